This is an optimization exercise on Yosys and OpenROAD, whose aim is small area, a short achievable clock period and few clock cycles per item, not a production implementation. Where RTL was checked, it was by simulation tests only, not by an equivalence proof against the original. Runs are listed by start time; runs that overlapped did not see each other's results, and the first one shown may already differ from the original design. Not every run is shown, and edits may drop behaviour that the tests do not exercise. Function not checked in runs 11, 16, 20 and 22: the RTL went through the layout flow alone. Power figures rest on the tool's default switching activity, not on a simulated workload.

==> flow/design.v <==
package scm_pkg;
    localparam int SAMPLE_COUNT = 16;
    localparam int SAMPLE_BITS  = 16;
    localparam int IN_BITS      = 16;
    localparam int RAW_BITS     = 24;
    localparam int MEAN_BITS    = 24;
    localparam int COUNT_BITS   = 5;
    localparam int FRAC_BITS    = 8;
    localparam int COUNT_MAX    = 31;
    localparam int MEAN_MIN_MAG = 8388608;
    localparam int MEAN_MAX     = 8388607;
    localparam int IDX_BITS   = $clog2(SAMPLE_COUNT);
    localparam int CNT_BITS   = $clog2(SAMPLE_COUNT + 1);
    localparam int SUM_BITS   = SAMPLE_BITS + IDX_BITS + 1;
    localparam int SQ_BITS    = 2 * SAMPLE_BITS;
    localparam int SQSUM_BITS = 2 * SAMPLE_BITS + IDX_BITS;
    localparam int WIDE_BITS  = 2 * SUM_BITS;
    localparam int NUM_BITS   = SUM_BITS + FRAC_BITS;
    localparam int STEP_BITS  = $clog2(NUM_BITS);
    localparam int OUT_BITS   = ((MEAN_BITS + COUNT_BITS + 7) / 8) * 8;
    typedef struct packed {
        logic load;
        logic square;
        logic accum;
        logic spread_mul;
        logic spread_sub;
        logic rd;
        logic dev;
        logic dev_sq;
        logic cmp;
        logic div_init;
        logic div_step;
        logic finish;
    } t_cmd;
    typedef struct packed {
        logic batch_full;
        logic last_entry;
        logic div_done;
        logic out_free;
    } t_stat;
    typedef enum logic [11:0] {
        ST_IDLE       = 12'b0000_0000_0001,
        ST_SQUARE     = 12'b0000_0000_0010,
        ST_ACCUM      = 12'b0000_0000_0100,
        ST_SPREAD_MUL = 12'b0000_0000_1000,
        ST_SPREAD_SUB = 12'b0000_0001_0000,
        ST_READ       = 12'b0000_0010_0000,
        ST_DEV        = 12'b0000_0100_0000,
        ST_DEV_SQ     = 12'b0000_1000_0000,
        ST_CMP        = 12'b0001_0000_0000,
        ST_DIV_INIT   = 12'b0010_0000_0000,
        ST_DIV        = 12'b0100_0000_0000,
        ST_FINISH     = 12'b1000_0000_0000
    } t_state;
endpackage
import scm_pkg::*;
module scm_ctrl (
    input  logic           i_clk,
    input  logic           i_rst_n,
    input  scm_pkg::t_stat i_stat,
    input  logic           i_s_tvalid,
    output logic           o_s_tready,
    output scm_pkg::t_cmd  o_cmd,
    output scm_pkg::t_state o_state
);
    scm_pkg::t_state r_state;
    scm_pkg::t_state n_state;
    always_ff @(posedge i_clk) begin
        if (!i_rst_n) begin
            r_state <= ST_IDLE;
        end else begin
            r_state <= n_state;
        end
    end
    always_comb begin
        n_state = r_state;
        o_cmd   = '0;
        case (r_state)
            ST_IDLE: begin
                o_cmd.load = i_s_tvalid;
                if (i_s_tvalid) begin
                    n_state = ST_SQUARE;
                end
            end
            ST_SQUARE: begin
                o_cmd.square = 1'b1;
                n_state      = ST_ACCUM;
            end
            ST_ACCUM: begin
                o_cmd.accum = 1'b1;
                n_state     = i_stat.batch_full ? ST_SPREAD_MUL : ST_IDLE;
            end
            ST_SPREAD_MUL: begin
                o_cmd.spread_mul = 1'b1;
                n_state          = ST_SPREAD_SUB;
            end
            ST_SPREAD_SUB: begin
                o_cmd.spread_sub = 1'b1;
                n_state          = ST_READ;
            end
            ST_READ: begin
                o_cmd.rd = 1'b1;
                n_state  = ST_DEV;
            end
            ST_DEV: begin
                o_cmd.dev = 1'b1;
                n_state   = ST_DEV_SQ;
            end
            ST_DEV_SQ: begin
                o_cmd.dev_sq = 1'b1;
                n_state      = ST_CMP;
            end
            ST_CMP: begin
                o_cmd.cmp = 1'b1;
                n_state   = i_stat.last_entry ? ST_DIV_INIT : ST_READ;
            end
            ST_DIV_INIT: begin
                o_cmd.div_init = 1'b1;
                n_state        = ST_DIV;
            end
            ST_DIV: begin
                o_cmd.div_step = 1'b1;
                if (i_stat.div_done) begin
                    n_state = ST_FINISH;
                end
            end
            ST_FINISH: begin
                o_cmd.finish = i_stat.out_free;
                if (i_stat.out_free) begin
                    n_state = ST_IDLE;
                end
            end
            default: begin
                n_state = ST_IDLE;
            end
        endcase
    end
    assign o_s_tready = (r_state == ST_IDLE);
    assign o_state    = r_state;
endmodule
import scm_pkg::*;
module scm_datapath (
    input  logic                             i_clk,
    input  logic                             i_rst_n,
    input  scm_pkg::t_cmd                    i_cmd,
    output scm_pkg::t_stat                   o_stat,
    input  logic [scm_pkg::IN_BITS-1:0]      i_sample,
    input  logic                             i_m_tready,
    output logic                             o_m_tvalid,
    output logic [scm_pkg::MEAN_BITS-1:0]    o_mean,
    output logic [scm_pkg::COUNT_BITS-1:0]   o_count
);
    localparam logic signed [SUM_BITS:0] N_CONST = (SUM_BITS + 1)'(SAMPLE_COUNT);
    logic [SAMPLE_BITS-1:0] r_mem [SAMPLE_COUNT];
    logic        [RAW_BITS-1:0]    w_raw;
    logic signed [SAMPLE_BITS-1:0] w_x;
    logic signed [SAMPLE_BITS-1:0] r_x;
    logic signed [SQ_BITS-1:0]     r_sq;
    logic signed [SUM_BITS-1:0]    r_sum;
    logic        [SQSUM_BITS-1:0]  r_sqsum;
    logic        [CNT_BITS-1:0]    r_fill;
    logic signed [WIDE_BITS-1:0]   r_s2;
    logic        [WIDE_BITS-1:0]   r_nq;
    logic signed [WIDE_BITS-1:0]   w_diff;
    logic        [WIDE_BITS-1:0]   r_spread;
    logic        [IDX_BITS-1:0]    r_idx;
    logic signed [SAMPLE_BITS-1:0] r_rdata;
    logic signed [SAMPLE_BITS-1:0] r_cx;
    logic signed [SUM_BITS:0]      w_dev;
    logic        [SUM_BITS-1:0]    r_mag;
    logic        [WIDE_BITS-1:0]   r_dsq;
    logic signed [SUM_BITS-1:0]    r_ksum;
    logic        [CNT_BITS-1:0]    r_kept;
    logic                          r_neg;
    logic        [SUM_BITS-1:0]    w_kmag;
    logic        [NUM_BITS-1:0]    r_quo;
    logic        [CNT_BITS-1:0]    r_rem;
    logic        [STEP_BITS-1:0]   r_step;
    logic        [CNT_BITS:0]      w_shift;
    logic        [CNT_BITS:0]      w_trial;
    logic                          w_ge;
    logic signed [NUM_BITS:0]      w_qsigned;
    logic        [MEAN_BITS-1:0]   w_mean;
    logic        [COUNT_BITS-1:0]  w_count;
    logic                          r_out_valid;
    logic        [MEAN_BITS-1:0]   r_out_mean;
    logic        [COUNT_BITS-1:0]  r_out_count;
    assign w_raw  = {{(RAW_BITS - IN_BITS){1'b0}}, i_sample};
    assign w_x    = w_raw[SAMPLE_BITS-1:0];
    assign w_diff = $signed(r_nq) - r_s2;
    assign w_dev  = (SUM_BITS + 1)'(r_rdata) * N_CONST - (SUM_BITS + 1)'(r_sum);
    assign w_kmag = r_ksum[SUM_BITS-1] ? SUM_BITS'(-r_ksum) : r_ksum;
    assign w_shift = {r_rem, r_quo[NUM_BITS-1]};
    assign w_ge    = (w_shift >= {1'b0, r_kept});
    assign w_trial = w_shift - {1'b0, r_kept};
    assign w_qsigned = r_neg ? -$signed({1'b0, r_quo}) : $signed({1'b0, r_quo});
    always_comb begin
        if (r_kept == '0) begin
            w_mean = '0;
        end else if (r_neg && (64'(r_quo) > 64'(MEAN_MIN_MAG))) begin
            w_mean = {1'b1, {(MEAN_BITS - 1){1'b0}}};
        end else if (!r_neg && (64'(r_quo) > 64'(MEAN_MAX))) begin
            w_mean = {1'b0, {(MEAN_BITS - 1){1'b1}}};
        end else begin
            w_mean = MEAN_BITS'(w_qsigned);
        end
        if (32'(r_kept) > 32'(COUNT_MAX)) begin
            w_count = COUNT_BITS'(COUNT_MAX);
        end else begin
            w_count = COUNT_BITS'(r_kept);
        end
    end
    always_ff @(posedge i_clk) begin
        if (i_cmd.load) begin
            r_mem[r_fill[IDX_BITS-1:0]] <= w_x;
        end
        if (i_cmd.rd) begin
            r_rdata <= r_mem[r_idx];
        end
    end
    always_ff @(posedge i_clk) begin
        if (i_cmd.load) begin
            r_x <= w_x;
        end
        if (i_cmd.square) begin
            r_sq <= r_x * r_x;
        end
        if (i_cmd.spread_mul) begin
            r_s2 <= r_sum * r_sum;
            r_nq <= WIDE_BITS'(r_sqsum) * WIDE_BITS'(SAMPLE_COUNT);
        end
        if (i_cmd.spread_sub) begin
            r_spread <= w_diff[WIDE_BITS-1] ? '0 : w_diff;
        end
        if (i_cmd.dev) begin
            r_cx  <= r_rdata;
            r_mag <= w_dev[SUM_BITS] ? SUM_BITS'(-w_dev) : w_dev[SUM_BITS-1:0];
        end
        if (i_cmd.dev_sq) begin
            r_dsq <= WIDE_BITS'(r_mag) * WIDE_BITS'(r_mag);
        end
        if (i_cmd.div_init) begin
            r_neg <= r_ksum[SUM_BITS-1];
            r_quo <= {w_kmag, {FRAC_BITS{1'b0}}};
            r_rem <= '0;
        end else if (i_cmd.div_step) begin
            r_quo <= {r_quo[NUM_BITS-2:0], w_ge};
            r_rem <= w_ge ? w_trial[CNT_BITS-1:0] : w_shift[CNT_BITS-1:0];
        end
        if (i_cmd.finish) begin
            r_out_mean  <= w_mean;
            r_out_count <= w_count;
        end
    end
    always_ff @(posedge i_clk) begin
        if (!i_rst_n) begin
            r_sum       <= '0;
            r_sqsum     <= '0;
            r_fill      <= '0;
            r_idx       <= '0;
            r_ksum      <= '0;
            r_kept      <= '0;
            r_step      <= '0;
            r_out_valid <= 1'b0;
        end else begin
            if (i_cmd.accum) begin
                r_sum   <= r_sum + SUM_BITS'(r_x);
                r_sqsum <= r_sqsum + SQSUM_BITS'($unsigned(r_sq));
                r_fill  <= r_fill + 1'b1;
            end
            if (i_cmd.spread_sub) begin
                r_idx  <= '0;
                r_ksum <= '0;
                r_kept <= '0;
            end
            if (i_cmd.cmp) begin
                r_idx <= r_idx + 1'b1;
                if (r_dsq <= r_spread) begin
                    r_ksum <= r_ksum + SUM_BITS'(r_cx);
                    r_kept <= r_kept + 1'b1;
                end
            end
            if (i_cmd.div_init) begin
                r_step <= '0;
            end else if (i_cmd.div_step) begin
                r_step <= r_step + 1'b1;
            end
            if (i_cmd.finish) begin
                r_sum       <= '0;
                r_sqsum     <= '0;
                r_fill      <= '0;
                r_out_valid <= 1'b1;
            end else if (i_m_tready) begin
                r_out_valid <= 1'b0;
            end
        end
    end
    assign o_stat.batch_full = (r_fill == CNT_BITS'(SAMPLE_COUNT - 1));
    assign o_stat.last_entry = (r_idx == IDX_BITS'(SAMPLE_COUNT - 1));
    assign o_stat.div_done   = (r_step == STEP_BITS'(NUM_BITS - 1));
    assign o_stat.out_free   = !r_out_valid || i_m_tready;
    assign o_m_tvalid = r_out_valid;
    assign o_mean     = r_out_mean;
    assign o_count    = r_out_count;
endmodule
import scm_pkg::*;
module sigma_clipped_mean_unit (
    input  logic                            i_clk,
    input  logic                            i_rst_n,
    input  logic                            s_axis_tvalid,
    output logic                            s_axis_tready,
    input  logic [scm_pkg::IN_BITS-1:0]     s_axis_tdata,   
    output logic                            m_axis_tvalid,
    input  logic                            m_axis_tready,
    output logic [scm_pkg::OUT_BITS-1:0]    m_axis_tdata    
);
    scm_pkg::t_cmd                  w_cmd;
    scm_pkg::t_stat                 w_stat;
    scm_pkg::t_state                w_state;
    logic [MEAN_BITS-1:0]  w_mean;
    logic [COUNT_BITS-1:0] w_count;
    scm_ctrl u_ctrl (
        .i_clk      (i_clk),
        .i_rst_n    (i_rst_n),
        .i_stat     (w_stat),
        .i_s_tvalid (s_axis_tvalid),
        .o_s_tready (s_axis_tready),
        .o_cmd      (w_cmd),
        .o_state    (w_state)
    );
    scm_datapath u_datapath (
        .i_clk      (i_clk),
        .i_rst_n    (i_rst_n),
        .i_cmd      (w_cmd),
        .o_stat     (w_stat),
        .i_sample   (s_axis_tdata),
        .i_m_tready (m_axis_tready),
        .o_m_tvalid (m_axis_tvalid),
        .o_mean     (w_mean),
        .o_count    (w_count)
    );
    assign m_axis_tdata = {(OUT_BITS - MEAN_BITS - COUNT_BITS)'(0), w_count, w_mean};
endmodule
==> flow/run.sh <==
#!/bin/bash
# synth_recipe.tcl (not shown) runs the flow's synth.tcl, then flattens the netlist and writes it again
# the make line also repeats each setting of config.mk as NAME=value (left out here)
make -C /OpenROAD-flow-scripts/flow DESIGN_CONFIG=/design/flow/config.mk WORK_HOME=/design/flow/orfs CLKGATE_MAP_FILE= SYNTH_SCRIPT=/design/flow/synth_recipe.tcl finish
==> flow/config.mk <==
export PLATFORM = sky130hd
export DESIGN_NAME = sigma_clipped_mean_unit
export DESIGN_NICKNAME = sigma_clipped_mean_unit
export VERILOG_FILES = /design/flow/design.v
export SDC_FILE = /design/flow/constraint.sdc
export NUM_CORES = 4
export LEC_CHECK = 0
export CAP_MARGIN = 20
export CORE_MARGIN = 2
export CORE_UTILIZATION = 40
export SLEW_MARGIN = 20
==> flow/constraint.sdc <==
create_clock -name core_clock -period 10.0 [get_ports {i_clk}]
set_input_delay 2.0000 -clock core_clock [delete_from_list [all_inputs] [get_ports {i_clk}]]
set_output_delay 2.0000 -clock core_clock [all_outputs]
set_load 0.01 [all_outputs]
==> summary.txt, run 1 <==
* Status: timing/DRC/antenna clean
* Top post-synthesis cells by area: fa_1 28%, edfxtp_1 25%, ha_1 9.9%
* Ys flop type: edfxtp_1
* H-tree depth at 3
* Worst Reg-to-Reg Cells at 24
* Power, Total at 21.4 mW
* Crit. End Element: register
* Highest clock rate at 115 MHz
* Worst setup slack after placement at 1.42 ns
* Core Rows at 152
* Post-synth EDFFs at 565
* RR Startpoint: u_datapath.r_sum[18]
* TritonCTS Buffers at 75
* Post-synth ARST share at 0%
* Vias in the first global route at 49.0k
* Io pins at 54
* Final WS setup at 1.33 ns
* Proportion of layout cells with a drive suffix above 1 at 5.15%
* Post-CTS setup buffer count at 0
* Most numerous cell in the Yosys netlist: inv_1
* Root Driver: clkbuf_16
* # fillers at 16.1k
* Core area at 171000 sq um
* DP Cell Count at 8814
* CTS sink cnt at 688
* Switching share of power at 45.0%
* Cell-internal power at 11.8 mW
* Initial antenna violation count at 5
* Period Utilization, post-route at 86.7%
* WS Path Type: register to register
* DP Area at 72300 sq um
* CP max FO at 16
* Non-filler instance count after layout at 8956
* Hold buffers post-CTS at 0
* CP peak stage delay at 0.80 ns
* Post-DP HPWL at 137000 um
* Final hold viol count at 0
* Post-cts gate resize count at 0
* Initial Util at 40.2%
* Port bufs at 50
* Nets at 8122
* Seq cells post-synth at 688
* Rel. slew slack at 26.4%
* Setup violators final at 0
* Crit path DAT at 9.08 ns
* Post-synth top area cell: fa_1
* CTS tree: done
* DRC Markers at 0
* VDD IR max at 0.000992 V
* Critical path's slowest cell: clkinv_1
* Clk network pwr share at 12.9%
* Grt ovf at 0
* Maximum buffer depth of the clock tree at 3
* Router iterations before antenna repair at 5
* R2r endpoint: u_datapath.r_s2[34]
* Sequential element share of the synthesized area at 28.2%
* Pin count of the biggest net entering global routing at 78
* Register area at 19400 sq um
* Clk latency of the worst-skew pair at 0.70 ns
* Fin util at 43.6%
* Vias at 45.9k
* Wire length per cell at 19.4 um
* Syn Std Cell Area at 68900 sq um
* Hold Path Depth at 0
* Worst-path clk slew at 0.06 ns
* Worst R2R Setup Slack at 1.33 ns
* Hold Path Class: register to register
* RSZ-0062 raised after global routing: no
* Setup TNS at 0 ns
* Worst EP required at 10.41 ns
* Post-synth cell types at 100
* Leakage power at 33.9 nW
* Die area at 176000 sq um
* Yosys warns at 2
* Worst path most repeated cell: fa_1
* Max-Cap Viols at 0
* Cells after synthesis at 6564
* Syn avg cell area at 10.5 sq um
* Gr usage total at 20.4%
* Slew Limit Fails at 0
* Die Span Y at 419 um
* Vias/cell at 5.13
* Critical-path cell list: clkinv_1 > nor2_1 > fa_1 > fa_1 > inv_1 > fa_1 > inv_1 > fa_1 > fa_1 > fa_1 > inv_1 > fa_1 > inv_1 > ha_1 > a21oi_1 > nand2_1 > a221oi_1 > nand3_1 > nor2_1 > o21ai_1 > o311a_1 > o21a_1 > nor2_1 > xnor2_1
* Gate power share at 68.0%
* Net switching power at 9.63 mW
* Worst setup SP type: register
* Seq pwr share at 19.2%
* Initial DRC Count at 2909
* Layout area overhead at 8.43%
* Crit path time final at 8.67 ns
* Setup Skew at 0.0472 ns
* Pwr dens at 286 nW/um^2
* Placer Congestion at 0.907
* Multi-input gate area at 43500 sq um
* Die width at 419 um
* Final Hold Slack at 0.458 ns
* Synth top area share at 28.3%
* Worst Max-Slew Pin Slew at 1.10 ns
* Most frequent cells after synthesis: 1408 x inv_1, 974 x fa_1, 565 x edfxtp_1, 547 x ha_1, 543 x nand2_1
* HP Start: u_datapath.r_sqsum[35]
* Hold endpoint: u_datapath.r_nq[39]
* Antenna Nets Post-Route at 0
* Post-route cell area at 74700 sq um
* First-pass GRT wire length at 278000 um
* Routed WL at 174000 um
worst max-delay path by stage:
stage / start / endpoint / cells past startpoint / slack (ns)
after floorplan: u_datapath.r_sum[20] / u_datapath.r_s2[41] / 26 / 2.72
after global placement: u_datapath.r_sum[18] / u_datapath.r_s2[34] / 24 / 1.53
after detailed placement: u_datapath.r_sum[18] / u_datapath.r_s2[34] / 24 / 1.42
after CTS: u_datapath.r_sum[18] / u_datapath.r_s2[34] / 24 / 1.36
after global routing: u_datapath.r_sum[18] / u_datapath.r_s2[40] / 24 / 1.01
final: u_datapath.r_sum[18] / u_datapath.r_s2[34] / 24 / 1.33
metal layers:
| layer | wire (um) | track usage (%) | vias to the layer above |
|---|---|---|---|
| met2 | 85300 | 34.9 | 1181 |
| met3 | 7740 | 2.24 | 255 |
| met5 | 0 | 0 | - |
| li1 | - | - | 21274 |
| met4 | 5510 | 6.32 | 0 |
| met1 | 75400 | 27.1 | 23227 |
power groups by stage:
stage,clock [mW],sequential [mW],combinational (mW)
after floorplan,0,4.13,10.9
after global routing,2.92,4.10,16.5
final,2.76,4.10,14.5
after detailed placement,0,4.16,14.5
after global placement,0,4.16,14.3
after CTS,2.82,4.10,14.6
cells by family (layout without fill, tap and decap cells):
family,after synthesis,in the layout,share of synthesized area (%)
AND/OR/NAND/NOR,1511,1511,10.4
AO/OA/AOI/OAI,839,839,7.75
other,1,6,0.00544
multiplexers,95,95,2.84
flip-flops,688,688,28.2
XOR/XNOR,289,289,3.67
adder cells (fa/ha/maj),1521,1521,38.2
buffers and inverters,1620,1697,8.89
sequential cells by signal, indices dropped and copies added, names as in the netlist, 12 cells and up:
register and cells:
u_datapath.r_mem 256, u_datapath.r_dsq 41, u_datapath.r_s2 41, u_datapath.r_spread 40
u_datapath.r_nq 36, u_datapath.r_sqsum 36, u_datapath.r_sq 31, u_datapath.r_quo 29
u_datapath.r_out_mean 24, u_datapath.r_ksum 21, u_datapath.r_mag 21, u_datapath.r_sum 21
u_datapath.r_cx 16, u_datapath.r_rdata 16, u_datapath.r_x 16, u_ctrl.r_state 12
layout make-up:
type,count,area share [%]
well taps,2310,3.87
flip-flops and latches,688,26.0
repair buffers,136,1.53
multi-input cells,4258,58.2
inverters,1422,7.14
diodes,3,0.0100
clock buffers,88,2.59
clock inverters,51,0.695
worst max-delay path: cells and delay by family, from the launching register on:
family	cells	cell delay (ns)
AOI/OAI and AO/OA	5	1.54
and+or+nand+nor	5	1.14
DFF	1	0.79
adders and majority gates	8	3.86
xor gates and xnor gates	1	0.08
buffers and inverters	5	1.00
layout by cell type, fill, tap and decap left out, types with 99 or more instances in the layout:
cell	n
fa_1	974
inv_1	1407
xnor2_1	189
xor2_1	99
o21ai_0	159
nand2_1	543
nor2_1	344
edfxtp_1	565
dfxtp_1	121
ha_1	547
and2_1	181
a21oi_1	277
Testbench counts, summed over its fixed seeds: cycles 27,848, items 192.
==> inputs of run 2 (changes only) <==
==> flow/design.v (replaced) <==
package scm_pkg;
    localparam int RING_LEN  = 19;    
    localparam int TAP       = 16;    
    localparam int SUM_BITS  = 20;    
    localparam int QSUM_BITS = 35;    
    localparam int DEV_BITS  = 21;    
    localparam int DSQ_BITS  = 41;    
    localparam int SPR_BITS  = 39;    
endpackage
module scm_div3 (
    input  logic [3:0] i_rem,
    input  logic [2:0] i_num,    
    input  logic [4:0] i_div,
    output logic [3:0] o_rem,
    output logic [2:0] o_quo
);
    logic [4:0] t0, t1, t2;
    logic [3:0] r0, r1;
    always_comb begin
        t0 = {i_rem, i_num[2]};
        o_quo[2] = (t0 >= i_div);
        r0 = o_quo[2] ? 4'(t0 - i_div) : t0[3:0];
        t1 = {r0, i_num[1]};
        o_quo[1] = (t1 >= i_div);
        r1 = o_quo[1] ? 4'(t1 - i_div) : t1[3:0];
        t2 = {r1, i_num[0]};
        o_quo[0] = (t2 >= i_div);
        o_rem = o_quo[0] ? 4'(t2 - i_div) : t2[3:0];
    end
endmodule
module scm_sq1 (
    input  logic [15:0] i_x,
    input  logic [34:0] i_qs,
    input  logic [34:0] i_qc,
    output logic [34:0] o_s,
    output logic [34:0] o_c
);
    wire a_w0 = (i_x[7]) ^ (i_x[0] & i_x[13]);
    wire a_w1 = (i_x[7]) & (i_x[0] & i_x[13]);
    wire a_w2 = (i_x[0] & i_x[14]) ^ (i_x[1] & i_x[13]);
    wire a_w3 = (i_x[0] & i_x[14]) & (i_x[1] & i_x[13]);
    wire a_w4 = (i_x[8]) ^ (~(i_x[0] & i_x[15])) ^ (i_x[1] & i_x[14]);
    wire a_w5 = ((i_x[8]) & (~(i_x[0] & i_x[15]))) | ((i_x[8]) & (i_x[1] & i_x[14])) | ((~(i_x[0] & i_x[15])) & (i_x[1] & i_x[14]));
    wire a_w6 = (i_x[2] & i_x[13]) ^ (i_x[3] & i_x[12]) ^ (i_x[4] & i_x[11]);
    wire a_w7 = ((i_x[2] & i_x[13]) & (i_x[3] & i_x[12])) | ((i_x[2] & i_x[13]) & (i_x[4] & i_x[11])) | ((i_x[3] & i_x[12]) & (i_x[4] & i_x[11]));
    wire a_w8 = (~(i_x[1] & i_x[15])) ^ (i_x[2] & i_x[14]) ^ (i_x[3] & i_x[13]);
    wire a_w9 = ((~(i_x[1] & i_x[15])) & (i_x[2] & i_x[14])) | ((~(i_x[1] & i_x[15])) & (i_x[3] & i_x[13])) | ((i_x[2] & i_x[14]) & (i_x[3] & i_x[13]));
    wire a_w10 = (i_x[9]) ^ (~(i_x[2] & i_x[15])) ^ (i_x[3] & i_x[14]);
    wire a_w11 = ((i_x[9]) & (~(i_x[2] & i_x[15]))) | ((i_x[9]) & (i_x[3] & i_x[14])) | ((~(i_x[2] & i_x[15])) & (i_x[3] & i_x[14]));
    wire a_w12 = (i_x[4]) ^ (i_x[0] & i_x[7]);
    wire a_w13 = (i_x[4]) & (i_x[0] & i_x[7]);
    wire a_w14 = (i_x[0] & i_x[8]) ^ (i_x[1] & i_x[7]);
    wire a_w15 = (i_x[0] & i_x[8]) & (i_x[1] & i_x[7]);
    wire a_w16 = (i_x[5]) ^ (i_x[0] & i_x[9]) ^ (i_x[1] & i_x[8]);
    wire a_w17 = ((i_x[5]) & (i_x[0] & i_x[9])) | ((i_x[5]) & (i_x[1] & i_x[8])) | ((i_x[0] & i_x[9]) & (i_x[1] & i_x[8]));
    wire a_w18 = (i_x[2] & i_x[7]) ^ (i_x[3] & i_x[6]);
    wire a_w19 = (i_x[2] & i_x[7]) & (i_x[3] & i_x[6]);
    wire a_w20 = (i_x[0] & i_x[10]) ^ (i_x[1] & i_x[9]) ^ (i_x[2] & i_x[8]);
    wire a_w21 = ((i_x[0] & i_x[10]) & (i_x[1] & i_x[9])) | ((i_x[0] & i_x[10]) & (i_x[2] & i_x[8])) | ((i_x[1] & i_x[9]) & (i_x[2] & i_x[8]));
    wire a_w22 = (i_x[3] & i_x[7]) ^ (i_x[4] & i_x[6]);
    wire a_w23 = (i_x[3] & i_x[7]) & (i_x[4] & i_x[6]);
    wire a_w24 = (i_x[6]) ^ (i_x[0] & i_x[11]) ^ (i_x[1] & i_x[10]);
    wire a_w25 = ((i_x[6]) & (i_x[0] & i_x[11])) | ((i_x[6]) & (i_x[1] & i_x[10])) | ((i_x[0] & i_x[11]) & (i_x[1] & i_x[10]));
    wire a_w26 = (i_x[2] & i_x[9]) ^ (i_x[3] & i_x[8]) ^ (i_x[4] & i_x[7]);
    wire a_w27 = ((i_x[2] & i_x[9]) & (i_x[3] & i_x[8])) | ((i_x[2] & i_x[9]) & (i_x[4] & i_x[7])) | ((i_x[3] & i_x[8]) & (i_x[4] & i_x[7]));
    wire a_w28 = (i_x[5] & i_x[6]) ^ (i_qs[12]);
    wire a_w29 = (i_x[5] & i_x[6]) & (i_qs[12]);
    wire a_w30 = (i_x[0] & i_x[12]) ^ (i_x[1] & i_x[11]) ^ (i_x[2] & i_x[10]);
    wire a_w31 = ((i_x[0] & i_x[12]) & (i_x[1] & i_x[11])) | ((i_x[0] & i_x[12]) & (i_x[2] & i_x[10])) | ((i_x[1] & i_x[11]) & (i_x[2] & i_x[10]));
    wire a_w32 = (i_x[3] & i_x[9]) ^ (i_x[4] & i_x[8]) ^ (i_x[5] & i_x[7]);
    wire a_w33 = ((i_x[3] & i_x[9]) & (i_x[4] & i_x[8])) | ((i_x[3] & i_x[9]) & (i_x[5] & i_x[7])) | ((i_x[4] & i_x[8]) & (i_x[5] & i_x[7]));
    wire a_w34 = (i_qs[13]) ^ (i_qc[13]);
    wire a_w35 = (i_qs[13]) & (i_qc[13]);
    wire a_w36 = (a_w0) ^ (i_x[1] & i_x[12]) ^ (i_x[2] & i_x[11]);
    wire a_w37 = ((a_w0) & (i_x[1] & i_x[12])) | ((a_w0) & (i_x[2] & i_x[11])) | ((i_x[1] & i_x[12]) & (i_x[2] & i_x[11]));
    wire a_w38 = (i_x[3] & i_x[10]) ^ (i_x[4] & i_x[9]) ^ (i_x[5] & i_x[8]);
    wire a_w39 = ((i_x[3] & i_x[10]) & (i_x[4] & i_x[9])) | ((i_x[3] & i_x[10]) & (i_x[5] & i_x[8])) | ((i_x[4] & i_x[9]) & (i_x[5] & i_x[8]));
    wire a_w40 = (i_x[6] & i_x[7]) ^ (i_qs[14]) ^ (i_qc[14]);
    wire a_w41 = ((i_x[6] & i_x[7]) & (i_qs[14])) | ((i_x[6] & i_x[7]) & (i_qc[14])) | ((i_qs[14]) & (i_qc[14]));
    wire a_w42 = (a_w2) ^ (i_x[2] & i_x[12]) ^ (i_x[3] & i_x[11]);
    wire a_w43 = ((a_w2) & (i_x[2] & i_x[12])) | ((a_w2) & (i_x[3] & i_x[11])) | ((i_x[2] & i_x[12]) & (i_x[3] & i_x[11]));
    wire a_w44 = (i_x[4] & i_x[10]) ^ (i_x[5] & i_x[9]) ^ (i_x[6] & i_x[8]);
    wire a_w45 = ((i_x[4] & i_x[10]) & (i_x[5] & i_x[9])) | ((i_x[4] & i_x[10]) & (i_x[6] & i_x[8])) | ((i_x[5] & i_x[9]) & (i_x[6] & i_x[8]));
    wire a_w46 = (i_qs[15]) ^ (i_qc[15]) ^ (a_w1);
    wire a_w47 = ((i_qs[15]) & (i_qc[15])) | ((i_qs[15]) & (a_w1)) | ((i_qc[15]) & (a_w1));
    wire a_w48 = (a_w4) ^ (a_w6) ^ (i_x[5] & i_x[10]);
    wire a_w49 = ((a_w4) & (a_w6)) | ((a_w4) & (i_x[5] & i_x[10])) | ((a_w6) & (i_x[5] & i_x[10]));
    wire a_w50 = (i_x[6] & i_x[9]) ^ (i_x[7] & i_x[8]) ^ (i_qs[16]);
    wire a_w51 = ((i_x[6] & i_x[9]) & (i_x[7] & i_x[8])) | ((i_x[6] & i_x[9]) & (i_qs[16])) | ((i_x[7] & i_x[8]) & (i_qs[16]));
    wire a_w52 = (i_qc[16]) ^ (1'b1) ^ (a_w3);
    wire a_w53 = ((i_qc[16]) & (1'b1)) | ((i_qc[16]) & (a_w3)) | ((1'b1) & (a_w3));
    wire a_w54 = (a_w8) ^ (i_x[4] & i_x[12]) ^ (i_x[5] & i_x[11]);
    wire a_w55 = ((a_w8) & (i_x[4] & i_x[12])) | ((a_w8) & (i_x[5] & i_x[11])) | ((i_x[4] & i_x[12]) & (i_x[5] & i_x[11]));
    wire a_w56 = (i_x[6] & i_x[10]) ^ (i_x[7] & i_x[9]) ^ (i_qs[17]);
    wire a_w57 = ((i_x[6] & i_x[10]) & (i_x[7] & i_x[9])) | ((i_x[6] & i_x[10]) & (i_qs[17])) | ((i_x[7] & i_x[9]) & (i_qs[17]));
    wire a_w58 = (i_qc[17]) ^ (a_w5) ^ (a_w7);
    wire a_w59 = ((i_qc[17]) & (a_w5)) | ((i_qc[17]) & (a_w7)) | ((a_w5) & (a_w7));
    wire a_w60 = (a_w10) ^ (i_x[4] & i_x[13]) ^ (i_x[5] & i_x[12]);
    wire a_w61 = ((a_w10) & (i_x[4] & i_x[13])) | ((a_w10) & (i_x[5] & i_x[12])) | ((i_x[4] & i_x[13]) & (i_x[5] & i_x[12]));
    wire a_w62 = (i_x[6] & i_x[11]) ^ (i_x[7] & i_x[10]) ^ (i_x[8] & i_x[9]);
    wire a_w63 = ((i_x[6] & i_x[11]) & (i_x[7] & i_x[10])) | ((i_x[6] & i_x[11]) & (i_x[8] & i_x[9])) | ((i_x[7] & i_x[10]) & (i_x[8] & i_x[9]));
    wire a_w64 = (i_qs[18]) ^ (i_qc[18]) ^ (a_w9);
    wire a_w65 = ((i_qs[18]) & (i_qc[18])) | ((i_qs[18]) & (a_w9)) | ((i_qc[18]) & (a_w9));
    wire a_w66 = (~(i_x[3] & i_x[15])) ^ (i_x[4] & i_x[14]) ^ (i_x[5] & i_x[13]);
    wire a_w67 = ((~(i_x[3] & i_x[15])) & (i_x[4] & i_x[14])) | ((~(i_x[3] & i_x[15])) & (i_x[5] & i_x[13])) | ((i_x[4] & i_x[14]) & (i_x[5] & i_x[13]));
    wire a_w68 = (i_x[6] & i_x[12]) ^ (i_x[7] & i_x[11]) ^ (i_x[8] & i_x[10]);
    wire a_w69 = ((i_x[6] & i_x[12]) & (i_x[7] & i_x[11])) | ((i_x[6] & i_x[12]) & (i_x[8] & i_x[10])) | ((i_x[7] & i_x[11]) & (i_x[8] & i_x[10]));
    wire a_w70 = (i_qs[19]) ^ (i_qc[19]) ^ (a_w11);
    wire a_w71 = ((i_qs[19]) & (i_qc[19])) | ((i_qs[19]) & (a_w11)) | ((i_qc[19]) & (a_w11));
    wire a_w72 = (i_x[10]) ^ (~(i_x[4] & i_x[15])) ^ (i_x[5] & i_x[14]);
    wire a_w73 = ((i_x[10]) & (~(i_x[4] & i_x[15]))) | ((i_x[10]) & (i_x[5] & i_x[14])) | ((~(i_x[4] & i_x[15])) & (i_x[5] & i_x[14]));
    wire a_w74 = (i_x[6] & i_x[13]) ^ (i_x[7] & i_x[12]) ^ (i_x[8] & i_x[11]);
    wire a_w75 = ((i_x[6] & i_x[13]) & (i_x[7] & i_x[12])) | ((i_x[6] & i_x[13]) & (i_x[8] & i_x[11])) | ((i_x[7] & i_x[12]) & (i_x[8] & i_x[11]));
    wire a_w76 = (i_x[9] & i_x[10]) ^ (i_qs[20]) ^ (i_qc[20]);
    wire a_w77 = ((i_x[9] & i_x[10]) & (i_qs[20])) | ((i_x[9] & i_x[10]) & (i_qc[20])) | ((i_qs[20]) & (i_qc[20]));
    wire a_w78 = (~(i_x[5] & i_x[15])) ^ (i_x[6] & i_x[14]) ^ (i_x[7] & i_x[13]);
    wire a_w79 = ((~(i_x[5] & i_x[15])) & (i_x[6] & i_x[14])) | ((~(i_x[5] & i_x[15])) & (i_x[7] & i_x[13])) | ((i_x[6] & i_x[14]) & (i_x[7] & i_x[13]));
    wire a_w80 = (i_x[8] & i_x[12]) ^ (i_x[9] & i_x[11]) ^ (i_qs[21]);
    wire a_w81 = ((i_x[8] & i_x[12]) & (i_x[9] & i_x[11])) | ((i_x[8] & i_x[12]) & (i_qs[21])) | ((i_x[9] & i_x[11]) & (i_qs[21]));
    wire a_w82 = (i_x[11]) ^ (~(i_x[6] & i_x[15])) ^ (i_x[7] & i_x[14]);
    wire a_w83 = ((i_x[11]) & (~(i_x[6] & i_x[15]))) | ((i_x[11]) & (i_x[7] & i_x[14])) | ((~(i_x[6] & i_x[15])) & (i_x[7] & i_x[14]));
    wire a_w84 = (i_x[8] & i_x[13]) ^ (i_x[9] & i_x[12]) ^ (i_x[10] & i_x[11]);
    wire a_w85 = ((i_x[8] & i_x[13]) & (i_x[9] & i_x[12])) | ((i_x[8] & i_x[13]) & (i_x[10] & i_x[11])) | ((i_x[9] & i_x[12]) & (i_x[10] & i_x[11]));
    wire a_w86 = (~(i_x[7] & i_x[15])) ^ (i_x[8] & i_x[14]) ^ (i_x[9] & i_x[13]);
    wire a_w87 = ((~(i_x[7] & i_x[15])) & (i_x[8] & i_x[14])) | ((~(i_x[7] & i_x[15])) & (i_x[9] & i_x[13])) | ((i_x[8] & i_x[14]) & (i_x[9] & i_x[13]));
    wire a_w88 = (i_x[12]) ^ (~(i_x[8] & i_x[15])) ^ (i_x[9] & i_x[14]);
    wire a_w89 = ((i_x[12]) & (~(i_x[8] & i_x[15]))) | ((i_x[12]) & (i_x[9] & i_x[14])) | ((~(i_x[8] & i_x[15])) & (i_x[9] & i_x[14]));
    wire a_w90 = (i_x[2]) ^ (i_x[0] & i_x[3]);
    wire a_w91 = (i_x[2]) & (i_x[0] & i_x[3]);
    wire a_w92 = (i_x[0] & i_x[4]) ^ (i_x[1] & i_x[3]);
    wire a_w93 = (i_x[0] & i_x[4]) & (i_x[1] & i_x[3]);
    wire a_w94 = (i_x[3]) ^ (i_x[0] & i_x[5]) ^ (i_x[1] & i_x[4]);
    wire a_w95 = ((i_x[3]) & (i_x[0] & i_x[5])) | ((i_x[3]) & (i_x[1] & i_x[4])) | ((i_x[0] & i_x[5]) & (i_x[1] & i_x[4]));
    wire a_w96 = (i_x[2] & i_x[3]) ^ (i_qs[6]);
    wire a_w97 = (i_x[2] & i_x[3]) & (i_qs[6]);
    wire a_w98 = (i_x[0] & i_x[6]) ^ (i_x[1] & i_x[5]) ^ (i_x[2] & i_x[4]);
    wire a_w99 = ((i_x[0] & i_x[6]) & (i_x[1] & i_x[5])) | ((i_x[0] & i_x[6]) & (i_x[2] & i_x[4])) | ((i_x[1] & i_x[5]) & (i_x[2] & i_x[4]));
    wire a_w100 = (i_qs[7]) ^ (i_qc[7]);
    wire a_w101 = (i_qs[7]) & (i_qc[7]);
    wire a_w102 = (a_w12) ^ (i_x[1] & i_x[6]) ^ (i_x[2] & i_x[5]);
    wire a_w103 = ((a_w12) & (i_x[1] & i_x[6])) | ((a_w12) & (i_x[2] & i_x[5])) | ((i_x[1] & i_x[6]) & (i_x[2] & i_x[5]));
    wire a_w104 = (i_x[3] & i_x[4]) ^ (i_qs[8]) ^ (i_qc[8]);
    wire a_w105 = ((i_x[3] & i_x[4]) & (i_qs[8])) | ((i_x[3] & i_x[4]) & (i_qc[8])) | ((i_qs[8]) & (i_qc[8]));
    wire a_w106 = (a_w14) ^ (i_x[2] & i_x[6]) ^ (i_x[3] & i_x[5]);
    wire a_w107 = ((a_w14) & (i_x[2] & i_x[6])) | ((a_w14) & (i_x[3] & i_x[5])) | ((i_x[2] & i_x[6]) & (i_x[3] & i_x[5]));
    wire a_w108 = (i_qs[9]) ^ (i_qc[9]) ^ (a_w13);
    wire a_w109 = ((i_qs[9]) & (i_qc[9])) | ((i_qs[9]) & (a_w13)) | ((i_qc[9]) & (a_w13));
    wire a_w110 = (a_w16) ^ (a_w18) ^ (i_x[4] & i_x[5]);
    wire a_w111 = ((a_w16) & (a_w18)) | ((a_w16) & (i_x[4] & i_x[5])) | ((a_w18) & (i_x[4] & i_x[5]));
    wire a_w112 = (i_qs[10]) ^ (i_qc[10]) ^ (a_w15);
    wire a_w113 = ((i_qs[10]) & (i_qc[10])) | ((i_qs[10]) & (a_w15)) | ((i_qc[10]) & (a_w15));
    wire a_w114 = (a_w20) ^ (a_w22) ^ (i_qs[11]);
    wire a_w115 = ((a_w20) & (a_w22)) | ((a_w20) & (i_qs[11])) | ((a_w22) & (i_qs[11]));
    wire a_w116 = (i_qc[11]) ^ (a_w17) ^ (a_w19);
    wire a_w117 = ((i_qc[11]) & (a_w17)) | ((i_qc[11]) & (a_w19)) | ((a_w17) & (a_w19));
    wire a_w118 = (a_w24) ^ (a_w26) ^ (a_w28);
    wire a_w119 = ((a_w24) & (a_w26)) | ((a_w24) & (a_w28)) | ((a_w26) & (a_w28));
    wire a_w120 = (i_qc[12]) ^ (a_w21) ^ (a_w23);
    wire a_w121 = ((i_qc[12]) & (a_w21)) | ((i_qc[12]) & (a_w23)) | ((a_w21) & (a_w23));
    wire a_w122 = (a_w30) ^ (a_w32) ^ (a_w34);
    wire a_w123 = ((a_w30) & (a_w32)) | ((a_w30) & (a_w34)) | ((a_w32) & (a_w34));
    wire a_w124 = (a_w25) ^ (a_w27) ^ (a_w29);
    wire a_w125 = ((a_w25) & (a_w27)) | ((a_w25) & (a_w29)) | ((a_w27) & (a_w29));
    wire a_w126 = (a_w36) ^ (a_w38) ^ (a_w40);
    wire a_w127 = ((a_w36) & (a_w38)) | ((a_w36) & (a_w40)) | ((a_w38) & (a_w40));
    wire a_w128 = (a_w31) ^ (a_w33) ^ (a_w35);
    wire a_w129 = ((a_w31) & (a_w33)) | ((a_w31) & (a_w35)) | ((a_w33) & (a_w35));
    wire a_w130 = (a_w42) ^ (a_w44) ^ (a_w46);
    wire a_w131 = ((a_w42) & (a_w44)) | ((a_w42) & (a_w46)) | ((a_w44) & (a_w46));
    wire a_w132 = (a_w37) ^ (a_w39) ^ (a_w41);
    wire a_w133 = ((a_w37) & (a_w39)) | ((a_w37) & (a_w41)) | ((a_w39) & (a_w41));
    wire a_w134 = (a_w48) ^ (a_w50) ^ (a_w52);
    wire a_w135 = ((a_w48) & (a_w50)) | ((a_w48) & (a_w52)) | ((a_w50) & (a_w52));
    wire a_w136 = (a_w43) ^ (a_w45) ^ (a_w47);
    wire a_w137 = ((a_w43) & (a_w45)) | ((a_w43) & (a_w47)) | ((a_w45) & (a_w47));
    wire a_w138 = (a_w54) ^ (a_w56) ^ (a_w58);
    wire a_w139 = ((a_w54) & (a_w56)) | ((a_w54) & (a_w58)) | ((a_w56) & (a_w58));
    wire a_w140 = (a_w49) ^ (a_w51) ^ (a_w53);
    wire a_w141 = ((a_w49) & (a_w51)) | ((a_w49) & (a_w53)) | ((a_w51) & (a_w53));
    wire a_w142 = (a_w60) ^ (a_w62) ^ (a_w64);
    wire a_w143 = ((a_w60) & (a_w62)) | ((a_w60) & (a_w64)) | ((a_w62) & (a_w64));
    wire a_w144 = (a_w55) ^ (a_w57) ^ (a_w59);
    wire a_w145 = ((a_w55) & (a_w57)) | ((a_w55) & (a_w59)) | ((a_w57) & (a_w59));
    wire a_w146 = (a_w66) ^ (a_w68) ^ (a_w70);
    wire a_w147 = ((a_w66) & (a_w68)) | ((a_w66) & (a_w70)) | ((a_w68) & (a_w70));
    wire a_w148 = (a_w61) ^ (a_w63) ^ (a_w65);
    wire a_w149 = ((a_w61) & (a_w63)) | ((a_w61) & (a_w65)) | ((a_w63) & (a_w65));
    wire a_w150 = (a_w72) ^ (a_w74) ^ (a_w76);
    wire a_w151 = ((a_w72) & (a_w74)) | ((a_w72) & (a_w76)) | ((a_w74) & (a_w76));
    wire a_w152 = (a_w67) ^ (a_w69) ^ (a_w71);
    wire a_w153 = ((a_w67) & (a_w69)) | ((a_w67) & (a_w71)) | ((a_w69) & (a_w71));
    wire a_w154 = (a_w78) ^ (a_w80) ^ (i_qc[21]);
    wire a_w155 = ((a_w78) & (a_w80)) | ((a_w78) & (i_qc[21])) | ((a_w80) & (i_qc[21]));
    wire a_w156 = (a_w73) ^ (a_w75) ^ (a_w77);
    wire a_w157 = ((a_w73) & (a_w75)) | ((a_w73) & (a_w77)) | ((a_w75) & (a_w77));
    wire a_w158 = (a_w82) ^ (a_w84) ^ (i_qs[22]);
    wire a_w159 = ((a_w82) & (a_w84)) | ((a_w82) & (i_qs[22])) | ((a_w84) & (i_qs[22]));
    wire a_w160 = (i_qc[22]) ^ (a_w79) ^ (a_w81);
    wire a_w161 = ((i_qc[22]) & (a_w79)) | ((i_qc[22]) & (a_w81)) | ((a_w79) & (a_w81));
    wire a_w162 = (a_w86) ^ (i_x[10] & i_x[12]) ^ (i_qs[23]);
    wire a_w163 = ((a_w86) & (i_x[10] & i_x[12])) | ((a_w86) & (i_qs[23])) | ((i_x[10] & i_x[12]) & (i_qs[23]));
    wire a_w164 = (i_qc[23]) ^ (a_w83) ^ (a_w85);
    wire a_w165 = ((i_qc[23]) & (a_w83)) | ((i_qc[23]) & (a_w85)) | ((a_w83) & (a_w85));
    wire a_w166 = (a_w88) ^ (i_x[10] & i_x[13]) ^ (i_x[11] & i_x[12]);
    wire a_w167 = ((a_w88) & (i_x[10] & i_x[13])) | ((a_w88) & (i_x[11] & i_x[12])) | ((i_x[10] & i_x[13]) & (i_x[11] & i_x[12]));
    wire a_w168 = (i_qs[24]) ^ (i_qc[24]) ^ (a_w87);
    wire a_w169 = ((i_qs[24]) & (i_qc[24])) | ((i_qs[24]) & (a_w87)) | ((i_qc[24]) & (a_w87));
    wire a_w170 = (~(i_x[9] & i_x[15])) ^ (i_x[10] & i_x[14]) ^ (i_x[11] & i_x[13]);
    wire a_w171 = ((~(i_x[9] & i_x[15])) & (i_x[10] & i_x[14])) | ((~(i_x[9] & i_x[15])) & (i_x[11] & i_x[13])) | ((i_x[10] & i_x[14]) & (i_x[11] & i_x[13]));
    wire a_w172 = (i_qs[25]) ^ (i_qc[25]) ^ (a_w89);
    wire a_w173 = ((i_qs[25]) & (i_qc[25])) | ((i_qs[25]) & (a_w89)) | ((i_qc[25]) & (a_w89));
    wire a_w174 = (i_x[13]) ^ (~(i_x[10] & i_x[15])) ^ (i_x[11] & i_x[14]);
    wire a_w175 = ((i_x[13]) & (~(i_x[10] & i_x[15]))) | ((i_x[13]) & (i_x[11] & i_x[14])) | ((~(i_x[10] & i_x[15])) & (i_x[11] & i_x[14]));
    wire a_w176 = (i_x[12] & i_x[13]) ^ (i_qs[26]) ^ (i_qc[26]);
    wire a_w177 = ((i_x[12] & i_x[13]) & (i_qs[26])) | ((i_x[12] & i_x[13]) & (i_qc[26])) | ((i_qs[26]) & (i_qc[26]));
    wire a_w178 = (~(i_x[11] & i_x[15])) ^ (i_x[12] & i_x[14]) ^ (i_qs[27]);
    wire a_w179 = ((~(i_x[11] & i_x[15])) & (i_x[12] & i_x[14])) | ((~(i_x[11] & i_x[15])) & (i_qs[27])) | ((i_x[12] & i_x[14]) & (i_qs[27]));
    wire a_w180 = (i_x[14]) ^ (~(i_x[12] & i_x[15])) ^ (i_x[13] & i_x[14]);
    wire a_w181 = ((i_x[14]) & (~(i_x[12] & i_x[15]))) | ((i_x[14]) & (i_x[13] & i_x[14])) | ((~(i_x[12] & i_x[15])) & (i_x[13] & i_x[14]));
    wire a_w182 = (i_x[1]) ^ (i_x[0] & i_x[1]);
    wire a_w183 = (i_x[1]) & (i_x[0] & i_x[1]);
    wire a_w184 = (i_x[0] & i_x[2]) ^ (i_qs[3]);
    wire a_w185 = (i_x[0] & i_x[2]) & (i_qs[3]);
    wire a_w186 = (a_w90) ^ (i_x[1] & i_x[2]) ^ (i_qs[4]);
    wire a_w187 = ((a_w90) & (i_x[1] & i_x[2])) | ((a_w90) & (i_qs[4])) | ((i_x[1] & i_x[2]) & (i_qs[4]));
    wire a_w188 = (a_w92) ^ (i_qs[5]) ^ (i_qc[5]);
    wire a_w189 = ((a_w92) & (i_qs[5])) | ((a_w92) & (i_qc[5])) | ((i_qs[5]) & (i_qc[5]));
    wire a_w190 = (a_w94) ^ (a_w96) ^ (i_qc[6]);
    wire a_w191 = ((a_w94) & (a_w96)) | ((a_w94) & (i_qc[6])) | ((a_w96) & (i_qc[6]));
    wire a_w192 = (a_w98) ^ (a_w100) ^ (a_w95);
    wire a_w193 = ((a_w98) & (a_w100)) | ((a_w98) & (a_w95)) | ((a_w100) & (a_w95));
    wire a_w194 = (a_w102) ^ (a_w104) ^ (a_w99);
    wire a_w195 = ((a_w102) & (a_w104)) | ((a_w102) & (a_w99)) | ((a_w104) & (a_w99));
    wire a_w196 = (a_w106) ^ (a_w108) ^ (a_w103);
    wire a_w197 = ((a_w106) & (a_w108)) | ((a_w106) & (a_w103)) | ((a_w108) & (a_w103));
    wire a_w198 = (a_w110) ^ (a_w112) ^ (a_w107);
    wire a_w199 = ((a_w110) & (a_w112)) | ((a_w110) & (a_w107)) | ((a_w112) & (a_w107));
    wire a_w200 = (a_w114) ^ (a_w116) ^ (a_w111);
    wire a_w201 = ((a_w114) & (a_w116)) | ((a_w114) & (a_w111)) | ((a_w116) & (a_w111));
    wire a_w202 = (a_w118) ^ (a_w120) ^ (a_w115);
    wire a_w203 = ((a_w118) & (a_w120)) | ((a_w118) & (a_w115)) | ((a_w120) & (a_w115));
    wire a_w204 = (a_w122) ^ (a_w124) ^ (a_w119);
    wire a_w205 = ((a_w122) & (a_w124)) | ((a_w122) & (a_w119)) | ((a_w124) & (a_w119));
    wire a_w206 = (a_w126) ^ (a_w128) ^ (a_w123);
    wire a_w207 = ((a_w126) & (a_w128)) | ((a_w126) & (a_w123)) | ((a_w128) & (a_w123));
    wire a_w208 = (a_w130) ^ (a_w132) ^ (a_w127);
    wire a_w209 = ((a_w130) & (a_w132)) | ((a_w130) & (a_w127)) | ((a_w132) & (a_w127));
    wire a_w210 = (a_w134) ^ (a_w136) ^ (a_w131);
    wire a_w211 = ((a_w134) & (a_w136)) | ((a_w134) & (a_w131)) | ((a_w136) & (a_w131));
    wire a_w212 = (a_w138) ^ (a_w140) ^ (a_w135);
    wire a_w213 = ((a_w138) & (a_w140)) | ((a_w138) & (a_w135)) | ((a_w140) & (a_w135));
    wire a_w214 = (a_w142) ^ (a_w144) ^ (a_w139);
    wire a_w215 = ((a_w142) & (a_w144)) | ((a_w142) & (a_w139)) | ((a_w144) & (a_w139));
    wire a_w216 = (a_w146) ^ (a_w148) ^ (a_w143);
    wire a_w217 = ((a_w146) & (a_w148)) | ((a_w146) & (a_w143)) | ((a_w148) & (a_w143));
    wire a_w218 = (a_w150) ^ (a_w152) ^ (a_w147);
    wire a_w219 = ((a_w150) & (a_w152)) | ((a_w150) & (a_w147)) | ((a_w152) & (a_w147));
    wire a_w220 = (a_w154) ^ (a_w156) ^ (a_w151);
    wire a_w221 = ((a_w154) & (a_w156)) | ((a_w154) & (a_w151)) | ((a_w156) & (a_w151));
    wire a_w222 = (a_w158) ^ (a_w160) ^ (a_w155);
    wire a_w223 = ((a_w158) & (a_w160)) | ((a_w158) & (a_w155)) | ((a_w160) & (a_w155));
    wire a_w224 = (a_w162) ^ (a_w164) ^ (a_w159);
    wire a_w225 = ((a_w162) & (a_w164)) | ((a_w162) & (a_w159)) | ((a_w164) & (a_w159));
    wire a_w226 = (a_w166) ^ (a_w168) ^ (a_w163);
    wire a_w227 = ((a_w166) & (a_w168)) | ((a_w166) & (a_w163)) | ((a_w168) & (a_w163));
    wire a_w228 = (a_w170) ^ (a_w172) ^ (a_w167);
    wire a_w229 = ((a_w170) & (a_w172)) | ((a_w170) & (a_w167)) | ((a_w172) & (a_w167));
    wire a_w230 = (a_w174) ^ (a_w176) ^ (a_w171);
    wire a_w231 = ((a_w174) & (a_w176)) | ((a_w174) & (a_w171)) | ((a_w176) & (a_w171));
    wire a_w232 = (a_w178) ^ (i_qc[27]) ^ (a_w175);
    wire a_w233 = ((a_w178) & (i_qc[27])) | ((a_w178) & (a_w175)) | ((i_qc[27]) & (a_w175));
    wire a_w234 = (a_w180) ^ (i_qs[28]) ^ (i_qc[28]);
    wire a_w235 = ((a_w180) & (i_qs[28])) | ((a_w180) & (i_qc[28])) | ((i_qs[28]) & (i_qc[28]));
    wire a_w236 = (~(i_x[13] & i_x[15])) ^ (i_qs[29]) ^ (i_qc[29]);
    wire a_w237 = ((~(i_x[13] & i_x[15])) & (i_qs[29])) | ((~(i_x[13] & i_x[15])) & (i_qc[29])) | ((i_qs[29]) & (i_qc[29]));
    wire a_w238 = (i_x[15]) ^ (~(i_x[14] & i_x[15])) ^ (i_qs[30]);
    wire a_w239 = ((i_x[15]) & (~(i_x[14] & i_x[15]))) | ((i_x[15]) & (i_qs[30])) | ((~(i_x[14] & i_x[15])) & (i_qs[30]));
    wire a_w240 = (i_qs[31]) ^ (i_qc[31]);
    wire a_w241 = (i_qs[31]) & (i_qc[31]);
    wire a_w242 = (i_qs[32]) ^ (i_qc[32]);
    wire a_w243 = (i_qs[32]) & (i_qc[32]);
    wire a_w244 = (i_qs[33]) ^ (i_qc[33]);
    wire a_w245 = (i_qs[33]) & (i_qc[33]);
    wire a_w246 = (i_qs[34]) ^ (i_qc[34]);
    wire a_w247 = (i_qs[34]) & (i_qc[34]);
    wire a_w248 = (i_x[0]) ^ (i_qs[0]);
    wire a_w249 = (i_x[0]) & (i_qs[0]);
    wire a_w250 = (i_qs[1]) ^ (i_qc[1]);
    wire a_w251 = (i_qs[1]) & (i_qc[1]);
    wire a_w252 = (a_w182) ^ (i_qs[2]) ^ (i_qc[2]);
    wire a_w253 = ((a_w182) & (i_qs[2])) | ((a_w182) & (i_qc[2])) | ((i_qs[2]) & (i_qc[2]));
    wire a_w254 = (a_w184) ^ (i_qc[3]) ^ (a_w183);
    wire a_w255 = ((a_w184) & (i_qc[3])) | ((a_w184) & (a_w183)) | ((i_qc[3]) & (a_w183));
    wire a_w256 = (a_w186) ^ (i_qc[4]) ^ (a_w185);
    wire a_w257 = ((a_w186) & (i_qc[4])) | ((a_w186) & (a_w185)) | ((i_qc[4]) & (a_w185));
    wire a_w258 = (a_w188) ^ (a_w91) ^ (a_w187);
    wire a_w259 = ((a_w188) & (a_w91)) | ((a_w188) & (a_w187)) | ((a_w91) & (a_w187));
    wire a_w260 = (a_w190) ^ (a_w93) ^ (a_w189);
    wire a_w261 = ((a_w190) & (a_w93)) | ((a_w190) & (a_w189)) | ((a_w93) & (a_w189));
    wire a_w262 = (a_w192) ^ (a_w97) ^ (a_w191);
    wire a_w263 = ((a_w192) & (a_w97)) | ((a_w192) & (a_w191)) | ((a_w97) & (a_w191));
    wire a_w264 = (a_w194) ^ (a_w101) ^ (a_w193);
    wire a_w265 = ((a_w194) & (a_w101)) | ((a_w194) & (a_w193)) | ((a_w101) & (a_w193));
    wire a_w266 = (a_w196) ^ (a_w105) ^ (a_w195);
    wire a_w267 = ((a_w196) & (a_w105)) | ((a_w196) & (a_w195)) | ((a_w105) & (a_w195));
    wire a_w268 = (a_w198) ^ (a_w109) ^ (a_w197);
    wire a_w269 = ((a_w198) & (a_w109)) | ((a_w198) & (a_w197)) | ((a_w109) & (a_w197));
    wire a_w270 = (a_w200) ^ (a_w113) ^ (a_w199);
    wire a_w271 = ((a_w200) & (a_w113)) | ((a_w200) & (a_w199)) | ((a_w113) & (a_w199));
    wire a_w272 = (a_w202) ^ (a_w117) ^ (a_w201);
    wire a_w273 = ((a_w202) & (a_w117)) | ((a_w202) & (a_w201)) | ((a_w117) & (a_w201));
    wire a_w274 = (a_w204) ^ (a_w121) ^ (a_w203);
    wire a_w275 = ((a_w204) & (a_w121)) | ((a_w204) & (a_w203)) | ((a_w121) & (a_w203));
    wire a_w276 = (a_w206) ^ (a_w125) ^ (a_w205);
    wire a_w277 = ((a_w206) & (a_w125)) | ((a_w206) & (a_w205)) | ((a_w125) & (a_w205));
    wire a_w278 = (a_w208) ^ (a_w129) ^ (a_w207);
    wire a_w279 = ((a_w208) & (a_w129)) | ((a_w208) & (a_w207)) | ((a_w129) & (a_w207));
    wire a_w280 = (a_w210) ^ (a_w133) ^ (a_w209);
    wire a_w281 = ((a_w210) & (a_w133)) | ((a_w210) & (a_w209)) | ((a_w133) & (a_w209));
    wire a_w282 = (a_w212) ^ (a_w137) ^ (a_w211);
    wire a_w283 = ((a_w212) & (a_w137)) | ((a_w212) & (a_w211)) | ((a_w137) & (a_w211));
    wire a_w284 = (a_w214) ^ (a_w141) ^ (a_w213);
    wire a_w285 = ((a_w214) & (a_w141)) | ((a_w214) & (a_w213)) | ((a_w141) & (a_w213));
    wire a_w286 = (a_w216) ^ (a_w145) ^ (a_w215);
    wire a_w287 = ((a_w216) & (a_w145)) | ((a_w216) & (a_w215)) | ((a_w145) & (a_w215));
    wire a_w288 = (a_w218) ^ (a_w149) ^ (a_w217);
    wire a_w289 = ((a_w218) & (a_w149)) | ((a_w218) & (a_w217)) | ((a_w149) & (a_w217));
    wire a_w290 = (a_w220) ^ (a_w153) ^ (a_w219);
    wire a_w291 = ((a_w220) & (a_w153)) | ((a_w220) & (a_w219)) | ((a_w153) & (a_w219));
    wire a_w292 = (a_w222) ^ (a_w157) ^ (a_w221);
    wire a_w293 = ((a_w222) & (a_w157)) | ((a_w222) & (a_w221)) | ((a_w157) & (a_w221));
    wire a_w294 = (a_w224) ^ (a_w161) ^ (a_w223);
    wire a_w295 = ((a_w224) & (a_w161)) | ((a_w224) & (a_w223)) | ((a_w161) & (a_w223));
    wire a_w296 = (a_w226) ^ (a_w165) ^ (a_w225);
    wire a_w297 = ((a_w226) & (a_w165)) | ((a_w226) & (a_w225)) | ((a_w165) & (a_w225));
    wire a_w298 = (a_w228) ^ (a_w169) ^ (a_w227);
    wire a_w299 = ((a_w228) & (a_w169)) | ((a_w228) & (a_w227)) | ((a_w169) & (a_w227));
    wire a_w300 = (a_w230) ^ (a_w173) ^ (a_w229);
    wire a_w301 = ((a_w230) & (a_w173)) | ((a_w230) & (a_w229)) | ((a_w173) & (a_w229));
    wire a_w302 = (a_w232) ^ (a_w177) ^ (a_w231);
    wire a_w303 = ((a_w232) & (a_w177)) | ((a_w232) & (a_w231)) | ((a_w177) & (a_w231));
    wire a_w304 = (a_w234) ^ (a_w179) ^ (a_w233);
    wire a_w305 = ((a_w234) & (a_w179)) | ((a_w234) & (a_w233)) | ((a_w179) & (a_w233));
    wire a_w306 = (a_w236) ^ (a_w181) ^ (a_w235);
    wire a_w307 = ((a_w236) & (a_w181)) | ((a_w236) & (a_w235)) | ((a_w181) & (a_w235));
    wire a_w308 = (a_w238) ^ (i_qc[30]) ^ (a_w237);
    wire a_w309 = ((a_w238) & (i_qc[30])) | ((a_w238) & (a_w237)) | ((i_qc[30]) & (a_w237));
    wire a_w310 = (a_w240) ^ (1'b1) ^ (a_w239);
    wire a_w311 = ((a_w240) & (1'b1)) | ((a_w240) & (a_w239)) | ((1'b1) & (a_w239));
    wire a_w312 = (a_w242) ^ (1'b1) ^ (a_w241);
    wire a_w313 = ((a_w242) & (1'b1)) | ((a_w242) & (a_w241)) | ((1'b1) & (a_w241));
    wire a_w314 = (a_w244) ^ (1'b1) ^ (a_w243);
    wire a_w315 = ((a_w244) & (1'b1)) | ((a_w244) & (a_w243)) | ((1'b1) & (a_w243));
    wire a_w316 = (a_w246) ^ (1'b1) ^ (a_w245);
    wire a_w317 = ((a_w246) & (1'b1)) | ((a_w246) & (a_w245)) | ((1'b1) & (a_w245));
    assign o_s = {a_w316, a_w314, a_w312, a_w310, a_w308, a_w306, a_w304, a_w302, a_w300, a_w298, a_w296, a_w294, a_w292, a_w290, a_w288, a_w286, a_w284, a_w282, a_w280, a_w278, a_w276, a_w274, a_w272, a_w270, a_w268, a_w266, a_w264, a_w262, a_w260, a_w258, a_w256, a_w254, a_w252, a_w250, a_w248};
    assign o_c = {a_w315, a_w313, a_w311, a_w309, a_w307, a_w305, a_w303, a_w301, a_w299, a_w297, a_w295, a_w293, a_w291, a_w289, a_w287, a_w285, a_w283, a_w281, a_w279, a_w277, a_w275, a_w273, a_w271, a_w269, a_w267, a_w265, a_w263, a_w261, a_w259, a_w257, a_w255, a_w253, a_w251, a_w249, i_qc[0]};
endmodule
module scm_sq2 (
    input  logic [20:0] i_d,
    output logic [40:0] o_s,
    output logic [40:0] o_c
);
    wire b_w0 = (i_d[9]) ^ (i_d[0] & i_d[17]);
    wire b_w1 = (i_d[9]) & (i_d[0] & i_d[17]);
    wire b_w2 = (i_d[0] & i_d[18]) ^ (i_d[1] & i_d[17]);
    wire b_w3 = (i_d[0] & i_d[18]) & (i_d[1] & i_d[17]);
    wire b_w4 = (i_d[10]) ^ (i_d[0] & i_d[19]) ^ (i_d[1] & i_d[18]);
    wire b_w5 = ((i_d[10]) & (i_d[0] & i_d[19])) | ((i_d[10]) & (i_d[1] & i_d[18])) | ((i_d[0] & i_d[19]) & (i_d[1] & i_d[18]));
    wire b_w6 = (i_d[2] & i_d[17]) ^ (i_d[3] & i_d[16]);
    wire b_w7 = (i_d[2] & i_d[17]) & (i_d[3] & i_d[16]);
    wire b_w8 = (~(i_d[0] & i_d[20])) ^ (i_d[1] & i_d[19]) ^ (i_d[2] & i_d[18]);
    wire b_w9 = ((~(i_d[0] & i_d[20])) & (i_d[1] & i_d[19])) | ((~(i_d[0] & i_d[20])) & (i_d[2] & i_d[18])) | ((i_d[1] & i_d[19]) & (i_d[2] & i_d[18]));
    wire b_w10 = (i_d[3] & i_d[17]) ^ (i_d[4] & i_d[16]) ^ (i_d[5] & i_d[15]);
    wire b_w11 = ((i_d[3] & i_d[17]) & (i_d[4] & i_d[16])) | ((i_d[3] & i_d[17]) & (i_d[5] & i_d[15])) | ((i_d[4] & i_d[16]) & (i_d[5] & i_d[15]));
    wire b_w12 = (i_d[11]) ^ (~(i_d[1] & i_d[20])) ^ (i_d[2] & i_d[19]);
    wire b_w13 = ((i_d[11]) & (~(i_d[1] & i_d[20]))) | ((i_d[11]) & (i_d[2] & i_d[19])) | ((~(i_d[1] & i_d[20])) & (i_d[2] & i_d[19]));
    wire b_w14 = (i_d[3] & i_d[18]) ^ (i_d[4] & i_d[17]) ^ (i_d[5] & i_d[16]);
    wire b_w15 = ((i_d[3] & i_d[18]) & (i_d[4] & i_d[17])) | ((i_d[3] & i_d[18]) & (i_d[5] & i_d[16])) | ((i_d[4] & i_d[17]) & (i_d[5] & i_d[16]));
    wire b_w16 = (~(i_d[2] & i_d[20])) ^ (i_d[3] & i_d[19]) ^ (i_d[4] & i_d[18]);
    wire b_w17 = ((~(i_d[2] & i_d[20])) & (i_d[3] & i_d[19])) | ((~(i_d[2] & i_d[20])) & (i_d[4] & i_d[18])) | ((i_d[3] & i_d[19]) & (i_d[4] & i_d[18]));
    wire b_w18 = (i_d[12]) ^ (~(i_d[3] & i_d[20])) ^ (i_d[4] & i_d[19]);
    wire b_w19 = ((i_d[12]) & (~(i_d[3] & i_d[20]))) | ((i_d[12]) & (i_d[4] & i_d[19])) | ((~(i_d[3] & i_d[20])) & (i_d[4] & i_d[19]));
    wire b_w20 = (i_d[6]) ^ (i_d[0] & i_d[11]);
    wire b_w21 = (i_d[6]) & (i_d[0] & i_d[11]);
    wire b_w22 = (i_d[0] & i_d[12]) ^ (i_d[1] & i_d[11]);
    wire b_w23 = (i_d[0] & i_d[12]) & (i_d[1] & i_d[11]);
    wire b_w24 = (i_d[7]) ^ (i_d[0] & i_d[13]) ^ (i_d[1] & i_d[12]);
    wire b_w25 = ((i_d[7]) & (i_d[0] & i_d[13])) | ((i_d[7]) & (i_d[1] & i_d[12])) | ((i_d[0] & i_d[13]) & (i_d[1] & i_d[12]));
    wire b_w26 = (i_d[2] & i_d[11]) ^ (i_d[3] & i_d[10]);
    wire b_w27 = (i_d[2] & i_d[11]) & (i_d[3] & i_d[10]);
    wire b_w28 = (i_d[0] & i_d[14]) ^ (i_d[1] & i_d[13]) ^ (i_d[2] & i_d[12]);
    wire b_w29 = ((i_d[0] & i_d[14]) & (i_d[1] & i_d[13])) | ((i_d[0] & i_d[14]) & (i_d[2] & i_d[12])) | ((i_d[1] & i_d[13]) & (i_d[2] & i_d[12]));
    wire b_w30 = (i_d[3] & i_d[11]) ^ (i_d[4] & i_d[10]);
    wire b_w31 = (i_d[3] & i_d[11]) & (i_d[4] & i_d[10]);
    wire b_w32 = (i_d[8]) ^ (i_d[0] & i_d[15]) ^ (i_d[1] & i_d[14]);
    wire b_w33 = ((i_d[8]) & (i_d[0] & i_d[15])) | ((i_d[8]) & (i_d[1] & i_d[14])) | ((i_d[0] & i_d[15]) & (i_d[1] & i_d[14]));
    wire b_w34 = (i_d[2] & i_d[13]) ^ (i_d[3] & i_d[12]) ^ (i_d[4] & i_d[11]);
    wire b_w35 = ((i_d[2] & i_d[13]) & (i_d[3] & i_d[12])) | ((i_d[2] & i_d[13]) & (i_d[4] & i_d[11])) | ((i_d[3] & i_d[12]) & (i_d[4] & i_d[11]));
    wire b_w36 = (i_d[5] & i_d[10]) ^ (i_d[6] & i_d[9]);
    wire b_w37 = (i_d[5] & i_d[10]) & (i_d[6] & i_d[9]);
    wire b_w38 = (i_d[0] & i_d[16]) ^ (i_d[1] & i_d[15]) ^ (i_d[2] & i_d[14]);
    wire b_w39 = ((i_d[0] & i_d[16]) & (i_d[1] & i_d[15])) | ((i_d[0] & i_d[16]) & (i_d[2] & i_d[14])) | ((i_d[1] & i_d[15]) & (i_d[2] & i_d[14]));
    wire b_w40 = (i_d[3] & i_d[13]) ^ (i_d[4] & i_d[12]) ^ (i_d[5] & i_d[11]);
    wire b_w41 = ((i_d[3] & i_d[13]) & (i_d[4] & i_d[12])) | ((i_d[3] & i_d[13]) & (i_d[5] & i_d[11])) | ((i_d[4] & i_d[12]) & (i_d[5] & i_d[11]));
    wire b_w42 = (i_d[6] & i_d[10]) ^ (i_d[7] & i_d[9]);
    wire b_w43 = (i_d[6] & i_d[10]) & (i_d[7] & i_d[9]);
    wire b_w44 = (b_w0) ^ (i_d[1] & i_d[16]) ^ (i_d[2] & i_d[15]);
    wire b_w45 = ((b_w0) & (i_d[1] & i_d[16])) | ((b_w0) & (i_d[2] & i_d[15])) | ((i_d[1] & i_d[16]) & (i_d[2] & i_d[15]));
    wire b_w46 = (i_d[3] & i_d[14]) ^ (i_d[4] & i_d[13]) ^ (i_d[5] & i_d[12]);
    wire b_w47 = ((i_d[3] & i_d[14]) & (i_d[4] & i_d[13])) | ((i_d[3] & i_d[14]) & (i_d[5] & i_d[12])) | ((i_d[4] & i_d[13]) & (i_d[5] & i_d[12]));
    wire b_w48 = (i_d[6] & i_d[11]) ^ (i_d[7] & i_d[10]) ^ (i_d[8] & i_d[9]);
    wire b_w49 = ((i_d[6] & i_d[11]) & (i_d[7] & i_d[10])) | ((i_d[6] & i_d[11]) & (i_d[8] & i_d[9])) | ((i_d[7] & i_d[10]) & (i_d[8] & i_d[9]));
    wire b_w50 = (b_w2) ^ (i_d[2] & i_d[16]) ^ (i_d[3] & i_d[15]);
    wire b_w51 = ((b_w2) & (i_d[2] & i_d[16])) | ((b_w2) & (i_d[3] & i_d[15])) | ((i_d[2] & i_d[16]) & (i_d[3] & i_d[15]));
    wire b_w52 = (i_d[4] & i_d[14]) ^ (i_d[5] & i_d[13]) ^ (i_d[6] & i_d[12]);
    wire b_w53 = ((i_d[4] & i_d[14]) & (i_d[5] & i_d[13])) | ((i_d[4] & i_d[14]) & (i_d[6] & i_d[12])) | ((i_d[5] & i_d[13]) & (i_d[6] & i_d[12]));
    wire b_w54 = (i_d[7] & i_d[11]) ^ (i_d[8] & i_d[10]) ^ (b_w1);
    wire b_w55 = ((i_d[7] & i_d[11]) & (i_d[8] & i_d[10])) | ((i_d[7] & i_d[11]) & (b_w1)) | ((i_d[8] & i_d[10]) & (b_w1));
    wire b_w56 = (b_w4) ^ (b_w6) ^ (i_d[4] & i_d[15]);
    wire b_w57 = ((b_w4) & (b_w6)) | ((b_w4) & (i_d[4] & i_d[15])) | ((b_w6) & (i_d[4] & i_d[15]));
    wire b_w58 = (i_d[5] & i_d[14]) ^ (i_d[6] & i_d[13]) ^ (i_d[7] & i_d[12]);
    wire b_w59 = ((i_d[5] & i_d[14]) & (i_d[6] & i_d[13])) | ((i_d[5] & i_d[14]) & (i_d[7] & i_d[12])) | ((i_d[6] & i_d[13]) & (i_d[7] & i_d[12]));
    wire b_w60 = (i_d[8] & i_d[11]) ^ (i_d[9] & i_d[10]) ^ (b_w3);
    wire b_w61 = ((i_d[8] & i_d[11]) & (i_d[9] & i_d[10])) | ((i_d[8] & i_d[11]) & (b_w3)) | ((i_d[9] & i_d[10]) & (b_w3));
    wire b_w62 = (b_w8) ^ (b_w10) ^ (i_d[6] & i_d[14]);
    wire b_w63 = ((b_w8) & (b_w10)) | ((b_w8) & (i_d[6] & i_d[14])) | ((b_w10) & (i_d[6] & i_d[14]));
    wire b_w64 = (i_d[7] & i_d[13]) ^ (i_d[8] & i_d[12]) ^ (i_d[9] & i_d[11]);
    wire b_w65 = ((i_d[7] & i_d[13]) & (i_d[8] & i_d[12])) | ((i_d[7] & i_d[13]) & (i_d[9] & i_d[11])) | ((i_d[8] & i_d[12]) & (i_d[9] & i_d[11]));
    wire b_w66 = (1'b1) ^ (b_w5) ^ (b_w7);
    wire b_w67 = ((1'b1) & (b_w5)) | ((1'b1) & (b_w7)) | ((b_w5) & (b_w7));
    wire b_w68 = (b_w12) ^ (b_w14) ^ (i_d[6] & i_d[15]);
    wire b_w69 = ((b_w12) & (b_w14)) | ((b_w12) & (i_d[6] & i_d[15])) | ((b_w14) & (i_d[6] & i_d[15]));
    wire b_w70 = (i_d[7] & i_d[14]) ^ (i_d[8] & i_d[13]) ^ (i_d[9] & i_d[12]);
    wire b_w71 = ((i_d[7] & i_d[14]) & (i_d[8] & i_d[13])) | ((i_d[7] & i_d[14]) & (i_d[9] & i_d[12])) | ((i_d[8] & i_d[13]) & (i_d[9] & i_d[12]));
    wire b_w72 = (i_d[10] & i_d[11]) ^ (b_w9) ^ (b_w11);
    wire b_w73 = ((i_d[10] & i_d[11]) & (b_w9)) | ((i_d[10] & i_d[11]) & (b_w11)) | ((b_w9) & (b_w11));
    wire b_w74 = (b_w16) ^ (i_d[5] & i_d[17]) ^ (i_d[6] & i_d[16]);
    wire b_w75 = ((b_w16) & (i_d[5] & i_d[17])) | ((b_w16) & (i_d[6] & i_d[16])) | ((i_d[5] & i_d[17]) & (i_d[6] & i_d[16]));
    wire b_w76 = (i_d[7] & i_d[15]) ^ (i_d[8] & i_d[14]) ^ (i_d[9] & i_d[13]);
    wire b_w77 = ((i_d[7] & i_d[15]) & (i_d[8] & i_d[14])) | ((i_d[7] & i_d[15]) & (i_d[9] & i_d[13])) | ((i_d[8] & i_d[14]) & (i_d[9] & i_d[13]));
    wire b_w78 = (i_d[10] & i_d[12]) ^ (b_w13) ^ (b_w15);
    wire b_w79 = ((i_d[10] & i_d[12]) & (b_w13)) | ((i_d[10] & i_d[12]) & (b_w15)) | ((b_w13) & (b_w15));
    wire b_w80 = (b_w18) ^ (i_d[5] & i_d[18]) ^ (i_d[6] & i_d[17]);
    wire b_w81 = ((b_w18) & (i_d[5] & i_d[18])) | ((b_w18) & (i_d[6] & i_d[17])) | ((i_d[5] & i_d[18]) & (i_d[6] & i_d[17]));
    wire b_w82 = (i_d[7] & i_d[16]) ^ (i_d[8] & i_d[15]) ^ (i_d[9] & i_d[14]);
    wire b_w83 = ((i_d[7] & i_d[16]) & (i_d[8] & i_d[15])) | ((i_d[7] & i_d[16]) & (i_d[9] & i_d[14])) | ((i_d[8] & i_d[15]) & (i_d[9] & i_d[14]));
    wire b_w84 = (i_d[10] & i_d[13]) ^ (i_d[11] & i_d[12]) ^ (b_w17);
    wire b_w85 = ((i_d[10] & i_d[13]) & (i_d[11] & i_d[12])) | ((i_d[10] & i_d[13]) & (b_w17)) | ((i_d[11] & i_d[12]) & (b_w17));
    wire b_w86 = (~(i_d[4] & i_d[20])) ^ (i_d[5] & i_d[19]) ^ (i_d[6] & i_d[18]);
    wire b_w87 = ((~(i_d[4] & i_d[20])) & (i_d[5] & i_d[19])) | ((~(i_d[4] & i_d[20])) & (i_d[6] & i_d[18])) | ((i_d[5] & i_d[19]) & (i_d[6] & i_d[18]));
    wire b_w88 = (i_d[7] & i_d[17]) ^ (i_d[8] & i_d[16]) ^ (i_d[9] & i_d[15]);
    wire b_w89 = ((i_d[7] & i_d[17]) & (i_d[8] & i_d[16])) | ((i_d[7] & i_d[17]) & (i_d[9] & i_d[15])) | ((i_d[8] & i_d[16]) & (i_d[9] & i_d[15]));
    wire b_w90 = (i_d[10] & i_d[14]) ^ (i_d[11] & i_d[13]) ^ (b_w19);
    wire b_w91 = ((i_d[10] & i_d[14]) & (i_d[11] & i_d[13])) | ((i_d[10] & i_d[14]) & (b_w19)) | ((i_d[11] & i_d[13]) & (b_w19));
    wire b_w92 = (i_d[13]) ^ (~(i_d[5] & i_d[20])) ^ (i_d[6] & i_d[19]);
    wire b_w93 = ((i_d[13]) & (~(i_d[5] & i_d[20]))) | ((i_d[13]) & (i_d[6] & i_d[19])) | ((~(i_d[5] & i_d[20])) & (i_d[6] & i_d[19]));
    wire b_w94 = (i_d[7] & i_d[18]) ^ (i_d[8] & i_d[17]) ^ (i_d[9] & i_d[16]);
    wire b_w95 = ((i_d[7] & i_d[18]) & (i_d[8] & i_d[17])) | ((i_d[7] & i_d[18]) & (i_d[9] & i_d[16])) | ((i_d[8] & i_d[17]) & (i_d[9] & i_d[16]));
    wire b_w96 = (i_d[10] & i_d[15]) ^ (i_d[11] & i_d[14]) ^ (i_d[12] & i_d[13]);
    wire b_w97 = ((i_d[10] & i_d[15]) & (i_d[11] & i_d[14])) | ((i_d[10] & i_d[15]) & (i_d[12] & i_d[13])) | ((i_d[11] & i_d[14]) & (i_d[12] & i_d[13]));
    wire b_w98 = (~(i_d[6] & i_d[20])) ^ (i_d[7] & i_d[19]) ^ (i_d[8] & i_d[18]);
    wire b_w99 = ((~(i_d[6] & i_d[20])) & (i_d[7] & i_d[19])) | ((~(i_d[6] & i_d[20])) & (i_d[8] & i_d[18])) | ((i_d[7] & i_d[19]) & (i_d[8] & i_d[18]));
    wire b_w100 = (i_d[9] & i_d[17]) ^ (i_d[10] & i_d[16]) ^ (i_d[11] & i_d[15]);
    wire b_w101 = ((i_d[9] & i_d[17]) & (i_d[10] & i_d[16])) | ((i_d[9] & i_d[17]) & (i_d[11] & i_d[15])) | ((i_d[10] & i_d[16]) & (i_d[11] & i_d[15]));
    wire b_w102 = (i_d[14]) ^ (~(i_d[7] & i_d[20])) ^ (i_d[8] & i_d[19]);
    wire b_w103 = ((i_d[14]) & (~(i_d[7] & i_d[20]))) | ((i_d[14]) & (i_d[8] & i_d[19])) | ((~(i_d[7] & i_d[20])) & (i_d[8] & i_d[19]));
    wire b_w104 = (i_d[9] & i_d[18]) ^ (i_d[10] & i_d[17]) ^ (i_d[11] & i_d[16]);
    wire b_w105 = ((i_d[9] & i_d[18]) & (i_d[10] & i_d[17])) | ((i_d[9] & i_d[18]) & (i_d[11] & i_d[16])) | ((i_d[10] & i_d[17]) & (i_d[11] & i_d[16]));
    wire b_w106 = (~(i_d[8] & i_d[20])) ^ (i_d[9] & i_d[19]) ^ (i_d[10] & i_d[18]);
    wire b_w107 = ((~(i_d[8] & i_d[20])) & (i_d[9] & i_d[19])) | ((~(i_d[8] & i_d[20])) & (i_d[10] & i_d[18])) | ((i_d[9] & i_d[19]) & (i_d[10] & i_d[18]));
    wire b_w108 = (i_d[15]) ^ (~(i_d[9] & i_d[20])) ^ (i_d[10] & i_d[19]);
    wire b_w109 = ((i_d[15]) & (~(i_d[9] & i_d[20]))) | ((i_d[15]) & (i_d[10] & i_d[19])) | ((~(i_d[9] & i_d[20])) & (i_d[10] & i_d[19]));
    wire b_w110 = (i_d[4]) ^ (i_d[0] & i_d[7]);
    wire b_w111 = (i_d[4]) & (i_d[0] & i_d[7]);
    wire b_w112 = (i_d[0] & i_d[8]) ^ (i_d[1] & i_d[7]);
    wire b_w113 = (i_d[0] & i_d[8]) & (i_d[1] & i_d[7]);
    wire b_w114 = (i_d[5]) ^ (i_d[0] & i_d[9]) ^ (i_d[1] & i_d[8]);
    wire b_w115 = ((i_d[5]) & (i_d[0] & i_d[9])) | ((i_d[5]) & (i_d[1] & i_d[8])) | ((i_d[0] & i_d[9]) & (i_d[1] & i_d[8]));
    wire b_w116 = (i_d[2] & i_d[7]) ^ (i_d[3] & i_d[6]);
    wire b_w117 = (i_d[2] & i_d[7]) & (i_d[3] & i_d[6]);
    wire b_w118 = (i_d[0] & i_d[10]) ^ (i_d[1] & i_d[9]) ^ (i_d[2] & i_d[8]);
    wire b_w119 = ((i_d[0] & i_d[10]) & (i_d[1] & i_d[9])) | ((i_d[0] & i_d[10]) & (i_d[2] & i_d[8])) | ((i_d[1] & i_d[9]) & (i_d[2] & i_d[8]));
    wire b_w120 = (i_d[3] & i_d[7]) ^ (i_d[4] & i_d[6]);
    wire b_w121 = (i_d[3] & i_d[7]) & (i_d[4] & i_d[6]);
    wire b_w122 = (b_w20) ^ (i_d[1] & i_d[10]) ^ (i_d[2] & i_d[9]);
    wire b_w123 = ((b_w20) & (i_d[1] & i_d[10])) | ((b_w20) & (i_d[2] & i_d[9])) | ((i_d[1] & i_d[10]) & (i_d[2] & i_d[9]));
    wire b_w124 = (i_d[3] & i_d[8]) ^ (i_d[4] & i_d[7]) ^ (i_d[5] & i_d[6]);
    wire b_w125 = ((i_d[3] & i_d[8]) & (i_d[4] & i_d[7])) | ((i_d[3] & i_d[8]) & (i_d[5] & i_d[6])) | ((i_d[4] & i_d[7]) & (i_d[5] & i_d[6]));
    wire b_w126 = (b_w22) ^ (i_d[2] & i_d[10]) ^ (i_d[3] & i_d[9]);
    wire b_w127 = ((b_w22) & (i_d[2] & i_d[10])) | ((b_w22) & (i_d[3] & i_d[9])) | ((i_d[2] & i_d[10]) & (i_d[3] & i_d[9]));
    wire b_w128 = (i_d[4] & i_d[8]) ^ (i_d[5] & i_d[7]) ^ (b_w21);
    wire b_w129 = ((i_d[4] & i_d[8]) & (i_d[5] & i_d[7])) | ((i_d[4] & i_d[8]) & (b_w21)) | ((i_d[5] & i_d[7]) & (b_w21));
    wire b_w130 = (b_w24) ^ (b_w26) ^ (i_d[4] & i_d[9]);
    wire b_w131 = ((b_w24) & (b_w26)) | ((b_w24) & (i_d[4] & i_d[9])) | ((b_w26) & (i_d[4] & i_d[9]));
    wire b_w132 = (i_d[5] & i_d[8]) ^ (i_d[6] & i_d[7]) ^ (b_w23);
    wire b_w133 = ((i_d[5] & i_d[8]) & (i_d[6] & i_d[7])) | ((i_d[5] & i_d[8]) & (b_w23)) | ((i_d[6] & i_d[7]) & (b_w23));
    wire b_w134 = (b_w28) ^ (b_w30) ^ (i_d[5] & i_d[9]);
    wire b_w135 = ((b_w28) & (b_w30)) | ((b_w28) & (i_d[5] & i_d[9])) | ((b_w30) & (i_d[5] & i_d[9]));
    wire b_w136 = (i_d[6] & i_d[8]) ^ (b_w25) ^ (b_w27);
    wire b_w137 = ((i_d[6] & i_d[8]) & (b_w25)) | ((i_d[6] & i_d[8]) & (b_w27)) | ((b_w25) & (b_w27));
    wire b_w138 = (b_w32) ^ (b_w34) ^ (b_w36);
    wire b_w139 = ((b_w32) & (b_w34)) | ((b_w32) & (b_w36)) | ((b_w34) & (b_w36));
    wire b_w140 = (i_d[7] & i_d[8]) ^ (b_w29) ^ (b_w31);
    wire b_w141 = ((i_d[7] & i_d[8]) & (b_w29)) | ((i_d[7] & i_d[8]) & (b_w31)) | ((b_w29) & (b_w31));
    wire b_w142 = (b_w38) ^ (b_w40) ^ (b_w42);
    wire b_w143 = ((b_w38) & (b_w40)) | ((b_w38) & (b_w42)) | ((b_w40) & (b_w42));
    wire b_w144 = (b_w33) ^ (b_w35) ^ (b_w37);
    wire b_w145 = ((b_w33) & (b_w35)) | ((b_w33) & (b_w37)) | ((b_w35) & (b_w37));
    wire b_w146 = (b_w44) ^ (b_w46) ^ (b_w48);
    wire b_w147 = ((b_w44) & (b_w46)) | ((b_w44) & (b_w48)) | ((b_w46) & (b_w48));
    wire b_w148 = (b_w39) ^ (b_w41) ^ (b_w43);
    wire b_w149 = ((b_w39) & (b_w41)) | ((b_w39) & (b_w43)) | ((b_w41) & (b_w43));
    wire b_w150 = (b_w50) ^ (b_w52) ^ (b_w54);
    wire b_w151 = ((b_w50) & (b_w52)) | ((b_w50) & (b_w54)) | ((b_w52) & (b_w54));
    wire b_w152 = (b_w45) ^ (b_w47) ^ (b_w49);
    wire b_w153 = ((b_w45) & (b_w47)) | ((b_w45) & (b_w49)) | ((b_w47) & (b_w49));
    wire b_w154 = (b_w56) ^ (b_w58) ^ (b_w60);
    wire b_w155 = ((b_w56) & (b_w58)) | ((b_w56) & (b_w60)) | ((b_w58) & (b_w60));
    wire b_w156 = (b_w51) ^ (b_w53) ^ (b_w55);
    wire b_w157 = ((b_w51) & (b_w53)) | ((b_w51) & (b_w55)) | ((b_w53) & (b_w55));
    wire b_w158 = (b_w62) ^ (b_w64) ^ (b_w66);
    wire b_w159 = ((b_w62) & (b_w64)) | ((b_w62) & (b_w66)) | ((b_w64) & (b_w66));
    wire b_w160 = (b_w57) ^ (b_w59) ^ (b_w61);
    wire b_w161 = ((b_w57) & (b_w59)) | ((b_w57) & (b_w61)) | ((b_w59) & (b_w61));
    wire b_w162 = (b_w68) ^ (b_w70) ^ (b_w72);
    wire b_w163 = ((b_w68) & (b_w70)) | ((b_w68) & (b_w72)) | ((b_w70) & (b_w72));
    wire b_w164 = (b_w63) ^ (b_w65) ^ (b_w67);
    wire b_w165 = ((b_w63) & (b_w65)) | ((b_w63) & (b_w67)) | ((b_w65) & (b_w67));
    wire b_w166 = (b_w74) ^ (b_w76) ^ (b_w78);
    wire b_w167 = ((b_w74) & (b_w76)) | ((b_w74) & (b_w78)) | ((b_w76) & (b_w78));
    wire b_w168 = (b_w69) ^ (b_w71) ^ (b_w73);
    wire b_w169 = ((b_w69) & (b_w71)) | ((b_w69) & (b_w73)) | ((b_w71) & (b_w73));
    wire b_w170 = (b_w80) ^ (b_w82) ^ (b_w84);
    wire b_w171 = ((b_w80) & (b_w82)) | ((b_w80) & (b_w84)) | ((b_w82) & (b_w84));
    wire b_w172 = (b_w75) ^ (b_w77) ^ (b_w79);
    wire b_w173 = ((b_w75) & (b_w77)) | ((b_w75) & (b_w79)) | ((b_w77) & (b_w79));
    wire b_w174 = (b_w86) ^ (b_w88) ^ (b_w90);
    wire b_w175 = ((b_w86) & (b_w88)) | ((b_w86) & (b_w90)) | ((b_w88) & (b_w90));
    wire b_w176 = (b_w81) ^ (b_w83) ^ (b_w85);
    wire b_w177 = ((b_w81) & (b_w83)) | ((b_w81) & (b_w85)) | ((b_w83) & (b_w85));
    wire b_w178 = (b_w92) ^ (b_w94) ^ (b_w96);
    wire b_w179 = ((b_w92) & (b_w94)) | ((b_w92) & (b_w96)) | ((b_w94) & (b_w96));
    wire b_w180 = (b_w87) ^ (b_w89) ^ (b_w91);
    wire b_w181 = ((b_w87) & (b_w89)) | ((b_w87) & (b_w91)) | ((b_w89) & (b_w91));
    wire b_w182 = (b_w98) ^ (b_w100) ^ (i_d[12] & i_d[14]);
    wire b_w183 = ((b_w98) & (b_w100)) | ((b_w98) & (i_d[12] & i_d[14])) | ((b_w100) & (i_d[12] & i_d[14]));
    wire b_w184 = (b_w93) ^ (b_w95) ^ (b_w97);
    wire b_w185 = ((b_w93) & (b_w95)) | ((b_w93) & (b_w97)) | ((b_w95) & (b_w97));
    wire b_w186 = (b_w102) ^ (b_w104) ^ (i_d[12] & i_d[15]);
    wire b_w187 = ((b_w102) & (b_w104)) | ((b_w102) & (i_d[12] & i_d[15])) | ((b_w104) & (i_d[12] & i_d[15]));
    wire b_w188 = (i_d[13] & i_d[14]) ^ (b_w99) ^ (b_w101);
    wire b_w189 = ((i_d[13] & i_d[14]) & (b_w99)) | ((i_d[13] & i_d[14]) & (b_w101)) | ((b_w99) & (b_w101));
    wire b_w190 = (b_w106) ^ (i_d[11] & i_d[17]) ^ (i_d[12] & i_d[16]);
    wire b_w191 = ((b_w106) & (i_d[11] & i_d[17])) | ((b_w106) & (i_d[12] & i_d[16])) | ((i_d[11] & i_d[17]) & (i_d[12] & i_d[16]));
    wire b_w192 = (i_d[13] & i_d[15]) ^ (b_w103) ^ (b_w105);
    wire b_w193 = ((i_d[13] & i_d[15]) & (b_w103)) | ((i_d[13] & i_d[15]) & (b_w105)) | ((b_w103) & (b_w105));
    wire b_w194 = (b_w108) ^ (i_d[11] & i_d[18]) ^ (i_d[12] & i_d[17]);
    wire b_w195 = ((b_w108) & (i_d[11] & i_d[18])) | ((b_w108) & (i_d[12] & i_d[17])) | ((i_d[11] & i_d[18]) & (i_d[12] & i_d[17]));
    wire b_w196 = (i_d[13] & i_d[16]) ^ (i_d[14] & i_d[15]) ^ (b_w107);
    wire b_w197 = ((i_d[13] & i_d[16]) & (i_d[14] & i_d[15])) | ((i_d[13] & i_d[16]) & (b_w107)) | ((i_d[14] & i_d[15]) & (b_w107));
    wire b_w198 = (~(i_d[10] & i_d[20])) ^ (i_d[11] & i_d[19]) ^ (i_d[12] & i_d[18]);
    wire b_w199 = ((~(i_d[10] & i_d[20])) & (i_d[11] & i_d[19])) | ((~(i_d[10] & i_d[20])) & (i_d[12] & i_d[18])) | ((i_d[11] & i_d[19]) & (i_d[12] & i_d[18]));
    wire b_w200 = (i_d[13] & i_d[17]) ^ (i_d[14] & i_d[16]) ^ (b_w109);
    wire b_w201 = ((i_d[13] & i_d[17]) & (i_d[14] & i_d[16])) | ((i_d[13] & i_d[17]) & (b_w109)) | ((i_d[14] & i_d[16]) & (b_w109));
    wire b_w202 = (i_d[16]) ^ (~(i_d[11] & i_d[20])) ^ (i_d[12] & i_d[19]);
    wire b_w203 = ((i_d[16]) & (~(i_d[11] & i_d[20]))) | ((i_d[16]) & (i_d[12] & i_d[19])) | ((~(i_d[11] & i_d[20])) & (i_d[12] & i_d[19]));
    wire b_w204 = (i_d[13] & i_d[18]) ^ (i_d[14] & i_d[17]) ^ (i_d[15] & i_d[16]);
    wire b_w205 = ((i_d[13] & i_d[18]) & (i_d[14] & i_d[17])) | ((i_d[13] & i_d[18]) & (i_d[15] & i_d[16])) | ((i_d[14] & i_d[17]) & (i_d[15] & i_d[16]));
    wire b_w206 = (~(i_d[12] & i_d[20])) ^ (i_d[13] & i_d[19]) ^ (i_d[14] & i_d[18]);
    wire b_w207 = ((~(i_d[12] & i_d[20])) & (i_d[13] & i_d[19])) | ((~(i_d[12] & i_d[20])) & (i_d[14] & i_d[18])) | ((i_d[13] & i_d[19]) & (i_d[14] & i_d[18]));
    wire b_w208 = (i_d[17]) ^ (~(i_d[13] & i_d[20])) ^ (i_d[14] & i_d[19]);
    wire b_w209 = ((i_d[17]) & (~(i_d[13] & i_d[20]))) | ((i_d[17]) & (i_d[14] & i_d[19])) | ((~(i_d[13] & i_d[20])) & (i_d[14] & i_d[19]));
    wire b_w210 = (i_d[3]) ^ (i_d[0] & i_d[5]);
    wire b_w211 = (i_d[3]) & (i_d[0] & i_d[5]);
    wire b_w212 = (i_d[0] & i_d[6]) ^ (i_d[1] & i_d[5]);
    wire b_w213 = (i_d[0] & i_d[6]) & (i_d[1] & i_d[5]);
    wire b_w214 = (b_w110) ^ (i_d[1] & i_d[6]) ^ (i_d[2] & i_d[5]);
    wire b_w215 = ((b_w110) & (i_d[1] & i_d[6])) | ((b_w110) & (i_d[2] & i_d[5])) | ((i_d[1] & i_d[6]) & (i_d[2] & i_d[5]));
    wire b_w216 = (b_w112) ^ (i_d[2] & i_d[6]) ^ (i_d[3] & i_d[5]);
    wire b_w217 = ((b_w112) & (i_d[2] & i_d[6])) | ((b_w112) & (i_d[3] & i_d[5])) | ((i_d[2] & i_d[6]) & (i_d[3] & i_d[5]));
    wire b_w218 = (b_w114) ^ (b_w116) ^ (i_d[4] & i_d[5]);
    wire b_w219 = ((b_w114) & (b_w116)) | ((b_w114) & (i_d[4] & i_d[5])) | ((b_w116) & (i_d[4] & i_d[5]));
    wire b_w220 = (b_w118) ^ (b_w120) ^ (b_w115);
    wire b_w221 = ((b_w118) & (b_w120)) | ((b_w118) & (b_w115)) | ((b_w120) & (b_w115));
    wire b_w222 = (b_w122) ^ (b_w124) ^ (b_w119);
    wire b_w223 = ((b_w122) & (b_w124)) | ((b_w122) & (b_w119)) | ((b_w124) & (b_w119));
    wire b_w224 = (b_w126) ^ (b_w128) ^ (b_w123);
    wire b_w225 = ((b_w126) & (b_w128)) | ((b_w126) & (b_w123)) | ((b_w128) & (b_w123));
    wire b_w226 = (b_w130) ^ (b_w132) ^ (b_w127);
    wire b_w227 = ((b_w130) & (b_w132)) | ((b_w130) & (b_w127)) | ((b_w132) & (b_w127));
    wire b_w228 = (b_w134) ^ (b_w136) ^ (b_w131);
    wire b_w229 = ((b_w134) & (b_w136)) | ((b_w134) & (b_w131)) | ((b_w136) & (b_w131));
    wire b_w230 = (b_w138) ^ (b_w140) ^ (b_w135);
    wire b_w231 = ((b_w138) & (b_w140)) | ((b_w138) & (b_w135)) | ((b_w140) & (b_w135));
    wire b_w232 = (b_w142) ^ (b_w144) ^ (b_w139);
    wire b_w233 = ((b_w142) & (b_w144)) | ((b_w142) & (b_w139)) | ((b_w144) & (b_w139));
    wire b_w234 = (b_w146) ^ (b_w148) ^ (b_w143);
    wire b_w235 = ((b_w146) & (b_w148)) | ((b_w146) & (b_w143)) | ((b_w148) & (b_w143));
    wire b_w236 = (b_w150) ^ (b_w152) ^ (b_w147);
    wire b_w237 = ((b_w150) & (b_w152)) | ((b_w150) & (b_w147)) | ((b_w152) & (b_w147));
    wire b_w238 = (b_w154) ^ (b_w156) ^ (b_w151);
    wire b_w239 = ((b_w154) & (b_w156)) | ((b_w154) & (b_w151)) | ((b_w156) & (b_w151));
    wire b_w240 = (b_w158) ^ (b_w160) ^ (b_w155);
    wire b_w241 = ((b_w158) & (b_w160)) | ((b_w158) & (b_w155)) | ((b_w160) & (b_w155));
    wire b_w242 = (b_w162) ^ (b_w164) ^ (b_w159);
    wire b_w243 = ((b_w162) & (b_w164)) | ((b_w162) & (b_w159)) | ((b_w164) & (b_w159));
    wire b_w244 = (b_w166) ^ (b_w168) ^ (b_w163);
    wire b_w245 = ((b_w166) & (b_w168)) | ((b_w166) & (b_w163)) | ((b_w168) & (b_w163));
    wire b_w246 = (b_w170) ^ (b_w172) ^ (b_w167);
    wire b_w247 = ((b_w170) & (b_w172)) | ((b_w170) & (b_w167)) | ((b_w172) & (b_w167));
    wire b_w248 = (b_w174) ^ (b_w176) ^ (b_w171);
    wire b_w249 = ((b_w174) & (b_w176)) | ((b_w174) & (b_w171)) | ((b_w176) & (b_w171));
    wire b_w250 = (b_w178) ^ (b_w180) ^ (b_w175);
    wire b_w251 = ((b_w178) & (b_w180)) | ((b_w178) & (b_w175)) | ((b_w180) & (b_w175));
    wire b_w252 = (b_w182) ^ (b_w184) ^ (b_w179);
    wire b_w253 = ((b_w182) & (b_w184)) | ((b_w182) & (b_w179)) | ((b_w184) & (b_w179));
    wire b_w254 = (b_w186) ^ (b_w188) ^ (b_w183);
    wire b_w255 = ((b_w186) & (b_w188)) | ((b_w186) & (b_w183)) | ((b_w188) & (b_w183));
    wire b_w256 = (b_w190) ^ (b_w192) ^ (b_w187);
    wire b_w257 = ((b_w190) & (b_w192)) | ((b_w190) & (b_w187)) | ((b_w192) & (b_w187));
    wire b_w258 = (b_w194) ^ (b_w196) ^ (b_w191);
    wire b_w259 = ((b_w194) & (b_w196)) | ((b_w194) & (b_w191)) | ((b_w196) & (b_w191));
    wire b_w260 = (b_w198) ^ (b_w200) ^ (b_w195);
    wire b_w261 = ((b_w198) & (b_w200)) | ((b_w198) & (b_w195)) | ((b_w200) & (b_w195));
    wire b_w262 = (b_w202) ^ (b_w204) ^ (b_w199);
    wire b_w263 = ((b_w202) & (b_w204)) | ((b_w202) & (b_w199)) | ((b_w204) & (b_w199));
    wire b_w264 = (b_w206) ^ (i_d[15] & i_d[17]) ^ (b_w203);
    wire b_w265 = ((b_w206) & (i_d[15] & i_d[17])) | ((b_w206) & (b_w203)) | ((i_d[15] & i_d[17]) & (b_w203));
    wire b_w266 = (b_w208) ^ (i_d[15] & i_d[18]) ^ (i_d[16] & i_d[17]);
    wire b_w267 = ((b_w208) & (i_d[15] & i_d[18])) | ((b_w208) & (i_d[16] & i_d[17])) | ((i_d[15] & i_d[18]) & (i_d[16] & i_d[17]));
    wire b_w268 = (~(i_d[14] & i_d[20])) ^ (i_d[15] & i_d[19]) ^ (i_d[16] & i_d[18]);
    wire b_w269 = ((~(i_d[14] & i_d[20])) & (i_d[15] & i_d[19])) | ((~(i_d[14] & i_d[20])) & (i_d[16] & i_d[18])) | ((i_d[15] & i_d[19]) & (i_d[16] & i_d[18]));
    wire b_w270 = (i_d[18]) ^ (~(i_d[15] & i_d[20])) ^ (i_d[16] & i_d[19]);
    wire b_w271 = ((i_d[18]) & (~(i_d[15] & i_d[20]))) | ((i_d[18]) & (i_d[16] & i_d[19])) | ((~(i_d[15] & i_d[20])) & (i_d[16] & i_d[19]));
    wire b_w272 = (i_d[2]) ^ (i_d[0] & i_d[3]);
    wire b_w273 = (i_d[2]) & (i_d[0] & i_d[3]);
    wire b_w274 = (i_d[0] & i_d[4]) ^ (i_d[1] & i_d[3]);
    wire b_w275 = (i_d[0] & i_d[4]) & (i_d[1] & i_d[3]);
    wire b_w276 = (b_w210) ^ (i_d[1] & i_d[4]) ^ (i_d[2] & i_d[3]);
    wire b_w277 = ((b_w210) & (i_d[1] & i_d[4])) | ((b_w210) & (i_d[2] & i_d[3])) | ((i_d[1] & i_d[4]) & (i_d[2] & i_d[3]));
    wire b_w278 = (b_w212) ^ (i_d[2] & i_d[4]) ^ (b_w211);
    wire b_w279 = ((b_w212) & (i_d[2] & i_d[4])) | ((b_w212) & (b_w211)) | ((i_d[2] & i_d[4]) & (b_w211));
    wire b_w280 = (b_w214) ^ (i_d[3] & i_d[4]) ^ (b_w213);
    wire b_w281 = ((b_w214) & (i_d[3] & i_d[4])) | ((b_w214) & (b_w213)) | ((i_d[3] & i_d[4]) & (b_w213));
    wire b_w282 = (b_w216) ^ (b_w111) ^ (b_w215);
    wire b_w283 = ((b_w216) & (b_w111)) | ((b_w216) & (b_w215)) | ((b_w111) & (b_w215));
    wire b_w284 = (b_w218) ^ (b_w113) ^ (b_w217);
    wire b_w285 = ((b_w218) & (b_w113)) | ((b_w218) & (b_w217)) | ((b_w113) & (b_w217));
    wire b_w286 = (b_w220) ^ (b_w117) ^ (b_w219);
    wire b_w287 = ((b_w220) & (b_w117)) | ((b_w220) & (b_w219)) | ((b_w117) & (b_w219));
    wire b_w288 = (b_w222) ^ (b_w121) ^ (b_w221);
    wire b_w289 = ((b_w222) & (b_w121)) | ((b_w222) & (b_w221)) | ((b_w121) & (b_w221));
    wire b_w290 = (b_w224) ^ (b_w125) ^ (b_w223);
    wire b_w291 = ((b_w224) & (b_w125)) | ((b_w224) & (b_w223)) | ((b_w125) & (b_w223));
    wire b_w292 = (b_w226) ^ (b_w129) ^ (b_w225);
    wire b_w293 = ((b_w226) & (b_w129)) | ((b_w226) & (b_w225)) | ((b_w129) & (b_w225));
    wire b_w294 = (b_w228) ^ (b_w133) ^ (b_w227);
    wire b_w295 = ((b_w228) & (b_w133)) | ((b_w228) & (b_w227)) | ((b_w133) & (b_w227));
    wire b_w296 = (b_w230) ^ (b_w137) ^ (b_w229);
    wire b_w297 = ((b_w230) & (b_w137)) | ((b_w230) & (b_w229)) | ((b_w137) & (b_w229));
    wire b_w298 = (b_w232) ^ (b_w141) ^ (b_w231);
    wire b_w299 = ((b_w232) & (b_w141)) | ((b_w232) & (b_w231)) | ((b_w141) & (b_w231));
    wire b_w300 = (b_w234) ^ (b_w145) ^ (b_w233);
    wire b_w301 = ((b_w234) & (b_w145)) | ((b_w234) & (b_w233)) | ((b_w145) & (b_w233));
    wire b_w302 = (b_w236) ^ (b_w149) ^ (b_w235);
    wire b_w303 = ((b_w236) & (b_w149)) | ((b_w236) & (b_w235)) | ((b_w149) & (b_w235));
    wire b_w304 = (b_w238) ^ (b_w153) ^ (b_w237);
    wire b_w305 = ((b_w238) & (b_w153)) | ((b_w238) & (b_w237)) | ((b_w153) & (b_w237));
    wire b_w306 = (b_w240) ^ (b_w157) ^ (b_w239);
    wire b_w307 = ((b_w240) & (b_w157)) | ((b_w240) & (b_w239)) | ((b_w157) & (b_w239));
    wire b_w308 = (b_w242) ^ (b_w161) ^ (b_w241);
    wire b_w309 = ((b_w242) & (b_w161)) | ((b_w242) & (b_w241)) | ((b_w161) & (b_w241));
    wire b_w310 = (b_w244) ^ (b_w165) ^ (b_w243);
    wire b_w311 = ((b_w244) & (b_w165)) | ((b_w244) & (b_w243)) | ((b_w165) & (b_w243));
    wire b_w312 = (b_w246) ^ (b_w169) ^ (b_w245);
    wire b_w313 = ((b_w246) & (b_w169)) | ((b_w246) & (b_w245)) | ((b_w169) & (b_w245));
    wire b_w314 = (b_w248) ^ (b_w173) ^ (b_w247);
    wire b_w315 = ((b_w248) & (b_w173)) | ((b_w248) & (b_w247)) | ((b_w173) & (b_w247));
    wire b_w316 = (b_w250) ^ (b_w177) ^ (b_w249);
    wire b_w317 = ((b_w250) & (b_w177)) | ((b_w250) & (b_w249)) | ((b_w177) & (b_w249));
    wire b_w318 = (b_w252) ^ (b_w181) ^ (b_w251);
    wire b_w319 = ((b_w252) & (b_w181)) | ((b_w252) & (b_w251)) | ((b_w181) & (b_w251));
    wire b_w320 = (b_w254) ^ (b_w185) ^ (b_w253);
    wire b_w321 = ((b_w254) & (b_w185)) | ((b_w254) & (b_w253)) | ((b_w185) & (b_w253));
    wire b_w322 = (b_w256) ^ (b_w189) ^ (b_w255);
    wire b_w323 = ((b_w256) & (b_w189)) | ((b_w256) & (b_w255)) | ((b_w189) & (b_w255));
    wire b_w324 = (b_w258) ^ (b_w193) ^ (b_w257);
    wire b_w325 = ((b_w258) & (b_w193)) | ((b_w258) & (b_w257)) | ((b_w193) & (b_w257));
    wire b_w326 = (b_w260) ^ (b_w197) ^ (b_w259);
    wire b_w327 = ((b_w260) & (b_w197)) | ((b_w260) & (b_w259)) | ((b_w197) & (b_w259));
    wire b_w328 = (b_w262) ^ (b_w201) ^ (b_w261);
    wire b_w329 = ((b_w262) & (b_w201)) | ((b_w262) & (b_w261)) | ((b_w201) & (b_w261));
    wire b_w330 = (b_w264) ^ (b_w205) ^ (b_w263);
    wire b_w331 = ((b_w264) & (b_w205)) | ((b_w264) & (b_w263)) | ((b_w205) & (b_w263));
    wire b_w332 = (b_w266) ^ (b_w207) ^ (b_w265);
    wire b_w333 = ((b_w266) & (b_w207)) | ((b_w266) & (b_w265)) | ((b_w207) & (b_w265));
    wire b_w334 = (b_w268) ^ (b_w209) ^ (b_w267);
    wire b_w335 = ((b_w268) & (b_w209)) | ((b_w268) & (b_w267)) | ((b_w209) & (b_w267));
    wire b_w336 = (b_w270) ^ (i_d[17] & i_d[18]) ^ (b_w269);
    wire b_w337 = ((b_w270) & (i_d[17] & i_d[18])) | ((b_w270) & (b_w269)) | ((i_d[17] & i_d[18]) & (b_w269));
    wire b_w338 = (~(i_d[16] & i_d[20])) ^ (i_d[17] & i_d[19]) ^ (b_w271);
    wire b_w339 = ((~(i_d[16] & i_d[20])) & (i_d[17] & i_d[19])) | ((~(i_d[16] & i_d[20])) & (b_w271)) | ((i_d[17] & i_d[19]) & (b_w271));
    wire b_w340 = (i_d[19]) ^ (~(i_d[17] & i_d[20])) ^ (i_d[18] & i_d[19]);
    wire b_w341 = ((i_d[19]) & (~(i_d[17] & i_d[20]))) | ((i_d[19]) & (i_d[18] & i_d[19])) | ((~(i_d[17] & i_d[20])) & (i_d[18] & i_d[19]));
    assign o_s = {i_d[20], ~(i_d[18] & i_d[20]), b_w340, b_w338, b_w336, b_w334, b_w332, b_w330, b_w328, b_w326, b_w324, b_w322, b_w320, b_w318, b_w316, b_w314, b_w312, b_w310, b_w308, b_w306, b_w304, b_w302, b_w300, b_w298, b_w296, b_w294, b_w292, b_w290, b_w288, b_w286, b_w284, b_w282, b_w280, b_w278, b_w276, b_w274, b_w272, i_d[0] & i_d[2], i_d[1], 1'b0, i_d[0]};
    assign o_c = {~(i_d[19] & i_d[20]), b_w341, b_w339, b_w337, b_w335, b_w333, b_w331, b_w329, b_w327, b_w325, b_w323, b_w321, b_w319, b_w317, b_w315, b_w313, b_w311, b_w309, b_w307, b_w305, b_w303, b_w301, b_w299, b_w297, b_w295, b_w293, b_w291, b_w289, b_w287, b_w285, b_w283, b_w281, b_w279, b_w277, b_w275, b_w273, i_d[1] & i_d[2], 1'b0, i_d[0] & i_d[1], 1'b0, 1'b0};
endmodule
import scm_pkg::*;
module sigma_clipped_mean_unit (
    input  logic        i_clk,
    input  logic        i_rst_n,
    input  logic        s_axis_tvalid,
    output logic        s_axis_tready,
    input  logic [15:0] s_axis_tdata,    
    output logic        m_axis_tvalid,
    input  logic        m_axis_tready,
    output logic [31:0] m_axis_tdata     
);
    localparam int TAIL = RING_LEN - 1;
    logic [RING_LEN-1:0][15:0] r_x;
    logic [RING_LEN-1:0]       r_v;       
    logic [RING_LEN-1:0]       r_p;       
    logic                      r_ev1;     
    logic                      r_ev2;     
    logic                      r_hn;      
    logic                      r_fresh;   
    logic                      r_full;    
    logic [3:0]                r_fill;
    logic                      r_lpar;    
    logic signed [SUM_BITS-1:0] r_s;
    logic [QSUM_BITS-1:0]      r_qs, r_qc;
    logic                      r_epar;    
    logic [4:0]                r_ecnt;    
    logic                      r_s2;      
    logic                      r_sp;      
    logic signed [SUM_BITS-1:0] r_sthr;
    logic [DEV_BITS-1:0]       r_d;
    logic [DSQ_BITS-1:0]       r_e2s, r_e2c;
    logic [SPR_BITS-1:0]       r_spr;
    logic signed [SUM_BITS-1:0] r_ks;
    logic [4:0]                r_k;
    logic [4:0]                r_kcnt;
    logic                      r_busy, r_fix, r_ovalid, r_neg;
    logic [2:0]                r_dcnt;
    logic [3:0]                r_rem;
    logic [23:0]               r_quo;
    logic [4:0]                r_kd;
    wire tail_rec = r_v[TAIL] & ~r_ev2;
    assign s_axis_tready = ~tail_rec & ~r_full;
    wire accept   = s_axis_tvalid & s_axis_tready;
    wire div_idle = ~r_busy & ~r_fix & ~r_ovalid;
    wire edone    = r_ecnt[4];
    wire launch   = r_full & edone & div_idle;
    always_ff @(posedge i_clk) begin
        r_x <= {r_x[RING_LEN-2:0], tail_rec ? r_x[TAIL] : s_axis_tdata};
        r_p <= {r_p[RING_LEN-2:0], tail_rec ? r_p[TAIL] : r_lpar};
        if (!i_rst_n) begin
            r_v <= '0;
        end else begin
            r_v <= {r_v[RING_LEN-2:0], tail_rec | accept};
        end
    end
    wire        clr = r_hn & r_fresh;
    wire [15:0] xg  = r_hn ? r_x[0] : 16'd0;
    wire signed [SUM_BITS-1:0] s_next = (clr ? SUM_BITS'(0) : r_s) + SUM_BITS'($signed(xg));
    logic [QSUM_BITS-1:0] qs_next, qc_next;
    scm_sq1 u_sq1 (
        .i_x  (xg),
        .i_qs (clr ? QSUM_BITS'(0) : r_qs),
        .i_qc (clr ? QSUM_BITS'(0) : r_qc),
        .o_s  (qs_next),
        .o_c  (qc_next)
    );
    always_ff @(posedge i_clk) begin
        r_s  <= s_next;
        r_qs <= qs_next;
        r_qc <= qc_next;
        if (!i_rst_n) begin
            r_hn    <= 1'b0;
            r_fresh <= 1'b1;
            r_full  <= 1'b0;
            r_fill  <= '0;
            r_lpar  <= 1'b0;
        end else begin
            r_hn <= accept;
            if (launch) begin
                r_fresh <= 1'b1;
            end else if (r_hn) begin
                r_fresh <= 1'b0;
            end
            if (accept) begin
                r_fill <= r_fill + 1'b1;
                if (r_fill == 4'd15) begin
                    r_full <= 1'b1;
                end
            end
            if (launch) begin
                r_full <= 1'b0;
                r_lpar <= ~r_lpar;
            end
        end
    end
    wire cons = r_v[TAP] & (r_p[TAP] == r_epar) & ~edone;
    wire signed [DEV_BITS-1:0] d_tap = {r_x[TAP][15], r_x[TAP], 4'b0000} - DEV_BITS'(r_sthr);
    logic [DSQ_BITS-1:0] e2s_next, e2c_next;
    scm_sq2 u_sq2 (
        .i_d (r_d),
        .o_s (e2s_next),
        .o_c (e2c_next)
    );
    wire [QSUM_BITS-1:0] q_sum   = r_qs + r_qc;
    wire [SPR_BITS-1:0]  s2_sum  = SPR_BITS'(r_e2s) + SPR_BITS'(r_e2c);
    wire [SPR_BITS-1:0]  spr_new = {q_sum, 4'b0000} - s2_sum;
    wire [DSQ_BITS-1:0]  k_sum   = r_e2s + r_e2c + ~{{(DSQ_BITS - SPR_BITS){1'b0}}, r_spr};
    wire                 keep    = k_sum[DSQ_BITS-1];    
    always_ff @(posedge i_clk) begin
        r_d   <= launch ? DEV_BITS'(s_next) : d_tap;
        r_e2s <= e2s_next;
        r_e2c <= e2c_next;
        if (launch) begin
            r_sthr <= s_next;
            r_epar <= r_lpar;
        end
        if (r_sp) begin
            r_spr <= spr_new;
        end
        if (!i_rst_n) begin
            r_ecnt <= 5'd16;
            r_ev1  <= 1'b0;
            r_ev2  <= 1'b0;
            r_s2   <= 1'b0;
            r_sp   <= 1'b0;
        end else begin
            r_ev1 <= cons;
            r_ev2 <= r_ev1;
            r_s2  <= launch;
            r_sp  <= r_s2;
            if (launch) begin
                r_ecnt <= '0;
            end else if (cons) begin
                r_ecnt <= r_ecnt + 1'b1;
            end
        end
    end
    wire xfer = r_kcnt[4] & div_idle;
    always_ff @(posedge i_clk) begin
        if (!i_rst_n) begin
            r_ks   <= '0;
            r_k    <= '0;
            r_kcnt <= '0;
        end else if (xfer) begin
            r_ks   <= '0;
            r_k    <= '0;
            r_kcnt <= '0;
        end else if (r_ev2) begin
            r_kcnt <= r_kcnt + 1'b1;
            if (keep) begin
                r_ks <= r_ks + SUM_BITS'($signed(r_x[TAIL]));
                r_k  <= r_k + 1'b1;
            end
        end
    end
    wire [SUM_BITS-1:0] ks_mag = r_ks[SUM_BITS-1] ? SUM_BITS'(-r_ks) : SUM_BITS'(r_ks);
    logic [3:0] rem_next;
    logic [2:0] quo_bits;
    scm_div3 u_div (
        .i_rem (r_rem),
        .i_num (r_quo[23:21]),
        .i_div (r_kd),
        .o_rem (rem_next),
        .o_quo (quo_bits)
    );
    always_ff @(posedge i_clk) begin
        if (xfer) begin
            r_neg <= r_ks[SUM_BITS-1];
            r_rem <= ks_mag[19:16];
            r_quo <= {ks_mag[15:0], 8'h00};
            r_kd  <= r_k;
        end else if (r_busy) begin
            r_rem <= rem_next;
            r_quo <= {r_quo[20:0], quo_bits};
        end else if (r_fix && r_neg) begin
            r_quo <= -r_quo;
        end
        if (!i_rst_n) begin
            r_busy   <= 1'b0;
            r_fix    <= 1'b0;
            r_ovalid <= 1'b0;
            r_dcnt   <= '0;
        end else begin
            if (xfer) begin
                r_busy <= 1'b1;
                r_dcnt <= '0;
            end else if (r_busy) begin
                r_dcnt <= r_dcnt + 1'b1;
                if (r_dcnt == 3'd7) begin
                    r_busy <= 1'b0;
                    r_fix  <= 1'b1;
                end
            end
            if (r_fix) begin
                r_fix    <= 1'b0;
                r_ovalid <= 1'b1;
            end else if (r_ovalid && m_axis_tready) begin
                r_ovalid <= 1'b0;
            end
        end
    end
    assign m_axis_tvalid = r_ovalid;
    assign m_axis_tdata  = {3'b000, r_kd, r_quo};
endmodule
==> run 2 against run 1 <==
Against the previous run:
- sequential power down 13%
- worst hold slack worse by 0.15 ns
- combinational power fell by 55%
- critical path depth decreased by 1
- clock-buffer cell count increased by 9
- clock skew shrank 0.023 ns
- utilization grew 1.5 points
- maximum frequency is 49% higher
- power decreased by 40%
- global-route usage is 3.5 points lower
- critical path type unchanged
- critical endpoint is now r_spr[38]
==> summary.txt, run 2 <==
* Status: timing/DRC/antenna clean
* Worst EP required at 10.37 ns (-0.04 ns)
* Core area at 90100 sq um (-47%)
* DRC Markers at 0 (unchanged)
* Pin count of the biggest net entering global routing at 90 (+15%)
* Non-filler instance count after layout at 4728 (-47%)
* Critical path's slowest cell: fa_1
* Hold Path Class: register to register
* VDD IR max at 0.000308 V (-69%)
* Simple logic cell fraction of the synthesized area at 13.2% (+2.7 points)
* Grt ovf at 0 (unchanged)
* Rel. slew slack at 21.4% (-5.0 points)
* Die width at 306 um (-27%)
* CTS tree: done
* Wire length per cell at 16.2 um (-17%)
* Post-DP HPWL at 56100 um (-59%)
* Maximum buffer depth of the clock tree at 3 (unchanged)
* Commonest non-fill, non-tap cell in the layout: dfxtp_1
* Post-synth top area cell: dfxtp_1
* First-pass GRT wire length at 125000 um (-55%)
* Complex-gate fraction of the synthesized area at 8.36% (+0.62 points)
* Post-CTS setup buffer count at 0 (unchanged)
* Post-cts gate resize count at 0 (unchanged)
* Routed WL at 76400 um (-56%)
* CTS sink cnt at 676 (-1.7%)
* Hold buffers post-CTS at 0 (unchanged)
* Die area at 93500 sq um (-47%)
* Post-synth EDFFs at 85 (-85%)
* Slew Limit Fails at 0 (unchanged)
* H-tree depth at 3 (unchanged)
* DP Cell Count at 4602 (-48%)
* Final hold viol count at 0 (unchanged)
* Max reg flops at 304 (+19%)
* Root Driver: clkbuf_16
* Yosys warns at 2 (unchanged)
* Vias at 23.1k (-50%)
* Vias/cell at 4.88 (-4.8%)
* Clk latency of the worst-skew pair at 0.64 ns (-0.06 ns)
* Initial DRC Count at 1073 (-63%)
* Layout area overhead at 11.5%
* Router iterations before antenna repair at 7 (+2)
* Worst path most repeated cell: xnor2_1
* Seq cells post-synth at 676 (-1.7%)
* Fraction of synthesized area in multiplexers at 1.15% (-1.7 points)
* Critical-path cell list: ha_1 > fa_1 > a21o_1 > a211oi_1 > o31a_2 > a211oi_2 > o2111ai_1 > a31oi_1 > o21ai_2 > nand2_1 > a31oi_1 > xnor2_1 > fa_1 > ha_1 > a21o_1 > a211oi_1 > nand2_1 > nor2_1 > o211ai_2 > a31o_1 > a211oi_2 > xnor2_1 > xnor2_1
* Setup Skew at 0.0241 ns (-0.0231 ns)
* Max-Cap Viols at 0 (unchanged)
* Crit path time final at 5.81 ns (-2.85 ns)
* Most frequent cells after synthesis: 591 x dfxtp_1, 483 x inv_1, 360 x fa_1, 244 x and2_1, 229 x ha_1
* Post-synth cell types at 86 (-14%)
* Synth top area share at 32.5% (+4.2 points)
* Sequential element share of the synthesized area at 39.5% (+11 points)
* Core Rows at 110 (-28%)
* XOR/XNOR Fraction of Synth Area at 3.94% (+0.27 points)
* Port bufs at 50 (unchanged)
* Antenna Nets Post-Route at 0 (unchanged)
* Worst setup SP type: register
* Pwr dens at 314 nW/um^2 (+9.7%)
* Placer Congestion at 0.840 (-7.4%)
* Crit path DAT at 6.19 ns (-2.89 ns)
* Top post-synthesis cells by area: dfxtp_1 32%, fa_1 20%, ha_1 7.9%
* Largest family of logic cells by synthesized area: adder cells
* Worst-path clk slew at 0.07 ns (about the same)
* Leakage power at 18.8 nW (-45%)
* Setup TNS at 0 ns (unchanged)
* Adder-Cell Fraction of Synth Area at 27.6% (-11 points)
* Die Span Y at 306 um (-27%)
* Period Utilization, post-route at 58.1% (-29 points)
* Nets at 4106 (-49%)
* Io pins at 54 (unchanged)
* CP max FO at 6 (-10)
* WS Path Type: register to register
* CP peak stage delay at 0.44 ns (-0.36 ns)
* Fin util at 45.1% (+1.5 points)
* Initial Util at 40.4% (+0.18 points)
* Syn Std Cell Area at 36400 sq um (-47%)
* Most frequent cells in the layout: 589 x dfxtp_1, 483 x inv_1, 360 x fa_1, 244 x and2_1, 229 x ha_1
* Cells after synthesis at 3458 (-47%)
* Proportion of layout cells with a drive suffix above 1 at 5.72% (+0.57 points)
* Initial antenna violation count at 3 (-2)
* Post-synth ARST share at 0% (unchanged)
* Ys flop type: dfxtp_1
* Gr usage total at 16.9% (-3.5 points)
* Setup violators final at 0 (unchanged)
* TritonCTS Buffers at 68 (-9.3%)
* RSZ-0062 raised after global routing: no
* Highest clock rate at 172 MHz (+49%)
* Most numerous cell in the Yosys netlist: dfxtp_1
* Worst Max-Slew Pin Slew at 1.17 ns (+0.0674 ns)
* Crit. End Element: register
* Syn avg cell area at 10.5 sq um (+0.32%)
* Vias in the first global route at 23.9k (-51%)
## run 2: cell type report
| class | count | area (sq um) |
|---|---|---|
| inverter | 484 | 1820 |
| sequential | 676 | 14400 |
| clock inverter | 27 | 338 |
| fill | 8385 | 49500 |
| antenna | 1 | 2.50 |
| multi-input combinational | 2181 | 19800 |
| timing repair buffer | 86 | 774 |
| clock buffer | 97 | 2060 |
| tap | 1176 | 1470 |
## run 2: where the power goes
part,switching [mW],internal (mW),leakage [nW]
combinational,3.71,2.85,11.9
clock,1.13,1.52,1.18
sequential,0.150,3.40,5.73
total,4.99,7.77,18.8
## run 2: critical path: cells and delay by family, from the launching register on
kind | cells | cell delay (ns)
and+or+nand+nor | 3 | 0.34
DFF | 1 | 0.31
adders and majority gates | 4 | 1.49
xor gates and xnor gates | 3 | 0.42
AOI/OAI and AO/OA | 13 | 3.00
## run 2: cell families (layout without fill, tap and decap cells)
logic type,after synthesis,count (layout)
other cells,1,4
buf+inv,603,694
mux,39,39
flops,676,676
fa+ha+maj,589,589
xor+xnor,164,164
compound gates,472,472
simple gates,914,914
## run 2: final timing paths
kind | startpoint | slack, ns | to | cells past startpoint
setup / recovery | r_qs[1] | 4.19 | r_spr[38] | 23
hold / removal | r_x[187] | 0.31 | r_x[203] | 0
setup reg to reg | r_qs[1] | 4.19 | r_spr[38] | 23
hold reg to reg | r_x[187] | 0.31 | r_x[203] | 0
## run 2: through the flow
step	hold slack, ns	power, mW	worst slack [ns]	cell area (sq um)
2_1_floorplan	0.310	8.71	4.78	36400
3_3_place_gp	0.310	10.1	4.36	38200
3_5_place_dp	0.312	10.2	4.31	38200
4_1_cts	0.309	12.9	4.29	40600
5_1_grt	0.320	14.0	3.73	40600
6_report	0.312	12.8	4.19	40600
## run 2: routing by layer
metal	wire length, um	up-vias	GRT usage [%]	part of all wire [%]
li1	-	11304	-	-
met1	34900	11252	22.4	46
met2	35700	396	28.0	47
met3	3160	127	2.54	4.1
met4	2640	0	6.12	3.5
met5	0	-	0	0
Testbench counts for the RTL of run 2, summed over its fixed seeds: cycles 3,496, items 192.
==> inputs of run 3 (changes only) <==
--- a/flow/design.v
+++ b/flow/design.v
@@ -7,25 +7,25 @@
     localparam int DSQ_BITS  = 41;    
     localparam int SPR_BITS  = 39;    
 endpackage
-module scm_div3 (
+module scm_div2 (
     input  logic [3:0] i_rem,
-    input  logic [2:0] i_num,    
+    input  logic [1:0] i_num,    
     input  logic [4:0] i_div,
     output logic [3:0] o_rem,
-    output logic [2:0] o_quo
+    output logic [1:0] o_quo
 );
-    logic [4:0] t0, t1, t2;
-    logic [3:0] r0, r1;
+    logic [5:0] d0, d1;
+    logic [4:0] t0, t1;
+    logic [3:0] r0;
     always_comb begin
-        t0 = {i_rem, i_num[2]};
-        o_quo[2] = (t0 >= i_div);
-        r0 = o_quo[2] ? 4'(t0 - i_div) : t0[3:0];
-        t1 = {r0, i_num[1]};
-        o_quo[1] = (t1 >= i_div);
-        r1 = o_quo[1] ? 4'(t1 - i_div) : t1[3:0];
-        t2 = {r1, i_num[0]};
-        o_quo[0] = (t2 >= i_div);
-        o_rem = o_quo[0] ? 4'(t2 - i_div) : t2[3:0];
+        t0 = {i_rem, i_num[1]};
+        d0 = {1'b0, t0} - {1'b0, i_div};
+        o_quo[1] = ~d0[5];
+        r0 = o_quo[1] ? d0[3:0] : t0[3:0];
+        t1 = {r0, i_num[0]};
+        d1 = {1'b0, t1} - {1'b0, i_div};
+        o_quo[0] = ~d1[5];
+        o_rem = o_quo[0] ? d1[3:0] : t1[3:0];
     end
 endmodule
 module scm_sq1 (
@@ -706,6 +706,695 @@
     assign o_s = {i_d[20], ~(i_d[18] & i_d[20]), b_w340, b_w338, b_w336, b_w334, b_w332, b_w330, b_w328, b_w326, b_w324, b_w322, b_w320, b_w318, b_w316, b_w314, b_w312, b_w310, b_w308, b_w306, b_w304, b_w302, b_w300, b_w298, b_w296, b_w294, b_w292, b_w290, b_w288, b_w286, b_w284, b_w282, b_w280, b_w278, b_w276, b_w274, b_w272, i_d[0] & i_d[2], i_d[1], 1'b0, i_d[0]};
     assign o_c = {~(i_d[19] & i_d[20]), b_w341, b_w339, b_w337, b_w335, b_w333, b_w331, b_w329, b_w327, b_w325, b_w323, b_w321, b_w319, b_w317, b_w315, b_w313, b_w311, b_w309, b_w307, b_w305, b_w303, b_w301, b_w299, b_w297, b_w295, b_w293, b_w291, b_w289, b_w287, b_w285, b_w283, b_w281, b_w279, b_w277, b_w275, b_w273, i_d[1] & i_d[2], 1'b0, i_d[0] & i_d[1], 1'b0, 1'b0};
 endmodule
+module scm_spread (
+    input  logic [34:0] i_qs,
+    input  logic [34:0] i_qc,
+    input  logic [38:0] i_e2s,
+    input  logic [38:0] i_e2c,
+    output logic [38:0] o_spr
+);
+    logic [38:0] ts, tc;
+    wire c_w0 = (i_qs[0]) ^ (i_qc[0]);
+    wire c_w1 = (i_qs[0]) & (i_qc[0]);
+    wire c_w2 = (i_qs[1]) ^ (i_qc[1]) ^ (~(i_e2s[5]));
+    wire c_w3 = ((i_qs[1]) & (i_qc[1])) | ((i_qs[1]) & (~(i_e2s[5]))) | ((i_qc[1]) & (~(i_e2s[5])));
+    wire c_w4 = (i_qs[2]) ^ (i_qc[2]) ^ (~(i_e2s[6]));
+    wire c_w5 = ((i_qs[2]) & (i_qc[2])) | ((i_qs[2]) & (~(i_e2s[6]))) | ((i_qc[2]) & (~(i_e2s[6])));
+    wire c_w6 = (i_qs[3]) ^ (i_qc[3]) ^ (~(i_e2s[7]));
+    wire c_w7 = ((i_qs[3]) & (i_qc[3])) | ((i_qs[3]) & (~(i_e2s[7]))) | ((i_qc[3]) & (~(i_e2s[7])));
+    wire c_w8 = (i_qs[4]) ^ (i_qc[4]) ^ (~(i_e2s[8]));
+    wire c_w9 = ((i_qs[4]) & (i_qc[4])) | ((i_qs[4]) & (~(i_e2s[8]))) | ((i_qc[4]) & (~(i_e2s[8])));
+    wire c_w10 = (i_qs[5]) ^ (i_qc[5]) ^ (~(i_e2s[9]));
+    wire c_w11 = ((i_qs[5]) & (i_qc[5])) | ((i_qs[5]) & (~(i_e2s[9]))) | ((i_qc[5]) & (~(i_e2s[9])));
+    wire c_w12 = (i_qs[6]) ^ (i_qc[6]) ^ (~(i_e2s[10]));
+    wire c_w13 = ((i_qs[6]) & (i_qc[6])) | ((i_qs[6]) & (~(i_e2s[10]))) | ((i_qc[6]) & (~(i_e2s[10])));
+    wire c_w14 = (i_qs[7]) ^ (i_qc[7]) ^ (~(i_e2s[11]));
+    wire c_w15 = ((i_qs[7]) & (i_qc[7])) | ((i_qs[7]) & (~(i_e2s[11]))) | ((i_qc[7]) & (~(i_e2s[11])));
+    wire c_w16 = (i_qs[8]) ^ (i_qc[8]) ^ (~(i_e2s[12]));
+    wire c_w17 = ((i_qs[8]) & (i_qc[8])) | ((i_qs[8]) & (~(i_e2s[12]))) | ((i_qc[8]) & (~(i_e2s[12])));
+    wire c_w18 = (i_qs[9]) ^ (i_qc[9]) ^ (~(i_e2s[13]));
+    wire c_w19 = ((i_qs[9]) & (i_qc[9])) | ((i_qs[9]) & (~(i_e2s[13]))) | ((i_qc[9]) & (~(i_e2s[13])));
+    wire c_w20 = (i_qs[10]) ^ (i_qc[10]) ^ (~(i_e2s[14]));
+    wire c_w21 = ((i_qs[10]) & (i_qc[10])) | ((i_qs[10]) & (~(i_e2s[14]))) | ((i_qc[10]) & (~(i_e2s[14])));
+    wire c_w22 = (i_qs[11]) ^ (i_qc[11]) ^ (~(i_e2s[15]));
+    wire c_w23 = ((i_qs[11]) & (i_qc[11])) | ((i_qs[11]) & (~(i_e2s[15]))) | ((i_qc[11]) & (~(i_e2s[15])));
+    wire c_w24 = (i_qs[12]) ^ (i_qc[12]) ^ (~(i_e2s[16]));
+    wire c_w25 = ((i_qs[12]) & (i_qc[12])) | ((i_qs[12]) & (~(i_e2s[16]))) | ((i_qc[12]) & (~(i_e2s[16])));
+    wire c_w26 = (i_qs[13]) ^ (i_qc[13]) ^ (~(i_e2s[17]));
+    wire c_w27 = ((i_qs[13]) & (i_qc[13])) | ((i_qs[13]) & (~(i_e2s[17]))) | ((i_qc[13]) & (~(i_e2s[17])));
+    wire c_w28 = (i_qs[14]) ^ (i_qc[14]) ^ (~(i_e2s[18]));
+    wire c_w29 = ((i_qs[14]) & (i_qc[14])) | ((i_qs[14]) & (~(i_e2s[18]))) | ((i_qc[14]) & (~(i_e2s[18])));
+    wire c_w30 = (i_qs[15]) ^ (i_qc[15]) ^ (~(i_e2s[19]));
+    wire c_w31 = ((i_qs[15]) & (i_qc[15])) | ((i_qs[15]) & (~(i_e2s[19]))) | ((i_qc[15]) & (~(i_e2s[19])));
+    wire c_w32 = (i_qs[16]) ^ (i_qc[16]) ^ (~(i_e2s[20]));
+    wire c_w33 = ((i_qs[16]) & (i_qc[16])) | ((i_qs[16]) & (~(i_e2s[20]))) | ((i_qc[16]) & (~(i_e2s[20])));
+    wire c_w34 = (i_qs[17]) ^ (i_qc[17]) ^ (~(i_e2s[21]));
+    wire c_w35 = ((i_qs[17]) & (i_qc[17])) | ((i_qs[17]) & (~(i_e2s[21]))) | ((i_qc[17]) & (~(i_e2s[21])));
+    wire c_w36 = (i_qs[18]) ^ (i_qc[18]) ^ (~(i_e2s[22]));
+    wire c_w37 = ((i_qs[18]) & (i_qc[18])) | ((i_qs[18]) & (~(i_e2s[22]))) | ((i_qc[18]) & (~(i_e2s[22])));
+    wire c_w38 = (i_qs[19]) ^ (i_qc[19]) ^ (~(i_e2s[23]));
+    wire c_w39 = ((i_qs[19]) & (i_qc[19])) | ((i_qs[19]) & (~(i_e2s[23]))) | ((i_qc[19]) & (~(i_e2s[23])));
+    wire c_w40 = (i_qs[20]) ^ (i_qc[20]) ^ (~(i_e2s[24]));
+    wire c_w41 = ((i_qs[20]) & (i_qc[20])) | ((i_qs[20]) & (~(i_e2s[24]))) | ((i_qc[20]) & (~(i_e2s[24])));
+    wire c_w42 = (i_qs[21]) ^ (i_qc[21]) ^ (~(i_e2s[25]));
+    wire c_w43 = ((i_qs[21]) & (i_qc[21])) | ((i_qs[21]) & (~(i_e2s[25]))) | ((i_qc[21]) & (~(i_e2s[25])));
+    wire c_w44 = (i_qs[22]) ^ (i_qc[22]) ^ (~(i_e2s[26]));
+    wire c_w45 = ((i_qs[22]) & (i_qc[22])) | ((i_qs[22]) & (~(i_e2s[26]))) | ((i_qc[22]) & (~(i_e2s[26])));
+    wire c_w46 = (i_qs[23]) ^ (i_qc[23]) ^ (~(i_e2s[27]));
+    wire c_w47 = ((i_qs[23]) & (i_qc[23])) | ((i_qs[23]) & (~(i_e2s[27]))) | ((i_qc[23]) & (~(i_e2s[27])));
+    wire c_w48 = (i_qs[24]) ^ (i_qc[24]) ^ (~(i_e2s[28]));
+    wire c_w49 = ((i_qs[24]) & (i_qc[24])) | ((i_qs[24]) & (~(i_e2s[28]))) | ((i_qc[24]) & (~(i_e2s[28])));
+    wire c_w50 = (i_qs[25]) ^ (i_qc[25]) ^ (~(i_e2s[29]));
+    wire c_w51 = ((i_qs[25]) & (i_qc[25])) | ((i_qs[25]) & (~(i_e2s[29]))) | ((i_qc[25]) & (~(i_e2s[29])));
+    wire c_w52 = (i_qs[26]) ^ (i_qc[26]) ^ (~(i_e2s[30]));
+    wire c_w53 = ((i_qs[26]) & (i_qc[26])) | ((i_qs[26]) & (~(i_e2s[30]))) | ((i_qc[26]) & (~(i_e2s[30])));
+    wire c_w54 = (i_qs[27]) ^ (i_qc[27]) ^ (~(i_e2s[31]));
+    wire c_w55 = ((i_qs[27]) & (i_qc[27])) | ((i_qs[27]) & (~(i_e2s[31]))) | ((i_qc[27]) & (~(i_e2s[31])));
+    wire c_w56 = (i_qs[28]) ^ (i_qc[28]) ^ (~(i_e2s[32]));
+    wire c_w57 = ((i_qs[28]) & (i_qc[28])) | ((i_qs[28]) & (~(i_e2s[32]))) | ((i_qc[28]) & (~(i_e2s[32])));
+    wire c_w58 = (i_qs[29]) ^ (i_qc[29]) ^ (~(i_e2s[33]));
+    wire c_w59 = ((i_qs[29]) & (i_qc[29])) | ((i_qs[29]) & (~(i_e2s[33]))) | ((i_qc[29]) & (~(i_e2s[33])));
+    wire c_w60 = (i_qs[30]) ^ (i_qc[30]) ^ (~(i_e2s[34]));
+    wire c_w61 = ((i_qs[30]) & (i_qc[30])) | ((i_qs[30]) & (~(i_e2s[34]))) | ((i_qc[30]) & (~(i_e2s[34])));
+    wire c_w62 = (i_qs[31]) ^ (i_qc[31]) ^ (~(i_e2s[35]));
+    wire c_w63 = ((i_qs[31]) & (i_qc[31])) | ((i_qs[31]) & (~(i_e2s[35]))) | ((i_qc[31]) & (~(i_e2s[35])));
+    wire c_w64 = (i_qs[32]) ^ (i_qc[32]) ^ (~(i_e2s[36]));
+    wire c_w65 = ((i_qs[32]) & (i_qc[32])) | ((i_qs[32]) & (~(i_e2s[36]))) | ((i_qc[32]) & (~(i_e2s[36])));
+    wire c_w66 = (i_qs[33]) ^ (i_qc[33]) ^ (~(i_e2s[37]));
+    wire c_w67 = ((i_qs[33]) & (i_qc[33])) | ((i_qs[33]) & (~(i_e2s[37]))) | ((i_qc[33]) & (~(i_e2s[37])));
+    wire c_w68 = (i_qs[34]) ^ (i_qc[34]) ^ (~(i_e2s[38]));
+    wire c_w69 = ((i_qs[34]) & (i_qc[34])) | ((i_qs[34]) & (~(i_e2s[38]))) | ((i_qc[34]) & (~(i_e2s[38])));
+    wire c_w70 = (~(i_e2s[1])) ^ (~(i_e2c[1]));
+    wire c_w71 = (~(i_e2s[1])) & (~(i_e2c[1]));
+    wire c_w72 = (~(i_e2s[2])) ^ (~(i_e2c[2]));
+    wire c_w73 = (~(i_e2s[2])) & (~(i_e2c[2]));
+    wire c_w74 = (~(i_e2s[3])) ^ (~(i_e2c[3]));
+    wire c_w75 = (~(i_e2s[3])) & (~(i_e2c[3]));
+    wire c_w76 = (c_w0) ^ (~(i_e2s[4])) ^ (~(i_e2c[4]));
+    wire c_w77 = ((c_w0) & (~(i_e2s[4]))) | ((c_w0) & (~(i_e2c[4]))) | ((~(i_e2s[4])) & (~(i_e2c[4])));
+    wire c_w78 = (c_w2) ^ (~(i_e2c[5])) ^ (c_w1);
+    wire c_w79 = ((c_w2) & (~(i_e2c[5]))) | ((c_w2) & (c_w1)) | ((~(i_e2c[5])) & (c_w1));
+    wire c_w80 = (c_w4) ^ (~(i_e2c[6])) ^ (c_w3);
+    wire c_w81 = ((c_w4) & (~(i_e2c[6]))) | ((c_w4) & (c_w3)) | ((~(i_e2c[6])) & (c_w3));
+    wire c_w82 = (c_w6) ^ (~(i_e2c[7])) ^ (c_w5);
+    wire c_w83 = ((c_w6) & (~(i_e2c[7]))) | ((c_w6) & (c_w5)) | ((~(i_e2c[7])) & (c_w5));
+    wire c_w84 = (c_w8) ^ (~(i_e2c[8])) ^ (c_w7);
+    wire c_w85 = ((c_w8) & (~(i_e2c[8]))) | ((c_w8) & (c_w7)) | ((~(i_e2c[8])) & (c_w7));
+    wire c_w86 = (c_w10) ^ (~(i_e2c[9])) ^ (c_w9);
+    wire c_w87 = ((c_w10) & (~(i_e2c[9]))) | ((c_w10) & (c_w9)) | ((~(i_e2c[9])) & (c_w9));
+    wire c_w88 = (c_w12) ^ (~(i_e2c[10])) ^ (c_w11);
+    wire c_w89 = ((c_w12) & (~(i_e2c[10]))) | ((c_w12) & (c_w11)) | ((~(i_e2c[10])) & (c_w11));
+    wire c_w90 = (c_w14) ^ (~(i_e2c[11])) ^ (c_w13);
+    wire c_w91 = ((c_w14) & (~(i_e2c[11]))) | ((c_w14) & (c_w13)) | ((~(i_e2c[11])) & (c_w13));
+    wire c_w92 = (c_w16) ^ (~(i_e2c[12])) ^ (c_w15);
+    wire c_w93 = ((c_w16) & (~(i_e2c[12]))) | ((c_w16) & (c_w15)) | ((~(i_e2c[12])) & (c_w15));
+    wire c_w94 = (c_w18) ^ (~(i_e2c[13])) ^ (c_w17);
+    wire c_w95 = ((c_w18) & (~(i_e2c[13]))) | ((c_w18) & (c_w17)) | ((~(i_e2c[13])) & (c_w17));
+    wire c_w96 = (c_w20) ^ (~(i_e2c[14])) ^ (c_w19);
+    wire c_w97 = ((c_w20) & (~(i_e2c[14]))) | ((c_w20) & (c_w19)) | ((~(i_e2c[14])) & (c_w19));
+    wire c_w98 = (c_w22) ^ (~(i_e2c[15])) ^ (c_w21);
+    wire c_w99 = ((c_w22) & (~(i_e2c[15]))) | ((c_w22) & (c_w21)) | ((~(i_e2c[15])) & (c_w21));
+    wire c_w100 = (c_w24) ^ (~(i_e2c[16])) ^ (c_w23);
+    wire c_w101 = ((c_w24) & (~(i_e2c[16]))) | ((c_w24) & (c_w23)) | ((~(i_e2c[16])) & (c_w23));
+    wire c_w102 = (c_w26) ^ (~(i_e2c[17])) ^ (c_w25);
+    wire c_w103 = ((c_w26) & (~(i_e2c[17]))) | ((c_w26) & (c_w25)) | ((~(i_e2c[17])) & (c_w25));
+    wire c_w104 = (c_w28) ^ (~(i_e2c[18])) ^ (c_w27);
+    wire c_w105 = ((c_w28) & (~(i_e2c[18]))) | ((c_w28) & (c_w27)) | ((~(i_e2c[18])) & (c_w27));
+    wire c_w106 = (c_w30) ^ (~(i_e2c[19])) ^ (c_w29);
+    wire c_w107 = ((c_w30) & (~(i_e2c[19]))) | ((c_w30) & (c_w29)) | ((~(i_e2c[19])) & (c_w29));
+    wire c_w108 = (c_w32) ^ (~(i_e2c[20])) ^ (c_w31);
+    wire c_w109 = ((c_w32) & (~(i_e2c[20]))) | ((c_w32) & (c_w31)) | ((~(i_e2c[20])) & (c_w31));
+    wire c_w110 = (c_w34) ^ (~(i_e2c[21])) ^ (c_w33);
+    wire c_w111 = ((c_w34) & (~(i_e2c[21]))) | ((c_w34) & (c_w33)) | ((~(i_e2c[21])) & (c_w33));
+    wire c_w112 = (c_w36) ^ (~(i_e2c[22])) ^ (c_w35);
+    wire c_w113 = ((c_w36) & (~(i_e2c[22]))) | ((c_w36) & (c_w35)) | ((~(i_e2c[22])) & (c_w35));
+    wire c_w114 = (c_w38) ^ (~(i_e2c[23])) ^ (c_w37);
+    wire c_w115 = ((c_w38) & (~(i_e2c[23]))) | ((c_w38) & (c_w37)) | ((~(i_e2c[23])) & (c_w37));
+    wire c_w116 = (c_w40) ^ (~(i_e2c[24])) ^ (c_w39);
+    wire c_w117 = ((c_w40) & (~(i_e2c[24]))) | ((c_w40) & (c_w39)) | ((~(i_e2c[24])) & (c_w39));
+    wire c_w118 = (c_w42) ^ (~(i_e2c[25])) ^ (c_w41);
+    wire c_w119 = ((c_w42) & (~(i_e2c[25]))) | ((c_w42) & (c_w41)) | ((~(i_e2c[25])) & (c_w41));
+    wire c_w120 = (c_w44) ^ (~(i_e2c[26])) ^ (c_w43);
+    wire c_w121 = ((c_w44) & (~(i_e2c[26]))) | ((c_w44) & (c_w43)) | ((~(i_e2c[26])) & (c_w43));
+    wire c_w122 = (c_w46) ^ (~(i_e2c[27])) ^ (c_w45);
+    wire c_w123 = ((c_w46) & (~(i_e2c[27]))) | ((c_w46) & (c_w45)) | ((~(i_e2c[27])) & (c_w45));
+    wire c_w124 = (c_w48) ^ (~(i_e2c[28])) ^ (c_w47);
+    wire c_w125 = ((c_w48) & (~(i_e2c[28]))) | ((c_w48) & (c_w47)) | ((~(i_e2c[28])) & (c_w47));
+    wire c_w126 = (c_w50) ^ (~(i_e2c[29])) ^ (c_w49);
+    wire c_w127 = ((c_w50) & (~(i_e2c[29]))) | ((c_w50) & (c_w49)) | ((~(i_e2c[29])) & (c_w49));
+    wire c_w128 = (c_w52) ^ (~(i_e2c[30])) ^ (c_w51);
+    wire c_w129 = ((c_w52) & (~(i_e2c[30]))) | ((c_w52) & (c_w51)) | ((~(i_e2c[30])) & (c_w51));
+    wire c_w130 = (c_w54) ^ (~(i_e2c[31])) ^ (c_w53);
+    wire c_w131 = ((c_w54) & (~(i_e2c[31]))) | ((c_w54) & (c_w53)) | ((~(i_e2c[31])) & (c_w53));
+    wire c_w132 = (c_w56) ^ (~(i_e2c[32])) ^ (c_w55);
+    wire c_w133 = ((c_w56) & (~(i_e2c[32]))) | ((c_w56) & (c_w55)) | ((~(i_e2c[32])) & (c_w55));
+    wire c_w134 = (c_w58) ^ (~(i_e2c[33])) ^ (c_w57);
+    wire c_w135 = ((c_w58) & (~(i_e2c[33]))) | ((c_w58) & (c_w57)) | ((~(i_e2c[33])) & (c_w57));
+    wire c_w136 = (c_w60) ^ (~(i_e2c[34])) ^ (c_w59);
+    wire c_w137 = ((c_w60) & (~(i_e2c[34]))) | ((c_w60) & (c_w59)) | ((~(i_e2c[34])) & (c_w59));
+    wire c_w138 = (c_w62) ^ (~(i_e2c[35])) ^ (c_w61);
+    wire c_w139 = ((c_w62) & (~(i_e2c[35]))) | ((c_w62) & (c_w61)) | ((~(i_e2c[35])) & (c_w61));
+    wire c_w140 = (c_w64) ^ (~(i_e2c[36])) ^ (c_w63);
+    wire c_w141 = ((c_w64) & (~(i_e2c[36]))) | ((c_w64) & (c_w63)) | ((~(i_e2c[36])) & (c_w63));
+    wire c_w142 = (c_w66) ^ (~(i_e2c[37])) ^ (c_w65);
+    wire c_w143 = ((c_w66) & (~(i_e2c[37]))) | ((c_w66) & (c_w65)) | ((~(i_e2c[37])) & (c_w65));
+    wire c_w144 = (c_w68) ^ (~(i_e2c[38])) ^ (c_w67);
+    wire c_w145 = ((c_w68) & (~(i_e2c[38]))) | ((c_w68) & (c_w67)) | ((~(i_e2c[38])) & (c_w67));
+    assign ts = {c_w144, c_w142, c_w140, c_w138, c_w136, c_w134, c_w132, c_w130, c_w128, c_w126, c_w124, c_w122, c_w120, c_w118, c_w116, c_w114, c_w112, c_w110, c_w108, c_w106, c_w104, c_w102, c_w100, c_w98, c_w96, c_w94, c_w92, c_w90, c_w88, c_w86, c_w84, c_w82, c_w80, c_w78, c_w76, c_w74, c_w72, c_w70, ~(i_e2s[0])};
+    assign tc = {c_w143, c_w141, c_w139, c_w137, c_w135, c_w133, c_w131, c_w129, c_w127, c_w125, c_w123, c_w121, c_w119, c_w117, c_w115, c_w113, c_w111, c_w109, c_w107, c_w105, c_w103, c_w101, c_w99, c_w97, c_w95, c_w93, c_w91, c_w89, c_w87, c_w85, c_w83, c_w81, c_w79, c_w77, c_w75, c_w73, c_w71, 1'b1, ~(i_e2c[0])};
+    wire cp_0 = (ts[0]) & (tc[0]);
+    wire cp_1 = (ts[0]) ^ (tc[0]);
+    wire cp_2 = (ts[1]) & (tc[1]);
+    wire cp_3 = (ts[1]) ^ (tc[1]);
+    wire cp_4 = (ts[2]) & (tc[2]);
+    wire cp_5 = (ts[2]) ^ (tc[2]);
+    wire cp_6 = (ts[3]) & (tc[3]);
+    wire cp_7 = (ts[3]) ^ (tc[3]);
+    wire cp_8 = (ts[4]) & (tc[4]);
+    wire cp_9 = (ts[4]) ^ (tc[4]);
+    wire cp_10 = (ts[5]) & (tc[5]);
+    wire cp_11 = (ts[5]) ^ (tc[5]);
+    wire cp_12 = (ts[6]) & (tc[6]);
+    wire cp_13 = (ts[6]) ^ (tc[6]);
+    wire cp_14 = (ts[7]) & (tc[7]);
+    wire cp_15 = (ts[7]) ^ (tc[7]);
+    wire cp_16 = (ts[8]) & (tc[8]);
+    wire cp_17 = (ts[8]) ^ (tc[8]);
+    wire cp_18 = (ts[9]) & (tc[9]);
+    wire cp_19 = (ts[9]) ^ (tc[9]);
+    wire cp_20 = (ts[10]) & (tc[10]);
+    wire cp_21 = (ts[10]) ^ (tc[10]);
+    wire cp_22 = (ts[11]) & (tc[11]);
+    wire cp_23 = (ts[11]) ^ (tc[11]);
+    wire cp_24 = (ts[12]) & (tc[12]);
+    wire cp_25 = (ts[12]) ^ (tc[12]);
+    wire cp_26 = (ts[13]) & (tc[13]);
+    wire cp_27 = (ts[13]) ^ (tc[13]);
+    wire cp_28 = (ts[14]) & (tc[14]);
+    wire cp_29 = (ts[14]) ^ (tc[14]);
+    wire cp_30 = (ts[15]) & (tc[15]);
+    wire cp_31 = (ts[15]) ^ (tc[15]);
+    wire cp_32 = (ts[16]) & (tc[16]);
+    wire cp_33 = (ts[16]) ^ (tc[16]);
+    wire cp_34 = (ts[17]) & (tc[17]);
+    wire cp_35 = (ts[17]) ^ (tc[17]);
+    wire cp_36 = (ts[18]) & (tc[18]);
+    wire cp_37 = (ts[18]) ^ (tc[18]);
+    wire cp_38 = (ts[19]) & (tc[19]);
+    wire cp_39 = (ts[19]) ^ (tc[19]);
+    wire cp_40 = (ts[20]) & (tc[20]);
+    wire cp_41 = (ts[20]) ^ (tc[20]);
+    wire cp_42 = (ts[21]) & (tc[21]);
+    wire cp_43 = (ts[21]) ^ (tc[21]);
+    wire cp_44 = (ts[22]) & (tc[22]);
+    wire cp_45 = (ts[22]) ^ (tc[22]);
+    wire cp_46 = (ts[23]) & (tc[23]);
+    wire cp_47 = (ts[23]) ^ (tc[23]);
+    wire cp_48 = (ts[24]) & (tc[24]);
+    wire cp_49 = (ts[24]) ^ (tc[24]);
+    wire cp_50 = (ts[25]) & (tc[25]);
+    wire cp_51 = (ts[25]) ^ (tc[25]);
+    wire cp_52 = (ts[26]) & (tc[26]);
+    wire cp_53 = (ts[26]) ^ (tc[26]);
+    wire cp_54 = (ts[27]) & (tc[27]);
+    wire cp_55 = (ts[27]) ^ (tc[27]);
+    wire cp_56 = (ts[28]) & (tc[28]);
+    wire cp_57 = (ts[28]) ^ (tc[28]);
+    wire cp_58 = (ts[29]) & (tc[29]);
+    wire cp_59 = (ts[29]) ^ (tc[29]);
+    wire cp_60 = (ts[30]) & (tc[30]);
+    wire cp_61 = (ts[30]) ^ (tc[30]);
+    wire cp_62 = (ts[31]) & (tc[31]);
+    wire cp_63 = (ts[31]) ^ (tc[31]);
+    wire cp_64 = (ts[32]) & (tc[32]);
+    wire cp_65 = (ts[32]) ^ (tc[32]);
+    wire cp_66 = (ts[33]) & (tc[33]);
+    wire cp_67 = (ts[33]) ^ (tc[33]);
+    wire cp_68 = (ts[34]) & (tc[34]);
+    wire cp_69 = (ts[34]) ^ (tc[34]);
+    wire cp_70 = (ts[35]) & (tc[35]);
+    wire cp_71 = (ts[35]) ^ (tc[35]);
+    wire cp_72 = (ts[36]) & (tc[36]);
+    wire cp_73 = (ts[36]) ^ (tc[36]);
+    wire cp_74 = (ts[37]) & (tc[37]);
+    wire cp_75 = (ts[37]) ^ (tc[37]);
+    wire cp_76 = (ts[38]) & (tc[38]);
+    wire cp_77 = (ts[38]) ^ (tc[38]);
+    wire cp_78 = cp_2 | (cp_3 & cp_0);
+    wire cp_79 = cp_3 & cp_1;
+    wire cp_80 = cp_6 | (cp_7 & cp_4);
+    wire cp_81 = cp_7 & cp_5;
+    wire cp_82 = cp_10 | (cp_11 & cp_8);
+    wire cp_83 = cp_11 & cp_9;
+    wire cp_84 = cp_14 | (cp_15 & cp_12);
+    wire cp_85 = cp_15 & cp_13;
+    wire cp_86 = cp_18 | (cp_19 & cp_16);
+    wire cp_87 = cp_19 & cp_17;
+    wire cp_88 = cp_22 | (cp_23 & cp_20);
+    wire cp_89 = cp_23 & cp_21;
+    wire cp_90 = cp_26 | (cp_27 & cp_24);
+    wire cp_91 = cp_27 & cp_25;
+    wire cp_92 = cp_30 | (cp_31 & cp_28);
+    wire cp_93 = cp_31 & cp_29;
+    wire cp_94 = cp_34 | (cp_35 & cp_32);
+    wire cp_95 = cp_35 & cp_33;
+    wire cp_96 = cp_38 | (cp_39 & cp_36);
+    wire cp_97 = cp_39 & cp_37;
+    wire cp_98 = cp_42 | (cp_43 & cp_40);
+    wire cp_99 = cp_43 & cp_41;
+    wire cp_100 = cp_46 | (cp_47 & cp_44);
+    wire cp_101 = cp_47 & cp_45;
+    wire cp_102 = cp_50 | (cp_51 & cp_48);
+    wire cp_103 = cp_51 & cp_49;
+    wire cp_104 = cp_54 | (cp_55 & cp_52);
+    wire cp_105 = cp_55 & cp_53;
+    wire cp_106 = cp_58 | (cp_59 & cp_56);
+    wire cp_107 = cp_59 & cp_57;
+    wire cp_108 = cp_62 | (cp_63 & cp_60);
+    wire cp_109 = cp_63 & cp_61;
+    wire cp_110 = cp_66 | (cp_67 & cp_64);
+    wire cp_111 = cp_67 & cp_65;
+    wire cp_112 = cp_70 | (cp_71 & cp_68);
+    wire cp_113 = cp_71 & cp_69;
+    wire cp_114 = cp_74 | (cp_75 & cp_72);
+    wire cp_115 = cp_75 & cp_73;
+    wire cp_116 = cp_80 | (cp_81 & cp_78);
+    wire cp_117 = cp_81 & cp_79;
+    wire cp_118 = cp_84 | (cp_85 & cp_82);
+    wire cp_119 = cp_85 & cp_83;
+    wire cp_120 = cp_88 | (cp_89 & cp_86);
+    wire cp_121 = cp_89 & cp_87;
+    wire cp_122 = cp_92 | (cp_93 & cp_90);
+    wire cp_123 = cp_93 & cp_91;
+    wire cp_124 = cp_96 | (cp_97 & cp_94);
+    wire cp_125 = cp_97 & cp_95;
+    wire cp_126 = cp_100 | (cp_101 & cp_98);
+    wire cp_127 = cp_101 & cp_99;
+    wire cp_128 = cp_104 | (cp_105 & cp_102);
+    wire cp_129 = cp_105 & cp_103;
+    wire cp_130 = cp_108 | (cp_109 & cp_106);
+    wire cp_131 = cp_109 & cp_107;
+    wire cp_132 = cp_112 | (cp_113 & cp_110);
+    wire cp_133 = cp_113 & cp_111;
+    wire cp_134 = cp_118 | (cp_119 & cp_116);
+    wire cp_135 = cp_119 & cp_117;
+    wire cp_136 = cp_122 | (cp_123 & cp_120);
+    wire cp_137 = cp_123 & cp_121;
+    wire cp_138 = cp_126 | (cp_127 & cp_124);
+    wire cp_139 = cp_127 & cp_125;
+    wire cp_140 = cp_130 | (cp_131 & cp_128);
+    wire cp_141 = cp_131 & cp_129;
+    wire cp_142 = cp_136 | (cp_137 & cp_134);
+    wire cp_143 = cp_137 & cp_135;
+    wire cp_144 = cp_140 | (cp_141 & cp_138);
+    wire cp_145 = cp_141 & cp_139;
+    wire cp_146 = cp_144 | (cp_145 & cp_142);
+    wire cp_147 = cp_145 & cp_143;
+    wire cp_148 = cp_138 | (cp_139 & cp_142);
+    wire cp_149 = cp_139 & cp_143;
+    wire cp_150 = cp_120 | (cp_121 & cp_134);
+    wire cp_151 = cp_121 & cp_135;
+    wire cp_152 = cp_124 | (cp_125 & cp_142);
+    wire cp_153 = cp_125 & cp_143;
+    wire cp_154 = cp_128 | (cp_129 & cp_148);
+    wire cp_155 = cp_129 & cp_149;
+    wire cp_156 = cp_132 | (cp_133 & cp_146);
+    wire cp_157 = cp_133 & cp_147;
+    wire cp_158 = cp_82 | (cp_83 & cp_116);
+    wire cp_159 = cp_83 & cp_117;
+    wire cp_160 = cp_86 | (cp_87 & cp_134);
+    wire cp_161 = cp_87 & cp_135;
+    wire cp_162 = cp_90 | (cp_91 & cp_150);
+    wire cp_163 = cp_91 & cp_151;
+    wire cp_164 = cp_94 | (cp_95 & cp_142);
+    wire cp_165 = cp_95 & cp_143;
+    wire cp_166 = cp_98 | (cp_99 & cp_152);
+    wire cp_167 = cp_99 & cp_153;
+    wire cp_168 = cp_102 | (cp_103 & cp_148);
+    wire cp_169 = cp_103 & cp_149;
+    wire cp_170 = cp_106 | (cp_107 & cp_154);
+    wire cp_171 = cp_107 & cp_155;
+    wire cp_172 = cp_110 | (cp_111 & cp_146);
+    wire cp_173 = cp_111 & cp_147;
+    wire cp_174 = cp_114 | (cp_115 & cp_156);
+    wire cp_175 = cp_115 & cp_157;
+    wire cp_176 = cp_4 | (cp_5 & cp_78);
+    wire cp_177 = cp_5 & cp_79;
+    wire cp_178 = cp_8 | (cp_9 & cp_116);
+    wire cp_179 = cp_9 & cp_117;
+    wire cp_180 = cp_12 | (cp_13 & cp_158);
+    wire cp_181 = cp_13 & cp_159;
+    wire cp_182 = cp_16 | (cp_17 & cp_134);
+    wire cp_183 = cp_17 & cp_135;
+    wire cp_184 = cp_20 | (cp_21 & cp_160);
+    wire cp_185 = cp_21 & cp_161;
+    wire cp_186 = cp_24 | (cp_25 & cp_150);
+    wire cp_187 = cp_25 & cp_151;
+    wire cp_188 = cp_28 | (cp_29 & cp_162);
+    wire cp_189 = cp_29 & cp_163;
+    wire cp_190 = cp_32 | (cp_33 & cp_142);
+    wire cp_191 = cp_33 & cp_143;
+    wire cp_192 = cp_36 | (cp_37 & cp_164);
+    wire cp_193 = cp_37 & cp_165;
+    wire cp_194 = cp_40 | (cp_41 & cp_152);
+    wire cp_195 = cp_41 & cp_153;
+    wire cp_196 = cp_44 | (cp_45 & cp_166);
+    wire cp_197 = cp_45 & cp_167;
+    wire cp_198 = cp_48 | (cp_49 & cp_148);
+    wire cp_199 = cp_49 & cp_149;
+    wire cp_200 = cp_52 | (cp_53 & cp_168);
+    wire cp_201 = cp_53 & cp_169;
+    wire cp_202 = cp_56 | (cp_57 & cp_154);
+    wire cp_203 = cp_57 & cp_155;
+    wire cp_204 = cp_60 | (cp_61 & cp_170);
+    wire cp_205 = cp_61 & cp_171;
+    wire cp_206 = cp_64 | (cp_65 & cp_146);
+    wire cp_207 = cp_65 & cp_147;
+    wire cp_208 = cp_68 | (cp_69 & cp_172);
+    wire cp_209 = cp_69 & cp_173;
+    wire cp_210 = cp_72 | (cp_73 & cp_156);
+    wire cp_211 = cp_73 & cp_157;
+    wire cp_212 = cp_76 | (cp_77 & cp_174);
+    wire cp_213 = cp_77 & cp_175;
+    assign o_spr = {(cp_77 ^ cp_174), (cp_75 ^ cp_210), (cp_73 ^ cp_156), (cp_71 ^ cp_208), (cp_69 ^ cp_172), (cp_67 ^ cp_206), (cp_65 ^ cp_146), (cp_63 ^ cp_204), (cp_61 ^ cp_170), (cp_59 ^ cp_202), (cp_57 ^ cp_154), (cp_55 ^ cp_200), (cp_53 ^ cp_168), (cp_51 ^ cp_198), (cp_49 ^ cp_148), (cp_47 ^ cp_196), (cp_45 ^ cp_166), (cp_43 ^ cp_194), (cp_41 ^ cp_152), (cp_39 ^ cp_192), (cp_37 ^ cp_164), (cp_35 ^ cp_190), (cp_33 ^ cp_142), (cp_31 ^ cp_188), (cp_29 ^ cp_162), (cp_27 ^ cp_186), (cp_25 ^ cp_150), (cp_23 ^ cp_184), (cp_21 ^ cp_160), (cp_19 ^ cp_182), (cp_17 ^ cp_134), (cp_15 ^ cp_180), (cp_13 ^ cp_158), (cp_11 ^ cp_178), (cp_9 ^ cp_116), (cp_7 ^ cp_176), (cp_5 ^ cp_78), (cp_3 ^ cp_0), (cp_1 ^ 1'b0)};
+endmodule
+module scm_keep (
+    input  logic [40:0] i_e2s,
+    input  logic [40:0] i_e2c,
+    input  logic [38:0] i_spr,
+    output logic o_keep
+);
+    logic [40:0] ts, tc;
+    wire k_w0 = (i_e2s[0]) ^ (i_e2c[0]);
+    wire k_w1 = (i_e2s[0]) & (i_e2c[0]);
+    wire k_w2 = (i_e2s[1]) ^ (i_e2c[1]) ^ (~(i_spr[1]));
+    wire k_w3 = ((i_e2s[1]) & (i_e2c[1])) | ((i_e2s[1]) & (~(i_spr[1]))) | ((i_e2c[1]) & (~(i_spr[1])));
+    wire k_w4 = (i_e2s[2]) ^ (i_e2c[2]) ^ (~(i_spr[2]));
+    wire k_w5 = ((i_e2s[2]) & (i_e2c[2])) | ((i_e2s[2]) & (~(i_spr[2]))) | ((i_e2c[2]) & (~(i_spr[2])));
+    wire k_w6 = (i_e2s[3]) ^ (i_e2c[3]) ^ (~(i_spr[3]));
+    wire k_w7 = ((i_e2s[3]) & (i_e2c[3])) | ((i_e2s[3]) & (~(i_spr[3]))) | ((i_e2c[3]) & (~(i_spr[3])));
+    wire k_w8 = (i_e2s[4]) ^ (i_e2c[4]) ^ (~(i_spr[4]));
+    wire k_w9 = ((i_e2s[4]) & (i_e2c[4])) | ((i_e2s[4]) & (~(i_spr[4]))) | ((i_e2c[4]) & (~(i_spr[4])));
+    wire k_w10 = (i_e2s[5]) ^ (i_e2c[5]) ^ (~(i_spr[5]));
+    wire k_w11 = ((i_e2s[5]) & (i_e2c[5])) | ((i_e2s[5]) & (~(i_spr[5]))) | ((i_e2c[5]) & (~(i_spr[5])));
+    wire k_w12 = (i_e2s[6]) ^ (i_e2c[6]) ^ (~(i_spr[6]));
+    wire k_w13 = ((i_e2s[6]) & (i_e2c[6])) | ((i_e2s[6]) & (~(i_spr[6]))) | ((i_e2c[6]) & (~(i_spr[6])));
+    wire k_w14 = (i_e2s[7]) ^ (i_e2c[7]) ^ (~(i_spr[7]));
+    wire k_w15 = ((i_e2s[7]) & (i_e2c[7])) | ((i_e2s[7]) & (~(i_spr[7]))) | ((i_e2c[7]) & (~(i_spr[7])));
+    wire k_w16 = (i_e2s[8]) ^ (i_e2c[8]) ^ (~(i_spr[8]));
+    wire k_w17 = ((i_e2s[8]) & (i_e2c[8])) | ((i_e2s[8]) & (~(i_spr[8]))) | ((i_e2c[8]) & (~(i_spr[8])));
+    wire k_w18 = (i_e2s[9]) ^ (i_e2c[9]) ^ (~(i_spr[9]));
+    wire k_w19 = ((i_e2s[9]) & (i_e2c[9])) | ((i_e2s[9]) & (~(i_spr[9]))) | ((i_e2c[9]) & (~(i_spr[9])));
+    wire k_w20 = (i_e2s[10]) ^ (i_e2c[10]) ^ (~(i_spr[10]));
+    wire k_w21 = ((i_e2s[10]) & (i_e2c[10])) | ((i_e2s[10]) & (~(i_spr[10]))) | ((i_e2c[10]) & (~(i_spr[10])));
+    wire k_w22 = (i_e2s[11]) ^ (i_e2c[11]) ^ (~(i_spr[11]));
+    wire k_w23 = ((i_e2s[11]) & (i_e2c[11])) | ((i_e2s[11]) & (~(i_spr[11]))) | ((i_e2c[11]) & (~(i_spr[11])));
+    wire k_w24 = (i_e2s[12]) ^ (i_e2c[12]) ^ (~(i_spr[12]));
+    wire k_w25 = ((i_e2s[12]) & (i_e2c[12])) | ((i_e2s[12]) & (~(i_spr[12]))) | ((i_e2c[12]) & (~(i_spr[12])));
+    wire k_w26 = (i_e2s[13]) ^ (i_e2c[13]) ^ (~(i_spr[13]));
+    wire k_w27 = ((i_e2s[13]) & (i_e2c[13])) | ((i_e2s[13]) & (~(i_spr[13]))) | ((i_e2c[13]) & (~(i_spr[13])));
+    wire k_w28 = (i_e2s[14]) ^ (i_e2c[14]) ^ (~(i_spr[14]));
+    wire k_w29 = ((i_e2s[14]) & (i_e2c[14])) | ((i_e2s[14]) & (~(i_spr[14]))) | ((i_e2c[14]) & (~(i_spr[14])));
+    wire k_w30 = (i_e2s[15]) ^ (i_e2c[15]) ^ (~(i_spr[15]));
+    wire k_w31 = ((i_e2s[15]) & (i_e2c[15])) | ((i_e2s[15]) & (~(i_spr[15]))) | ((i_e2c[15]) & (~(i_spr[15])));
+    wire k_w32 = (i_e2s[16]) ^ (i_e2c[16]) ^ (~(i_spr[16]));
+    wire k_w33 = ((i_e2s[16]) & (i_e2c[16])) | ((i_e2s[16]) & (~(i_spr[16]))) | ((i_e2c[16]) & (~(i_spr[16])));
+    wire k_w34 = (i_e2s[17]) ^ (i_e2c[17]) ^ (~(i_spr[17]));
+    wire k_w35 = ((i_e2s[17]) & (i_e2c[17])) | ((i_e2s[17]) & (~(i_spr[17]))) | ((i_e2c[17]) & (~(i_spr[17])));
+    wire k_w36 = (i_e2s[18]) ^ (i_e2c[18]) ^ (~(i_spr[18]));
+    wire k_w37 = ((i_e2s[18]) & (i_e2c[18])) | ((i_e2s[18]) & (~(i_spr[18]))) | ((i_e2c[18]) & (~(i_spr[18])));
+    wire k_w38 = (i_e2s[19]) ^ (i_e2c[19]) ^ (~(i_spr[19]));
+    wire k_w39 = ((i_e2s[19]) & (i_e2c[19])) | ((i_e2s[19]) & (~(i_spr[19]))) | ((i_e2c[19]) & (~(i_spr[19])));
+    wire k_w40 = (i_e2s[20]) ^ (i_e2c[20]) ^ (~(i_spr[20]));
+    wire k_w41 = ((i_e2s[20]) & (i_e2c[20])) | ((i_e2s[20]) & (~(i_spr[20]))) | ((i_e2c[20]) & (~(i_spr[20])));
+    wire k_w42 = (i_e2s[21]) ^ (i_e2c[21]) ^ (~(i_spr[21]));
+    wire k_w43 = ((i_e2s[21]) & (i_e2c[21])) | ((i_e2s[21]) & (~(i_spr[21]))) | ((i_e2c[21]) & (~(i_spr[21])));
+    wire k_w44 = (i_e2s[22]) ^ (i_e2c[22]) ^ (~(i_spr[22]));
+    wire k_w45 = ((i_e2s[22]) & (i_e2c[22])) | ((i_e2s[22]) & (~(i_spr[22]))) | ((i_e2c[22]) & (~(i_spr[22])));
+    wire k_w46 = (i_e2s[23]) ^ (i_e2c[23]) ^ (~(i_spr[23]));
+    wire k_w47 = ((i_e2s[23]) & (i_e2c[23])) | ((i_e2s[23]) & (~(i_spr[23]))) | ((i_e2c[23]) & (~(i_spr[23])));
+    wire k_w48 = (i_e2s[24]) ^ (i_e2c[24]) ^ (~(i_spr[24]));
+    wire k_w49 = ((i_e2s[24]) & (i_e2c[24])) | ((i_e2s[24]) & (~(i_spr[24]))) | ((i_e2c[24]) & (~(i_spr[24])));
+    wire k_w50 = (i_e2s[25]) ^ (i_e2c[25]) ^ (~(i_spr[25]));
+    wire k_w51 = ((i_e2s[25]) & (i_e2c[25])) | ((i_e2s[25]) & (~(i_spr[25]))) | ((i_e2c[25]) & (~(i_spr[25])));
+    wire k_w52 = (i_e2s[26]) ^ (i_e2c[26]) ^ (~(i_spr[26]));
+    wire k_w53 = ((i_e2s[26]) & (i_e2c[26])) | ((i_e2s[26]) & (~(i_spr[26]))) | ((i_e2c[26]) & (~(i_spr[26])));
+    wire k_w54 = (i_e2s[27]) ^ (i_e2c[27]) ^ (~(i_spr[27]));
+    wire k_w55 = ((i_e2s[27]) & (i_e2c[27])) | ((i_e2s[27]) & (~(i_spr[27]))) | ((i_e2c[27]) & (~(i_spr[27])));
+    wire k_w56 = (i_e2s[28]) ^ (i_e2c[28]) ^ (~(i_spr[28]));
+    wire k_w57 = ((i_e2s[28]) & (i_e2c[28])) | ((i_e2s[28]) & (~(i_spr[28]))) | ((i_e2c[28]) & (~(i_spr[28])));
+    wire k_w58 = (i_e2s[29]) ^ (i_e2c[29]) ^ (~(i_spr[29]));
+    wire k_w59 = ((i_e2s[29]) & (i_e2c[29])) | ((i_e2s[29]) & (~(i_spr[29]))) | ((i_e2c[29]) & (~(i_spr[29])));
+    wire k_w60 = (i_e2s[30]) ^ (i_e2c[30]) ^ (~(i_spr[30]));
+    wire k_w61 = ((i_e2s[30]) & (i_e2c[30])) | ((i_e2s[30]) & (~(i_spr[30]))) | ((i_e2c[30]) & (~(i_spr[30])));
+    wire k_w62 = (i_e2s[31]) ^ (i_e2c[31]) ^ (~(i_spr[31]));
+    wire k_w63 = ((i_e2s[31]) & (i_e2c[31])) | ((i_e2s[31]) & (~(i_spr[31]))) | ((i_e2c[31]) & (~(i_spr[31])));
+    wire k_w64 = (i_e2s[32]) ^ (i_e2c[32]) ^ (~(i_spr[32]));
+    wire k_w65 = ((i_e2s[32]) & (i_e2c[32])) | ((i_e2s[32]) & (~(i_spr[32]))) | ((i_e2c[32]) & (~(i_spr[32])));
+    wire k_w66 = (i_e2s[33]) ^ (i_e2c[33]) ^ (~(i_spr[33]));
+    wire k_w67 = ((i_e2s[33]) & (i_e2c[33])) | ((i_e2s[33]) & (~(i_spr[33]))) | ((i_e2c[33]) & (~(i_spr[33])));
+    wire k_w68 = (i_e2s[34]) ^ (i_e2c[34]) ^ (~(i_spr[34]));
+    wire k_w69 = ((i_e2s[34]) & (i_e2c[34])) | ((i_e2s[34]) & (~(i_spr[34]))) | ((i_e2c[34]) & (~(i_spr[34])));
+    wire k_w70 = (i_e2s[35]) ^ (i_e2c[35]) ^ (~(i_spr[35]));
+    wire k_w71 = ((i_e2s[35]) & (i_e2c[35])) | ((i_e2s[35]) & (~(i_spr[35]))) | ((i_e2c[35]) & (~(i_spr[35])));
+    wire k_w72 = (i_e2s[36]) ^ (i_e2c[36]) ^ (~(i_spr[36]));
+    wire k_w73 = ((i_e2s[36]) & (i_e2c[36])) | ((i_e2s[36]) & (~(i_spr[36]))) | ((i_e2c[36]) & (~(i_spr[36])));
+    wire k_w74 = (i_e2s[37]) ^ (i_e2c[37]) ^ (~(i_spr[37]));
+    wire k_w75 = ((i_e2s[37]) & (i_e2c[37])) | ((i_e2s[37]) & (~(i_spr[37]))) | ((i_e2c[37]) & (~(i_spr[37])));
+    wire k_w76 = (i_e2s[38]) ^ (i_e2c[38]) ^ (~(i_spr[38]));
+    wire k_w77 = ((i_e2s[38]) & (i_e2c[38])) | ((i_e2s[38]) & (~(i_spr[38]))) | ((i_e2c[38]) & (~(i_spr[38])));
+    wire k_w78 = (i_e2s[39]) ^ (i_e2c[39]) ^ (1'b1);
+    wire k_w79 = ((i_e2s[39]) & (i_e2c[39])) | ((i_e2s[39]) & (1'b1)) | ((i_e2c[39]) & (1'b1));
+    wire k_w80 = (i_e2s[40]) ^ (i_e2c[40]) ^ (1'b1);
+    wire k_w81 = ((i_e2s[40]) & (i_e2c[40])) | ((i_e2s[40]) & (1'b1)) | ((i_e2c[40]) & (1'b1));
+    assign ts = {k_w80, k_w78, k_w76, k_w74, k_w72, k_w70, k_w68, k_w66, k_w64, k_w62, k_w60, k_w58, k_w56, k_w54, k_w52, k_w50, k_w48, k_w46, k_w44, k_w42, k_w40, k_w38, k_w36, k_w34, k_w32, k_w30, k_w28, k_w26, k_w24, k_w22, k_w20, k_w18, k_w16, k_w14, k_w12, k_w10, k_w8, k_w6, k_w4, k_w2, k_w0};
+    assign tc = {k_w79, k_w77, k_w75, k_w73, k_w71, k_w69, k_w67, k_w65, k_w63, k_w61, k_w59, k_w57, k_w55, k_w53, k_w51, k_w49, k_w47, k_w45, k_w43, k_w41, k_w39, k_w37, k_w35, k_w33, k_w31, k_w29, k_w27, k_w25, k_w23, k_w21, k_w19, k_w17, k_w15, k_w13, k_w11, k_w9, k_w7, k_w5, k_w3, k_w1, ~(i_spr[0])};
+    wire kp_0 = (ts[0]) & (tc[0]);
+    wire kp_1 = (ts[0]) ^ (tc[0]);
+    wire kp_2 = (ts[1]) & (tc[1]);
+    wire kp_3 = (ts[1]) ^ (tc[1]);
+    wire kp_4 = (ts[2]) & (tc[2]);
+    wire kp_5 = (ts[2]) ^ (tc[2]);
+    wire kp_6 = (ts[3]) & (tc[3]);
+    wire kp_7 = (ts[3]) ^ (tc[3]);
+    wire kp_8 = (ts[4]) & (tc[4]);
+    wire kp_9 = (ts[4]) ^ (tc[4]);
+    wire kp_10 = (ts[5]) & (tc[5]);
+    wire kp_11 = (ts[5]) ^ (tc[5]);
+    wire kp_12 = (ts[6]) & (tc[6]);
+    wire kp_13 = (ts[6]) ^ (tc[6]);
+    wire kp_14 = (ts[7]) & (tc[7]);
+    wire kp_15 = (ts[7]) ^ (tc[7]);
+    wire kp_16 = (ts[8]) & (tc[8]);
+    wire kp_17 = (ts[8]) ^ (tc[8]);
+    wire kp_18 = (ts[9]) & (tc[9]);
+    wire kp_19 = (ts[9]) ^ (tc[9]);
+    wire kp_20 = (ts[10]) & (tc[10]);
+    wire kp_21 = (ts[10]) ^ (tc[10]);
+    wire kp_22 = (ts[11]) & (tc[11]);
+    wire kp_23 = (ts[11]) ^ (tc[11]);
+    wire kp_24 = (ts[12]) & (tc[12]);
+    wire kp_25 = (ts[12]) ^ (tc[12]);
+    wire kp_26 = (ts[13]) & (tc[13]);
+    wire kp_27 = (ts[13]) ^ (tc[13]);
+    wire kp_28 = (ts[14]) & (tc[14]);
+    wire kp_29 = (ts[14]) ^ (tc[14]);
+    wire kp_30 = (ts[15]) & (tc[15]);
+    wire kp_31 = (ts[15]) ^ (tc[15]);
+    wire kp_32 = (ts[16]) & (tc[16]);
+    wire kp_33 = (ts[16]) ^ (tc[16]);
+    wire kp_34 = (ts[17]) & (tc[17]);
+    wire kp_35 = (ts[17]) ^ (tc[17]);
+    wire kp_36 = (ts[18]) & (tc[18]);
+    wire kp_37 = (ts[18]) ^ (tc[18]);
+    wire kp_38 = (ts[19]) & (tc[19]);
+    wire kp_39 = (ts[19]) ^ (tc[19]);
+    wire kp_40 = (ts[20]) & (tc[20]);
+    wire kp_41 = (ts[20]) ^ (tc[20]);
+    wire kp_42 = (ts[21]) & (tc[21]);
+    wire kp_43 = (ts[21]) ^ (tc[21]);
+    wire kp_44 = (ts[22]) & (tc[22]);
+    wire kp_45 = (ts[22]) ^ (tc[22]);
+    wire kp_46 = (ts[23]) & (tc[23]);
+    wire kp_47 = (ts[23]) ^ (tc[23]);
+    wire kp_48 = (ts[24]) & (tc[24]);
+    wire kp_49 = (ts[24]) ^ (tc[24]);
+    wire kp_50 = (ts[25]) & (tc[25]);
+    wire kp_51 = (ts[25]) ^ (tc[25]);
+    wire kp_52 = (ts[26]) & (tc[26]);
+    wire kp_53 = (ts[26]) ^ (tc[26]);
+    wire kp_54 = (ts[27]) & (tc[27]);
+    wire kp_55 = (ts[27]) ^ (tc[27]);
+    wire kp_56 = (ts[28]) & (tc[28]);
+    wire kp_57 = (ts[28]) ^ (tc[28]);
+    wire kp_58 = (ts[29]) & (tc[29]);
+    wire kp_59 = (ts[29]) ^ (tc[29]);
+    wire kp_60 = (ts[30]) & (tc[30]);
+    wire kp_61 = (ts[30]) ^ (tc[30]);
+    wire kp_62 = (ts[31]) & (tc[31]);
+    wire kp_63 = (ts[31]) ^ (tc[31]);
+    wire kp_64 = (ts[32]) & (tc[32]);
+    wire kp_65 = (ts[32]) ^ (tc[32]);
+    wire kp_66 = (ts[33]) & (tc[33]);
+    wire kp_67 = (ts[33]) ^ (tc[33]);
+    wire kp_68 = (ts[34]) & (tc[34]);
+    wire kp_69 = (ts[34]) ^ (tc[34]);
+    wire kp_70 = (ts[35]) & (tc[35]);
+    wire kp_71 = (ts[35]) ^ (tc[35]);
+    wire kp_72 = (ts[36]) & (tc[36]);
+    wire kp_73 = (ts[36]) ^ (tc[36]);
+    wire kp_74 = (ts[37]) & (tc[37]);
+    wire kp_75 = (ts[37]) ^ (tc[37]);
+    wire kp_76 = (ts[38]) & (tc[38]);
+    wire kp_77 = (ts[38]) ^ (tc[38]);
+    wire kp_78 = (ts[39]) & (tc[39]);
+    wire kp_79 = (ts[39]) ^ (tc[39]);
+    wire kp_80 = kp_2 | (kp_3 & kp_0);
+    wire kp_81 = kp_3 & kp_1;
+    wire kp_82 = kp_6 | (kp_7 & kp_4);
+    wire kp_83 = kp_7 & kp_5;
+    wire kp_84 = kp_10 | (kp_11 & kp_8);
+    wire kp_85 = kp_11 & kp_9;
+    wire kp_86 = kp_14 | (kp_15 & kp_12);
+    wire kp_87 = kp_15 & kp_13;
+    wire kp_88 = kp_18 | (kp_19 & kp_16);
+    wire kp_89 = kp_19 & kp_17;
+    wire kp_90 = kp_22 | (kp_23 & kp_20);
+    wire kp_91 = kp_23 & kp_21;
+    wire kp_92 = kp_26 | (kp_27 & kp_24);
+    wire kp_93 = kp_27 & kp_25;
+    wire kp_94 = kp_30 | (kp_31 & kp_28);
+    wire kp_95 = kp_31 & kp_29;
+    wire kp_96 = kp_34 | (kp_35 & kp_32);
+    wire kp_97 = kp_35 & kp_33;
+    wire kp_98 = kp_38 | (kp_39 & kp_36);
+    wire kp_99 = kp_39 & kp_37;
+    wire kp_100 = kp_42 | (kp_43 & kp_40);
+    wire kp_101 = kp_43 & kp_41;
+    wire kp_102 = kp_46 | (kp_47 & kp_44);
+    wire kp_103 = kp_47 & kp_45;
+    wire kp_104 = kp_50 | (kp_51 & kp_48);
+    wire kp_105 = kp_51 & kp_49;
+    wire kp_106 = kp_54 | (kp_55 & kp_52);
+    wire kp_107 = kp_55 & kp_53;
+    wire kp_108 = kp_58 | (kp_59 & kp_56);
+    wire kp_109 = kp_59 & kp_57;
+    wire kp_110 = kp_62 | (kp_63 & kp_60);
+    wire kp_111 = kp_63 & kp_61;
+    wire kp_112 = kp_66 | (kp_67 & kp_64);
+    wire kp_113 = kp_67 & kp_65;
+    wire kp_114 = kp_70 | (kp_71 & kp_68);
+    wire kp_115 = kp_71 & kp_69;
+    wire kp_116 = kp_74 | (kp_75 & kp_72);
+    wire kp_117 = kp_75 & kp_73;
+    wire kp_118 = kp_78 | (kp_79 & kp_76);
+    wire kp_119 = kp_79 & kp_77;
+    wire kp_120 = kp_82 | (kp_83 & kp_80);
+    wire kp_121 = kp_83 & kp_81;
+    wire kp_122 = kp_86 | (kp_87 & kp_84);
+    wire kp_123 = kp_87 & kp_85;
+    wire kp_124 = kp_90 | (kp_91 & kp_88);
+    wire kp_125 = kp_91 & kp_89;
+    wire kp_126 = kp_94 | (kp_95 & kp_92);
+    wire kp_127 = kp_95 & kp_93;
+    wire kp_128 = kp_98 | (kp_99 & kp_96);
+    wire kp_129 = kp_99 & kp_97;
+    wire kp_130 = kp_102 | (kp_103 & kp_100);
+    wire kp_131 = kp_103 & kp_101;
+    wire kp_132 = kp_106 | (kp_107 & kp_104);
+    wire kp_133 = kp_107 & kp_105;
+    wire kp_134 = kp_110 | (kp_111 & kp_108);
+    wire kp_135 = kp_111 & kp_109;
+    wire kp_136 = kp_114 | (kp_115 & kp_112);
+    wire kp_137 = kp_115 & kp_113;
+    wire kp_138 = kp_118 | (kp_119 & kp_116);
+    wire kp_139 = kp_119 & kp_117;
+    wire kp_140 = kp_122 | (kp_123 & kp_120);
+    wire kp_141 = kp_123 & kp_121;
+    wire kp_142 = kp_126 | (kp_127 & kp_124);
+    wire kp_143 = kp_127 & kp_125;
+    wire kp_144 = kp_130 | (kp_131 & kp_128);
+    wire kp_145 = kp_131 & kp_129;
+    wire kp_146 = kp_134 | (kp_135 & kp_132);
+    wire kp_147 = kp_135 & kp_133;
+    wire kp_148 = kp_138 | (kp_139 & kp_136);
+    wire kp_149 = kp_139 & kp_137;
+    wire kp_150 = kp_142 | (kp_143 & kp_140);
+    wire kp_151 = kp_143 & kp_141;
+    wire kp_152 = kp_146 | (kp_147 & kp_144);
+    wire kp_153 = kp_147 & kp_145;
+    wire kp_154 = kp_152 | (kp_153 & kp_150);
+    wire kp_155 = kp_153 & kp_151;
+    wire kp_156 = kp_144 | (kp_145 & kp_150);
+    wire kp_157 = kp_145 & kp_151;
+    wire kp_158 = kp_148 | (kp_149 & kp_154);
+    wire kp_159 = kp_149 & kp_155;
+    wire kp_160 = kp_124 | (kp_125 & kp_140);
+    wire kp_161 = kp_125 & kp_141;
+    wire kp_162 = kp_128 | (kp_129 & kp_150);
+    wire kp_163 = kp_129 & kp_151;
+    wire kp_164 = kp_132 | (kp_133 & kp_156);
+    wire kp_165 = kp_133 & kp_157;
+    wire kp_166 = kp_136 | (kp_137 & kp_154);
+    wire kp_167 = kp_137 & kp_155;
+    wire kp_168 = kp_84 | (kp_85 & kp_120);
+    wire kp_169 = kp_85 & kp_121;
+    wire kp_170 = kp_88 | (kp_89 & kp_140);
+    wire kp_171 = kp_89 & kp_141;
+    wire kp_172 = kp_92 | (kp_93 & kp_160);
+    wire kp_173 = kp_93 & kp_161;
+    wire kp_174 = kp_96 | (kp_97 & kp_150);
+    wire kp_175 = kp_97 & kp_151;
+    wire kp_176 = kp_100 | (kp_101 & kp_162);
+    wire kp_177 = kp_101 & kp_163;
+    wire kp_178 = kp_104 | (kp_105 & kp_156);
+    wire kp_179 = kp_105 & kp_157;
+    wire kp_180 = kp_108 | (kp_109 & kp_164);
+    wire kp_181 = kp_109 & kp_165;
+    wire kp_182 = kp_112 | (kp_113 & kp_154);
+    wire kp_183 = kp_113 & kp_155;
+    wire kp_184 = kp_116 | (kp_117 & kp_166);
+    wire kp_185 = kp_117 & kp_167;
+    wire kp_186 = kp_4 | (kp_5 & kp_80);
+    wire kp_187 = kp_5 & kp_81;
+    wire kp_188 = kp_8 | (kp_9 & kp_120);
+    wire kp_189 = kp_9 & kp_121;
+    wire kp_190 = kp_12 | (kp_13 & kp_168);
+    wire kp_191 = kp_13 & kp_169;
+    wire kp_192 = kp_16 | (kp_17 & kp_140);
+    wire kp_193 = kp_17 & kp_141;
+    wire kp_194 = kp_20 | (kp_21 & kp_170);
+    wire kp_195 = kp_21 & kp_171;
+    wire kp_196 = kp_24 | (kp_25 & kp_160);
+    wire kp_197 = kp_25 & kp_161;
+    wire kp_198 = kp_28 | (kp_29 & kp_172);
+    wire kp_199 = kp_29 & kp_173;
+    wire kp_200 = kp_32 | (kp_33 & kp_150);
+    wire kp_201 = kp_33 & kp_151;
+    wire kp_202 = kp_36 | (kp_37 & kp_174);
+    wire kp_203 = kp_37 & kp_175;
+    wire kp_204 = kp_40 | (kp_41 & kp_162);
+    wire kp_205 = kp_41 & kp_163;
+    wire kp_206 = kp_44 | (kp_45 & kp_176);
+    wire kp_207 = kp_45 & kp_177;
+    wire kp_208 = kp_48 | (kp_49 & kp_156);
+    wire kp_209 = kp_49 & kp_157;
+    wire kp_210 = kp_52 | (kp_53 & kp_178);
+    wire kp_211 = kp_53 & kp_179;
+    wire kp_212 = kp_56 | (kp_57 & kp_164);
+    wire kp_213 = kp_57 & kp_165;
+    wire kp_214 = kp_60 | (kp_61 & kp_180);
+    wire kp_215 = kp_61 & kp_181;
+    wire kp_216 = kp_64 | (kp_65 & kp_154);
+    wire kp_217 = kp_65 & kp_155;
+    wire kp_218 = kp_68 | (kp_69 & kp_182);
+    wire kp_219 = kp_69 & kp_183;
+    wire kp_220 = kp_72 | (kp_73 & kp_166);
+    wire kp_221 = kp_73 & kp_167;
+    wire kp_222 = kp_76 | (kp_77 & kp_184);
+    wire kp_223 = kp_77 & kp_185;
+    assign o_keep = ts[40] ^ tc[40] ^ kp_158;
+endmodule
 import scm_pkg::*;
 module sigma_clipped_mean_unit (
     input  logic        i_clk,
@@ -742,7 +1431,7 @@
     logic [4:0]                r_k;
     logic [4:0]                r_kcnt;
     logic                      r_busy, r_fix, r_ovalid, r_neg;
-    logic [2:0]                r_dcnt;
+    logic [3:0]                r_dcnt;
     logic [3:0]                r_rem;
     logic [23:0]               r_quo;
     logic [4:0]                r_kd;
@@ -809,11 +1498,21 @@
         .o_s (e2s_next),
         .o_c (e2c_next)
     );
-    wire [QSUM_BITS-1:0] q_sum   = r_qs + r_qc;
-    wire [SPR_BITS-1:0]  s2_sum  = SPR_BITS'(r_e2s) + SPR_BITS'(r_e2c);
-    wire [SPR_BITS-1:0]  spr_new = {q_sum, 4'b0000} - s2_sum;
-    wire [DSQ_BITS-1:0]  k_sum   = r_e2s + r_e2c + ~{{(DSQ_BITS - SPR_BITS){1'b0}}, r_spr};
-    wire                 keep    = k_sum[DSQ_BITS-1];    
+    logic [SPR_BITS-1:0] spr_new;
+    logic                keep;      
+    scm_spread u_spread (
+        .i_qs  (r_qs),
+        .i_qc  (r_qc),
+        .i_e2s (r_e2s[SPR_BITS-1:0]),
+        .i_e2c (r_e2c[SPR_BITS-1:0]),
+        .o_spr (spr_new)
+    );
+    scm_keep u_keep (
+        .i_e2s  (r_e2s),
+        .i_e2c  (r_e2c),
+        .i_spr  (r_spr),
+        .o_keep (keep)
+    );
     always_ff @(posedge i_clk) begin
         r_d   <= launch ? DEV_BITS'(s_next) : d_tap;
         r_e2s <= e2s_next;
@@ -844,6 +1543,7 @@
         end
     end
     wire xfer = r_kcnt[4] & div_idle;
+    wire signed [SUM_BITS-1:0] ks_add = r_ks + SUM_BITS'($signed(r_x[TAIL]));
     always_ff @(posedge i_clk) begin
         if (!i_rst_n) begin
             r_ks   <= '0;
@@ -856,17 +1556,17 @@
         end else if (r_ev2) begin
             r_kcnt <= r_kcnt + 1'b1;
             if (keep) begin
-                r_ks <= r_ks + SUM_BITS'($signed(r_x[TAIL]));
+                r_ks <= ks_add;
                 r_k  <= r_k + 1'b1;
             end
         end
     end
-    wire [SUM_BITS-1:0] ks_mag = r_ks[SUM_BITS-1] ? SUM_BITS'(-r_ks) : SUM_BITS'(r_ks);
     logic [3:0] rem_next;
-    logic [2:0] quo_bits;
-    scm_div3 u_div (
+    logic [1:0] quo_bits;
+    wire  [3:0] rem_init = r_ks[SUM_BITS-1:16] + (r_ks[SUM_BITS-1] ? r_k[3:0] : 4'd0);
+    scm_div2 u_div (
         .i_rem (r_rem),
-        .i_num (r_quo[23:21]),
+        .i_num (r_quo[23:22]),
         .i_div (r_kd),
         .o_rem (rem_next),
         .o_quo (quo_bits)
@@ -874,14 +1574,14 @@
     always_ff @(posedge i_clk) begin
         if (xfer) begin
             r_neg <= r_ks[SUM_BITS-1];
-            r_rem <= ks_mag[19:16];
-            r_quo <= {ks_mag[15:0], 8'h00};
+            r_rem <= rem_init;
+            r_quo <= {r_ks[15:0], 8'h00};
             r_kd  <= r_k;
         end else if (r_busy) begin
             r_rem <= rem_next;
-            r_quo <= {r_quo[20:0], quo_bits};
-        end else if (r_fix && r_neg) begin
-            r_quo <= -r_quo;
+            r_quo <= {r_quo[21:0], quo_bits};
+        end else if (r_fix) begin
+            r_quo <= r_quo + 24'(r_neg && (r_rem != 4'd0));
         end
         if (!i_rst_n) begin
             r_busy   <= 1'b0;
@@ -894,7 +1594,7 @@
                 r_dcnt <= '0;
             end else if (r_busy) begin
                 r_dcnt <= r_dcnt + 1'b1;
-                if (r_dcnt == 3'd7) begin
+                if (r_dcnt == 4'd11) begin
                     r_busy <= 1'b0;
                     r_fix  <= 1'b1;
                 end
==> run 3 against run 2 <==
Against the previous run:
- die area down 3.2%
- maximum frequency up 21%
- final cell count down 4.6%
- sequential share of layout area up 1.0 points
- critical endpoint is now r_qs[17]
- still clean
- non-clock buffer count up 1
- design area down 2.6%
- sequential power up 3%
- power down 5.4%
- register-to-register slack better by 1.0 ns
- largest power group unchanged
- sequential cell count up 1
==> summary.txt, run 3 <==
* Worst-path clk slew at 0.06 ns (about the same)
* Worst Max-Slew Pin Slew at 1.05 ns (-0.123 ns)
* Cells after synthesis at 3242 (-6.2%)
* Leakage power at 18.5 nW (-1.8%)
* Critical path's slowest cell: dfxtp_4
* Io pins at 54 (unchanged)
* Core area at 87000 sq um (-3.5%)
* Slew Limit Fails at 0 (unchanged)
* Top post-synthesis cells by area: dfxtp_1 34%, fa_1 23%, edfxtp_1 7.2%
* Root Driver: clkbuf_16
* Gr usage total at 16.8% (-0.12 points)
* Status: timing/DRC/antenna clean
* Clk latency of the worst-skew pair at 0.62 ns (-0.02 ns)
* Max reg flops at 304 (unchanged)
* Initial Util at 40.5% (+0.083 points)
* DRC Markers at 0 (unchanged)
* RR Startpoint: r_hn
* CTS sink cnt at 677 (+0.15%)
* Period Utilization, post-route at 48.2% (-10 points)
* Worst R2R Setup Slack at 5.18 ns (+1.00 ns)
* First-pass GRT wire length at 119000 um (-5.2%)
* Most numerous cell in the Yosys netlist: inv_1
* # fillers at 8138 (-2.9%)
* Vias in the first global route at 22.5k (-5.7%)
* HP Start: r_x[273]
* Initial DRC Count at 1045 (-2.6%)
* Post-DP HPWL at 53000 um (-5.6%)
* Die width at 301 um (-1.6%)
* R2r endpoint: r_qs[17]
* Core Rows at 108 (-1.8%)
* Crit path DAT at 5.30 ns (-0.89 ns)
* Final hold viol count at 0 (unchanged)
* Syn Std Cell Area at 35200 sq um (-3.3%)
* Max-Cap Viols at 0 (unchanged)
* Commonest non-fill, non-tap cell in the layout: inv_1
* Hold buffers post-CTS at 0 (unchanged)
* Maximum buffer depth of the clock tree at 3 (unchanged)
* Crit. End Element: register
* Most frequent cells after synthesis: 597 x inv_1, 592 x dfxtp_1, 408 x fa_1, 198 x nand2_1, 196 x and2_1
* Worst Reg-to-Reg Cells at 11 (-52%)
* Most frequent cells in the layout: 597 x inv_1, 589 x dfxtp_1, 408 x fa_1, 198 x nand2_1, 195 x and2_1
* Post-synth ARST share at 0% (unchanged)
* Router iterations before antenna repair at 4 (-3)
* Worst setup SP type: register
* CP max FO at 85 (+79)
* Worst EP required at 10.48 ns (+0.11 ns)
* Die area at 90500 sq um (-3.2%)
* Crit path time final at 4.82 ns (-0.999 ns)
* Post-cts gate resize count at 0 (unchanged)
* Yosys warns at 2 (unchanged)
* Post-synth EDFFs at 85 (unchanged)
* H-tree depth at 3 (unchanged)
* Routed WL at 72200 um (-5.4%)
* Layout area overhead at 12.3%
* VDD IR max at 0.000475 V (+54%)
* TritonCTS Buffers at 74 (+8.8%)
* Wire length per cell at 16.0 um (-0.84%)
* Pwr dens at 305 nW/um^2 (-2.8%)
* Crit path buffers/inverters at 4 (+4)
* CP delay by family, top: adder cells
* Ys flop type: dfxtp_1
* Post-CTS setup buffer count at 0 (unchanged)
* Worst path most repeated cell: fa_1
* Grt ovf at 0 (unchanged)
* WS Path Type: register to register
* RSZ-0062 raised after global routing: no
* Vias/cell at 4.67 (-4.3%)
* Setup Skew at 0.0256 ns (+0.00151 ns)
* Rel. slew slack at 30.1% (+8.7 points)
* Seq cells post-synth at 677 (+0.15%)
* Highest clock rate at 208 MHz (+21%)
* Proportion of layout cells with a drive suffix above 1 at 6.14% (+0.43 points)
* CTS tree: done
* Nets at 3917 (-4.6%)
* Final Hold Slack at 0.318 ns (+0.00631 ns)
* Initial antenna violation count at 6 (+3)
* Placer Congestion at 0.816 (-2.8%)
* Hold Path Depth at 0 (unchanged)
* Hold endpoint: r_x[289]
* Hold Path Class: register to register
* CP peak stage delay at 0.83 ns (+0.39 ns)
* Setup TNS at 0 ns (unchanged)
* Post-synth cell types at 75 (-13%)
* Post-synth top area cell: dfxtp_1
* Pin count of the biggest net entering global routing at 86 (-4.4%)
* Synth top area share at 33.6% (+1.2 points)
* Sequential element share of the synthesized area at 40.9% (+1.4 points)
* Critical-path cell list: buf_4 > and2_1 > nand2_1 > fa_1 > inv_1 > fa_1 > inv_1 > fa_1 > inv_1 > fa_1 > fa_1
* Die Span Y at 301 um (-1.6%)
* Antenna Nets Post-Route at 0 (unchanged)
* Syn avg cell area at 10.9 sq um (+3.2%)
* Setup violators final at 0 (unchanged)
* Vias at 21.1k (-8.7%)
* Port bufs at 50 (unchanged)
## run 3: cell types whose count changed in the layout (fill, tap and decap cells not counted), moves of 19 or more
cell	delta
inv_1	+114
and2_1	-49
fa_1	+48
xnor2_1	-48
o21ai_0	-47
ha_1	-35
nand3_1	-34
nor3_1	-29
mux2i_1	+19
o21a_1	-19
## run 3: logic make-up (layout without fill, tap and decap cells)
logic type | Yosys count | after routing | share of synthesized area [%]
multiplexers | 60 | 60 | 1.79
other | 1 | 4 | 0.0106
adder cells (fa/ha/maj) | 602 | 602 | 30.1
flip-flops | 677 | 677 | 40.9
AO/OA/AOI/OAI | 330 | 330 | 5.87
XOR/XNOR | 112 | 112 | 2.78
buffers and inverters | 711 | 820 | 7.65
AND/OR/NAND/NOR | 749 | 749 | 11.0
## run 3: worst reg2reg max path, cell delays in order (launching register included)
cell and delay (ns):
dfxtp_4 0.83, buf_4 0.64, and2_1 0.39, nand2_1 0.12, fa_1 0.51, inv_1 0.06
fa_1 0.52, inv_1 0.05, fa_1 0.53, inv_1 0.06, fa_1 0.51, fa_1 0.48
## run 3: power by group
part	total [mW]	switching [mW]	internal (mW)
Sequential	3.67	0.220	3.45
Clock	2.77	1.14	1.63
Combinational	5.64	3.17	2.46
Total	12.1	4.54	7.54
## run 3: per-stage QoR
stage	setup WS [ns]	util (%)	cells	power, mW	instance area (sq um)
finish	5.18	45.5	4509	12.1	39600
global placement	5.30	42.6	4374	9.30	37000
floorplan	5.99	-	3244	7.99	35200
global route	4.91	45.5	4508	13.4	39600
CTS	5.23	45.5	4508	12.3	39600
detailed placement	5.24	42.6	4374	9.39	37000
## run 3: worst max-delay path by stage
stage | from | endpoint | slack, ns | depth (start not counted)
after floorplan | r_qs[5] | r_spr[35] | 5.99 | 16
after global placement | r_hn | r_qs[17] | 5.30 | 11
after detailed placement | r_hn | r_qs[17] | 5.24 | 11
after CTS | r_hn | r_qs[17] | 5.23 | 11
after global routing | r_hn | r_qs[17] | 4.91 | 11
final | r_hn | r_qs[17] | 5.18 | 11
## run 3: layout make-up
| type | count | area (sq um) | area share [%] |
|---|---|---|---|
| Multi-Input combinational cell | 1856 | 18100 | 45.9 |
| Tap cell | 1155 | 1450 | 3.65 |
| Sequential cell | 677 | 14400 | 36.4 |
| Antenna cell | 1 | 2.50 | 0.00632 |
| Clock buffer | 102 | 2170 | 5.49 |
| Timing Repair Buffer | 87 | 778 | 1.97 |
| Clock inverter | 32 | 374 | 0.945 |
| Inverter | 599 | 2250 | 5.68 |
## run 3: per-layer routing
layer | wire (um) | share of wire (%) | track usage [%]
met2 | 35200 | 49 | 28.5
met4 | 2420 | 3.4 | 6.06
met5 | 0 | 0 | 0
met1 | 31800 | 44 | 21.6
met3 | 2830 | 3.9 | 2.67
Testbench counts for the RTL of run 3, summed over its fixed seeds: cycles 3,528, items 192.
==> inputs of run 4 (changes only) <==
--- a/flow/config.mk
+++ b/flow/config.mk
@@ -5,7 +5,9 @@
 export SDC_FILE = /design/flow/constraint.sdc
 export NUM_CORES = 4
 export LEC_CHECK = 0
+export ABC_CLOCK_PERIOD_IN_PS = 3500
 export CAP_MARGIN = 20
 export CORE_MARGIN = 2
 export CORE_UTILIZATION = 40
+export SETUP_SLACK_MARGIN = 5
 export SLEW_MARGIN = 20
==> run 4 against run 3 <==
Against the previous run:
- final cell count is essentially flat
- critical path depth up 4
- synthesized area is the same
- wire length grew 0.14%
- global-route usage unchanged
- sequential share of layout area about the same
- via count grew 0.27%
- register-to-register slack improved by 0.27 ns
- utilization is essentially flat
- clock skew up 0.00058 ns
- critical path type unchanged
- critical endpoint is now r_spr[37]
- largest power group unchanged
==> summary.txt, run 4 <==
* Status: timing/DRC/antenna clean
* Initial Util at 40.5% (unchanged)
* Syn Std Cell Area at 35200 sq um (unchanged)
* CTS tree: done
* Critical path's slowest cell: fa_1
* Hold Path Depth at 0 (unchanged)
* Io pins at 54 (unchanged)
* Clk latency of the worst-skew pair at 0.62 ns (about the same)
* Vias at 21.1k (+0.27%)
* Worst EP required at 10.37 ns (-0.11 ns)
* Setup Skew at 0.0262 ns (+0.000580 ns)
* Top post-synthesis cells by area: dfxtp_1 34%, fa_1 23%, edfxtp_1 7.2%
* CP max FO at 4 (-95%)
* Crit. End Element: register
* CTS sink cnt at 677 (unchanged)
* Wire length per cell at 16.0 um (+0.12%)
* TritonCTS Buffers at 74 (unchanged)
* Setup violators final at 0 (unchanged)
* Net switching power at 4.54 mW (about the same)
* DRC Markers at 0 (unchanged)
* Critical-path cell list: inv_1 > fa_1 > inv_1 > fa_1 > ha_1 > a21oi_1 > o21ai_1 > a221oi_1 > o21ai_2 > a31oi_2 > o32ai_1 > a221oi_1 > nand2b_1 > fa_1 > xor2_1
* Clk network pwr share at 23.0% (about the same)
* Initial DRC Count at 1081 (+3.4%)
* VDD IR max at 0.000475 V (about the same)
* Seq pwr share at 30.3% (about the same)
* Crit path buffers/inverters at 2 (-2)
* HP Start: r_x[273]
* Slew Limit Fails at 0 (unchanged)
* Worst path most repeated cell: fa_1
* WS Path Type: register to register
* Gate power share at 46.7% (about the same)
* Post-synth EDFFs at 85 (unchanged)
* Leakage power at 18.5 nW (about the same)
* Post-synth top area cell: dfxtp_1
* Final hold viol count at 0 (unchanged)
* Port bufs at 50 (unchanged)
* Initial antenna violation count at 6 (unchanged)
* Seq cells post-synth at 677 (unchanged)
* Grt ovf at 0 (unchanged)
* Post-cts gate resize count at 0 (unchanged)
* Core Rows at 108 (unchanged)
* Pwr dens at 305 nW/um^2 (about the same)
* Hold endpoint: r_x[289]
* H-tree depth at 3 (unchanged)
* Pin count of the biggest net entering global routing at 86 (unchanged)
* Worst Reg-to-Reg Cells at 15 (+4)
* Most frequent cells after synthesis: 597 x inv_1, 592 x dfxtp_1, 408 x fa_1, 198 x nand2_1, 196 x and2_1
* Rel. slew slack at 29.5% (-0.58 points)
* Worst R2R Setup Slack at 5.45 ns (+0.27 ns)
* Ys flop type: dfxtp_1
* Crit path DAT at 4.93 ns (-0.37 ns)
* Worst-path clk slew at 0.06 ns (about the same)
* Post-synth cell types at 75 (unchanged)
* Layout area overhead at 12.4% (about the same)
* Gr usage total at 16.8% (unchanged)
* Antenna Nets Post-Route at 0 (unchanged)
* CP delay by family, top: compound AO/OA/AOI/OAI gates
* RR Startpoint: r_qs[5]
* Post-CTS setup buffer count at 0 (unchanged)
* Max-Cap Viols at 0 (unchanged)
* Core area at 87000 sq um (unchanged)
* Synth top area share at 33.6% (unchanged)
* Die area at 90500 sq um (unchanged)
* Die width at 301 um (unchanged)
* Most frequent cells in the layout: 597 x inv_1, 589 x dfxtp_1, 408 x fa_1, 198 x nand2_1, 195 x and2_1
* Worst setup SP type: register
* Router iterations before antenna repair at 4 (unchanged)
* Cell-internal power at 7.54 mW (about the same)
* Placer Congestion at 0.816 (unchanged)
* Crit path time final at 4.55 ns (-0.265 ns)
* Nets at 3918 (+0.026%)
* Commonest non-fill, non-tap cell in the layout: inv_1
* Switching share of power at 37.6% (about the same)
* RSZ-0062 raised after global routing: no
* Yosys warns at 2 (unchanged)
* Hold Path Class: register to register
* Highest clock rate at 220 MHz (+5.8%)
* Post-DP HPWL at 53000 um (unchanged)
* Hold buffers post-CTS at 0 (unchanged)
* # fillers at 8136 (-0.025%)
* First-pass GRT wire length at 119000 um (unchanged)
* Sequential element share of the synthesized area at 40.9% (unchanged)
* Most numerous cell in the Yosys netlist: inv_1
* Root Driver: clkbuf_16
* CP peak stage delay at 0.53 ns (-0.30 ns)
* Worst Max-Slew Pin Slew at 1.06 ns (+0.00866 ns)
* Syn avg cell area at 10.9 sq um (unchanged)
* Maximum buffer depth of the clock tree at 3 (unchanged)
* Routed WL at 72300 um (+0.14%)
* R2r endpoint: r_spr[37]
* Vias/cell at 4.68 (+0.25%)
* Cells after synthesis at 3242 (unchanged)
* Vias in the first global route at 22.5k (unchanged)
* Max reg flops at 304 (unchanged)
* Post-synth ARST share at 0% (unchanged)
* Die Span Y at 301 um (unchanged)
* Period Utilization, post-route at 45.5% (-2.7 points)
* Setup TNS at 0 ns (unchanged)
* Fin util at 45.5% (about the same)
* Proportion of layout cells with a drive suffix above 1 at 6.17% (+0.028 points)
## run 4: cell counts after synthesis
No cell type changed its count.
## run 4: metal layers
metal	wire (um)	part of all wire [%]	vias to the layer above	GRT usage (%)
met2	35200	49	352	28.5
met5	0	0	-	0
met1	31900	44	10408	21.6
met4	2420	3.3	0	6.06
met3	2880	4.0	126	2.67
li1	-	-	10242	-
## run 4: cell type report
type,count,area (sq um),area share [%]
sequential,677,14400,36.4
inverter,599,2250,5.68
tap,1155,1450,3.65
clock inverter,32,374,0.945
antenna,1,2.50,0.00632
timing repair buffer,88,798,2.02
clock buffer,102,2170,5.49
multi-input combinational,1856,18100,45.8
## run 4: how the worst max path moves through the flow
stage,endpoint,slack (ns),cells past startpoint,from
floorplan,r_spr[35],5.99,16,r_qs[5]
global placement,r_qs[17],5.30,11,r_hn
detailed placement,r_qs[17],5.24,11,r_hn
CTS,r_qs[17],5.23,11,r_hn
global route,r_qs[17],5.19,11,r_hn
finish,r_spr[37],5.45,15,r_qs[5]
## run 4: worst register-to-register path, cell delays in order, from the launching register on
cell and delay (ns):
dfxtp_1 0.33, inv_1 0.06, fa_1 0.53, inv_1 0.05, fa_1 0.45, ha_1 0.35
a21oi_1 0.21, o21ai_1 0.09, a221oi_1 0.38, o21ai_2 0.16, a31oi_2 0.42, o32ai_1 0.18
a221oi_1 0.46, nand2b_1 0.12, fa_1 0.38, xor2_1 0.15
## run 4: power by group through the flow
stage	Sequential, mW	Combinational, mW	Clock [mW]
2_1_floorplan	3.63	4.36	0
3_3_place_gp	3.73	5.57	0
3_5_place_dp	3.74	5.66	0
4_1_cts	3.68	5.73	2.85
5_1_grt	3.70	6.70	2.96
6_report	3.66	5.65	2.77
## run 4: through the flow
step | power (mW) | cells | cell area [sq um] | hold slack [ns] | setup WS [ns]
2_1_floorplan | 7.99 | 3244 | 35200 | 0.310 | 5.99
3_3_place_gp | 9.30 | 4374 | 37000 | 0.310 | 5.30
3_5_place_dp | 9.39 | 4374 | 37000 | 0.312 | 5.24
4_1_cts | 12.3 | 4508 | 39600 | 0.316 | 5.23
5_1_grt | 13.4 | 4509 | 39600 | 0.320 | 5.19
6_report | 12.1 | 4510 | 39600 | 0.317 | 5.45
## run 4: cells by family (layout without fill, tap and decap cells)
kind of cell | count (synthesis) | after routing | synth area share (%)
multiplexers | 60 | 60 | 1.79
other | 1 | 4 | 0.0106
adder cells (fa/ha/maj) | 602 | 602 | 30.1
AND/OR/NAND/NOR | 749 | 749 | 11.0
AO/OA/AOI/OAI | 330 | 330 | 5.87
XOR/XNOR | 112 | 112 | 2.78
buffers and inverters | 711 | 821 | 7.65
flip-flops | 677 | 677 | 40.9
## Run 5: large edit since run 4, in outline
flow/design.v: 1612 -> 1376 lines; modules unchanged: 1
  scm_sq1: edited, 328 -> 336 lines, not shown
  scm_sq2: edited, 350 -> 350 lines, shown in part
  scm_keep: edited, 317 -> 455 lines, not shown
  sigma_clipped_mean_unit: edited, 214 -> 205 lines
  removed: scm_spread
  code outside the modules changed too, not shown
==> module scm_sq2 as of run 5, first 29 of 350 lines <==
module scm_sq2 (
    input  logic [20:0] i_d,
    output logic [40:0] o_s,
    output logic [40:0] o_c
);
    wire b_w0 = (i_d[2]) ^ (i_d[0] & i_d[3]);
    wire b_w1 = (i_d[2]) & (i_d[0] & i_d[3]);
    wire b_w2 = (i_d[0] & i_d[4]) ^ (i_d[1] & i_d[3]);
    wire b_w3 = (i_d[0] & i_d[4]) & (i_d[1] & i_d[3]);
    wire b_w4 = (i_d[3]) ^ (i_d[0] & i_d[5]) ^ (i_d[1] & i_d[4]);
    wire b_w5 = ((i_d[3]) & (i_d[0] & i_d[5])) | ((i_d[3]) & (i_d[1] & i_d[4])) | ((i_d[0] & i_d[5]) & (i_d[1] & i_d[4]));
    wire b_w6 = (i_d[2] & i_d[3]) ^ (b_w3);
    wire b_w7 = (i_d[2] & i_d[3]) & (b_w3);
    wire b_w8 = (i_d[0] & i_d[6]) ^ (i_d[1] & i_d[5]) ^ (i_d[2] & i_d[4]);
    wire b_w9 = ((i_d[0] & i_d[6]) & (i_d[1] & i_d[5])) | ((i_d[0] & i_d[6]) & (i_d[2] & i_d[4])) | ((i_d[1] & i_d[5]) & (i_d[2] & i_d[4]));
    wire b_w10 = (b_w5) ^ (b_w7);
    wire b_w11 = (b_w5) & (b_w7);
    wire b_w12 = (i_d[4]) ^ (i_d[0] & i_d[7]) ^ (i_d[1] & i_d[6]);
    wire b_w13 = ((i_d[4]) & (i_d[0] & i_d[7])) | ((i_d[4]) & (i_d[1] & i_d[6])) | ((i_d[0] & i_d[7]) & (i_d[1] & i_d[6]));
    wire b_w14 = (i_d[2] & i_d[5]) ^ (i_d[3] & i_d[4]) ^ (b_w9);
    wire b_w15 = ((i_d[2] & i_d[5]) & (i_d[3] & i_d[4])) | ((i_d[2] & i_d[5]) & (b_w9)) | ((i_d[3] & i_d[4]) & (b_w9));
    wire b_w16 = (b_w12) ^ (b_w11);
    wire b_w17 = (b_w12) & (b_w11);
    wire b_w18 = (i_d[0] & i_d[8]) ^ (i_d[1] & i_d[7]) ^ (i_d[2] & i_d[6]);
    wire b_w19 = ((i_d[0] & i_d[8]) & (i_d[1] & i_d[7])) | ((i_d[0] & i_d[8]) & (i_d[2] & i_d[6])) | ((i_d[1] & i_d[7]) & (i_d[2] & i_d[6]));
    wire b_w20 = (i_d[3] & i_d[5]) ^ (b_w13) ^ (b_w18);
    wire b_w21 = ((i_d[3] & i_d[5]) & (b_w13)) | ((i_d[3] & i_d[5]) & (b_w18)) | ((b_w13) & (b_w18));
    wire b_w22 = (b_w15) ^ (b_w17);
    wire b_w23 = (b_w15) & (b_w17);
==> module sigma_clipped_mean_unit as of run 5 <==
module sigma_clipped_mean_unit (
    input  logic        i_clk,
    input  logic        i_rst_n,
    input  logic        s_axis_tvalid,
    output logic        s_axis_tready,
    input  logic [15:0] s_axis_tdata,    
    output logic        m_axis_tvalid,
    input  logic        m_axis_tready,
    output logic [31:0] m_axis_tdata     
);
    localparam int TAIL = RING_LEN - 1;
    logic [RING_LEN-1:0][15:0] r_x;
    logic [RING_LEN-1:0]       r_v;       
    logic [RING_LEN-1:0]       r_p;       
    logic                      r_ev1;     
    logic                      r_ev2;     
    logic                      r_ready;   
    logic [15:0]               r_xin;     
    logic                      r_full;    
    logic [3:0]                r_fill;
    logic                      r_lpar;    
    logic signed [SUM_BITS-1:0] r_s;
    logic [QSUM_BITS-1:0]      r_qs, r_qc;
    logic                      r_epar;    
    logic [4:0]                r_ecnt;    
    logic                      r_s2;      
    logic                      r_sp;      
    logic signed [SUM_BITS-1:0] r_sthr;
    logic [DEV_BITS-1:0]       r_d;
    logic [DSQ_BITS-1:0]       r_e2s, r_e2c;
    logic [DSQ_BITS-1:0]       r_ts, r_tc;   
    logic signed [SUM_BITS-1:0] r_ks;
    logic [4:0]                r_k;
    logic [4:0]                r_kcnt;
    logic                      r_busy, r_fix, r_ovalid, r_neg;
    logic [3:0]                r_dcnt;
    logic [3:0]                r_rem;
    logic [23:0]               r_quo;
    logic [4:0]                r_kd;
    wire tail_rec = r_v[TAIL] & ~r_ev2;
    wire accept   = s_axis_tvalid & r_ready;
    assign s_axis_tready = r_ready;
    wire div_idle = ~r_busy & ~r_fix & ~r_ovalid;
    wire edone    = r_ecnt[4];
    wire launch   = r_full & edone & div_idle;
    wire full_nxt = (r_full & ~launch) | (accept & (r_fill == 4'd15));
    always_ff @(posedge i_clk) begin
        r_x   <= {r_x[RING_LEN-2:0], tail_rec ? r_x[TAIL] : s_axis_tdata};
        r_p   <= {r_p[RING_LEN-2:0], tail_rec ? r_p[TAIL] : r_lpar};
        r_xin <= accept ? s_axis_tdata : 16'd0;
        if (!i_rst_n) begin
            r_v     <= '0;
            r_ready <= 1'b1;
        end else begin
            r_v     <= {r_v[RING_LEN-2:0], tail_rec | accept};
            r_ready <= ~(r_v[TAIL-1] & ~r_ev1) & ~full_nxt;
        end
    end
    wire signed [SUM_BITS-1:0] s_next = r_s + SUM_BITS'($signed(r_xin));
    logic [QSUM_BITS-1:0] qs_next, qc_next;
    scm_sq1 u_sq1 (
        .i_x  (r_xin),
        .i_qs (r_qs),
        .i_qc (r_qc),
        .o_s  (qs_next),
        .o_c  (qc_next)
    );
    always_ff @(posedge i_clk) begin
        r_s  <= (launch || !i_rst_n) ? SUM_BITS'(0) : s_next;
        r_qs <= (r_s2 || !i_rst_n) ? QSUM_BITS'(0) : qs_next;
        r_qc <= (r_s2 || !i_rst_n) ? QSUM_BITS'(0) : qc_next;
        if (!i_rst_n) begin
            r_full <= 1'b0;
            r_fill <= '0;
            r_lpar <= 1'b0;
        end else begin
            r_full <= full_nxt;
            if (accept) begin
                r_fill <= r_fill + 1'b1;
            end
            if (launch) begin
                r_lpar <= ~r_lpar;
            end
        end
    end
    wire cons = r_v[TAP] & (r_p[TAP] == r_epar) & ~edone;
    wire signed [DEV_BITS-1:0] d_tap = {r_x[TAP][15], r_x[TAP], 4'b0000} - DEV_BITS'(r_sthr);
    logic [DSQ_BITS-1:0] e2s_next, e2c_next;
    scm_sq2 u_sq2 (
        .i_d (r_d),
        .o_s (e2s_next),
        .o_c (e2c_next)
    );
    logic [DSQ_BITS-1:0] t_u, t_v;
    logic                keep;      
    scm_keep u_keep (
        .i_ts   (r_ts),
        .i_tc   (r_tc),
        .i_e2s  (r_e2s),
        .i_e2c  (r_e2c),
        .o_u    (t_u),
        .o_v    (t_v),
        .o_keep (keep)
    );
    always_ff @(posedge i_clk) begin
        r_d   <= launch ? DEV_BITS'(s_next) : d_tap;
        r_e2s <= e2s_next;
        r_e2c <= e2c_next;
        if (launch) begin
            r_sthr <= s_next;
            r_epar <= r_lpar;
        end
        if (r_s2) begin
            r_ts <= {r_qs, 4'b0000};
            r_tc <= {r_qc, 4'b0000};
        end else if (r_sp) begin
            r_ts <= t_u;
            r_tc <= t_v;
        end
        if (!i_rst_n) begin
            r_ecnt <= 5'd16;
            r_ev1  <= 1'b0;
            r_ev2  <= 1'b0;
            r_s2   <= 1'b0;
            r_sp   <= 1'b0;
        end else begin
            r_ev1 <= cons;
            r_ev2 <= r_ev1;
            r_s2  <= launch;
            r_sp  <= r_s2;
            if (launch) begin
                r_ecnt <= '0;
            end else if (cons) begin
                r_ecnt <= r_ecnt + 1'b1;
            end
        end
    end
    wire xfer = r_kcnt[4] & div_idle;
    wire signed [SUM_BITS-1:0] ks_add = r_ks + SUM_BITS'($signed(r_x[TAIL]));
    always_ff @(posedge i_clk) begin
        if (!i_rst_n) begin
            r_ks   <= '0;
            r_k    <= '0;
            r_kcnt <= '0;
        end else if (xfer) begin
            r_ks   <= '0;
            r_k    <= '0;
            r_kcnt <= '0;
        end else if (r_ev2) begin
            r_kcnt <= r_kcnt + 1'b1;
            if (keep) begin
                r_ks <= ks_add;
                r_k  <= r_k + 1'b1;
            end
        end
    end
    logic [3:0] rem_next;
    logic [1:0] quo_bits;
    wire  [3:0] rem_init = r_ks[SUM_BITS-1:16] + (r_ks[SUM_BITS-1] ? r_k[3:0] : 4'd0);
    scm_div2 u_div (
        .i_rem (r_rem),
        .i_num (r_quo[23:22]),
        .i_div (r_kd),
        .o_rem (rem_next),
        .o_quo (quo_bits)
    );
    always_ff @(posedge i_clk) begin
        if (xfer) begin
            r_neg <= r_ks[SUM_BITS-1];
            r_rem <= rem_init;
            r_quo <= {r_ks[15:0], 8'h00};
            r_kd  <= r_k;
        end else if (r_busy) begin
            r_rem <= rem_next;
            r_quo <= {r_quo[21:0], quo_bits};
        end else if (r_fix) begin
            r_quo <= r_quo + 24'(r_neg && (r_rem != 4'd0));
        end
        if (!i_rst_n) begin
            r_busy   <= 1'b0;
            r_fix    <= 1'b0;
            r_ovalid <= 1'b0;
            r_dcnt   <= '0;
        end else begin
            if (xfer) begin
                r_busy <= 1'b1;
                r_dcnt <= '0;
            end else if (r_busy) begin
                r_dcnt <= r_dcnt + 1'b1;
                if (r_dcnt == 4'd11) begin
                    r_busy <= 1'b0;
                    r_fix  <= 1'b1;
                end
            end
            if (r_fix) begin
                r_fix    <= 1'b0;
                r_ovalid <= 1'b1;
            end else if (r_ovalid && m_axis_tready) begin
                r_ovalid <= 1'b0;
            end
        end
    end
    assign m_axis_tvalid = r_ovalid;
    assign m_axis_tdata  = {3'b000, r_kd, r_quo};
endmodule
--- a/flow/config.mk
+++ b/flow/config.mk
@@ -5,9 +5,8 @@
 export SDC_FILE = /design/flow/constraint.sdc
 export NUM_CORES = 4
 export LEC_CHECK = 0
-export ABC_CLOCK_PERIOD_IN_PS = 3500
+export ABC_CLOCK_PERIOD_IN_PS = 3000
 export CAP_MARGIN = 20
 export CORE_MARGIN = 2
 export CORE_UTILIZATION = 40
-export SETUP_SLACK_MARGIN = 5
 export SLEW_MARGIN = 20
==> run 5 against run 4 <==
Against the previous run:
- still clean on timing, DRC and antenna
- first-iteration DRC count rose by 10%
- sequential power fell by 4%
- highest routed layer unchanged
- clock power rose by 9.7%
- critical endpoint is now r_k[4]
- design area rose by 1.7%
==> summary.txt, run 5 <==
* Status: timing/DRC/antenna clean
* Die Span Y at 303 um (+0.72%)
* Sequential element share of the synthesized area at 44.8% (+3.9 points)
* Crit path time final at 4.27 ns (-0.282 ns)
* Post-synth ARST share at 0% (unchanged)
* Most numerous cell in the Yosys netlist: dfxtp_1
* First-pass GRT wire length at 124000 um (+4.4%)
* Highest clock rate at 234 MHz (+6.6%)
* Core area at 88500 sq um (+1.7%)
* Vias in the first global route at 22.2k (-1.4%)
* Worst EP required at 10.52 ns (+0.15 ns)
* Crit. End Element: register
* Pwr dens at 225 nW/um^2 (-26%)
* Most frequent cells in the layout: 617 x dfxtp_1, 586 x inv_1, 367 x fa_1, 274 x and2_1, 272 x nand2_1
* Switching share of power at 31.3% (-6.3 points)
* Slew Limit Fails at 0 (unchanged)
* Most frequent cells after synthesis: 619 x dfxtp_1, 586 x inv_1, 367 x fa_1, 274 x and2_1, 272 x nand2_1
* Post-DP HPWL at 53600 um (+1.2%)
* Final hold viol count at 0 (unchanged)
* Antenna Nets Post-Route at 0 (unchanged)
* Rel. slew slack at 25.2% (-4.3 points)
* Post-cts gate resize count at 0 (unchanged)
* Vias/cell at 4.71 (+0.54%)
* Top post-synthesis cells by area: dfxtp_1 35%, fa_1 21%, edfxtp_1 10%
* Vias at 21.5k (+1.9%)
* Routed WL at 75800 um (+4.8%)
* Hold Path Class: register to register
* VDD IR max at 0.000174 V (-63%)
* Ys flop type: dfxtp_1
* Pin count of the biggest net entering global routing at 75 (-13%)
* Post-synth top area cell: dfxtp_1
* Io pins at 54 (unchanged)
* Setup TNS at 0 ns (unchanged)
* Clk latency of the worst-skew pair at 0.64 ns (+0.02 ns)
* Max-Cap Viols at 0 (unchanged)
* Port bufs at 50 (unchanged)
* Leakage power at 17.9 nW (-3.1%)
* Grt ovf at 0 (unchanged)
* Worst setup SP type: register
* Router iterations before antenna repair at 5 (+1)
* Cells after synthesis at 3296 (+1.7%)
* Nets at 3892 (-0.66%)
* Wire length per cell at 16.6 um (+3.5%)
* Commonest non-fill, non-tap cell in the layout: dfxtp_1
* Layout area overhead at 12.6%
* Post-synth EDFFs at 121 (+42%)
* Worst-path clk slew at 0.06 ns (about the same)
* Worst Reg-to-Reg Cells at 14 (-1)
* RSZ-0062 raised after global routing: no
* Post-CTS setup buffer count at 0 (unchanged)
* Initial antenna violation count at 1 (-5)
* CTS sink cnt at 740 (+9.3%)
* H-tree depth at 3 (unchanged)
* Cell-internal power at 6.23 mW (-17%)
* Initial Util at 40.4% (-0.10 points)
* Seq pwr share at 38.9% (+8.6 points)
* Die width at 303 um (+0.72%)
* # fillers at 8241 (+1.3%)
* Post-route cell area at 40300 sq um (+1.7%)
* Gr usage total at 17.4% (+0.58 points)
* Hold Path Depth at 0 (unchanged)
* CTS tree: done
* Root Driver: clkbuf_16
* CP max FO at 29 (+25)
* Proportion of layout cells with a drive suffix above 1 at 6.11% (-0.059 points)
* Worst Max-Slew Pin Slew at 1.12 ns (+0.0628 ns)
* Syn avg cell area at 10.8 sq um (-0.21%)
* WS Path Type: register to register
* Period Utilization, post-route at 42.7% (-2.8 points)
* Seq cells post-synth at 740 (+9.3%)
* DP Area at 37500 sq um (+1.2%)
* Setup violators final at 0 (unchanged)
* Net switching power at 2.84 mW (-37%)
* Crit path DAT at 4.79 ns (-0.14 ns)
* DRC Markers at 0 (unchanged)
* Synth top area share at 34.7% (+1.0 points)
* Initial DRC Count at 1194 (+10%)
* Post-synth cell types at 79 (+5.3%)
* Die area at 91800 sq um (+1.4%)
* Hold buffers post-CTS at 0 (unchanged)
* Clk network pwr share at 33.5% (+11 points)
* Gate power share at 27.6% (-19 points)
* Yosys warns at 2 (unchanged)
* Max reg flops at 304 (unchanged)
* Maximum buffer depth of the clock tree at 3 (unchanged)
* TritonCTS Buffers at 79 (+6.8%)
* Syn Std Cell Area at 35800 sq um (+1.5%)
* Placer Congestion at 0.831 (+1.9%)
* Core Rows at 109 (+0.93%)
* Setup Skew at 0.0376 ns (+0.0114 ns)
run 5: changes by cell type after synthesis, sizes merged, moves of 27 or more:
cell	delta
edfxtp	+36
nand2	+75
dfxtp	+27
ha	-33
a21oi	-49
and3	-71
nor2	+27
and2	+78
o21ai	+58
fa	-41
run 5: cells by family (layout without fill, tap and decap cells):
family	count (synthesis)	in the layout	share of synthesized area, %
flip-flops	740	740	44.8
multiplexers	55	55	1.63
AO/OA/AOI/OAI	324	324	5.62
AND/OR/NAND/NOR	858	858	12.1
adder cells (fa/ha/maj)	528	528	26.2
XOR/XNOR	87	87	2.15
buffers and inverters	703	808	7.48
other	1	4	0.0105
run 5: worst max-delay path: stages (launching register included):
cell and delay, ns:
edfxtp_1 0.36, inv_1 0.08, fa_1 0.43, fa_1 0.53, inv_1 0.05, ha_1 0.28
a21o_1 0.19, a211oi_2 0.40, o211a_1 0.31, a221oi_2 0.12, o211ai_2 0.39, mux2i_4 0.28
buf_4 0.41, nand4_1 0.17, mux2i_1 0.14
run 5: metal layers:
layer	track usage, %	routed length, um
met5	0	0
met3	2.85	3690
met2	27.5	34200
met1	24.7	36200
met4	4.69	1760
run 5: through the flow:
step                      instances  power, mW  utilization, %  worst slack, ns  hold slack [ns]
after floorplan                3298       5.32               -             6.31            0.310
after global placement         4427       6.07            42.4             5.71            0.310
after detailed placement       4427       6.11            42.4             5.68            0.312
after CTS                      4567       9.20            45.5             5.67            0.312
after global routing           4568       9.78            45.5             5.51            0.321
final                          4569       9.07            45.5             5.73            0.305
run 5: power by group through the flow:
stage               combinational, mW  clock, mW  sequential, mW
detailed placement               2.51          0            3.60
CTS                              2.55       3.11            3.54
global placement                 2.47          0            3.60
floorplan                        1.81          0            3.52
global route                     2.99       3.22            3.57
finish                           2.51       3.04            3.53
run 5: worst paths after layout:
path	from	end	slack [ns]
setup / recovery	r_ts[13]	r_k[4]	5.73
hold / removal	r_x[115]	r_x[131]	0.30
setup reg to reg	r_ts[13]	r_k[4]	5.73
hold reg to reg	r_x[115]	r_x[131]	0.30
run 5: layout make-up:
cell class,instances,area (sq um),area share [%]
clock inverter,32,462,1.15
clock buffer,108,2290,5.69
tap,1165,1460,3.62
inverter,589,2210,5.49
sequential,740,16000,39.8
timing repair buffer,79,726,1.80
multi-input combinational,1855,17100,42.4
antenna,1,2.50,0.00621
Testbench counts for the RTL of run 5, summed over its fixed seeds: cycles 3,528, items 192.
==> inputs of run 6 (changes only) <==
--- a/flow/config.mk
+++ b/flow/config.mk
@@ -8,5 +8,6 @@
 export ABC_CLOCK_PERIOD_IN_PS = 3000
 export CAP_MARGIN = 20
 export CORE_MARGIN = 2
-export CORE_UTILIZATION = 40
+export CORE_UTILIZATION = 65
+export PLACE_DENSITY = 0.75
 export SLEW_MARGIN = 20
==> run 6 against run 5 <==
Against the previous run:
- wire length rose by 3.5%
- sequential cell count did not move
- non-clock buffer count fell by 1
- first-iteration DRC count rose by 4.3%
- critical endpoint is now r_ks[9]
- largest power group unchanged
==> summary.txt, run 6 <==
* Syn Std Cell Area at 35800 sq um (unchanged)
* Met3 usage at 4.82% (+2.0 points)
* CP max FO at 17 (-41%)
* Commonest non-fill, non-tap cell in the layout: dfxtp_1
* Register area at 16000 sq um (unchanged)
* Synth top area share at 34.7% (unchanged)
* Ys flop type: dfxtp_1
* Post-synth top area cell: dfxtp_1
* Worst setup SP type: register
* Post-synth EDFFs at 121 (unchanged)
* Placer Congestion at 0.887 (+6.8%)
* Post-synth ARST share at 0% (unchanged)
* Crit. End Element: register
* Routed WL at 78500 um (+3.5%)
* Simple logic cell fraction of the synthesized area at 12.1% (unchanged)
* Critical path's slowest cell: mux2i_4
* Port bufs at 50 (unchanged)
* Final hold viol count at 0 (unchanged)
* Worst Reg-to-Reg Cells at 14 (unchanged)
* Core area at 54100 sq um (-39%)
* CTS tree: done
* Final Hold Slack at 0.318 ns (+0.0131 ns)
* Worst-path clk slew at 0.06 ns (about the same)
* Initial antenna violation count at 1 (unchanged)
* Hold Path Class: register to register
* Vias in the first global route at 24.5k (+10%)
* Post-cts gate resize count at 0 (unchanged)
* Cells after synthesis at 3296 (unchanged)
* Nets at 3887 (-0.13%)
* CTS sink cnt at 740 (unchanged)
* WS Path Type: register to register
* CP peak stage delay at 0.72 ns (+0.19 ns)
* RR Startpoint: r_ts[37]
* Setup violators final at 0 (unchanged)
* Post-DP HPWL at 55200 um (+3.0%)
* Most frequent cells after synthesis: 619 x dfxtp_1, 586 x inv_1, 367 x fa_1, 274 x and2_1, 272 x nand2_1
* Hold Path Depth at 0 (unchanged)
* # fillers at 3721 (-55%)
* Most frequent cells in the layout: 617 x dfxtp_1, 586 x inv_1, 367 x fa_1, 274 x and2_1, 271 x nand2_1
* Seq cells post-synth at 740 (unchanged)
* Layout area overhead at 10.2%
* Critical-path cell list: inv_1 > fa_1 > fa_1 > inv_1 > ha_1 > a21o_1 > a21o_1 > a21oi_1 > nand4_1 > o211ai_2 > mux2i_4 > buf_16 > mux2i_1 > nor2_1
* Period Utilization, post-route at 43.9% (+1.2 points)
* Crit path DAT at 4.88 ns (+0.09 ns)
* Post-CTS setup buffer count at 0 (unchanged)
* Non-filler instance count after layout at 4095 (-10%)
* Initial Util at 66.0% (+26 points)
* Complex-gate fraction of the synthesized area at 5.62% (unchanged)
* Vias at 22.3k (+3.7%)
* Proportion of layout cells with a drive suffix above 1 at 5.74% (-0.38 points)
* Max-Cap Viols at 0 (unchanged)
* Crit path time final at 4.39 ns (+0.118 ns)
* Most numerous cell in the Yosys netlist: dfxtp_1
* Wire length per cell at 19.2 um (+15%)
* Final WS setup at 5.61 ns (-0.118 ns)
* DRC Markers at 0 (unchanged)
* TritonCTS Buffers at 75 (-5.1%)
* Ant diodes at 0 (-1)
* Die Span Y at 239 um (-21%)
* Pin count of the biggest net entering global routing at 68 (-9.3%)
* H-tree depth at 3 (unchanged)
* DP Cell Count at 3958 (-11%)
* Worst EP required at 10.49 ns (-0.03 ns)
* Hold buffers post-CTS at 0 (unchanged)
* Post-synth cell types at 79 (unchanged)
* M1 GR Usage at 36.2% (+12 points)
* Grt met2 use at 48.5% (+21 points)
* Slew Limit Fails at 0 (unchanged)
* Rel. slew slack at 22.1% (-3.1 points)
* Highest clock rate at 228 MHz (-2.7%)
* Status: timing/DRC/antenna clean
* Grt ovf at 0 (unchanged)
* Antenna Nets Post-Route at 0 (unchanged)
* Worst setup slack after placement at 5.59 ns (-0.0917 ns)
* Syn avg cell area at 10.8 sq um (unchanged)
* Fin util at 72.8% (+27 points)
* Die width at 239 um (-21%)
* Multi-input gate area at 17100 sq um (unchanged)
* Most used routing layer in global routing: met2
* Setup Skew at 0.0183 ns (-0.0193 ns)
* Io pins at 54 (unchanged)
* Sequential element share of the synthesized area at 44.8% (unchanged)
* Hold endpoint: r_x[253]
* Worst R2R Setup Slack at 5.61 ns (-0.12 ns)
* Clk latency of the worst-skew pair at 0.63 ns (about the same)
* Core Rows at 85 (-22%)
* Worst Max-Slew Pin Slew at 1.17 ns (+0.0463 ns)
* VDD IR max at 0.000184 V (+6.2%)
* Fraction of synthesized area in multiplexers at 1.63% (unchanged)
* HP Start: r_x[237]
* Router iterations before antenna repair at 7 (+2)
* R2r endpoint: r_ks[9]
* Root Driver: clkbuf_16
* Pwr dens at 225 nW/um^2 (-0.17%)
* RSZ-0062 raised after global routing: no
* Initial DRC Count at 1245 (+4.3%)
* Adder-Cell Fraction of Synth Area at 26.2% (unchanged)
* First-pass GRT wire length at 128000 um (+3.2%)
* Top post-synthesis cells by area: dfxtp_1 35%, fa_1 21%, edfxtp_1 10%
* XOR/XNOR Fraction of Synth Area at 2.15% (unchanged)
* Yosys warns at 2 (unchanged)
* Leakage power at 17.8 nW (-0.84%)
* Gr usage total at 29.0% (+12 points)
* Setup TNS at 0 ns (unchanged)
* Vias/cell at 5.45 (+16%)
* Die area at 56900 sq um (-38%)
* Largest family of logic cells by synthesized area: adder cells
* Max reg flops at 304 (unchanged)
* Maximum buffer depth of the clock tree at 3 (unchanged)
run 6: cell types whose count changed in the layout (fill, tap and decap cells not counted), sizes merged:
cell	previous run	this run
bufinv	7	2
diode	1	0
clkinvlp	0	1
clkdlybuf4s50	49	50
inv	596	598
clkbuf	108	110
clkinv	18	15
buf	30	28
run 6: stage by stage:
step / power [mW] / area (sq um)
after global routing: 9.47 / 39400
after global placement: 5.98 / 36900
after floorplan: 5.32 / 35800
after detailed placement: 6.11 / 36900
after CTS: 8.93 / 39400
final: 8.86 / 39400
run 6: worst max-delay path, delay by kind of cell, from the launching register on:
family	cells	cell delay [ns]
fa+ha+maj	3	1.23
mux	2	0.93
flops	1	0.36
compound gates	4	1.15
simple gates	2	0.22
buf+inv	3	0.36
run 6: report_power, final:
part	internal, mW	switching (mW)
clock network	1.58	1.20
logic	1.09	1.43
registers	3.34	0.215
total	6.01	2.85
run 6: how the worst max path moves through the flow:
stage | start | endpoint | slack [ns] | depth (start not counted)
after floorplan | r_kd[1] | r_rem[1] | 6.31 | 16
after global placement | r_ts[37] | r_k[4] | 5.54 | 13
after detailed placement | r_ts[37] | r_ks[9] | 5.59 | 14
after CTS | r_ts[37] | r_ks[6] | 5.58 | 14
after global routing | r_ts[37] | r_ks[6] | 5.39 | 14
final | r_ts[37] | r_ks[9] | 5.61 | 14
run 6: area by class of cell:
cell class | count | share of cell area, %
tap | 696 | 2.21
inverter | 589 | 5.61
clock inverter | 27 | 0.731
timing repair buffer | 78 | 1.86
sequential | 740 | 40.7
multi-input combinational | 1855 | 43.4
clock buffer | 110 | 5.51
run 6: kinds of logic (layout without fill, tap and decap cells):
family          after synthesis  in the layout
compound gates              324            324
xor+xnor                     87             87
fa+ha+maj                   528            528
buf+inv                     703            804
flops                       740            740
mux                          55             55
other cells                   1              3
simple gates                858            858
run 6: per-layer routing:
metal  wire length (um)  vias to the layer above
met1              31500                    11139
met3               4450                      214
met4               4470                        0
met5                  0                        -
met2              38100                      667
li1                   -                    10289
==> inputs of run 7 (changes only) <==
==> flow/flow/run.sh (new file) <==
#!/bin/bash
set -euo pipefail
MARGIN=6.5
sed "s|\"\${@:-finish}\"|SETUP_SLACK_MARGIN=${MARGIN} \"\${@:-finish}\"|" standard.sh > standard_margin.sh
grep -q "SETUP_SLACK_MARGIN=${MARGIN}" standard_margin.sh
bash standard_margin.sh finish > flow_make.log 2>&1
==> flow/standard.sh (new file) <==
#!/bin/bash
# synth_recipe.tcl (not shown) runs the flow's synth.tcl, then flattens the netlist and writes it again
# the make line also repeats each setting of config.mk as NAME=value (left out here)
make -C /OpenROAD-flow-scripts/flow DESIGN_CONFIG=/design/flow/config.mk WORK_HOME=/design/flow/orfs CLKGATE_MAP_FILE= SYNTH_SCRIPT=/design/flow/synth_recipe.tcl "${@:-finish}"
--- a/flow/config.mk
+++ b/flow/config.mk
@@ -8,6 +8,5 @@
 export ABC_CLOCK_PERIOD_IN_PS = 3000
 export CAP_MARGIN = 20
 export CORE_MARGIN = 2
-export CORE_UTILIZATION = 65
-export PLACE_DENSITY = 0.75
+export CORE_UTILIZATION = 40
 export SLEW_MARGIN = 20
removed: flow/run.sh
==> run 7 against run 6 <==
Against the previous run:
- global-route usage fell by 12 points
- final cell count is 13% higher
- die area grew 61%
- synthesized cell count unchanged
- clock skew up 0.030 ns
- worst hold slack worse by 0.0093 ns
- highest routed layer unchanged
- sequential share of layout area fell by 1.3 points
- still clean
- synthesized area unchanged
- combinational power grew 2%
==> summary.txt, run 7 <==
* Crit path DAT at 4.53 ns (-0.35 ns)
* Crit path buffers/inverters at 4 (+1)
* Crit path time final at 3.96 ns (-0.428 ns)
* Gate power share at 28.7% (+0.2 points)
* Grt ovf at 0 (unchanged)
* Syn Std Cell Area at 35800 sq um (unchanged)
* Initial Util at 40.4% (-26 points)
* Rel. slew slack at 47.2% (+25 points)
* Worst path most repeated cell: fa_1
* Placer Congestion at 0.833 (-6.1%)
* Synth top area share at 34.7% (unchanged)
* Multi-input gate area at 17300 sq um (+1.1%)
* Worst setup SP type: register
* Fin util at 46.1% (-27 points)
* R2r endpoint: r_k[2]
* Antenna Nets Post-Route at 0 (unchanged)
* Non-filler instance count after layout at 4622 (+13%)
* Hold endpoint: r_x[250]
* Slew Limit Fails at 0 (unchanged)
* Worst Reg-to-Reg Cells at 15 (+1)
* Post-DP HPWL at 53600 um (-2.8%)
* HP Start: r_x[234]
* XOR/XNOR Fraction of Synth Area at 2.15% (unchanged)
* Largest family of logic cells by synthesized area: adder cells
* Core Rows at 109 (+28%)
* Vias in the first global route at 22.3k (-8.8%)
* Setup violators final at 0 (unchanged)
* Port bufs at 50 (unchanged)
* Most frequent cells in the layout: 592 x dfxtp_1, 576 x inv_1, 367 x fa_1, 274 x and2_1, 272 x nand2_1
* Period Utilization, post-route at 39.6% (-4.3 points)
* Max reg flops at 304 (unchanged)
* Net switching power at 2.86 mW (+0.57%)
* Syn avg cell area at 10.8 sq um (unchanged)
* Status: timing/DRC/antenna clean
* Final Hold Slack at 0.308 ns (-0.00933 ns)
* TritonCTS Buffers at 78 (+4.0%)
* First-pass GRT wire length at 123000 um (-3.8%)
* Critical path's slowest cell: fa_1
* Pwr dens at 221 nW/um^2 (-1.6%)
* Initial antenna violation count at 3 (+2)
* Worst EP required at 10.58 ns (+0.09 ns)
* H-tree depth at 3 (unchanged)
* Vias at 21.6k (-3.0%)
* Power, Total at 9.03 mW (+1.9%)
* # fillers at 8290 (+120%)
* Routed WL at 76500 um (-2.6%)
* Wire length per cell at 16.5 um (-14%)
* Max-Cap Viols at 0 (unchanged)
* Io pins at 54 (unchanged)
* Top post-synthesis cells by area: dfxtp_1 35%, fa_1 21%, edfxtp_1 10%
* Die area at 91800 sq um (+61%)
* Fraction of synthesized area in multiplexers at 1.63% (unchanged)
* Worst R2R Setup Slack at 6.04 ns (+0.43 ns)
* Critical-path cell list: inv_1 > fa_1 > fa_1 > inv_2 > ha_4 > nand4_1 > nor4_4 > o211ai_1 > a221oi_4 > o211ai_4 > mux2i_4 > buf_12 > clkbuf_16 > a211o_1 > nand2_1
* Setup Skew at 0.0482 ns (+0.0299 ns)
* Worst-path clk slew at 0.06 ns (about the same)
* Post-synth ARST share at 0% (unchanged)
* Nets at 3941 (+1.4%)
* Hold Path Depth at 0 (unchanged)
* Switching share of power at 31.7% (-0.43 points)
* Most numerous cell in the Yosys netlist: dfxtp_1
* Cell-internal power at 6.17 mW (+2.6%)
* Proportion of layout cells with a drive suffix above 1 at 8.94% (+3.2 points)
* Vias/cell at 4.68 (-14%)
* Cells after synthesis at 3296 (unchanged)
* RSZ-0062 raised after global routing: yes
* Worst setup path start: r_ts[30]
* Crit. End Element: register
* Post-synth cell types at 79 (unchanged)
* DRC Markers at 0 (unchanged)
* Ys flop type: dfxtp_1
* Adder-Cell Fraction of Synth Area at 26.2% (unchanged)
* Yosys warns at 2 (unchanged)
* CP max FO at 7 (-10)
* Gr usage total at 17.3% (-12 points)
* Worst Max-Slew Pin Slew at 0.791 ns (-0.376 ns)
* Seq pwr share at 39.1% (-1.0 points)
* Die Span Y at 303 um (+27%)
* Setup TNS at 0 ns (unchanged)
* Maximum buffer depth of the clock tree at 3 (unchanged)
* CTS sink cnt at 740 (unchanged)
* CP delay by family, top: adder cells
* Sequential element share of the synthesized area at 44.8% (unchanged)
* Commonest non-fill, non-tap cell in the layout: dfxtp_1
* Seq cells post-synth at 740 (unchanged)
* Hold buffers post-CTS at 0 (unchanged)
* CTS tree: done
* Highest clock rate at 253 MHz (+11%)
* VDD IR max at 0.000137 V (-26%)
* Post-synth EDFFs at 121 (unchanged)
* DP Cell Count at 4431 (+12%)
* Simple logic cell fraction of the synthesized area at 12.1% (unchanged)
* Router iterations before antenna repair at 5 (-2)
* Clk network pwr share at 32.2% (+0.8 points)
* Pin count of the biggest net entering global routing at 75 (+10%)
* Layout area overhead at 14.2%
* Register area at 16100 sq um (+0.26%)
* WS Path Type: register to register
* Most frequent cells after synthesis: 619 x dfxtp_1, 586 x inv_1, 367 x fa_1, 274 x and2_1, 272 x nand2_1
* Hold Path Class: register to register
* RR Startpoint: r_ts[30]
* CP peak stage delay at 0.56 ns (-0.16 ns)
* Die width at 303 um (+27%)
* Final hold viol count at 0 (unchanged)
* Leakage power at 18.2 nW (+2.3%)
* Core area at 88500 sq um (+64%)
* Clk latency of the worst-skew pair at 0.64 ns (about the same)
* Initial DRC Count at 1216 (-2.3%)
* Root Driver: clkbuf_16
* Post-synth top area cell: dfxtp_1
* Complex-gate fraction of the synthesized area at 5.62% (unchanged)
==> run 7: cell count changes in the layout (fill, tap and decap cells not counted), sizes merged <==
| cell | change |
|---|---|
| inv | -9 |
| clkbuf | +6 |
| clkdlybuf4s15 | +2 |
| clkinv | +7 |
| buf | +50 |
| clkinvlp | +2 |
| clkdlybuf4s50 | -32 |
| dlygate4sd2 | +29 |
| bufinv | +2 |
| diode | +1 |
==> run 7: worst max path at each step <==
stage / cells after the start / slack [ns] / end
after global routing: 15 / 5.88 / r_ks[9]
after floorplan: 16 / 6.51 / r_rem[1]
after global placement: 14 / 5.78 / r_k[4]
final: 15 / 6.04 / r_k[2]
after CTS: 15 / 6.12 / r_k[4]
after detailed placement: 14 / 5.74 / r_k[4]
==> run 7: per-layer routing <==
metal,up-vias,global-route usage [%],part of all wire (%)
met5,-,0,0
met1,10690,24.3,47
met4,0,5.21,2.3
met2,416,27.3,45
li1,10424,-,-
met3,117,3.14,5.2
==> run 7: worst register-to-register path, cell delays in order, from the launching register on <==
cell	delay (ns)
edfxtp_1	0.36
inv_1	0.08
fa_1	0.43
fa_1	0.56
inv_2	0.06
ha_4	0.26
nand4_1	0.19
nor4_4	0.33
o211ai_1	0.23
a221oi_4	0.35
o211ai_4	0.18
mux2i_4	0.24
buf_12	0.15
clkbuf_16	0.17
a211o_1	0.26
nand2_1	0.05
==> run 7: cell families after synthesis <==
logic type,Yosys count
simple gates,858
xor+xnor,87
fa+ha+maj,528
other cells,1
flops,740
buf+inv,703
mux,55
compound gates,324
==> run 7: layout make-up <==
type                    instances  area share, %
diodes                          1        0.00613
clock buffers                 114           5.56
clock inverters                29          0.886
inverters                     589           5.44
multi-input cells            1855           42.3
flip-flops and latches        740           39.4
well taps                    1165           3.57
repair buffers                129           2.83
==> run 7: stage by stage <==
stage	worst slack, ns	cell area, sq um
after floorplan	6.51	35800
after global placement	5.78	37500
after detailed placement	5.74	37500
after CTS	6.12	40500
after global routing	5.88	40800
final	6.04	40800
==> run 7: power by group through the flow <==
stage	Clock, mW	Combinational, mW	Sequential (mW)
4_1_cts	2.98	2.60	3.54
3_5_place_dp	0	2.50	3.60
3_3_place_gp	0	2.47	3.59
6_report	2.91	2.59	3.53
2_1_floorplan	0	1.81	3.52
5_1_grt	3.10	3.07	3.57
==> run 7: what timing repair did <==
action,in CTS,in global routing
setup buffers,28,15
setup endpoints to repair,92,46
pin swaps,12,30
cloned,0,3
resized for setup,79,36
==> inputs of run 8 (changes only) <==
--- a/flow/design.v
+++ b/flow/design.v
@@ -9,22 +9,31 @@
 module scm_div2 (
     input  logic [3:0] i_rem,
     input  logic [1:0] i_num,    
-    input  logic [4:0] i_div,
+    input  logic [4:0] i_div,    
+    input  logic [5:0] i_div3,   
     output logic [3:0] o_rem,
     output logic [1:0] o_quo
 );
-    logic [5:0] d0, d1;
-    logic [4:0] t0, t1;
-    logic [3:0] r0;
+    logic [5:0] t;
+    logic [6:0] d1, d2, d3;
     always_comb begin
-        t0 = {i_rem, i_num[1]};
-        d0 = {1'b0, t0} - {1'b0, i_div};
-        o_quo[1] = ~d0[5];
-        r0 = o_quo[1] ? d0[3:0] : t0[3:0];
-        t1 = {r0, i_num[0]};
-        d1 = {1'b0, t1} - {1'b0, i_div};
-        o_quo[0] = ~d1[5];
-        o_rem = o_quo[0] ? d1[3:0] : t1[3:0];
+        t  = {i_rem, i_num};
+        d1 = {1'b0, t} - {2'b00, i_div};
+        d2 = {1'b0, t} - {1'b0, i_div, 1'b0};
+        d3 = {1'b0, t} - {1'b0, i_div3};
+        if (!d3[6]) begin
+            o_quo = 2'd3;
+            o_rem = d3[3:0];
+        end else if (!d2[6]) begin
+            o_quo = 2'd2;
+            o_rem = d2[3:0];
+        end else if (!d1[6]) begin
+            o_quo = 2'd1;
+            o_rem = d1[3:0];
+        end else begin
+            o_quo = 2'd0;
+            o_rem = t[3:0];
+        end
     end
 endmodule
 module scm_sq1 (
@@ -1185,6 +1194,9 @@
     logic [RING_LEN-1:0]       r_p;       
     logic                      r_ev1;     
     logic                      r_ev2;     
+    logic                      r_ev3;     
+    logic                      r_keep;    
+    logic [15:0]               r_xt;      
     logic                      r_ready;   
     logic [15:0]               r_xin;     
     logic                      r_full;    
@@ -1203,15 +1215,16 @@
     logic signed [SUM_BITS-1:0] r_ks;
     logic [4:0]                r_k;
     logic [4:0]                r_kcnt;
-    logic                      r_busy, r_fix, r_ovalid, r_neg;
+    logic                      r_busy, r_ovalid;
     logic [3:0]                r_dcnt;
     logic [3:0]                r_rem;
     logic [23:0]               r_quo;
     logic [4:0]                r_kd;
+    logic [5:0]                r_kd3;     
     wire tail_rec = r_v[TAIL] & ~r_ev2;
     wire accept   = s_axis_tvalid & r_ready;
     assign s_axis_tready = r_ready;
-    wire div_idle = ~r_busy & ~r_fix & ~r_ovalid;
+    wire div_idle = ~r_busy & ~r_ovalid;
     wire edone    = r_ecnt[4];
     wire launch   = r_full & edone & div_idle;
     wire full_nxt = (r_full & ~launch) | (accept & (r_fill == 4'd15));
@@ -1307,49 +1320,55 @@
         end
     end
     wire xfer = r_kcnt[4] & div_idle;
-    wire signed [SUM_BITS-1:0] ks_add = r_ks + SUM_BITS'($signed(r_x[TAIL]));
+    wire signed [SUM_BITS-1:0] ks_add = r_ks + SUM_BITS'($signed(r_xt));
     always_ff @(posedge i_clk) begin
+        r_xt   <= r_x[TAIL];
+        r_keep <= keep;
         if (!i_rst_n) begin
+            r_ev3  <= 1'b0;
             r_ks   <= '0;
             r_k    <= '0;
             r_kcnt <= '0;
-        end else if (xfer) begin
-            r_ks   <= '0;
-            r_k    <= '0;
-            r_kcnt <= '0;
-        end else if (r_ev2) begin
-            r_kcnt <= r_kcnt + 1'b1;
-            if (keep) begin
-                r_ks <= ks_add;
-                r_k  <= r_k + 1'b1;
+        end else begin
+            r_ev3 <= r_ev2;
+            if (xfer) begin
+                r_ks   <= '0;
+                r_k    <= '0;
+                r_kcnt <= '0;
+            end else if (r_ev3) begin
+                r_kcnt <= r_kcnt + 1'b1;
+                if (r_keep) begin
+                    r_ks <= ks_add;
+                    r_k  <= r_k + 1'b1;
+                end
             end
         end
     end
     logic [3:0] rem_next;
     logic [1:0] quo_bits;
-    wire  [3:0] rem_init = r_ks[SUM_BITS-1:16] + (r_ks[SUM_BITS-1] ? r_k[3:0] : 4'd0);
+    wire        ks_neg   = r_ks[SUM_BITS-1];
+    wire  [3:0] rem_init = r_ks[SUM_BITS-1:16] + (ks_neg ? r_k[3:0] : 4'd0);
+    wire  [7:0] num_low  = ks_neg ? 8'(r_k - 1'b1) : 8'h00;
     scm_div2 u_div (
         .i_rem (r_rem),
         .i_num (r_quo[23:22]),
         .i_div (r_kd),
+        .i_div3(r_kd3),
         .o_rem (rem_next),
         .o_quo (quo_bits)
     );
     always_ff @(posedge i_clk) begin
         if (xfer) begin
-            r_neg <= r_ks[SUM_BITS-1];
             r_rem <= rem_init;
-            r_quo <= {r_ks[15:0], 8'h00};
+            r_quo <= {r_ks[15:0], num_low};
             r_kd  <= r_k;
+            r_kd3 <= {1'b0, r_k} + {r_k, 1'b0};
         end else if (r_busy) begin
             r_rem <= rem_next;
             r_quo <= {r_quo[21:0], quo_bits};
-        end else if (r_fix) begin
-            r_quo <= r_quo + 24'(r_neg && (r_rem != 4'd0));
         end
         if (!i_rst_n) begin
             r_busy   <= 1'b0;
-            r_fix    <= 1'b0;
             r_ovalid <= 1'b0;
             r_dcnt   <= '0;
         end else begin
@@ -1359,14 +1378,11 @@
             end else if (r_busy) begin
                 r_dcnt <= r_dcnt + 1'b1;
                 if (r_dcnt == 4'd11) begin
-                    r_busy <= 1'b0;
-                    r_fix  <= 1'b1;
+                    r_busy   <= 1'b0;
+                    r_ovalid <= 1'b1;
                 end
             end
-            if (r_fix) begin
-                r_fix    <= 1'b0;
-                r_ovalid <= 1'b1;
-            end else if (r_ovalid && m_axis_tready) begin
+            if (r_ovalid && m_axis_tready) begin
                 r_ovalid <= 1'b0;
             end
         end
==> flow/run.sh (new file) <==
#!/bin/bash
# synth_recipe.tcl (not shown) runs the flow's synth.tcl, then flattens the netlist and writes it again
# the make line also repeats each setting of config.mk as NAME=value (left out here)
make -C /OpenROAD-flow-scripts/flow DESIGN_CONFIG=/design/flow/config.mk WORK_HOME=/design/flow/orfs CLKGATE_MAP_FILE= SYNTH_SCRIPT=/design/flow/synth_recipe.tcl finish
removed: flow/flow/run.sh
removed: flow/standard.sh
==> run 8 against run 7 <==
Against the previous run:
- sequential cell count up 21
- via count down 1.5%
- wire length about the same
- synthesized area up 0.70%
- worst hold slack better by 0.0056 ns
- setup slack worse by 0.11 ns
- critical endpoint is now s_axis_tready
==> summary.txt, run 8 <==
* Simple logic cell fraction of the synthesized area at 11.4% (-0.67 points)
* Complex-gate fraction of the synthesized area at 5.63% (+0.0061 points)
* Maximum buffer depth of the clock tree at 3 (unchanged)
* Most numerous cell in the Yosys netlist: dfxtp_1
* Worst Max-Slew Pin Slew at 1.07 ns (+0.280 ns)
* Most frequent cells after synthesis: 628 x dfxtp_1, 586 x inv_1, 369 x fa_1, 354 x nand2_1, 253 x and2_1
* Status: timing/DRC/antenna clean
* Post-synth top area cell: dfxtp_1
* Critical-path cell list: clkdlybuf4s50_1
* Worst-path clk slew at 0.06 ns (about the same)
* Setup violators final at 0 (unchanged)
* Commonest non-fill, non-tap cell in the layout: dfxtp_1
* Max-Cap Viols at 0 (unchanged)
* CP delay by family, top: flip-flops
* Post-CTS setup buffer count at 0 (-100%)
* DRC Markers at 0 (unchanged)
* Top post-synthesis cells by area: dfxtp_1 35%, fa_1 21%, edfxtp_1 11%
* Highest clock rate at 246 MHz (-2.7%)
* Pin count of the biggest net entering global routing at 65 (-13%)
* Cells after synthesis at 3309 (+0.39%)
* Largest family of logic cells by synthesized area: adder cells
* Die width at 304 um (+0.34%)
* Worst EP required at 8.00 ns (-2.58 ns)
* Fin util at 45.2% (-0.88 points)
* Core Rows at 110 (+0.92%)
* Die Span Y at 304 um (+0.34%)
* Port bufs at 50 (unchanged)
* H-tree depth at 3 (unchanged)
* Wire length per cell at 16.6 um (+0.51%)
* Initial Util at 40.2% (-0.21 points)
* CP peak stage delay at 0.71 ns (+0.15 ns)
* Die area at 92400 sq um (+0.69%)
* Power, Total at 9.10 mW (+0.78%)
* Setup Skew at 0.0548 ns (+0.00660 ns)
* Post-route cell area at 40500 sq um (-0.70%)
* Layout area overhead at 12.6%
* Syn avg cell area at 10.9 sq um (+0.30%)
* Clk latency of the worst-skew pair at 0.66 ns (+0.02 ns)
* Pwr dens at 225 nW/um^2 (+1.5%)
* Synth top area share at 34.9% (+0.26 points)
* XOR/XNOR Fraction of Synth Area at 2.04% (-0.11 points)
* Router iterations before antenna repair at 7 (+2)
* Crit path time final at 4.07 ns (+0.108 ns)
* Ys flop type: dfxtp_1
* Vias in the first global route at 22.4k (+0.34%)
* Worst setup SP type: register
* Root Driver: clkbuf_16
* Syn Std Cell Area at 36000 sq um (+0.70%)
* Placer Congestion at 0.828 (-0.56%)
* Crit path buffers/inverters at 1 (-3)
* Worst Reg-to-Reg Cells at 9 (-6)
* Vias/cell at 4.64 (-1.0%)
* Vias at 21.3k (-1.5%)
* Max reg flops at 304 (unchanged)
* Crit. End Element: output port
* Crit path DAT at 2.07 ns (-2.46 ns)
* VDD IR max at 0.000223 V (+63%)
* Most frequent cells in the layout: 627 x dfxtp_1, 586 x inv_1, 369 x fa_1, 354 x nand2_1, 252 x and2_1
* CTS sink cnt at 761 (+2.8%)
* Initial antenna violation count at 4 (+1)
* Routed WL at 76500 um (about the same)
* Seq cells post-synth at 761 (+2.8%)
* Adder-Cell Fraction of Synth Area at 26.5% (+0.35 points)
* Antenna Nets Post-Route at 0 (unchanged)
* Non-filler instance count after layout at 4601 (-0.45%)
* Io pins at 54 (unchanged)
* Proportion of layout cells with a drive suffix above 1 at 5.64% (-3.3 points)
* CTS tree: done
* Grt ovf at 0 (unchanged)
* Period Utilization, post-route at 40.7% (+1.1 points)
* Setup TNS at 0 ns (unchanged)
* Leakage power at 18.2 nW (+0.18%)
* Gr usage total at 17.1% (-0.21 points)
* Critical path's slowest cell: dfxtp_1
* # fillers at 8262 (-0.34%)
* Initial DRC Count at 1018 (-16%)
* Stages on worst setup path at 1 (-14)
* Sequential element share of the synthesized area at 46.0% (+1.2 points)
* DP Area at 37800 sq um (+0.64%)
* Hold Path Class: register to register
* Fraction of synthesized area in multiplexers at 0.956% (-0.67 points)
* Slew Limit Fails at 0 (unchanged)
* Core area at 89600 sq um (+1.2%)
* Yosys warns at 2 (unchanged)
* CP max FO at 20 (+13)
* Hold Path Depth at 0 (unchanged)
* Post-cts gate resize count at 0 (-100%)
* RSZ-0062 raised after global routing: no
* Nets at 3919 (-0.56%)
* Post-synth cell types at 65 (-18%)
* Post-synth ARST share at 0% (unchanged)
* Post-DP HPWL at 53500 um (-0.27%)
* First-pass GRT wire length at 124000 um (+0.70%)
* Rel. slew slack at 28.6% (-19 points)
* WS Path Type: register to output port
* DP Cell Count at 4450 (+0.43%)
* Post-synth EDFFs at 133 (+9.9%)
* Hold buffers post-CTS at 0 (unchanged)
* TritonCTS Buffers at 80 (+2.6%)
* Final hold viol count at 0 (unchanged)
[run 8: changes by cell type after synthesis, sizes merged, moves of 9 or more]
| cell | change |
|---|---|
| edfxtp | +12 |
| dfxtp | +9 |
| mux2i | -20 |
| ha | +12 |
| and2 | -22 |
| nand2 | +81 |
| a21oi | +9 |
| nor2 | -28 |
[run 8: area by class of cell]
type	count	area, sq um	share of cell area [%]
Clock buffer	117	2310	5.71
Timing Repair Buffer	81	741	1.83
Inverter	587	2200	5.44
Tap cell	1176	1470	3.63
Multi-Input combinational cell	1846	16800	41.4
Antenna cell	2	5.00	0.0123
Clock inverter	31	429	1.06
Sequential cell	761	16600	40.9
[run 8: kinds of logic after synthesis]
logic type,count (synthesis)
flops,761
xor+xnor,84
compound gates,332
mux,32
simple gates,853
other cells,1
fa+ha+maj,542
buf+inv,704
[run 8: power breakdown]
| group | internal, mW | switching [mW] |
|---|---|---|
| registers | 3.43 | 0.205 |
| clock network | 1.74 | 1.27 |
| logic | 1.07 | 1.39 |
[run 8: metrics by stage]
stage	hold slack (ns)	setup WS, ns
after global placement	0.310	5.98
after floorplan	0.310	6.73
after CTS	0.307	5.85
final	0.314	5.93
after detailed placement	0.312	5.92
after global routing	0.317	5.80
[run 8: path summary, 6_finish.rpt]
check / slack [ns] / endpoint / from
max: 5.93 / s_axis_tready / r_ready
min: 0.31 / r_x[226] / r_x[210]
max reg2reg: 6.14 / r_e2c[21] / r_d[10]
min reg2reg: 0.31 / r_x[226] / r_x[210]
[run 8: worst reg2reg max path, delay by kind of cell, from the launching register on]
| family | cells | cell delay, ns |
|---|---|---|
| fa+ha+maj | 5 | 2.37 |
| flops | 1 | 0.86 |
| buf+inv | 4 | 0.48 |
[run 8: layer usage]
metal | up-vias | wire length, um | global-route usage [%]
met1 | 10493 | 36800 | 24.6
li1 | 10280 | - | -
met4 | 0 | 2530 | 6.48
met3 | 129 | 4040 | 3.17
met2 | 424 | 33100 | 25.7
met5 | - | 0 | 0
Testbench counts for the RTL of run 8, summed over its fixed seeds: cycles 3,528, items 192.
==> inputs of run 9 (changes only) <==
--- a/flow/design.v
+++ b/flow/design.v
@@ -1198,6 +1198,7 @@
     logic                      r_keep;    
     logic [15:0]               r_xt;      
     logic                      r_ready;   
+    logic                      r_ready_o; 
     logic [15:0]               r_xin;     
     logic                      r_full;    
     logic [3:0]                r_fill;
@@ -1223,7 +1224,8 @@
     logic [5:0]                r_kd3;     
     wire tail_rec = r_v[TAIL] & ~r_ev2;
     wire accept   = s_axis_tvalid & r_ready;
-    assign s_axis_tready = r_ready;
+    assign s_axis_tready = r_ready_o;
+    wire ready_nxt = ~(r_v[TAIL-1] & ~r_ev1) & ~full_nxt;
     wire div_idle = ~r_busy & ~r_ovalid;
     wire edone    = r_ecnt[4];
     wire launch   = r_full & edone & div_idle;
@@ -1233,11 +1235,13 @@
         r_p   <= {r_p[RING_LEN-2:0], tail_rec ? r_p[TAIL] : r_lpar};
         r_xin <= accept ? s_axis_tdata : 16'd0;
         if (!i_rst_n) begin
-            r_v     <= '0;
-            r_ready <= 1'b1;
+            r_v       <= '0;
+            r_ready   <= 1'b1;
+            r_ready_o <= 1'b1;
         end else begin
-            r_v     <= {r_v[RING_LEN-2:0], tail_rec | accept};
-            r_ready <= ~(r_v[TAIL-1] & ~r_ev1) & ~full_nxt;
+            r_v       <= {r_v[RING_LEN-2:0], tail_rec | accept};
+            r_ready   <= ready_nxt;
+            r_ready_o <= ready_nxt;
         end
     end
     wire signed [SUM_BITS-1:0] s_next = r_s + SUM_BITS'($signed(r_xin));
==> run 9 against run 8 <==
Against the previous run:
- still clean on timing, DRC and antenna
- maximum frequency fell by 1.1%
- wire length decreased by 1.2%
- design area increased by 0.31%
- global-route usage down 0.22 points
- sequential power about the same
- register-to-register slack improved by 0.09 ns
- clock-buffer cell count fell by 3
- non-clock buffer count fell by 3
- die area increased by 0.46%
- utilization about the same
- synthesized cell count rose by 0.79%
- first-iteration DRC count increased by 12%
- critical path type unchanged
- critical endpoint unchanged
- largest cell class unchanged
==> summary.txt, run 9 <==
* Wire length per cell at 16.4 um (-1.4%)
* CTS sink cnt at 761 (unchanged)
* Initial DRC Count at 1145 (+12%)
* TritonCTS Buffers at 77 (-3.8%)
* Die width at 305 um (+0.23%)
* Gate power share at 26.1% (-0.9 points)
* Slew Limit Fails at 0 (unchanged)
* Period Utilization, post-route at 41.1% (+0.45 points)
* R2r endpoint: r_e2c[25]
* Final hold viol count at 0 (unchanged)
* Seq pwr share at 40.4% (+0.5 points)
* Vias in the first global route at 22.0k (-1.6%)
* VDD IR max at 0.000215 V (-3.5%)
* Worst Reg-to-Reg Cells at 9 (unchanged)
* Crit path DAT at 2.11 ns (+0.04 ns)
* Max reg flops at 304 (unchanged)
* Post-synth ARST share at 0% (unchanged)
* Post-route cell area at 40700 sq um (+0.31%)
* Router iterations before antenna repair at 5 (-2)
* Top post-synthesis cells by area: dfxtp_1 35%, fa_1 20%, edfxtp_1 11%
* CP delay by family, top: flip-flops
* Routed WL at 75600 um (-1.2%)
* Hold Path Class: register to register
* Cells after synthesis at 3335 (+0.79%)
* Setup TNS at 0 ns (unchanged)
* Worst setup SP type: register
* Hold Path Depth at 0 (unchanged)
* Worst-path clk slew at 0.07 ns (about the same)
* Proportion of layout cells with a drive suffix above 1 at 5.50% (-0.14 points)
* Worst EP required at 8.00 ns (about the same)
* Commonest non-fill, non-tap cell in the layout: dfxtp_1
* Power, Total at 9.00 mW (-1.1%)
* Die Span Y at 305 um (+0.23%)
* Sequential element share of the synthesized area at 45.8% (-0.21 points)
* Critical path's slowest cell: dfxtp_1
* Post-DP HPWL at 53700 um (+0.49%)
* Clk network pwr share at 33.5% (+0.4 points)
* Vias/cell at 4.63 (-0.21%)
* Net switching power at 2.77 mW (-3.3%)
* Most frequent cells after synthesis: 628 x dfxtp_1, 587 x inv_1, 369 x fa_1, 348 x nand2_1, 253 x and2_1
* Yosys warns at 2 (unchanged)
* Ys flop type: dfxtp_1
* Initial antenna violation count at 4 (unchanged)
* Most frequent cells in the layout: 625 x dfxtp_1, 586 x inv_1, 369 x fa_1, 348 x nand2_1, 253 x and2_1
* WS Path Type: register to output port
* Post-cts gate resize count at 0 (unchanged)
* DP Area at 37900 sq um (+0.36%)
* Die area at 92800 sq um (+0.46%)
* # fillers at 8301 (+0.47%)
* Max-Cap Viols at 0 (unchanged)
* Antenna Nets Post-Route at 0 (unchanged)
* Pin count of the biggest net entering global routing at 75 (+15%)
* Worst R2R Setup Slack at 6.23 ns (+0.09 ns)
* Clk latency of the worst-skew pair at 0.63 ns (-0.03 ns)
* Gr usage total at 16.9% (-0.22 points)
* Setup violators final at 0 (unchanged)
* Port bufs at 50 (unchanged)
* Switching share of power at 30.8% (-0.69 points)
* Layout area overhead at 12.4%
* Post-synth cell types at 65 (unchanged)
* DRC Markers at 0 (unchanged)
* Pwr dens at 221 nW/um^2 (-1.4%)
* H-tree depth at 3 (unchanged)
* Post-CTS setup buffer count at 0 (unchanged)
* CTS tree: done
* Status: timing/DRC/antenna clean
* Vias at 21.3k (+0.047%)
* Hold buffers post-CTS at 0 (unchanged)
* Seq cells post-synth at 761 (unchanged)
* Crit. End Element: output port
* CP peak stage delay at 0.74 ns (+0.03 ns)
* Grt ovf at 0 (unchanged)
* Maximum buffer depth of the clock tree at 3 (unchanged)
* Syn avg cell area at 10.8 sq um (-0.31%)
* Cell-internal power at 6.23 mW (about the same)
* Hold endpoint: r_x[256]
* Final Hold Slack at 0.321 ns (+0.00678 ns)
* Worst Max-Slew Pin Slew at 1.18 ns (+0.108 ns)
* Root Driver: clkbuf_16
* Fin util at 45.2% (about the same)
* HP Start: r_x[240]
* Io pins at 54 (unchanged)
* CP max FO at 21 (+5.0%)
* Rel. slew slack at 21.3% (-7.3 points)
* Placer Congestion at 0.830 (+0.14%)
* Highest clock rate at 243 MHz (-1.1%)
* First-pass GRT wire length at 124000 um (-0.26%)
* Crit path buffers/inverters at 1 (unchanged)
* Synth top area share at 34.8% (-0.16 points)
* Post-synth top area cell: dfxtp_1
* Initial Util at 40.2% (+0.065 points)
* Most numerous cell in the Yosys netlist: dfxtp_1
* Critical-path cell list: clkdlybuf4s50_1
* RSZ-0062 raised after global routing: no
* Crit path time final at 4.11 ns (+0.0448 ns)
* Core area at 89900 sq um (+0.31%)
* Leakage power at 18.1 nW (-0.74%)
* Core Rows at 110 (unchanged)
* Post-synth EDFFs at 133 (unchanged)
* RR Startpoint: r_d[4]
* Syn Std Cell Area at 36200 sq um (+0.47%)
* Setup Skew at 0.0235 ns (-0.0313 ns)
* Nets at 3936 (+0.43%)
## run 9: cell count changes in the layout (fill, tap and decap cells not counted), moves of 4 or more
cell      delta
a21o_1       -8
xnor2_1      +7
nand3_1     +16
nand2_1      -6
clkbuf_8     +5
o21ai_0      -5
xor2_1       -7
a31oi_1      +6
o21a_1       +4
o211ai_1     +6
clkbuf_1     -6
nor2_1       -4
## run 9: area by class of cell
| cell class | count | area [sq um] | share of cell area [%] |
|---|---|---|---|
| clock inverter | 27 | 428 | 1.05 |
| inverter | 587 | 2200 | 5.42 |
| timing repair buffer | 78 | 718 | 1.77 |
| clock buffer | 114 | 2310 | 5.68 |
| antenna | 1 | 2.50 | 0.00615 |
| multi-input combinational | 1869 | 17000 | 41.7 |
| sequential | 761 | 16600 | 40.8 |
| tap | 1176 | 1470 | 3.62 |
## run 9: cell families (layout without fill, tap and decap cells)
group / Yosys count / after routing / synth area share, %
buf+inv: 707 / 806 / 7.38
mux: 34 / 34 / 1.01
other cells: 1 / 4 / 0.0104
simple gates: 871 / 871 / 11.8
xor+xnor: 84 / 84 / 2.03
compound gates: 335 / 335 / 5.60
fa+ha+maj: 542 / 542 / 26.4
flops: 761 / 761 / 45.8
## run 9: worst max path at each step
stage | endpoint | slack (ns) | depth (start not counted) | from
3_3_place_gp | r_qs[35] | 5.67 | 6 | i_rst_n
5_1_grt | s_axis_tready | 5.79 | 1 | r_ready_o
6_report | s_axis_tready | 5.89 | 1 | r_ready_o
2_1_floorplan | r_qc[16] | 6.73 | 11 | r_xin[12]
4_1_cts | s_axis_tready | 5.86 | 1 | r_ready_o
3_5_place_dp | r_qc[32] | 5.64 | 6 | i_rst_n
## run 9: power by group through the flow
stage	clock [mW]	combinational (mW)	sequential (mW)
6_report	3.02	2.35	3.64
5_1_grt	3.22	2.79	3.68
2_1_floorplan	0	1.71	3.61
4_1_cts	3.10	2.38	3.64
3_5_place_dp	0	2.33	3.70
3_3_place_gp	0	2.31	3.71
## run 9: per-layer routing
metal	part of all wire, %	global-route usage [%]	vias to the layer above
li1	-	-	10415
met4	2.1	4.61	0
met3	4.5	2.84	106
met1	50	25.1	10424
met5	0	0	-
met2	43	25.3	391
## run 9: stage by stage
stage / setup WS [ns] / cells
5_1_grt: 5.79 / 4613
4_1_cts: 5.86 / 4611
3_5_place_dp: 5.64 / 4470
2_1_floorplan: 6.73 / 3337
6_report: 5.89 / 4613
3_3_place_gp: 5.67 / 4470
Testbench counts for the RTL of run 9, summed over its fixed seeds: cycles 3,528, items 192.
==> inputs of run 10 (changes only) <==
==> flow/flow/run.sh (new file) <==
#!/bin/bash
set -euo pipefail
MARGIN=6.5
EXTRA="SETUP_SLACK_MARGIN=${MARGIN} BUFFER_PORTS_ARGS=-buffer_cell\\\\ sky130_fd_sc_hd__buf_2"
sed "s|\"\${@:-finish}\"|${EXTRA} \"\${@:-finish}\"|" standard.sh > standard_tuned.sh
grep -q "SETUP_SLACK_MARGIN=${MARGIN}" standard_tuned.sh
bash standard_tuned.sh finish > flow_make.log 2>&1
==> flow/standard.sh (new file) <==
#!/bin/bash
# synth_recipe.tcl (not shown) runs the flow's synth.tcl, then flattens the netlist and writes it again
# the make line also repeats each setting of config.mk as NAME=value (left out here)
make -C /OpenROAD-flow-scripts/flow DESIGN_CONFIG=/design/flow/config.mk WORK_HOME=/design/flow/orfs CLKGATE_MAP_FILE= SYNTH_SCRIPT=/design/flow/synth_recipe.tcl "${@:-finish}"
removed: flow/run.sh
==> run 10 against run 9 <==
Against the previous run:
- critical endpoint unchanged
- still clean
- highest routed layer unchanged
- wire length down 0.40%
- first-iteration DRC count up 10%
- combinational power about the same
- largest cell class unchanged
- critical path type unchanged
- via count up 0.83%
- setup slack better by 0.70 ns
==> summary.txt, run 10 <==
* Port bufs at 50 (unchanged)
* Hold Path Class: register to register
* Router iterations before antenna repair at 5 (unchanged)
* Core area at 89900 sq um (unchanged)
* CP delay by family, top: flip-flops
* RSZ-0062 raised after global routing: no
* CP peak stage delay at 0.53 ns (-0.21 ns)
* Routed WL at 75300 um (-0.40%)
* Max-Cap Viols at 0 (unchanged)
* Crit. End Element: output port
* Seq cells post-synth at 761 (unchanged)
* Maximum buffer depth of the clock tree at 3 (unchanged)
* Root Driver: clkbuf_16
* Period Utilization, post-route at 34.1% (-7.0 points)
* Setup TNS at 0 ns (unchanged)
* Syn avg cell area at 10.8 sq um (unchanged)
* Grt ovf at 0 (unchanged)
* VDD IR max at 0.000235 V (+9.0%)
* Worst setup path start: r_ready_o
* Cells after synthesis at 3335 (unchanged)
* Die Span Y at 305 um (unchanged)
* Crit path DAT at 1.41 ns (-0.70 ns)
* WS Path Type: register to output port
* Most frequent cells in the layout: 599 x dfxtp_1, 583 x inv_1, 369 x fa_1, 348 x nand2_1, 253 x and2_1
* Syn Std Cell Area at 36200 sq um (unchanged)
* Most frequent cells after synthesis: 628 x dfxtp_1, 587 x inv_1, 369 x fa_1, 348 x nand2_1, 253 x and2_1
* Critical path's slowest cell: dfxtp_2
* Synth top area share at 34.8% (unchanged)
* Fin util at 45.1% (-0.12 points)
* Die area at 92800 sq um (unchanged)
* First-pass GRT wire length at 123000 um (-0.59%)
* Clk latency of the worst-skew pair at 0.65 ns (+0.02 ns)
* Worst setup SP type: register
* CTS sink cnt at 761 (unchanged)
* Io pins at 54 (unchanged)
* Worst EP required at 8.00 ns (about the same)
* RR Startpoint: r_xin[15]
* Highest clock rate at 293 MHz (+21%)
* Pin count of the biggest net entering global routing at 68 (-9.3%)
* Post-DP HPWL at 54100 um (+0.61%)
* Vias/cell at 4.66 (+0.68%)
* Worst-path clk slew at 0.06 ns (about the same)
* Status: timing/DRC/antenna clean
* DRC Markers at 0 (unchanged)
* Max reg flops at 304 (unchanged)
* Top post-synthesis cells by area: dfxtp_1 35%, fa_1 20%, edfxtp_1 11%
* Die width at 305 um (unchanged)
* Post-synth cell types at 65 (unchanged)
* Setup violators final at 0 (unchanged)
* Gr usage total at 16.8% (-0.086 points)
* Post-synth top area cell: dfxtp_1
* Layout area overhead at 12.1%
* DP Cell Count at 4467 (-0.067%)
* Slew Limit Fails at 0 (unchanged)
* Yosys warns at 2 (unchanged)
* Ys flop type: dfxtp_1
* Pwr dens at 224 nW/um^2 (+1.3%)
* Setup Skew at 0.0360 ns (+0.0125 ns)
* Initial DRC Count at 1264 (+10%)
* Initial Util at 40.2% (unchanged)
* TritonCTS Buffers at 79 (+2.6%)
* Antenna Nets Post-Route at 0 (unchanged)
* Vias at 21.5k (+0.83%)
* Post-synth ARST share at 0% (unchanged)
* Crit path buffers/inverters at 1 (unchanged)
* Power, Total at 9.09 mW (+0.98%)
* Placer Congestion at 0.824 (-0.71%)
* Crit path time final at 3.41 ns (-0.703 ns)
* Wire length per cell at 16.3 um (-0.55%)
* Leakage power at 18.1 nW (+0.21%)
* Post-synth EDFFs at 133 (unchanged)
* Most numerous cell in the Yosys netlist: dfxtp_1
* Commonest non-fill, non-tap cell in the layout: dfxtp_1
* Worst Max-Slew Pin Slew at 1.13 ns (-0.0534 ns)
* Rel. slew slack at 25.0% (+3.7 points)
* CTS tree: done
* H-tree depth at 3 (unchanged)
* Nets at 3939 (+0.076%)
* Non-filler instance count after layout at 4620 (+0.15%)
* HP Start: r_x[81]
* Sequential element share of the synthesized area at 45.8% (unchanged)
* Final hold viol count at 0 (unchanged)
* Vias in the first global route at 22.0k (-0.059%)
* CP max FO at 21 (unchanged)
* Core Rows at 110 (unchanged)
* Critical-path cell list: buf_2
* Proportion of layout cells with a drive suffix above 1 at 7.99% (+2.5 points)
* Initial antenna violation count at 2 (-2)
[run 10: through the flow]
| stage | hold slack (ns) | worst slack, ns | area [sq um] |
|---|---|---|---|
| finish | 0.319 | 6.59 | 40500 |
| detailed placement | 0.312 | 6.27 | 37600 |
| global route | 0.322 | 6.51 | 40500 |
| CTS | 0.321 | 6.50 | 40500 |
| global placement | 0.310 | 6.24 | 37600 |
| floorplan | 0.310 | 6.73 | 36200 |
[run 10: final cells by class]
cell class | count | area, sq um
Antenna cell | 2 | 5.00
Fill cell | 8363 | 49300
Tap cell | 1176 | 1470
Clock buffer | 109 | 2260
Timing Repair Buffer | 79 | 472
Inverter | 587 | 2220
Sequential cell | 761 | 16600
Multi-Input combinational cell | 1869 | 17000
Clock inverter | 37 | 553
[run 10: cells by family (layout without fill, tap and decap cells)]
logic type,count (synthesis),count (layout),synth area share [%]
other cells,1,5,0.0104
flops,761,761,45.8
simple gates,871,871,11.8
fa+ha+maj,542,542,26.4
mux,34,34,1.01
xor+xnor,84,84,2.03
buf+inv,707,812,7.38
compound gates,335,335,5.60
[run 10: repair_timing]
| item | CTS | global route |
|---|---|---|
| endpoints found under the setup margin | 22 | 14 |
| hold buffers | 0 | 0 |
| setup buffers | 0 | 5 |
| gates resized for setup | 24 | 11 |
| cloned | 0 | 0 |
[run 10: where the power goes]
part           internal [mW]  switching (mW)
sequential              3.43           0.214
clock                   1.82            1.27
combinational           1.02            1.33
[run 10: metal layers]
layer  part of all wire (%)  track usage, %  up-vias
met4                    2.3            5.42        0
met2                     43            24.9      453
met3                    4.5            2.48       98
li1                       -               -    10422
met5                      0               0        -
met1                     50            25.2    10540
[run 10: worst reg2reg max path: stages (launching register included)]
cell and delay (ns):
dfxtp_1 0.31, buf_4 0.27, clkinvlp_4 0.31, nor2_1 0.19
fa_1 0.46, fa_1 0.52, fa_1 0.54, inv_1 0.06
fa_1 0.45, and2_1 0.14
[run 10: path summary, 6_finish.rpt]
path	slack, ns	cells after the start	end
setup / recovery	6.59	1	s_axis_tready
hold / removal	0.32	0	r_x[97]
setup reg to reg	6.63	9	r_qc[19]
hold reg to reg	0.32	0	r_x[97]
==> inputs of run 11 (changes only) <==
--- a/flow/design.v
+++ b/flow/design.v
@@ -1348,18 +1348,26 @@
             end
         end
     end
-    logic [3:0] rem_next;
-    logic [1:0] quo_bits;
+    logic [3:0] rem_mid, rem_next;
+    logic [1:0] quo_hi, quo_lo;
     wire        ks_neg   = r_ks[SUM_BITS-1];
     wire  [3:0] rem_init = r_ks[SUM_BITS-1:16] + (ks_neg ? r_k[3:0] : 4'd0);
     wire  [7:0] num_low  = ks_neg ? 8'(r_k - 1'b1) : 8'h00;
-    scm_div2 u_div (
+    scm_div2 u_div_hi (
         .i_rem (r_rem),
         .i_num (r_quo[23:22]),
         .i_div (r_kd),
         .i_div3(r_kd3),
+        .o_rem (rem_mid),
+        .o_quo (quo_hi)
+    );
+    scm_div2 u_div_lo (
+        .i_rem (rem_mid),
+        .i_num (r_quo[21:20]),
+        .i_div (r_kd),
+        .i_div3(r_kd3),
         .o_rem (rem_next),
-        .o_quo (quo_bits)
+        .o_quo (quo_lo)
     );
     always_ff @(posedge i_clk) begin
         if (xfer) begin
@@ -1369,7 +1377,7 @@
             r_kd3 <= {1'b0, r_k} + {r_k, 1'b0};
         end else if (r_busy) begin
             r_rem <= rem_next;
-            r_quo <= {r_quo[21:0], quo_bits};
+            r_quo <= {r_quo[19:0], quo_hi, quo_lo};
         end
         if (!i_rst_n) begin
             r_busy   <= 1'b0;
@@ -1381,7 +1389,7 @@
                 r_dcnt <= '0;
             end else if (r_busy) begin
                 r_dcnt <= r_dcnt + 1'b1;
-                if (r_dcnt == 4'd11) begin
+                if (r_dcnt == 4'd5) begin
                     r_busy   <= 1'b0;
                     r_ovalid <= 1'b1;
                 end
==> run 11 against run 10 <==
Against the previous run:
- sequential cell count unchanged
- wire length increased by 2.9%
- clock skew increased by 0.026 ns
- utilization increased by 0.50 points
- critical endpoint is now r_rem[3]
- largest power group unchanged
- highest routed layer is now met5
==> summary.txt, run 11 <==
* Setup TNS at 0 ns (unchanged)
* Max reg flops at 304 (unchanged)
* CTS sink cnt at 761 (unchanged)
* Core area at 90400 sq um (+0.61%)
* Die area at 94000 sq um (+1.2%)
* Final hold viol count at 0 (unchanged)
* Post-DP HPWL at 55200 um (+2.1%)
* Syn Std Cell Area at 36600 sq um (+1.2%)
* Worst Max-Slew Pin Slew at 1.04 ns (-0.0828 ns)
* Met2 Routed Length at 34300 um (+5.8%)
* DR top layer: met5
* Nets at 4010 (+1.8%)
* Most numerous cell in the Yosys netlist: dfxtp_1
* Most frequent cells in the layout: 596 x dfxtp_1, 586 x inv_1, 370 x fa_1, 338 x nand2_1, 256 x and2_1
* Non-filler instance count after layout at 4672 (+1.1%)
* Worst path most repeated cell: o21a_1
* Commonest non-fill, non-tap cell in the layout: dfxtp_1
* Setup violators final at 0 (unchanged)
* Final Hold Slack at 0.296 ns (-0.0235 ns)
* RSZ-0062 raised after global routing: yes
* TritonCTS Buffers at 78 (-1.3%)
* Ys flop type: dfxtp_1
* Crit path DAT at 4.14 ns (+2.73 ns)
* CP delay by family, top: compound AO/OA/AOI/OAI gates
* Most frequent cells after synthesis: 628 x dfxtp_1, 593 x inv_1, 372 x fa_1, 338 x nand2_1, 256 x and2_1
* Met3 WL at 3930 um (+15%)
* Hold buffers post-CTS at 0 (unchanged)
* Period Utilization, post-route at 37.6% (+3.5 points)
* Maximum buffer depth of the clock tree at 3 (unchanged)
* Crit. End Element: register
* Post-route cell area at 41200 sq um (+1.7%)
* Max-Cap Viols at 0 (unchanged)
* Post-synth cell types at 67 (+3.1%)
* Critical path's slowest cell: edfxtp_1
* Post-synth top area cell: dfxtp_1
* Seq cells post-synth at 761 (unchanged)
* Post-synth ARST share at 0% (unchanged)
* Wire length per cell at 16.6 um (+1.7%)
* Die Span Y at 307 um (+0.61%)
* Leakage power at 18.4 nW (+1.7%)
* WS Path Type: register to register
* Fin util at 45.6% (+0.50 points)
* Slew Limit Fails at 0 (unchanged)
* VDD IR max at 0.000183 V (-22%)
* Setup Skew at 0.0618 ns (+0.0258 ns)
* Crit path buffers/inverters at 2 (+1)
* DP Cell Count at 4501 (+0.76%)
* Clk latency of the worst-skew pair at 0.66 ns (about the same)
* Routed length on met1 at 37300 um (-1.4%)
* Pin count of the biggest net entering global routing at 75 (+10%)
* H-tree depth at 3 (unchanged)
* Worst EP required at 10.38 ns (+2.38 ns)
* Crit path time final at 3.76 ns (+0.354 ns)
* Gr usage total at 17.2% (+0.40 points)
* Yosys warns at 2 (unchanged)
* First-pass GRT wire length at 127000 um (+3.2%)
* Status: timing/DRC/antenna clean
* Worst setup SP type: register
* CTS tree: done
* Worst setup slack after placement at 6.02 ns (-0.245 ns)
* Routed WL at 77500 um (+2.9%)
* Sequential element share of the synthesized area at 45.2% (-0.56 points)
* Initial antenna violation count at 5 (+3)
* Router iterations before antenna repair at 5 (unchanged)
* Worst-path clk slew at 0.06 ns (about the same)
* Synth top area share at 34.3% (-0.43 points)
* Io pins at 54 (unchanged)
* Critical-path cell list: inv_2 > ha_4 > inv_4 > fa_2 > a211oi_4 > o21ai_4 > a21oi_4 > mux2i_4 > ha_1 > nor2b_1 > o21a_1 > o21a_1 > o21a_1 > or2_4 > nand4bb_1 > nand3b_1 > a22oi_1
* Highest clock rate at 266 MHz (-9.4%)
* Pwr dens at 219 nW/um^2 (-2.4%)
* Syn avg cell area at 10.9 sq um (+0.28%)
* Port bufs at 50 (unchanged)
* Rel. slew slack at 30.5% (+5.5 points)
* Antenna Nets Post-Route at 0 (unchanged)
* DP Area at 38100 sq um (+1.3%)
* CP max FO at 5 (-76%)
* Vias in the first global route at 23.1k (+4.9%)
* Vias/cell at 4.69 (+0.76%)
* Root Driver: clkbuf_16
* Hold Path Class: register to register
* Placer Congestion at 0.812 (-1.5%)
* Grt ovf at 0 (unchanged)
* Layout area overhead at 12.6%
* Vias at 21.9k (+1.9%)
* Top post-synthesis cells by area: dfxtp_1 34%, fa_1 20%, edfxtp_1 11%
* DRC Markers at 0 (unchanged)
* Proportion of layout cells with a drive suffix above 1 at 9.02% (+1.0 points)
* Core Rows at 110 (unchanged)
* Die width at 307 um (+0.61%)
* Final WS setup at 6.24 ns (-0.354 ns)
* Cells after synthesis at 3367 (+0.96%)
* Power, Total at 9.03 mW (-0.73%)
* Post-synth EDFFs at 133 (unchanged)
* Initial Util at 40.5% (+0.25 points)
* Initial DRC Count at 1273 (+0.71%)
* CP peak stage delay at 0.39 ns (-0.14 ns)
-- run 11: cell count changes after synthesis, sizes merged, moves of 6 or more --
| cell | previous run | this run |
|---|---|---|
| a211oi | 15 | 27 |
| nand4 | 17 | 10 |
| ha | 173 | 189 |
| inv | 587 | 593 |
| mux2i | 14 | 6 |
| o21a | 15 | 23 |
| nand3 | 31 | 25 |
| and3 | 27 | 34 |
| nand2 | 348 | 338 |
| a21o | 21 | 34 |
| nor2 | 126 | 117 |
| a21oi | 91 | 83 |
| xnor2 | 58 | 51 |
-- run 11: worst reg2reg max path, delay by kind of cell, from the launching register on --
kind / cells / cell delay [ns]
and+or+nand+nor: 4 / 0.69
adders and majority gates: 3 / 0.77
buffers and inverters: 2 / 0.13
muxes: 1 / 0.31
AOI/OAI and AO/OA: 7 / 1.22
DFF: 1 / 0.39
-- run 11: where the power goes --
part	leakage (nW)	internal, mW	switching, mW
clock	1.32	1.71	1.27
sequential	6.52	3.43	0.223
combinational	10.6	1.04	1.35
total	18.4	6.18	2.84
-- run 11: cell families after synthesis --
kind of cell               synth area share [%]
muxes                                     0.718
buffers and inverters                      7.29
and+or+nand+nor                            11.5
adders and majority gates                  26.8
DFF                                        45.2
xor gates and xnor gates                   1.94
other                                    0.0102
AOI/OAI and AO/OA                          6.47
-- run 11: path summary, 6_finish.rpt --
path	start	end	slack, ns	cells past startpoint
max reg2reg	r_quo[22]	r_rem[3]	6.24	17
max	r_quo[22]	r_rem[3]	6.24	17
min	r_x[193]	r_x[209]	0.30	0
min reg2reg	r_x[193]	r_x[209]	0.30	0
-- run 11: routing by layer --
layer | up-vias | track usage, %
met4 | 4 | 5.22
li1 | 10638 | -
met1 | 10782 | 24.5
met2 | 371 | 26.7
met5 | - | 0
met3 | 126 | 3.04
-- run 11: what timing repair did --
action | in CTS | in global routing
cloned | 1 | 0
resized for setup | 47 | 29
pin swaps | 11 | 7
setup buffers | 14 | 9
setup endpoints to repair | 44 | 22
-- run 11: layout make-up --
type	count	area [sq um]
multi-input combinational	1902	17600
fill	8334	49200
inverter	594	2250
antenna	2	5.00
timing repair buffer	92	569
clock buffer	115	2300
sequential	761	16600
tap	1176	1470
clock inverter	30	418
==> inputs of run 12 (changes only) <==
--- a/flow/design.v
+++ b/flow/design.v
@@ -1198,8 +1198,6 @@
     logic                      r_keep;    
     logic [15:0]               r_xt;      
     logic                      r_ready;   
-    logic                      r_ready_o; 
-    logic [15:0]               r_xin;     
     logic                      r_full;    
     logic [3:0]                r_fill;
     logic                      r_lpar;    
@@ -1224,30 +1222,29 @@
     logic [5:0]                r_kd3;     
     wire tail_rec = r_v[TAIL] & ~r_ev2;
     wire accept   = s_axis_tvalid & r_ready;
-    assign s_axis_tready = r_ready_o;
-    wire ready_nxt = ~(r_v[TAIL-1] & ~r_ev1) & ~full_nxt;
+    assign s_axis_tready = r_ready;
     wire div_idle = ~r_busy & ~r_ovalid;
     wire edone    = r_ecnt[4];
     wire launch   = r_full & edone & div_idle;
     wire full_nxt = (r_full & ~launch) | (accept & (r_fill == 4'd15));
+    wire cons     = r_v[TAP] & (r_p[TAP] == r_epar) & ~edone;   
+    wire ready_nxt = ~(r_v[TAP] & ~cons) & ~full_nxt;
     always_ff @(posedge i_clk) begin
-        r_x   <= {r_x[RING_LEN-2:0], tail_rec ? r_x[TAIL] : s_axis_tdata};
-        r_p   <= {r_p[RING_LEN-2:0], tail_rec ? r_p[TAIL] : r_lpar};
-        r_xin <= accept ? s_axis_tdata : 16'd0;
+        r_x <= {r_x[RING_LEN-2:1], tail_rec ? r_x[TAIL] : r_x[0],
+                accept ? s_axis_tdata : 16'd0};
+        r_p <= {r_p[RING_LEN-2:1], tail_rec ? r_p[TAIL] : r_p[0], r_lpar};
         if (!i_rst_n) begin
-            r_v       <= '0;
-            r_ready   <= 1'b1;
-            r_ready_o <= 1'b1;
+            r_v     <= '0;
+            r_ready <= 1'b1;
         end else begin
-            r_v       <= {r_v[RING_LEN-2:0], tail_rec | accept};
-            r_ready   <= ready_nxt;
-            r_ready_o <= ready_nxt;
+            r_v     <= {r_v[RING_LEN-2:1], tail_rec | r_v[0], accept};
+            r_ready <= ready_nxt;
         end
     end
-    wire signed [SUM_BITS-1:0] s_next = r_s + SUM_BITS'($signed(r_xin));
+    wire signed [SUM_BITS-1:0] s_next = r_s + SUM_BITS'($signed(r_x[0]));
     logic [QSUM_BITS-1:0] qs_next, qc_next;
     scm_sq1 u_sq1 (
-        .i_x  (r_xin),
+        .i_x  (r_x[0]),
         .i_qs (r_qs),
         .i_qc (r_qc),
         .o_s  (qs_next),
@@ -1271,7 +1268,6 @@
             end
         end
     end
-    wire cons = r_v[TAP] & (r_p[TAP] == r_epar) & ~edone;
     wire signed [DEV_BITS-1:0] d_tap = {r_x[TAP][15], r_x[TAP], 4'b0000} - DEV_BITS'(r_sthr);
     logic [DSQ_BITS-1:0] e2s_next, e2c_next;
     scm_sq2 u_sq2 (
@@ -1348,26 +1344,18 @@
             end
         end
     end
-    logic [3:0] rem_mid, rem_next;
-    logic [1:0] quo_hi, quo_lo;
+    logic [3:0] rem_next;
+    logic [1:0] quo_bits;
     wire        ks_neg   = r_ks[SUM_BITS-1];
     wire  [3:0] rem_init = r_ks[SUM_BITS-1:16] + (ks_neg ? r_k[3:0] : 4'd0);
     wire  [7:0] num_low  = ks_neg ? 8'(r_k - 1'b1) : 8'h00;
-    scm_div2 u_div_hi (
+    scm_div2 u_div (
         .i_rem (r_rem),
         .i_num (r_quo[23:22]),
         .i_div (r_kd),
         .i_div3(r_kd3),
-        .o_rem (rem_mid),
-        .o_quo (quo_hi)
-    );
-    scm_div2 u_div_lo (
-        .i_rem (rem_mid),
-        .i_num (r_quo[21:20]),
-        .i_div (r_kd),
-        .i_div3(r_kd3),
         .o_rem (rem_next),
-        .o_quo (quo_lo)
+        .o_quo (quo_bits)
     );
     always_ff @(posedge i_clk) begin
         if (xfer) begin
@@ -1377,7 +1365,7 @@
             r_kd3 <= {1'b0, r_k} + {r_k, 1'b0};
         end else if (r_busy) begin
             r_rem <= rem_next;
-            r_quo <= {r_quo[19:0], quo_hi, quo_lo};
+            r_quo <= {r_quo[21:0], quo_bits};
         end
         if (!i_rst_n) begin
             r_busy   <= 1'b0;
@@ -1389,7 +1377,7 @@
                 r_dcnt <= '0;
             end else if (r_busy) begin
                 r_dcnt <= r_dcnt + 1'b1;
-                if (r_dcnt == 4'd5) begin
+                if (r_dcnt == 4'd11) begin
                     r_busy   <= 1'b0;
                     r_ovalid <= 1'b1;
                 end
==> flow/flow/run.sh (replaced) <==
#!/bin/bash
set -euo pipefail
MARGIN=7.5
EXTRA="SETUP_SLACK_MARGIN=${MARGIN} BUFFER_PORTS_ARGS=-buffer_cell\\\\ sky130_fd_sc_hd__buf_2"
sed "s|\"\${@:-finish}\"|${EXTRA} \"\${@:-finish}\"|" standard.sh > standard_tuned.sh
grep -q "SETUP_SLACK_MARGIN=${MARGIN}" standard_tuned.sh
bash standard_tuned.sh finish > flow_make.log 2>&1
==> run 12 against run 11 <==
Against the previous run:
- clock skew down 0.014 ns
- wire length increased by 9.2%
- first-iteration DRC count fell by 13%
- setup slack better by 0.52 ns
- utilization increased by 5.0 points
==> summary.txt, run 12 <==
* VDD IR max at 0.000170 V (-6.7%)
* Nets at 4165 (+3.9%)
* Status: timing/DRC/antenna clean
* Syn Std Cell Area at 35700 sq um (-2.6%)
* Fin util at 50.6% (+5.0 points)
* Setup violators final at 0 (unchanged)
* Proportion of layout cells with a drive suffix above 1 at 29.1% (+20 points)
* Most frequent cells in the layout: 569 x dfxtp_1, 471 x inv_1, 302 x nand2_1, 240 x fa_1, 188 x and2_1
* Clk latency of the worst-skew pair at 0.65 ns (about the same)
* DRC Markers at 0 (unchanged)
* Yosys warns at 2 (unchanged)
* Core Rows at 109 (-0.91%)
* Synth top area share at 34.4% (about the same)
* Hold buffers post-CTS at 0 (unchanged)
* Worst EP required at 8.00 ns (-2.38 ns)
* RSZ-0062 raised after global routing: yes
* DP Cell Count at 4395 (-2.4%)
* CTS tree: done
* Die area at 91500 sq um (-2.6%)
* Hold Path Class: register to register
* Power, Total at 9.52 mW (+5.5%)
* H-tree depth at 3 (unchanged)
* Non-filler instance count after layout at 4830 (+3.4%)
* Post-synth top area cell: dfxtp_1
* Ant diodes at 0 (-2)
* Seq pwr share at 37.5% (-3.0 points)
* Vias at 22.8k (+4.0%)
* First-pass GRT wire length at 133000 um (+4.7%)
* Maximum buffer depth of the clock tree at 3 (unchanged)
* Post-synth ARST share at 0% (unchanged)
* Post-synth EDFFs at 133 (unchanged)
* Wire length per cell at 17.5 um (+5.6%)
* Vias in the first global route at 23.7k (+2.6%)
* Gate power share at 30.8% (+4.3 points)
* Rel. slew slack at 34.7% (+4.2 points)
* Critical-path cell list: buf_2
* Initial DRC Count at 1107 (-13%)
* Leakage power at 19.7 nW (+6.6%)
* Slew Limit Fails at 0 (unchanged)
* Cells after synthesis at 3281 (-2.6%)
* Worst-path clk slew at 0.07 ns (about the same)
* Die width at 303 um (-1.3%)
* Routed WL at 84600 um (+9.2%)
* Most numerous cell in the Yosys netlist: dfxtp_1
* Post-DP HPWL at 53200 um (-3.5%)
* Ys flop type: dfxtp_1
* Net switching power at 3.03 mW (+6.5%)
* Initial Util at 40.3% (-0.16 points)
* WS Path Type: register to output port
* Sequential element share of the synthesized area at 45.6% (+0.33 points)
* Setup Skew at 0.0479 ns (-0.0139 ns)
* Crit path DAT at 1.25 ns (-2.89 ns)
* CP max FO at 2 (-3)
* Vias/cell at 4.72 (+0.64%)
* Switching share of power at 31.8% (+0.29 points)
* Pwr dens at 213 nW/um^2 (-2.7%)
* Crit. End Element: output port
* Die Span Y at 303 um (-1.3%)
* Highest clock rate at 308 MHz (+16%)
* Max-Cap Viols at 0 (unchanged)
* Crit path time final at 3.25 ns (-0.516 ns)
* Top post-synthesis cells by area: dfxtp_1 34%, fa_1 21%, edfxtp_1 11%
* Worst Max-Slew Pin Slew at 0.980 ns (-0.0626 ns)
* CP delay by family, top: flip-flops
* Clk network pwr share at 31.7% (-1.4 points)
* Router iterations before antenna repair at 5 (unchanged)
* Post-synth cell types at 68 (+1.5%)
* Most frequent cells after synthesis: 612 x dfxtp_1, 593 x inv_1, 369 x fa_1, 340 x nand2_1, 254 x and2_1
* TritonCTS Buffers at 76 (-2.6%)
* Antenna Nets Post-Route at 0 (unchanged)
* Crit path buffers/inverters at 1 (-1)
* Placer Congestion at 0.820 (+1.0%)
* Initial antenna violation count at 1 (-4)
* Root Driver: clkbuf_16
* Final hold viol count at 0 (unchanged)
* Max reg flops at 304 (unchanged)
* Layout area overhead at 25.5%
* Seq cells post-synth at 745 (-2.1%)
* Gr usage total at 18.8% (+1.6 points)
* CP peak stage delay at 0.43 ns (+0.04 ns)
* Commonest non-fill, non-tap cell in the layout: dfxtp_1
* Worst setup SP type: register
* CTS sink cnt at 745 (-2.1%)
* Period Utilization, post-route at 32.5% (-5.2 points)
* Core area at 88400 sq um (-2.3%)
* Syn avg cell area at 10.9 sq um (about the same)
* Setup TNS at 0 ns (unchanged)
* Grt ovf at 0 (unchanged)
* Io pins at 54 (unchanged)
* Critical path's slowest cell: edfxtp_1
* Cell-internal power at 6.50 mW (+5.1%)
* Pin count of the biggest net entering global routing at 68 (-9.3%)
* Port bufs at 50 (unchanged)
run 12: logic make-up (layout without fill, tap and decap cells):
group | count (synthesis) | count (layout) | synth area share (%)
AOI/OAI and AO/OA | 328 | 328 | 5.72
xor gates and xnor gates | 81 | 81 | 1.99
adders and majority gates | 542 | 542 | 26.8
buffers and inverters | 706 | 1088 | 7.48
DFF | 745 | 745 | 45.6
muxes | 27 | 27 | 0.800
other | 1 | 3 | 0.0105
and+or+nand+nor | 851 | 851 | 11.6
run 12: repair_timing:
item | 4_1_cts | 5_1_grt
pin swaps | 138 | 136
gates resized for setup | 405 | 221
setup buffers | 221 | 71
setup endpoints to repair | 179 | 242
cloned | 2 | 1
run 12: final cells by class:
class / instances / area (sq um)
fillers: 7711 / 43600
clock buffers: 99 / 2190
flip-flops and latches: 745 / 16400
repair buffers: 354 / 3190
well taps: 1165 / 1460
inverters: 593 / 2290
clock inverters: 41 / 573
repair inverters: 1 / 7.51
multi-input cells: 1832 / 18600
run 12: path summary, 6_finish.rpt:
| kind | start | end | slack (ns) | cells past startpoint |
|---|---|---|---|---|
| worst max-delay path | r_kd[4] | m_axis_tdata[28] | 6.75 | 1 |
| worst min-delay path | r_x[106] | r_x[122] | 0.32 | 0 |
| worst max register to register | r_x[4] | r_qc[18] | 6.84 | 10 |
| worst min register to register | r_x[106] | r_x[122] | 0.32 | 0 |
run 12: power groups by stage:
stage / Clock (mW) / Sequential (mW) / Combinational [mW]
2_1_floorplan: 0 / 3.55 / 1.79
3_3_place_gp: 0 / 3.68 / 2.30
3_5_place_dp: 0 / 3.68 / 2.33
4_1_cts: 3.09 / 3.58 / 2.74
5_1_grt: 3.21 / 3.61 / 3.37
6_report: 3.02 / 3.57 / 2.93
run 12: stage by stage:
stage	hold slack (ns)	area, sq um	setup slack [ns]
2_1_floorplan	0.310	36800	6.99
3_3_place_gp	0.310	37500	6.51
3_5_place_dp	0.312	37500	6.37
4_1_cts	0.309	43500	6.72
5_1_grt	0.315	44700	6.72
6_report	0.319	44700	6.75
run 12: routing by layer:
metal | vias up | global-route usage (%) | wire, um
li1 | 10785 | - | -
met1 | 11361 | 25.4 | 37900
met2 | 511 | 30.5 | 39300
met3 | 151 | 2.86 | 4220
met4 | 0 | 7.38 | 3100
met5 | - | 0 | 0
Testbench counts for the RTL of run 12, summed over its fixed seeds: cycles 3,528, items 192.
==> inputs of run 13 (changes only) <==
==> flow/flow/run.sh (replaced) <==
#!/bin/bash
set -euo pipefail
MARGIN=6.5
EXTRA="SETUP_SLACK_MARGIN=${MARGIN} BUFFER_PORTS_ARGS=-buffer_cell\\\\ sky130_fd_sc_hd__buf_2"
sed "s|\"\${@:-finish}\"|${EXTRA} \"\${@:-finish}\"|" standard.sh > standard_tuned.sh
grep -q "SETUP_SLACK_MARGIN=${MARGIN}" standard_tuned.sh
bash standard_tuned.sh finish > flow_make.log 2>&1
==> run 13 against run 12 <==
Against the previous run:
- synthesized area stayed put
- global-route usage is 1.4 points lower
- still clean on timing, DRC and antenna
- critical path type unchanged
- clock-buffer cell count rose by 17
- setup slack worse by 0.19 ns
- die area unchanged
==> summary.txt, run 13 <==
* Slew Limit Fails at 0 (unchanged)
* Syn avg cell area at 10.9 sq um (unchanged)
* Rel. slew slack at 23.7% (-11 points)
* Seq pwr share at 40.4% (+2.9 points)
* Root Driver: clkbuf_16
* Worst-path clk slew at 0.06 ns (about the same)
* Setup Skew at 0.0539 ns (+0.00604 ns)
* Leakage power at 18.0 nW (-8.4%)
* Initial DRC Count at 1180 (+6.6%)
* Hold Path Class: register to register
* CTS sink cnt at 745 (unchanged)
* Sequential element share of the synthesized area at 45.6% (unchanged)
* Clk network pwr share at 33.2% (+1.5 points)
* First-pass GRT wire length at 123000 um (-7.3%)
* Pwr dens at 224 nW/um^2 (+5.2%)
* Met3 WL at 4790 um (+13%)
* Largest family of logic cells by synthesized area: adder cells
* Syn Std Cell Area at 35700 sq um (unchanged)
* Worst EP required at 8.00 ns (about the same)
* Vias at 21.2k (-6.9%)
* Post-synth ARST share at 0% (unchanged)
* Setup violators final at 0 (unchanged)
* Setup TNS at 0 ns (unchanged)
* Critical-path cell list: buf_4 > buf_2
* Seq cells post-synth at 745 (unchanged)
* Die width at 303 um (unchanged)
* CP peak stage delay at 0.32 ns (-0.11 ns)
* Gr usage total at 17.4% (-1.4 points)
* Max reg flops at 304 (unchanged)
* XOR/XNOR Fraction of Synth Area at 1.99% (unchanged)
* Die Span Y at 303 um (unchanged)
* Post-synth top area cell: dfxtp_1
* Period Utilization, post-route at 34.4% (+1.9 points)
* Net switching power at 2.80 mW (-7.5%)
* DRC Markers at 0 (unchanged)
* Proportion of layout cells with a drive suffix above 1 at 7.70% (-21 points)
* Most numerous cell in the Yosys netlist: dfxtp_1
* DR top layer: met4
* Met2 Routed Length at 33400 um (-15%)
* Synth top area share at 34.4% (unchanged)
* Post-synth cell types at 68 (unchanged)
* Clk latency of the worst-skew pair at 0.65 ns (about the same)
* Wire length per cell at 16.7 um (-4.7%)
* Top post-synthesis cells by area: dfxtp_1 34%, fa_1 21%, edfxtp_1 11%
* Post-synth EDFFs at 133 (unchanged)
* Vias in the first global route at 21.9k (-7.7%)
* Status: timing/DRC/antenna clean
* Yosys warns at 2 (unchanged)
* Switching share of power at 31.3% (-0.46 points)
* Most frequent cells after synthesis: 612 x dfxtp_1, 593 x inv_1, 369 x fa_1, 340 x nand2_1, 254 x and2_1
* Max-Cap Viols at 0 (unchanged)
* Initial antenna violation count at 3 (+2)
* Post-DP HPWL at 55400 um (+4.0%)
* Port bufs at 50 (unchanged)
* Complex-gate fraction of the synthesized area at 5.72% (unchanged)
* Critical path's slowest cell: dfxtp_1
* Crit path time final at 3.44 ns (+0.189 ns)
* Initial Util at 40.3% (unchanged)
* CTS tree: done
* Commonest non-fill, non-tap cell in the layout: inv_1
* Routed WL at 76100 um (-10%)
* Grt ovf at 0 (unchanged)
* TritonCTS Buffers at 79 (+3.9%)
* Gate power share at 26.4% (-4.4 points)
* Pin count of the biggest net entering global routing at 75 (+10%)
* Crit path DAT at 1.44 ns (+0.19 ns)
* Most frequent cells in the layout: 590 x inv_1, 581 x dfxtp_1, 369 x fa_1, 340 x nand2_1, 254 x and2_1
* Ys flop type: dfxtp_1
* DP Cell Count at 4406 (+0.25%)
* CP max FO at 19 (+17)
* Core Rows at 109 (unchanged)
* H-tree depth at 3 (unchanged)
* Nets at 3889 (-6.6%)
* RSZ-0062 raised after global routing: yes
* Worst setup SP type: register
* Antenna Nets Post-Route at 0 (unchanged)
* WS Path Type: register to output port
* Adder-Cell Fraction of Synth Area at 26.8% (unchanged)
* Routed length on met1 at 36100 um (-4.9%)
* Vias/cell at 4.66 (-1.3%)
* Io pins at 54 (unchanged)
* Simple logic cell fraction of the synthesized area at 11.6% (unchanged)
* Highest clock rate at 291 MHz (-5.5%)
* Core area at 88400 sq um (unchanged)
* Crit. End Element: output port
* VDD IR max at 0.000179 V (+4.7%)
* Cells after synthesis at 3281 (unchanged)
* Cell-internal power at 6.14 mW (-5.5%)
* Placer Congestion at 0.848 (+3.4%)
* Maximum buffer depth of the clock tree at 3 (unchanged)
* Worst Max-Slew Pin Slew at 1.14 ns (+0.162 ns)
* Non-filler instance count after layout at 4557 (-5.7%)
* Fraction of synthesized area in multiplexers at 0.800% (unchanged)
* Layout area overhead at 11.9%
* Final hold viol count at 0 (unchanged)
* Die area at 91500 sq um (unchanged)
* Router iterations before antenna repair at 7 (+2)
[run 13: cell counts after synthesis]
Identical to the previous run, type by type.
[run 13: through the flow]
stage                     setup WS (ns)  hold slack, ns  instance area [sq um]  util, %  power, mW
after floorplan                    6.70           0.310                  35700        -       5.25
after global placement             6.36           0.309                  37100     42.0       5.98
after detailed placement           6.30           0.312                  37100     42.0       6.01
after CTS                          6.51           0.277                  39800     45.1       9.05
after global routing               6.48           0.285                  39900     45.1       9.63
final                              6.56           0.287                  39900     45.2       8.94
[run 13: worst max-delay path: cells and delay by family (launching register included)]
kind / cells / cell delay, ns
buffers and inverters: 2 / 0.45
DFF: 1 / 0.32
[run 13: layer usage]
metal | vias up | track usage [%]
met5 | - | 0
met4 | 0 | 5.24
met3 | 103 | 3.67
met2 | 457 | 26.1
met1 | 10465 | 25.4
li1 | 10217 | -
[run 13: kinds of logic (layout without fill, tap and decap cells)]
family          Yosys count  after routing
compound gates          328            328
xor+xnor                 81             81
fa+ha+maj               542            542
buf+inv                 706            814
flops                   745            745
mux                      27             27
other cells               1              4
simple gates            851            851
[run 13: area by class of cell]
cell class              count  area [sq um]
diodes                      1          2.50
fillers                  8320         48500
clock buffers             116          2280
clock inverters            29           414
flip-flops and latches    745         16300
inverters                 593          2240
repair buffers             76           445
well taps                1165          1460
multi-input cells        1832         16800
[run 13: power groups by stage]
stage               clock, mW  sequential [mW]  combinational, mW
floorplan                   0             3.54               1.70
global placement            0             3.67               2.32
detailed placement          0             3.66               2.34
CTS                      3.04             3.61               2.40
global route             3.17             3.64               2.81
finish                   2.97             3.61               2.36
[run 13: path summary, 6_finish.rpt]
kind         startpoint  cells after the start             to  slack, ns
max             r_ready                      2  s_axis_tready       6.56
min             r_x[83]                      0        r_x[99]       0.29
max reg2reg     r_d[12]                     10      r_e2c[25]       6.65
min reg2reg     r_x[83]                      0        r_x[99]       0.29
[run 13: repair_timing]
| action | in CTS | in global routing |
|---|---|---|
| pin swaps | 0 | 0 |
| setup buffers | 0 | 5 |
| hold buffers | 0 | 0 |
| cloned | 0 | 0 |
| endpoints found under the setup margin | 22 | 20 |
| gates resized for setup | 25 | 13 |
==> inputs of run 14 (changes only) <==
--- a/flow/config.mk
+++ b/flow/config.mk
@@ -8,5 +8,6 @@
 export ABC_CLOCK_PERIOD_IN_PS = 3000
 export CAP_MARGIN = 20
 export CORE_MARGIN = 2
-export CORE_UTILIZATION = 40
+export CORE_UTILIZATION = 60
+export CTS_BUF_LIST = sky130_fd_sc_hd__clkbuf_4 sky130_fd_sc_hd__clkbuf_8
 export SLEW_MARGIN = 20
==> run 14 against run 13 <==
Against the previous run:
- still clean on timing, DRC and antenna
- clock power fell by 2%
- global-route usage rose by 8.2 points
- critical path depth is 1 lower
- sequential power about the same
==> summary.txt, run 14 <==
* Most frequent cells in the layout: 587 x inv_1, 582 x dfxtp_1, 369 x fa_1, 339 x nand2_1, 254 x and2_1
* Most frequent cells after synthesis: 612 x dfxtp_1, 593 x inv_1, 369 x fa_1, 340 x nand2_1, 254 x and2_1
* Crit path buffers/inverters at 1 (-1)
* Cells after synthesis at 3281 (unchanged)
* DRC Markers at 0 (unchanged)
* Pwr dens at 223 nW/um^2 (-0.57%)
* Gr usage total at 25.6% (+8.2 points)
* RR Startpoint: r_d[20]
* TritonCTS Buffers at 115 (+46%)
* CTS sink cnt at 745 (unchanged)
* Port bufs at 50 (unchanged)
* Leakage power at 18.2 nW (+0.86%)
* Io pins at 54 (unchanged)
* Syn Std Cell Area at 35700 sq um (unchanged)
* Max-Cap Viols at 0 (unchanged)
* Setup TNS at 0 ns (unchanged)
* Core area at 58900 sq um (-33%)
* Die width at 248 um (-18%)
* Die Span Y at 248 um (-18%)
* Hold Path Class: register to register
* Rel. slew slack at 30.2% (+6.5 points)
* Max reg flops at 304 (unchanged)
* CP max FO at 19 (unchanged)
* VDD IR max at 0.000207 V (+16%)
* Vias in the first global route at 23.6k (+7.8%)
* Worst EP required at 8.00 ns (about the same)
* Routed WL at 74800 um (-1.7%)
* Grt ovf at 0 (unchanged)
* Nets at 3924 (+0.90%)
* RSZ-0062 raised after global routing: yes
* Crit path DAT at 1.41 ns (-0.03 ns)
* Die area at 61400 sq um (-33%)
* Vias/cell at 5.14 (+10%)
* Post-synth ARST share at 0% (unchanged)
* H-tree depth at 3 (unchanged)
* Router iterations before antenna repair at 5 (-2)
* Multi-input gate area at 16800 sq um (about the same)
* Fin util at 67.1% (+22 points)
* Post-DP HPWL at 54500 um (-1.5%)
* Post-synth top area cell: dfxtp_1
* Top post-synthesis cells by area: dfxtp_1 34%, fa_1 21%, edfxtp_1 11%
* Post-synth EDFFs at 133 (unchanged)
* Critical-path cell list: buf_2
* Hold buffers post-CTS at 0 (unchanged)
* Commonest non-fill, non-tap cell in the layout: inv_1
* HP Start: r_x[62]
* Worst Max-Slew Pin Slew at 1.05 ns (-0.0955 ns)
* WS Path Type: register to output port
* First-pass GRT wire length at 122000 um (-1.1%)
* Worst setup SP type: register
* Slew Limit Fails at 0 (unchanged)
* Core Rows at 89 (-18%)
* # fillers at 4582 (-45%)
* Vias at 21.8k (+2.6%)
* Yosys warns at 2 (unchanged)
* Synth top area share at 34.4% (unchanged)
* Initial antenna violation count at 1 (-2)
* Setup Skew at 0.0512 ns (-0.00270 ns)
* CP delay by family, top: flip-flops
* Status: timing/DRC/antenna clean
* Maximum buffer depth of the clock tree at 3 (unchanged)
* Placer Congestion at 0.873 (+3.0%)
* Crit. End Element: output port
* Final Hold Slack at 0.307 ns (+0.0197 ns)
* Ys flop type: dfxtp_1
* Worst-path clk slew at 0.06 ns (about the same)
* Clk latency of the worst-skew pair at 0.75 ns (+0.10 ns)
* Seq cells post-synth at 745 (unchanged)
* Layout area overhead at 10.9%
* Period Utilization, post-route at 34.1% (-0.30 points)
* Crit path time final at 3.41 ns (-0.0297 ns)
* Post-synth cell types at 68 (unchanged)
* Pin count of the biggest net entering global routing at 75 (unchanged)
* CTS tree: done
* Proportion of layout cells with a drive suffix above 1 at 10.5% (+2.8 points)
* Initial DRC Count at 983 (-17%)
* Worst setup path start: r_ready
* Register area at 16300 sq um (about the same)
* CP peak stage delay at 0.48 ns (+0.16 ns)
* Antenna Nets Post-Route at 0 (unchanged)
* Root Driver: clkbuf_8
* Setup violators final at 0 (unchanged)
* Sequential element share of the synthesized area at 45.6% (unchanged)
* Most numerous cell in the Yosys netlist: dfxtp_1
* Highest clock rate at 294 MHz (+0.87%)
* Initial Util at 60.5% (+20 points)
* Syn avg cell area at 10.9 sq um (unchanged)
* Critical path's slowest cell: dfxtp_2
* Final hold viol count at 0 (unchanged)
* Wire length per cell at 17.6 um (+5.7%)
## run 14: cell counts after synthesis
Identical to the previous run, type by type.
## run 14: final timing paths
| kind | endpoint | slack [ns] | cells after the start |
|---|---|---|---|
| min reg2reg | r_x[78] | 0.31 | 0 |
| max | s_axis_tready | 6.59 | 1 |
| max reg2reg | r_e2c[23] | 6.63 | 8 |
| min | r_x[78] | 0.31 | 0 |
## run 14: report_power, final
group          total (mW)  internal, mW  switching [mW]  leakage (nW)
clock                2.91          1.70            1.21          1.47
combinational        2.31          1.02            1.29          10.4
sequential           3.58          3.37           0.215          6.30
total                8.80          6.08            2.72          18.2
## run 14: logic make-up after synthesis
| family | share of synthesized area, % |
|---|---|
| adder cells (fa/ha/maj) | 26.8 |
| multiplexers | 0.800 |
| flip-flops | 45.6 |
| AO/OA/AOI/OAI | 5.72 |
| buffers and inverters | 7.48 |
| other | 0.0105 |
| AND/OR/NAND/NOR | 11.6 |
| XOR/XNOR | 1.99 |
## run 14: routing by layer
layer | wire length [um] | vias to the layer above | global-route usage [%]
li1 | - | 10331 | -
met1 | 33000 | 10805 | 34.4
met2 | 35200 | 497 | 41.4
met3 | 3740 | 152 | 4.63
met4 | 2780 | 0 | 10.6
met5 | 0 | - | 0
## run 14: final cells by class
cell class | instances | area share [%]
diodes | 3 | 0.0190
clock buffers | 180 | 5.73
clock inverters | 37 | 1.27
inverters | 593 | 5.68
multi-input cells | 1832 | 42.4
flip-flops and latches | 745 | 41.3
well taps | 773 | 2.45
repair buffers | 75 | 1.14
## run 14: repair_timing
| action | in CTS | in global routing |
|---|---|---|
| pin swaps | 0 | 0 |
| resized for setup | 29 | 18 |
| hold endpoints to repair | 0 | 0 |
| endpoints found under the setup margin | 33 | 28 |
| setup buffers | 5 | 2 |
## run 14: stage by stage
stage	total power, mW	instances	cell area (sq um)	setup slack, ns
after floorplan	5.25	3283	35700	6.70
after global placement	5.92	4010	36600	6.05
after detailed placement	5.98	4010	36600	5.95
after CTS	8.92	4232	39400	6.46
after global routing	9.47	4236	39500	6.49
final	8.80	4238	39500	6.59
--- run 15: outline of the changes from run 14 ---
flow/design.v: 1392 -> 1430 lines; modules unchanged: 2
  scm_sq2: edited, 350 -> 388 lines, shown in part
  scm_keep: edited, 455 -> 455 lines, not shown
  sigma_clipped_mean_unit: edited, 212 -> 212 lines
==> module scm_sq2, changes in run 15, first 29 of 642 lines <==
@@ -3,96 +3,96 @@
     output logic [40:0] o_s,
     output logic [40:0] o_c
 );
-    wire b_w0 = (i_d[2]) ^ (i_d[0] & i_d[3]);
-    wire b_w1 = (i_d[2]) & (i_d[0] & i_d[3]);
-    wire b_w2 = (i_d[0] & i_d[4]) ^ (i_d[1] & i_d[3]);
-    wire b_w3 = (i_d[0] & i_d[4]) & (i_d[1] & i_d[3]);
-    wire b_w4 = (i_d[3]) ^ (i_d[0] & i_d[5]) ^ (i_d[1] & i_d[4]);
-    wire b_w5 = ((i_d[3]) & (i_d[0] & i_d[5])) | ((i_d[3]) & (i_d[1] & i_d[4])) | ((i_d[0] & i_d[5]) & (i_d[1] & i_d[4]));
-    wire b_w6 = (i_d[2] & i_d[3]) ^ (b_w3);
-    wire b_w7 = (i_d[2] & i_d[3]) & (b_w3);
-    wire b_w8 = (i_d[0] & i_d[6]) ^ (i_d[1] & i_d[5]) ^ (i_d[2] & i_d[4]);
-    wire b_w9 = ((i_d[0] & i_d[6]) & (i_d[1] & i_d[5])) | ((i_d[0] & i_d[6]) & (i_d[2] & i_d[4])) | ((i_d[1] & i_d[5]) & (i_d[2] & i_d[4]));
+    wire b_w0 = (~(i_d[1])) ^ (1'b1);
+    wire b_w1 = (~(i_d[1])) & (1'b1);
+    wire b_w2 = (1'b1) ^ (~(i_d[0] & i_d[2]));
+    wire b_w3 = (1'b1) & (~(i_d[0] & i_d[2]));
+    wire b_w4 = (~(i_d[2])) ^ (1'b1) ^ (~(i_d[0] & i_d[3]));
+    wire b_w5 = ((~(i_d[2])) & (1'b1)) | ((~(i_d[2])) & (~(i_d[0] & i_d[3]))) | ((1'b1) & (~(i_d[0] & i_d[3])));
+    wire b_w6 = (~(i_d[1] & i_d[2])) ^ (b_w3);
+    wire b_w7 = (~(i_d[1] & i_d[2])) & (b_w3);
+    wire b_w8 = (1'b1) ^ (~(i_d[0] & i_d[4])) ^ (~(i_d[1] & i_d[3]));
+    wire b_w9 = ((1'b1) & (~(i_d[0] & i_d[4]))) | ((1'b1) & (~(i_d[1] & i_d[3]))) | ((~(i_d[0] & i_d[4])) & (~(i_d[1] & i_d[3])));
     wire b_w10 = (b_w5) ^ (b_w7);
     wire b_w11 = (b_w5) & (b_w7);
-    wire b_w12 = (i_d[4]) ^ (i_d[0] & i_d[7]) ^ (i_d[1] & i_d[6]);
-    wire b_w13 = ((i_d[4]) & (i_d[0] & i_d[7])) | ((i_d[4]) & (i_d[1] & i_d[6])) | ((i_d[0] & i_d[7]) & (i_d[1] & i_d[6]));
-    wire b_w14 = (i_d[2] & i_d[5]) ^ (i_d[3] & i_d[4]) ^ (b_w9);
==> module sigma_clipped_mean_unit, changes in run 15 <==
@@ -29,7 +29,7 @@
     logic                      r_sp;      
     logic signed [SUM_BITS-1:0] r_sthr;
     logic [DEV_BITS-1:0]       r_d;
-    logic [DSQ_BITS-1:0]       r_e2s, r_e2c;
+    logic [DSQ_BITS-1:0]       r_e2s, r_e2c;    
     logic [DSQ_BITS-1:0]       r_ts, r_tc;   
     logic signed [SUM_BITS-1:0] r_ks;
     logic [4:0]                r_k;
--- a/flow/config.mk
+++ b/flow/config.mk
@@ -8,6 +8,5 @@
 export ABC_CLOCK_PERIOD_IN_PS = 3000
 export CAP_MARGIN = 20
 export CORE_MARGIN = 2
-export CORE_UTILIZATION = 60
-export CTS_BUF_LIST = sky130_fd_sc_hd__clkbuf_4 sky130_fd_sc_hd__clkbuf_8
+export CORE_UTILIZATION = 65
 export SLEW_MARGIN = 20
==> run 15 against run 14 <==
Against the previous run:
- still clean on timing, DRC and antenna
- clock skew is 0.0055 ns lower
- clock-buffer cell count is 78 lower
- design area is 0.83% higher
- critical endpoint is now r_e2s[24]
- largest cell class unchanged
==> summary.txt, run 15 <==
* Initial antenna violation count at 5 (+4)
* Most frequent cells after synthesis: 613 x dfxtp_1, 593 x inv_1, 371 x fa_1, 295 x nand2_1, 251 x and2_1
* Port bufs at 50 (unchanged)
* Antenna Nets Post-Route at 0 (unchanged)
* Post-synth top area cell: dfxtp_1
* Max reg flops at 304 (unchanged)
* Maximum buffer depth of the clock tree at 3 (unchanged)
* Period Utilization, post-route at 34.2% (+0.15 points)
* Proportion of layout cells with a drive suffix above 1 at 8.90% (-1.6 points)
* Yosys warns at 2 (unchanged)
* Vias/cell at 5.40 (+5.0%)
* Post-synth cell types at 63 (-7.4%)
* Sequential element share of the synthesized area at 45.2% (-0.32 points)
* Status: timing/DRC/antenna clean
* Post-DP HPWL at 58900 um (+8.0%)
* Max-Cap Viols at 0 (unchanged)
* Die area at 57200 sq um (-6.8%)
* VDD IR max at 0.000189 V (-9.1%)
* Grt ovf at 0 (unchanged)
* Syn Std Cell Area at 36000 sq um (+0.84%)
* Leakage power at 18.4 nW (+1.2%)
* HP Start: r_x[208]
* Initial Util at 65.5% (+5.0 points)
* Worst EP required at 10.47 ns (+2.47 ns)
* RR Startpoint: r_d[11]
* Final hold viol count at 0 (unchanged)
* RSZ-0062 raised after global routing: no
* Nets at 3932 (+0.20%)
* Die width at 239 um (-3.5%)
* Hold buffers post-CTS at 0 (unchanged)
* Ys flop type: dfxtp_1
* H-tree depth at 3 (unchanged)
* Slew Limit Fails at 0 (unchanged)
* Setup TNS at 0 ns (unchanged)
* Root Driver: clkbuf_16
* Core area at 54900 sq um (-6.8%)
* CTS sink cnt at 746 (+0.13%)
* Placer Congestion at 0.905 (+3.7%)
* Vias at 22.2k (+2.1%)
* Rel. slew slack at 27.5% (-2.7 points)
* Setup violators final at 0 (unchanged)
* Non-filler instance count after layout at 4121 (-2.8%)
* Crit. End Element: register
* First-pass GRT wire length at 130000 um (+6.4%)
* TritonCTS Buffers at 75 (-35%)
* Wire length per cell at 19.7 um (+12%)
* R2r endpoint: r_e2s[24]
* Highest clock rate at 292 MHz (-0.44%)
* CTS tree: done
* Commonest non-fill, non-tap cell in the layout: inv_1
* WS Path Type: register to register
* Vias in the first global route at 23.6k (+0.0042%)
* Io pins at 54 (unchanged)
* Worst Max-Slew Pin Slew at 1.08 ns (+0.0355 ns)
* Synth top area share at 34.1% (-0.23 points)
* Seq cells post-synth at 746 (+0.13%)
* Die Span Y at 239 um (-3.5%)
* Initial DRC Count at 1477 (+50%)
* Hold Path Depth at 0 (unchanged)
* DRC Markers at 0 (unchanged)
* CP max FO at 11 (-8)
* Post-synth EDFFs at 133 (unchanged)
* Layout area overhead at 10.8% (about the same)
* Most numerous cell in the Yosys netlist: dfxtp_1
* Crit path DAT at 3.89 ns (+2.48 ns)
* Pin count of the biggest net entering global routing at 75 (unchanged)
* Post-synth ARST share at 0% (unchanged)
* Worst setup SP type: register
* Cells after synthesis at 3291 (+0.30%)
* Crit path time final at 3.42 ns (+0.0151 ns)
* Worst Reg-to-Reg Cells at 9 (+1)
* Pwr dens at 231 nW/um^2 (+3.6%)
* Hold endpoint: r_x[224]
* Setup Skew at 0.0457 ns (-0.00555 ns)
* Clk latency of the worst-skew pair at 0.65 ns (-0.10 ns)
* Most frequent cells in the layout: 585 x inv_1, 582 x dfxtp_1, 369 x fa_1, 295 x nand2_1, 251 x and2_1
* Core Rows at 86 (-3.4%)
* Worst R2R Setup Slack at 6.58 ns (-0.05 ns)
* Syn avg cell area at 10.9 sq um (+0.54%)
* DP Cell Count at 3957 (-1.3%)
* Routed WL at 81100 um (+8.5%)
* Router iterations before antenna repair at 5 (unchanged)
* Worst-path clk slew at 0.06 ns (about the same)
* Top post-synthesis cells by area: dfxtp_1 34%, fa_1 21%, edfxtp_1 11%
* Hold Path Class: register to register
* Gr usage total at 29.8% (+4.2 points)
## run 15: cell count changes after synthesis, moves of 8 or more
cell	change
nand2_1	-45
o21ai_0	-30
nor2_1	+29
a22o_1	+17
ha_1	+15
a21oi_1	+8
## run 15: worst max path at each step
stage               startpoint        end  depth (start not counted)
floorplan               r_x[0]   r_qc[16]                         11
global placement       r_d[19]  r_e2s[22]                         10
detailed placement     r_d[19]  r_e2s[22]                         10
CTS                    r_d[15]  r_e2s[22]                          7
global route           r_d[11]  r_e2c[23]                          9
finish                 r_d[11]  r_e2s[24]                          9
## run 15: metrics by stage
step                      setup slack [ns]  total power [mW]  area, sq um  utilization, %  hold slack (ns)
final                                 6.58              9.19        39800            72.6            0.314
after global routing                  6.49              9.83        39800            72.6            0.313
after CTS                             6.39              9.23        39600            72.2            0.311
after detailed placement              5.85              6.24        36800            67.1            0.312
after global placement                5.94              6.14        36800            67.1            0.309
after floorplan                       6.70              5.36        36000               -            0.310
## run 15: power by group
group	switching (mW)	internal [mW]	leakage, nW	total, mW
clock network	1.22	1.72	1.30	2.94
registers	0.215	3.38	6.33	3.59
logic	1.52	1.14	10.7	2.66
total	2.96	6.23	18.4	9.19
## run 15: layer usage
| layer | part of all wire (%) | wire (um) | vias up | GRT usage [%] |
|---|---|---|---|---|
| met2 | 47 | 37900 | 646 | 47.7 |
| met1 | 45 | 36400 | 11136 | 42.1 |
| li1 | - | - | 10338 | - |
| met3 | 6.3 | 5130 | 125 | 5.58 |
| met5 | 0.016 | 13 | - | 0 |
| met4 | 2.0 | 1640 | 2 | 8.03 |
## run 15: critical path, stage by stage (launching register included)
cell and delay [ns]:
dfxtp_2 0.55, clkinvlp_4 0.14, buf_4 0.19, fa_1 0.54, inv_1 0.05, fa_1 0.46
fa_1 0.40, fa_1 0.49, inv_1 0.05, fa_1 0.41
## run 15: kinds of logic (layout without fill, tap and decap cells)
group	after synthesis	count (layout)	synth area share (%)
AOI/OAI and AO/OA	329	329	5.90
buffers and inverters	714	837	7.50
DFF	746	746	45.2
other	1	4	0.0104
xor gates and xnor gates	81	81	1.97
muxes	29	29	0.849
and+or+nand+nor	832	832	11.3
adders and majority gates	559	559	27.2
## run 15: what timing repair did
| item | 4_1_cts | 5_1_grt |
|---|---|---|
| setup buffers | 8 | 15 |
| cloned | 0 | 0 |
| resized for setup | 45 | 32 |
| setup endpoints to repair | 38 | 25 |
## run 15: area by class of cell
class | instances | area (sq um)
Inverter | 602 | 2300
Tap cell | 704 | 881
Timing Repair Buffer | 95 | 596
Fill cell | 3952 | 15000
Multi-Input combinational cell | 1833 | 17100
Clock buffer | 102 | 2140
Sequential cell | 746 | 16400
Clock inverter | 38 | 517
Antenna cell | 1 | 2.50
Testbench counts for the RTL of run 15, summed over its fixed seeds: cycles 3,528, items 192.
==> inputs of run 16 (changes only) <==
--- a/flow/design.v
+++ b/flow/design.v
@@ -1232,9 +1232,6 @@
     logic [RING_LEN-1:0]       r_p;       
     logic                      r_ev1;     
     logic                      r_ev2;     
-    logic                      r_ev3;     
-    logic                      r_keep;    
-    logic [15:0]               r_xt;      
     logic                      r_ready;   
     logic                      r_full;    
     logic [3:0]                r_fill;
@@ -1358,27 +1355,21 @@
         end
     end
     wire xfer = r_kcnt[4] & div_idle;
-    wire signed [SUM_BITS-1:0] ks_add = r_ks + SUM_BITS'($signed(r_xt));
+    wire signed [SUM_BITS-1:0] ks_add = r_ks + SUM_BITS'($signed(r_x[TAIL]));
     always_ff @(posedge i_clk) begin
-        r_xt   <= r_x[TAIL];
-        r_keep <= keep;
         if (!i_rst_n) begin
-            r_ev3  <= 1'b0;
             r_ks   <= '0;
             r_k    <= '0;
             r_kcnt <= '0;
-        end else begin
-            r_ev3 <= r_ev2;
-            if (xfer) begin
-                r_ks   <= '0;
-                r_k    <= '0;
-                r_kcnt <= '0;
-            end else if (r_ev3) begin
-                r_kcnt <= r_kcnt + 1'b1;
-                if (r_keep) begin
-                    r_ks <= ks_add;
-                    r_k  <= r_k + 1'b1;
-                end
+        end else if (xfer) begin
+            r_ks   <= '0;
+            r_k    <= '0;
+            r_kcnt <= '0;
+        end else if (r_ev2) begin
+            r_kcnt <= r_kcnt + 1'b1;
+            if (keep) begin
+                r_ks <= ks_add;
+                r_k  <= r_k + 1'b1;
             end
         end
     end
==> run 16 against run 15 <==
Against the previous run:
- still clean on timing, DRC and antenna
- design area shrank 0.59%
- wire length shrank 7.5%
- critical path depth grew 6
- critical path type unchanged
- largest cell class unchanged
- largest power group unchanged
==> summary.txt, run 16 <==
* Status: timing/DRC/antenna clean
* DRC Markers at 0 (unchanged)
* Maximum buffer depth of the clock tree at 3 (unchanged)
* Post-synth top area cell: dfxtp_1
* Hold endpoint: r_x[135]
* Initial antenna violation count at 0 (-5)
* Root Driver: clkbuf_16
* Wire length per cell at 18.3 um (-7.0%)
* Vias/cell at 5.34 (-1.0%)
* Worst-path clk slew at 0.06 ns (about the same)
* Cells after synthesis at 3266 (-0.76%)
* Highest clock rate at 254 MHz (-13%)
* Fin util at 73.3% (+0.71 points)
* Pin count of the biggest net entering global routing at 86 (+15%)
* Ys flop type: dfxtp_1
* Most numerous cell in the Yosys netlist: inv_1
* DP Area at 36500 sq um (-0.97%)
* Proportion of layout cells with a drive suffix above 1 at 9.39% (+0.49 points)
* Die area at 56700 sq um (-0.95%)
* Io pins at 54 (unchanged)
* Nets at 3918 (-0.36%)
* Max-Cap Viols at 0 (unchanged)
* First-pass GRT wire length at 122000 um (-5.6%)
* VDD IR max at 0.000179 V (-5.2%)
* Post-synth EDFFs at 133 (unchanged)
* Period Utilization, post-route at 39.4% (+5.2 points)
* Max reg flops at 304 (unchanged)
* Most frequent cells after synthesis: 607 x inv_1, 595 x dfxtp_1, 371 x fa_1, 296 x nand2_1, 248 x and2_1
* Yosys warns at 2 (unchanged)
* Crit. End Element: register
* Core area at 54000 sq um (-1.6%)
* Hold Path Depth at 0 (unchanged)
* RR Startpoint: r_ts[30]
* CTS sink cnt at 728 (-2.4%)
* Grt ovf at 0 (unchanged)
* Vias at 21.9k (-1.6%)
* Multi-input gate area at 17200 sq um (+0.59%)
* R2r endpoint: r_ks[19]
* RSZ-0062 raised after global routing: yes
* Seq cells post-synth at 728 (-2.4%)
* H-tree depth at 3 (unchanged)
* Setup Skew at 0.0310 ns (-0.0147 ns)
* Worst Max-Slew Pin Slew at 1.05 ns (-0.0292 ns)
* Gr usage total at 27.8% (-2.0 points)
* Port bufs at 50 (unchanged)
* Crit path DAT at 4.46 ns (+0.57 ns)
* Post-DP HPWL at 53900 um (-8.4%)
* Worst Reg-to-Reg Cells at 15 (+6)
* Initial DRC Count at 1341 (-9.2%)
* Layout area overhead at 11.3%
* Clk latency of the worst-skew pair at 0.63 ns (-0.02 ns)
* Final hold viol count at 0 (unchanged)
* Post-route cell area at 39600 sq um (-0.59%)
* TritonCTS Buffers at 74 (-1.3%)
* Pwr dens at 226 nW/um^2 (-2.2%)
* HP Start: r_x[119]
* CP max FO at 16 (+5)
* Commonest non-fill, non-tap cell in the layout: inv_1
* CP peak stage delay at 0.53 ns (-0.02 ns)
* Core Rows at 85 (-1.2%)
* WS Path Type: register to register
* Most frequent cells in the layout: 596 x inv_1, 566 x dfxtp_1, 368 x fa_1, 295 x nand2_1, 248 x and2_1
* Worst R2R Setup Slack at 6.06 ns (-0.52 ns)
* Critical path's slowest cell: fa_1
* Worst setup SP type: register
* Antenna Nets Post-Route at 0 (unchanged)
* Synth top area share at 33.5% (-0.68 points)
* Post-synth cell types at 69 (+9.5%)
* Rel. slew slack at 29.8% (+2.3 points)
* Syn Std Cell Area at 35600 sq um (-0.96%)
* Hold Path Class: register to register
* Die width at 238 um (-0.47%)
* Top post-synthesis cells by area: dfxtp_1 33%, fa_1 21%, edfxtp_1 11%
* Leakage power at 18.3 nW (-0.59%)
* Router iterations before antenna repair at 6 (+1)
* CTS tree: done
* Vias in the first global route at 23.3k (-0.95%)
* Routed WL at 75000 um (-7.5%)
* Initial Util at 65.9% (+0.39 points)
* Syn avg cell area at 10.9 sq um (-0.21%)
* Setup violators final at 0 (unchanged)
* Sequential element share of the synthesized area at 44.7% (-0.57 points)
* Setup TNS at 0 ns (unchanged)
* # fillers at 3791 (-4.1%)
* Hold buffers post-CTS at 0 (unchanged)
* Register area at 16000 sq um (-2.2%)
* Critical-path cell list: fa_1 > inv_1 > fa_1 > inv_2 > ha_4 > and4_4 > nand4_1 > nor4_2 > o311a_4 > o31a_1 > buf_12 > nor2_4 > buf_12 > or3b_1 > mux2i_1
* Post-synth ARST share at 0% (unchanged)
* Die Span Y at 238 um (-0.47%)
* Worst EP required at 10.52 ns (+0.05 ns)
* Slew Limit Fails at 0 (unchanged)
* Placer Congestion at 0.857 (-5.3%)
* Crit path time final at 3.94 ns (+0.521 ns)
==> run 16: cell count changes in the layout (fill, tap and decap cells not counted), moves of 5 or more <==
cell / before / now
nor2_1: 155 / 146
xor2_1: 30 / 24
inv_1: 585 / 596
mux2i_1: 17 / 34
dfxtp_1: 582 / 566
a21oi_1: 80 / 86
clkbuf_8: 12 / 5
clkinv_1: 0 / 6
o31ai_1: 7 / 1
ha_4: 0 / 6
ha_1: 187 / 182
a21o_1: 39 / 23
==> run 16: repair_timing <==
action / 4_1_cts / 5_1_grt
gates resized for setup: 50 / 44
endpoints found under the setup margin: 67 / 41
cloned: 1 / 0
setup buffers: 17 / 14
endpoints found under the hold margin: 0 / 0
pin swaps: 17 / 6
==> run 16: cells by family (layout without fill, tap and decap cells) <==
| kind of cell | count (synthesis) | in the layout | synth area share (%) |
|---|---|---|---|
| flops | 728 | 728 | 44.7 |
| other cells | 1 | 4 | 0.0105 |
| fa+ha+maj | 559 | 559 | 27.5 |
| simple gates | 821 | 822 | 11.4 |
| xor+xnor | 80 | 80 | 2.01 |
| buf+inv | 720 | 850 | 7.72 |
| mux | 46 | 46 | 1.34 |
| compound gates | 311 | 311 | 5.42 |
==> run 16: critical path, delay by kind of cell, from the launching register on <==
family	cells	cell delay, ns
adders and majority gates	3	1.30
DFF	1	0.39
buffers and inverters	4	0.40
muxes	1	0.12
and+or+nand+nor	5	1.15
AOI/OAI and AO/OA	2	0.45
==> run 16: final cells by class <==
cell class / count / area share [%]
multi-input combinational: 1821 / 43.3
timing repair buffer: 102 / 1.77
clock buffer: 94 / 5.26
clock inverter: 42 / 1.21
tap: 696 / 2.20
antenna: 1 / 0.00632
sequential: 728 / 40.4
inverter: 612 / 5.90
==> run 16: metal layers <==
layer	GRT usage, %	vias to the layer above	wire [um]
li1	-	10258	-
met1	38.5	10896	33300
met2	45.0	583	35400
met3	4.28	144	3940
met4	9.92	0	2410
met5	0	-	0
==> run 16: worst max path at each step <==
stage                  start  endpoint  depth (start not counted)
detailed placement  r_ts[30]  r_ks[19]                         13
floorplan           r_e2s[3]  r_ks[12]                         14
global placement    r_ts[30]  r_ks[19]                         13
CTS                 r_ts[30]  r_ks[19]                         15
finish              r_ts[30]  r_ks[19]                         15
global route        r_ts[30]  r_ks[19]                         15
==> run 16: power breakdown <==
part,leakage (nW),switching [mW],internal [mW]
Sequential,6.18,0.182,3.30
Clock,1.25,1.20,1.64
Combinational,10.8,1.47,1.15
==> run 16: stage by stage <==
step           hold slack, ns  total power [mW]  setup slack [ns]  std cells
2_1_floorplan           0.310              5.26              6.62       3268
3_3_place_gp            0.310              5.94              5.80       3926
3_5_place_dp            0.312              6.03              5.66       3927
4_1_cts                 0.320              8.95              6.12       4081
5_1_grt                 0.320              9.57              5.92       4095
6_report                0.313              8.94              6.06       4096
==> inputs of run 17 (changes only) <==
--- a/flow/design.v
+++ b/flow/design.v
@@ -1232,6 +1232,9 @@
     logic [RING_LEN-1:0]       r_p;       
     logic                      r_ev1;     
     logic                      r_ev2;     
+    logic                      r_ev3;     
+    logic                      r_keep;    
+    logic [15:0]               r_xt;      
     logic                      r_ready;   
     logic                      r_full;    
     logic [3:0]                r_fill;
@@ -1355,21 +1358,27 @@
         end
     end
     wire xfer = r_kcnt[4] & div_idle;
-    wire signed [SUM_BITS-1:0] ks_add = r_ks + SUM_BITS'($signed(r_x[TAIL]));
+    wire signed [SUM_BITS-1:0] ks_add = r_ks + SUM_BITS'($signed(r_xt));
     always_ff @(posedge i_clk) begin
+        r_xt   <= r_x[TAIL];
+        r_keep <= keep;
         if (!i_rst_n) begin
+            r_ev3  <= 1'b0;
             r_ks   <= '0;
             r_k    <= '0;
             r_kcnt <= '0;
-        end else if (xfer) begin
-            r_ks   <= '0;
-            r_k    <= '0;
-            r_kcnt <= '0;
-        end else if (r_ev2) begin
-            r_kcnt <= r_kcnt + 1'b1;
-            if (keep) begin
-                r_ks <= ks_add;
-                r_k  <= r_k + 1'b1;
+        end else begin
+            r_ev3 <= r_ev2;
+            if (xfer) begin
+                r_ks   <= '0;
+                r_k    <= '0;
+                r_kcnt <= '0;
+            end else if (r_ev3) begin
+                r_kcnt <= r_kcnt + 1'b1;
+                if (r_keep) begin
+                    r_ks <= ks_add;
+                    r_k  <= r_k + 1'b1;
+                end
             end
         end
     end
==> flow/flow/run.sh (replaced) <==
#!/bin/bash
set -euo pipefail
MARGIN=7.0
EXTRA="SETUP_SLACK_MARGIN=${MARGIN} BUFFER_PORTS_ARGS=-buffer_cell\\\\ sky130_fd_sc_hd__buf_2"
sed "s|\"\${@:-finish}\"|${EXTRA} \"\${@:-finish}\"|" standard.sh > standard_tuned.sh
grep -q "SETUP_SLACK_MARGIN=${MARGIN}" standard_tuned.sh
bash standard_tuned.sh finish > flow_make.log 2>&1
--- a/flow/config.mk
+++ b/flow/config.mk
@@ -9,4 +9,6 @@
 export CAP_MARGIN = 20
 export CORE_MARGIN = 2
 export CORE_UTILIZATION = 65
+export CTS_CLUSTER_DIAMETER = 80
+export CTS_CLUSTER_SIZE = 24
 export SLEW_MARGIN = 20
==> run 17 against run 16 <==
Against the previous run:
- still clean
- setup slack better by 0.68 ns
- critical path depth is 5 lower
- register-to-register slack better by 0.68 ns
- synthesized area is 0.97% higher
- power is 5.0% lower
- via count is 5.5% higher
- critical path type unchanged
- largest cell class unchanged
- largest power group unchanged
==> summary.txt, run 17 <==
* Setup Skew at 0.0312 ns (+0.000204 ns)
* Hold Path Class: register to register
* CP max FO at 11 (-5)
* Max-Cap Viols at 0 (unchanged)
* Placer Congestion at 0.883 (+3.0%)
* # fillers at 3757 (-0.90%)
* VDD IR max at 0.000181 V (+1.2%)
* Die Span Y at 239 um (+0.48%)
* Rel. slew slack at 31.2% (+1.4 points)
* Crit. End Element: register
* Worst Max-Slew Pin Slew at 1.03 ns (-0.0203 ns)
* Grt ovf at 0 (unchanged)
* Root Driver: clkbuf_16
* Syn Std Cell Area at 36000 sq um (+0.97%)
* Most frequent cells in the layout: 569 x dfxtp_1, 530 x inv_1, 286 x fa_1, 285 x nand2_1, 219 x and2_1
* Top post-synthesis cells by area: dfxtp_1 34%, fa_1 21%, edfxtp_1 11%
* DRC Markers at 0 (unchanged)
* TritonCTS Buffers at 40 (-46%)
* Initial DRC Count at 1821 (+36%)
* Antenna Nets Post-Route at 0 (unchanged)
* Layout area overhead at 14.1%
* Ys flop type: dfxtp_1
* Post-synth top area cell: dfxtp_1
* Fraction of synthesized area in multiplexers at 0.849% (-0.49 points)
* Worst EP required at 10.49 ns (-0.03 ns)
* RR Startpoint: r_d[2]
* CP peak stage delay at 0.50 ns (-0.03 ns)
* Crit path time final at 3.26 ns (-0.683 ns)
* Critical-path cell list: buf_12 > and2_4 > fa_1 > inv_1 > fa_1 > inv_1 > fa_1 > inv_1 > fa_1 > fa_2
* H-tree depth at 2 (-1)
* Setup TNS at 0 ns (unchanged)
* Cells after synthesis at 3291 (+0.77%)
* Nets at 4079 (+4.1%)
* Crit path DAT at 3.75 ns (-0.71 ns)
* Io pins at 54 (unchanged)
* Die width at 239 um (+0.48%)
* Complex-gate fraction of the synthesized area at 5.90% (+0.48 points)
* Highest clock rate at 307 MHz (+21%)
* Syn avg cell area at 10.9 sq um (+0.21%)
* Vias/cell at 5.46 (+2.1%)
* Wire length per cell at 20.5 um (+12%)
* Most frequent cells after synthesis: 613 x dfxtp_1, 593 x inv_1, 371 x fa_1, 295 x nand2_1, 251 x and2_1
* Yosys warns at 2 (unchanged)
* Synth top area share at 34.1% (+0.68 points)
* Largest family of logic cells by synthesized area: adder cells
* Port bufs at 50 (unchanged)
* Post-synth EDFFs at 133 (unchanged)
* DP Area at 36900 sq um (+1.0%)
* Crit path buffers/inverters at 4 (unchanged)
* Post-synth cell types at 63 (-8.7%)
* Seq cells post-synth at 746 (+2.5%)
* Critical path's slowest cell: fa_1
* CTS sink cnt at 746 (+2.5%)
* Power, Total at 8.49 mW (-5.0%)
* XOR/XNOR Fraction of Synth Area at 1.97% (-0.033 points)
* Vias at 23.1k (+5.5%)
* First-pass GRT wire length at 133000 um (+8.8%)
* Initial antenna violation count at 11 (+11)
* Routed WL at 86800 um (+16%)
* Max reg flops at 304 (unchanged)
* Vias in the first global route at 23.6k (+0.99%)
* Hold buffers post-CTS at 0 (unchanged)
* Initial Util at 65.5% (-0.39 points)
* Worst setup SP type: register
* RSZ-0062 raised after global routing: yes
* Pwr dens at 207 nW/um^2 (-8.3%)
* Gr usage total at 30.9% (+3.1 points)
* Worst path most repeated cell: fa_1
* Proportion of layout cells with a drive suffix above 1 at 18.6% (+9.2 points)
* Die area at 57200 sq um (+0.96%)
* Post-route cell area at 41000 sq um (+3.6%)
* Worst-path clk slew at 0.09 ns (+0.03 ns)
* Leakage power at 18.7 nW (+2.3%)
* Final hold viol count at 0 (unchanged)
* Worst setup path start: r_d[2]
* CP delay by family, top: adder cells
* CTS tree: done
* Adder-Cell Fraction of Synth Area at 27.2% (-0.26 points)
* Post-synth ARST share at 0% (unchanged)
* Setup violators final at 0 (unchanged)
* Clk latency of the worst-skew pair at 0.63 ns (about the same)
* Pin count of the biggest net entering global routing at 75 (-13%)
* Register area at 16400 sq um (+2.7%)
* Multi-input gate area at 17700 sq um (+3.4%)
* WS Path Type: register to register
* Period Utilization, post-route at 32.6% (-6.8 points)
* Router iterations before antenna repair at 5 (-1)
* HP Start: r_x[273]
* Status: timing/DRC/antenna clean
* Sequential element share of the synthesized area at 45.2% (+0.57 points)
* Core area at 54900 sq um (+1.6%)
* Commonest non-fill, non-tap cell in the layout: dfxtp_1
* Post-DP HPWL at 58600 um (+8.7%)
* Slew Limit Fails at 0 (unchanged)
* Core Rows at 86 (+1.2%)
* Simple logic cell fraction of the synthesized area at 11.3% (-0.037 points)
* Most numerous cell in the Yosys netlist: dfxtp_1
* Maximum buffer depth of the clock tree at 3 (unchanged)
run 17: changes by cell type in the layout (fill, tap and decap cells not counted), sizes merged, moves of 7 or more:
| cell | before | now |
|---|---|---|
| a21o | 23 | 39 |
| buf | 102 | 276 |
| clkinv | 30 | 15 |
| nor2 | 148 | 155 |
| dfxtp | 595 | 613 |
| clkbuf | 94 | 49 |
| mux2i | 34 | 17 |
| inv | 605 | 592 |
| a21oi | 90 | 81 |
run 17: logic make-up after synthesis:
group	Yosys count
and+or+nand+nor	832
xor gates and xnor gates	81
AOI/OAI and AO/OA	329
adders and majority gates	559
muxes	29
DFF	746
buffers and inverters	714
other	1
run 17: cell type report:
| cell class | count | area share, % |
|---|---|---|
| clock inverter | 17 | 0.528 |
| timing repair buffer | 276 | 5.72 |
| antenna | 2 | 0.0122 |
| clock buffer | 49 | 2.60 |
| inverter | 602 | 5.76 |
| multi-input combinational | 1834 | 43.2 |
| sequential | 746 | 40.0 |
| tap | 704 | 2.15 |
run 17: layer usage:
| layer | routed length [um] | GRT usage, % | vias to the layer above |
|---|---|---|---|
| met1 | 36600 | 44.1 | 11413 |
| li1 | - | - | 10595 |
| met2 | 39500 | 48.1 | 874 |
| met3 | 7750 | 6.07 | 186 |
| met5 | 64 | 0 | - |
| met4 | 2840 | 9.58 | 10 |
run 17: final timing paths:
| check | to | slack [ns] | cells past startpoint |
|---|---|---|---|
| max | r_e2c[21] | 6.74 | 10 |
| min | r_x[289] | 0.32 | 0 |
| max reg2reg | r_e2c[21] | 6.74 | 10 |
| min reg2reg | r_x[289] | 0.32 | 0 |
run 17: timing repair:
action / in CTS / in global routing
endpoints found under the setup margin: 168 / 124
pin swaps: 52 / 74
setup buffers: 148 / 58
gates resized for setup: 239 / 173
cloned: 3 / 0
run 17: stage by stage:
stage	std cells	util [%]	hold WS [ns]	setup slack [ns]
6_report	4230	74.8	0.320	6.74
5_1_grt	4230	74.8	0.326	6.70
4_1_cts	4170	73.0	0.310	6.74
3_5_place_dp	3953	67.2	0.312	6.10
3_3_place_gp	3953	67.2	0.310	6.18
2_1_floorplan	3293	-	0.310	6.83
run 17: report_power, final:
part / switching, mW / internal (mW) / total (mW)
sequential: 0.215 / 3.37 / 3.59
clock: 1.02 / 0.818 / 1.83
combinational: 1.71 / 1.35 / 3.06
total: 2.94 / 5.54 / 8.49
Testbench counts for the RTL of run 17, summed over its fixed seeds: cycles 3,528, items 192.
==> inputs of run 18 (changes only) <==
==> flow/flow/run.sh (replaced) <==
#!/bin/bash
set -euo pipefail
MARGIN=6.0
EXTRA="SETUP_SLACK_MARGIN=${MARGIN} BUFFER_PORTS_ARGS=-buffer_cell\\\\ sky130_fd_sc_hd__buf_2"
sed "s|\"\${@:-finish}\"|${EXTRA} \"\${@:-finish}\"|" standard.sh > standard_tuned.sh
grep -q "SETUP_SLACK_MARGIN=${MARGIN}" standard_tuned.sh
bash standard_tuned.sh finish > flow_make.log 2>&1
==> run 18 against run 17 <==
Against the previous run:
- sequential power about the same
- combinational power decreased by 14%
- still clean
- die area unchanged
- final cell count decreased by 4.8%
==> summary.txt, run 18 <==
* Core Rows at 86 (unchanged)
* Die width at 239 um (unchanged)
* Post-route cell area at 38200 sq um (-6.8%)
* Net switching power at 2.76 mW (-6.4%)
* Proportion of layout cells with a drive suffix above 1 at 5.18% (-13 points)
* Switching share of power at 34.0% (-0.71 points)
* Initial DRC Count at 1506 (-17%)
* DRC Markers at 0 (unchanged)
* Complex-gate fraction of the synthesized area at 5.90% (unchanged)
* Max-Cap Viols at 0 (unchanged)
* Layout area overhead at 6.31%
* Ant diodes at 0 (-2)
* CP delay by family, top: adder cells
* # fillers at 4134 (+10%)
* Vias/cell at 5.43 (-0.52%)
* H-tree depth at 2 (unchanged)
* Post-synth top area cell: dfxtp_1
* Leakage power at 17.6 nW (-5.8%)
* Router iterations before antenna repair at 7 (+2)
* Initial Util at 65.5% (unchanged)
* Post-synth ARST share at 0% (unchanged)
* Critical-path cell list: and2_1 > fa_1 > fa_1 > fa_1 > inv_1 > fa_1 > fa_1
* Post-synth EDFFs at 133 (unchanged)
* Root Driver: clkbuf_16
* Simple logic cell fraction of the synthesized area at 11.3% (unchanged)
* Setup TNS at 0 ns (unchanged)
* Largest family of logic cells by synthesized area: adder cells
* Final hold viol count at 0 (unchanged)
* Clk latency of the worst-skew pair at 0.63 ns (about the same)
* CTS tree: done
* Crit. End Element: register
* Worst path most repeated cell: fa_1
* Gr usage total at 29.1% (-1.8 points)
* Maximum buffer depth of the clock tree at 3 (unchanged)
* Most numerous cell in the Yosys netlist: dfxtp_1
* Seq pwr share at 44.3% (+2.0 points)
* Yosys warns at 2 (unchanged)
* Die Span Y at 239 um (unchanged)
* Placer Congestion at 0.905 (+2.5%)
* TritonCTS Buffers at 41 (+2.5%)
* Setup violators final at 0 (unchanged)
* Post-DP HPWL at 58900 um (+0.47%)
* Cells after synthesis at 3291 (unchanged)
* Port bufs at 50 (unchanged)
* Commonest non-fill, non-tap cell in the layout: dfxtp_1
* Adder-Cell Fraction of Synth Area at 27.2% (unchanged)
* Nets at 3875 (-5.0%)
* First-pass GRT wire length at 127000 um (-4.6%)
* VDD IR max at 0.000167 V (-7.9%)
* Synth top area share at 34.1% (unchanged)
* XOR/XNOR Fraction of Synth Area at 1.97% (unchanged)
* Gate power share at 32.4% (-3.7 points)
* Grt ovf at 0 (unchanged)
* Crit path DAT at 4.42 ns (+0.67 ns)
* RSZ-0062 raised after global routing: no
* Fraction of synthesized area in multiplexers at 0.849% (unchanged)
* Syn Std Cell Area at 36000 sq um (unchanged)
* Worst-path clk slew at 0.09 ns (about the same)
* Seq cells post-synth at 746 (unchanged)
* Most frequent cells in the layout: 600 x dfxtp_1, 593 x inv_1, 371 x fa_1, 295 x nand2_1, 251 x and2_1
* Worst Max-Slew Pin Slew at 1.06 ns (+0.0260 ns)
* Wire length per cell at 19.7 um (-4.1%)
* DP Area at 36800 sq um (about the same)
* Vias at 21.9k (-5.3%)
* Core area at 54900 sq um (unchanged)
* Crit path time final at 3.97 ns (+0.712 ns)
* Clk network pwr share at 23.4% (+1.8 points)
* Top post-synthesis cells by area: dfxtp_1 34%, fa_1 21%, edfxtp_1 11%
* WS Path Type: register to register
* CP peak stage delay at 1.02 ns (+0.52 ns)
* Vias in the first global route at 23.0k (-2.5%)
* CP max FO at 21 (+10)
* Pwr dens at 212 nW/um^2 (+2.5%)
* Worst setup SP type: register
* Crit path buffers/inverters at 1 (-3)
* Hold Path Class: register to register
* Max reg flops at 304 (unchanged)
* Rel. slew slack at 29.1% (-2.1 points)
* Most frequent cells after synthesis: 613 x dfxtp_1, 593 x inv_1, 371 x fa_1, 295 x nand2_1, 251 x and2_1
* Initial antenna violation count at 6 (-5)
* Routed WL at 79200 um (-8.7%)
* Ys flop type: dfxtp_1
* Setup Skew at 0.0347 ns (+0.00350 ns)
* Worst EP required at 10.45 ns (-0.04 ns)
* Antenna Nets Post-Route at 0 (unchanged)
* Period Utilization, post-route at 39.7% (+7.1 points)
* Status: timing/DRC/antenna clean
* Slew Limit Fails at 0 (unchanged)
* Cell-internal power at 5.35 mW (-3.4%)
* Syn avg cell area at 10.9 sq um (unchanged)
* Pin count of the biggest net entering global routing at 75 (unchanged)
* Post-synth cell types at 63 (unchanged)
* Highest clock rate at 252 MHz (-18%)
* CTS sink cnt at 746 (unchanged)
* Die area at 57200 sq um (unchanged)
* Sequential element share of the synthesized area at 45.2% (unchanged)
* Critical path's slowest cell: dfxtp_1
* Io pins at 54 (unchanged)
[run 18: layout make-up]
class / instances / area, sq um / share of cell area, %
Timing Repair Buffer: 72 / 415 / 1.09
Tap cell: 704 / 881 / 2.30
Sequential cell: 746 / 16300 / 42.6
Clock inverter: 14 / 248 / 0.648
Multi-Input combinational cell: 1833 / 17000 / 44.5
Clock buffer: 56 / 1120 / 2.94
Inverter: 602 / 2260 / 5.91
[run 18: metal layers]
| layer | vias up | share of wire (%) | track usage (%) |
|---|---|---|---|
| li1 | 10160 | - | - |
| met1 | 10979 | 45 | 41.8 |
| met2 | 595 | 46 | 46.4 |
| met3 | 120 | 6.6 | 4.91 |
| met4 | 2 | 2.2 | 7.14 |
| met5 | - | 0.019 | 0 |
[run 18: path summary, 6_finish.rpt]
| path | cells after the start | end | start | slack (ns) |
|---|---|---|---|---|
| worst max-delay path | 7 | r_e2s[22] | r_d[3] | 6.03 |
| worst min-delay path | 0 | r_x[224] | r_x[208] | 0.32 |
| worst max register to register | 7 | r_e2s[22] | r_d[3] | 6.03 |
| worst min register to register | 0 | r_x[224] | r_x[208] | 0.32 |
[run 18: repair_timing]
action,4_1_cts,5_1_grt
cloned,0,0
endpoints found under the setup margin,2,8
hold buffers,0,0
resized for setup,2,8
setup buffers,0,0
[run 18: cell families after synthesis]
logic type,after synthesis
fa+ha+maj,559
other cells,1
flops,746
compound gates,329
buf+inv,714
mux,29
xor+xnor,81
simple gates,832
[run 18: power by group through the flow]
stage	Sequential, mW	Combinational, mW	Clock, mW
5_1_grt	3.62	3.06	2.04
3_3_place_gp	3.65	2.49	0
3_5_place_dp	3.65	2.58	0
6_report	3.59	2.62	1.89
4_1_cts	3.59	2.64	1.94
2_1_floorplan	3.54	1.82	0
[run 18: metrics by stage]
step | hold WS (ns) | cells | total power, mW | setup slack, ns | util, %
CTS | 0.329 | 4027 | 8.17 | 6.01 | 69.6
finish | 0.325 | 4027 | 8.11 | 6.03 | 69.6
global route | 0.334 | 4027 | 8.72 | 6.00 | 69.6
global placement | 0.309 | 3957 | 6.14 | 5.94 | 67.1
detailed placement | 0.312 | 3957 | 6.24 | 5.85 | 67.1
floorplan | 0.310 | 3293 | 5.36 | 6.70 | -
==> inputs of run 19 (changes only) <==
==> flow/flow/run.sh (replaced) <==
#!/bin/bash
set -euo pipefail
MARGIN=6.5
EXTRA="SETUP_SLACK_MARGIN=${MARGIN} BUFFER_PORTS_ARGS=-buffer_cell\\\\ sky130_fd_sc_hd__buf_2"
sed "s|\"\${@:-finish}\"|${EXTRA} \"\${@:-finish}\"|" standard.sh > standard_tuned.sh
grep -q "SETUP_SLACK_MARGIN=${MARGIN}" standard_tuned.sh
bash standard_tuned.sh finish > flow_make.log 2>&1
==> run 19 against run 18 <==
Against the previous run:
- combinational power grew 2%
- highest routed layer is now met4
- setup slack gained 0.55 ns
- still clean
- via count grew 0.64%
- die area is the same
- synthesized cell count is the same
- largest cell class unchanged
- sequential cell count is the same
- utilization grew 0.63 points
- largest power group unchanged
- first-iteration DRC count shrank 8.8%
==> summary.txt, run 19 <==
* Status: timing/DRC/antenna clean
* CP delay by family, top: adder cells
* Antenna Nets Post-Route at 0 (unchanged)
* RR Startpoint: r_d[12]
* VDD IR max at 0.000166 V (-0.14%)
* Top post-synthesis cells by area: dfxtp_1 34%, fa_1 21%, edfxtp_1 11%
* Core Rows at 86 (unchanged)
* Slew Limit Fails at 0 (unchanged)
* Non-filler instance count after layout at 4052 (+0.62%)
* HP Start: r_x[208]
* Layout area overhead at 7.28%
* Max-Cap Viols at 0 (unchanged)
* Crit path buffers/inverters at 4 (+3)
* DRC Markers at 0 (unchanged)
* Highest clock rate at 292 MHz (+16%)
* Worst-path clk slew at 0.09 ns (about the same)
* Clk latency of the worst-skew pair at 0.63 ns (about the same)
* Die width at 239 um (unchanged)
* DP Area at 36800 sq um (unchanged)
* Die area at 57200 sq um (unchanged)
* Final hold viol count at 0 (unchanged)
* Nets at 3899 (+0.62%)
* Max reg flops at 304 (unchanged)
* Maximum buffer depth of the clock tree at 3 (unchanged)
* Seq cells post-synth at 746 (unchanged)
* Leakage power at 17.7 nW (+0.70%)
* Crit path time final at 3.42 ns (-0.547 ns)
* Post-synth ARST share at 0% (unchanged)
* Synth top area share at 34.1% (unchanged)
* CP peak stage delay at 0.56 ns (-0.46 ns)
* Most frequent cells in the layout: 586 x inv_1, 582 x dfxtp_1, 369 x fa_1, 295 x nand2_1, 251 x and2_1
* Crit. End Element: register
* Crit path DAT at 3.91 ns (-0.51 ns)
* DP Cell Count at 3957 (unchanged)
* Initial Util at 65.5% (unchanged)
* Stages on worst setup path at 9 (+2)
* Post-synth top area cell: dfxtp_1
* First-pass GRT wire length at 127000 um (+0.14%)
* Hold Path Depth at 0 (unchanged)
* Setup Skew at 0.0338 ns (-0.000856 ns)
* Period Utilization, post-route at 34.2% (-5.5 points)
* Post-route cell area at 38600 sq um (+0.91%)
* Cells after synthesis at 3291 (unchanged)
* Initial DRC Count at 1374 (-8.8%)
* Setup violators final at 0 (unchanged)
* Most frequent cells after synthesis: 613 x dfxtp_1, 593 x inv_1, 371 x fa_1, 295 x nand2_1, 251 x and2_1
* Vias at 22.0k (+0.64%)
* Critical path's slowest cell: fa_1
* Worst Max-Slew Pin Slew at 1.06 ns (+0.00322 ns)
* Die Span Y at 239 um (unchanged)
* Initial antenna violation count at 4 (-2)
* Syn avg cell area at 10.9 sq um (unchanged)
* Final WS setup at 6.58 ns (+0.547 ns)
* Rel. slew slack at 28.9% (-0.22 points)
* CTS sink cnt at 746 (unchanged)
* Routed WL at 79700 um (+0.57%)
* Worst setup SP type: register
* Yosys warns at 2 (unchanged)
* Syn Std Cell Area at 36000 sq um (unchanged)
* Io pins at 54 (unchanged)
* Core area at 54900 sq um (unchanged)
* Post-DP HPWL at 58900 um (unchanged)
* Fin util at 70.3% (+0.63 points)
* Worst path most repeated cell: fa_1
* Root Driver: clkbuf_16
* H-tree depth at 2 (unchanged)
* Most numerous cell in the Yosys netlist: dfxtp_1
* Commonest non-fill, non-tap cell in the layout: inv_1
* Wire length per cell at 19.7 um (about the same)
* Pin count of the biggest net entering global routing at 75 (unchanged)
* Gr usage total at 29.1% (about the same)
* CP max FO at 14 (-33%)
* Critical-path cell list: buf_4 > clkinv_2 > fa_1 > fa_1 > fa_1 > inv_1 > fa_1 > inv_1 > fa_1
* RSZ-0062 raised after global routing: yes
* Worst Reg-to-Reg Cells at 9 (+2)
* Grt ovf at 0 (unchanged)
* Worst setup slack after placement at 5.85 ns (unchanged)
* Vias/cell at 5.43 (about the same)
* Placer Congestion at 0.905 (unchanged)
* Setup TNS at 0 ns (unchanged)
* WS Path Type: register to register
* Worst EP required at 10.49 ns (+0.04 ns)
* Post-synth EDFFs at 133 (unchanged)
* Sequential element share of the synthesized area at 45.2% (unchanged)
* Post-synth cell types at 63 (unchanged)
* CTS tree: done
* Pwr dens at 211 nW/um^2 (-0.40%)
* TritonCTS Buffers at 41 (unchanged)
* Router iterations before antenna repair at 6 (-1)
* Proportion of layout cells with a drive suffix above 1 at 6.99% (+1.8 points)
* Vias in the first global route at 23.0k (+0.17%)
* Final Hold Slack at 0.324 ns (-0.00120 ns)
* Port bufs at 50 (unchanged)
* Worst setup path start: r_d[12]
* Hold Path Class: register to register
* Ys flop type: dfxtp_1
* Power, Total at 8.15 mW (+0.51%)
==> run 19: final cells by class <==
class	count	area [sq um]
clock inverter	14	248
sequential	746	16400
multi-input combinational	1833	17100
inverter	602	2300
fill	4099	16300
timing repair buffer	96	603
tap	704	881
antenna	1	2.50
clock buffer	56	1120
==> run 19: cells by family (layout without fill, tap and decap cells) <==
| kind of cell | Yosys count | count (layout) | synth area share (%) |
|---|---|---|---|
| and+or+nand+nor | 832 | 832 | 11.3 |
| DFF | 746 | 746 | 45.2 |
| buffers and inverters | 714 | 768 | 7.50 |
| adders and majority gates | 559 | 559 | 27.2 |
| AOI/OAI and AO/OA | 329 | 329 | 5.90 |
| xor gates and xnor gates | 81 | 81 | 1.97 |
| muxes | 29 | 29 | 0.849 |
| other | 1 | 4 | 0.0104 |
==> run 19: where the power goes <==
part | switching [mW] | internal [mW]
sequential | 0.213 | 3.37
clock | 1.04 | 0.861
combinational | 1.53 | 1.14
total | 2.77 | 5.38
==> run 19: layer usage <==
layer  GRT usage [%]  wire, um  vias to the layer above  part of all wire, %
met4            7.41      1730                        0                  2.2
met1            42.2     36300                    11077                   46
met3            4.40      4610                      112                  5.8
li1                -         -                    10218                    -
met2            46.4     37000                      588                   46
met5               0         0                        -                    0
==> run 19: path summary, 6_finish.rpt <==
check              end  slack (ns)
max          r_e2c[26]        6.58
min           r_x[224]        0.32
max reg2reg  r_e2c[26]        6.58
min reg2reg   r_x[224]        0.32
==> run 19: repair_timing <==
| action | 4_1_cts | 5_1_grt |
|---|---|---|
| hold buffers | 0 | 0 |
| endpoints found under the setup margin | 39 | 24 |
| pin swaps | 0 | 0 |
| setup buffers | 7 | 17 |
| gates resized for setup | 45 | 32 |
| endpoints found under the hold margin | 0 | 0 |
==> run 19: worst reg2reg max path: stages, from the launching register on <==
cell and delay, ns:
dfxtp_1 0.33, buf_4 0.30, clkinv_2 0.31, fa_1 0.56, fa_1 0.42, fa_1 0.38, inv_1 0.08, fa_1 0.41
inv_1 0.08, fa_1 0.43
==> inputs of run 20 (changes only) <==
--- a/flow/design.v
+++ b/flow/design.v
@@ -2,25 +2,26 @@
     localparam int RING_LEN  = 19;    
     localparam int TAP       = 16;    
     localparam int SUM_BITS  = 20;    
-    localparam int QSUM_BITS = 37;    
+    localparam int QSUM_BITS = 35;    
     localparam int DEV_BITS  = 21;    
-    localparam int DSQ_BITS  = 41;    
+    localparam int DSQ_BITS  = 39;    
 endpackage
 module scm_div2 (
     input  logic [3:0] i_rem,
     input  logic [1:0] i_num,    
     input  logic [4:0] i_div,    
-    input  logic [5:0] i_div3,   
     output logic [3:0] o_rem,
     output logic [1:0] o_quo
 );
     logic [5:0] t;
     logic [6:0] d1, d2, d3;
+    logic [5:0] k3;
     always_comb begin
         t  = {i_rem, i_num};
         d1 = {1'b0, t} - {2'b00, i_div};
         d2 = {1'b0, t} - {1'b0, i_div, 1'b0};
-        d3 = {1'b0, t} - {1'b0, i_div3};
+        k3 = {1'b0, i_div} + {i_div, 1'b0};
+        d3 = {1'b0, t} - {1'b0, k3};
         if (!d3[6]) begin
             o_quo = 2'd3;
             o_rem = d3[3:0];
@@ -38,10 +39,10 @@
 endmodule
 module scm_sq1 (
     input  logic [15:0] i_x,
-    input  logic [36:0] i_qs,
-    input  logic [36:0] i_qc,
-    output logic [36:0] o_s,
-    output logic [36:0] o_c
+    input  logic [34:0] i_qs,
+    input  logic [34:0] i_qc,
+    output logic [34:0] o_s,
+    output logic [34:0] o_c
 );
     wire a_w0 = (i_x[0]) ^ (i_qs[0]);
     wire a_w1 = (i_x[0]) & (i_qs[0]);
@@ -361,21 +362,13 @@
     wire a_w315 = ((i_qs[34]) & (i_qc[34])) | ((i_qs[34]) & (1'b1)) | ((i_qc[34]) & (1'b1));
     wire a_w316 = (a_w311) ^ (a_w314);
     wire a_w317 = (a_w311) & (a_w314);
-    wire a_w318 = (i_qs[35]) ^ (i_qc[35]) ^ (1'b1);
-    wire a_w319 = ((i_qs[35]) & (i_qc[35])) | ((i_qs[35]) & (1'b1)) | ((i_qc[35]) & (1'b1));
-    wire a_w320 = (a_w315) ^ (a_w318);
-    wire a_w321 = (a_w315) & (a_w318);
-    wire a_w322 = (i_qs[36]) ^ (i_qc[36]) ^ (1'b1);
-    wire a_w323 = ((i_qs[36]) & (i_qc[36])) | ((i_qs[36]) & (1'b1)) | ((i_qc[36]) & (1'b1));
-    wire a_w324 = (a_w319) ^ (a_w322);
-    wire a_w325 = (a_w319) & (a_w322);
-    assign o_s = {a_w321, a_w317, a_w313, a_w309, a_w305, a_w301, a_w297, a_w293, a_w287, a_w281, a_w273, a_w265, a_w255, a_w245, a_w233, a_w221, a_w207, a_w193, a_w177, a_w161, a_w143, a_w127, a_w111, a_w97, a_w83, a_w80, a_w59, a_w56, a_w46, a_w36, a_w28, a_w20, a_w14, a_w8, a_w4, a_w1, i_qc[0]};
-    assign o_c = {a_w324, a_w320, a_w316, a_w312, a_w308, a_w304, a_w300, a_w296, a_w292, a_w286, a_w280, a_w272, a_w264, a_w254, a_w244, a_w232, a_w220, a_w206, a_w192, a_w176, a_w160, a_w142, a_w126, a_w110, a_w96, a_w82, a_w70, a_w58, a_w48, a_w38, a_w30, a_w22, a_w16, a_w10, a_w6, a_w2, a_w0};
+    assign o_s = {a_w313, a_w309, a_w305, a_w301, a_w297, a_w293, a_w287, a_w281, a_w273, a_w265, a_w255, a_w245, a_w233, a_w221, a_w207, a_w193, a_w177, a_w161, a_w143, a_w127, a_w111, a_w97, a_w83, a_w80, a_w59, a_w56, a_w46, a_w36, a_w28, a_w20, a_w14, a_w8, a_w4, a_w1, i_qc[0]};
+    assign o_c = {a_w316, a_w312, a_w308, a_w304, a_w300, a_w296, a_w292, a_w286, a_w280, a_w272, a_w264, a_w254, a_w244, a_w232, a_w220, a_w206, a_w192, a_w176, a_w160, a_w142, a_w126, a_w110, a_w96, a_w82, a_w70, a_w58, a_w48, a_w38, a_w30, a_w22, a_w16, a_w10, a_w6, a_w2, a_w0};
 endmodule
 module scm_sq2 (
     input  logic [20:0] i_d,
-    output logic [40:0] o_s,
-    output logic [40:0] o_c
+    output logic [38:0] o_s,
+    output logic [38:0] o_c
 );
     wire b_w0 = (~(i_d[1])) ^ (1'b1);
     wire b_w1 = (~(i_d[1])) & (1'b1);
@@ -757,16 +750,16 @@
     wire b_w377 = ((i_d[16] & i_d[20]) & (~(i_d[17] & i_d[19]))) | ((i_d[16] & i_d[20]) & (b_w373)) | ((~(i_d[17] & i_d[19])) & (b_w373));
     wire b_w378 = (~(i_d[19])) ^ (i_d[17] & i_d[20]) ^ (~(i_d[18] & i_d[19]));
     wire b_w379 = ((~(i_d[19])) & (i_d[17] & i_d[20])) | ((~(i_d[19])) & (~(i_d[18] & i_d[19]))) | ((i_d[17] & i_d[20]) & (~(i_d[18] & i_d[19])));
-    assign o_s = {~(i_d[20]), i_d[18] & i_d[20], b_w377, b_w375, b_w371, b_w367, b_w361, b_w355, b_w347, b_w339, b_w329, b_w319, b_w307, b_w295, b_w281, b_w267, b_w251, b_w235, b_w217, b_w199, b_w179, b_w176, b_w143, b_w127, b_w111, b_w97, b_w83, b_w80, b_w59, b_w49, b_w46, b_w36, b_w28, b_w20, b_w14, b_w8, b_w4, b_w1, ~(i_d[0] & i_d[1]), 1'b1, ~(i_d[0])};
-    assign o_c = {i_d[19] & i_d[20], b_w379, b_w378, b_w376, b_w374, b_w370, b_w366, b_w360, b_w354, b_w346, b_w338, b_w328, b_w318, b_w306, b_w294, b_w280, b_w266, b_w250, b_w234, b_w216, b_w198, b_w178, b_w160, b_w142, b_w126, b_w110, b_w96, b_w82, b_w70, b_w58, b_w48, b_w38, b_w30, b_w22, b_w16, b_w10, b_w6, b_w2, b_w0, 1'b0, 1'b1};
+    assign o_s = {b_w377, b_w375, b_w371, b_w367, b_w361, b_w355, b_w347, b_w339, b_w329, b_w319, b_w307, b_w295, b_w281, b_w267, b_w251, b_w235, b_w217, b_w199, b_w179, b_w176, b_w143, b_w127, b_w111, b_w97, b_w83, b_w80, b_w59, b_w49, b_w46, b_w36, b_w28, b_w20, b_w14, b_w8, b_w4, b_w1, ~(i_d[0] & i_d[1]), 1'b1, ~(i_d[0])};
+    assign o_c = {b_w378, b_w376, b_w374, b_w370, b_w366, b_w360, b_w354, b_w346, b_w338, b_w328, b_w318, b_w306, b_w294, b_w280, b_w266, b_w250, b_w234, b_w216, b_w198, b_w178, b_w160, b_w142, b_w126, b_w110, b_w96, b_w82, b_w70, b_w58, b_w48, b_w38, b_w30, b_w22, b_w16, b_w10, b_w6, b_w2, b_w0, 1'b0, 1'b1};
 endmodule
 module scm_keep (
-    input  logic [40:0] i_ts,
-    input  logic [40:0] i_tc,
-    input  logic [40:0] i_e2s,
-    input  logic [40:0] i_e2c,
-    output logic [40:0] o_u,
-    output logic [40:0] o_v,
+    input  logic [38:0] i_ts,
+    input  logic [38:0] i_tc,
+    input  logic [38:0] i_e2s,
+    input  logic [38:0] i_e2c,
+    output logic [38:0] o_u,
+    output logic [38:0] o_v,
     output logic o_keep
 );
     wire k_w0 = (i_ts[0]) ^ (i_tc[0]) ^ (i_e2s[0]);
@@ -923,16 +916,8 @@
     wire k_w151 = ((i_ts[38]) & (i_tc[38])) | ((i_ts[38]) & (i_e2s[38])) | ((i_tc[38]) & (i_e2s[38]));
     wire k_w152 = (i_e2c[38]) ^ (k_w147) ^ (k_w150);
     wire k_w153 = ((i_e2c[38]) & (k_w147)) | ((i_e2c[38]) & (k_w150)) | ((k_w147) & (k_w150));
-    wire k_w154 = (i_ts[39]) ^ (i_tc[39]) ^ (i_e2s[39]);
-    wire k_w155 = ((i_ts[39]) & (i_tc[39])) | ((i_ts[39]) & (i_e2s[39])) | ((i_tc[39]) & (i_e2s[39]));
-    wire k_w156 = (i_e2c[39]) ^ (k_w151) ^ (k_w154);
-    wire k_w157 = ((i_e2c[39]) & (k_w151)) | ((i_e2c[39]) & (k_w154)) | ((k_w151) & (k_w154));
-    wire k_w158 = (i_ts[40]) ^ (i_tc[40]) ^ (i_e2s[40]);
-    wire k_w159 = ((i_ts[40]) & (i_tc[40])) | ((i_ts[40]) & (i_e2s[40])) | ((i_tc[40]) & (i_e2s[40]));
-    wire k_w160 = (i_e2c[40]) ^ (k_w155) ^ (k_w158);
-    wire k_w161 = ((i_e2c[40]) & (k_w155)) | ((i_e2c[40]) & (k_w158)) | ((k_w155) & (k_w158));
-    assign o_u = {k_w157, k_w153, k_w149, k_w145, k_w141, k_w137, k_w133, k_w129, k_w125, k_w121, k_w117, k_w113, k_w109, k_w105, k_w101, k_w97, k_w93, k_w89, k_w85, k_w81, k_w77, k_w73, k_w69, k_w65, k_w61, k_w57, k_w53, k_w49, k_w45, k_w41, k_w37, k_w33, k_w29, k_w25, k_w21, k_w17, k_w13, k_w9, k_w5, k_w2, i_e2c[0]};
-    assign o_v = {k_w160, k_w156, k_w152, k_w148, k_w144, k_w140, k_w136, k_w132, k_w128, k_w124, k_w120, k_w116, k_w112, k_w108, k_w104, k_w100, k_w96, k_w92, k_w88, k_w84, k_w80, k_w76, k_w72, k_w68, k_w64, k_w60, k_w56, k_w52, k_w48, k_w44, k_w40, k_w36, k_w32, k_w28, k_w24, k_w20, k_w16, k_w12, k_w8, k_w4, k_w0};
+    assign o_u = {k_w149, k_w145, k_w141, k_w137, k_w133, k_w129, k_w125, k_w121, k_w117, k_w113, k_w109, k_w105, k_w101, k_w97, k_w93, k_w89, k_w85, k_w81, k_w77, k_w73, k_w69, k_w65, k_w61, k_w57, k_w53, k_w49, k_w45, k_w41, k_w37, k_w33, k_w29, k_w25, k_w21, k_w17, k_w13, k_w9, k_w5, k_w2, i_e2c[0]};
+    assign o_v = {k_w152, k_w148, k_w144, k_w140, k_w136, k_w132, k_w128, k_w124, k_w120, k_w116, k_w112, k_w108, k_w104, k_w100, k_w96, k_w92, k_w88, k_w84, k_w80, k_w76, k_w72, k_w68, k_w64, k_w60, k_w56, k_w52, k_w48, k_w44, k_w40, k_w36, k_w32, k_w28, k_w24, k_w20, k_w16, k_w12, k_w8, k_w4, k_w0};
     wire kp_0 = (o_u[0]) & (o_v[0]);
     wire kp_1 = (o_u[0]) ^ (o_v[0]);
     wire kp_2 = (o_u[1]) & (o_v[1]);
@@ -1009,211 +994,193 @@
     wire kp_73 = (o_u[36]) ^ (o_v[36]);
     wire kp_74 = (o_u[37]) & (o_v[37]);
     wire kp_75 = (o_u[37]) ^ (o_v[37]);
-    wire kp_76 = (o_u[38]) & (o_v[38]);
-    wire kp_77 = (o_u[38]) ^ (o_v[38]);
-    wire kp_78 = (o_u[39]) & (o_v[39]);
-    wire kp_79 = (o_u[39]) ^ (o_v[39]);
-    wire kp_80 = kp_2 | (kp_3 & kp_0);
-    wire kp_81 = kp_3 & kp_1;
-    wire kp_82 = kp_6 | (kp_7 & kp_4);
-    wire kp_83 = kp_7 & kp_5;
-    wire kp_84 = kp_10 | (kp_11 & kp_8);
-    wire kp_85 = kp_11 & kp_9;
-    wire kp_86 = kp_14 | (kp_15 & kp_12);
-    wire kp_87 = kp_15 & kp_13;
-    wire kp_88 = kp_18 | (kp_19 & kp_16);
-    wire kp_89 = kp_19 & kp_17;
-    wire kp_90 = kp_22 | (kp_23 & kp_20);
-    wire kp_91 = kp_23 & kp_21;
-    wire kp_92 = kp_26 | (kp_27 & kp_24);
-    wire kp_93 = kp_27 & kp_25;
-    wire kp_94 = kp_30 | (kp_31 & kp_28);
-    wire kp_95 = kp_31 & kp_29;
-    wire kp_96 = kp_34 | (kp_35 & kp_32);
-    wire kp_97 = kp_35 & kp_33;
-    wire kp_98 = kp_38 | (kp_39 & kp_36);
-    wire kp_99 = kp_39 & kp_37;
-    wire kp_100 = kp_42 | (kp_43 & kp_40);
-    wire kp_101 = kp_43 & kp_41;
-    wire kp_102 = kp_46 | (kp_47 & kp_44);
-    wire kp_103 = kp_47 & kp_45;
-    wire kp_104 = kp_50 | (kp_51 & kp_48);
-    wire kp_105 = kp_51 & kp_49;
-    wire kp_106 = kp_54 | (kp_55 & kp_52);
-    wire kp_107 = kp_55 & kp_53;
-    wire kp_108 = kp_58 | (kp_59 & kp_56);
-    wire kp_109 = kp_59 & kp_57;
-    wire kp_110 = kp_62 | (kp_63 & kp_60);
-    wire kp_111 = kp_63 & kp_61;
-    wire kp_112 = kp_66 | (kp_67 & kp_64);
-    wire kp_113 = kp_67 & kp_65;
-    wire kp_114 = kp_70 | (kp_71 & kp_68);
-    wire kp_115 = kp_71 & kp_69;
-    wire kp_116 = kp_74 | (kp_75 & kp_72);
-    wire kp_117 = kp_75 & kp_73;
-    wire kp_118 = kp_78 | (kp_79 & kp_76);
-    wire kp_119 = kp_79 & kp_77;
-    wire kp_120 = kp_4 | (kp_5 & kp_80);
-    wire kp_121 = kp_5 & kp_81;
-    wire kp_122 = kp_82 | (kp_83 & kp_80);
-    wire kp_123 = kp_83 & kp_81;
-    wire kp_124 = kp_12 | (kp_13 & kp_84);
-    wire kp_125 = kp_13 & kp_85;
-    wire kp_126 = kp_86 | (kp_87 & kp_84);
-    wire kp_127 = kp_87 & kp_85;
-    wire kp_128 = kp_20 | (kp_21 & kp_88);
-    wire kp_129 = kp_21 & kp_89;
-    wire kp_130 = kp_90 | (kp_91 & kp_88);
-    wire kp_131 = kp_91 & kp_89;
-    wire kp_132 = kp_28 | (kp_29 & kp_92);
-    wire kp_133 = kp_29 & kp_93;
-    wire kp_134 = kp_94 | (kp_95 & kp_92);
-    wire kp_135 = kp_95 & kp_93;
-    wire kp_136 = kp_36 | (kp_37 & kp_96);
-    wire kp_137 = kp_37 & kp_97;
-    wire kp_138 = kp_98 | (kp_99 & kp_96);
-    wire kp_139 = kp_99 & kp_97;
-    wire kp_140 = kp_44 | (kp_45 & kp_100);
-    wire kp_141 = kp_45 & kp_101;
-    wire kp_142 = kp_102 | (kp_103 & kp_100);
-    wire kp_143 = kp_103 & kp_101;
-    wire kp_144 = kp_52 | (kp_53 & kp_104);
-    wire kp_145 = kp_53 & kp_105;
-    wire kp_146 = kp_106 | (kp_107 & kp_104);
-    wire kp_147 = kp_107 & kp_105;
-    wire kp_148 = kp_60 | (kp_61 & kp_108);
-    wire kp_149 = kp_61 & kp_109;
-    wire kp_150 = kp_110 | (kp_111 & kp_108);
-    wire kp_151 = kp_111 & kp_109;
-    wire kp_152 = kp_68 | (kp_69 & kp_112);
-    wire kp_153 = kp_69 & kp_113;
-    wire kp_154 = kp_114 | (kp_115 & kp_112);
-    wire kp_155 = kp_115 & kp_113;
-    wire kp_156 = kp_76 | (kp_77 & kp_116);
-    wire kp_157 = kp_77 & kp_117;
-    wire kp_158 = kp_118 | (kp_119 & kp_116);
-    wire kp_159 = kp_119 & kp_117;
-    wire kp_160 = kp_8 | (kp_9 & kp_122);
-    wire kp_161 = kp_9 & kp_123;
-    wire kp_162 = kp_84 | (kp_85 & kp_122);
-    wire kp_163 = kp_85 & kp_123;
-    wire kp_164 = kp_124 | (kp_125 & kp_122);
-    wire kp_165 = kp_125 & kp_123;
-    wire kp_166 = kp_126 | (kp_127 & kp_122);
-    wire kp_167 = kp_127 & kp_123;
-    wire kp_168 = kp_24 | (kp_25 & kp_130);
-    wire kp_169 = kp_25 & kp_131;
-    wire kp_170 = kp_92 | (kp_93 & kp_130);
-    wire kp_171 = kp_93 & kp_131;
-    wire kp_172 = kp_132 | (kp_133 & kp_130);
-    wire kp_173 = kp_133 & kp_131;
-    wire kp_174 = kp_134 | (kp_135 & kp_130);
-    wire kp_175 = kp_135 & kp_131;
-    wire kp_176 = kp_40 | (kp_41 & kp_138);
-    wire kp_177 = kp_41 & kp_139;
-    wire kp_178 = kp_100 | (kp_101 & kp_138);
-    wire kp_179 = kp_101 & kp_139;
-    wire kp_180 = kp_140 | (kp_141 & kp_138);
-    wire kp_181 = kp_141 & kp_139;
-    wire kp_182 = kp_142 | (kp_143 & kp_138);
-    wire kp_183 = kp_143 & kp_139;
-    wire kp_184 = kp_56 | (kp_57 & kp_146);
-    wire kp_185 = kp_57 & kp_147;
-    wire kp_186 = kp_108 | (kp_109 & kp_146);
-    wire kp_187 = kp_109 & kp_147;
-    wire kp_188 = kp_148 | (kp_149 & kp_146);
-    wire kp_189 = kp_149 & kp_147;
-    wire kp_190 = kp_150 | (kp_151 & kp_146);
-    wire kp_191 = kp_151 & kp_147;
-    wire kp_192 = kp_72 | (kp_73 & kp_154);
-    wire kp_193 = kp_73 & kp_155;
-    wire kp_194 = kp_116 | (kp_117 & kp_154);
-    wire kp_195 = kp_117 & kp_155;
-    wire kp_196 = kp_156 | (kp_157 & kp_154);
-    wire kp_197 = kp_157 & kp_155;
-    wire kp_198 = kp_158 | (kp_159 & kp_154);
-    wire kp_199 = kp_159 & kp_155;
-    wire kp_200 = kp_16 | (kp_17 & kp_166);
-    wire kp_201 = kp_17 & kp_167;
-    wire kp_202 = kp_88 | (kp_89 & kp_166);
-    wire kp_203 = kp_89 & kp_167;
-    wire kp_204 = kp_128 | (kp_129 & kp_166);
-    wire kp_205 = kp_129 & kp_167;
-    wire kp_206 = kp_130 | (kp_131 & kp_166);
-    wire kp_207 = kp_131 & kp_167;
-    wire kp_208 = kp_168 | (kp_169 & kp_166);
-    wire kp_209 = kp_169 & kp_167;
-    wire kp_210 = kp_170 | (kp_171 & kp_166);
-    wire kp_211 = kp_171 & kp_167;
-    wire kp_212 = kp_172 | (kp_173 & kp_166);
-    wire kp_213 = kp_173 & kp_167;
-    wire kp_214 = kp_174 | (kp_175 & kp_166);
-    wire kp_215 = kp_175 & kp_167;
-    wire kp_216 = kp_48 | (kp_49 & kp_182);
-    wire kp_217 = kp_49 & kp_183;
-    wire kp_218 = kp_104 | (kp_105 & kp_182);
-    wire kp_219 = kp_105 & kp_183;
-    wire kp_220 = kp_144 | (kp_145 & kp_182);
-    wire kp_221 = kp_145 & kp_183;
-    wire kp_222 = kp_146 | (kp_147 & kp_182);
-    wire kp_223 = kp_147 & kp_183;
-    wire kp_224 = kp_184 | (kp_185 & kp_182);
-    wire kp_225 = kp_185 & kp_183;
-    wire kp_226 = kp_186 | (kp_187 & kp_182);
-    wire kp_227 = kp_187 & kp_183;
-    wire kp_228 = kp_188 | (kp_189 & kp_182);
-    wire kp_229 = kp_189 & kp_183;
-    wire kp_230 = kp_190 | (kp_191 & kp_182);
-    wire kp_231 = kp_191 & kp_183;
-    wire kp_232 = kp_32 | (kp_33 & kp_214);
-    wire kp_233 = kp_33 & kp_215;
-    wire kp_234 = kp_96 | (kp_97 & kp_214);
-    wire kp_235 = kp_97 & kp_215;
-    wire kp_236 = kp_136 | (kp_137 & kp_214);
-    wire kp_237 = kp_137 & kp_215;
-    wire kp_238 = kp_138 | (kp_139 & kp_214);
-    wire kp_239 = kp_139 & kp_215;
-    wire kp_240 = kp_176 | (kp_177 & kp_214);
-    wire kp_241 = kp_177 & kp_215;
-    wire kp_242 = kp_178 | (kp_179 & kp_214);
-    wire kp_243 = kp_179 & kp_215;
-    wire kp_244 = kp_180 | (kp_181 & kp_214);
-    wire kp_245 = kp_181 & kp_215;
-    wire kp_246 = kp_182 | (kp_183 & kp_214);
-    wire kp_247 = kp_183 & kp_215;
-    wire kp_248 = kp_216 | (kp_217 & kp_214);
-    wire kp_249 = kp_217 & kp_215;
-    wire kp_250 = kp_218 | (kp_219 & kp_214);
-    wire kp_251 = kp_219 & kp_215;
-    wire kp_252 = kp_220 | (kp_221 & kp_214);
-    wire kp_253 = kp_221 & kp_215;
-    wire kp_254 = kp_222 | (kp_223 & kp_214);
-    wire kp_255 = kp_223 & kp_215;
-    wire kp_256 = kp_224 | (kp_225 & kp_214);
-    wire kp_257 = kp_225 & kp_215;
-    wire kp_258 = kp_226 | (kp_227 & kp_214);
-    wire kp_259 = kp_227 & kp_215;
-    wire kp_260 = kp_228 | (kp_229 & kp_214);
-    wire kp_261 = kp_229 & kp_215;
-    wire kp_262 = kp_230 | (kp_231 & kp_214);
-    wire kp_263 = kp_231 & kp_215;
-    wire kp_264 = kp_64 | (kp_65 & kp_262);
-    wire kp_265 = kp_65 & kp_263;
-    wire kp_266 = kp_112 | (kp_113 & kp_262);
-    wire kp_267 = kp_113 & kp_263;
-    wire kp_268 = kp_152 | (kp_153 & kp_262);
-    wire kp_269 = kp_153 & kp_263;
-    wire kp_270 = kp_154 | (kp_155 & kp_262);
-    wire kp_271 = kp_155 & kp_263;
-    wire kp_272 = kp_192 | (kp_193 & kp_262);
-    wire kp_273 = kp_193 & kp_263;
-    wire kp_274 = kp_194 | (kp_195 & kp_262);
-    wire kp_275 = kp_195 & kp_263;
-    wire kp_276 = kp_196 | (kp_197 & kp_262);
-    wire kp_277 = kp_197 & kp_263;
-    wire kp_278 = kp_198 | (kp_199 & kp_262);
-    wire kp_279 = kp_199 & kp_263;
-    assign o_keep = ~(o_u[40] ^ o_v[40] ^ kp_278);
+    wire kp_76 = kp_2 | (kp_3 & kp_0);
+    wire kp_77 = kp_3 & kp_1;
+    wire kp_78 = kp_6 | (kp_7 & kp_4);
+    wire kp_79 = kp_7 & kp_5;
+    wire kp_80 = kp_10 | (kp_11 & kp_8);
+    wire kp_81 = kp_11 & kp_9;
+    wire kp_82 = kp_14 | (kp_15 & kp_12);
+    wire kp_83 = kp_15 & kp_13;
+    wire kp_84 = kp_18 | (kp_19 & kp_16);
+    wire kp_85 = kp_19 & kp_17;
+    wire kp_86 = kp_22 | (kp_23 & kp_20);
+    wire kp_87 = kp_23 & kp_21;
+    wire kp_88 = kp_26 | (kp_27 & kp_24);
+    wire kp_89 = kp_27 & kp_25;
+    wire kp_90 = kp_30 | (kp_31 & kp_28);
+    wire kp_91 = kp_31 & kp_29;
+    wire kp_92 = kp_34 | (kp_35 & kp_32);
+    wire kp_93 = kp_35 & kp_33;
+    wire kp_94 = kp_38 | (kp_39 & kp_36);
+    wire kp_95 = kp_39 & kp_37;
+    wire kp_96 = kp_42 | (kp_43 & kp_40);
+    wire kp_97 = kp_43 & kp_41;
+    wire kp_98 = kp_46 | (kp_47 & kp_44);
+    wire kp_99 = kp_47 & kp_45;
+    wire kp_100 = kp_50 | (kp_51 & kp_48);
+    wire kp_101 = kp_51 & kp_49;
+    wire kp_102 = kp_54 | (kp_55 & kp_52);
+    wire kp_103 = kp_55 & kp_53;
+    wire kp_104 = kp_58 | (kp_59 & kp_56);
+    wire kp_105 = kp_59 & kp_57;
+    wire kp_106 = kp_62 | (kp_63 & kp_60);
+    wire kp_107 = kp_63 & kp_61;
+    wire kp_108 = kp_66 | (kp_67 & kp_64);
+    wire kp_109 = kp_67 & kp_65;
+    wire kp_110 = kp_70 | (kp_71 & kp_68);
+    wire kp_111 = kp_71 & kp_69;
+    wire kp_112 = kp_74 | (kp_75 & kp_72);
+    wire kp_113 = kp_75 & kp_73;
+    wire kp_114 = kp_4 | (kp_5 & kp_76);
+    wire kp_115 = kp_5 & kp_77;
+    wire kp_116 = kp_78 | (kp_79 & kp_76);
+    wire kp_117 = kp_79 & kp_77;
+    wire kp_118 = kp_12 | (kp_13 & kp_80);
+    wire kp_119 = kp_13 & kp_81;
+    wire kp_120 = kp_82 | (kp_83 & kp_80);
+    wire kp_121 = kp_83 & kp_81;
+    wire kp_122 = kp_20 | (kp_21 & kp_84);
+    wire kp_123 = kp_21 & kp_85;
+    wire kp_124 = kp_86 | (kp_87 & kp_84);
+    wire kp_125 = kp_87 & kp_85;
+    wire kp_126 = kp_28 | (kp_29 & kp_88);
+    wire kp_127 = kp_29 & kp_89;
+    wire kp_128 = kp_90 | (kp_91 & kp_88);
+    wire kp_129 = kp_91 & kp_89;
+    wire kp_130 = kp_36 | (kp_37 & kp_92);
+    wire kp_131 = kp_37 & kp_93;
+    wire kp_132 = kp_94 | (kp_95 & kp_92);
+    wire kp_133 = kp_95 & kp_93;
+    wire kp_134 = kp_44 | (kp_45 & kp_96);
+    wire kp_135 = kp_45 & kp_97;
+    wire kp_136 = kp_98 | (kp_99 & kp_96);
+    wire kp_137 = kp_99 & kp_97;
+    wire kp_138 = kp_52 | (kp_53 & kp_100);
+    wire kp_139 = kp_53 & kp_101;
+    wire kp_140 = kp_102 | (kp_103 & kp_100);
+    wire kp_141 = kp_103 & kp_101;
+    wire kp_142 = kp_60 | (kp_61 & kp_104);
+    wire kp_143 = kp_61 & kp_105;
+    wire kp_144 = kp_106 | (kp_107 & kp_104);
+    wire kp_145 = kp_107 & kp_105;
+    wire kp_146 = kp_68 | (kp_69 & kp_108);
+    wire kp_147 = kp_69 & kp_109;
+    wire kp_148 = kp_110 | (kp_111 & kp_108);
+    wire kp_149 = kp_111 & kp_109;
+    wire kp_150 = kp_8 | (kp_9 & kp_116);
+    wire kp_151 = kp_9 & kp_117;
+    wire kp_152 = kp_80 | (kp_81 & kp_116);
+    wire kp_153 = kp_81 & kp_117;
+    wire kp_154 = kp_118 | (kp_119 & kp_116);
+    wire kp_155 = kp_119 & kp_117;
+    wire kp_156 = kp_120 | (kp_121 & kp_116);
+    wire kp_157 = kp_121 & kp_117;
+    wire kp_158 = kp_24 | (kp_25 & kp_124);
+    wire kp_159 = kp_25 & kp_125;
+    wire kp_160 = kp_88 | (kp_89 & kp_124);
+    wire kp_161 = kp_89 & kp_125;
+    wire kp_162 = kp_126 | (kp_127 & kp_124);
+    wire kp_163 = kp_127 & kp_125;
+    wire kp_164 = kp_128 | (kp_129 & kp_124);
+    wire kp_165 = kp_129 & kp_125;
+    wire kp_166 = kp_40 | (kp_41 & kp_132);
+    wire kp_167 = kp_41 & kp_133;
+    wire kp_168 = kp_96 | (kp_97 & kp_132);
+    wire kp_169 = kp_97 & kp_133;
+    wire kp_170 = kp_134 | (kp_135 & kp_132);
+    wire kp_171 = kp_135 & kp_133;
+    wire kp_172 = kp_136 | (kp_137 & kp_132);
+    wire kp_173 = kp_137 & kp_133;
+    wire kp_174 = kp_56 | (kp_57 & kp_140);
+    wire kp_175 = kp_57 & kp_141;
+    wire kp_176 = kp_104 | (kp_105 & kp_140);
+    wire kp_177 = kp_105 & kp_141;
+    wire kp_178 = kp_142 | (kp_143 & kp_140);
+    wire kp_179 = kp_143 & kp_141;
+    wire kp_180 = kp_144 | (kp_145 & kp_140);
+    wire kp_181 = kp_145 & kp_141;
+    wire kp_182 = kp_72 | (kp_73 & kp_148);
+    wire kp_183 = kp_73 & kp_149;
+    wire kp_184 = kp_112 | (kp_113 & kp_148);
+    wire kp_185 = kp_113 & kp_149;
+    wire kp_186 = kp_16 | (kp_17 & kp_156);
+    wire kp_187 = kp_17 & kp_157;
+    wire kp_188 = kp_84 | (kp_85 & kp_156);
+    wire kp_189 = kp_85 & kp_157;
+    wire kp_190 = kp_122 | (kp_123 & kp_156);
+    wire kp_191 = kp_123 & kp_157;
+    wire kp_192 = kp_124 | (kp_125 & kp_156);
+    wire kp_193 = kp_125 & kp_157;
+    wire kp_194 = kp_158 | (kp_159 & kp_156);
+    wire kp_195 = kp_159 & kp_157;
+    wire kp_196 = kp_160 | (kp_161 & kp_156);
+    wire kp_197 = kp_161 & kp_157;
+    wire kp_198 = kp_162 | (kp_163 & kp_156);
+    wire kp_199 = kp_163 & kp_157;
+    wire kp_200 = kp_164 | (kp_165 & kp_156);
+    wire kp_201 = kp_165 & kp_157;
+    wire kp_202 = kp_48 | (kp_49 & kp_172);
+    wire kp_203 = kp_49 & kp_173;
+    wire kp_204 = kp_100 | (kp_101 & kp_172);
+    wire kp_205 = kp_101 & kp_173;
+    wire kp_206 = kp_138 | (kp_139 & kp_172);
+    wire kp_207 = kp_139 & kp_173;
+    wire kp_208 = kp_140 | (kp_141 & kp_172);
+    wire kp_209 = kp_141 & kp_173;
+    wire kp_210 = kp_174 | (kp_175 & kp_172);
+    wire kp_211 = kp_175 & kp_173;
+    wire kp_212 = kp_176 | (kp_177 & kp_172);
+    wire kp_213 = kp_177 & kp_173;
+    wire kp_214 = kp_178 | (kp_179 & kp_172);
+    wire kp_215 = kp_179 & kp_173;
+    wire kp_216 = kp_180 | (kp_181 & kp_172);
+    wire kp_217 = kp_181 & kp_173;
+    wire kp_218 = kp_32 | (kp_33 & kp_200);
+    wire kp_219 = kp_33 & kp_201;
+    wire kp_220 = kp_92 | (kp_93 & kp_200);
+    wire kp_221 = kp_93 & kp_201;
+    wire kp_222 = kp_130 | (kp_131 & kp_200);
+    wire kp_223 = kp_131 & kp_201;
+    wire kp_224 = kp_132 | (kp_133 & kp_200);
+    wire kp_225 = kp_133 & kp_201;
+    wire kp_226 = kp_166 | (kp_167 & kp_200);
+    wire kp_227 = kp_167 & kp_201;
+    wire kp_228 = kp_168 | (kp_169 & kp_200);
+    wire kp_229 = kp_169 & kp_201;
+    wire kp_230 = kp_170 | (kp_171 & kp_200);
+    wire kp_231 = kp_171 & kp_201;
+    wire kp_232 = kp_172 | (kp_173 & kp_200);
+    wire kp_233 = kp_173 & kp_201;
+    wire kp_234 = kp_202 | (kp_203 & kp_200);
+    wire kp_235 = kp_203 & kp_201;
+    wire kp_236 = kp_204 | (kp_205 & kp_200);
+    wire kp_237 = kp_205 & kp_201;
+    wire kp_238 = kp_206 | (kp_207 & kp_200);
+    wire kp_239 = kp_207 & kp_201;
+    wire kp_240 = kp_208 | (kp_209 & kp_200);
+    wire kp_241 = kp_209 & kp_201;
+    wire kp_242 = kp_210 | (kp_211 & kp_200);
+    wire kp_243 = kp_211 & kp_201;
+    wire kp_244 = kp_212 | (kp_213 & kp_200);
+    wire kp_245 = kp_213 & kp_201;
+    wire kp_246 = kp_214 | (kp_215 & kp_200);
+    wire kp_247 = kp_215 & kp_201;
+    wire kp_248 = kp_216 | (kp_217 & kp_200);
+    wire kp_249 = kp_217 & kp_201;
+    wire kp_250 = kp_64 | (kp_65 & kp_248);
+    wire kp_251 = kp_65 & kp_249;
+    wire kp_252 = kp_108 | (kp_109 & kp_248);
+    wire kp_253 = kp_109 & kp_249;
+    wire kp_254 = kp_146 | (kp_147 & kp_248);
+    wire kp_255 = kp_147 & kp_249;
+    wire kp_256 = kp_148 | (kp_149 & kp_248);
+    wire kp_257 = kp_149 & kp_249;
+    wire kp_258 = kp_182 | (kp_183 & kp_248);
+    wire kp_259 = kp_183 & kp_249;
+    wire kp_260 = kp_184 | (kp_185 & kp_248);
+    wire kp_261 = kp_185 & kp_249;
+    assign o_keep = ~(o_u[38] ^ o_v[38] ^ kp_260);
 endmodule
 import scm_pkg::*;
 module sigma_clipped_mean_unit (
@@ -1248,6 +1215,7 @@
     logic signed [SUM_BITS-1:0] r_sthr;
     logic [DEV_BITS-1:0]       r_d;
     logic [DSQ_BITS-1:0]       r_e2s, r_e2c;    
+    logic                      r_dbig;    
     logic [DSQ_BITS-1:0]       r_ts, r_tc;   
     logic signed [SUM_BITS-1:0] r_ks;
     logic [4:0]                r_k;
@@ -1257,7 +1225,6 @@
     logic [3:0]                r_rem;
     logic [23:0]               r_quo;
     logic [4:0]                r_kd;
-    logic [5:0]                r_kd3;     
     wire tail_rec = r_v[TAIL] & ~r_ev2;
     wire accept   = s_axis_tvalid & r_ready;
     assign s_axis_tready = r_ready;
@@ -1270,7 +1237,7 @@
     always_ff @(posedge i_clk) begin
         r_x <= {r_x[RING_LEN-2:1], tail_rec ? r_x[TAIL] : r_x[0],
                 accept ? s_axis_tdata : 16'd0};
-        r_p <= {r_p[RING_LEN-2:1], tail_rec ? r_p[TAIL] : r_p[0], r_lpar};
+        r_p <= {r_p[RING_LEN-2:1], tail_rec ? r_p[TAIL] : r_lpar, 1'b0};
         if (!i_rst_n) begin
             r_v     <= '0;
             r_ready <= 1'b1;
@@ -1326,8 +1293,9 @@
     );
     always_ff @(posedge i_clk) begin
         r_d   <= launch ? DEV_BITS'(s_next) : d_tap;
-        r_e2s <= e2s_next;
-        r_e2c <= e2c_next;
+        r_e2s  <= e2s_next;
+        r_e2c  <= e2c_next;
+        r_dbig <= r_d[DEV_BITS-1] ^ r_d[DEV_BITS-2];
         if (launch) begin
             r_sthr <= s_next;
             r_epar <= r_lpar;
@@ -1361,7 +1329,7 @@
     wire signed [SUM_BITS-1:0] ks_add = r_ks + SUM_BITS'($signed(r_xt));
     always_ff @(posedge i_clk) begin
         r_xt   <= r_x[TAIL];
-        r_keep <= keep;
+        r_keep <= keep & ~r_dbig;
         if (!i_rst_n) begin
             r_ev3  <= 1'b0;
             r_ks   <= '0;
@@ -1391,7 +1359,6 @@
         .i_rem (r_rem),
         .i_num (r_quo[23:22]),
         .i_div (r_kd),
-        .i_div3(r_kd3),
         .o_rem (rem_next),
         .o_quo (quo_bits)
     );
@@ -1400,7 +1367,6 @@
             r_rem <= rem_init;
             r_quo <= {r_ks[15:0], num_low};
             r_kd  <= r_k;
-            r_kd3 <= {1'b0, r_k} + {r_k, 1'b0};
         end else if (r_busy) begin
             r_rem <= rem_next;
             r_quo <= {r_quo[21:0], quo_bits};
==> run 20 against run 19 <==
Against the previous run:
- power decreased by 1.1%
- sequential cell count decreased by 17
- highest routed layer unchanged
- wire length decreased by 3.5%
- still clean
- maximum frequency decreased by 5.6%
- sequential power decreased by 3%
- final cell count decreased by 1.2%
- clock-buffer cell count decreased by 8
- largest power group unchanged
==> summary.txt, run 20 <==
* Setup TNS at 0 ns (unchanged)
* Max reg flops at 304 (unchanged)
* Post-synth top area cell: dfxtp_1
* Rel. slew slack at 26.7% (-2.2 points)
* Core Rows at 85 (-1.2%)
* Seq cells post-synth at 729 (-2.3%)
* Post-DP HPWL at 57000 um (-3.2%)
* Hold buffers post-CTS at 0 (unchanged)
* Largest family of logic cells by synthesized area: adder cells
* Worst R2R Setup Slack at 6.37 ns (-0.20 ns)
* DRC Markers at 0 (unchanged)
* Vias in the first global route at 22.8k (-1.1%)
* WS Path Type: register to register
* Initial Util at 65.7% (+0.19 points)
* Syn avg cell area at 10.8 sq um (-0.70%)
* Final Hold Slack at 0.319 ns (-0.00433 ns)
* Crit path DAT at 4.13 ns (+0.22 ns)
* Max-Cap Viols at 0 (unchanged)
* Io pins at 54 (unchanged)
* H-tree depth at 2 (unchanged)
* Router iterations before antenna repair at 6 (unchanged)
* Most numerous cell in the Yosys netlist: dfxtp_1
* VDD IR max at 0.000261 V (+57%)
* Sequential element share of the synthesized area at 44.9% (-0.37 points)
* Vias/cell at 5.36 (-1.2%)
* Hold endpoint: r_x[194]
* CTS sink cnt at 729 (-2.3%)
* Status: timing/DRC/antenna clean
* Die Span Y at 237 um (-0.91%)
* First-pass GRT wire length at 124000 um (-2.7%)
* XOR/XNOR Fraction of Synth Area at 2.08% (+0.11 points)
* Pin count of the biggest net entering global routing at 71 (-5.3%)
* HP Start: r_x[178]
* Ant diodes at 0 (-1)
* Antenna Nets Post-Route at 0 (unchanged)
* # fillers at 3968 (-3.2%)
* Proportion of layout cells with a drive suffix above 1 at 7.35% (+0.36 points)
* Critical path's slowest cell: fa_1
* Wire length per cell at 19.2 um (-2.3%)
* Vias at 21.5k (-2.4%)
* Placer Congestion at 0.886 (-2.1%)
* Worst setup slack after placement at 5.96 ns (+0.108 ns)
* Pwr dens at 212 nW/um^2 (+0.35%)
* Maximum buffer depth of the clock tree at 3 (unchanged)
* Setup Skew at 0.0379 ns (+0.00411 ns)
* Die width at 237 um (-0.91%)
* Ys flop type: dfxtp_1
* Simple logic cell fraction of the synthesized area at 11.7% (+0.40 points)
* Critical-path cell list: inv_1 > fa_1 > fa_1 > inv_1 > ha_1 > a21o_1 > a21o_1 > a21oi_4 > o31ai_4 > nor4_4 > o21a_1 > o21ai_2 > mux2_4
* Adder-Cell Fraction of Synth Area at 27.1% (-0.13 points)
* Setup violators final at 0 (unchanged)
* Commonest non-fill, non-tap cell in the layout: inv_1
* Port bufs at 50 (unchanged)
* TritonCTS Buffers at 42 (+2.4%)
* Worst-path clk slew at 0.10 ns (about the same)
* Crit. End Element: register
* Routed WL at 76900 um (-3.5%)
* Worst setup path start: r_ts[21]
* Slew Limit Fails at 0 (unchanged)
* Hold Path Class: register to register
* Synth top area share at 34.3% (+0.19 points)
* Most frequent cells after synthesis: 605 x dfxtp_1, 590 x inv_1, 366 x fa_1, 306 x nand2_1, 252 x and2_1
* CP peak stage delay at 0.53 ns (-0.03 ns)
* Crit path time final at 3.63 ns (+0.203 ns)
* RR Startpoint: r_ts[21]
* Yosys warns at 2 (unchanged)
* Final hold viol count at 0 (unchanged)
* Hold Path Depth at 0 (unchanged)
* Nets at 3845 (-1.4%)
* Grt ovf at 0 (unchanged)
* Cells after synthesis at 3253 (-1.2%)
* Worst setup SP type: register
* Post-synth EDFFs at 124 (-6.8%)
* Leakage power at 17.4 nW (-2.0%)
* Post-synth ARST share at 0% (unchanged)
* Die area at 56200 sq um (-1.8%)
* Most frequent cells in the layout: 584 x inv_1, 583 x dfxtp_1, 364 x fa_1, 306 x nand2_1, 252 x and2_1
* CTS tree: done
* Highest clock rate at 276 MHz (-5.6%)
* Fraction of synthesized area in multiplexers at 0.989% (+0.14 points)
* Clk latency of the worst-skew pair at 0.63 ns (about the same)
* Complex-gate fraction of the synthesized area at 5.68% (-0.22 points)
* Top post-synthesis cells by area: dfxtp_1 34%, fa_1 21%, edfxtp_1 11%
* Worst EP required at 10.50 ns (about the same)
* Register area at 15900 sq um (-2.9%)
* CP max FO at 2 (-12)
* Syn Std Cell Area at 35300 sq um (-1.8%)
* Root Driver: clkbuf_16
* Core area at 53700 sq um (-2.1%)
* Worst Reg-to-Reg Cells at 13 (+4)
* Worst Max-Slew Pin Slew at 1.10 ns (+0.0357 ns)
* Final WS setup at 6.37 ns (-0.203 ns)
* Period Utilization, post-route at 36.3% (+2.0 points)
* Post-synth cell types at 70 (+11%)
* Layout area overhead at 7.67%
* Multi-input gate area at 16900 sq um (-0.70%)
* Gr usage total at 28.5% (-0.57 points)
* Initial DRC Count at 1425 (+3.7%)
* Initial antenna violation count at 1 (-3)
* RSZ-0062 raised after global routing: yes
* R2r endpoint: r_keep
## run 20: where the power goes
| group | leakage (nW) | switching (mW) | internal, mW |
|---|---|---|---|
| clock network | 0.685 | 1.04 | 0.868 |
| logic | 10.5 | 1.54 | 1.14 |
| registers | 6.18 | 0.176 | 3.29 |
| total | 17.4 | 2.76 | 5.30 |
## run 20: how the worst max path moves through the flow
stage                     end  slack [ns]
finish                 r_keep        6.37
global route           r_keep        6.26
CTS                    r_keep        6.34
detailed placement     r_keep        5.96
global placement       r_keep        5.99
floorplan           r_e2c[21]        6.51
## run 20: layout make-up
cell class / instances / area share [%]
Clock inverter: 21 / 0.853
Tap cell: 696 / 2.29
Sequential cell: 729 / 41.8
Timing Repair Buffer: 96 / 1.74
Multi-Input combinational cell: 1819 / 44.6
Clock buffer: 48 / 2.85
Inverter: 593 / 5.91
## run 20: critical path: cells and delay by family, from the launching register on
kind	cells	cell delay [ns]
adder cells (fa/ha/maj)	3	1.26
multiplexers	1	0.30
buffers and inverters	2	0.13
flip-flops	1	0.38
AND/OR/NAND/NOR	1	0.45
AO/OA/AOI/OAI	6	0.98
## run 20: cell families (layout without fill, tap and decap cells)
family / count (synthesis) / in the layout
and+or+nand+nor: 840 / 840
DFF: 729 / 729
buffers and inverters: 707 / 758
adders and majority gates: 544 / 544
AOI/OAI and AO/OA: 316 / 316
xor gates and xnor gates: 83 / 83
muxes: 33 / 33
other: 1 / 3
## run 20: metal layers
metal	share of wire [%]	wire length, um	GRT usage, %	up-vias
met2	46	35600	45.4	615
met5	0	0	0	-
met4	3.0	2270	8.65	0
met1	45	34800	41.2	10650
met3	5.6	4280	3.92	124
li1	-	-	-	10072
## run 20: stage by stage
step                utilization [%]  power [mW]  instances  instance area [sq um]
global route                   70.7        8.63       4002                  38000
floorplan                         -        5.23       3255                  35300
finish                         70.7        8.06       4002                  38000
global placement               67.4        5.97       3917                  36200
CTS                            70.3        8.09       3988                  37800
detailed placement             67.4        6.09       3917                  36200
## run 20: repair_timing
item / CTS / global route
gates cloned: 0 / 0
setup buffers: 2 / 13
pin swaps: 5 / 16
resized for setup: 38 / 37
setup endpoints to repair: 29 / 18
==> inputs of run 21 (changes only) <==
==> flow/design.v: back to that of run 15 <==
==> flow/flow/run.sh (replaced) <==
#!/bin/bash
set -euo pipefail
MARGIN=6.5
sed 's/yosys synth -nofsm -noshare /yosys synth -nofsm -noshare -noabc /' synth_recipe.tcl > synth_recipe_noabc.tcl
grep -q -- "-noabc" synth_recipe_noabc.tcl
EXTRA="SETUP_SLACK_MARGIN=${MARGIN} BUFFER_PORTS_ARGS=-buffer_cell\\\\ sky130_fd_sc_hd__buf_2"
sed -e "s|synth_recipe\.tcl|synth_recipe_noabc.tcl|" \
    -e "s|\"\${@:-finish}\"|${EXTRA} \"\${@:-finish}\"|" standard.sh > standard_tuned.sh
grep -q "SETUP_SLACK_MARGIN=${MARGIN}" standard_tuned.sh
grep -q "synth_recipe_noabc.tcl" standard_tuned.sh
bash standard_tuned.sh finish > flow_make.log 2>&1
==> run 21 against run 20 <==
Against the previous run:
- global-route usage shrank 1.4 points
- utilization shrank 0.54 points
- largest power group unchanged
- critical path depth down 2
==> summary.txt, run 21 <==
* Worst-path clk slew at 0.10 ns (about the same)
* Critical-path cell list: fa_1 > fa_1 > ha_4 > nand4_1 > o22ai_1 > nor4_2 > o221ai_2 > a221oi_4 > o221ai_2 > a211oi_2 > xnor2_1
* CP delay by family, top: adder cells
* H-tree depth at 2 (unchanged)
* Core Rows at 85 (unchanged)
* Pwr dens at 208 nW/um^2 (-1.8%)
* Highest clock rate at 291 MHz (+5.5%)
* Critical path's slowest cell: fa_1
* Worst setup SP type: register
* Worst Max-Slew Pin Slew at 0.982 ns (-0.116 ns)
* CP max FO at 2 (unchanged)
* Worst R2R Setup Slack at 6.56 ns (+0.19 ns)
* Synth top area share at 34.7% (+0.37 points)
* CTS sink cnt at 746 (+2.3%)
* CP peak stage delay at 0.59 ns (+0.06 ns)
* Max reg flops at 304 (unchanged)
* # fillers at 3930 (-0.96%)
* TritonCTS Buffers at 40 (-4.8%)
* Crit path time final at 3.44 ns (-0.190 ns)
* Syn avg cell area at 11.9 sq um (+9.4%)
* Most frequent cells in the layout: 583 x dfxtp_1, 370 x fa_1, 336 x and2_1, 309 x inv_1, 206 x ha_1
* Post-synth cell types at 64 (-8.6%)
* Ys flop type: dfxtp_1
* Routed WL at 72700 um (-5.5%)
* Vias in the first global route at 21.9k (-4.1%)
* Initial DRC Count at 1151 (-19%)
* Hold Path Depth at 0 (unchanged)
* Max-Cap Viols at 0 (unchanged)
* Cells after synthesis at 2980 (-8.4%)
* Pin count of the biggest net entering global routing at 75 (+5.6%)
* Leakage power at 16.8 nW (-3.2%)
* Antenna Nets Post-Route at 0 (unchanged)
* Vias at 20.5k (-4.4%)
* Seq cells post-synth at 746 (+2.3%)
* Port bufs at 50 (unchanged)
* Register area at 16400 sq um (+3.0%)
* Clk latency of the worst-skew pair at 0.60 ns (-0.03 ns)
* Initial Util at 65.7% (about the same)
* Post-synth top area cell: dfxtp_1
* Setup Skew at 0.0231 ns (-0.0148 ns)
* Nets at 3592 (-6.6%)
* Crit path DAT at 3.97 ns (-0.16 ns)
* Period Utilization, post-route at 34.4% (-1.9 points)
* WS Path Type: register to register
* Grt ovf at 0 (unchanged)
* Crit path buffers/inverters at 0 (-2)
* Die Span Y at 237 um (+0.12%)
* Commonest non-fill, non-tap cell in the layout: dfxtp_1
* Rel. slew slack at 34.4% (+7.7 points)
* Post-synth ARST share at 0% (unchanged)
* Gr usage total at 27.2% (-1.4 points)
* VDD IR max at 0.000152 V (-42%)
* Syn Std Cell Area at 35400 sq um (+0.24%)
* Router iterations before antenna repair at 5 (-1)
* Crit. End Element: register
* Final hold viol count at 0 (unchanged)
* Multi-input gate area at 17600 sq um (+3.9%)
* Proportion of layout cells with a drive suffix above 1 at 7.39% (+0.039 points)
* Vias/cell at 5.52 (+3.0%)
* Maximum buffer depth of the clock tree at 3 (unchanged)
* DRC Markers at 0 (unchanged)
* RSZ-0062 raised after global routing: yes
* Layout area overhead at 6.81%
* CTS tree: done
* Die width at 237 um (+0.12%)
* Wire length per cell at 19.6 um (+1.8%)
* Setup violators final at 0 (unchanged)
* Stages on worst setup path at 11 (-2)
* Post-synth EDFFs at 133 (+7.3%)
* Die area at 56300 sq um (+0.23%)
* Sequential element share of the synthesized area at 46.0% (+1.1 points)
* Most frequent cells after synthesis: 613 x dfxtp_1, 371 x fa_1, 336 x and2_1, 309 x inv_1, 208 x ha_1
* Worst EP required at 10.53 ns (+0.03 ns)
* Yosys warns at 2 (unchanged)
* Final Hold Slack at 0.319 ns (-0.00000900 ns)
* Root Driver: clkbuf_16
* Setup TNS at 0 ns (unchanged)
* Core area at 53800 sq um (+0.20%)
* Placer Congestion at 0.888 (+0.26%)
* Hold Path Class: register to register
* Status: timing/DRC/antenna clean
* Hold buffers post-CTS at 0 (unchanged)
* Worst Reg-to-Reg Cells at 11 (-2)
* Post-DP HPWL at 52500 um (-7.8%)
* First-pass GRT wire length at 119000 um (-3.9%)
* Top post-synthesis cells by area: dfxtp_1 35%, fa_1 21%, edfxtp_1 11%
* Initial antenna violation count at 1 (unchanged)
* Io pins at 54 (unchanged)
* Slew Limit Fails at 0 (unchanged)
* Most numerous cell in the Yosys netlist: dfxtp_1
[run 21: cell families after synthesis]
group,after synthesis,share of synthesized area (%)
AO/OA/AOI/OAI,315,6.24
flip-flops,746,46.0
other,1,0.0106
adder cells (fa/ha/maj),579,28.4
buffers and inverters,429,4.61
multiplexers,40,1.20
XOR/XNOR,79,1.98
AND/OR/NAND/NOR,791,11.6
[run 21: per-layer routing]
metal | share of wire, % | routed length, um | vias up | track usage [%]
li1 | - | - | 9558 | -
met1 | 46 | 33500 | 10390 | 39.3
met2 | 47 | 34000 | 474 | 43.5
met3 | 4.7 | 3450 | 92 | 3.62
met4 | 2.4 | 1750 | 2 | 7.66
met5 | 0.021 | 15 | - | 0
[run 21: what timing repair did]
action / in CTS / in global routing
resized for setup: 48 / 22
endpoints found under the setup margin: 39 / 11
pin swaps: 1 / 10
endpoints found under the hold margin: 0 / 0
setup buffers: 0 / 8
[run 21: where the power goes]
group          internal, mW  switching [mW]  total (mW)
logic                  1.13            1.34        2.47
clock network         0.808           0.987        1.80
registers              3.37           0.234        3.61
[run 21: layout make-up]
class | instances | share of cell area [%]
Tap cell | 696 | 2.30
Antenna cell | 1 | 0.00662
Clock inverter | 13 | 0.397
Multi-Input combinational cell | 1807 | 46.6
Clock buffer | 54 | 2.92
Inverter | 318 | 3.18
Timing Repair Buffer | 80 | 1.33
Sequential cell | 746 | 43.3
[run 21: worst paths after layout]
kind / startpoint / end
worst max-delay path: r_ts[5] / r_keep
worst min register to register: r_x[282] / r_x[298]
worst min-delay path: r_x[282] / r_x[298]
worst max register to register: r_ts[5] / r_keep
[run 21: stage by stage]
step	instances	worst slack (ns)	power (mW)	utilization [%]	instance area, sq um
floorplan	2982	6.65	5.28	-	35400
global placement	3638	5.97	5.95	67.4	36200
detailed placement	3638	5.96	6.03	67.4	36200
CTS	3705	6.50	7.93	69.9	37600
global route	3714	6.46	8.44	70.2	37800
finish	3715	6.56	7.87	70.2	37800
Testbench counts for the RTL of run 21, summed over its fixed seeds: cycles 3,528, items 192.
==> inputs of run 22 (changes only) <==
==> flow/design.v: back to that of run 20 <==
==> run 22 against run 21 <==
Against the previous run:
- maximum frequency shrank 2.4%
- sequential share of layout area shrank 0.31 points
- largest power group unchanged
- design area shrank 2.0%
- sequential power shrank 2%
- power grew 0.68%
- synthesized area shrank 2.3%
- critical path type unchanged
==> summary.txt, run 22 <==
* Status: timing/DRC/antenna clean
* Most numerous cell in the Yosys netlist: dfxtp_1
* Worst setup SP type: register
* TritonCTS Buffers at 41 (+2.5%)
* DP Area at 35500 sq um (-2.2%)
* Worst R2R Setup Slack at 6.48 ns (-0.08 ns)
* Antenna Nets Post-Route at 0 (unchanged)
* Routed WL at 72600 um (-0.11%)
* Cells after synthesis at 2917 (-2.1%)
* CP delay by family, top: adder cells
* Vias/cell at 5.53 (+0.13%)
* Crit. End Element: register
* Placer Congestion at 0.900 (+1.3%)
* RSZ-0062 raised after global routing: yes
* Final hold viol count at 0 (unchanged)
* Post-synth EDFFs at 124 (-6.8%)
* Die width at 235 um (-1.1%)
* Root Driver: clkbuf_16
* Critical-path cell list: fa_1 > fa_1 > ha_4 > a21o_1 > a21o_1 > a21oi_2 > o21ai_2 > a221oi_4 > o311ai_2 > or4_1 > o21ai_1
* Worst setup path start: r_tc[25]
* CTS sink cnt at 729 (-2.3%)
* Setup violators final at 0 (unchanged)
* Critical path's slowest cell: fa_1
* Complex-gate fraction of the synthesized area at 6.05% (-0.19 points)
* Syn Std Cell Area at 34600 sq um (-2.3%)
* Die area at 55000 sq um (-2.3%)
* Final Hold Slack at 0.311 ns (-0.00841 ns)
* Post-synth cell types at 67 (+4.7%)
* Ys flop type: dfxtp_1
* Ant diodes at 0 (-1)
* Layout area overhead at 7.15%
* R2r endpoint: r_keep
* Worst Max-Slew Pin Slew at 1.03 ns (+0.0460 ns)
* Maximum buffer depth of the clock tree at 3 (unchanged)
* CP max FO at 2 (unchanged)
* Post-DP HPWL at 53300 um (+1.5%)
* RR Startpoint: r_tc[25]
* Slew Limit Fails at 0 (unchanged)
* H-tree depth at 2 (unchanged)
* Io pins at 54 (unchanged)
* Pin count of the biggest net entering global routing at 71 (-5.3%)
* WS Path Type: register to register
* Critical Path Sink: r_keep
* DRC Markers at 0 (unchanged)
* Core Rows at 84 (-1.2%)
* Vias at 20.2k (-1.7%)
* Grt ovf at 0 (unchanged)
* Simple logic cell fraction of the synthesized area at 12.2% (+0.54 points)
* Highest clock rate at 284 MHz (-2.4%)
* Hold Path Class: register to register
* Synth top area share at 35.0% (+0.35 points)
* Seq cells post-synth at 729 (-2.3%)
* XOR/XNOR Fraction of Synth Area at 2.08% (+0.10 points)
* Post-synth top area cell: dfxtp_1
* Largest family of logic cells by synthesized area: adder cells
* Max-Cap Viols at 0 (unchanged)
* Most frequent cells after synthesis: 605 x dfxtp_1, 366 x fa_1, 319 x and2_1, 272 x inv_1, 197 x ha_1
* Syn avg cell area at 11.8 sq um (-0.18%)
* Core area at 52600 sq um (-2.3%)
* Setup TNS at 0 ns (unchanged)
* VDD IR max at 0.000258 V (+70%)
* Wire length per cell at 19.9 um (+1.8%)
* Gr usage total at 27.6% (+0.43 points)
* Clk latency of the worst-skew pair at 0.60 ns (about the same)
* Non-filler instance count after layout at 3647 (-1.8%)
* Pwr dens at 214 nW/um^2 (+2.7%)
* Most frequent cells in the layout: 575 x dfxtp_1, 364 x fa_1, 319 x and2_1, 272 x inv_1
* Setup Skew at 0.0238 ns (+0.000639 ns)
* Post-route cell area at 37000 sq um (-2.0%)
* HP Start: r_x[33]
* Initial antenna violation count at 5 (+4)
* CP peak stage delay at 0.60 ns (about the same)
* DP Cell Count at 3570 (-1.9%)
* Worst-path clk slew at 0.10 ns (about the same)
* Vias in the first global route at 21.2k (-3.3%)
* Max reg flops at 304 (unchanged)
* Yosys warns at 2 (unchanged)
* Period Utilization, post-route at 35.2% (+0.85 points)
* Rel. slew slack at 31.5% (-2.9 points)
* Fraction of synthesized area in multiplexers at 1.21% (+0.010 points)
* Initial DRC Count at 1458 (+27%)
* Stages on worst setup path at 11 (unchanged)
* CTS tree: done
* Worst EP required at 10.53 ns (about the same)
* Sequential element share of the synthesized area at 45.8% (-0.17 points)
* Crit path time final at 3.52 ns (+0.0847 ns)
* Crit path buffers/inverters at 0 (unchanged)
* # fillers at 3772 (-4.0%)
* Multi-input gate area at 17300 sq um (-1.5%)
* Router iterations before antenna repair at 5 (unchanged)
* Commonest non-fill, non-tap cell in the layout: dfxtp_1
* Adder-Cell Fraction of Synth Area at 28.3% (about the same)
* Register area at 15900 sq um (-2.7%)
* Die Span Y at 235 um (-1.1%)
* Post-synth ARST share at 0% (unchanged)
* First-pass GRT wire length at 116000 um (-2.5%)
* Proportion of layout cells with a drive suffix above 1 at 7.50% (+0.11 points)
* Initial Util at 65.8% (about the same)
* Crit path DAT at 4.05 ns (+0.08 ns)
* Worst Reg-to-Reg Cells at 11 (unchanged)
* Leakage power at 16.3 nW (-3.3%)
* Nets at 3514 (-2.2%)
* Top post-synthesis cells by area: dfxtp_1 35%, fa_1 21%, edfxtp_1 11%
* Port bufs at 50 (unchanged)
run 22: worst min-delay path by stage:
stage	endpoint	slack [ns]	depth (start not counted)
finish	r_x[49]	0.31	0
global route	r_x[49]	0.32	0
CTS	r_x[49]	0.31	0
detailed placement	r_p[3]	0.31	0
global placement	r_x[207]	0.31	0
floorplan	r_p[10]	0.31	0
run 22: cells by family (layout without fill, tap and decap cells):
family                   count (synthesis)  count (layout)
other                                    1               3
multiplexers                            39              39
adder cells (fa/ha/maj)                563             563
AND/OR/NAND/NOR                        800             800
buffers and inverters                  394             434
flip-flops                             729             729
AO/OA/AOI/OAI                          309             309
XOR/XNOR                                82              82
run 22: final cells by class:
type	count	share of cell area (%)
Tap cell	688	2.32
Clock inverter	15	0.632
Sequential cell	729	43.0
Inverter	281	2.88
Multi-Input combinational cell	1796	46.8
Timing Repair Buffer	82	1.41
Clock buffer	56	2.98
run 22: repair_timing:
action	in CTS	in global routing
hold buffers	0	0
cloned	0	0
setup endpoints to repair	35	20
resized for setup	39	35
pin swaps	4	12
setup buffers	2	4
run 22: through the flow:
step	setup slack, ns	total power, mW	util (%)
after floorplan	6.60	5.21	-
after global placement	6.17	5.90	67.5
after CTS	6.46	7.91	70.2
final	6.48	7.92	70.5
after global routing	6.31	8.50	70.5
after detailed placement	6.10	6.00	67.5
run 22: layer usage:
layer	part of all wire [%]	GRT usage [%]	up-vias
li1	-	-	9400
met5	0	0	-
met1	46	41.0	10114
met4	2.4	7.98	0
met3	6.7	5.39	96
met2	44	41.5	557
run 22: power breakdown:
group / leakage, nW / switching (mW) / internal, mW / total [mW]
clock: 0.648 / 1.00 / 0.869 / 1.87
combinational: 9.46 / 1.37 / 1.15 / 2.52
sequential: 6.16 / 0.235 / 3.30 / 3.53
## Run 23: large edit since run 22, in outline
flow/design.v: 1396 -> 1394 lines; modules unchanged: 0
  scm_div2: edited, 31 -> 30 lines
  scm_sq1: edited, 328 -> 336 lines
  scm_sq2: edited, 388 -> 350 lines, shown in part
  scm_keep: edited, 429 -> 457 lines, not shown
  sigma_clipped_mean_unit: edited, 211 -> 212 lines
  code outside the modules changed too, not shown
==> module scm_div2 as of run 23 <==
module scm_div2 (
    input  logic [3:0] i_rem,
    input  logic [1:0] i_num,    
    input  logic [4:0] i_div,    
    input  logic [5:0] i_div3,   
    output logic [3:0] o_rem,
    output logic [1:0] o_quo
);
    logic [5:0] t;
    logic [6:0] d1, d2, d3;
    always_comb begin
        t  = {i_rem, i_num};
        d1 = {1'b0, t} - {2'b00, i_div};
        d2 = {1'b0, t} - {1'b0, i_div, 1'b0};
        d3 = {1'b0, t} - {1'b0, i_div3};
        if (!d3[6]) begin
            o_quo = 2'd3;
            o_rem = d3[3:0];
        end else if (!d2[6]) begin
            o_quo = 2'd2;
            o_rem = d2[3:0];
        end else if (!d1[6]) begin
            o_quo = 2'd1;
            o_rem = d1[3:0];
        end else begin
            o_quo = 2'd0;
            o_rem = t[3:0];
        end
    end
endmodule
==> module scm_sq1, changes in run 23 <==
@@ -1,9 +1,9 @@
 module scm_sq1 (
     input  logic [15:0] i_x,
-    input  logic [34:0] i_qs,
-    input  logic [34:0] i_qc,
-    output logic [34:0] o_s,
-    output logic [34:0] o_c
+    input  logic [36:0] i_qs,
+    input  logic [36:0] i_qc,
+    output logic [36:0] o_s,
+    output logic [36:0] o_c
 );
     wire a_w0 = (i_x[0]) ^ (i_qs[0]);
     wire a_w1 = (i_x[0]) & (i_qs[0]);
@@ -323,6 +323,14 @@
     wire a_w315 = ((i_qs[34]) & (i_qc[34])) | ((i_qs[34]) & (1'b1)) | ((i_qc[34]) & (1'b1));
     wire a_w316 = (a_w311) ^ (a_w314);
     wire a_w317 = (a_w311) & (a_w314);
-    assign o_s = {a_w313, a_w309, a_w305, a_w301, a_w297, a_w293, a_w287, a_w281, a_w273, a_w265, a_w255, a_w245, a_w233, a_w221, a_w207, a_w193, a_w177, a_w161, a_w143, a_w127, a_w111, a_w97, a_w83, a_w80, a_w59, a_w56, a_w46, a_w36, a_w28, a_w20, a_w14, a_w8, a_w4, a_w1, i_qc[0]};
-    assign o_c = {a_w316, a_w312, a_w308, a_w304, a_w300, a_w296, a_w292, a_w286, a_w280, a_w272, a_w264, a_w254, a_w244, a_w232, a_w220, a_w206, a_w192, a_w176, a_w160, a_w142, a_w126, a_w110, a_w96, a_w82, a_w70, a_w58, a_w48, a_w38, a_w30, a_w22, a_w16, a_w10, a_w6, a_w2, a_w0};
+    wire a_w318 = (i_qs[35]) ^ (i_qc[35]) ^ (1'b1);
+    wire a_w319 = ((i_qs[35]) & (i_qc[35])) | ((i_qs[35]) & (1'b1)) | ((i_qc[35]) & (1'b1));
+    wire a_w320 = (a_w315) ^ (a_w318);
+    wire a_w321 = (a_w315) & (a_w318);
+    wire a_w322 = (i_qs[36]) ^ (i_qc[36]) ^ (1'b1);
+    wire a_w323 = ((i_qs[36]) & (i_qc[36])) | ((i_qs[36]) & (1'b1)) | ((i_qc[36]) & (1'b1));
+    wire a_w324 = (a_w319) ^ (a_w322);
+    wire a_w325 = (a_w319) & (a_w322);
+    assign o_s = {a_w321, a_w317, a_w313, a_w309, a_w305, a_w301, a_w297, a_w293, a_w287, a_w281, a_w273, a_w265, a_w255, a_w245, a_w233, a_w221, a_w207, a_w193, a_w177, a_w161, a_w143, a_w127, a_w111, a_w97, a_w83, a_w80, a_w59, a_w56, a_w46, a_w36, a_w28, a_w20, a_w14, a_w8, a_w4, a_w1, i_qc[0]};
+    assign o_c = {a_w324, a_w320, a_w316, a_w312, a_w308, a_w304, a_w300, a_w296, a_w292, a_w286, a_w280, a_w272, a_w264, a_w254, a_w244, a_w232, a_w220, a_w206, a_w192, a_w176, a_w160, a_w142, a_w126, a_w110, a_w96, a_w82, a_w70, a_w58, a_w48, a_w38, a_w30, a_w22, a_w16, a_w10, a_w6, a_w2, a_w0};
 endmodule
==> module scm_sq2, changes in run 23, first 32 of 646 lines <==
@@ -1,98 +1,98 @@
 module scm_sq2 (
     input  logic [20:0] i_d,
-    output logic [38:0] o_s,
-    output logic [38:0] o_c
+    output logic [40:0] o_s,
+    output logic [40:0] o_c
 );
-    wire b_w0 = (~(i_d[1])) ^ (1'b1);
-    wire b_w1 = (~(i_d[1])) & (1'b1);
-    wire b_w2 = (1'b1) ^ (~(i_d[0] & i_d[2]));
-    wire b_w3 = (1'b1) & (~(i_d[0] & i_d[2]));
-    wire b_w4 = (~(i_d[2])) ^ (1'b1) ^ (~(i_d[0] & i_d[3]));
-    wire b_w5 = ((~(i_d[2])) & (1'b1)) | ((~(i_d[2])) & (~(i_d[0] & i_d[3]))) | ((1'b1) & (~(i_d[0] & i_d[3])));
-    wire b_w6 = (~(i_d[1] & i_d[2])) ^ (b_w3);
-    wire b_w7 = (~(i_d[1] & i_d[2])) & (b_w3);
-    wire b_w8 = (1'b1) ^ (~(i_d[0] & i_d[4])) ^ (~(i_d[1] & i_d[3]));
-    wire b_w9 = ((1'b1) & (~(i_d[0] & i_d[4]))) | ((1'b1) & (~(i_d[1] & i_d[3]))) | ((~(i_d[0] & i_d[4])) & (~(i_d[1] & i_d[3])));
+    wire b_w0 = (i_d[2]) ^ (i_d[0] & i_d[3]);
+    wire b_w1 = (i_d[2]) & (i_d[0] & i_d[3]);
+    wire b_w2 = (i_d[0] & i_d[4]) ^ (i_d[1] & i_d[3]);
+    wire b_w3 = (i_d[0] & i_d[4]) & (i_d[1] & i_d[3]);
+    wire b_w4 = (i_d[3]) ^ (i_d[0] & i_d[5]) ^ (i_d[1] & i_d[4]);
+    wire b_w5 = ((i_d[3]) & (i_d[0] & i_d[5])) | ((i_d[3]) & (i_d[1] & i_d[4])) | ((i_d[0] & i_d[5]) & (i_d[1] & i_d[4]));
+    wire b_w6 = (i_d[2] & i_d[3]) ^ (b_w3);
+    wire b_w7 = (i_d[2] & i_d[3]) & (b_w3);
+    wire b_w8 = (i_d[0] & i_d[6]) ^ (i_d[1] & i_d[5]) ^ (i_d[2] & i_d[4]);
+    wire b_w9 = ((i_d[0] & i_d[6]) & (i_d[1] & i_d[5])) | ((i_d[0] & i_d[6]) & (i_d[2] & i_d[4])) | ((i_d[1] & i_d[5]) & (i_d[2] & i_d[4]));
     wire b_w10 = (b_w5) ^ (b_w7);
     wire b_w11 = (b_w5) & (b_w7);
-    wire b_w12 = (~(i_d[3])) ^ (1'b1) ^ (~(i_d[0] & i_d[5]));
-    wire b_w13 = ((~(i_d[3])) & (1'b1)) | ((~(i_d[3])) & (~(i_d[0] & i_d[5]))) | ((1'b1) & (~(i_d[0] & i_d[5])));
==> module sigma_clipped_mean_unit, changes in run 23 <==
@@ -30,7 +30,6 @@
     logic signed [SUM_BITS-1:0] r_sthr;
     logic [DEV_BITS-1:0]       r_d;
     logic [DSQ_BITS-1:0]       r_e2s, r_e2c;    
-    logic                      r_dbig;    
     logic [DSQ_BITS-1:0]       r_ts, r_tc;   
     logic signed [SUM_BITS-1:0] r_ks;
     logic [4:0]                r_k;
@@ -40,6 +39,7 @@
     logic [3:0]                r_rem;
     logic [23:0]               r_quo;
     logic [4:0]                r_kd;
+    logic [5:0]                r_kd3;     
     wire tail_rec = r_v[TAIL] & ~r_ev2;
     wire accept   = s_axis_tvalid & r_ready;
     assign s_axis_tready = r_ready;
@@ -52,7 +52,7 @@
     always_ff @(posedge i_clk) begin
         r_x <= {r_x[RING_LEN-2:1], tail_rec ? r_x[TAIL] : r_x[0],
                 accept ? s_axis_tdata : 16'd0};
-        r_p <= {r_p[RING_LEN-2:1], tail_rec ? r_p[TAIL] : r_lpar, 1'b0};
+        r_p <= {r_p[RING_LEN-2:1], tail_rec ? r_p[TAIL] : r_p[0], r_lpar};
         if (!i_rst_n) begin
             r_v     <= '0;
             r_ready <= 1'b1;
@@ -108,16 +108,15 @@
     );
     always_ff @(posedge i_clk) begin
         r_d   <= launch ? DEV_BITS'(s_next) : d_tap;
-        r_e2s  <= e2s_next;
-        r_e2c  <= e2c_next;
-        r_dbig <= r_d[DEV_BITS-1] ^ r_d[DEV_BITS-2];
+        r_e2s <= e2s_next;
+        r_e2c <= e2c_next;
         if (launch) begin
             r_sthr <= s_next;
             r_epar <= r_lpar;
         end
         if (r_s2) begin
-            r_ts <= {r_qs, 4'b0000};
-            r_tc <= {r_qc, 4'b0000};
+            r_ts <= {~r_qs, 4'b1111};
+            r_tc <= {~r_qc, 4'b1110};
         end else if (r_sp) begin
             r_ts <= t_u;
             r_tc <= t_v;
@@ -144,7 +143,7 @@
     wire signed [SUM_BITS-1:0] ks_add = r_ks + SUM_BITS'($signed(r_xt));
     always_ff @(posedge i_clk) begin
         r_xt   <= r_x[TAIL];
-        r_keep <= keep & ~r_dbig;
+        r_keep <= keep;
         if (!i_rst_n) begin
             r_ev3  <= 1'b0;
             r_ks   <= '0;
@@ -174,6 +173,7 @@
         .i_rem (r_rem),
         .i_num (r_quo[23:22]),
         .i_div (r_kd),
+        .i_div3(r_kd3),
         .o_rem (rem_next),
         .o_quo (quo_bits)
     );
@@ -182,6 +182,7 @@
             r_rem <= rem_init;
             r_quo <= {r_ks[15:0], num_low};
             r_kd  <= r_k;
+            r_kd3 <= {1'b0, r_k} + {r_k, 1'b0};
         end else if (r_busy) begin
             r_rem <= rem_next;
             r_quo <= {r_quo[21:0], quo_bits};
==> run 23 against run 22 <==
Against the previous run:
- still clean
- setup slack better by 0.077 ns
- synthesized cell count is 1.7% lower
- sequential share of layout area is 1.6 points higher
- worst hold slack better by 0.0032 ns
- synthesized area is 0.26% lower
- design area is 1.1% lower
- clock power is 5% lower
- combinational power is 11% lower
- register-to-register slack better by 0.08 ns
- largest power group unchanged
==> summary.txt, run 23 <==
* Status: timing/DRC/antenna clean
* Hold endpoint: r_x[194]
* Most frequent cells after synthesis: 613 x dfxtp_1, 370 x fa_1, 368 x and2_1, 260 x nand2_1, 175 x ha_1
* Crit path time final at 3.45 ns (-0.0771 ns)
* Antenna Nets Post-Route at 0 (unchanged)
* Max-Cap Viols at 0 (unchanged)
* # fillers at 3816 (+1.2%)
* Setup Skew at 0.0322 ns (+0.00844 ns)
* DP Area at 35300 sq um (-0.44%)
* Syn avg cell area at 12.0 sq um (+1.5%)
* Post-synth EDFFs at 133 (+7.3%)
* Nets at 3426 (-2.5%)
* Placer Congestion at 0.815 (-9.4%)
* Router iterations before antenna repair at 5 (unchanged)
* Highest clock rate at 290 MHz (+2.2%)
* CTS tree: done
* R2r endpoint: r_keep
* Setup TNS at 0 ns (unchanged)
* Synth top area share at 35.6% (+0.56 points)
* Period Utilization, post-route at 34.5% (-0.77 points)
* Die area at 54900 sq um (-0.26%)
* Clk latency of the worst-skew pair at 0.59 ns (about the same)
* Seq cells post-synth at 746 (+2.3%)
* Routed WL at 67700 um (-6.7%)
* Ys flop type: dfxtp_1
* Core Rows at 84 (unchanged)
* Grt ovf at 0 (unchanged)
* Rel. slew slack at 32.1% (+0.64 points)
* Slew Limit Fails at 0 (unchanged)
* HP Start: r_x[178]
* Vias in the first global route at 20.8k (-1.6%)
* Register area at 16300 sq um (+2.6%)
* Io pins at 54 (unchanged)
* Hold Path Class: register to register
* Crit path DAT at 3.90 ns (-0.15 ns)
* Initial Util at 65.7% (about the same)
* Die width at 234 um (-0.13%)
* RSZ-0062 raised after global routing: yes
* VDD IR max at 0.000181 V (-30%)
* Commonest non-fill, non-tap cell in the layout: dfxtp_1
* Final WS setup at 6.55 ns (+0.0771 ns)
* Leakage power at 16.0 nW (-1.9%)
* Sequential element share of the synthesized area at 47.2% (+1.4 points)
* Post-synth cell types at 75 (+12%)
* DRC Markers at 0 (unchanged)
* Die Span Y at 234 um (-0.13%)
* Power, Total at 7.63 mW (-3.7%)
* TritonCTS Buffers at 39 (-4.9%)
* First-pass GRT wire length at 111000 um (-4.7%)
* Proportion of layout cells with a drive suffix above 1 at 6.96% (-0.54 points)
* Maximum buffer depth of the clock tree at 3 (unchanged)
* Cells after synthesis at 2866 (-1.7%)
* Initial antenna violation count at 0 (-5)
* Crit. End Element: register
* Worst R2R Setup Slack at 6.55 ns (+0.08 ns)
* Layout area overhead at 6.21%
* Root Driver: clkbuf_16
* Final hold viol count at 0 (unchanged)
* Max reg flops at 304 (unchanged)
* Pwr dens at 208 nW/um^2 (-2.6%)
* Post-synth top area cell: dfxtp_1
* Worst Max-Slew Pin Slew at 1.02 ns (-0.0117 ns)
* Worst Reg-to-Reg Cells at 11 (unchanged)
* Yosys warns at 2 (unchanged)
* RR Startpoint: r_ts[31]
* Vias at 19.7k (-2.5%)
* WS Path Type: register to register
* Most numerous cell in the Yosys netlist: dfxtp_1
* Post-DP HPWL at 49500 um (-7.1%)
* Worst setup slack after placement at 6.18 ns (+0.0789 ns)
* H-tree depth at 2 (unchanged)
* Gr usage total at 26.0% (-1.6 points)
* Top post-synthesis cells by area: dfxtp_1 36%, fa_1 21%, edfxtp_1 12%
* Post-route cell area at 36600 sq um (-1.1%)
* Syn Std Cell Area at 34500 sq um (-0.26%)
* Non-filler instance count after layout at 3575 (-2.0%)
* Worst setup SP type: register
* Post-synth ARST share at 0% (unchanged)
* Pin count of the biggest net entering global routing at 82 (+15%)
* Worst-path clk slew at 0.09 ns (about the same)
* Initial DRC Count at 1181 (-19%)
* Core area at 52400 sq um (-0.20%)
* Most frequent cells in the layout: 582 x dfxtp_1, 370 x fa_1, 368 x and2_1, 258 x nand2_1, 175 x ha_1
* DP Cell Count at 3507 (-1.8%)
* Port bufs at 50 (unchanged)
* Multi-input gate area at 17200 sq um (-0.81%)
* Hold Path Depth at 0 (unchanged)
* Vias/cell at 5.50 (-0.53%)
* CTS sink cnt at 746 (+2.3%)
* Wire length per cell at 19.0 um (-4.8%)
* Worst EP required at 10.45 ns (-0.08 ns)
* Setup violators final at 0 (unchanged)
* CP max FO at 2 (unchanged)
-- run 23: cells by family after synthesis --
| group | count (synthesis) | synth area share (%) |
|---|---|---|
| AO/OA/AOI/OAI | 330 | 5.85 |
| XOR/XNOR | 87 | 2.21 |
| adder cells (fa/ha/maj) | 545 | 27.8 |
| buffers and inverters | 276 | 3.06 |
| flip-flops | 746 | 47.2 |
| multiplexers | 37 | 1.15 |
| other | 1 | 0.0109 |
| AND/OR/NAND/NOR | 844 | 12.7 |
-- run 23: where the power goes --
part           internal (mW)  total, mW  switching (mW)
clock network          0.821       1.78           0.957
logic                   1.05       2.25            1.20
registers               3.37       3.60           0.233
total                   5.24       7.63            2.39
-- run 23: per-stage QoR --
stage                     hold slack, ns  utilization [%]
after floorplan                    0.310                -
after global routing               0.333             69.8
final                              0.314             69.8
after CTS                          0.327             69.7
after global placement             0.310             67.2
after detailed placement           0.312             67.3
-- run 23: area by class of cell --
cell class	instances	share of cell area, %
Multi-Input combinational cell	1846	46.9
Sequential cell	746	44.6
Clock inverter	11	0.427
Antenna cell	1	0.00683
Inverter	162	1.66
Timing Repair Buffer	66	1.09
Tap cell	688	2.35
Clock buffer	55	2.91
-- run 23: worst max-delay path: stages (launching register included) --
cell	delay, ns
edfxtp_1	0.43
fa_1	0.51
fa_1	0.51
ha_1	0.33
nand4_1	0.24
nor4_2	0.47
nand2_1	0.12
o211ai_1	0.16
a31oi_1	0.13
o21a_1	0.20
o31ai_1	0.12
xnor2_1	0.12
-- run 23: how the worst max path moves through the flow --
stage                  start   endpoint
floorplan            r_x[14]   r_qc[19]
global placement     i_rst_n   r_qs[34]
detailed placement   r_d[11]  r_e2c[23]
CTS                 r_ts[31]     r_keep
global route        r_ts[30]     r_keep
finish              r_ts[31]     r_keep
-- run 23: what timing repair did --
item / in CTS / in global routing
setup buffers: 0 / 0
hold buffers: 0 / 0
setup endpoints to repair: 32 / 16
resized for setup: 28 / 17
-- run 23: layer usage --
metal / up-vias / part of all wire (%) / GRT usage [%]
met4: 0 / 2.7 / 7.53
met3: 103 / 3.3 / 2.70
met2: 371 / 49 / 43.4
li1: 9230 / - / -
met5: - / 0 / 0
met1: 9960 / 45 / 36.2
Testbench counts for the RTL of run 23, summed over its fixed seeds: cycles 3,528, items 192.
==> inputs of run 24 (changes only) <==
--- a/flow/config.mk
+++ b/flow/config.mk
@@ -11,4 +11,5 @@
 export CORE_UTILIZATION = 65
 export CTS_CLUSTER_DIAMETER = 80
 export CTS_CLUSTER_SIZE = 24
+export GPL_TIMING_DRIVEN = 1
 export SLEW_MARGIN = 20
==> run 24 against run 23 <==
Against the previous run:
- synthesized cell count is the same
- final cell count is the same
- design area is the same
- via count is the same
- combinational power is essentially flat
- sequential power is essentially flat
- critical endpoint unchanged
- largest power group unchanged
==> summary.txt, run 24 <==
* Status: timing/DRC/antenna clean
* Synth top area share at 35.6% (unchanged)
* Crit path DAT at 3.90 ns (about the same)
* Top post-synthesis cells by area: dfxtp_1 36%, fa_1 21%, edfxtp_1 12%
* Most frequent cells in the layout: 582 x dfxtp_1, 370 x fa_1, 368 x and2_1, 258 x nand2_1, 175 x ha_1
* Highest clock rate at 290 MHz (unchanged)
* Worst Max-Slew Pin Slew at 1.02 ns (unchanged)
* Slew Limit Fails at 0 (unchanged)
* Seq cells post-synth at 746 (unchanged)
* Crit. End Element: register
* Post-DP HPWL at 49500 um (unchanged)
* Rel. slew slack at 32.1% (unchanged)
* Crit path time final at 3.45 ns (unchanged)
* Nets at 3426 (unchanged)
* Worst path most repeated cell: fa_1
* Wire length per cell at 19.0 um (unchanged)
* Vias in the first global route at 20.8k (unchanged)
* H-tree depth at 2 (unchanged)
* Cell-internal power at 5.24 mW (unchanged)
* Proportion of layout cells with a drive suffix above 1 at 6.96% (unchanged)
* Port bufs at 50 (unchanged)
* Syn Std Cell Area at 34500 sq um (unchanged)
* Post-CTS setup buffer count at 0 (unchanged)
* CTS tree: done
* Net switching power at 2.39 mW (unchanged)
* Gr usage total at 26.0% (unchanged)
* Sequential element share of the synthesized area at 47.2% (unchanged)
* # fillers at 3816 (unchanged)
* Register area at 16300 sq um (unchanged)
* Multi-input gate area at 17200 sq um (unchanged)
* Ys flop type: dfxtp_1
* Maximum buffer depth of the clock tree at 3 (unchanged)
* Yosys warns at 2 (unchanged)
* Io pins at 54 (unchanged)
* Hold Path Class: register to register
* Grt ovf at 0 (unchanged)
* Post-synth ARST share at 0% (unchanged)
* RSZ-0062 raised after global routing: yes
* Die Span Y at 234 um (unchanged)
* Placer Congestion at 0.815 (unchanged)
* Core Rows at 84 (unchanged)
* Setup TNS at 0 ns (unchanged)
* Cells after synthesis at 2866 (unchanged)
* Hold buffers post-CTS at 0 (unchanged)
* First-pass GRT wire length at 111000 um (unchanged)
* Switching share of power at 31.3% (unchanged)
* Post-synth top area cell: dfxtp_1
* Worst-path clk slew at 0.09 ns (about the same)
* Critical path's slowest cell: fa_1
* Max reg flops at 304 (unchanged)
* Most numerous cell in the Yosys netlist: dfxtp_1
* Worst setup SP type: register
* Crit path buffers/inverters at 0 (unchanged)
* Root Driver: clkbuf_16
* Gate power share at 29.5% (about the same)
* Power, Total at 7.63 mW (unchanged)
* DRC Markers at 0 (unchanged)
* Vias/cell at 5.50 (unchanged)
* Initial DRC Count at 1181 (unchanged)
* Syn avg cell area at 12.0 sq um (unchanged)
* Clk network pwr share at 23.3% (about the same)
* Period Utilization, post-route at 34.5% (unchanged)
* CP delay by family, top: adder cells
* Critical-path cell list: fa_1 > fa_1 > ha_1 > nand4_1 > nor4_2 > nand2_1 > o211ai_1 > a31oi_1 > o21a_1 > o31ai_1 > xnor2_1
* Core area at 52400 sq um (unchanged)
* Die area at 54900 sq um (unchanged)
* Worst EP required at 10.45 ns (about the same)
* Setup Skew at 0.0322 ns (unchanged)
* Final hold viol count at 0 (unchanged)
* Max-Cap Viols at 0 (unchanged)
* Initial Util at 65.7% (unchanged)
* Pwr dens at 208 nW/um^2 (unchanged)
* Leakage power at 16.0 nW (unchanged)
* Setup violators final at 0 (unchanged)
* Die width at 234 um (unchanged)
* Router iterations before antenna repair at 5 (unchanged)
* Clk latency of the worst-skew pair at 0.59 ns (about the same)
* CTS sink cnt at 746 (unchanged)
* Initial antenna violation count at 0 (unchanged)
* Commonest non-fill, non-tap cell in the layout: dfxtp_1
* Most frequent cells after synthesis: 613 x dfxtp_1, 370 x fa_1, 368 x and2_1, 260 x nand2_1, 175 x ha_1
* CP peak stage delay at 0.51 ns (about the same)
* Routed WL at 67700 um (unchanged)
* Post-synth EDFFs at 133 (unchanged)
* Pin count of the biggest net entering global routing at 82 (unchanged)
* CP max FO at 2 (unchanged)
* TritonCTS Buffers at 39 (unchanged)
* Post-synth cell types at 75 (unchanged)
* Seq pwr share at 47.2% (about the same)
* VDD IR max at 0.000181 V (unchanged)
* Vias at 19.7k (unchanged)
* Antenna Nets Post-Route at 0 (unchanged)
* WS Path Type: register to register
* Layout area overhead at 6.21% (unchanged)
-- run 24: cell counts after synthesis --
No cell type changed its count.
-- run 24: logic make-up (layout without fill, tap and decap cells) --
kind of cell	after synthesis	in the layout	synth area share, %
other cells	1	4	0.0109
mux	37	37	1.15
xor+xnor	87	87	2.21
fa+ha+maj	545	545	27.8
flops	746	746	47.2
simple gates	844	844	12.7
compound gates	330	330	5.85
buf+inv	276	294	3.06
-- run 24: metal layers --
layer	track usage (%)	share of wire, %	up-vias
met1	36.2	45	9960
met2	43.4	49	371
met3	2.70	3.3	103
met4	7.53	2.7	0
li1	-	-	9230
met5	0	0	-
-- run 24: per-stage QoR --
stage / std cells / setup WS [ns] / hold WS [ns] / instance area (sq um) / util (%)
global route: 3574 / 6.43 / 0.333 / 36600 / 69.8
finish: 3575 / 6.55 / 0.314 / 36600 / 69.8
detailed placement: 3507 / 6.18 / 0.312 / 35300 / 67.3
CTS: 3573 / 6.51 / 0.327 / 36600 / 69.7
global placement: 3506 / 6.04 / 0.310 / 35300 / 67.2
floorplan: 2868 / 6.65 / 0.310 / 34500 / -
-- run 24: cell type report --
cell class / count / area share, %
Sequential cell: 746 / 44.6
Inverter: 162 / 1.66
Antenna cell: 1 / 0.00683
Clock buffer: 55 / 2.91
Multi-Input combinational cell: 1846 / 46.9
Timing Repair Buffer: 66 / 1.09
Clock inverter: 11 / 0.427
Tap cell: 688 / 2.35
-- run 24: worst reg2reg max path, delay by kind of cell, from the launching register on --
family	cells	cell delay (ns)
AO/OA/AOI/OAI	4	0.61
flip-flops	1	0.43
AND/OR/NAND/NOR	3	0.83
XOR/XNOR	1	0.12
adder cells (fa/ha/maj)	3	1.35
-- run 24: worst paths after layout --
kind / from / to / slack (ns) / depth (start not counted)
worst min register to register: r_x[178] / r_x[194] / 0.31 / 0
worst max register to register: r_ts[31] / r_keep / 6.55 / 11
worst max-delay path: r_ts[31] / r_keep / 6.55 / 11
worst min-delay path: r_x[178] / r_x[194] / 0.31 / 0
-- run 24: power by group through the flow --
stage / Combinational [mW] / Clock (mW) / Sequential (mW)
after floorplan: 1.70 / 0 / 3.56
after global placement: 2.18 / 0 / 3.67
after detailed placement: 2.26 / 0 / 3.67
after CTS: 2.28 / 1.83 / 3.61
after global routing: 2.63 / 1.94 / 3.64
final: 2.25 / 1.78 / 3.60
-- run 24: timing repair --
item,4_1_cts,5_1_grt
endpoints found under the hold margin,0,0
endpoints found under the setup margin,32,16
resized for setup,28,17
==> inputs of run 25 (changes only) <==
--- a/flow/design.v
+++ b/flow/design.v
@@ -2,25 +2,26 @@
     localparam int RING_LEN  = 19;    
     localparam int TAP       = 16;    
     localparam int SUM_BITS  = 20;    
-    localparam int QSUM_BITS = 37;    
+    localparam int QSUM_BITS = 35;    
     localparam int DEV_BITS  = 21;    
-    localparam int DSQ_BITS  = 41;    
+    localparam int DSQ_BITS  = 39;    
 endpackage
 module scm_div2 (
     input  logic [3:0] i_rem,
     input  logic [1:0] i_num,    
     input  logic [4:0] i_div,    
-    input  logic [5:0] i_div3,   
     output logic [3:0] o_rem,
     output logic [1:0] o_quo
 );
     logic [5:0] t;
     logic [6:0] d1, d2, d3;
+    logic [5:0] k3;
     always_comb begin
         t  = {i_rem, i_num};
         d1 = {1'b0, t} - {2'b00, i_div};
         d2 = {1'b0, t} - {1'b0, i_div, 1'b0};
-        d3 = {1'b0, t} - {1'b0, i_div3};
+        k3 = {1'b0, i_div} + {i_div, 1'b0};
+        d3 = {1'b0, t} - {1'b0, k3};
         if (!d3[6]) begin
             o_quo = 2'd3;
             o_rem = d3[3:0];
@@ -38,10 +39,10 @@
 endmodule
 module scm_sq1 (
     input  logic [15:0] i_x,
-    input  logic [36:0] i_qs,
-    input  logic [36:0] i_qc,
-    output logic [36:0] o_s,
-    output logic [36:0] o_c
+    input  logic [34:0] i_qs,
+    input  logic [34:0] i_qc,
+    output logic [34:0] o_s,
+    output logic [34:0] o_c
 );
     wire a_w0 = (i_x[0]) ^ (i_qs[0]);
     wire a_w1 = (i_x[0]) & (i_qs[0]);
@@ -361,21 +362,13 @@
     wire a_w315 = ((i_qs[34]) & (i_qc[34])) | ((i_qs[34]) & (1'b1)) | ((i_qc[34]) & (1'b1));
     wire a_w316 = (a_w311) ^ (a_w314);
     wire a_w317 = (a_w311) & (a_w314);
-    wire a_w318 = (i_qs[35]) ^ (i_qc[35]) ^ (1'b1);
-    wire a_w319 = ((i_qs[35]) & (i_qc[35])) | ((i_qs[35]) & (1'b1)) | ((i_qc[35]) & (1'b1));
-    wire a_w320 = (a_w315) ^ (a_w318);
-    wire a_w321 = (a_w315) & (a_w318);
-    wire a_w322 = (i_qs[36]) ^ (i_qc[36]) ^ (1'b1);
-    wire a_w323 = ((i_qs[36]) & (i_qc[36])) | ((i_qs[36]) & (1'b1)) | ((i_qc[36]) & (1'b1));
-    wire a_w324 = (a_w319) ^ (a_w322);
-    wire a_w325 = (a_w319) & (a_w322);
-    assign o_s = {a_w321, a_w317, a_w313, a_w309, a_w305, a_w301, a_w297, a_w293, a_w287, a_w281, a_w273, a_w265, a_w255, a_w245, a_w233, a_w221, a_w207, a_w193, a_w177, a_w161, a_w143, a_w127, a_w111, a_w97, a_w83, a_w80, a_w59, a_w56, a_w46, a_w36, a_w28, a_w20, a_w14, a_w8, a_w4, a_w1, i_qc[0]};
-    assign o_c = {a_w324, a_w320, a_w316, a_w312, a_w308, a_w304, a_w300, a_w296, a_w292, a_w286, a_w280, a_w272, a_w264, a_w254, a_w244, a_w232, a_w220, a_w206, a_w192, a_w176, a_w160, a_w142, a_w126, a_w110, a_w96, a_w82, a_w70, a_w58, a_w48, a_w38, a_w30, a_w22, a_w16, a_w10, a_w6, a_w2, a_w0};
+    assign o_s = {a_w313, a_w309, a_w305, a_w301, a_w297, a_w293, a_w287, a_w281, a_w273, a_w265, a_w255, a_w245, a_w233, a_w221, a_w207, a_w193, a_w177, a_w161, a_w143, a_w127, a_w111, a_w97, a_w83, a_w80, a_w59, a_w56, a_w46, a_w36, a_w28, a_w20, a_w14, a_w8, a_w4, a_w1, i_qc[0]};
+    assign o_c = {a_w316, a_w312, a_w308, a_w304, a_w300, a_w296, a_w292, a_w286, a_w280, a_w272, a_w264, a_w254, a_w244, a_w232, a_w220, a_w206, a_w192, a_w176, a_w160, a_w142, a_w126, a_w110, a_w96, a_w82, a_w70, a_w58, a_w48, a_w38, a_w30, a_w22, a_w16, a_w10, a_w6, a_w2, a_w0};
 endmodule
 module scm_sq2 (
     input  logic [20:0] i_d,
-    output logic [40:0] o_s,
-    output logic [40:0] o_c
+    output logic [38:0] o_s,
+    output logic [38:0] o_c
 );
     wire b_w0 = (i_d[2]) ^ (i_d[0] & i_d[3]);
     wire b_w1 = (i_d[2]) & (i_d[0] & i_d[3]);
@@ -719,16 +712,16 @@
     wire b_w339 = ((~(i_d[16] & i_d[20])) & (i_d[17] & i_d[19])) | ((~(i_d[16] & i_d[20])) & (b_w335)) | ((i_d[17] & i_d[19]) & (b_w335));
     wire b_w340 = (i_d[19]) ^ (~(i_d[17] & i_d[20])) ^ (i_d[18] & i_d[19]);
     wire b_w341 = ((i_d[19]) & (~(i_d[17] & i_d[20]))) | ((i_d[19]) & (i_d[18] & i_d[19])) | ((~(i_d[17] & i_d[20])) & (i_d[18] & i_d[19]));
-    assign o_s = {i_d[20], ~(i_d[18] & i_d[20]), b_w339, b_w337, b_w333, b_w329, b_w323, b_w317, b_w309, b_w301, b_w291, b_w281, b_w269, b_w257, b_w243, b_w229, b_w213, b_w197, b_w179, b_w161, b_w143, b_w127, b_w111, b_w97, b_w83, b_w80, b_w59, b_w49, b_w46, b_w36, b_w28, b_w20, b_w14, b_w8, b_w4, b_w1, i_d[1] & i_d[2], i_d[0] & i_d[2], i_d[1], 1'b0, i_d[0]};
-    assign o_c = {~(i_d[19] & i_d[20]), b_w341, b_w340, b_w338, b_w336, b_w332, b_w328, b_w322, b_w316, b_w308, b_w300, b_w290, b_w280, b_w268, b_w256, b_w242, b_w228, b_w212, b_w196, b_w178, b_w160, b_w142, b_w126, b_w110, b_w96, b_w82, b_w70, b_w58, b_w48, b_w38, b_w30, b_w22, b_w16, b_w10, b_w6, b_w2, b_w0, 1'b0, i_d[0] & i_d[1], 1'b0, 1'b0};
+    assign o_s = {b_w339, b_w337, b_w333, b_w329, b_w323, b_w317, b_w309, b_w301, b_w291, b_w281, b_w269, b_w257, b_w243, b_w229, b_w213, b_w197, b_w179, b_w161, b_w143, b_w127, b_w111, b_w97, b_w83, b_w80, b_w59, b_w49, b_w46, b_w36, b_w28, b_w20, b_w14, b_w8, b_w4, b_w1, i_d[1] & i_d[2], i_d[0] & i_d[2], i_d[1], 1'b0, i_d[0]};
+    assign o_c = {b_w340, b_w338, b_w336, b_w332, b_w328, b_w322, b_w316, b_w308, b_w300, b_w290, b_w280, b_w268, b_w256, b_w242, b_w228, b_w212, b_w196, b_w178, b_w160, b_w142, b_w126, b_w110, b_w96, b_w82, b_w70, b_w58, b_w48, b_w38, b_w30, b_w22, b_w16, b_w10, b_w6, b_w2, b_w0, 1'b0, i_d[0] & i_d[1], 1'b0, 1'b0};
 endmodule
 module scm_keep (
-    input  logic [40:0] i_ts,
-    input  logic [40:0] i_tc,
-    input  logic [40:0] i_e2s,
-    input  logic [40:0] i_e2c,
-    output logic [40:0] o_u,
-    output logic [40:0] o_v,
+    input  logic [38:0] i_ts,
+    input  logic [38:0] i_tc,
+    input  logic [38:0] i_e2s,
+    input  logic [38:0] i_e2c,
+    output logic [38:0] o_u,
+    output logic [38:0] o_v,
     output logic o_keep
 );
     wire k_w0 = (i_ts[0]) ^ (i_tc[0]) ^ (i_e2s[0]);
@@ -887,16 +880,8 @@
     wire k_w153 = ((i_ts[38]) & (i_tc[38])) | ((i_ts[38]) & (i_e2s[38])) | ((i_tc[38]) & (i_e2s[38]));
     wire k_w154 = (i_e2c[38]) ^ (k_w149) ^ (k_w152);
     wire k_w155 = ((i_e2c[38]) & (k_w149)) | ((i_e2c[38]) & (k_w152)) | ((k_w149) & (k_w152));
-    wire k_w156 = (i_ts[39]) ^ (i_tc[39]) ^ (i_e2s[39]);
-    wire k_w157 = ((i_ts[39]) & (i_tc[39])) | ((i_ts[39]) & (i_e2s[39])) | ((i_tc[39]) & (i_e2s[39]));
-    wire k_w158 = (i_e2c[39]) ^ (k_w153) ^ (k_w156);
-    wire k_w159 = ((i_e2c[39]) & (k_w153)) | ((i_e2c[39]) & (k_w156)) | ((k_w153) & (k_w156));
-    wire k_w160 = (i_ts[40]) ^ (i_tc[40]) ^ (i_e2s[40]);
-    wire k_w161 = ((i_ts[40]) & (i_tc[40])) | ((i_ts[40]) & (i_e2s[40])) | ((i_tc[40]) & (i_e2s[40]));
-    wire k_w162 = (i_e2c[40]) ^ (k_w157) ^ (k_w160);
-    wire k_w163 = ((i_e2c[40]) & (k_w157)) | ((i_e2c[40]) & (k_w160)) | ((k_w157) & (k_w160));
-    assign o_u = {k_w159, k_w155, k_w151, k_w147, k_w143, k_w139, k_w135, k_w131, k_w127, k_w123, k_w119, k_w115, k_w111, k_w107, k_w103, k_w99, k_w95, k_w91, k_w87, k_w83, k_w79, k_w75, k_w71, k_w67, k_w63, k_w59, k_w55, k_w51, k_w47, k_w43, k_w39, k_w35, k_w31, k_w27, k_w23, k_w19, k_w15, k_w11, k_w7, k_w4, k_w0};
-    assign o_v = {k_w162, k_w158, k_w154, k_w150, k_w146, k_w142, k_w138, k_w134, k_w130, k_w126, k_w122, k_w118, k_w114, k_w110, k_w106, k_w102, k_w98, k_w94, k_w90, k_w86, k_w82, k_w78, k_w74, k_w70, k_w66, k_w62, k_w58, k_w54, k_w50, k_w46, k_w42, k_w38, k_w34, k_w30, k_w26, k_w22, k_w18, k_w14, k_w10, k_w6, k_w2};
+    assign o_u = {k_w151, k_w147, k_w143, k_w139, k_w135, k_w131, k_w127, k_w123, k_w119, k_w115, k_w111, k_w107, k_w103, k_w99, k_w95, k_w91, k_w87, k_w83, k_w79, k_w75, k_w71, k_w67, k_w63, k_w59, k_w55, k_w51, k_w47, k_w43, k_w39, k_w35, k_w31, k_w27, k_w23, k_w19, k_w15, k_w11, k_w7, k_w4, k_w0};
+    assign o_v = {k_w154, k_w150, k_w146, k_w142, k_w138, k_w134, k_w130, k_w126, k_w122, k_w118, k_w114, k_w110, k_w106, k_w102, k_w98, k_w94, k_w90, k_w86, k_w82, k_w78, k_w74, k_w70, k_w66, k_w62, k_w58, k_w54, k_w50, k_w46, k_w42, k_w38, k_w34, k_w30, k_w26, k_w22, k_w18, k_w14, k_w10, k_w6, k_w2};
     wire kp_0 = (o_u[0]) & (o_v[0]);
     wire kp_1 = (o_u[0]) ^ (o_v[0]);
     wire kp_2 = (o_u[1]) & (o_v[1]);
@@ -973,211 +958,193 @@
     wire kp_73 = (o_u[36]) ^ (o_v[36]);
     wire kp_74 = (o_u[37]) & (o_v[37]);
     wire kp_75 = (o_u[37]) ^ (o_v[37]);
-    wire kp_76 = (o_u[38]) & (o_v[38]);
-    wire kp_77 = (o_u[38]) ^ (o_v[38]);
-    wire kp_78 = (o_u[39]) & (o_v[39]);
-    wire kp_79 = (o_u[39]) ^ (o_v[39]);
-    wire kp_80 = kp_2 | (kp_3 & kp_0);
-    wire kp_81 = kp_3 & kp_1;
-    wire kp_82 = kp_6 | (kp_7 & kp_4);
-    wire kp_83 = kp_7 & kp_5;
-    wire kp_84 = kp_10 | (kp_11 & kp_8);
-    wire kp_85 = kp_11 & kp_9;
-    wire kp_86 = kp_14 | (kp_15 & kp_12);
-    wire kp_87 = kp_15 & kp_13;
-    wire kp_88 = kp_18 | (kp_19 & kp_16);
-    wire kp_89 = kp_19 & kp_17;
-    wire kp_90 = kp_22 | (kp_23 & kp_20);
-    wire kp_91 = kp_23 & kp_21;
-    wire kp_92 = kp_26 | (kp_27 & kp_24);
-    wire kp_93 = kp_27 & kp_25;
-    wire kp_94 = kp_30 | (kp_31 & kp_28);
-    wire kp_95 = kp_31 & kp_29;
-    wire kp_96 = kp_34 | (kp_35 & kp_32);
-    wire kp_97 = kp_35 & kp_33;
-    wire kp_98 = kp_38 | (kp_39 & kp_36);
-    wire kp_99 = kp_39 & kp_37;
-    wire kp_100 = kp_42 | (kp_43 & kp_40);
-    wire kp_101 = kp_43 & kp_41;
-    wire kp_102 = kp_46 | (kp_47 & kp_44);
-    wire kp_103 = kp_47 & kp_45;
-    wire kp_104 = kp_50 | (kp_51 & kp_48);
-    wire kp_105 = kp_51 & kp_49;
-    wire kp_106 = kp_54 | (kp_55 & kp_52);
-    wire kp_107 = kp_55 & kp_53;
-    wire kp_108 = kp_58 | (kp_59 & kp_56);
-    wire kp_109 = kp_59 & kp_57;
-    wire kp_110 = kp_62 | (kp_63 & kp_60);
-    wire kp_111 = kp_63 & kp_61;
-    wire kp_112 = kp_66 | (kp_67 & kp_64);
-    wire kp_113 = kp_67 & kp_65;
-    wire kp_114 = kp_70 | (kp_71 & kp_68);
-    wire kp_115 = kp_71 & kp_69;
-    wire kp_116 = kp_74 | (kp_75 & kp_72);
-    wire kp_117 = kp_75 & kp_73;
-    wire kp_118 = kp_78 | (kp_79 & kp_76);
-    wire kp_119 = kp_79 & kp_77;
-    wire kp_120 = kp_4 | (kp_5 & kp_80);
-    wire kp_121 = kp_5 & kp_81;
-    wire kp_122 = kp_82 | (kp_83 & kp_80);
-    wire kp_123 = kp_83 & kp_81;
-    wire kp_124 = kp_12 | (kp_13 & kp_84);
-    wire kp_125 = kp_13 & kp_85;
-    wire kp_126 = kp_86 | (kp_87 & kp_84);
-    wire kp_127 = kp_87 & kp_85;
-    wire kp_128 = kp_20 | (kp_21 & kp_88);
-    wire kp_129 = kp_21 & kp_89;
-    wire kp_130 = kp_90 | (kp_91 & kp_88);
-    wire kp_131 = kp_91 & kp_89;
-    wire kp_132 = kp_28 | (kp_29 & kp_92);
-    wire kp_133 = kp_29 & kp_93;
-    wire kp_134 = kp_94 | (kp_95 & kp_92);
-    wire kp_135 = kp_95 & kp_93;
-    wire kp_136 = kp_36 | (kp_37 & kp_96);
-    wire kp_137 = kp_37 & kp_97;
-    wire kp_138 = kp_98 | (kp_99 & kp_96);
-    wire kp_139 = kp_99 & kp_97;
-    wire kp_140 = kp_44 | (kp_45 & kp_100);
-    wire kp_141 = kp_45 & kp_101;
-    wire kp_142 = kp_102 | (kp_103 & kp_100);
-    wire kp_143 = kp_103 & kp_101;
-    wire kp_144 = kp_52 | (kp_53 & kp_104);
-    wire kp_145 = kp_53 & kp_105;
-    wire kp_146 = kp_106 | (kp_107 & kp_104);
-    wire kp_147 = kp_107 & kp_105;
-    wire kp_148 = kp_60 | (kp_61 & kp_108);
-    wire kp_149 = kp_61 & kp_109;
-    wire kp_150 = kp_110 | (kp_111 & kp_108);
-    wire kp_151 = kp_111 & kp_109;
-    wire kp_152 = kp_68 | (kp_69 & kp_112);
-    wire kp_153 = kp_69 & kp_113;
-    wire kp_154 = kp_114 | (kp_115 & kp_112);
-    wire kp_155 = kp_115 & kp_113;
-    wire kp_156 = kp_76 | (kp_77 & kp_116);
-    wire kp_157 = kp_77 & kp_117;
-    wire kp_158 = kp_118 | (kp_119 & kp_116);
-    wire kp_159 = kp_119 & kp_117;
-    wire kp_160 = kp_8 | (kp_9 & kp_122);
-    wire kp_161 = kp_9 & kp_123;
-    wire kp_162 = kp_84 | (kp_85 & kp_122);
-    wire kp_163 = kp_85 & kp_123;
-    wire kp_164 = kp_124 | (kp_125 & kp_122);
-    wire kp_165 = kp_125 & kp_123;
-    wire kp_166 = kp_126 | (kp_127 & kp_122);
-    wire kp_167 = kp_127 & kp_123;
-    wire kp_168 = kp_24 | (kp_25 & kp_130);
-    wire kp_169 = kp_25 & kp_131;
-    wire kp_170 = kp_92 | (kp_93 & kp_130);
-    wire kp_171 = kp_93 & kp_131;
-    wire kp_172 = kp_132 | (kp_133 & kp_130);
-    wire kp_173 = kp_133 & kp_131;
-    wire kp_174 = kp_134 | (kp_135 & kp_130);
-    wire kp_175 = kp_135 & kp_131;
-    wire kp_176 = kp_40 | (kp_41 & kp_138);
-    wire kp_177 = kp_41 & kp_139;
-    wire kp_178 = kp_100 | (kp_101 & kp_138);
-    wire kp_179 = kp_101 & kp_139;
-    wire kp_180 = kp_140 | (kp_141 & kp_138);
-    wire kp_181 = kp_141 & kp_139;
-    wire kp_182 = kp_142 | (kp_143 & kp_138);
-    wire kp_183 = kp_143 & kp_139;
-    wire kp_184 = kp_56 | (kp_57 & kp_146);
-    wire kp_185 = kp_57 & kp_147;
-    wire kp_186 = kp_108 | (kp_109 & kp_146);
-    wire kp_187 = kp_109 & kp_147;
-    wire kp_188 = kp_148 | (kp_149 & kp_146);
-    wire kp_189 = kp_149 & kp_147;
-    wire kp_190 = kp_150 | (kp_151 & kp_146);
-    wire kp_191 = kp_151 & kp_147;
-    wire kp_192 = kp_72 | (kp_73 & kp_154);
-    wire kp_193 = kp_73 & kp_155;
-    wire kp_194 = kp_116 | (kp_117 & kp_154);
-    wire kp_195 = kp_117 & kp_155;
-    wire kp_196 = kp_156 | (kp_157 & kp_154);
-    wire kp_197 = kp_157 & kp_155;
-    wire kp_198 = kp_158 | (kp_159 & kp_154);
-    wire kp_199 = kp_159 & kp_155;
-    wire kp_200 = kp_16 | (kp_17 & kp_166);
-    wire kp_201 = kp_17 & kp_167;
-    wire kp_202 = kp_88 | (kp_89 & kp_166);
-    wire kp_203 = kp_89 & kp_167;
-    wire kp_204 = kp_128 | (kp_129 & kp_166);
-    wire kp_205 = kp_129 & kp_167;
-    wire kp_206 = kp_130 | (kp_131 & kp_166);
-    wire kp_207 = kp_131 & kp_167;
-    wire kp_208 = kp_168 | (kp_169 & kp_166);
-    wire kp_209 = kp_169 & kp_167;
-    wire kp_210 = kp_170 | (kp_171 & kp_166);
-    wire kp_211 = kp_171 & kp_167;
-    wire kp_212 = kp_172 | (kp_173 & kp_166);
-    wire kp_213 = kp_173 & kp_167;
-    wire kp_214 = kp_174 | (kp_175 & kp_166);
-    wire kp_215 = kp_175 & kp_167;
-    wire kp_216 = kp_48 | (kp_49 & kp_182);
-    wire kp_217 = kp_49 & kp_183;
-    wire kp_218 = kp_104 | (kp_105 & kp_182);
-    wire kp_219 = kp_105 & kp_183;
-    wire kp_220 = kp_144 | (kp_145 & kp_182);
-    wire kp_221 = kp_145 & kp_183;
-    wire kp_222 = kp_146 | (kp_147 & kp_182);
-    wire kp_223 = kp_147 & kp_183;
-    wire kp_224 = kp_184 | (kp_185 & kp_182);
-    wire kp_225 = kp_185 & kp_183;
-    wire kp_226 = kp_186 | (kp_187 & kp_182);
-    wire kp_227 = kp_187 & kp_183;
-    wire kp_228 = kp_188 | (kp_189 & kp_182);
-    wire kp_229 = kp_189 & kp_183;
-    wire kp_230 = kp_190 | (kp_191 & kp_182);
-    wire kp_231 = kp_191 & kp_183;
-    wire kp_232 = kp_32 | (kp_33 & kp_214);
-    wire kp_233 = kp_33 & kp_215;
-    wire kp_234 = kp_96 | (kp_97 & kp_214);
-    wire kp_235 = kp_97 & kp_215;
-    wire kp_236 = kp_136 | (kp_137 & kp_214);
-    wire kp_237 = kp_137 & kp_215;
-    wire kp_238 = kp_138 | (kp_139 & kp_214);
-    wire kp_239 = kp_139 & kp_215;
-    wire kp_240 = kp_176 | (kp_177 & kp_214);
-    wire kp_241 = kp_177 & kp_215;
-    wire kp_242 = kp_178 | (kp_179 & kp_214);
-    wire kp_243 = kp_179 & kp_215;
-    wire kp_244 = kp_180 | (kp_181 & kp_214);
-    wire kp_245 = kp_181 & kp_215;
-    wire kp_246 = kp_182 | (kp_183 & kp_214);
-    wire kp_247 = kp_183 & kp_215;
-    wire kp_248 = kp_216 | (kp_217 & kp_214);
-    wire kp_249 = kp_217 & kp_215;
-    wire kp_250 = kp_218 | (kp_219 & kp_214);
-    wire kp_251 = kp_219 & kp_215;
-    wire kp_252 = kp_220 | (kp_221 & kp_214);
-    wire kp_253 = kp_221 & kp_215;
-    wire kp_254 = kp_222 | (kp_223 & kp_214);
-    wire kp_255 = kp_223 & kp_215;
-    wire kp_256 = kp_224 | (kp_225 & kp_214);
-    wire kp_257 = kp_225 & kp_215;
-    wire kp_258 = kp_226 | (kp_227 & kp_214);
-    wire kp_259 = kp_227 & kp_215;
-    wire kp_260 = kp_228 | (kp_229 & kp_214);
-    wire kp_261 = kp_229 & kp_215;
-    wire kp_262 = kp_230 | (kp_231 & kp_214);
-    wire kp_263 = kp_231 & kp_215;
-    wire kp_264 = kp_64 | (kp_65 & kp_262);
-    wire kp_265 = kp_65 & kp_263;
-    wire kp_266 = kp_112 | (kp_113 & kp_262);
-    wire kp_267 = kp_113 & kp_263;
-    wire kp_268 = kp_152 | (kp_153 & kp_262);
-    wire kp_269 = kp_153 & kp_263;
-    wire kp_270 = kp_154 | (kp_155 & kp_262);
-    wire kp_271 = kp_155 & kp_263;
-    wire kp_272 = kp_192 | (kp_193 & kp_262);
-    wire kp_273 = kp_193 & kp_263;
-    wire kp_274 = kp_194 | (kp_195 & kp_262);
-    wire kp_275 = kp_195 & kp_263;
-    wire kp_276 = kp_196 | (kp_197 & kp_262);
-    wire kp_277 = kp_197 & kp_263;
-    wire kp_278 = kp_198 | (kp_199 & kp_262);
-    wire kp_279 = kp_199 & kp_263;
-    assign o_keep = o_u[40] ^ o_v[40] ^ kp_278;
+    wire kp_76 = kp_2 | (kp_3 & kp_0);
+    wire kp_77 = kp_3 & kp_1;
+    wire kp_78 = kp_6 | (kp_7 & kp_4);
+    wire kp_79 = kp_7 & kp_5;
+    wire kp_80 = kp_10 | (kp_11 & kp_8);
+    wire kp_81 = kp_11 & kp_9;
+    wire kp_82 = kp_14 | (kp_15 & kp_12);
+    wire kp_83 = kp_15 & kp_13;
+    wire kp_84 = kp_18 | (kp_19 & kp_16);
+    wire kp_85 = kp_19 & kp_17;
+    wire kp_86 = kp_22 | (kp_23 & kp_20);
+    wire kp_87 = kp_23 & kp_21;
+    wire kp_88 = kp_26 | (kp_27 & kp_24);
+    wire kp_89 = kp_27 & kp_25;
+    wire kp_90 = kp_30 | (kp_31 & kp_28);
+    wire kp_91 = kp_31 & kp_29;
+    wire kp_92 = kp_34 | (kp_35 & kp_32);
+    wire kp_93 = kp_35 & kp_33;
+    wire kp_94 = kp_38 | (kp_39 & kp_36);
+    wire kp_95 = kp_39 & kp_37;
+    wire kp_96 = kp_42 | (kp_43 & kp_40);
+    wire kp_97 = kp_43 & kp_41;
+    wire kp_98 = kp_46 | (kp_47 & kp_44);
+    wire kp_99 = kp_47 & kp_45;
+    wire kp_100 = kp_50 | (kp_51 & kp_48);
+    wire kp_101 = kp_51 & kp_49;
+    wire kp_102 = kp_54 | (kp_55 & kp_52);
+    wire kp_103 = kp_55 & kp_53;
+    wire kp_104 = kp_58 | (kp_59 & kp_56);
+    wire kp_105 = kp_59 & kp_57;
+    wire kp_106 = kp_62 | (kp_63 & kp_60);
+    wire kp_107 = kp_63 & kp_61;
+    wire kp_108 = kp_66 | (kp_67 & kp_64);
+    wire kp_109 = kp_67 & kp_65;
+    wire kp_110 = kp_70 | (kp_71 & kp_68);
+    wire kp_111 = kp_71 & kp_69;
+    wire kp_112 = kp_74 | (kp_75 & kp_72);
+    wire kp_113 = kp_75 & kp_73;
+    wire kp_114 = kp_4 | (kp_5 & kp_76);
+    wire kp_115 = kp_5 & kp_77;
+    wire kp_116 = kp_78 | (kp_79 & kp_76);
+    wire kp_117 = kp_79 & kp_77;
+    wire kp_118 = kp_12 | (kp_13 & kp_80);
+    wire kp_119 = kp_13 & kp_81;
+    wire kp_120 = kp_82 | (kp_83 & kp_80);
+    wire kp_121 = kp_83 & kp_81;
+    wire kp_122 = kp_20 | (kp_21 & kp_84);
+    wire kp_123 = kp_21 & kp_85;
+    wire kp_124 = kp_86 | (kp_87 & kp_84);
+    wire kp_125 = kp_87 & kp_85;
+    wire kp_126 = kp_28 | (kp_29 & kp_88);
+    wire kp_127 = kp_29 & kp_89;
+    wire kp_128 = kp_90 | (kp_91 & kp_88);
+    wire kp_129 = kp_91 & kp_89;
+    wire kp_130 = kp_36 | (kp_37 & kp_92);
+    wire kp_131 = kp_37 & kp_93;
+    wire kp_132 = kp_94 | (kp_95 & kp_92);
+    wire kp_133 = kp_95 & kp_93;
+    wire kp_134 = kp_44 | (kp_45 & kp_96);
+    wire kp_135 = kp_45 & kp_97;
+    wire kp_136 = kp_98 | (kp_99 & kp_96);
+    wire kp_137 = kp_99 & kp_97;
+    wire kp_138 = kp_52 | (kp_53 & kp_100);
+    wire kp_139 = kp_53 & kp_101;
+    wire kp_140 = kp_102 | (kp_103 & kp_100);
+    wire kp_141 = kp_103 & kp_101;
+    wire kp_142 = kp_60 | (kp_61 & kp_104);
+    wire kp_143 = kp_61 & kp_105;
+    wire kp_144 = kp_106 | (kp_107 & kp_104);
+    wire kp_145 = kp_107 & kp_105;
+    wire kp_146 = kp_68 | (kp_69 & kp_108);
+    wire kp_147 = kp_69 & kp_109;
+    wire kp_148 = kp_110 | (kp_111 & kp_108);
+    wire kp_149 = kp_111 & kp_109;
+    wire kp_150 = kp_8 | (kp_9 & kp_116);
+    wire kp_151 = kp_9 & kp_117;
+    wire kp_152 = kp_80 | (kp_81 & kp_116);
+    wire kp_153 = kp_81 & kp_117;
+    wire kp_154 = kp_118 | (kp_119 & kp_116);
+    wire kp_155 = kp_119 & kp_117;
+    wire kp_156 = kp_120 | (kp_121 & kp_116);
+    wire kp_157 = kp_121 & kp_117;
+    wire kp_158 = kp_24 | (kp_25 & kp_124);
+    wire kp_159 = kp_25 & kp_125;
+    wire kp_160 = kp_88 | (kp_89 & kp_124);
+    wire kp_161 = kp_89 & kp_125;
+    wire kp_162 = kp_126 | (kp_127 & kp_124);
+    wire kp_163 = kp_127 & kp_125;
+    wire kp_164 = kp_128 | (kp_129 & kp_124);
+    wire kp_165 = kp_129 & kp_125;
+    wire kp_166 = kp_40 | (kp_41 & kp_132);
+    wire kp_167 = kp_41 & kp_133;
+    wire kp_168 = kp_96 | (kp_97 & kp_132);
+    wire kp_169 = kp_97 & kp_133;
+    wire kp_170 = kp_134 | (kp_135 & kp_132);
+    wire kp_171 = kp_135 & kp_133;
+    wire kp_172 = kp_136 | (kp_137 & kp_132);
+    wire kp_173 = kp_137 & kp_133;
+    wire kp_174 = kp_56 | (kp_57 & kp_140);
+    wire kp_175 = kp_57 & kp_141;
+    wire kp_176 = kp_104 | (kp_105 & kp_140);
+    wire kp_177 = kp_105 & kp_141;
+    wire kp_178 = kp_142 | (kp_143 & kp_140);
+    wire kp_179 = kp_143 & kp_141;
+    wire kp_180 = kp_144 | (kp_145 & kp_140);
+    wire kp_181 = kp_145 & kp_141;
+    wire kp_182 = kp_72 | (kp_73 & kp_148);
+    wire kp_183 = kp_73 & kp_149;
+    wire kp_184 = kp_112 | (kp_113 & kp_148);
+    wire kp_185 = kp_113 & kp_149;
+    wire kp_186 = kp_16 | (kp_17 & kp_156);
+    wire kp_187 = kp_17 & kp_157;
+    wire kp_188 = kp_84 | (kp_85 & kp_156);
+    wire kp_189 = kp_85 & kp_157;
+    wire kp_190 = kp_122 | (kp_123 & kp_156);
+    wire kp_191 = kp_123 & kp_157;
+    wire kp_192 = kp_124 | (kp_125 & kp_156);
+    wire kp_193 = kp_125 & kp_157;
+    wire kp_194 = kp_158 | (kp_159 & kp_156);
+    wire kp_195 = kp_159 & kp_157;
+    wire kp_196 = kp_160 | (kp_161 & kp_156);
+    wire kp_197 = kp_161 & kp_157;
+    wire kp_198 = kp_162 | (kp_163 & kp_156);
+    wire kp_199 = kp_163 & kp_157;
+    wire kp_200 = kp_164 | (kp_165 & kp_156);
+    wire kp_201 = kp_165 & kp_157;
+    wire kp_202 = kp_48 | (kp_49 & kp_172);
+    wire kp_203 = kp_49 & kp_173;
+    wire kp_204 = kp_100 | (kp_101 & kp_172);
+    wire kp_205 = kp_101 & kp_173;
+    wire kp_206 = kp_138 | (kp_139 & kp_172);
+    wire kp_207 = kp_139 & kp_173;
+    wire kp_208 = kp_140 | (kp_141 & kp_172);
+    wire kp_209 = kp_141 & kp_173;
+    wire kp_210 = kp_174 | (kp_175 & kp_172);
+    wire kp_211 = kp_175 & kp_173;
+    wire kp_212 = kp_176 | (kp_177 & kp_172);
+    wire kp_213 = kp_177 & kp_173;
+    wire kp_214 = kp_178 | (kp_179 & kp_172);
+    wire kp_215 = kp_179 & kp_173;
+    wire kp_216 = kp_180 | (kp_181 & kp_172);
+    wire kp_217 = kp_181 & kp_173;
+    wire kp_218 = kp_32 | (kp_33 & kp_200);
+    wire kp_219 = kp_33 & kp_201;
+    wire kp_220 = kp_92 | (kp_93 & kp_200);
+    wire kp_221 = kp_93 & kp_201;
+    wire kp_222 = kp_130 | (kp_131 & kp_200);
+    wire kp_223 = kp_131 & kp_201;
+    wire kp_224 = kp_132 | (kp_133 & kp_200);
+    wire kp_225 = kp_133 & kp_201;
+    wire kp_226 = kp_166 | (kp_167 & kp_200);
+    wire kp_227 = kp_167 & kp_201;
+    wire kp_228 = kp_168 | (kp_169 & kp_200);
+    wire kp_229 = kp_169 & kp_201;
+    wire kp_230 = kp_170 | (kp_171 & kp_200);
+    wire kp_231 = kp_171 & kp_201;
+    wire kp_232 = kp_172 | (kp_173 & kp_200);
+    wire kp_233 = kp_173 & kp_201;
+    wire kp_234 = kp_202 | (kp_203 & kp_200);
+    wire kp_235 = kp_203 & kp_201;
+    wire kp_236 = kp_204 | (kp_205 & kp_200);
+    wire kp_237 = kp_205 & kp_201;
+    wire kp_238 = kp_206 | (kp_207 & kp_200);
+    wire kp_239 = kp_207 & kp_201;
+    wire kp_240 = kp_208 | (kp_209 & kp_200);
+    wire kp_241 = kp_209 & kp_201;
+    wire kp_242 = kp_210 | (kp_211 & kp_200);
+    wire kp_243 = kp_211 & kp_201;
+    wire kp_244 = kp_212 | (kp_213 & kp_200);
+    wire kp_245 = kp_213 & kp_201;
+    wire kp_246 = kp_214 | (kp_215 & kp_200);
+    wire kp_247 = kp_215 & kp_201;
+    wire kp_248 = kp_216 | (kp_217 & kp_200);
+    wire kp_249 = kp_217 & kp_201;
+    wire kp_250 = kp_64 | (kp_65 & kp_248);
+    wire kp_251 = kp_65 & kp_249;
+    wire kp_252 = kp_108 | (kp_109 & kp_248);
+    wire kp_253 = kp_109 & kp_249;
+    wire kp_254 = kp_146 | (kp_147 & kp_248);
+    wire kp_255 = kp_147 & kp_249;
+    wire kp_256 = kp_148 | (kp_149 & kp_248);
+    wire kp_257 = kp_149 & kp_249;
+    wire kp_258 = kp_182 | (kp_183 & kp_248);
+    wire kp_259 = kp_183 & kp_249;
+    wire kp_260 = kp_184 | (kp_185 & kp_248);
+    wire kp_261 = kp_185 & kp_249;
+    assign o_keep = o_u[38] ^ o_v[38] ^ kp_260;
 endmodule
 import scm_pkg::*;
 module sigma_clipped_mean_unit (
@@ -1212,6 +1179,7 @@
     logic signed [SUM_BITS-1:0] r_sthr;
     logic [DEV_BITS-1:0]       r_d;
     logic [DSQ_BITS-1:0]       r_e2s, r_e2c;    
+    logic                      r_dbig;    
     logic [DSQ_BITS-1:0]       r_ts, r_tc;   
     logic signed [SUM_BITS-1:0] r_ks;
     logic [4:0]                r_k;
@@ -1221,7 +1189,6 @@
     logic [3:0]                r_rem;
     logic [23:0]               r_quo;
     logic [4:0]                r_kd;
-    logic [5:0]                r_kd3;     
     wire tail_rec = r_v[TAIL] & ~r_ev2;
     wire accept   = s_axis_tvalid & r_ready;
     assign s_axis_tready = r_ready;
@@ -1234,7 +1201,7 @@
     always_ff @(posedge i_clk) begin
         r_x <= {r_x[RING_LEN-2:1], tail_rec ? r_x[TAIL] : r_x[0],
                 accept ? s_axis_tdata : 16'd0};
-        r_p <= {r_p[RING_LEN-2:1], tail_rec ? r_p[TAIL] : r_p[0], r_lpar};
+        r_p <= {r_p[RING_LEN-2:1], tail_rec ? r_p[TAIL] : r_lpar, 1'b0};
         if (!i_rst_n) begin
             r_v     <= '0;
             r_ready <= 1'b1;
@@ -1290,8 +1257,9 @@
     );
     always_ff @(posedge i_clk) begin
         r_d   <= launch ? DEV_BITS'(s_next) : d_tap;
-        r_e2s <= e2s_next;
-        r_e2c <= e2c_next;
+        r_e2s  <= e2s_next;
+        r_e2c  <= e2c_next;
+        r_dbig <= r_d[DEV_BITS-1] ^ r_d[DEV_BITS-2];
         if (launch) begin
             r_sthr <= s_next;
             r_epar <= r_lpar;
@@ -1325,7 +1293,7 @@
     wire signed [SUM_BITS-1:0] ks_add = r_ks + SUM_BITS'($signed(r_xt));
     always_ff @(posedge i_clk) begin
         r_xt   <= r_x[TAIL];
-        r_keep <= keep;
+        r_keep <= keep & ~r_dbig;
         if (!i_rst_n) begin
             r_ev3  <= 1'b0;
             r_ks   <= '0;
@@ -1355,7 +1323,6 @@
         .i_rem (r_rem),
         .i_num (r_quo[23:22]),
         .i_div (r_kd),
-        .i_div3(r_kd3),
         .o_rem (rem_next),
         .o_quo (quo_bits)
     );
@@ -1364,7 +1331,6 @@
             r_rem <= rem_init;
             r_quo <= {r_ks[15:0], num_low};
             r_kd  <= r_k;
-            r_kd3 <= {1'b0, r_k} + {r_k, 1'b0};
         end else if (r_busy) begin
             r_rem <= rem_next;
             r_quo <= {r_quo[21:0], quo_bits};
--- a/flow/config.mk
+++ b/flow/config.mk
@@ -11,5 +11,4 @@
 export CORE_UTILIZATION = 65
 export CTS_CLUSTER_DIAMETER = 80
 export CTS_CLUSTER_SIZE = 24
-export GPL_TIMING_DRIVEN = 1
 export SLEW_MARGIN = 20
==> run 25 against run 24 <==
Against the previous run:
- synthesized cell count shrank 2.0%
- via count fell by 1.0%
- setup slack better by 0.031 ns
- sequential share of layout area decreased by 0.36 points
- wire length shrank 1.4%
- largest cell class unchanged
- largest power group unchanged
==> summary.txt, run 25 <==
* Post-DP HPWL at 48200 um (-2.6%)
* Cells after synthesis at 2808 (-2.0%)
* Leakage power at 15.7 nW (-1.6%)
* TritonCTS Buffers at 39 (unchanged)
* Crit path DAT at 3.85 ns (-0.05 ns)
* Vias/cell at 5.53 (+0.60%)
* Worst EP required at 10.43 ns (-0.02 ns)
* DRC Markers at 0 (unchanged)
* Fin util at 70.0% (+0.21 points)
* Worst Max-Slew Pin Slew at 1.03 ns (+0.00993 ns)
* DP Cell Count at 3448 (-1.7%)
* Proportion of layout cells with a drive suffix above 1 at 7.08% (+0.12 points)
* Yosys warns at 2 (unchanged)
* Setup Skew at 0.0620 ns (+0.0298 ns)
* Core area at 51300 sq um (-2.2%)
* Post-route cell area at 35900 sq um (-1.9%)
* Die width at 232 um (-1.1%)
* Port bufs at 50 (unchanged)
* Vias in the first global route at 20.5k (-1.5%)
* CP max FO at 14 (+12)
* Clk latency of the worst-skew pair at 0.61 ns (+0.02 ns)
* Io pins at 54 (unchanged)
* Seq cells post-synth at 729 (-2.3%)
* VDD IR max at 0.000194 V (+7.4%)
* Top post-synthesis cells by area: dfxtp_1 36%, fa_1 22%, edfxtp_1 11%
* Routed WL at 66800 um (-1.4%)
* Crit path time final at 3.41 ns (-0.0309 ns)
* Power, Total at 7.50 mW (-1.7%)
* Initial DRC Count at 1113 (-5.8%)
* # fillers at 3738 (-2.0%)
* Most frequent cells after synthesis: 605 x dfxtp_1, 365 x fa_1, 363 x and2_1, 254 x nand2_1, 164 x ha_1
* H-tree depth at 2 (unchanged)
* Final WS setup at 6.59 ns (+0.0309 ns)
* Most numerous cell in the Yosys netlist: dfxtp_1
* Worst setup slack after placement at 5.97 ns (-0.217 ns)
* Final Hold Slack at 0.318 ns (+0.00373 ns)
* Synth top area share at 35.9% (+0.32 points)
* Gr usage total at 26.1% (+0.17 points)
* Wire length per cell at 19.0 um (+0.18%)
* CTS sink cnt at 729 (-2.3%)
* Max-Cap Viols at 0 (unchanged)
* Syn avg cell area at 12.0 sq um (-0.15%)
* Setup violators final at 0 (unchanged)
* Initial Util at 65.7% (about the same)
* Crit. End Element: register
* Non-filler instance count after layout at 3518 (-1.6%)
* Hold Path Depth at 0 (unchanged)
* Ys flop type: dfxtp_1
* Setup TNS at 0 ns (unchanged)
* Post-synth EDFFs at 124 (-6.8%)
* Final hold viol count at 0 (unchanged)
* Pin count of the biggest net entering global routing at 79 (-3.7%)
* Layout area overhead at 6.52%
* Rel. slew slack at 31.4% (-0.69 points)
* DP Area at 34600 sq um (-2.1%)
* Highest clock rate at 293 MHz (+0.91%)
* Max reg flops at 304 (unchanged)
* Root Driver: clkbuf_16
* Initial antenna violation count at 2 (+2)
* Syn Std Cell Area at 33700 sq um (-2.2%)
* Worst Reg-to-Reg Cells at 7 (-4)
* Pwr dens at 209 nW/um^2 (+0.20%)
* CTS tree: done
* Most frequent cells in the layout: 579 x dfxtp_1, 365 x fa_1, 363 x and2_1, 253 x nand2_1, 164 x ha_1
* Nets at 3361 (-1.9%)
* RSZ-0062 raised after global routing: yes
* Post-synth ARST share at 0% (unchanged)
* Worst-path clk slew at 0.09 ns (about the same)
* Vias at 19.5k (-1.0%)
* Hold buffers post-CTS at 0 (unchanged)
* Post-synth cell types at 69 (-8.0%)
* Status: timing/DRC/antenna clean
* Maximum buffer depth of the clock tree at 3 (unchanged)
* Core Rows at 83 (-1.2%)
* Placer Congestion at 0.847 (+3.9%)
* Antenna Nets Post-Route at 0 (unchanged)
* Post-synth top area cell: dfxtp_1
* Slew Limit Fails at 0 (unchanged)
* Die area at 53700 sq um (-2.1%)
* Router iterations before antenna repair at 5 (unchanged)
* First-pass GRT wire length at 110000 um (-0.72%)
* Sequential element share of the synthesized area at 47.0% (-0.23 points)
* Hold Path Class: register to register
* Commonest non-fill, non-tap cell in the layout: dfxtp_1
* Period Utilization, post-route at 34.1% (-0.31 points)
* Worst setup SP type: register
* Die Span Y at 232 um (-1.1%)
* WS Path Type: register to register
* Grt ovf at 0 (unchanged)
==> run 25: final timing paths <==
path / to / start / slack, ns
worst min register to register: r_x[300] / r_x[284] / 0.32
worst min-delay path: r_x[300] / r_x[284] / 0.32
worst max-delay path: r_e2c[23] / r_d[11] / 6.59
worst max register to register: r_e2c[23] / r_d[11] / 6.59
==> run 25: power by group <==
part / leakage, nW / internal (mW) / switching (mW)
Clock: 0.586 / 0.778 / 0.961
Combinational: 8.92 / 1.05 / 1.20
Sequential: 6.19 / 3.29 / 0.221
==> run 25: cells by family (layout without fill, tap and decap cells) <==
kind of cell / after synthesis / count (layout) / synth area share, %
buffers and inverters: 254 / 281 / 2.88
other: 1 / 4 / 0.0111
multiplexers: 39 / 39 / 1.24
adder cells (fa/ha/maj): 529 / 529 / 27.8
flip-flops: 729 / 729 / 47.0
AND/OR/NAND/NOR: 875 / 875 / 13.6
AO/OA/AOI/OAI: 303 / 303 / 5.53
XOR/XNOR: 78 / 78 / 2.03
==> run 25: layer usage <==
layer	routed length [um]	up-vias	track usage, %
li1	-	9120	-
met3	3220	72	3.54
met1	30900	9846	37.9
met4	1030	0	5.93
met5	0	-	0
met2	31700	429	42.3
==> run 25: critical path, cell delays in order (launching register included) <==
cell	delay, ns
dfxtp_4	0.47
clkinv_2	0.20
fa_1	0.56
inv_1	0.06
fa_1	0.51
fa_1	0.46
fa_1	0.51
fa_1	0.48
==> run 25: repair_timing <==
item / 4_1_cts / 5_1_grt
setup buffers: 0 / 3
setup endpoints to repair: 45 / 20
gates cloned: 0 / 0
gates resized for setup: 27 / 29
pin swaps: 0 / 1
==> run 25: area by class of cell <==
cell class | count | area, sq um | share of cell area [%]
timing repair buffer | 74 | 477 | 1.33
sequential | 729 | 15900 | 44.3
clock inverter | 12 | 149 | 0.414
antenna | 1 | 2.50 | 0.00697
tap | 680 | 851 | 2.37
clock buffer | 54 | 1060 | 2.96
multi-input combinational | 1827 | 17000 | 47.2
inverter | 141 | 531 | 1.48
Testbench counts for the RTL of run 25, summed over its fixed seeds: cycles 3,528, items 192.

-- port drivers added, routing unchanged --
The flow's constraints put no driver on any port. The routed layouts listed below were extracted and timed again, unchanged, in two steps. Step 1, drivers: a clkbuf_16 drives i_clk and a buf_2 each remaining input, both assumed. Step 2 adds t to the input delays and takes it off the output delays; t is the mean of the earliest and latest rising clock arrival at the registers after step 1. Input paths then give back, and output paths get back, about the clock's delay inside the block. a / b / c = no drivers / after step 1 / after step 2; a / b = the first two.
run | shift t [ns] | slack for setup (ns) | clock arrival spread, ns | worst slew at a driven data input, ns | cell pins on the clock port's net
run 1 | 0.740 | 1.333 / 1.333 / 1.333 | 0.049 / 0.048 | 0.12 | 1
run 2 | 0.688 | 4.186 / 4.186 / 4.186 | 0.024 / 0.024 | 0.04 | 1
run 3 | 0.671 | 5.184 / 5.184 / 5.184 | 0.025 / 0.025 | 0.06 | 1
run 4 | 0.670 | 5.450 / 5.450 / 5.450 | 0.027 / 0.026 | 0.06 | 1
run 5 | 0.686 | 5.731 / 5.731 / 5.731 | 0.039 / 0.039 | 0.04 | 1
run 6 | 0.677 | 5.614 / 5.614 / 5.614 | 0.021 / 0.021 | 0.04 | 1
run 7 | 0.677 | 6.041 / 6.041 / 6.041 | 0.052 / 0.053 | 0.04 | 1
run 8 | 0.695 | 5.933 / 5.868 / 5.933 | 0.056 / 0.056 | 0.05 | 1
run 9 | 0.680 | 5.888 / 5.828 / 5.699 | 0.028 / 0.028 | 0.09 | 1
run 10 | 0.698 | 6.592 / 6.528 / 6.273 | 0.046 / 0.046 | 0.07 | 1
run 11 | 0.698 | 6.238 / 6.238 / 6.238 | 0.066 / 0.065 | 0.05 | 1
run 12 | 0.691 | 6.754 / 6.689 / 6.837 | 0.053 / 0.053 | 0.04 | 1
run 13 | 0.684 | 6.564 / 6.501 / 6.410 | 0.062 / 0.062 | 0.04 | 1
run 14 | 0.786 | 6.594 / 6.526 / 6.342 | 0.056 / 0.056 | 0.04 | 1
run 15 | 0.686 | 6.579 / 6.579 / 6.003 | 0.046 / 0.046 | 0.03 | 1
run 16 | 0.677 | 6.058 / 6.058 / 6.058 | 0.032 / 0.032 | 0.03 | 1
run 17 | 0.671 | 6.741 / 6.729 / 6.451 | 0.034 / 0.034 | 0.03 | 1
run 18 | 0.674 | 6.029 / 6.029 / 6.009 | 0.037 / 0.037 | 0.03 | 1
run 19 | 0.676 | 6.576 / 6.576 / 5.999 | 0.037 / 0.036 | 0.03 | 1
run 20 | 0.674 | 6.373 / 6.373 / 6.265 | 0.040 / 0.040 | 0.04 | 1
run 21 | 0.659 | 6.563 / 6.563 / 6.151 | 0.031 / 0.031 | 0.04 | 1
run 22 | 0.651 | 6.478 / 6.478 / 6.231 | 0.028 / 0.027 | 0.03 | 1
run 23 | 0.641 | 6.555 / 6.555 / 6.204 | 0.038 / 0.038 | 0.07 | 1
run 24 | 0.641 | 6.555 / 6.555 / 6.204 | 0.038 / 0.038 | 0.07 | 1
run 25 | 0.641 | 6.586 / 6.586 / 6.339 | 0.063 / 0.063 | 0.03 | 1
After both steps every run listed still meets setup and hold. The setup slack of run 19, which loses most, moves by 0.000 ns with the drivers and by -0.577 ns with both steps.
